From an optimization exercise on the open Yosys and OpenROAD flow, aimed at small area; shortcuts taken in it are not production practice. Where RTL was checked, it was by simulation tests only, not by an equivalence proof against the original. Order is by start time. A run may have started before the one above it ended, and the first run may already hold edits. Not every run is shown, and edits may drop behaviour that the tests do not exercise. Function not checked in runs 2, 3, 6 and 8 to 14: the RTL went through the layout flow alone. The clock port is modelled as an ideal driver; clocking choices that lean on that would not hold on a real chip.

<file path="design/flow/config.mk">
export PLATFORM = sky130hd
export DESIGN_NAME = custom_instr_accum_unit
export DESIGN_NICKNAME = custom_instr_accum_unit
export VERILOG_FILES = /design/flow/design.v
export SDC_FILE = /design/flow/constraint.sdc
export NUM_CORES = 4
export LEC_CHECK = 0
export CAP_MARGIN = 20
export CORE_MARGIN = 2
export CORE_UTILIZATION = 40
export SLEW_MARGIN = 20
</file>
<file path="design/flow/constraint.sdc">
create_clock -name core_clock -period 10.0 [get_ports {clk}]
set_input_delay 2.0000 -clock core_clock [delete_from_list [all_inputs] [get_ports {clk}]]
set_output_delay 2.0000 -clock core_clock [all_outputs]
set_load 0.01 [all_outputs]
</file>
<file path="design/flow/design.v">
package custom_instr_accum_pkg;
  localparam logic [4:0] CUSTOM_0 = 5'b00010;
  typedef enum logic [2:0] {
    MINOR_LOAD     = 3'd0,
    MINOR_ADD      = 3'd1,
    MINOR_READ     = 3'd2,
    MINOR_SUB      = 3'd3,
    MINOR_MAC      = 3'd4,
    MINOR_CLEAR    = 3'd5,
    MINOR_READCLR  = 3'd6,
    MINOR_RESERVED = 3'd7
  } minor_op_e;
  localparam int unsigned IDX_W = 16;
  typedef logic [IDX_W-1:0] hid_t;
  typedef logic [IDX_W-1:0] sel_t;
  typedef struct packed {
    logic               sat;
    logic signed [127:0] val;
  } sat_res_t;
  function automatic sat_res_t sat_add(input logic signed [127:0] a,
                                       input logic signed [127:0] b,
                                       input int unsigned         w);
    logic signed [127:0] sum;
    logic signed [127:0] max_v;
    logic signed [127:0] min_v;
    sat_res_t            r;
    sum   = a + b;
    max_v = $signed((128'd1 << (w - 1)) - 128'd1);
    min_v = -max_v - 128'sd1;
    r.sat = 1'b0;
    r.val = sum;
    if (sum > max_v) begin
      r.sat = 1'b1;
      r.val = max_v;
    end else if (sum < min_v) begin
      r.sat = 1'b1;
      r.val = min_v;
    end
    sat_add = r;
  endfunction
endpackage
module custom_instr_accum_pipe #(
  parameter int unsigned LATENCY = 1,
  parameter int unsigned WIDTH   = 32
) (
  input  logic             clk_i,
  input  logic             rst_ni,
  input  logic             vld_i,
  input  logic [WIDTH-1:0] dat_i,
  output logic             vld_o,
  output logic [WIDTH-1:0] dat_o
);
  logic [LATENCY-1:0]            vld_q;
  logic [LATENCY-1:0][WIDTH-1:0] dat_q;
  always_ff @(posedge clk_i or negedge rst_ni) begin
    if (!rst_ni) begin
      vld_q <= '0;
      dat_q <= '0;
    end else begin
      vld_q[0] <= vld_i;
      dat_q[0] <= dat_i;
      for (int i = 1; i < int'(LATENCY); i++) begin
        vld_q[i] <= vld_q[i-1];
        dat_q[i] <= dat_q[i-1];
      end
    end
  end
  assign vld_o = vld_q[LATENCY-1];
  assign dat_o = dat_q[LATENCY-1];
endmodule
module custom_instr_accum_unit #(
  parameter int unsigned       HART_COUNT     = 2,
  parameter int unsigned       ACC_COUNT      = 4,
  parameter int unsigned       DATA_W         = 32,
  parameter int unsigned       RESULT_LATENCY = 1,
  parameter logic [DATA_W-1:0] DEFAULT_RESULT = 32'hdeadbeef,
  localparam int unsigned      HID_W = (HART_COUNT > 1) ? $clog2(HART_COUNT) : 1,
  localparam int unsigned      SEL_W = (ACC_COUNT > 1) ? $clog2(ACC_COUNT) : 1
) (
  input  logic              clk,
  input  logic              rst,
  input  logic              valid_in,
  input  logic [HID_W-1:0]  hid_in,
  input  logic [4:0]        major_opcode_in,
  input  logic [2:0]        minor_opcode_in,
  input  logic [DATA_W-1:0] op1_in,
  input  logic [DATA_W-1:0] op2_in,
  input  logic [31:0]       imm_in,
  input  logic [6:0]        funct7_in,
  output logic [DATA_W-1:0] result_out,
  output logic [15:0]       illegal_count_out
);
  logic [DATA_W-1:0] acc_q [HART_COUNT][ACC_COUNT];
  logic [15:0]       illegal_cnt_q, illegal_cnt_d;
  custom_instr_accum_pkg::minor_op_e         minor;
  logic [SEL_W-1:0]  sel;
  logic              hid_ok, sel_ok, accept, illegal;
  logic [DATA_W-1:0] acc_old, acc_new;
  logic              wr_en, clr_all, rd_en;
  logic              pipe_vld;
  logic [DATA_W-1:0] pipe_dat;
  logic              unused_imm;
  assign minor      = custom_instr_accum_pkg::minor_op_e'(minor_opcode_in);
  assign sel        = imm_in[SEL_W-1:0];
  assign unused_imm = ^imm_in;
  assign hid_ok     = custom_instr_accum_pkg::hid_t'(hid_in) < custom_instr_accum_pkg::hid_t'(HART_COUNT);
  assign sel_ok     = custom_instr_accum_pkg::sel_t'(sel) < custom_instr_accum_pkg::sel_t'(ACC_COUNT);
  assign accept     = valid_in && (major_opcode_in == custom_instr_accum_pkg::CUSTOM_0) && hid_ok;
  assign illegal    = (minor == custom_instr_accum_pkg::MINOR_RESERVED) || (funct7_in != 7'd0);
  assign acc_old    = sel_ok ? acc_q[hid_in][sel] : '0;
  logic [DATA_W-1:0] prod_lo;
  assign prod_lo = op1_in * op2_in;
  always_comb begin
    acc_new = acc_old;
    wr_en   = 1'b0;
    clr_all = 1'b0;
    rd_en   = 1'b0;
    if (accept && !illegal && sel_ok) begin
      unique case (minor)
        custom_instr_accum_pkg::MINOR_LOAD: begin
          wr_en   = 1'b1;
          acc_new = op1_in;
        end
        custom_instr_accum_pkg::MINOR_ADD: begin
          wr_en = 1'b1;
          acc_new = acc_old + op2_in;
        end
        custom_instr_accum_pkg::MINOR_SUB: begin
          wr_en = 1'b1;
          acc_new = acc_old - op2_in;
        end
        custom_instr_accum_pkg::MINOR_MAC: begin
          wr_en = 1'b1;
          acc_new = acc_old + prod_lo;
        end
        custom_instr_accum_pkg::MINOR_READ: rd_en = 1'b1;
        custom_instr_accum_pkg::MINOR_CLEAR: begin
          clr_all = 1'b1;
        end
        custom_instr_accum_pkg::MINOR_READCLR: begin
          rd_en   = 1'b1;
          wr_en   = 1'b1;
          acc_new = '0;
        end
        default: ;
      endcase
    end
  end
  always_ff @(posedge clk or negedge rst) begin
    if (!rst) begin
      for (int h = 0; h < int'(HART_COUNT); h++)
        for (int a = 0; a < int'(ACC_COUNT); a++)
          acc_q[h][a] <= '0;
    end else if (clr_all) begin
      for (int a = 0; a < int'(ACC_COUNT); a++)
        acc_q[hid_in][a] <= '0;
    end else if (wr_en) begin
      acc_q[hid_in][sel] <= acc_new;
    end
  end
  always_comb begin
    illegal_cnt_d = illegal_cnt_q;
    if (accept && illegal && (illegal_cnt_q != 16'hffff))
      illegal_cnt_d = illegal_cnt_q + 16'd1;
  end
  always_ff @(posedge clk or negedge rst) begin
    if (!rst) illegal_cnt_q <= '0;
    else      illegal_cnt_q <= illegal_cnt_d;
  end
  custom_instr_accum_pipe #(
    .LATENCY (RESULT_LATENCY),
    .WIDTH   (DATA_W)
  ) u_pipe (
    .clk_i  (clk),
    .rst_ni (rst),
    .vld_i  (rd_en),
    .dat_i  (acc_old),
    .vld_o  (pipe_vld),
    .dat_o  (pipe_dat)
  );
  assign result_out        = pipe_vld ? pipe_dat : DEFAULT_RESULT;
  assign illegal_count_out = illegal_cnt_q;
endmodule
</file>
<file path="design/flow/run.sh">
#!/bin/bash
# synth_recipe.tcl (not shown) runs the flow's synth.tcl, then flattens the netlist and writes it again
# the make line also repeats each setting of config.mk as NAME=value (left out here)
make -C /OpenROAD-flow-scripts/flow DESIGN_CONFIG=/design/flow/config.mk WORK_HOME=/design/flow/orfs CLKGATE_MAP_FILE= SYNTH_SCRIPT=/design/flow/synth_recipe.tcl finish
</file>
==> results of run 1 <==
-- worst max-delay path, delay by kind of cell --
kind / cells / cell delay (ps)
buffers and inverters: 9 / 920
AO/OA/AOI/OAI: 10 / 1930
adder cells (fa/ha/maj): 9 / 4420
AND/OR/NAND/NOR: 3 / 640
multiplexers: 1 / 100
-- worst paths after layout --
path | start | slack (ps) | endpoint | depth (start not counted)
worst max-delay path | hid_in[0] | 410 | acc_q[0][29]$_DFFE_PN0P_ | 32
worst min-delay path | acc_q[5][5]$_DFFE_PN0P_ | 470 | acc_q[5][5]$_DFFE_PN0P_ | 2
worst max register to register | acc_q[3][23]$_DFFE_PN0P_ | 1920 | acc_q[0][29]$_DFFE_PN0P_ | 29
worst min register to register | acc_q[5][5]$_DFFE_PN0P_ | 470 | acc_q[5][5]$_DFFE_PN0P_ | 2
max in group asynchronous | rst | 7150 | u_pipe.dat_q[9]$_DFF_PN0_ | 2
min in group asynchronous | rst | 1450 | acc_q[6][31]$_DFFE_PN0P_ | 1
-- per-layer routing --
layer  track usage, %  vias to the layer above  share of wire [%]
met4             5.91                        8                2.4
met2             39.2                      862                 46
met1             34.9                    13184                 45
met5                0                        -              0.047
met3             3.57                      140                7.3
li1                 -                    11826                  -
-- synth_stat cells, types with 34 or more instances --
master / number / area, sq um
a21oi_1: 117 / 586
and2_1: 273 / 1710
clkbuf_1: 201 / 754
dfrtp_1: 305 / 7630
fa_1: 439 / 8790
ha_1: 157 / 1960
inv_1: 543 / 2040
mux2_2: 49 / 552
mux2i_1: 34 / 340
nand2_1: 460 / 1730
nand2b_1: 40 / 250
nand3_1: 137 / 686
nor2_1: 156 / 586
o21ai_0: 215 / 1080
o21ai_1: 39 / 195
xnor2_1: 100 / 876
xor2_1: 57 / 499
-- final cells by class --
cell class	count	area (sq um)
multi-input combinational	2553	22400
clock inverter	15	184
antenna	3	7.51
sequential	305	7630
timing repair buffer	360	3330
fill	7952	44100
tap	1070	1340
clock buffer	38	830
inverter	546	2050
-- cells by family (layout without fill, tap and decap cells) --
| group | after synthesis | count (layout) | synth area share (%) |
|---|---|---|---|
| other | 0 | 3 | 0 |
| buffers and inverters | 772 | 959 | 8.88 |
| AOI/OAI and AO/OA | 546 | 546 | 10.0 |
| muxes | 111 | 111 | 4.49 |
| xor gates and xnor gates | 157 | 157 | 4.18 |
| DFF | 305 | 305 | 23.2 |
| and+or+nand+nor | 1143 | 1143 | 16.6 |
| adders and majority gates | 596 | 596 | 32.7 |
-- sequential cells by signal, indices dropped and copies added (netlist names) --
name,count
u_pipe.dat_q,32
u_pipe.vld_q,1
illegal_cnt_q,16
acc_q,256
-- through the flow --
stage	instance area, sq um	instances	hold WS [ps]
after floorplan	32900	3630	433
after global routing	37800	4887	491
after CTS	37800	4886	467
after detailed placement	36700	4833	455
after global placement	36700	4833	451
final	37800	4890	467
==> results.cfg, run 1 <==
[run_status]
outcome = no timing/DRC/antenna violations

[cells_and_area]
final_cell_mix = inv_1, nand2_1, fa_1, dfrtp_1, and2_1
layout-drive-gt1-share_pct = 10.2
final_core_util_pct = 46.2
finish.net_count = 4506
layout_commonest_cell = inv_1
area_delta_synth_final_pct = 14.8

[floorplanning]
core_sq_mm = 0.0818
die_w_microns = 291
rows = 105
die_h_microns = 291
start_util_pct = 40.2
die_area_sq_mm = 0.0846
num_io_pins = 163

[synthesis]
seq_area_frac_synth_pct = 23.2
syn_area_per_cell_sq_um = 9.07
ys_types = 75
synth_cells = 3630
yosysWarnings = 3
syn_nets = 4341
synth_ff_type = dfrtp_1
syn-cell-area_sq_mm = 0.0329
synthArstFlopShare_pct = 100
synth-edff-count = 0
synth_seq_cells = 305

[clock_tree]
cts_max_level = 1
root_buffer = clkbuf_16
numClockSinks = 305
cts_hold_buf = 0
numCtsBuffers = 29
cts_tree = built
post_cts_buffers = 0
clkTransAtPathRegs_ps = 60
clk_path_buf_depth = 3
cts_resized = 0
clock_latency_ps = 570

[grt]
grt.total_usage_pct = 24.4
grt_max_degree = 111
antenna_found_initial = 8
grt_pass1_vias = 27313
overflow = 0
grt_pass1_wl_microns = 161000

[routing]
drt_iter0_drc = 1935
dr.pass1.iters = 9
vias = 26020
avgRoutedWirePerCell_microns = 20.7
drc = 0
drtAntennaViolNets = 0
viasPerCell = 5.32
wirelength_microns = 101000

[timing]
max_slew_margin_pct = 28.7
fin_skew_ps = 20.6
finalWorstPathRequiredPeriod_ps = 9590
fin_tns_setup_ps = 0
rsz0062_at_grt = false
tightest_slew_ps = 1070
clock.fmax_ghz = 0.104
slew_violations = 0
hold_viol = 0
worst_slack_ps = 408
finalSetupViolations = 0
period_share_pct = 95.9

[critical_path]
critPathRequiredTime_ps = 10420
worstPathArrival_ps = 10010
worstSetupPathType = in -> reg
startpoint_type = input port
crit_path_max_fanout = 10
critPathMaxStageDelay_ps = 570
slowest_stage = fa_1
endpoint_kind = register
crit_path_frequent_cell = fa_1

[placed_design]
io_buffers = 132
pre_cts_ws_ps = -173
gp_congestion = 0.903
post-dp-hpwl_microns = 76800

[job]
maxCapViolations = 0

[worst_hold_path]
worst_hold_path_type = reg -> reg
Power of run 1 is left out: the tool's default activity adds up to more than one toggle a clock period on the data nets, which glitch-free logic cannot reach.
==> run 2: changes to the inputs <==
==> design/flow/design.v (replaced) <==
package custom_instr_accum_pkg;
  localparam logic [4:0] CUSTOM_0 = 5'b00010;
  typedef enum logic [2:0] {
    MINOR_LOAD     = 3'd0,
    MINOR_ADD      = 3'd1,
    MINOR_READ     = 3'd2,
    MINOR_SUB      = 3'd3,
    MINOR_MAC      = 3'd4,
    MINOR_CLEAR    = 3'd5,
    MINOR_READCLR  = 3'd6,
    MINOR_RESERVED = 3'd7
  } minor_op_e;
  localparam int unsigned IDX_W = 16;
  typedef logic [IDX_W-1:0] hid_t;
  typedef logic [IDX_W-1:0] sel_t;
  typedef struct packed {
    logic               sat;
    logic signed [127:0] val;
  } sat_res_t;
  function automatic sat_res_t sat_add(input logic signed [127:0] a,
                                       input logic signed [127:0] b,
                                       input int unsigned         w);
    logic signed [127:0] sum;
    logic signed [127:0] max_v;
    logic signed [127:0] min_v;
    sat_res_t            r;
    sum   = a + b;
    max_v = $signed((128'd1 << (w - 1)) - 128'd1);
    min_v = -max_v - 128'sd1;
    r.sat = 1'b0;
    r.val = sum;
    if (sum > max_v) begin
      r.sat = 1'b1;
      r.val = max_v;
    end else if (sum < min_v) begin
      r.sat = 1'b1;
      r.val = min_v;
    end
    sat_add = r;
  endfunction
endpackage
module custom_instr_accum_pipe #(
  parameter int unsigned LATENCY = 1,
  parameter int unsigned WIDTH   = 32
) (
  input  logic             clk_i,
  input  logic             rst_ni,
  input  logic             vld_i,
  input  logic [WIDTH-1:0] dat_i,
  output logic             vld_o,
  output logic [WIDTH-1:0] dat_o
);
  logic [LATENCY-1:0]            vld_q;
  logic [LATENCY-1:0][WIDTH-1:0] dat_q;
  always_ff @(posedge clk_i or negedge rst_ni) begin
    if (!rst_ni) begin
      vld_q <= '0;
      dat_q <= '0;
    end else begin
      vld_q[0] <= vld_i;
      dat_q[0] <= dat_i;
      for (int i = 1; i < int'(LATENCY); i++) begin
        vld_q[i] <= vld_q[i-1];
        dat_q[i] <= dat_q[i-1];
      end
    end
  end
  assign vld_o = vld_q[LATENCY-1];
  assign dat_o = dat_q[LATENCY-1];
endmodule
module custom_instr_accum_unit #(
  parameter int unsigned       HART_COUNT     = 2,
  parameter int unsigned       ACC_COUNT      = 4,
  parameter int unsigned       DATA_W         = 32,
  parameter int unsigned       RESULT_LATENCY = 1,
  parameter logic [DATA_W-1:0] DEFAULT_RESULT = 32'hdeadbeef,
  localparam int unsigned      HID_W = (HART_COUNT > 1) ? $clog2(HART_COUNT) : 1,
  localparam int unsigned      SEL_W = (ACC_COUNT > 1) ? $clog2(ACC_COUNT) : 1
) (
  input  logic              clk,
  input  logic              rst,
  input  logic              valid_in,
  input  logic [HID_W-1:0]  hid_in,
  input  logic [4:0]        major_opcode_in,
  input  logic [2:0]        minor_opcode_in,
  input  logic [DATA_W-1:0] op1_in,
  input  logic [DATA_W-1:0] op2_in,
  input  logic [31:0]       imm_in,
  input  logic [6:0]        funct7_in,
  output logic [DATA_W-1:0] result_out,
  output logic [15:0]       illegal_count_out
);
  localparam int unsigned N = HART_COUNT * ACC_COUNT;
  logic [DATA_W-1:0] acc_q [N];
  logic [N-1:0]      acc_vld_q;
  logic [15:0]       illegal_cnt_q;
  logic              rd_vld_q;
  logic [DATA_W-1:0] rd_dat_q;
  logic              accept, illegal, legal;
  logic              op_load, op_add, op_read, op_sub, op_mac, op_clear, op_readclr;
  logic [HID_W+SEL_W-1:0] idx;
  logic [DATA_W-1:0] cur, rd_val, base, mul_x, mul_y, acc_new;
  logic              cur_vld, wr_en;
  assign accept  = valid_in && (major_opcode_in == custom_instr_accum_pkg::CUSTOM_0);
  assign illegal = (minor_opcode_in == 3'd7) || (funct7_in != 7'd0);
  assign legal   = accept && !illegal;
  assign op_load    = (minor_opcode_in == 3'd0);
  assign op_add     = (minor_opcode_in == 3'd1);
  assign op_read    = (minor_opcode_in == 3'd2);
  assign op_sub     = (minor_opcode_in == 3'd3);
  assign op_mac     = (minor_opcode_in == 3'd4);
  assign op_clear   = (minor_opcode_in == 3'd5);
  assign op_readclr = (minor_opcode_in == 3'd6);
  assign idx     = {hid_in, imm_in[SEL_W-1:0]};
  assign cur     = acc_q[idx];
  assign cur_vld = acc_vld_q[idx];
  assign rd_val  = cur_vld ? cur : '0;
  assign base    = (cur_vld && !op_load) ? cur : '0;
  assign mul_x   = (op_add || op_sub) ? op2_in : op1_in;
  assign mul_y   = op_mac ? op2_in : (op_sub ? '1 : DATA_W'(1));
  assign acc_new = base + mul_x * mul_y;
  assign wr_en   = legal && (op_load || op_add || op_sub || op_mac);
  always_ff @(posedge clk) begin
    for (int i = 0; i < int'(N); i++)
      if (wr_en && (idx == i)) acc_q[i] <= acc_new;
  end
  always_ff @(posedge clk or negedge rst) begin
    if (!rst) begin
      acc_vld_q <= '0;
    end else begin
      for (int i = 0; i < int'(N); i++) begin
        if (legal && op_clear && (hid_in == i / ACC_COUNT))
          acc_vld_q[i] <= 1'b0;
        else if (legal && op_readclr && (idx == i))
          acc_vld_q[i] <= 1'b0;
        else if (wr_en && (idx == i))
          acc_vld_q[i] <= 1'b1;
      end
    end
  end
  always_ff @(posedge clk or negedge rst) begin
    if (!rst)
      illegal_cnt_q <= '0;
    else if (accept && illegal && (illegal_cnt_q != 16'hffff))
      illegal_cnt_q <= illegal_cnt_q + 16'd1;
  end
  always_ff @(posedge clk or negedge rst) begin
    if (!rst) rd_vld_q <= 1'b0;
    else      rd_vld_q <= legal && (op_read || op_readclr);
  end
  always_ff @(posedge clk) begin
    rd_dat_q <= rd_val;
  end
  assign result_out        = rd_vld_q ? rd_dat_q : DEFAULT_RESULT;
  assign illegal_count_out = illegal_cnt_q;
endmodule
==> run 2 against run 1 <==
Compared with the run above:
- still clean on timing, DRC and antenna
- die area down 12%
- via count decreased by 14%
- critical path depth shrank 2
- non-clock buffer count rose by 286
- clock-buffer cell count rose by 5
- sequential cell count rose by 8
- first-iteration DRC count decreased by 7.1%
- clock skew shrank 2.0 ps
- synthesized cell count fell by 24%
- final cell count shrank 12%
- cell area fell by 1.9%
- worst setup slack worse by 140 ps
- critical path type unchanged
==> results.cfg, run 2 <==
[run_status]
outcome = no timing/DRC/antenna violations

[placed_design]
post-dp-hpwl_microns = 82700
pre_cts_ws_ps = -1360
post_dp_cell_area_sq_mm = 0.0351
gp_congestion = 1.05
io_buffers = 132

[critical_path]
endpoint_kind = register
slowest_stage = fa_1
worst-path-buf-inv = 10
path_delay_family = adder cells
critPathRequiredTime_ps = 10290
rrSetupSlack_ps = 1570
r2r-end = acc_q[3][31]$_DFFE_PP_
startpoint_type = input port
reg2reg_depth = 28
rr_startpoint = acc_vld_q[3]$_DFFE_PN0P_
crit_path_frequent_cell = fa_1
critPathMaxStageDelay_ps = 550
worstSetupPathType = in -> reg
crit_path_max_fanout = 8
worstPathArrival_ps = 10020

[worst_hold_path]
min_path_cells = 1
worst_hold_path_type = reg -> reg
hold_path.startpoint = illegal_cnt_q[11]$_DFFE_PN0P_
worstHoldEndpoint = illegal_cnt_q[11]$_DFFE_PN0P_

[timing]
whs_ps = 495
worst_slack_ps = 269
rsz0062_at_grt = false
fin_skew_ps = 18.6
period_share_pct = 97.3
max_slew_margin_pct = 33.7
hold_viol = 0
finalSetupViolations = 0
clock.fmax_ghz = 0.103
tightest_slew_ps = 989
slew_violations = 0
finalWorstPathRequiredPeriod_ps = 9730

[cells_and_area]
top_regs = acc_q: 256 flops, rd_dat_q: 32 flops, illegal_cnt_q: 16 flops
finish.net_count = 3998
area_delta_synth_final_pct = 27.6
diodes = 0
layout_commonest_cell = inv_1
largest_reg_flops = 256
layout-drive-gt1-share_pct = 22.1
regMostFlops = acc_q
final_cell_mix = inv_1, buf_4, fa_1, nor2_1, nand2_1
fin_area_sq_mm = 0.0371
final.fill_count = 6448

[routing]
vias = 22265
avgRoutedWirePerCell_microns = 23.3
viasPerCell = 5.19
drtAntennaViolNets = 0
drc = 0
drt_iter0_drc = 1798
dr.pass1.iters = 5
wirelength_microns = 99900

[floorplanning]
die_w_microns = 274
die_h_microns = 274
die_area_sq_mm = 0.0748
num_io_pins = 163
start_util_pct = 40.5
core_sq_mm = 0.0717
rows = 98

[clock_tree]
cts_hold_buf = 0
cts_tree = built
cts_max_level = 1
clk_path_buf_depth = 3
root_buffer = clkbuf_16
clkTransAtPathRegs_ps = 70
clock_latency_ps = 580
numClockSinks = 313
numCtsBuffers = 29

[synthesis]
yosysWarnings = 2
synth_cells = 2761
yosys.area.top_type = fa_1
ys_top_cells_by_count = inv_1, fa_1, nor2_1, nand2_1, edfxtp_1
synthArstFlopShare_pct = 7.99
seq_area_frac_synth_pct = 30.8
syn_area_per_cell_sq_um = 10.5
syn-cell-area_sq_mm = 0.0291
post-synth-top-count-cell = inv_1
synthTopCellsByArea = fa_1, edfxtp_1, inv_1
syn_nets = 3439
ys_types = 69
yosys.area.top_type_share_pct = 30.2
synth_ff_type = edfxtp_1
synth-edff-count = 256
synth_seq_cells = 313

[grt]
grt.total_usage_pct = 26.9
grt_pass1_wl_microns = 149000
overflow = 0
grt_pass1_vias = 23371
antenna_found_initial = 0
grt_max_degree = 34

[job]
maxCapViolations = 0
run 2: what timing repair did:
item,4_1_cts,5_1_grt
setup buffers,2,25
endpoints found under the setup margin,112,104
gates resized for setup,28,95
pin swaps,3,31
gates cloned,1,2
run 2: worst max path at each step:
stage	endpoint	from	cells past startpoint	slack [ps]
after detailed placement	acc_q[4][30]$_DFFE_PP_	hid_in[0]	29	-1360
after CTS	acc_q[6][27]$_DFFE_PP_	minor_opcode_in[0]	32	6
after global placement	acc_q[4][30]$_DFFE_PP_	hid_in[0]	29	-1320
final	acc_q[3][31]$_DFFE_PP_	imm_in[1]	30	270
after global routing	acc_q[6][28]$_DFFE_PP_	imm_in[0]	36	20
after floorplan	acc_q[0][31]$_DFFE_PP_	minor_opcode_in[0]	35	7
run 2: metrics by stage:
| step | std cells | util (%) | TNS, ps |
|---|---|---|---|
| 6_report | 4293 | 51.7 | 0 |
| 5_1_grt | 4293 | 51.7 | 0 |
| 4_1_cts | 4265 | 50.7 | 0 |
| 3_5_place_dp | 4208 | 49.0 | -122010 |
| 3_3_place_gp | 4208 | 49.0 | -101200 |
| 2_1_floorplan | 2761 | - | 0 |
run 2: cell families (layout without fill, tap and decap cells):
family / Yosys count / after routing / synth area share (%)
fa+ha+maj: 563 / 563 / 35.6
xor+xnor: 101 / 101 / 3.14
simple gates: 803 / 803 / 11.6
compound gates: 269 / 269 / 6.13
buf+inv: 604 / 1186 / 8.12
mux: 108 / 108 / 4.68
flops: 313 / 313 / 30.8
run 2: routing by layer:
metal | track usage [%] | vias to the layer above | part of all wire (%)
li1 | - | 9904 | -
met1 | 38.1 | 11416 | 43
met2 | 43.7 | 793 | 47
met3 | 3.00 | 152 | 6.7
met4 | 7.56 | 0 | 3.5
met5 | 0 | - | 0
run 2: cell type report:
class | count | area [sq um] | share of cell area [%]
multi-input combinational | 1844 | 18300 | 49.3
sequential | 313 | 8950 | 24.2
timing repair buffer | 646 | 5780 | 15.6
inverter | 486 | 1830 | 4.93
tap | 950 | 1190 | 3.21
clock buffer | 43 | 923 | 2.49
clock inverter | 11 | 106 | 0.287
Power of run 2 is not shown: the default activity estimate is doubtful for this run.
==> run 3: changes to the inputs <==
--- a/design/flow/design.v
+++ b/design/flow/design.v
@@ -40,32 +40,1696 @@
   endfunction
 endpackage
-module custom_instr_accum_pipe #(
-  parameter int unsigned LATENCY = 1,
-  parameter int unsigned WIDTH   = 32
-) (
-  input  logic             clk_i,
-  input  logic             rst_ni,
-  input  logic             vld_i,
-  input  logic [WIDTH-1:0] dat_i,
-  output logic             vld_o,
-  output logic [WIDTH-1:0] dat_o
+module custom_instr_accum_mac (
+  input  logic [31:0] base,
+  input  logic [31:0] x1,
+  input  logic [31:0] x2,
+  input  logic [31:0] y,
+  input  logic        mac,
+  input  logic        addsub,
+  input  logic        sub,
+  output logic [31:0] res
 );
-  logic [LATENCY-1:0]            vld_q;
-  logic [LATENCY-1:0][WIDTH-1:0] dat_q;
-  always_ff @(posedge clk_i or negedge rst_ni) begin
-    if (!rst_ni) begin
-      vld_q <= '0;
-      dat_q <= '0;
-    end else begin
-      vld_q[0] <= vld_i;
-      dat_q[0] <= dat_i;
-      for (int i = 1; i < int'(LATENCY); i++) begin
-        vld_q[i] <= vld_q[i-1];
-        dat_q[i] <= dat_q[i-1];
-      end
-    end
-  end
-  assign vld_o = vld_q[LATENCY-1];
-  assign dat_o = dat_q[LATENCY-1];
+  logic [15:0] one, two, neg;
+  assign one[0] = mac ? y[0] : !addsub;
+  assign two[0] = mac & y[1] & !y[0];
+  assign neg[0] = mac ? y[1] : sub;
+  logic as0;
+  assign as0 = !mac & addsub;
+  assign one[1] = mac & (y[2] ^ y[1]);
+  assign two[1] = mac & ((y[3] & !y[2] & !y[1]) | (!y[3] & y[2] & y[1]));
+  assign neg[1] = mac & y[3];
+  assign one[2] = mac & (y[4] ^ y[3]);
+  assign two[2] = mac & ((y[5] & !y[4] & !y[3]) | (!y[5] & y[4] & y[3]));
+  assign neg[2] = mac & y[5];
+  assign one[3] = mac & (y[6] ^ y[5]);
+  assign two[3] = mac & ((y[7] & !y[6] & !y[5]) | (!y[7] & y[6] & y[5]));
+  assign neg[3] = mac & y[7];
+  assign one[4] = mac & (y[8] ^ y[7]);
+  assign two[4] = mac & ((y[9] & !y[8] & !y[7]) | (!y[9] & y[8] & y[7]));
+  assign neg[4] = mac & y[9];
+  assign one[5] = mac & (y[10] ^ y[9]);
+  assign two[5] = mac & ((y[11] & !y[10] & !y[9]) | (!y[11] & y[10] & y[9]));
+  assign neg[5] = mac & y[11];
+  assign one[6] = mac & (y[12] ^ y[11]);
+  assign two[6] = mac & ((y[13] & !y[12] & !y[11]) | (!y[13] & y[12] & y[11]));
+  assign neg[6] = mac & y[13];
+  assign one[7] = mac & (y[14] ^ y[13]);
+  assign two[7] = mac & ((y[15] & !y[14] & !y[13]) | (!y[15] & y[14] & y[13]));
+  assign neg[7] = mac & y[15];
+  assign one[8] = mac & (y[16] ^ y[15]);
+  assign two[8] = mac & ((y[17] & !y[16] & !y[15]) | (!y[17] & y[16] & y[15]));
+  assign neg[8] = mac & y[17];
+  assign one[9] = mac & (y[18] ^ y[17]);
+  assign two[9] = mac & ((y[19] & !y[18] & !y[17]) | (!y[19] & y[18] & y[17]));
+  assign neg[9] = mac & y[19];
+  assign one[10] = mac & (y[20] ^ y[19]);
+  assign two[10] = mac & ((y[21] & !y[20] & !y[19]) | (!y[21] & y[20] & y[19]));
+  assign neg[10] = mac & y[21];
+  assign one[11] = mac & (y[22] ^ y[21]);
+  assign two[11] = mac & ((y[23] & !y[22] & !y[21]) | (!y[23] & y[22] & y[21]));
+  assign neg[11] = mac & y[23];
+  assign one[12] = mac & (y[24] ^ y[23]);
+  assign two[12] = mac & ((y[25] & !y[24] & !y[23]) | (!y[25] & y[24] & y[23]));
+  assign neg[12] = mac & y[25];
+  assign one[13] = mac & (y[26] ^ y[25]);
+  assign two[13] = mac & ((y[27] & !y[26] & !y[25]) | (!y[27] & y[26] & y[25]));
+  assign neg[13] = mac & y[27];
+  assign one[14] = mac & (y[28] ^ y[27]);
+  assign two[14] = mac & ((y[29] & !y[28] & !y[27]) | (!y[29] & y[28] & y[27]));
+  assign neg[14] = mac & y[29];
+  assign one[15] = mac & (y[30] ^ y[29]);
+  assign two[15] = mac & ((y[31] & !y[30] & !y[29]) | (!y[31] & y[30] & y[29]));
+  assign neg[15] = mac & y[31];
+  logic pp_0_0;
+  assign pp_0_0 = ((one[0] & x1[0]) | (two[0] & 1'b0) | (as0 & x2[0])) ^ neg[0];
+  logic pp_0_1;
+  assign pp_0_1 = ((one[0] & x1[1]) | (two[0] & x1[0]) | (as0 & x2[1])) ^ neg[0];
+  logic pp_0_2;
+  assign pp_0_2 = ((one[0] & x1[2]) | (two[0] & x1[1]) | (as0 & x2[2])) ^ neg[0];
+  logic pp_0_3;
+  assign pp_0_3 = ((one[0] & x1[3]) | (two[0] & x1[2]) | (as0 & x2[3])) ^ neg[0];
+  logic pp_0_4;
+  assign pp_0_4 = ((one[0] & x1[4]) | (two[0] & x1[3]) | (as0 & x2[4])) ^ neg[0];
+  logic pp_0_5;
+  assign pp_0_5 = ((one[0] & x1[5]) | (two[0] & x1[4]) | (as0 & x2[5])) ^ neg[0];
+  logic pp_0_6;
+  assign pp_0_6 = ((one[0] & x1[6]) | (two[0] & x1[5]) | (as0 & x2[6])) ^ neg[0];
+  logic pp_0_7;
+  assign pp_0_7 = ((one[0] & x1[7]) | (two[0] & x1[6]) | (as0 & x2[7])) ^ neg[0];
+  logic pp_0_8;
+  assign pp_0_8 = ((one[0] & x1[8]) | (two[0] & x1[7]) | (as0 & x2[8])) ^ neg[0];
+  logic pp_0_9;
+  assign pp_0_9 = ((one[0] & x1[9]) | (two[0] & x1[8]) | (as0 & x2[9])) ^ neg[0];
+  logic pp_0_10;
+  assign pp_0_10 = ((one[0] & x1[10]) | (two[0] & x1[9]) | (as0 & x2[10])) ^ neg[0];
+  logic pp_0_11;
+  assign pp_0_11 = ((one[0] & x1[11]) | (two[0] & x1[10]) | (as0 & x2[11])) ^ neg[0];
+  logic pp_0_12;
+  assign pp_0_12 = ((one[0] & x1[12]) | (two[0] & x1[11]) | (as0 & x2[12])) ^ neg[0];
+  logic pp_0_13;
+  assign pp_0_13 = ((one[0] & x1[13]) | (two[0] & x1[12]) | (as0 & x2[13])) ^ neg[0];
+  logic pp_0_14;
+  assign pp_0_14 = ((one[0] & x1[14]) | (two[0] & x1[13]) | (as0 & x2[14])) ^ neg[0];
+  logic pp_0_15;
+  assign pp_0_15 = ((one[0] & x1[15]) | (two[0] & x1[14]) | (as0 & x2[15])) ^ neg[0];
+  logic pp_0_16;
+  assign pp_0_16 = ((one[0] & x1[16]) | (two[0] & x1[15]) | (as0 & x2[16])) ^ neg[0];
+  logic pp_0_17;
+  assign pp_0_17 = ((one[0] & x1[17]) | (two[0] & x1[16]) | (as0 & x2[17])) ^ neg[0];
+  logic pp_0_18;
+  assign pp_0_18 = ((one[0] & x1[18]) | (two[0] & x1[17]) | (as0 & x2[18])) ^ neg[0];
+  logic pp_0_19;
+  assign pp_0_19 = ((one[0] & x1[19]) | (two[0] & x1[18]) | (as0 & x2[19])) ^ neg[0];
+  logic pp_0_20;
+  assign pp_0_20 = ((one[0] & x1[20]) | (two[0] & x1[19]) | (as0 & x2[20])) ^ neg[0];
+  logic pp_0_21;
+  assign pp_0_21 = ((one[0] & x1[21]) | (two[0] & x1[20]) | (as0 & x2[21])) ^ neg[0];
+  logic pp_0_22;
+  assign pp_0_22 = ((one[0] & x1[22]) | (two[0] & x1[21]) | (as0 & x2[22])) ^ neg[0];
+  logic pp_0_23;
+  assign pp_0_23 = ((one[0] & x1[23]) | (two[0] & x1[22]) | (as0 & x2[23])) ^ neg[0];
+  logic pp_0_24;
+  assign pp_0_24 = ((one[0] & x1[24]) | (two[0] & x1[23]) | (as0 & x2[24])) ^ neg[0];
+  logic pp_0_25;
+  assign pp_0_25 = ((one[0] & x1[25]) | (two[0] & x1[24]) | (as0 & x2[25])) ^ neg[0];
+  logic pp_0_26;
+  assign pp_0_26 = ((one[0] & x1[26]) | (two[0] & x1[25]) | (as0 & x2[26])) ^ neg[0];
+  logic pp_0_27;
+  assign pp_0_27 = ((one[0] & x1[27]) | (two[0] & x1[26]) | (as0 & x2[27])) ^ neg[0];
+  logic pp_0_28;
+  assign pp_0_28 = ((one[0] & x1[28]) | (two[0] & x1[27]) | (as0 & x2[28])) ^ neg[0];
+  logic pp_0_29;
+  assign pp_0_29 = ((one[0] & x1[29]) | (two[0] & x1[28]) | (as0 & x2[29])) ^ neg[0];
+  logic pp_0_30;
+  assign pp_0_30 = ((one[0] & x1[30]) | (two[0] & x1[29]) | (as0 & x2[30])) ^ neg[0];
+  logic pp_0_31;
+  assign pp_0_31 = ((one[0] & x1[31]) | (two[0] & x1[30]) | (as0 & x2[31])) ^ neg[0];
+  logic pp_1_0;
+  assign pp_1_0 = ((one[1] & x1[0]) | (two[1] & 1'b0)) ^ neg[1];
+  logic pp_1_1;
+  assign pp_1_1 = ((one[1] & x1[1]) | (two[1] & x1[0])) ^ neg[1];
+  logic pp_1_2;
+  assign pp_1_2 = ((one[1] & x1[2]) | (two[1] & x1[1])) ^ neg[1];
+  logic pp_1_3;
+  assign pp_1_3 = ((one[1] & x1[3]) | (two[1] & x1[2])) ^ neg[1];
+  logic pp_1_4;
+  assign pp_1_4 = ((one[1] & x1[4]) | (two[1] & x1[3])) ^ neg[1];
+  logic pp_1_5;
+  assign pp_1_5 = ((one[1] & x1[5]) | (two[1] & x1[4])) ^ neg[1];
+  logic pp_1_6;
+  assign pp_1_6 = ((one[1] & x1[6]) | (two[1] & x1[5])) ^ neg[1];
+  logic pp_1_7;
+  assign pp_1_7 = ((one[1] & x1[7]) | (two[1] & x1[6])) ^ neg[1];
+  logic pp_1_8;
+  assign pp_1_8 = ((one[1] & x1[8]) | (two[1] & x1[7])) ^ neg[1];
+  logic pp_1_9;
+  assign pp_1_9 = ((one[1] & x1[9]) | (two[1] & x1[8])) ^ neg[1];
+  logic pp_1_10;
+  assign pp_1_10 = ((one[1] & x1[10]) | (two[1] & x1[9])) ^ neg[1];
+  logic pp_1_11;
+  assign pp_1_11 = ((one[1] & x1[11]) | (two[1] & x1[10])) ^ neg[1];
+  logic pp_1_12;
+  assign pp_1_12 = ((one[1] & x1[12]) | (two[1] & x1[11])) ^ neg[1];
+  logic pp_1_13;
+  assign pp_1_13 = ((one[1] & x1[13]) | (two[1] & x1[12])) ^ neg[1];
+  logic pp_1_14;
+  assign pp_1_14 = ((one[1] & x1[14]) | (two[1] & x1[13])) ^ neg[1];
+  logic pp_1_15;
+  assign pp_1_15 = ((one[1] & x1[15]) | (two[1] & x1[14])) ^ neg[1];
+  logic pp_1_16;
+  assign pp_1_16 = ((one[1] & x1[16]) | (two[1] & x1[15])) ^ neg[1];
+  logic pp_1_17;
+  assign pp_1_17 = ((one[1] & x1[17]) | (two[1] & x1[16])) ^ neg[1];
+  logic pp_1_18;
+  assign pp_1_18 = ((one[1] & x1[18]) | (two[1] & x1[17])) ^ neg[1];
+  logic pp_1_19;
+  assign pp_1_19 = ((one[1] & x1[19]) | (two[1] & x1[18])) ^ neg[1];
+  logic pp_1_20;
+  assign pp_1_20 = ((one[1] & x1[20]) | (two[1] & x1[19])) ^ neg[1];
+  logic pp_1_21;
+  assign pp_1_21 = ((one[1] & x1[21]) | (two[1] & x1[20])) ^ neg[1];
+  logic pp_1_22;
+  assign pp_1_22 = ((one[1] & x1[22]) | (two[1] & x1[21])) ^ neg[1];
+  logic pp_1_23;
+  assign pp_1_23 = ((one[1] & x1[23]) | (two[1] & x1[22])) ^ neg[1];
+  logic pp_1_24;
+  assign pp_1_24 = ((one[1] & x1[24]) | (two[1] & x1[23])) ^ neg[1];
+  logic pp_1_25;
+  assign pp_1_25 = ((one[1] & x1[25]) | (two[1] & x1[24])) ^ neg[1];
+  logic pp_1_26;
+  assign pp_1_26 = ((one[1] & x1[26]) | (two[1] & x1[25])) ^ neg[1];
+  logic pp_1_27;
+  assign pp_1_27 = ((one[1] & x1[27]) | (two[1] & x1[26])) ^ neg[1];
+  logic pp_1_28;
+  assign pp_1_28 = ((one[1] & x1[28]) | (two[1] & x1[27])) ^ neg[1];
+  logic pp_1_29;
+  assign pp_1_29 = ((one[1] & x1[29]) | (two[1] & x1[28])) ^ neg[1];
+  logic pp_2_0;
+  assign pp_2_0 = ((one[2] & x1[0]) | (two[2] & 1'b0)) ^ neg[2];
+  logic pp_2_1;
+  assign pp_2_1 = ((one[2] & x1[1]) | (two[2] & x1[0])) ^ neg[2];
+  logic pp_2_2;
+  assign pp_2_2 = ((one[2] & x1[2]) | (two[2] & x1[1])) ^ neg[2];
+  logic pp_2_3;
+  assign pp_2_3 = ((one[2] & x1[3]) | (two[2] & x1[2])) ^ neg[2];
+  logic pp_2_4;
+  assign pp_2_4 = ((one[2] & x1[4]) | (two[2] & x1[3])) ^ neg[2];
+  logic pp_2_5;
+  assign pp_2_5 = ((one[2] & x1[5]) | (two[2] & x1[4])) ^ neg[2];
+  logic pp_2_6;
+  assign pp_2_6 = ((one[2] & x1[6]) | (two[2] & x1[5])) ^ neg[2];
+  logic pp_2_7;
+  assign pp_2_7 = ((one[2] & x1[7]) | (two[2] & x1[6])) ^ neg[2];
+  logic pp_2_8;
+  assign pp_2_8 = ((one[2] & x1[8]) | (two[2] & x1[7])) ^ neg[2];
+  logic pp_2_9;
+  assign pp_2_9 = ((one[2] & x1[9]) | (two[2] & x1[8])) ^ neg[2];
+  logic pp_2_10;
+  assign pp_2_10 = ((one[2] & x1[10]) | (two[2] & x1[9])) ^ neg[2];
+  logic pp_2_11;
+  assign pp_2_11 = ((one[2] & x1[11]) | (two[2] & x1[10])) ^ neg[2];
+  logic pp_2_12;
+  assign pp_2_12 = ((one[2] & x1[12]) | (two[2] & x1[11])) ^ neg[2];
+  logic pp_2_13;
+  assign pp_2_13 = ((one[2] & x1[13]) | (two[2] & x1[12])) ^ neg[2];
+  logic pp_2_14;
+  assign pp_2_14 = ((one[2] & x1[14]) | (two[2] & x1[13])) ^ neg[2];
+  logic pp_2_15;
+  assign pp_2_15 = ((one[2] & x1[15]) | (two[2] & x1[14])) ^ neg[2];
+  logic pp_2_16;
+  assign pp_2_16 = ((one[2] & x1[16]) | (two[2] & x1[15])) ^ neg[2];
+  logic pp_2_17;
+  assign pp_2_17 = ((one[2] & x1[17]) | (two[2] & x1[16])) ^ neg[2];
+  logic pp_2_18;
+  assign pp_2_18 = ((one[2] & x1[18]) | (two[2] & x1[17])) ^ neg[2];
+  logic pp_2_19;
+  assign pp_2_19 = ((one[2] & x1[19]) | (two[2] & x1[18])) ^ neg[2];
+  logic pp_2_20;
+  assign pp_2_20 = ((one[2] & x1[20]) | (two[2] & x1[19])) ^ neg[2];
+  logic pp_2_21;
+  assign pp_2_21 = ((one[2] & x1[21]) | (two[2] & x1[20])) ^ neg[2];
+  logic pp_2_22;
+  assign pp_2_22 = ((one[2] & x1[22]) | (two[2] & x1[21])) ^ neg[2];
+  logic pp_2_23;
+  assign pp_2_23 = ((one[2] & x1[23]) | (two[2] & x1[22])) ^ neg[2];
+  logic pp_2_24;
+  assign pp_2_24 = ((one[2] & x1[24]) | (two[2] & x1[23])) ^ neg[2];
+  logic pp_2_25;
+  assign pp_2_25 = ((one[2] & x1[25]) | (two[2] & x1[24])) ^ neg[2];
+  logic pp_2_26;
+  assign pp_2_26 = ((one[2] & x1[26]) | (two[2] & x1[25])) ^ neg[2];
+  logic pp_2_27;
+  assign pp_2_27 = ((one[2] & x1[27]) | (two[2] & x1[26])) ^ neg[2];
+  logic pp_3_0;
+  assign pp_3_0 = ((one[3] & x1[0]) | (two[3] & 1'b0)) ^ neg[3];
+  logic pp_3_1;
+  assign pp_3_1 = ((one[3] & x1[1]) | (two[3] & x1[0])) ^ neg[3];
+  logic pp_3_2;
+  assign pp_3_2 = ((one[3] & x1[2]) | (two[3] & x1[1])) ^ neg[3];
+  logic pp_3_3;
+  assign pp_3_3 = ((one[3] & x1[3]) | (two[3] & x1[2])) ^ neg[3];
+  logic pp_3_4;
+  assign pp_3_4 = ((one[3] & x1[4]) | (two[3] & x1[3])) ^ neg[3];
+  logic pp_3_5;
+  assign pp_3_5 = ((one[3] & x1[5]) | (two[3] & x1[4])) ^ neg[3];
+  logic pp_3_6;
+  assign pp_3_6 = ((one[3] & x1[6]) | (two[3] & x1[5])) ^ neg[3];
+  logic pp_3_7;
+  assign pp_3_7 = ((one[3] & x1[7]) | (two[3] & x1[6])) ^ neg[3];
+  logic pp_3_8;
+  assign pp_3_8 = ((one[3] & x1[8]) | (two[3] & x1[7])) ^ neg[3];
+  logic pp_3_9;
+  assign pp_3_9 = ((one[3] & x1[9]) | (two[3] & x1[8])) ^ neg[3];
+  logic pp_3_10;
+  assign pp_3_10 = ((one[3] & x1[10]) | (two[3] & x1[9])) ^ neg[3];
+  logic pp_3_11;
+  assign pp_3_11 = ((one[3] & x1[11]) | (two[3] & x1[10])) ^ neg[3];
+  logic pp_3_12;
+  assign pp_3_12 = ((one[3] & x1[12]) | (two[3] & x1[11])) ^ neg[3];
+  logic pp_3_13;
+  assign pp_3_13 = ((one[3] & x1[13]) | (two[3] & x1[12])) ^ neg[3];
+  logic pp_3_14;
+  assign pp_3_14 = ((one[3] & x1[14]) | (two[3] & x1[13])) ^ neg[3];
+  logic pp_3_15;
+  assign pp_3_15 = ((one[3] & x1[15]) | (two[3] & x1[14])) ^ neg[3];
+  logic pp_3_16;
+  assign pp_3_16 = ((one[3] & x1[16]) | (two[3] & x1[15])) ^ neg[3];
+  logic pp_3_17;
+  assign pp_3_17 = ((one[3] & x1[17]) | (two[3] & x1[16])) ^ neg[3];
+  logic pp_3_18;
+  assign pp_3_18 = ((one[3] & x1[18]) | (two[3] & x1[17])) ^ neg[3];
+  logic pp_3_19;
+  assign pp_3_19 = ((one[3] & x1[19]) | (two[3] & x1[18])) ^ neg[3];
+  logic pp_3_20;
+  assign pp_3_20 = ((one[3] & x1[20]) | (two[3] & x1[19])) ^ neg[3];
+  logic pp_3_21;
+  assign pp_3_21 = ((one[3] & x1[21]) | (two[3] & x1[20])) ^ neg[3];
+  logic pp_3_22;
+  assign pp_3_22 = ((one[3] & x1[22]) | (two[3] & x1[21])) ^ neg[3];
+  logic pp_3_23;
+  assign pp_3_23 = ((one[3] & x1[23]) | (two[3] & x1[22])) ^ neg[3];
+  logic pp_3_24;
+  assign pp_3_24 = ((one[3] & x1[24]) | (two[3] & x1[23])) ^ neg[3];
+  logic pp_3_25;
+  assign pp_3_25 = ((one[3] & x1[25]) | (two[3] & x1[24])) ^ neg[3];
+  logic pp_4_0;
+  assign pp_4_0 = ((one[4] & x1[0]) | (two[4] & 1'b0)) ^ neg[4];
+  logic pp_4_1;
+  assign pp_4_1 = ((one[4] & x1[1]) | (two[4] & x1[0])) ^ neg[4];
+  logic pp_4_2;
+  assign pp_4_2 = ((one[4] & x1[2]) | (two[4] & x1[1])) ^ neg[4];
+  logic pp_4_3;
+  assign pp_4_3 = ((one[4] & x1[3]) | (two[4] & x1[2])) ^ neg[4];
+  logic pp_4_4;
+  assign pp_4_4 = ((one[4] & x1[4]) | (two[4] & x1[3])) ^ neg[4];
+  logic pp_4_5;
+  assign pp_4_5 = ((one[4] & x1[5]) | (two[4] & x1[4])) ^ neg[4];
+  logic pp_4_6;
+  assign pp_4_6 = ((one[4] & x1[6]) | (two[4] & x1[5])) ^ neg[4];
+  logic pp_4_7;
+  assign pp_4_7 = ((one[4] & x1[7]) | (two[4] & x1[6])) ^ neg[4];
+  logic pp_4_8;
+  assign pp_4_8 = ((one[4] & x1[8]) | (two[4] & x1[7])) ^ neg[4];
+  logic pp_4_9;
+  assign pp_4_9 = ((one[4] & x1[9]) | (two[4] & x1[8])) ^ neg[4];
+  logic pp_4_10;
+  assign pp_4_10 = ((one[4] & x1[10]) | (two[4] & x1[9])) ^ neg[4];
+  logic pp_4_11;
+  assign pp_4_11 = ((one[4] & x1[11]) | (two[4] & x1[10])) ^ neg[4];
+  logic pp_4_12;
+  assign pp_4_12 = ((one[4] & x1[12]) | (two[4] & x1[11])) ^ neg[4];
+  logic pp_4_13;
+  assign pp_4_13 = ((one[4] & x1[13]) | (two[4] & x1[12])) ^ neg[4];
+  logic pp_4_14;
+  assign pp_4_14 = ((one[4] & x1[14]) | (two[4] & x1[13])) ^ neg[4];
+  logic pp_4_15;
+  assign pp_4_15 = ((one[4] & x1[15]) | (two[4] & x1[14])) ^ neg[4];
+  logic pp_4_16;
+  assign pp_4_16 = ((one[4] & x1[16]) | (two[4] & x1[15])) ^ neg[4];
+  logic pp_4_17;
+  assign pp_4_17 = ((one[4] & x1[17]) | (two[4] & x1[16])) ^ neg[4];
+  logic pp_4_18;
+  assign pp_4_18 = ((one[4] & x1[18]) | (two[4] & x1[17])) ^ neg[4];
+  logic pp_4_19;
+  assign pp_4_19 = ((one[4] & x1[19]) | (two[4] & x1[18])) ^ neg[4];
+  logic pp_4_20;
+  assign pp_4_20 = ((one[4] & x1[20]) | (two[4] & x1[19])) ^ neg[4];
+  logic pp_4_21;
+  assign pp_4_21 = ((one[4] & x1[21]) | (two[4] & x1[20])) ^ neg[4];
+  logic pp_4_22;
+  assign pp_4_22 = ((one[4] & x1[22]) | (two[4] & x1[21])) ^ neg[4];
+  logic pp_4_23;
+  assign pp_4_23 = ((one[4] & x1[23]) | (two[4] & x1[22])) ^ neg[4];
+  logic pp_5_0;
+  assign pp_5_0 = ((one[5] & x1[0]) | (two[5] & 1'b0)) ^ neg[5];
+  logic pp_5_1;
+  assign pp_5_1 = ((one[5] & x1[1]) | (two[5] & x1[0])) ^ neg[5];
+  logic pp_5_2;
+  assign pp_5_2 = ((one[5] & x1[2]) | (two[5] & x1[1])) ^ neg[5];
+  logic pp_5_3;
+  assign pp_5_3 = ((one[5] & x1[3]) | (two[5] & x1[2])) ^ neg[5];
+  logic pp_5_4;
+  assign pp_5_4 = ((one[5] & x1[4]) | (two[5] & x1[3])) ^ neg[5];
+  logic pp_5_5;
+  assign pp_5_5 = ((one[5] & x1[5]) | (two[5] & x1[4])) ^ neg[5];
+  logic pp_5_6;
+  assign pp_5_6 = ((one[5] & x1[6]) | (two[5] & x1[5])) ^ neg[5];
+  logic pp_5_7;
+  assign pp_5_7 = ((one[5] & x1[7]) | (two[5] & x1[6])) ^ neg[5];
+  logic pp_5_8;
+  assign pp_5_8 = ((one[5] & x1[8]) | (two[5] & x1[7])) ^ neg[5];
+  logic pp_5_9;
+  assign pp_5_9 = ((one[5] & x1[9]) | (two[5] & x1[8])) ^ neg[5];
+  logic pp_5_10;
+  assign pp_5_10 = ((one[5] & x1[10]) | (two[5] & x1[9])) ^ neg[5];
+  logic pp_5_11;
+  assign pp_5_11 = ((one[5] & x1[11]) | (two[5] & x1[10])) ^ neg[5];
+  logic pp_5_12;
+  assign pp_5_12 = ((one[5] & x1[12]) | (two[5] & x1[11])) ^ neg[5];
+  logic pp_5_13;
+  assign pp_5_13 = ((one[5] & x1[13]) | (two[5] & x1[12])) ^ neg[5];
+  logic pp_5_14;
+  assign pp_5_14 = ((one[5] & x1[14]) | (two[5] & x1[13])) ^ neg[5];
+  logic pp_5_15;
+  assign pp_5_15 = ((one[5] & x1[15]) | (two[5] & x1[14])) ^ neg[5];
+  logic pp_5_16;
+  assign pp_5_16 = ((one[5] & x1[16]) | (two[5] & x1[15])) ^ neg[5];
+  logic pp_5_17;
+  assign pp_5_17 = ((one[5] & x1[17]) | (two[5] & x1[16])) ^ neg[5];
+  logic pp_5_18;
+  assign pp_5_18 = ((one[5] & x1[18]) | (two[5] & x1[17])) ^ neg[5];
+  logic pp_5_19;
+  assign pp_5_19 = ((one[5] & x1[19]) | (two[5] & x1[18])) ^ neg[5];
+  logic pp_5_20;
+  assign pp_5_20 = ((one[5] & x1[20]) | (two[5] & x1[19])) ^ neg[5];
+  logic pp_5_21;
+  assign pp_5_21 = ((one[5] & x1[21]) | (two[5] & x1[20])) ^ neg[5];
+  logic pp_6_0;
+  assign pp_6_0 = ((one[6] & x1[0]) | (two[6] & 1'b0)) ^ neg[6];
+  logic pp_6_1;
+  assign pp_6_1 = ((one[6] & x1[1]) | (two[6] & x1[0])) ^ neg[6];
+  logic pp_6_2;
+  assign pp_6_2 = ((one[6] & x1[2]) | (two[6] & x1[1])) ^ neg[6];
+  logic pp_6_3;
+  assign pp_6_3 = ((one[6] & x1[3]) | (two[6] & x1[2])) ^ neg[6];
+  logic pp_6_4;
+  assign pp_6_4 = ((one[6] & x1[4]) | (two[6] & x1[3])) ^ neg[6];
+  logic pp_6_5;
+  assign pp_6_5 = ((one[6] & x1[5]) | (two[6] & x1[4])) ^ neg[6];
+  logic pp_6_6;
+  assign pp_6_6 = ((one[6] & x1[6]) | (two[6] & x1[5])) ^ neg[6];
+  logic pp_6_7;
+  assign pp_6_7 = ((one[6] & x1[7]) | (two[6] & x1[6])) ^ neg[6];
+  logic pp_6_8;
+  assign pp_6_8 = ((one[6] & x1[8]) | (two[6] & x1[7])) ^ neg[6];
+  logic pp_6_9;
+  assign pp_6_9 = ((one[6] & x1[9]) | (two[6] & x1[8])) ^ neg[6];
+  logic pp_6_10;
+  assign pp_6_10 = ((one[6] & x1[10]) | (two[6] & x1[9])) ^ neg[6];
+  logic pp_6_11;
+  assign pp_6_11 = ((one[6] & x1[11]) | (two[6] & x1[10])) ^ neg[6];
+  logic pp_6_12;
+  assign pp_6_12 = ((one[6] & x1[12]) | (two[6] & x1[11])) ^ neg[6];
+  logic pp_6_13;
+  assign pp_6_13 = ((one[6] & x1[13]) | (two[6] & x1[12])) ^ neg[6];
+  logic pp_6_14;
+  assign pp_6_14 = ((one[6] & x1[14]) | (two[6] & x1[13])) ^ neg[6];
+  logic pp_6_15;
+  assign pp_6_15 = ((one[6] & x1[15]) | (two[6] & x1[14])) ^ neg[6];
+  logic pp_6_16;
+  assign pp_6_16 = ((one[6] & x1[16]) | (two[6] & x1[15])) ^ neg[6];
+  logic pp_6_17;
+  assign pp_6_17 = ((one[6] & x1[17]) | (two[6] & x1[16])) ^ neg[6];
+  logic pp_6_18;
+  assign pp_6_18 = ((one[6] & x1[18]) | (two[6] & x1[17])) ^ neg[6];
+  logic pp_6_19;
+  assign pp_6_19 = ((one[6] & x1[19]) | (two[6] & x1[18])) ^ neg[6];
+  logic pp_7_0;
+  assign pp_7_0 = ((one[7] & x1[0]) | (two[7] & 1'b0)) ^ neg[7];
+  logic pp_7_1;
+  assign pp_7_1 = ((one[7] & x1[1]) | (two[7] & x1[0])) ^ neg[7];
+  logic pp_7_2;
+  assign pp_7_2 = ((one[7] & x1[2]) | (two[7] & x1[1])) ^ neg[7];
+  logic pp_7_3;
+  assign pp_7_3 = ((one[7] & x1[3]) | (two[7] & x1[2])) ^ neg[7];
+  logic pp_7_4;
+  assign pp_7_4 = ((one[7] & x1[4]) | (two[7] & x1[3])) ^ neg[7];
+  logic pp_7_5;
+  assign pp_7_5 = ((one[7] & x1[5]) | (two[7] & x1[4])) ^ neg[7];
+  logic pp_7_6;
+  assign pp_7_6 = ((one[7] & x1[6]) | (two[7] & x1[5])) ^ neg[7];
+  logic pp_7_7;
+  assign pp_7_7 = ((one[7] & x1[7]) | (two[7] & x1[6])) ^ neg[7];
+  logic pp_7_8;
+  assign pp_7_8 = ((one[7] & x1[8]) | (two[7] & x1[7])) ^ neg[7];
+  logic pp_7_9;
+  assign pp_7_9 = ((one[7] & x1[9]) | (two[7] & x1[8])) ^ neg[7];
+  logic pp_7_10;
+  assign pp_7_10 = ((one[7] & x1[10]) | (two[7] & x1[9])) ^ neg[7];
+  logic pp_7_11;
+  assign pp_7_11 = ((one[7] & x1[11]) | (two[7] & x1[10])) ^ neg[7];
+  logic pp_7_12;
+  assign pp_7_12 = ((one[7] & x1[12]) | (two[7] & x1[11])) ^ neg[7];
+  logic pp_7_13;
+  assign pp_7_13 = ((one[7] & x1[13]) | (two[7] & x1[12])) ^ neg[7];
+  logic pp_7_14;
+  assign pp_7_14 = ((one[7] & x1[14]) | (two[7] & x1[13])) ^ neg[7];
+  logic pp_7_15;
+  assign pp_7_15 = ((one[7] & x1[15]) | (two[7] & x1[14])) ^ neg[7];
+  logic pp_7_16;
+  assign pp_7_16 = ((one[7] & x1[16]) | (two[7] & x1[15])) ^ neg[7];
+  logic pp_7_17;
+  assign pp_7_17 = ((one[7] & x1[17]) | (two[7] & x1[16])) ^ neg[7];
+  logic pp_8_0;
+  assign pp_8_0 = ((one[8] & x1[0]) | (two[8] & 1'b0)) ^ neg[8];
+  logic pp_8_1;
+  assign pp_8_1 = ((one[8] & x1[1]) | (two[8] & x1[0])) ^ neg[8];
+  logic pp_8_2;
+  assign pp_8_2 = ((one[8] & x1[2]) | (two[8] & x1[1])) ^ neg[8];
+  logic pp_8_3;
+  assign pp_8_3 = ((one[8] & x1[3]) | (two[8] & x1[2])) ^ neg[8];
+  logic pp_8_4;
+  assign pp_8_4 = ((one[8] & x1[4]) | (two[8] & x1[3])) ^ neg[8];
+  logic pp_8_5;
+  assign pp_8_5 = ((one[8] & x1[5]) | (two[8] & x1[4])) ^ neg[8];
+  logic pp_8_6;
+  assign pp_8_6 = ((one[8] & x1[6]) | (two[8] & x1[5])) ^ neg[8];
+  logic pp_8_7;
+  assign pp_8_7 = ((one[8] & x1[7]) | (two[8] & x1[6])) ^ neg[8];
+  logic pp_8_8;
+  assign pp_8_8 = ((one[8] & x1[8]) | (two[8] & x1[7])) ^ neg[8];
+  logic pp_8_9;
+  assign pp_8_9 = ((one[8] & x1[9]) | (two[8] & x1[8])) ^ neg[8];
+  logic pp_8_10;
+  assign pp_8_10 = ((one[8] & x1[10]) | (two[8] & x1[9])) ^ neg[8];
+  logic pp_8_11;
+  assign pp_8_11 = ((one[8] & x1[11]) | (two[8] & x1[10])) ^ neg[8];
+  logic pp_8_12;
+  assign pp_8_12 = ((one[8] & x1[12]) | (two[8] & x1[11])) ^ neg[8];
+  logic pp_8_13;
+  assign pp_8_13 = ((one[8] & x1[13]) | (two[8] & x1[12])) ^ neg[8];
+  logic pp_8_14;
+  assign pp_8_14 = ((one[8] & x1[14]) | (two[8] & x1[13])) ^ neg[8];
+  logic pp_8_15;
+  assign pp_8_15 = ((one[8] & x1[15]) | (two[8] & x1[14])) ^ neg[8];
+  logic pp_9_0;
+  assign pp_9_0 = ((one[9] & x1[0]) | (two[9] & 1'b0)) ^ neg[9];
+  logic pp_9_1;
+  assign pp_9_1 = ((one[9] & x1[1]) | (two[9] & x1[0])) ^ neg[9];
+  logic pp_9_2;
+  assign pp_9_2 = ((one[9] & x1[2]) | (two[9] & x1[1])) ^ neg[9];
+  logic pp_9_3;
+  assign pp_9_3 = ((one[9] & x1[3]) | (two[9] & x1[2])) ^ neg[9];
+  logic pp_9_4;
+  assign pp_9_4 = ((one[9] & x1[4]) | (two[9] & x1[3])) ^ neg[9];
+  logic pp_9_5;
+  assign pp_9_5 = ((one[9] & x1[5]) | (two[9] & x1[4])) ^ neg[9];
+  logic pp_9_6;
+  assign pp_9_6 = ((one[9] & x1[6]) | (two[9] & x1[5])) ^ neg[9];
+  logic pp_9_7;
+  assign pp_9_7 = ((one[9] & x1[7]) | (two[9] & x1[6])) ^ neg[9];
+  logic pp_9_8;
+  assign pp_9_8 = ((one[9] & x1[8]) | (two[9] & x1[7])) ^ neg[9];
+  logic pp_9_9;
+  assign pp_9_9 = ((one[9] & x1[9]) | (two[9] & x1[8])) ^ neg[9];
+  logic pp_9_10;
+  assign pp_9_10 = ((one[9] & x1[10]) | (two[9] & x1[9])) ^ neg[9];
+  logic pp_9_11;
+  assign pp_9_11 = ((one[9] & x1[11]) | (two[9] & x1[10])) ^ neg[9];
+  logic pp_9_12;
+  assign pp_9_12 = ((one[9] & x1[12]) | (two[9] & x1[11])) ^ neg[9];
+  logic pp_9_13;
+  assign pp_9_13 = ((one[9] & x1[13]) | (two[9] & x1[12])) ^ neg[9];
+  logic pp_10_0;
+  assign pp_10_0 = ((one[10] & x1[0]) | (two[10] & 1'b0)) ^ neg[10];
+  logic pp_10_1;
+  assign pp_10_1 = ((one[10] & x1[1]) | (two[10] & x1[0])) ^ neg[10];
+  logic pp_10_2;
+  assign pp_10_2 = ((one[10] & x1[2]) | (two[10] & x1[1])) ^ neg[10];
+  logic pp_10_3;
+  assign pp_10_3 = ((one[10] & x1[3]) | (two[10] & x1[2])) ^ neg[10];
+  logic pp_10_4;
+  assign pp_10_4 = ((one[10] & x1[4]) | (two[10] & x1[3])) ^ neg[10];
+  logic pp_10_5;
+  assign pp_10_5 = ((one[10] & x1[5]) | (two[10] & x1[4])) ^ neg[10];
+  logic pp_10_6;
+  assign pp_10_6 = ((one[10] & x1[6]) | (two[10] & x1[5])) ^ neg[10];
+  logic pp_10_7;
+  assign pp_10_7 = ((one[10] & x1[7]) | (two[10] & x1[6])) ^ neg[10];
+  logic pp_10_8;
+  assign pp_10_8 = ((one[10] & x1[8]) | (two[10] & x1[7])) ^ neg[10];
+  logic pp_10_9;
+  assign pp_10_9 = ((one[10] & x1[9]) | (two[10] & x1[8])) ^ neg[10];
+  logic pp_10_10;
+  assign pp_10_10 = ((one[10] & x1[10]) | (two[10] & x1[9])) ^ neg[10];
+  logic pp_10_11;
+  assign pp_10_11 = ((one[10] & x1[11]) | (two[10] & x1[10])) ^ neg[10];
+  logic pp_11_0;
+  assign pp_11_0 = ((one[11] & x1[0]) | (two[11] & 1'b0)) ^ neg[11];
+  logic pp_11_1;
+  assign pp_11_1 = ((one[11] & x1[1]) | (two[11] & x1[0])) ^ neg[11];
+  logic pp_11_2;
+  assign pp_11_2 = ((one[11] & x1[2]) | (two[11] & x1[1])) ^ neg[11];
+  logic pp_11_3;
+  assign pp_11_3 = ((one[11] & x1[3]) | (two[11] & x1[2])) ^ neg[11];
+  logic pp_11_4;
+  assign pp_11_4 = ((one[11] & x1[4]) | (two[11] & x1[3])) ^ neg[11];
+  logic pp_11_5;
+  assign pp_11_5 = ((one[11] & x1[5]) | (two[11] & x1[4])) ^ neg[11];
+  logic pp_11_6;
+  assign pp_11_6 = ((one[11] & x1[6]) | (two[11] & x1[5])) ^ neg[11];
+  logic pp_11_7;
+  assign pp_11_7 = ((one[11] & x1[7]) | (two[11] & x1[6])) ^ neg[11];
+  logic pp_11_8;
+  assign pp_11_8 = ((one[11] & x1[8]) | (two[11] & x1[7])) ^ neg[11];
+  logic pp_11_9;
+  assign pp_11_9 = ((one[11] & x1[9]) | (two[11] & x1[8])) ^ neg[11];
+  logic pp_12_0;
+  assign pp_12_0 = ((one[12] & x1[0]) | (two[12] & 1'b0)) ^ neg[12];
+  logic pp_12_1;
+  assign pp_12_1 = ((one[12] & x1[1]) | (two[12] & x1[0])) ^ neg[12];
+  logic pp_12_2;
+  assign pp_12_2 = ((one[12] & x1[2]) | (two[12] & x1[1])) ^ neg[12];
+  logic pp_12_3;
+  assign pp_12_3 = ((one[12] & x1[3]) | (two[12] & x1[2])) ^ neg[12];
+  logic pp_12_4;
+  assign pp_12_4 = ((one[12] & x1[4]) | (two[12] & x1[3])) ^ neg[12];
+  logic pp_12_5;
+  assign pp_12_5 = ((one[12] & x1[5]) | (two[12] & x1[4])) ^ neg[12];
+  logic pp_12_6;
+  assign pp_12_6 = ((one[12] & x1[6]) | (two[12] & x1[5])) ^ neg[12];
+  logic pp_12_7;
+  assign pp_12_7 = ((one[12] & x1[7]) | (two[12] & x1[6])) ^ neg[12];
+  logic pp_13_0;
+  assign pp_13_0 = ((one[13] & x1[0]) | (two[13] & 1'b0)) ^ neg[13];
+  logic pp_13_1;
+  assign pp_13_1 = ((one[13] & x1[1]) | (two[13] & x1[0])) ^ neg[13];
+  logic pp_13_2;
+  assign pp_13_2 = ((one[13] & x1[2]) | (two[13] & x1[1])) ^ neg[13];
+  logic pp_13_3;
+  assign pp_13_3 = ((one[13] & x1[3]) | (two[13] & x1[2])) ^ neg[13];
+  logic pp_13_4;
+  assign pp_13_4 = ((one[13] & x1[4]) | (two[13] & x1[3])) ^ neg[13];
+  logic pp_13_5;
+  assign pp_13_5 = ((one[13] & x1[5]) | (two[13] & x1[4])) ^ neg[13];
+  logic pp_14_0;
+  assign pp_14_0 = ((one[14] & x1[0]) | (two[14] & 1'b0)) ^ neg[14];
+  logic pp_14_1;
+  assign pp_14_1 = ((one[14] & x1[1]) | (two[14] & x1[0])) ^ neg[14];
+  logic pp_14_2;
+  assign pp_14_2 = ((one[14] & x1[2]) | (two[14] & x1[1])) ^ neg[14];
+  logic pp_14_3;
+  assign pp_14_3 = ((one[14] & x1[3]) | (two[14] & x1[2])) ^ neg[14];
+  logic pp_15_0;
+  assign pp_15_0 = ((one[15] & x1[0]) | (two[15] & 1'b0)) ^ neg[15];
+  logic pp_15_1;
+  assign pp_15_1 = ((one[15] & x1[1]) | (two[15] & x1[0])) ^ neg[15];
+  logic s1, c2;
+  assign s1 = neg[11] ^ pp_0_22;
+  assign c2 = neg[11] & pp_0_22;
+  logic s3, c4;
+  assign s3 = pp_0_23 ^ pp_10_3;
+  assign c4 = pp_0_23 & pp_10_3;
+  logic s5, c6;
+  assign s5 = neg[12] ^ pp_0_24 ^ pp_10_4;
+  assign c6 = (neg[12] & pp_0_24) | (neg[12] & pp_10_4) | (pp_0_24 & pp_10_4);
+  logic s7, c8;
+  assign s7 = pp_11_2 ^ pp_12_0;
+  assign c8 = pp_11_2 & pp_12_0;
+  logic s9, c10;
+  assign s9 = pp_0_25 ^ pp_10_5 ^ pp_11_3;
+  assign c10 = (pp_0_25 & pp_10_5) | (pp_0_25 & pp_11_3) | (pp_10_5 & pp_11_3);
+  logic s11, c12;
+  assign s11 = pp_12_1 ^ pp_1_23;
+  assign c12 = pp_12_1 & pp_1_23;
+  logic s13, c14;
+  assign s13 = neg[13] ^ pp_0_26 ^ pp_10_6;
+  assign c14 = (neg[13] & pp_0_26) | (neg[13] & pp_10_6) | (pp_0_26 & pp_10_6);
+  logic s15, c16;
+  assign s15 = pp_11_4 ^ pp_12_2 ^ pp_13_0;
+  assign c16 = (pp_11_4 & pp_12_2) | (pp_11_4 & pp_13_0) | (pp_12_2 & pp_13_0);
+  logic s17, c18;
+  assign s17 = pp_1_24 ^ pp_2_22;
+  assign c18 = pp_1_24 & pp_2_22;
+  logic s19, c20;
+  assign s19 = pp_0_27 ^ pp_10_7 ^ pp_11_5;
+  assign c20 = (pp_0_27 & pp_10_7) | (pp_0_27 & pp_11_5) | (pp_10_7 & pp_11_5);
+  logic s21, c22;
+  assign s21 = pp_12_3 ^ pp_13_1 ^ pp_1_25;
+  assign c22 = (pp_12_3 & pp_13_1) | (pp_12_3 & pp_1_25) | (pp_13_1 & pp_1_25);
+  logic s23, c24;
+  assign s23 = pp_2_23 ^ pp_3_21;
+  assign c24 = pp_2_23 & pp_3_21;
+  logic s25, c26;
+  assign s25 = neg[14] ^ pp_0_28 ^ pp_10_8;
+  assign c26 = (neg[14] & pp_0_28) | (neg[14] & pp_10_8) | (pp_0_28 & pp_10_8);
+  logic s27, c28;
+  assign s27 = pp_11_6 ^ pp_12_4 ^ pp_13_2;
+  assign c28 = (pp_11_6 & pp_12_4) | (pp_11_6 & pp_13_2) | (pp_12_4 & pp_13_2);
+  logic s29, c30;
+  assign s29 = pp_14_0 ^ pp_1_26 ^ pp_2_24;
+  assign c30 = (pp_14_0 & pp_1_26) | (pp_14_0 & pp_2_24) | (pp_1_26 & pp_2_24);
+  logic s31, c32;
+  assign s31 = pp_3_22 ^ pp_4_20;
+  assign c32 = pp_3_22 & pp_4_20;
+  logic s33, c34;
+  assign s33 = pp_0_29 ^ pp_10_9 ^ pp_11_7;
+  assign c34 = (pp_0_29 & pp_10_9) | (pp_0_29 & pp_11_7) | (pp_10_9 & pp_11_7);
+  logic s35, c36;
+  assign s35 = pp_12_5 ^ pp_13_3 ^ pp_14_1;
+  assign c36 = (pp_12_5 & pp_13_3) | (pp_12_5 & pp_14_1) | (pp_13_3 & pp_14_1);
+  logic s37, c38;
+  assign s37 = pp_1_27 ^ pp_2_25 ^ pp_3_23;
+  assign c38 = (pp_1_27 & pp_2_25) | (pp_1_27 & pp_3_23) | (pp_2_25 & pp_3_23);
+  logic s39, c40;
+  assign s39 = pp_4_21 ^ pp_5_19;
+  assign c40 = pp_4_21 & pp_5_19;
+  logic s41, c42;
+  assign s41 = neg[15] ^ pp_0_30 ^ pp_10_10;
+  assign c42 = (neg[15] & pp_0_30) | (neg[15] & pp_10_10) | (pp_0_30 & pp_10_10);
+  logic s43, c44;
+  assign s43 = pp_11_8 ^ pp_12_6 ^ pp_13_4;
+  assign c44 = (pp_11_8 & pp_12_6) | (pp_11_8 & pp_13_4) | (pp_12_6 & pp_13_4);
+  logic s45, c46;
+  assign s45 = pp_14_2 ^ pp_15_0 ^ pp_1_28;
+  assign c46 = (pp_14_2 & pp_15_0) | (pp_14_2 & pp_1_28) | (pp_15_0 & pp_1_28);
+  logic s47, c48;
+  assign s47 = pp_2_26 ^ pp_3_24 ^ pp_4_22;
+  assign c48 = (pp_2_26 & pp_3_24) | (pp_2_26 & pp_4_22) | (pp_3_24 & pp_4_22);
+  logic s49, c50;
+  assign s49 = pp_5_20 ^ pp_6_18;
+  assign c50 = pp_5_20 & pp_6_18;
+  logic s51, c52;
+  assign s51 = pp_0_31 ^ pp_10_11 ^ pp_11_9;
+  assign c52 = (pp_0_31 & pp_10_11) | (pp_0_31 & pp_11_9) | (pp_10_11 & pp_11_9);
+  logic s53, c54;
+  assign s53 = pp_12_7 ^ pp_13_5 ^ pp_14_3;
+  assign c54 = (pp_12_7 & pp_13_5) | (pp_12_7 & pp_14_3) | (pp_13_5 & pp_14_3);
+  logic s55, c56;
+  assign s55 = pp_15_1 ^ pp_1_29 ^ pp_2_27;
+  assign c56 = (pp_15_1 & pp_1_29) | (pp_15_1 & pp_2_27) | (pp_1_29 & pp_2_27);
+  logic s57, c58;
+  assign s57 = pp_3_25 ^ pp_4_23 ^ pp_5_21;
+  assign c58 = (pp_3_25 & pp_4_23) | (pp_3_25 & pp_5_21) | (pp_4_23 & pp_5_21);
+  logic s59, c60;
+  assign s59 = pp_6_19 ^ pp_7_17;
+  assign c60 = pp_6_19 & pp_7_17;
+  logic s61, c62;
+  assign s61 = neg[7] ^ pp_0_14;
+  assign c62 = neg[7] & pp_0_14;
+  logic s63, c64;
+  assign s63 = pp_0_15 ^ pp_1_13;
+  assign c64 = pp_0_15 & pp_1_13;
+  logic s65, c66;
+  assign s65 = neg[8] ^ pp_0_16 ^ pp_1_14;
+  assign c66 = (neg[8] & pp_0_16) | (neg[8] & pp_1_14) | (pp_0_16 & pp_1_14);
+  logic s67, c68;
+  assign s67 = pp_2_12 ^ pp_3_10;
+  assign c68 = pp_2_12 & pp_3_10;
+  logic s69, c70;
+  assign s69 = pp_0_17 ^ pp_1_15 ^ pp_2_13;
+  assign c70 = (pp_0_17 & pp_1_15) | (pp_0_17 & pp_2_13) | (pp_1_15 & pp_2_13);
+  logic s71, c72;
+  assign s71 = pp_3_11 ^ pp_4_9;
+  assign c72 = pp_3_11 & pp_4_9;
+  logic s73, c74;
+  assign s73 = neg[9] ^ pp_0_18 ^ pp_1_16;
+  assign c74 = (neg[9] & pp_0_18) | (neg[9] & pp_1_16) | (pp_0_18 & pp_1_16);
+  logic s75, c76;
+  assign s75 = pp_2_14 ^ pp_3_12 ^ pp_4_10;
+  assign c76 = (pp_2_14 & pp_3_12) | (pp_2_14 & pp_4_10) | (pp_3_12 & pp_4_10);
+  logic s77, c78;
+  assign s77 = pp_5_8 ^ pp_6_6;
+  assign c78 = pp_5_8 & pp_6_6;
+  logic s79, c80;
+  assign s79 = pp_0_19 ^ pp_1_17 ^ pp_2_15;
+  assign c80 = (pp_0_19 & pp_1_17) | (pp_0_19 & pp_2_15) | (pp_1_17 & pp_2_15);
+  logic s81, c82;
+  assign s81 = pp_3_13 ^ pp_4_11 ^ pp_5_9;
+  assign c82 = (pp_3_13 & pp_4_11) | (pp_3_13 & pp_5_9) | (pp_4_11 & pp_5_9);
+  logic s83, c84;
+  assign s83 = pp_6_7 ^ pp_7_5;
+  assign c84 = pp_6_7 & pp_7_5;
+  logic s85, c86;
+  assign s85 = neg[10] ^ pp_0_20 ^ pp_10_0;
+  assign c86 = (neg[10] & pp_0_20) | (neg[10] & pp_10_0) | (pp_0_20 & pp_10_0);
+  logic s87, c88;
+  assign s87 = pp_1_18 ^ pp_2_16 ^ pp_3_14;
+  assign c88 = (pp_1_18 & pp_2_16) | (pp_1_18 & pp_3_14) | (pp_2_16 & pp_3_14);
+  logic s89, c90;
+  assign s89 = pp_4_12 ^ pp_5_10 ^ pp_6_8;
+  assign c90 = (pp_4_12 & pp_5_10) | (pp_4_12 & pp_6_8) | (pp_5_10 & pp_6_8);
+  logic s91, c92;
+  assign s91 = pp_7_6 ^ pp_8_4;
+  assign c92 = pp_7_6 & pp_8_4;
+  logic s93, c94;
+  assign s93 = pp_0_21 ^ pp_10_1 ^ pp_1_19;
+  assign c94 = (pp_0_21 & pp_10_1) | (pp_0_21 & pp_1_19) | (pp_10_1 & pp_1_19);
+  logic s95, c96;
+  assign s95 = pp_2_17 ^ pp_3_15 ^ pp_4_13;
+  assign c96 = (pp_2_17 & pp_3_15) | (pp_2_17 & pp_4_13) | (pp_3_15 & pp_4_13);
+  logic s97, c98;
+  assign s97 = pp_5_11 ^ pp_6_9 ^ pp_7_7;
+  assign c98 = (pp_5_11 & pp_6_9) | (pp_5_11 & pp_7_7) | (pp_6_9 & pp_7_7);
+  logic s99, c100;
+  assign s99 = pp_8_5 ^ pp_9_3;
+  assign c100 = pp_8_5 & pp_9_3;
+  logic s101, c102;
+  assign s101 = pp_10_2 ^ pp_11_0 ^ pp_1_20;
+  assign c102 = (pp_10_2 & pp_11_0) | (pp_10_2 & pp_1_20) | (pp_11_0 & pp_1_20);
+  logic s103, c104;
+  assign s103 = pp_2_18 ^ pp_3_16 ^ pp_4_14;
+  assign c104 = (pp_2_18 & pp_3_16) | (pp_2_18 & pp_4_14) | (pp_3_16 & pp_4_14);
+  logic s105, c106;
+  assign s105 = pp_5_12 ^ pp_6_10 ^ pp_7_8;
+  assign c106 = (pp_5_12 & pp_6_10) | (pp_5_12 & pp_7_8) | (pp_6_10 & pp_7_8);
+  logic s107, c108;
+  assign s107 = pp_8_6 ^ pp_9_4 ^ base[22];
+  assign c108 = (pp_8_6 & pp_9_4) | (pp_8_6 & base[22]) | (pp_9_4 & base[22]);
+  logic s109, c110;
+  assign s109 = pp_11_1 ^ pp_1_21 ^ pp_2_19;
+  assign c110 = (pp_11_1 & pp_1_21) | (pp_11_1 & pp_2_19) | (pp_1_21 & pp_2_19);
+  logic s111, c112;
+  assign s111 = pp_3_17 ^ pp_4_15 ^ pp_5_13;
+  assign c112 = (pp_3_17 & pp_4_15) | (pp_3_17 & pp_5_13) | (pp_4_15 & pp_5_13);
+  logic s113, c114;
+  assign s113 = pp_6_11 ^ pp_7_9 ^ pp_8_7;
+  assign c114 = (pp_6_11 & pp_7_9) | (pp_6_11 & pp_8_7) | (pp_7_9 & pp_8_7);
+  logic s115, c116;
+  assign s115 = pp_9_5 ^ base[23] ^ c2;
+  assign c116 = (pp_9_5 & base[23]) | (pp_9_5 & c2) | (base[23] & c2);
+  logic s117, c118;
+  assign s117 = pp_1_22 ^ pp_2_20 ^ pp_3_18;
+  assign c118 = (pp_1_22 & pp_2_20) | (pp_1_22 & pp_3_18) | (pp_2_20 & pp_3_18);
+  logic s119, c120;
+  assign s119 = pp_4_16 ^ pp_5_14 ^ pp_6_12;
+  assign c120 = (pp_4_16 & pp_5_14) | (pp_4_16 & pp_6_12) | (pp_5_14 & pp_6_12);
+  logic s121, c122;
+  assign s121 = pp_7_10 ^ pp_8_8 ^ pp_9_6;
+  assign c122 = (pp_7_10 & pp_8_8) | (pp_7_10 & pp_9_6) | (pp_8_8 & pp_9_6);
+  logic s123, c124;
+  assign s123 = base[24] ^ c4 ^ s5;
+  assign c124 = (base[24] & c4) | (base[24] & s5) | (c4 & s5);
+  logic s125, c126;
+  assign s125 = pp_2_21 ^ pp_3_19 ^ pp_4_17;
+  assign c126 = (pp_2_21 & pp_3_19) | (pp_2_21 & pp_4_17) | (pp_3_19 & pp_4_17);
+  logic s127, c128;
+  assign s127 = pp_5_15 ^ pp_6_13 ^ pp_7_11;
+  assign c128 = (pp_5_15 & pp_6_13) | (pp_5_15 & pp_7_11) | (pp_6_13 & pp_7_11);
+  logic s129, c130;
+  assign s129 = pp_8_9 ^ pp_9_7 ^ base[25];
+  assign c130 = (pp_8_9 & pp_9_7) | (pp_8_9 & base[25]) | (pp_9_7 & base[25]);
+  logic s131, c132;
+  assign s131 = c6 ^ c8 ^ s9;
+  assign c132 = (c6 & c8) | (c6 & s9) | (c8 & s9);
+  logic s133, c134;
+  assign s133 = pp_3_20 ^ pp_4_18 ^ pp_5_16;
+  assign c134 = (pp_3_20 & pp_4_18) | (pp_3_20 & pp_5_16) | (pp_4_18 & pp_5_16);
+  logic s135, c136;
+  assign s135 = pp_6_14 ^ pp_7_12 ^ pp_8_10;
+  assign c136 = (pp_6_14 & pp_7_12) | (pp_6_14 & pp_8_10) | (pp_7_12 & pp_8_10);
+  logic s137, c138;
+  assign s137 = pp_9_8 ^ base[26] ^ c10;
+  assign c138 = (pp_9_8 & base[26]) | (pp_9_8 & c10) | (base[26] & c10);
+  logic s139, c140;
+  assign s139 = c12 ^ s13 ^ s15;
+  assign c140 = (c12 & s13) | (c12 & s15) | (s13 & s15);
+  logic s141, c142;
+  assign s141 = pp_4_19 ^ pp_5_17 ^ pp_6_15;
+  assign c142 = (pp_4_19 & pp_5_17) | (pp_4_19 & pp_6_15) | (pp_5_17 & pp_6_15);
+  logic s143, c144;
+  assign s143 = pp_7_13 ^ pp_8_11 ^ pp_9_9;
+  assign c144 = (pp_7_13 & pp_8_11) | (pp_7_13 & pp_9_9) | (pp_8_11 & pp_9_9);
+  logic s145, c146;
+  assign s145 = base[27] ^ c14 ^ c16;
+  assign c146 = (base[27] & c14) | (base[27] & c16) | (c14 & c16);
+  logic s147, c148;
+  assign s147 = c18 ^ s19 ^ s21;
+  assign c148 = (c18 & s19) | (c18 & s21) | (s19 & s21);
+  logic s149, c150;
+  assign s149 = pp_5_18 ^ pp_6_16 ^ pp_7_14;
+  assign c150 = (pp_5_18 & pp_6_16) | (pp_5_18 & pp_7_14) | (pp_6_16 & pp_7_14);
+  logic s151, c152;
+  assign s151 = pp_8_12 ^ pp_9_10 ^ base[28];
+  assign c152 = (pp_8_12 & pp_9_10) | (pp_8_12 & base[28]) | (pp_9_10 & base[28]);
+  logic s153, c154;
+  assign s153 = c20 ^ c22 ^ c24;
+  assign c154 = (c20 & c22) | (c20 & c24) | (c22 & c24);
+  logic s155, c156;
+  assign s155 = s25 ^ s27 ^ s29;
+  assign c156 = (s25 & s27) | (s25 & s29) | (s27 & s29);
+  logic s157, c158;
+  assign s157 = pp_6_17 ^ pp_7_15 ^ pp_8_13;
+  assign c158 = (pp_6_17 & pp_7_15) | (pp_6_17 & pp_8_13) | (pp_7_15 & pp_8_13);
+  logic s159, c160;
+  assign s159 = pp_9_11 ^ base[29] ^ c26;
+  assign c160 = (pp_9_11 & base[29]) | (pp_9_11 & c26) | (base[29] & c26);
+  logic s161, c162;
+  assign s161 = c28 ^ c30 ^ c32;
+  assign c162 = (c28 & c30) | (c28 & c32) | (c30 & c32);
+  logic s163, c164;
+  assign s163 = s33 ^ s35 ^ s37;
+  assign c164 = (s33 & s35) | (s33 & s37) | (s35 & s37);
+  logic s165, c166;
+  assign s165 = pp_7_16 ^ pp_8_14 ^ pp_9_12;
+  assign c166 = (pp_7_16 & pp_8_14) | (pp_7_16 & pp_9_12) | (pp_8_14 & pp_9_12);
+  logic s167, c168;
+  assign s167 = base[30] ^ c34 ^ c36;
+  assign c168 = (base[30] & c34) | (base[30] & c36) | (c34 & c36);
+  logic s169, c170;
+  assign s169 = c38 ^ c40 ^ s41;
+  assign c170 = (c38 & c40) | (c38 & s41) | (c40 & s41);
+  logic s171, c172;
+  assign s171 = s43 ^ s45 ^ s47;
+  assign c172 = (s43 & s45) | (s43 & s47) | (s45 & s47);
+  logic s173, c174;
+  assign s173 = pp_8_15 ^ pp_9_13 ^ base[31];
+  assign c174 = (pp_8_15 & pp_9_13) | (pp_8_15 & base[31]) | (pp_9_13 & base[31]);
+  logic s175, c176;
+  assign s175 = c42 ^ c44 ^ c46;
+  assign c176 = (c42 & c44) | (c42 & c46) | (c44 & c46);
+  logic s177, c178;
+  assign s177 = c48 ^ c50 ^ s51;
+  assign c178 = (c48 & c50) | (c48 & s51) | (c50 & s51);
+  logic s179, c180;
+  assign s179 = s53 ^ s55 ^ s57;
+  assign c180 = (s53 & s55) | (s53 & s57) | (s55 & s57);
+  logic s181, c182;
+  assign s181 = neg[4] ^ pp_0_8;
+  assign c182 = neg[4] & pp_0_8;
+  logic s183, c184;
+  assign s183 = pp_0_9 ^ pp_1_7;
+  assign c184 = pp_0_9 & pp_1_7;
+  logic s185, c186;
+  assign s185 = neg[5] ^ pp_0_10 ^ pp_1_8;
+  assign c186 = (neg[5] & pp_0_10) | (neg[5] & pp_1_8) | (pp_0_10 & pp_1_8);
+  logic s187, c188;
+  assign s187 = pp_2_6 ^ pp_3_4;
+  assign c188 = pp_2_6 & pp_3_4;
+  logic s189, c190;
+  assign s189 = pp_0_11 ^ pp_1_9 ^ pp_2_7;
+  assign c190 = (pp_0_11 & pp_1_9) | (pp_0_11 & pp_2_7) | (pp_1_9 & pp_2_7);
+  logic s191, c192;
+  assign s191 = pp_3_5 ^ pp_4_3;
+  assign c192 = pp_3_5 & pp_4_3;
+  logic s193, c194;
+  assign s193 = neg[6] ^ pp_0_12 ^ pp_1_10;
+  assign c194 = (neg[6] & pp_0_12) | (neg[6] & pp_1_10) | (pp_0_12 & pp_1_10);
+  logic s195, c196;
+  assign s195 = pp_2_8 ^ pp_3_6 ^ pp_4_4;
+  assign c196 = (pp_2_8 & pp_3_6) | (pp_2_8 & pp_4_4) | (pp_3_6 & pp_4_4);
+  logic s197, c198;
+  assign s197 = pp_5_2 ^ pp_6_0;
+  assign c198 = pp_5_2 & pp_6_0;
+  logic s199, c200;
+  assign s199 = pp_0_13 ^ pp_1_11 ^ pp_2_9;
+  assign c200 = (pp_0_13 & pp_1_11) | (pp_0_13 & pp_2_9) | (pp_1_11 & pp_2_9);
+  logic s201, c202;
+  assign s201 = pp_3_7 ^ pp_4_5 ^ pp_5_3;
+  assign c202 = (pp_3_7 & pp_4_5) | (pp_3_7 & pp_5_3) | (pp_4_5 & pp_5_3);
+  logic s203, c204;
+  assign s203 = pp_6_1 ^ base[13];
+  assign c204 = pp_6_1 & base[13];
+  logic s205, c206;
+  assign s205 = pp_1_12 ^ pp_2_10 ^ pp_3_8;
+  assign c206 = (pp_1_12 & pp_2_10) | (pp_1_12 & pp_3_8) | (pp_2_10 & pp_3_8);
+  logic s207, c208;
+  assign s207 = pp_4_6 ^ pp_5_4 ^ pp_6_2;
+  assign c208 = (pp_4_6 & pp_5_4) | (pp_4_6 & pp_6_2) | (pp_5_4 & pp_6_2);
+  logic s209, c210;
+  assign s209 = pp_7_0 ^ base[14] ^ s61;
+  assign c210 = (pp_7_0 & base[14]) | (pp_7_0 & s61) | (base[14] & s61);
+  logic s211, c212;
+  assign s211 = pp_2_11 ^ pp_3_9 ^ pp_4_7;
+  assign c212 = (pp_2_11 & pp_3_9) | (pp_2_11 & pp_4_7) | (pp_3_9 & pp_4_7);
+  logic s213, c214;
+  assign s213 = pp_5_5 ^ pp_6_3 ^ pp_7_1;
+  assign c214 = (pp_5_5 & pp_6_3) | (pp_5_5 & pp_7_1) | (pp_6_3 & pp_7_1);
+  logic s215, c216;
+  assign s215 = base[15] ^ c62 ^ s63;
+  assign c216 = (base[15] & c62) | (base[15] & s63) | (c62 & s63);
+  logic s217, c218;
+  assign s217 = pp_4_8 ^ pp_5_6 ^ pp_6_4;
+  assign c218 = (pp_4_8 & pp_5_6) | (pp_4_8 & pp_6_4) | (pp_5_6 & pp_6_4);
+  logic s219, c220;
+  assign s219 = pp_7_2 ^ pp_8_0 ^ base[16];
+  assign c220 = (pp_7_2 & pp_8_0) | (pp_7_2 & base[16]) | (pp_8_0 & base[16]);
+  logic s221, c222;
+  assign s221 = c64 ^ s65 ^ s67;
+  assign c222 = (c64 & s65) | (c64 & s67) | (s65 & s67);
+  logic s223, c224;
+  assign s223 = pp_5_7 ^ pp_6_5 ^ pp_7_3;
+  assign c224 = (pp_5_7 & pp_6_5) | (pp_5_7 & pp_7_3) | (pp_6_5 & pp_7_3);
+  logic s225, c226;
+  assign s225 = pp_8_1 ^ base[17] ^ c66;
+  assign c226 = (pp_8_1 & base[17]) | (pp_8_1 & c66) | (base[17] & c66);
+  logic s227, c228;
+  assign s227 = c68 ^ s69 ^ s71;
+  assign c228 = (c68 & s69) | (c68 & s71) | (s69 & s71);
+  logic s229, c230;
+  assign s229 = pp_7_4 ^ pp_8_2 ^ pp_9_0;
+  assign c230 = (pp_7_4 & pp_8_2) | (pp_7_4 & pp_9_0) | (pp_8_2 & pp_9_0);
+  logic s231, c232;
+  assign s231 = base[18] ^ c70 ^ c72;
+  assign c232 = (base[18] & c70) | (base[18] & c72) | (c70 & c72);
+  logic s233, c234;
+  assign s233 = s73 ^ s75 ^ s77;
+  assign c234 = (s73 & s75) | (s73 & s77) | (s75 & s77);
+  logic s235, c236;
+  assign s235 = pp_8_3 ^ pp_9_1 ^ base[19];
+  assign c236 = (pp_8_3 & pp_9_1) | (pp_8_3 & base[19]) | (pp_9_1 & base[19]);
+  logic s237, c238;
+  assign s237 = c74 ^ c76 ^ c78;
+  assign c238 = (c74 & c76) | (c74 & c78) | (c76 & c78);
+  logic s239, c240;
+  assign s239 = s79 ^ s81 ^ s83;
+  assign c240 = (s79 & s81) | (s79 & s83) | (s81 & s83);
+  logic s241, c242;
+  assign s241 = pp_9_2 ^ base[20] ^ c80;
+  assign c242 = (pp_9_2 & base[20]) | (pp_9_2 & c80) | (base[20] & c80);
+  logic s243, c244;
+  assign s243 = c82 ^ c84 ^ s85;
+  assign c244 = (c82 & c84) | (c82 & s85) | (c84 & s85);
+  logic s245, c246;
+  assign s245 = s87 ^ s89 ^ s91;
+  assign c246 = (s87 & s89) | (s87 & s91) | (s89 & s91);
+  logic s247, c248;
+  assign s247 = base[21] ^ c86 ^ c88;
+  assign c248 = (base[21] & c86) | (base[21] & c88) | (c86 & c88);
+  logic s249, c250;
+  assign s249 = c90 ^ c92 ^ s93;
+  assign c250 = (c90 & c92) | (c90 & s93) | (c92 & s93);
+  logic s251, c252;
+  assign s251 = s95 ^ s97 ^ s99;
+  assign c252 = (s95 & s97) | (s95 & s99) | (s97 & s99);
+  logic s253, c254;
+  assign s253 = s1 ^ c94 ^ c96;
+  assign c254 = (s1 & c94) | (s1 & c96) | (c94 & c96);
+  logic s255, c256;
+  assign s255 = c98 ^ c100 ^ s101;
+  assign c256 = (c98 & c100) | (c98 & s101) | (c100 & s101);
+  logic s257, c258;
+  assign s257 = s103 ^ s105 ^ s107;
+  assign c258 = (s103 & s105) | (s103 & s107) | (s105 & s107);
+  logic s259, c260;
+  assign s259 = s3 ^ c102 ^ c104;
+  assign c260 = (s3 & c102) | (s3 & c104) | (c102 & c104);
+  logic s261, c262;
+  assign s261 = c106 ^ c108 ^ s109;
+  assign c262 = (c106 & c108) | (c106 & s109) | (c108 & s109);
+  logic s263, c264;
+  assign s263 = s111 ^ s113 ^ s115;
+  assign c264 = (s111 & s113) | (s111 & s115) | (s113 & s115);
+  logic s265, c266;
+  assign s265 = s7 ^ c110 ^ c112;
+  assign c266 = (s7 & c110) | (s7 & c112) | (c110 & c112);
+  logic s267, c268;
+  assign s267 = c114 ^ c116 ^ s117;
+  assign c268 = (c114 & c116) | (c114 & s117) | (c116 & s117);
+  logic s269, c270;
+  assign s269 = s119 ^ s121 ^ s123;
+  assign c270 = (s119 & s121) | (s119 & s123) | (s121 & s123);
+  logic s271, c272;
+  assign s271 = s11 ^ c118 ^ c120;
+  assign c272 = (s11 & c118) | (s11 & c120) | (c118 & c120);
+  logic s273, c274;
+  assign s273 = c122 ^ c124 ^ s125;
+  assign c274 = (c122 & c124) | (c122 & s125) | (c124 & s125);
+  logic s275, c276;
+  assign s275 = s127 ^ s129 ^ s131;
+  assign c276 = (s127 & s129) | (s127 & s131) | (s129 & s131);
+  logic s277, c278;
+  assign s277 = s17 ^ c126 ^ c128;
+  assign c278 = (s17 & c126) | (s17 & c128) | (c126 & c128);
+  logic s279, c280;
+  assign s279 = c130 ^ c132 ^ s133;
+  assign c280 = (c130 & c132) | (c130 & s133) | (c132 & s133);
+  logic s281, c282;
+  assign s281 = s135 ^ s137 ^ s139;
+  assign c282 = (s135 & s137) | (s135 & s139) | (s137 & s139);
+  logic s283, c284;
+  assign s283 = s23 ^ c134 ^ c136;
+  assign c284 = (s23 & c134) | (s23 & c136) | (c134 & c136);
+  logic s285, c286;
+  assign s285 = c138 ^ c140 ^ s141;
+  assign c286 = (c138 & c140) | (c138 & s141) | (c140 & s141);
+  logic s287, c288;
+  assign s287 = s143 ^ s145 ^ s147;
+  assign c288 = (s143 & s145) | (s143 & s147) | (s145 & s147);
+  logic s289, c290;
+  assign s289 = s31 ^ c142 ^ c144;
+  assign c290 = (s31 & c142) | (s31 & c144) | (c142 & c144);
+  logic s291, c292;
+  assign s291 = c146 ^ c148 ^ s149;
+  assign c292 = (c146 & c148) | (c146 & s149) | (c148 & s149);
+  logic s293, c294;
+  assign s293 = s151 ^ s153 ^ s155;
+  assign c294 = (s151 & s153) | (s151 & s155) | (s153 & s155);
+  logic s295, c296;
+  assign s295 = s39 ^ c150 ^ c152;
+  assign c296 = (s39 & c150) | (s39 & c152) | (c150 & c152);
+  logic s297, c298;
+  assign s297 = c154 ^ c156 ^ s157;
+  assign c298 = (c154 & c156) | (c154 & s157) | (c156 & s157);
+  logic s299, c300;
+  assign s299 = s159 ^ s161 ^ s163;
+  assign c300 = (s159 & s161) | (s159 & s163) | (s161 & s163);
+  logic s301, c302;
+  assign s301 = s49 ^ c158 ^ c160;
+  assign c302 = (s49 & c158) | (s49 & c160) | (c158 & c160);
+  logic s303, c304;
+  assign s303 = c162 ^ c164 ^ s165;
+  assign c304 = (c162 & c164) | (c162 & s165) | (c164 & s165);
+  logic s305, c306;
+  assign s305 = s167 ^ s169 ^ s171;
+  assign c306 = (s167 & s169) | (s167 & s171) | (s169 & s171);
+  logic s307, c308;
+  assign s307 = s59 ^ c166 ^ c168;
+  assign c308 = (s59 & c166) | (s59 & c168) | (c166 & c168);
+  logic s309, c310;
+  assign s309 = c170 ^ c172 ^ s173;
+  assign c310 = (c170 & c172) | (c170 & s173) | (c172 & s173);
+  logic s311, c312;
+  assign s311 = s175 ^ s177 ^ s179;
+  assign c312 = (s175 & s177) | (s175 & s179) | (s177 & s179);
+  logic s313, c314;
+  assign s313 = neg[2] ^ pp_0_4;
+  assign c314 = neg[2] & pp_0_4;
+  logic s315, c316;
+  assign s315 = pp_0_5 ^ pp_1_3;
+  assign c316 = pp_0_5 & pp_1_3;
+  logic s317, c318;
+  assign s317 = neg[3] ^ pp_0_6 ^ pp_1_4;
+  assign c318 = (neg[3] & pp_0_6) | (neg[3] & pp_1_4) | (pp_0_6 & pp_1_4);
+  logic s319, c320;
+  assign s319 = pp_2_2 ^ pp_3_0;
+  assign c320 = pp_2_2 & pp_3_0;
+  logic s321, c322;
+  assign s321 = pp_0_7 ^ pp_1_5 ^ pp_2_3;
+  assign c322 = (pp_0_7 & pp_1_5) | (pp_0_7 & pp_2_3) | (pp_1_5 & pp_2_3);
+  logic s323, c324;
+  assign s323 = pp_3_1 ^ base[7];
+  assign c324 = pp_3_1 & base[7];
+  logic s325, c326;
+  assign s325 = pp_1_6 ^ pp_2_4 ^ pp_3_2;
+  assign c326 = (pp_1_6 & pp_2_4) | (pp_1_6 & pp_3_2) | (pp_2_4 & pp_3_2);
+  logic s327, c328;
+  assign s327 = pp_4_0 ^ base[8] ^ s181;
+  assign c328 = (pp_4_0 & base[8]) | (pp_4_0 & s181) | (base[8] & s181);
+  logic s329, c330;
+  assign s329 = pp_2_5 ^ pp_3_3 ^ pp_4_1;
+  assign c330 = (pp_2_5 & pp_3_3) | (pp_2_5 & pp_4_1) | (pp_3_3 & pp_4_1);
+  logic s331, c332;
+  assign s331 = base[9] ^ c182 ^ s183;
+  assign c332 = (base[9] & c182) | (base[9] & s183) | (c182 & s183);
+  logic s333, c334;
+  assign s333 = pp_4_2 ^ pp_5_0 ^ base[10];
+  assign c334 = (pp_4_2 & pp_5_0) | (pp_4_2 & base[10]) | (pp_5_0 & base[10]);
+  logic s335, c336;
+  assign s335 = c184 ^ s185 ^ s187;
+  assign c336 = (c184 & s185) | (c184 & s187) | (s185 & s187);
+  logic s337, c338;
+  assign s337 = pp_5_1 ^ base[11] ^ c186;
+  assign c338 = (pp_5_1 & base[11]) | (pp_5_1 & c186) | (base[11] & c186);
+  logic s339, c340;
+  assign s339 = c188 ^ s189 ^ s191;
+  assign c340 = (c188 & s189) | (c188 & s191) | (s189 & s191);
+  logic s341, c342;
+  assign s341 = base[12] ^ c190 ^ c192;
+  assign c342 = (base[12] & c190) | (base[12] & c192) | (c190 & c192);
+  logic s343, c344;
+  assign s343 = s193 ^ s195 ^ s197;
+  assign c344 = (s193 & s195) | (s193 & s197) | (s195 & s197);
+  logic s345, c346;
+  assign s345 = c194 ^ c196 ^ c198;
+  assign c346 = (c194 & c196) | (c194 & c198) | (c196 & c198);
+  logic s347, c348;
+  assign s347 = s199 ^ s201 ^ s203;
+  assign c348 = (s199 & s201) | (s199 & s203) | (s201 & s203);
+  logic s349, c350;
+  assign s349 = c200 ^ c202 ^ c204;
+  assign c350 = (c200 & c202) | (c200 & c204) | (c202 & c204);
+  logic s351, c352;
+  assign s351 = s205 ^ s207 ^ s209;
+  assign c352 = (s205 & s207) | (s205 & s209) | (s207 & s209);
+  logic s353, c354;
+  assign s353 = c206 ^ c208 ^ c210;
+  assign c354 = (c206 & c208) | (c206 & c210) | (c208 & c210);
+  logic s355, c356;
+  assign s355 = s211 ^ s213 ^ s215;
+  assign c356 = (s211 & s213) | (s211 & s215) | (s213 & s215);
+  logic s357, c358;
+  assign s357 = c212 ^ c214 ^ c216;
+  assign c358 = (c212 & c214) | (c212 & c216) | (c214 & c216);
+  logic s359, c360;
+  assign s359 = s217 ^ s219 ^ s221;
+  assign c360 = (s217 & s219) | (s217 & s221) | (s219 & s221);
+  logic s361, c362;
+  assign s361 = c218 ^ c220 ^ c222;
+  assign c362 = (c218 & c220) | (c218 & c222) | (c220 & c222);
+  logic s363, c364;
+  assign s363 = s223 ^ s225 ^ s227;
+  assign c364 = (s223 & s225) | (s223 & s227) | (s225 & s227);
+  logic s365, c366;
+  assign s365 = c224 ^ c226 ^ c228;
+  assign c366 = (c224 & c226) | (c224 & c228) | (c226 & c228);
+  logic s367, c368;
+  assign s367 = s229 ^ s231 ^ s233;
+  assign c368 = (s229 & s231) | (s229 & s233) | (s231 & s233);
+  logic s369, c370;
+  assign s369 = c230 ^ c232 ^ c234;
+  assign c370 = (c230 & c232) | (c230 & c234) | (c232 & c234);
+  logic s371, c372;
+  assign s371 = s235 ^ s237 ^ s239;
+  assign c372 = (s235 & s237) | (s235 & s239) | (s237 & s239);
+  logic s373, c374;
+  assign s373 = c236 ^ c238 ^ c240;
+  assign c374 = (c236 & c238) | (c236 & c240) | (c238 & c240);
+  logic s375, c376;
+  assign s375 = s241 ^ s243 ^ s245;
+  assign c376 = (s241 & s243) | (s241 & s245) | (s243 & s245);
+  logic s377, c378;
+  assign s377 = c242 ^ c244 ^ c246;
+  assign c378 = (c242 & c244) | (c242 & c246) | (c244 & c246);
+  logic s379, c380;
+  assign s379 = s247 ^ s249 ^ s251;
+  assign c380 = (s247 & s249) | (s247 & s251) | (s249 & s251);
+  logic s381, c382;
+  assign s381 = c248 ^ c250 ^ c252;
+  assign c382 = (c248 & c250) | (c248 & c252) | (c250 & c252);
+  logic s383, c384;
+  assign s383 = s253 ^ s255 ^ s257;
+  assign c384 = (s253 & s255) | (s253 & s257) | (s255 & s257);
+  logic s385, c386;
+  assign s385 = c254 ^ c256 ^ c258;
+  assign c386 = (c254 & c256) | (c254 & c258) | (c256 & c258);
+  logic s387, c388;
+  assign s387 = s259 ^ s261 ^ s263;
+  assign c388 = (s259 & s261) | (s259 & s263) | (s261 & s263);
+  logic s389, c390;
+  assign s389 = c260 ^ c262 ^ c264;
+  assign c390 = (c260 & c262) | (c260 & c264) | (c262 & c264);
+  logic s391, c392;
+  assign s391 = s265 ^ s267 ^ s269;
+  assign c392 = (s265 & s267) | (s265 & s269) | (s267 & s269);
+  logic s393, c394;
+  assign s393 = c266 ^ c268 ^ c270;
+  assign c394 = (c266 & c268) | (c266 & c270) | (c268 & c270);
+  logic s395, c396;
+  assign s395 = s271 ^ s273 ^ s275;
+  assign c396 = (s271 & s273) | (s271 & s275) | (s273 & s275);
+  logic s397, c398;
+  assign s397 = c272 ^ c274 ^ c276;
+  assign c398 = (c272 & c274) | (c272 & c276) | (c274 & c276);
+  logic s399, c400;
+  assign s399 = s277 ^ s279 ^ s281;
+  assign c400 = (s277 & s279) | (s277 & s281) | (s279 & s281);
+  logic s401, c402;
+  assign s401 = c278 ^ c280 ^ c282;
+  assign c402 = (c278 & c280) | (c278 & c282) | (c280 & c282);
+  logic s403, c404;
+  assign s403 = s283 ^ s285 ^ s287;
+  assign c404 = (s283 & s285) | (s283 & s287) | (s285 & s287);
+  logic s405, c406;
+  assign s405 = c284 ^ c286 ^ c288;
+  assign c406 = (c284 & c286) | (c284 & c288) | (c286 & c288);
+  logic s407, c408;
+  assign s407 = s289 ^ s291 ^ s293;
+  assign c408 = (s289 & s291) | (s289 & s293) | (s291 & s293);
+  logic s409, c410;
+  assign s409 = c290 ^ c292 ^ c294;
+  assign c410 = (c290 & c292) | (c290 & c294) | (c292 & c294);
+  logic s411, c412;
+  assign s411 = s295 ^ s297 ^ s299;
+  assign c412 = (s295 & s297) | (s295 & s299) | (s297 & s299);
+  logic s413, c414;
+  assign s413 = c296 ^ c298 ^ c300;
+  assign c414 = (c296 & c298) | (c296 & c300) | (c298 & c300);
+  logic s415, c416;
+  assign s415 = s301 ^ s303 ^ s305;
+  assign c416 = (s301 & s303) | (s301 & s305) | (s303 & s305);
+  logic s417, c418;
+  assign s417 = c302 ^ c304 ^ c306;
+  assign c418 = (c302 & c304) | (c302 & c306) | (c304 & c306);
+  logic s419, c420;
+  assign s419 = s307 ^ s309 ^ s311;
+  assign c420 = (s307 & s309) | (s307 & s311) | (s309 & s311);
+  logic s421, c422;
+  assign s421 = neg[1] ^ pp_0_2;
+  assign c422 = neg[1] & pp_0_2;
+  logic s423, c424;
+  assign s423 = pp_0_3 ^ pp_1_1;
+  assign c424 = pp_0_3 & pp_1_1;
+  logic s425, c426;
+  assign s425 = pp_1_2 ^ pp_2_0 ^ base[4];
+  assign c426 = (pp_1_2 & pp_2_0) | (pp_1_2 & base[4]) | (pp_2_0 & base[4]);
+  logic s427, c428;
+  assign s427 = pp_2_1 ^ base[5] ^ c314;
+  assign c428 = (pp_2_1 & base[5]) | (pp_2_1 & c314) | (base[5] & c314);
+  logic s429, c430;
+  assign s429 = base[6] ^ c316 ^ s317;
+  assign c430 = (base[6] & c316) | (base[6] & s317) | (c316 & s317);
+  logic s431, c432;
+  assign s431 = c318 ^ c320 ^ s321;
+  assign c432 = (c318 & c320) | (c318 & s321) | (c320 & s321);
+  logic s433, c434;
+  assign s433 = c322 ^ c324 ^ s325;
+  assign c434 = (c322 & c324) | (c322 & s325) | (c324 & s325);
+  logic s435, c436;
+  assign s435 = c326 ^ c328 ^ s329;
+  assign c436 = (c326 & c328) | (c326 & s329) | (c328 & s329);
+  logic s437, c438;
+  assign s437 = c330 ^ c332 ^ s333;
+  assign c438 = (c330 & c332) | (c330 & s333) | (c332 & s333);
+  logic s439, c440;
+  assign s439 = c334 ^ c336 ^ s337;
+  assign c440 = (c334 & c336) | (c334 & s337) | (c336 & s337);
+  logic s441, c442;
+  assign s441 = c338 ^ c340 ^ s341;
+  assign c442 = (c338 & c340) | (c338 & s341) | (c340 & s341);
+  logic s443, c444;
+  assign s443 = c342 ^ c344 ^ s345;
+  assign c444 = (c342 & c344) | (c342 & s345) | (c344 & s345);
+  logic s445, c446;
+  assign s445 = c346 ^ c348 ^ s349;
+  assign c446 = (c346 & c348) | (c346 & s349) | (c348 & s349);
+  logic s447, c448;
+  assign s447 = c350 ^ c352 ^ s353;
+  assign c448 = (c350 & c352) | (c350 & s353) | (c352 & s353);
+  logic s449, c450;
+  assign s449 = c354 ^ c356 ^ s357;
+  assign c450 = (c354 & c356) | (c354 & s357) | (c356 & s357);
+  logic s451, c452;
+  assign s451 = c358 ^ c360 ^ s361;
+  assign c452 = (c358 & c360) | (c358 & s361) | (c360 & s361);
+  logic s453, c454;
+  assign s453 = c362 ^ c364 ^ s365;
+  assign c454 = (c362 & c364) | (c362 & s365) | (c364 & s365);
+  logic s455, c456;
+  assign s455 = c366 ^ c368 ^ s369;
+  assign c456 = (c366 & c368) | (c366 & s369) | (c368 & s369);
+  logic s457, c458;
+  assign s457 = c370 ^ c372 ^ s373;
+  assign c458 = (c370 & c372) | (c370 & s373) | (c372 & s373);
+  logic s459, c460;
+  assign s459 = c374 ^ c376 ^ s377;
+  assign c460 = (c374 & c376) | (c374 & s377) | (c376 & s377);
+  logic s461, c462;
+  assign s461 = c378 ^ c380 ^ s381;
+  assign c462 = (c378 & c380) | (c378 & s381) | (c380 & s381);
+  logic s463, c464;
+  assign s463 = c382 ^ c384 ^ s385;
+  assign c464 = (c382 & c384) | (c382 & s385) | (c384 & s385);
+  logic s465, c466;
+  assign s465 = c386 ^ c388 ^ s389;
+  assign c466 = (c386 & c388) | (c386 & s389) | (c388 & s389);
+  logic s467, c468;
+  assign s467 = c390 ^ c392 ^ s393;
+  assign c468 = (c390 & c392) | (c390 & s393) | (c392 & s393);
+  logic s469, c470;
+  assign s469 = c394 ^ c396 ^ s397;
+  assign c470 = (c394 & c396) | (c394 & s397) | (c396 & s397);
+  logic s471, c472;
+  assign s471 = c398 ^ c400 ^ s401;
+  assign c472 = (c398 & c400) | (c398 & s401) | (c400 & s401);
+  logic s473, c474;
+  assign s473 = c402 ^ c404 ^ s405;
+  assign c474 = (c402 & c404) | (c402 & s405) | (c404 & s405);
+  logic s475, c476;
+  assign s475 = c406 ^ c408 ^ s409;
+  assign c476 = (c406 & c408) | (c406 & s409) | (c408 & s409);
+  logic s477, c478;
+  assign s477 = c410 ^ c412 ^ s413;
+  assign c478 = (c410 & c412) | (c410 & s413) | (c412 & s413);
+  logic s479, c480;
+  assign s479 = c414 ^ c416 ^ s417;
+  assign c480 = (c414 & c416) | (c414 & s417) | (c416 & s417);
+  logic s481, c482;
+  assign s481 = neg[0] ^ pp_0_0;
+  assign c482 = neg[0] & pp_0_0;
+  logic s483, c484;
+  assign s483 = pp_0_1 ^ base[1];
+  assign c484 = pp_0_1 & base[1];
+  logic s485, c486;
+  assign s485 = pp_1_0 ^ base[2] ^ s421;
+  assign c486 = (pp_1_0 & base[2]) | (pp_1_0 & s421) | (base[2] & s421);
+  logic s487, c488;
+  assign s487 = base[3] ^ c422 ^ s423;
+  assign c488 = (base[3] & c422) | (base[3] & s423) | (c422 & s423);
+  logic s489, c490;
+  assign s489 = s313 ^ c424 ^ s425;
+  assign c490 = (s313 & c424) | (s313 & s425) | (c424 & s425);
+  logic s491, c492;
+  assign s491 = s315 ^ c426 ^ s427;
+  assign c492 = (s315 & c426) | (s315 & s427) | (c426 & s427);
+  logic s493, c494;
+  assign s493 = s319 ^ c428 ^ s429;
+  assign c494 = (s319 & c428) | (s319 & s429) | (c428 & s429);
+  logic s495, c496;
+  assign s495 = s323 ^ c430 ^ s431;
+  assign c496 = (s323 & c430) | (s323 & s431) | (c430 & s431);
+  logic s497, c498;
+  assign s497 = s327 ^ c432 ^ s433;
+  assign c498 = (s327 & c432) | (s327 & s433) | (c432 & s433);
+  logic s499, c500;
+  assign s499 = s331 ^ c434 ^ s435;
+  assign c500 = (s331 & c434) | (s331 & s435) | (c434 & s435);
+  logic s501, c502;
+  assign s501 = s335 ^ c436 ^ s437;
+  assign c502 = (s335 & c436) | (s335 & s437) | (c436 & s437);
+  logic s503, c504;
+  assign s503 = s339 ^ c438 ^ s439;
+  assign c504 = (s339 & c438) | (s339 & s439) | (c438 & s439);
+  logic s505, c506;
+  assign s505 = s343 ^ c440 ^ s441;
+  assign c506 = (s343 & c440) | (s343 & s441) | (c440 & s441);
+  logic s507, c508;
+  assign s507 = s347 ^ c442 ^ s443;
+  assign c508 = (s347 & c442) | (s347 & s443) | (c442 & s443);
+  logic s509, c510;
+  assign s509 = s351 ^ c444 ^ s445;
+  assign c510 = (s351 & c444) | (s351 & s445) | (c444 & s445);
+  logic s511, c512;
+  assign s511 = s355 ^ c446 ^ s447;
+  assign c512 = (s355 & c446) | (s355 & s447) | (c446 & s447);
+  logic s513, c514;
+  assign s513 = s359 ^ c448 ^ s449;
+  assign c514 = (s359 & c448) | (s359 & s449) | (c448 & s449);
+  logic s515, c516;
+  assign s515 = s363 ^ c450 ^ s451;
+  assign c516 = (s363 & c450) | (s363 & s451) | (c450 & s451);
+  logic s517, c518;
+  assign s517 = s367 ^ c452 ^ s453;
+  assign c518 = (s367 & c452) | (s367 & s453) | (c452 & s453);
+  logic s519, c520;
+  assign s519 = s371 ^ c454 ^ s455;
+  assign c520 = (s371 & c454) | (s371 & s455) | (c454 & s455);
+  logic s521, c522;
+  assign s521 = s375 ^ c456 ^ s457;
+  assign c522 = (s375 & c456) | (s375 & s457) | (c456 & s457);
+  logic s523, c524;
+  assign s523 = s379 ^ c458 ^ s459;
+  assign c524 = (s379 & c458) | (s379 & s459) | (c458 & s459);
+  logic s525, c526;
+  assign s525 = s383 ^ c460 ^ s461;
+  assign c526 = (s383 & c460) | (s383 & s461) | (c460 & s461);
+  logic s527, c528;
+  assign s527 = s387 ^ c462 ^ s463;
+  assign c528 = (s387 & c462) | (s387 & s463) | (c462 & s463);
+  logic s529, c530;
+  assign s529 = s391 ^ c464 ^ s465;
+  assign c530 = (s391 & c464) | (s391 & s465) | (c464 & s465);
+  logic s531, c532;
+  assign s531 = s395 ^ c466 ^ s467;
+  assign c532 = (s395 & c466) | (s395 & s467) | (c466 & s467);
+  logic s533, c534;
+  assign s533 = s399 ^ c468 ^ s469;
+  assign c534 = (s399 & c468) | (s399 & s469) | (c468 & s469);
+  logic s535, c536;
+  assign s535 = s403 ^ c470 ^ s471;
+  assign c536 = (s403 & c470) | (s403 & s471) | (c470 & s471);
+  logic s537, c538;
+  assign s537 = s407 ^ c472 ^ s473;
+  assign c538 = (s407 & c472) | (s407 & s473) | (c472 & s473);
+  logic s539, c540;
+  assign s539 = s411 ^ c474 ^ s475;
+  assign c540 = (s411 & c474) | (s411 & s475) | (c474 & s475);
+  logic s541, c542;
+  assign s541 = s415 ^ c476 ^ s477;
+  assign c542 = (s415 & c476) | (s415 & s477) | (c476 & s477);
+  logic s543, c544;
+  assign s543 = s419 ^ c478 ^ s479;
+  assign c544 = (s419 & c478) | (s419 & s479) | (c478 & s479);
+  logic [31:0] ra, rb;
+  assign ra[0] = base[0];
+  assign rb[0] = s481;
+  assign ra[1] = c482;
+  assign rb[1] = s483;
+  assign ra[2] = c484;
+  assign rb[2] = s485;
+  assign ra[3] = c486;
+  assign rb[3] = s487;
+  assign ra[4] = c488;
+  assign rb[4] = s489;
+  assign ra[5] = c490;
+  assign rb[5] = s491;
+  assign ra[6] = c492;
+  assign rb[6] = s493;
+  assign ra[7] = c494;
+  assign rb[7] = s495;
+  assign ra[8] = c496;
+  assign rb[8] = s497;
+  assign ra[9] = c498;
+  assign rb[9] = s499;
+  assign ra[10] = c500;
+  assign rb[10] = s501;
+  assign ra[11] = c502;
+  assign rb[11] = s503;
+  assign ra[12] = c504;
+  assign rb[12] = s505;
+  assign ra[13] = c506;
+  assign rb[13] = s507;
+  assign ra[14] = c508;
+  assign rb[14] = s509;
+  assign ra[15] = c510;
+  assign rb[15] = s511;
+  assign ra[16] = c512;
+  assign rb[16] = s513;
+  assign ra[17] = c514;
+  assign rb[17] = s515;
+  assign ra[18] = c516;
+  assign rb[18] = s517;
+  assign ra[19] = c518;
+  assign rb[19] = s519;
+  assign ra[20] = c520;
+  assign rb[20] = s521;
+  assign ra[21] = c522;
+  assign rb[21] = s523;
+  assign ra[22] = c524;
+  assign rb[22] = s525;
+  assign ra[23] = c526;
+  assign rb[23] = s527;
+  assign ra[24] = c528;
+  assign rb[24] = s529;
+  assign ra[25] = c530;
+  assign rb[25] = s531;
+  assign ra[26] = c532;
+  assign rb[26] = s533;
+  assign ra[27] = c534;
+  assign rb[27] = s535;
+  assign ra[28] = c536;
+  assign rb[28] = s537;
+  assign ra[29] = c538;
+  assign rb[29] = s539;
+  assign ra[30] = c540;
+  assign rb[30] = s541;
+  assign ra[31] = c542;
+  assign rb[31] = s543;
+  logic [31:0] g0, p0;
+  assign g0 = ra & rb;
+  assign p0 = ra ^ rb;
+  logic gg545, pg546;
+  assign gg545 = g0[1] | (p0[1] & g0[0]);
+  assign pg546 = p0[1] & p0[0];
+  logic gg547, pg548;
+  assign gg547 = g0[3] | (p0[3] & g0[2]);
+  assign pg548 = p0[3] & p0[2];
+  logic gg549, pg550;
+  assign gg549 = g0[5] | (p0[5] & g0[4]);
+  assign pg550 = p0[5] & p0[4];
+  logic gg551, pg552;
+  assign gg551 = g0[7] | (p0[7] & g0[6]);
+  assign pg552 = p0[7] & p0[6];
+  logic gg553, pg554;
+  assign gg553 = g0[9] | (p0[9] & g0[8]);
+  assign pg554 = p0[9] & p0[8];
+  logic gg555, pg556;
+  assign gg555 = g0[11] | (p0[11] & g0[10]);
+  assign pg556 = p0[11] & p0[10];
+  logic gg557, pg558;
+  assign gg557 = g0[13] | (p0[13] & g0[12]);
+  assign pg558 = p0[13] & p0[12];
+  logic gg559, pg560;
+  assign gg559 = g0[15] | (p0[15] & g0[14]);
+  assign pg560 = p0[15] & p0[14];
+  logic gg561, pg562;
+  assign gg561 = g0[17] | (p0[17] & g0[16]);
+  assign pg562 = p0[17] & p0[16];
+  logic gg563, pg564;
+  assign gg563 = g0[19] | (p0[19] & g0[18]);
+  assign pg564 = p0[19] & p0[18];
+  logic gg565, pg566;
+  assign gg565 = g0[21] | (p0[21] & g0[20]);
+  assign pg566 = p0[21] & p0[20];
+  logic gg567, pg568;
+  assign gg567 = g0[23] | (p0[23] & g0[22]);
+  assign pg568 = p0[23] & p0[22];
+  logic gg569, pg570;
+  assign gg569 = g0[25] | (p0[25] & g0[24]);
+  assign pg570 = p0[25] & p0[24];
+  logic gg571, pg572;
+  assign gg571 = g0[27] | (p0[27] & g0[26]);
+  assign pg572 = p0[27] & p0[26];
+  logic gg573, pg574;
+  assign gg573 = g0[29] | (p0[29] & g0[28]);
+  assign pg574 = p0[29] & p0[28];
+  logic gg575, pg576;
+  assign gg575 = g0[31] | (p0[31] & g0[30]);
+  assign pg576 = p0[31] & p0[30];
+  logic gg577, pg578;
+  assign gg577 = gg547 | (pg548 & gg545);
+  assign pg578 = pg548 & pg546;
+  logic gg579, pg580;
+  assign gg579 = gg551 | (pg552 & gg549);
+  assign pg580 = pg552 & pg550;
+  logic gg581, pg582;
+  assign gg581 = gg555 | (pg556 & gg553);
+  assign pg582 = pg556 & pg554;
+  logic gg583, pg584;
+  assign gg583 = gg559 | (pg560 & gg557);
+  assign pg584 = pg560 & pg558;
+  logic gg585, pg586;
+  assign gg585 = gg563 | (pg564 & gg561);
+  assign pg586 = pg564 & pg562;
+  logic gg587, pg588;
+  assign gg587 = gg567 | (pg568 & gg565);
+  assign pg588 = pg568 & pg566;
+  logic gg589, pg590;
+  assign gg589 = gg571 | (pg572 & gg569);
+  assign pg590 = pg572 & pg570;
+  logic gg591, pg592;
+  assign gg591 = gg575 | (pg576 & gg573);
+  assign pg592 = pg576 & pg574;
+  logic gg593, pg594;
+  assign gg593 = gg579 | (pg580 & gg577);
+  assign pg594 = pg580 & pg578;
+  logic gg595, pg596;
+  assign gg595 = gg583 | (pg584 & gg581);
+  assign pg596 = pg584 & pg582;
+  logic gg597, pg598;
+  assign gg597 = gg587 | (pg588 & gg585);
+  assign pg598 = pg588 & pg586;
+  logic gg599, pg600;
+  assign gg599 = gg591 | (pg592 & gg589);
+  assign pg600 = pg592 & pg590;
+  logic gg601, pg602;
+  assign gg601 = gg595 | (pg596 & gg593);
+  assign pg602 = pg596 & pg594;
+  logic gg603, pg604;
+  assign gg603 = gg599 | (pg600 & gg597);
+  assign pg604 = pg600 & pg598;
+  logic gg605, pg606;
+  assign gg605 = gg603 | (pg604 & gg601);
+  assign pg606 = pg604 & pg602;
+  logic gg607, pg608;
+  assign gg607 = gg597 | (pg598 & gg601);
+  assign pg608 = pg598 & pg602;
+  logic gg609, pg610;
+  assign gg609 = gg581 | (pg582 & gg593);
+  assign pg610 = pg582 & pg594;
+  logic gg611, pg612;
+  assign gg611 = gg585 | (pg586 & gg601);
+  assign pg612 = pg586 & pg602;
+  logic gg613, pg614;
+  assign gg613 = gg589 | (pg590 & gg607);
+  assign pg614 = pg590 & pg608;
+  logic gg615, pg616;
+  assign gg615 = gg549 | (pg550 & gg577);
+  assign pg616 = pg550 & pg578;
+  logic gg617, pg618;
+  assign gg617 = gg553 | (pg554 & gg593);
+  assign pg618 = pg554 & pg594;
+  logic gg619, pg620;
+  assign gg619 = gg557 | (pg558 & gg609);
+  assign pg620 = pg558 & pg610;
+  logic gg621, pg622;
+  assign gg621 = gg561 | (pg562 & gg601);
+  assign pg622 = pg562 & pg602;
+  logic gg623, pg624;
+  assign gg623 = gg565 | (pg566 & gg611);
+  assign pg624 = pg566 & pg612;
+  logic gg625, pg626;
+  assign gg625 = gg569 | (pg570 & gg607);
+  assign pg626 = pg570 & pg608;
+  logic gg627, pg628;
+  assign gg627 = gg573 | (pg574 & gg613);
+  assign pg628 = pg574 & pg614;
+  logic gg629, pg630;
+  assign gg629 = g0[2] | (p0[2] & gg545);
+  assign pg630 = p0[2] & pg546;
+  logic gg631, pg632;
+  assign gg631 = g0[4] | (p0[4] & gg577);
+  assign pg632 = p0[4] & pg578;
+  logic gg633, pg634;
+  assign gg633 = g0[6] | (p0[6] & gg615);
+  assign pg634 = p0[6] & pg616;
+  logic gg635, pg636;
+  assign gg635 = g0[8] | (p0[8] & gg593);
+  assign pg636 = p0[8] & pg594;
+  logic gg637, pg638;
+  assign gg637 = g0[10] | (p0[10] & gg617);
+  assign pg638 = p0[10] & pg618;
+  logic gg639, pg640;
+  assign gg639 = g0[12] | (p0[12] & gg609);
+  assign pg640 = p0[12] & pg610;
+  logic gg641, pg642;
+  assign gg641 = g0[14] | (p0[14] & gg619);
+  assign pg642 = p0[14] & pg620;
+  logic gg643, pg644;
+  assign gg643 = g0[16] | (p0[16] & gg601);
+  assign pg644 = p0[16] & pg602;
+  logic gg645, pg646;
+  assign gg645 = g0[18] | (p0[18] & gg621);
+  assign pg646 = p0[18] & pg622;
+  logic gg647, pg648;
+  assign gg647 = g0[20] | (p0[20] & gg611);
+  assign pg648 = p0[20] & pg612;
+  logic gg649, pg650;
+  assign gg649 = g0[22] | (p0[22] & gg623);
+  assign pg650 = p0[22] & pg624;
+  logic gg651, pg652;
+  assign gg651 = g0[24] | (p0[24] & gg607);
+  assign pg652 = p0[24] & pg608;
+  logic gg653, pg654;
+  assign gg653 = g0[26] | (p0[26] & gg625);
+  assign pg654 = p0[26] & pg626;
+  logic gg655, pg656;
+  assign gg655 = g0[28] | (p0[28] & gg613);
+  assign pg656 = p0[28] & pg614;
+  logic gg657, pg658;
+  assign gg657 = g0[30] | (p0[30] & gg627);
+  assign pg658 = p0[30] & pg628;
+  assign res[0] = p0[0];
+  assign res[1] = p0[1] ^ g0[0];
+  assign res[2] = p0[2] ^ gg545;
+  assign res[3] = p0[3] ^ gg629;
+  assign res[4] = p0[4] ^ gg577;
+  assign res[5] = p0[5] ^ gg631;
+  assign res[6] = p0[6] ^ gg615;
+  assign res[7] = p0[7] ^ gg633;
+  assign res[8] = p0[8] ^ gg593;
+  assign res[9] = p0[9] ^ gg635;
+  assign res[10] = p0[10] ^ gg617;
+  assign res[11] = p0[11] ^ gg637;
+  assign res[12] = p0[12] ^ gg609;
+  assign res[13] = p0[13] ^ gg639;
+  assign res[14] = p0[14] ^ gg619;
+  assign res[15] = p0[15] ^ gg641;
+  assign res[16] = p0[16] ^ gg601;
+  assign res[17] = p0[17] ^ gg643;
+  assign res[18] = p0[18] ^ gg621;
+  assign res[19] = p0[19] ^ gg645;
+  assign res[20] = p0[20] ^ gg611;
+  assign res[21] = p0[21] ^ gg647;
+  assign res[22] = p0[22] ^ gg623;
+  assign res[23] = p0[23] ^ gg649;
+  assign res[24] = p0[24] ^ gg607;
+  assign res[25] = p0[25] ^ gg651;
+  assign res[26] = p0[26] ^ gg625;
+  assign res[27] = p0[27] ^ gg653;
+  assign res[28] = p0[28] ^ gg613;
+  assign res[29] = p0[29] ^ gg655;
+  assign res[30] = p0[30] ^ gg627;
+  assign res[31] = p0[31] ^ gg657;
 endmodule
 module custom_instr_accum_unit #(
@@ -100,5 +1764,5 @@
   logic              op_load, op_add, op_read, op_sub, op_mac, op_clear, op_readclr;
   logic [HID_W+SEL_W-1:0] idx;
-  logic [DATA_W-1:0] cur, rd_val, base, mul_x, mul_y, acc_new;
+  logic [DATA_W-1:0] cur, rd_val, base, acc_new;
   logic              cur_vld, wr_en;
   assign accept  = valid_in && (major_opcode_in == custom_instr_accum_pkg::CUSTOM_0);
@@ -116,8 +1780,15 @@
   assign cur_vld = acc_vld_q[idx];
   assign rd_val  = cur_vld ? cur : '0;
-  assign base    = (cur_vld && !op_load) ? cur : '0;
-  assign mul_x   = (op_add || op_sub) ? op2_in : op1_in;
-  assign mul_y   = op_mac ? op2_in : (op_sub ? '1 : DATA_W'(1));
-  assign acc_new = base + mul_x * mul_y;
+  assign base    = (cur_vld && (minor_opcode_in[0] || minor_opcode_in[2])) ? cur : '0;
+  custom_instr_accum_mac u_mac (
+    .base   (base),
+    .x1     (op1_in),
+    .x2     (op2_in),
+    .y      (op2_in),
+    .mac    (minor_opcode_in[2]),
+    .addsub (minor_opcode_in[0]),
+    .sub    (minor_opcode_in[1]),
+    .res    (acc_new)
+  );
   assign wr_en   = legal && (op_load || op_add || op_sub || op_mac);
   always_ff @(posedge clk) begin
--- a/design/flow/config.mk
+++ b/design/flow/config.mk
@@ -6,6 +6,8 @@
 export NUM_CORES = 4
 export LEC_CHECK = 0
+export ABC_AREA = 1
 export CAP_MARGIN = 20
 export CORE_MARGIN = 2
 export CORE_UTILIZATION = 40
+export GPL_TIMING_DRIVEN = 0
 export SLEW_MARGIN = 20
==> run 3 against run 2 <==
Compared with the run above:
- sequential cell count unchanged
- sequential share of layout area up 6.6 points
- synthesized area shrank 13%
- critical path type unchanged
==> results.cfg, run 3 <==
[run_status]
outcome = no timing/DRC/antenna violations

[cells_and_area]
diodes = 0
layout_commonest_cell = nand2_1
regMostFlops = acc_q
final_cell_mix = nand2_1, inv_1, xor2_1, edfxtp_1, fa_1
final_core_util_pct = 47.0
layout-drive-gt1-share_pct = 7.36
largest_reg_flops = 256
top_regs = acc_q: 256 flops, rd_dat_q: 32 flops, illegal_cnt_q: 16 flops
area_delta_synth_final_pct = 15.6
fin_area_sq_mm = 0.0291
finish.net_count = 3234

[clock_tree]
clock_latency_ps = 580
clk_path_buf_depth = 3
cts_tree = built
numCtsBuffers = 29
clkTransAtPathRegs_ps = 70
root_buffer = clkbuf_16
numClockSinks = 313
cts_max_level = 1
cts_hold_buf = 0

[worst_hold_path]
worstHoldEndpoint = acc_vld_q[1]$_DFFE_PN0P_
min_path_cells = 1
hold_path.startpoint = acc_vld_q[1]$_DFFE_PN0P_
worst_hold_path_type = reg -> reg

[synthesis]
synthTopCellsByArea = edfxtp_1, fa_1, xor2_1
ys_top_cells_by_count = nand2_1, inv_1, xor2_1, edfxtp_1, fa_1
syn-cell-area_sq_mm = 0.0252
synth_cells = 2640
synth_comb_area_leader = adder cells
syn_area_per_cell_sq_um = 9.54
synthMuxAreaShare_pct = 0.0447
seq_area_frac_synth_pct = 35.6
synthArstFlopShare_pct = 7.99
synth_ff_type = edfxtp_1
synth-compound-area-share_pct = 9.72
ys_types = 56
synth-adder-area-share_pct = 22.1
syn_nets = 3056
synth-xor-area-share_pct = 10.0
synth-edff-count = 256
synth_seq_cells = 313
post-synth-top-count-cell = nand2_1
yosys.area.top_type = edfxtp_1
synthSimpleGateAreaFrac_pct = 13.5
yosys.area.top_type_share_pct = 30.5
yosysWarnings = 2

[critical_path]
worstSetupPathType = in -> reg
startpoint_type = input port
rr_startpoint = acc_vld_q[0]$_DFFE_PN0P_
critPathRequiredTime_ps = 10260
rrSetupSlack_ps = 1900
crit_path_max_fanout = 19
endpoint_kind = register
cp.depth = 34
r2r-end = acc_q[1][31]$_DFFE_PP_
crit_path_frequent_cell = nand2_1
path_delay_family = adder cells
worstPathArrival_ps = 10030
reg2reg_depth = 35
slowest_stage = clkdlybuf4s50_1
critPathMaxStageDelay_ps = 630
worst-path-buf-inv = 7

[timing]
finalSetupViolations = 0
slew_violations = 0
max_slew_margin_pct = 24.1
hold_viol = 0
finalWorstPathRequiredPeriod_ps = 9780
clock.fmax_ghz = 0.102
fin_skew_ps = 37.7
worst_slack_ps = 222
tightest_slew_ps = 1140
period_share_pct = 97.8

[floorplanning]
die_area_sq_mm = 0.0650
start_util_pct = 40.6
die_w_microns = 255
rows = 91
die_h_microns = 255
num_io_pins = 163
core_sq_mm = 0.0619

[routing]
wirelength_microns = 95900
drtAntennaViolNets = 0
dr.pass1.iters = 6
drt_iter0_drc = 1999
drc = 0
avgRoutedWirePerCell_microns = 26.1
viasPerCell = 5.50
vias = 20215

[grt]
met3_usage_pct = 2.74
antenna_found_initial = 0
grt_max_degree = 26
overflow = 0
grt.total_usage_pct = 29.7
use_met2_pct = 49.9
busiest_layer = met2
grt_pass1_wl_microns = 138000
met1_usage_pct = 39.8
grt_pass1_vias = 20202

[placed_design]
post_dp_cell_area_sq_mm = 0.0278
io_buffers = 128
gp_congestion = 1.06
post-dp-hpwl_microns = 76400
pre_cts_ws_ps = -1300

[job]
maxCapViolations = 0
==> run 3: changes by cell type after synthesis, moves of 38 or more <==
cell     change
nand3_1     +84
nor2_1     -267
nand2_1    +209
inv_1       -61
ha_1        -64
xnor2_1     -72
o22ai_1    +206
mux2i_1     -38
xor2_1     +261
mux2_2      -44
a21oi_1     -47
fa_1       -198
a21o_1      -41
==> run 3: per-stage QoR <==
step,setup TNS [ps],hold WS [ps],std cells
CTS,0,501,3668
global route,-28.7,510,3678
detailed placement,-20740,485,3616
floorplan,0,460,2640
global placement,-17020,478,3605
finish,0,496,3678
==> run 3: repair_timing <==
action	4_1_cts	5_1_grt
gates resized for setup	9	81
endpoints found under the setup margin	8	8
pin swaps	0	2
setup buffers	0	13
cloned	0	0
==> run 3: worst max-delay path by stage <==
| stage | slack, ps | end | from |
|---|---|---|---|
| finish | 220 | acc_q[1][31]$_DFFE_PP_ | minor_opcode_in[2] |
| global route | -4 | acc_q[7][31]$_DFFE_PP_ | imm_in[1] |
| CTS | 3 | acc_q[1][31]$_DFFE_PP_ | imm_in[1] |
| detailed placement | -1300 | acc_q[4][31]$_DFFE_PP_ | minor_opcode_in[2] |
| global placement | -1190 | acc_q[4][31]$_DFFE_PP_ | minor_opcode_in[2] |
| floorplan | 1770 | acc_q[0][31]$_DFFE_PP_ | minor_opcode_in[2] |
==> run 3: metal layers <==
| layer | routed length, microns | up-vias | part of all wire, % |
|---|---|---|---|
| met5 | 0 | - | 0 |
| met4 | 4420 | 0 | 4.6 |
| met3 | 6450 | 215 | 6.7 |
| met2 | 45600 | 1000 | 48 |
| met1 | 39400 | 10008 | 41 |
| li1 | - | 8992 | - |
==> run 3: cells by family (layout without fill, tap and decap cells) <==
group	after synthesis	in the layout
AOI/OAI and AO/OA	371	371
xor gates and xnor gates	288	288
adders and majority gates	301	301
buffers and inverters	583	784
DFF	313	313
muxes	1	1
and+or+nand+nor	783	783
==> run 3: final cells by class <==
| type | count | area, sq um |
|---|---|---|
| Tap cell | 837 | 1050 |
| Inverter | 456 | 1750 |
| Clock inverter | 18 | 258 |
| Fill cell | 5936 | 32800 |
| Timing Repair Buffer | 152 | 1660 |
| Buffer | 122 | 568 |
| Sequential cell | 313 | 8950 |
| Multi-Input combinational cell | 1744 | 14100 |
| Clock buffer | 36 | 782 |
==> run 3: worst reg2reg max path, delay by kind of cell (launching register included) <==
family,cells,cell delay (ps)
AOI/OAI and AO/OA,4,790
xor gates and xnor gates,1,270
adders and majority gates,7,3140
buffers and inverters,8,1160
DFF,1,360
and+or+nand+nor,15,2020
Power of run 3 is not shown: the default activity estimate is doubtful for this run.
==> run 4: changes to the inputs <==
--- a/design/flow/design.v
+++ b/design/flow/design.v
@@ -646,819 +646,547 @@
   assign pp_15_1 = ((one[15] & x1[1]) | (two[15] & x1[0])) ^ neg[15];
   logic s1, c2;
-  assign s1 = neg[11] ^ pp_0_22;
-  assign c2 = neg[11] & pp_0_22;
+  custom_instr_accum_ha u_s1 (.a(neg[11]), .b(pp_0_22), .s(s1), .co(c2));
   logic s3, c4;
-  assign s3 = pp_0_23 ^ pp_10_3;
-  assign c4 = pp_0_23 & pp_10_3;
+  custom_instr_accum_ha u_s3 (.a(pp_0_23), .b(pp_10_3), .s(s3), .co(c4));
   logic s5, c6;
-  assign s5 = neg[12] ^ pp_0_24 ^ pp_10_4;
-  assign c6 = (neg[12] & pp_0_24) | (neg[12] & pp_10_4) | (pp_0_24 & pp_10_4);
+  custom_instr_accum_fa u_s5 (.a(neg[12]), .b(pp_0_24), .c(pp_10_4), .s(s5), .co(c6));
   logic s7, c8;
-  assign s7 = pp_11_2 ^ pp_12_0;
-  assign c8 = pp_11_2 & pp_12_0;
+  custom_instr_accum_ha u_s7 (.a(pp_11_2), .b(pp_12_0), .s(s7), .co(c8));
   logic s9, c10;
-  assign s9 = pp_0_25 ^ pp_10_5 ^ pp_11_3;
-  assign c10 = (pp_0_25 & pp_10_5) | (pp_0_25 & pp_11_3) | (pp_10_5 & pp_11_3);
+  custom_instr_accum_fa u_s9 (.a(pp_0_25), .b(pp_10_5), .c(pp_11_3), .s(s9), .co(c10));
   logic s11, c12;
-  assign s11 = pp_12_1 ^ pp_1_23;
-  assign c12 = pp_12_1 & pp_1_23;
+  custom_instr_accum_ha u_s11 (.a(pp_12_1), .b(pp_1_23), .s(s11), .co(c12));
   logic s13, c14;
-  assign s13 = neg[13] ^ pp_0_26 ^ pp_10_6;
-  assign c14 = (neg[13] & pp_0_26) | (neg[13] & pp_10_6) | (pp_0_26 & pp_10_6);
+  custom_instr_accum_fa u_s13 (.a(neg[13]), .b(pp_0_26), .c(pp_10_6), .s(s13), .co(c14));
   logic s15, c16;
-  assign s15 = pp_11_4 ^ pp_12_2 ^ pp_13_0;
-  assign c16 = (pp_11_4 & pp_12_2) | (pp_11_4 & pp_13_0) | (pp_12_2 & pp_13_0);
+  custom_instr_accum_fa u_s15 (.a(pp_11_4), .b(pp_12_2), .c(pp_13_0), .s(s15), .co(c16));
   logic s17, c18;
-  assign s17 = pp_1_24 ^ pp_2_22;
-  assign c18 = pp_1_24 & pp_2_22;
+  custom_instr_accum_ha u_s17 (.a(pp_1_24), .b(pp_2_22), .s(s17), .co(c18));
   logic s19, c20;
-  assign s19 = pp_0_27 ^ pp_10_7 ^ pp_11_5;
-  assign c20 = (pp_0_27 & pp_10_7) | (pp_0_27 & pp_11_5) | (pp_10_7 & pp_11_5);
+  custom_instr_accum_fa u_s19 (.a(pp_0_27), .b(pp_10_7), .c(pp_11_5), .s(s19), .co(c20));
   logic s21, c22;
-  assign s21 = pp_12_3 ^ pp_13_1 ^ pp_1_25;
-  assign c22 = (pp_12_3 & pp_13_1) | (pp_12_3 & pp_1_25) | (pp_13_1 & pp_1_25);
+  custom_instr_accum_fa u_s21 (.a(pp_12_3), .b(pp_13_1), .c(pp_1_25), .s(s21), .co(c22));
   logic s23, c24;
-  assign s23 = pp_2_23 ^ pp_3_21;
-  assign c24 = pp_2_23 & pp_3_21;
+  custom_instr_accum_ha u_s23 (.a(pp_2_23), .b(pp_3_21), .s(s23), .co(c24));
   logic s25, c26;
-  assign s25 = neg[14] ^ pp_0_28 ^ pp_10_8;
-  assign c26 = (neg[14] & pp_0_28) | (neg[14] & pp_10_8) | (pp_0_28 & pp_10_8);
+  custom_instr_accum_fa u_s25 (.a(neg[14]), .b(pp_0_28), .c(pp_10_8), .s(s25), .co(c26));
   logic s27, c28;
-  assign s27 = pp_11_6 ^ pp_12_4 ^ pp_13_2;
-  assign c28 = (pp_11_6 & pp_12_4) | (pp_11_6 & pp_13_2) | (pp_12_4 & pp_13_2);
+  custom_instr_accum_fa u_s27 (.a(pp_11_6), .b(pp_12_4), .c(pp_13_2), .s(s27), .co(c28));
   logic s29, c30;
-  assign s29 = pp_14_0 ^ pp_1_26 ^ pp_2_24;
-  assign c30 = (pp_14_0 & pp_1_26) | (pp_14_0 & pp_2_24) | (pp_1_26 & pp_2_24);
+  custom_instr_accum_fa u_s29 (.a(pp_14_0), .b(pp_1_26), .c(pp_2_24), .s(s29), .co(c30));
   logic s31, c32;
-  assign s31 = pp_3_22 ^ pp_4_20;
-  assign c32 = pp_3_22 & pp_4_20;
+  custom_instr_accum_ha u_s31 (.a(pp_3_22), .b(pp_4_20), .s(s31), .co(c32));
   logic s33, c34;
-  assign s33 = pp_0_29 ^ pp_10_9 ^ pp_11_7;
-  assign c34 = (pp_0_29 & pp_10_9) | (pp_0_29 & pp_11_7) | (pp_10_9 & pp_11_7);
+  custom_instr_accum_fa u_s33 (.a(pp_0_29), .b(pp_10_9), .c(pp_11_7), .s(s33), .co(c34));
   logic s35, c36;
-  assign s35 = pp_12_5 ^ pp_13_3 ^ pp_14_1;
-  assign c36 = (pp_12_5 & pp_13_3) | (pp_12_5 & pp_14_1) | (pp_13_3 & pp_14_1);
+  custom_instr_accum_fa u_s35 (.a(pp_12_5), .b(pp_13_3), .c(pp_14_1), .s(s35), .co(c36));
   logic s37, c38;
-  assign s37 = pp_1_27 ^ pp_2_25 ^ pp_3_23;
-  assign c38 = (pp_1_27 & pp_2_25) | (pp_1_27 & pp_3_23) | (pp_2_25 & pp_3_23);
+  custom_instr_accum_fa u_s37 (.a(pp_1_27), .b(pp_2_25), .c(pp_3_23), .s(s37), .co(c38));
   logic s39, c40;
-  assign s39 = pp_4_21 ^ pp_5_19;
-  assign c40 = pp_4_21 & pp_5_19;
+  custom_instr_accum_ha u_s39 (.a(pp_4_21), .b(pp_5_19), .s(s39), .co(c40));
   logic s41, c42;
-  assign s41 = neg[15] ^ pp_0_30 ^ pp_10_10;
-  assign c42 = (neg[15] & pp_0_30) | (neg[15] & pp_10_10) | (pp_0_30 & pp_10_10);
+  custom_instr_accum_fa u_s41 (.a(neg[15]), .b(pp_0_30), .c(pp_10_10), .s(s41), .co(c42));
   logic s43, c44;
-  assign s43 = pp_11_8 ^ pp_12_6 ^ pp_13_4;
-  assign c44 = (pp_11_8 & pp_12_6) | (pp_11_8 & pp_13_4) | (pp_12_6 & pp_13_4);
+  custom_instr_accum_fa u_s43 (.a(pp_11_8), .b(pp_12_6), .c(pp_13_4), .s(s43), .co(c44));
   logic s45, c46;
-  assign s45 = pp_14_2 ^ pp_15_0 ^ pp_1_28;
-  assign c46 = (pp_14_2 & pp_15_0) | (pp_14_2 & pp_1_28) | (pp_15_0 & pp_1_28);
+  custom_instr_accum_fa u_s45 (.a(pp_14_2), .b(pp_15_0), .c(pp_1_28), .s(s45), .co(c46));
   logic s47, c48;
-  assign s47 = pp_2_26 ^ pp_3_24 ^ pp_4_22;
-  assign c48 = (pp_2_26 & pp_3_24) | (pp_2_26 & pp_4_22) | (pp_3_24 & pp_4_22);
+  custom_instr_accum_fa u_s47 (.a(pp_2_26), .b(pp_3_24), .c(pp_4_22), .s(s47), .co(c48));
   logic s49, c50;
-  assign s49 = pp_5_20 ^ pp_6_18;
-  assign c50 = pp_5_20 & pp_6_18;
+  custom_instr_accum_ha u_s49 (.a(pp_5_20), .b(pp_6_18), .s(s49), .co(c50));
   logic s51, c52;
-  assign s51 = pp_0_31 ^ pp_10_11 ^ pp_11_9;
-  assign c52 = (pp_0_31 & pp_10_11) | (pp_0_31 & pp_11_9) | (pp_10_11 & pp_11_9);
+  custom_instr_accum_fa u_s51 (.a(pp_0_31), .b(pp_10_11), .c(pp_11_9), .s(s51), .co(c52));
   logic s53, c54;
-  assign s53 = pp_12_7 ^ pp_13_5 ^ pp_14_3;
-  assign c54 = (pp_12_7 & pp_13_5) | (pp_12_7 & pp_14_3) | (pp_13_5 & pp_14_3);
+  custom_instr_accum_fa u_s53 (.a(pp_12_7), .b(pp_13_5), .c(pp_14_3), .s(s53), .co(c54));
   logic s55, c56;
-  assign s55 = pp_15_1 ^ pp_1_29 ^ pp_2_27;
-  assign c56 = (pp_15_1 & pp_1_29) | (pp_15_1 & pp_2_27) | (pp_1_29 & pp_2_27);
+  custom_instr_accum_fa u_s55 (.a(pp_15_1), .b(pp_1_29), .c(pp_2_27), .s(s55), .co(c56));
   logic s57, c58;
-  assign s57 = pp_3_25 ^ pp_4_23 ^ pp_5_21;
-  assign c58 = (pp_3_25 & pp_4_23) | (pp_3_25 & pp_5_21) | (pp_4_23 & pp_5_21);
+  custom_instr_accum_fa u_s57 (.a(pp_3_25), .b(pp_4_23), .c(pp_5_21), .s(s57), .co(c58));
   logic s59, c60;
-  assign s59 = pp_6_19 ^ pp_7_17;
-  assign c60 = pp_6_19 & pp_7_17;
+  custom_instr_accum_ha u_s59 (.a(pp_6_19), .b(pp_7_17), .s(s59), .co(c60));
   logic s61, c62;
-  assign s61 = neg[7] ^ pp_0_14;
-  assign c62 = neg[7] & pp_0_14;
+  custom_instr_accum_ha u_s61 (.a(neg[7]), .b(pp_0_14), .s(s61), .co(c62));
   logic s63, c64;
-  assign s63 = pp_0_15 ^ pp_1_13;
-  assign c64 = pp_0_15 & pp_1_13;
+  custom_instr_accum_ha u_s63 (.a(pp_0_15), .b(pp_1_13), .s(s63), .co(c64));
   logic s65, c66;
-  assign s65 = neg[8] ^ pp_0_16 ^ pp_1_14;
-  assign c66 = (neg[8] & pp_0_16) | (neg[8] & pp_1_14) | (pp_0_16 & pp_1_14);
+  custom_instr_accum_fa u_s65 (.a(neg[8]), .b(pp_0_16), .c(pp_1_14), .s(s65), .co(c66));
   logic s67, c68;
-  assign s67 = pp_2_12 ^ pp_3_10;
-  assign c68 = pp_2_12 & pp_3_10;
+  custom_instr_accum_ha u_s67 (.a(pp_2_12), .b(pp_3_10), .s(s67), .co(c68));
   logic s69, c70;
-  assign s69 = pp_0_17 ^ pp_1_15 ^ pp_2_13;
-  assign c70 = (pp_0_17 & pp_1_15) | (pp_0_17 & pp_2_13) | (pp_1_15 & pp_2_13);
+  custom_instr_accum_fa u_s69 (.a(pp_0_17), .b(pp_1_15), .c(pp_2_13), .s(s69), .co(c70));
   logic s71, c72;
-  assign s71 = pp_3_11 ^ pp_4_9;
-  assign c72 = pp_3_11 & pp_4_9;
+  custom_instr_accum_ha u_s71 (.a(pp_3_11), .b(pp_4_9), .s(s71), .co(c72));
   logic s73, c74;
-  assign s73 = neg[9] ^ pp_0_18 ^ pp_1_16;
-  assign c74 = (neg[9] & pp_0_18) | (neg[9] & pp_1_16) | (pp_0_18 & pp_1_16);
+  custom_instr_accum_fa u_s73 (.a(neg[9]), .b(pp_0_18), .c(pp_1_16), .s(s73), .co(c74));
   logic s75, c76;
-  assign s75 = pp_2_14 ^ pp_3_12 ^ pp_4_10;
-  assign c76 = (pp_2_14 & pp_3_12) | (pp_2_14 & pp_4_10) | (pp_3_12 & pp_4_10);
+  custom_instr_accum_fa u_s75 (.a(pp_2_14), .b(pp_3_12), .c(pp_4_10), .s(s75), .co(c76));
   logic s77, c78;
-  assign s77 = pp_5_8 ^ pp_6_6;
-  assign c78 = pp_5_8 & pp_6_6;
+  custom_instr_accum_ha u_s77 (.a(pp_5_8), .b(pp_6_6), .s(s77), .co(c78));
   logic s79, c80;
-  assign s79 = pp_0_19 ^ pp_1_17 ^ pp_2_15;
-  assign c80 = (pp_0_19 & pp_1_17) | (pp_0_19 & pp_2_15) | (pp_1_17 & pp_2_15);
+  custom_instr_accum_fa u_s79 (.a(pp_0_19), .b(pp_1_17), .c(pp_2_15), .s(s79), .co(c80));
   logic s81, c82;
-  assign s81 = pp_3_13 ^ pp_4_11 ^ pp_5_9;
-  assign c82 = (pp_3_13 & pp_4_11) | (pp_3_13 & pp_5_9) | (pp_4_11 & pp_5_9);
+  custom_instr_accum_fa u_s81 (.a(pp_3_13), .b(pp_4_11), .c(pp_5_9), .s(s81), .co(c82));
   logic s83, c84;
-  assign s83 = pp_6_7 ^ pp_7_5;
-  assign c84 = pp_6_7 & pp_7_5;
+  custom_instr_accum_ha u_s83 (.a(pp_6_7), .b(pp_7_5), .s(s83), .co(c84));
   logic s85, c86;
-  assign s85 = neg[10] ^ pp_0_20 ^ pp_10_0;
-  assign c86 = (neg[10] & pp_0_20) | (neg[10] & pp_10_0) | (pp_0_20 & pp_10_0);
+  custom_instr_accum_fa u_s85 (.a(neg[10]), .b(pp_0_20), .c(pp_10_0), .s(s85), .co(c86));
   logic s87, c88;
-  assign s87 = pp_1_18 ^ pp_2_16 ^ pp_3_14;
-  assign c88 = (pp_1_18 & pp_2_16) | (pp_1_18 & pp_3_14) | (pp_2_16 & pp_3_14);
+  custom_instr_accum_fa u_s87 (.a(pp_1_18), .b(pp_2_16), .c(pp_3_14), .s(s87), .co(c88));
   logic s89, c90;
-  assign s89 = pp_4_12 ^ pp_5_10 ^ pp_6_8;
-  assign c90 = (pp_4_12 & pp_5_10) | (pp_4_12 & pp_6_8) | (pp_5_10 & pp_6_8);
+  custom_instr_accum_fa u_s89 (.a(pp_4_12), .b(pp_5_10), .c(pp_6_8), .s(s89), .co(c90));
   logic s91, c92;
-  assign s91 = pp_7_6 ^ pp_8_4;
-  assign c92 = pp_7_6 & pp_8_4;
+  custom_instr_accum_ha u_s91 (.a(pp_7_6), .b(pp_8_4), .s(s91), .co(c92));
   logic s93, c94;
-  assign s93 = pp_0_21 ^ pp_10_1 ^ pp_1_19;
-  assign c94 = (pp_0_21 & pp_10_1) | (pp_0_21 & pp_1_19) | (pp_10_1 & pp_1_19);
+  custom_instr_accum_fa u_s93 (.a(pp_0_21), .b(pp_10_1), .c(pp_1_19), .s(s93), .co(c94));
   logic s95, c96;
-  assign s95 = pp_2_17 ^ pp_3_15 ^ pp_4_13;
-  assign c96 = (pp_2_17 & pp_3_15) | (pp_2_17 & pp_4_13) | (pp_3_15 & pp_4_13);
+  custom_instr_accum_fa u_s95 (.a(pp_2_17), .b(pp_3_15), .c(pp_4_13), .s(s95), .co(c96));
   logic s97, c98;
-  assign s97 = pp_5_11 ^ pp_6_9 ^ pp_7_7;
-  assign c98 = (pp_5_11 & pp_6_9) | (pp_5_11 & pp_7_7) | (pp_6_9 & pp_7_7);
+  custom_instr_accum_fa u_s97 (.a(pp_5_11), .b(pp_6_9), .c(pp_7_7), .s(s97), .co(c98));
   logic s99, c100;
-  assign s99 = pp_8_5 ^ pp_9_3;
-  assign c100 = pp_8_5 & pp_9_3;
+  custom_instr_accum_ha u_s99 (.a(pp_8_5), .b(pp_9_3), .s(s99), .co(c100));
   logic s101, c102;
-  assign s101 = pp_10_2 ^ pp_11_0 ^ pp_1_20;
-  assign c102 = (pp_10_2 & pp_11_0) | (pp_10_2 & pp_1_20) | (pp_11_0 & pp_1_20);
+  custom_instr_accum_fa u_s101 (.a(pp_10_2), .b(pp_11_0), .c(pp_1_20), .s(s101), .co(c102));
   logic s103, c104;
-  assign s103 = pp_2_18 ^ pp_3_16 ^ pp_4_14;
-  assign c104 = (pp_2_18 & pp_3_16) | (pp_2_18 & pp_4_14) | (pp_3_16 & pp_4_14);
+  custom_instr_accum_fa u_s103 (.a(pp_2_18), .b(pp_3_16), .c(pp_4_14), .s(s103), .co(c104));
   logic s105, c106;
-  assign s105 = pp_5_12 ^ pp_6_10 ^ pp_7_8;
-  assign c106 = (pp_5_12 & pp_6_10) | (pp_5_12 & pp_7_8) | (pp_6_10 & pp_7_8);
+  custom_instr_accum_fa u_s105 (.a(pp_5_12), .b(pp_6_10), .c(pp_7_8), .s(s105), .co(c106));
   logic s107, c108;
-  assign s107 = pp_8_6 ^ pp_9_4 ^ base[22];
-  assign c108 = (pp_8_6 & pp_9_4) | (pp_8_6 & base[22]) | (pp_9_4 & base[22]);
+  custom_instr_accum_fa u_s107 (.a(pp_8_6), .b(pp_9_4), .c(base[22]), .s(s107), .co(c108));
   logic s109, c110;
-  assign s109 = pp_11_1 ^ pp_1_21 ^ pp_2_19;
-  assign c110 = (pp_11_1 & pp_1_21) | (pp_11_1 & pp_2_19) | (pp_1_21 & pp_2_19);
+  custom_instr_accum_fa u_s109 (.a(pp_11_1), .b(pp_1_21), .c(pp_2_19), .s(s109), .co(c110));
   logic s111, c112;
-  assign s111 = pp_3_17 ^ pp_4_15 ^ pp_5_13;
-  assign c112 = (pp_3_17 & pp_4_15) | (pp_3_17 & pp_5_13) | (pp_4_15 & pp_5_13);
+  custom_instr_accum_fa u_s111 (.a(pp_3_17), .b(pp_4_15), .c(pp_5_13), .s(s111), .co(c112));
   logic s113, c114;
-  assign s113 = pp_6_11 ^ pp_7_9 ^ pp_8_7;
-  assign c114 = (pp_6_11 & pp_7_9) | (pp_6_11 & pp_8_7) | (pp_7_9 & pp_8_7);
+  custom_instr_accum_fa u_s113 (.a(pp_6_11), .b(pp_7_9), .c(pp_8_7), .s(s113), .co(c114));
   logic s115, c116;
-  assign s115 = pp_9_5 ^ base[23] ^ c2;
-  assign c116 = (pp_9_5 & base[23]) | (pp_9_5 & c2) | (base[23] & c2);
+  custom_instr_accum_fa u_s115 (.a(pp_9_5), .b(base[23]), .c(c2), .s(s115), .co(c116));
   logic s117, c118;
-  assign s117 = pp_1_22 ^ pp_2_20 ^ pp_3_18;
-  assign c118 = (pp_1_22 & pp_2_20) | (pp_1_22 & pp_3_18) | (pp_2_20 & pp_3_18);
+  custom_instr_accum_fa u_s117 (.a(pp_1_22), .b(pp_2_20), .c(pp_3_18), .s(s117), .co(c118));
   logic s119, c120;
-  assign s119 = pp_4_16 ^ pp_5_14 ^ pp_6_12;
-  assign c120 = (pp_4_16 & pp_5_14) | (pp_4_16 & pp_6_12) | (pp_5_14 & pp_6_12);
+  custom_instr_accum_fa u_s119 (.a(pp_4_16), .b(pp_5_14), .c(pp_6_12), .s(s119), .co(c120));
   logic s121, c122;
-  assign s121 = pp_7_10 ^ pp_8_8 ^ pp_9_6;
-  assign c122 = (pp_7_10 & pp_8_8) | (pp_7_10 & pp_9_6) | (pp_8_8 & pp_9_6);
+  custom_instr_accum_fa u_s121 (.a(pp_7_10), .b(pp_8_8), .c(pp_9_6), .s(s121), .co(c122));
   logic s123, c124;
-  assign s123 = base[24] ^ c4 ^ s5;
-  assign c124 = (base[24] & c4) | (base[24] & s5) | (c4 & s5);
+  custom_instr_accum_fa u_s123 (.a(base[24]), .b(c4), .c(s5), .s(s123), .co(c124));
   logic s125, c126;
-  assign s125 = pp_2_21 ^ pp_3_19 ^ pp_4_17;
-  assign c126 = (pp_2_21 & pp_3_19) | (pp_2_21 & pp_4_17) | (pp_3_19 & pp_4_17);
+  custom_instr_accum_fa u_s125 (.a(pp_2_21), .b(pp_3_19), .c(pp_4_17), .s(s125), .co(c126));
   logic s127, c128;
-  assign s127 = pp_5_15 ^ pp_6_13 ^ pp_7_11;
-  assign c128 = (pp_5_15 & pp_6_13) | (pp_5_15 & pp_7_11) | (pp_6_13 & pp_7_11);
+  custom_instr_accum_fa u_s127 (.a(pp_5_15), .b(pp_6_13), .c(pp_7_11), .s(s127), .co(c128));
   logic s129, c130;
-  assign s129 = pp_8_9 ^ pp_9_7 ^ base[25];
-  assign c130 = (pp_8_9 & pp_9_7) | (pp_8_9 & base[25]) | (pp_9_7 & base[25]);
+  custom_instr_accum_fa u_s129 (.a(pp_8_9), .b(pp_9_7), .c(base[25]), .s(s129), .co(c130));
   logic s131, c132;
-  assign s131 = c6 ^ c8 ^ s9;
-  assign c132 = (c6 & c8) | (c6 & s9) | (c8 & s9);
+  custom_instr_accum_fa u_s131 (.a(c6), .b(c8), .c(s9), .s(s131), .co(c132));
   logic s133, c134;
-  assign s133 = pp_3_20 ^ pp_4_18 ^ pp_5_16;
-  assign c134 = (pp_3_20 & pp_4_18) | (pp_3_20 & pp_5_16) | (pp_4_18 & pp_5_16);
+  custom_instr_accum_fa u_s133 (.a(pp_3_20), .b(pp_4_18), .c(pp_5_16), .s(s133), .co(c134));
   logic s135, c136;
-  assign s135 = pp_6_14 ^ pp_7_12 ^ pp_8_10;
-  assign c136 = (pp_6_14 & pp_7_12) | (pp_6_14 & pp_8_10) | (pp_7_12 & pp_8_10);
+  custom_instr_accum_fa u_s135 (.a(pp_6_14), .b(pp_7_12), .c(pp_8_10), .s(s135), .co(c136));
   logic s137, c138;
-  assign s137 = pp_9_8 ^ base[26] ^ c10;
-  assign c138 = (pp_9_8 & base[26]) | (pp_9_8 & c10) | (base[26] & c10);
+  custom_instr_accum_fa u_s137 (.a(pp_9_8), .b(base[26]), .c(c10), .s(s137), .co(c138));
   logic s139, c140;
-  assign s139 = c12 ^ s13 ^ s15;
-  assign c140 = (c12 & s13) | (c12 & s15) | (s13 & s15);
+  custom_instr_accum_fa u_s139 (.a(c12), .b(s13), .c(s15), .s(s139), .co(c140));
   logic s141, c142;
-  assign s141 = pp_4_19 ^ pp_5_17 ^ pp_6_15;
-  assign c142 = (pp_4_19 & pp_5_17) | (pp_4_19 & pp_6_15) | (pp_5_17 & pp_6_15);
+  custom_instr_accum_fa u_s141 (.a(pp_4_19), .b(pp_5_17), .c(pp_6_15), .s(s141), .co(c142));
   logic s143, c144;
-  assign s143 = pp_7_13 ^ pp_8_11 ^ pp_9_9;
-  assign c144 = (pp_7_13 & pp_8_11) | (pp_7_13 & pp_9_9) | (pp_8_11 & pp_9_9);
+  custom_instr_accum_fa u_s143 (.a(pp_7_13), .b(pp_8_11), .c(pp_9_9), .s(s143), .co(c144));
   logic s145, c146;
-  assign s145 = base[27] ^ c14 ^ c16;
-  assign c146 = (base[27] & c14) | (base[27] & c16) | (c14 & c16);
+  custom_instr_accum_fa u_s145 (.a(base[27]), .b(c14), .c(c16), .s(s145), .co(c146));
   logic s147, c148;
-  assign s147 = c18 ^ s19 ^ s21;
-  assign c148 = (c18 & s19) | (c18 & s21) | (s19 & s21);
+  custom_instr_accum_fa u_s147 (.a(c18), .b(s19), .c(s21), .s(s147), .co(c148));
   logic s149, c150;
-  assign s149 = pp_5_18 ^ pp_6_16 ^ pp_7_14;
-  assign c150 = (pp_5_18 & pp_6_16) | (pp_5_18 & pp_7_14) | (pp_6_16 & pp_7_14);
+  custom_instr_accum_fa u_s149 (.a(pp_5_18), .b(pp_6_16), .c(pp_7_14), .s(s149), .co(c150));
   logic s151, c152;
-  assign s151 = pp_8_12 ^ pp_9_10 ^ base[28];
-  assign c152 = (pp_8_12 & pp_9_10) | (pp_8_12 & base[28]) | (pp_9_10 & base[28]);
+  custom_instr_accum_fa u_s151 (.a(pp_8_12), .b(pp_9_10), .c(base[28]), .s(s151), .co(c152));
   logic s153, c154;
-  assign s153 = c20 ^ c22 ^ c24;
-  assign c154 = (c20 & c22) | (c20 & c24) | (c22 & c24);
+  custom_instr_accum_fa u_s153 (.a(c20), .b(c22), .c(c24), .s(s153), .co(c154));
   logic s155, c156;
-  assign s155 = s25 ^ s27 ^ s29;
-  assign c156 = (s25 & s27) | (s25 & s29) | (s27 & s29);
+  custom_instr_accum_fa u_s155 (.a(s25), .b(s27), .c(s29), .s(s155), .co(c156));
   logic s157, c158;
-  assign s157 = pp_6_17 ^ pp_7_15 ^ pp_8_13;
-  assign c158 = (pp_6_17 & pp_7_15) | (pp_6_17 & pp_8_13) | (pp_7_15 & pp_8_13);
+  custom_instr_accum_fa u_s157 (.a(pp_6_17), .b(pp_7_15), .c(pp_8_13), .s(s157), .co(c158));
   logic s159, c160;
-  assign s159 = pp_9_11 ^ base[29] ^ c26;
-  assign c160 = (pp_9_11 & base[29]) | (pp_9_11 & c26) | (base[29] & c26);
+  custom_instr_accum_fa u_s159 (.a(pp_9_11), .b(base[29]), .c(c26), .s(s159), .co(c160));
   logic s161, c162;
-  assign s161 = c28 ^ c30 ^ c32;
-  assign c162 = (c28 & c30) | (c28 & c32) | (c30 & c32);
+  custom_instr_accum_fa u_s161 (.a(c28), .b(c30), .c(c32), .s(s161), .co(c162));
   logic s163, c164;
-  assign s163 = s33 ^ s35 ^ s37;
-  assign c164 = (s33 & s35) | (s33 & s37) | (s35 & s37);
+  custom_instr_accum_fa u_s163 (.a(s33), .b(s35), .c(s37), .s(s163), .co(c164));
   logic s165, c166;
-  assign s165 = pp_7_16 ^ pp_8_14 ^ pp_9_12;
-  assign c166 = (pp_7_16 & pp_8_14) | (pp_7_16 & pp_9_12) | (pp_8_14 & pp_9_12);
+  custom_instr_accum_fa u_s165 (.a(pp_7_16), .b(pp_8_14), .c(pp_9_12), .s(s165), .co(c166));
   logic s167, c168;
-  assign s167 = base[30] ^ c34 ^ c36;
-  assign c168 = (base[30] & c34) | (base[30] & c36) | (c34 & c36);
+  custom_instr_accum_fa u_s167 (.a(base[30]), .b(c34), .c(c36), .s(s167), .co(c168));
   logic s169, c170;
-  assign s169 = c38 ^ c40 ^ s41;
-  assign c170 = (c38 & c40) | (c38 & s41) | (c40 & s41);
+  custom_instr_accum_fa u_s169 (.a(c38), .b(c40), .c(s41), .s(s169), .co(c170));
   logic s171, c172;
-  assign s171 = s43 ^ s45 ^ s47;
-  assign c172 = (s43 & s45) | (s43 & s47) | (s45 & s47);
+  custom_instr_accum_fa u_s171 (.a(s43), .b(s45), .c(s47), .s(s171), .co(c172));
   logic s173, c174;
-  assign s173 = pp_8_15 ^ pp_9_13 ^ base[31];
-  assign c174 = (pp_8_15 & pp_9_13) | (pp_8_15 & base[31]) | (pp_9_13 & base[31]);
+  custom_instr_accum_fa u_s173 (.a(pp_8_15), .b(pp_9_13), .c(base[31]), .s(s173), .co(c174));
   logic s175, c176;
-  assign s175 = c42 ^ c44 ^ c46;
-  assign c176 = (c42 & c44) | (c42 & c46) | (c44 & c46);
+  custom_instr_accum_fa u_s175 (.a(c42), .b(c44), .c(c46), .s(s175), .co(c176));
   logic s177, c178;
-  assign s177 = c48 ^ c50 ^ s51;
-  assign c178 = (c48 & c50) | (c48 & s51) | (c50 & s51);
+  custom_instr_accum_fa u_s177 (.a(c48), .b(c50), .c(s51), .s(s177), .co(c178));
   logic s179, c180;
-  assign s179 = s53 ^ s55 ^ s57;
-  assign c180 = (s53 & s55) | (s53 & s57) | (s55 & s57);
+  custom_instr_accum_fa u_s179 (.a(s53), .b(s55), .c(s57), .s(s179), .co(c180));
   logic s181, c182;
-  assign s181 = neg[4] ^ pp_0_8;
-  assign c182 = neg[4] & pp_0_8;
+  custom_instr_accum_ha u_s181 (.a(neg[4]), .b(pp_0_8), .s(s181), .co(c182));
   logic s183, c184;
-  assign s183 = pp_0_9 ^ pp_1_7;
-  assign c184 = pp_0_9 & pp_1_7;
+  custom_instr_accum_ha u_s183 (.a(pp_0_9), .b(pp_1_7), .s(s183), .co(c184));
   logic s185, c186;
-  assign s185 = neg[5] ^ pp_0_10 ^ pp_1_8;
-  assign c186 = (neg[5] & pp_0_10) | (neg[5] & pp_1_8) | (pp_0_10 & pp_1_8);
+  custom_instr_accum_fa u_s185 (.a(neg[5]), .b(pp_0_10), .c(pp_1_8), .s(s185), .co(c186));
   logic s187, c188;
-  assign s187 = pp_2_6 ^ pp_3_4;
-  assign c188 = pp_2_6 & pp_3_4;
+  custom_instr_accum_ha u_s187 (.a(pp_2_6), .b(pp_3_4), .s(s187), .co(c188));
   logic s189, c190;
-  assign s189 = pp_0_11 ^ pp_1_9 ^ pp_2_7;
-  assign c190 = (pp_0_11 & pp_1_9) | (pp_0_11 & pp_2_7) | (pp_1_9 & pp_2_7);
+  custom_instr_accum_fa u_s189 (.a(pp_0_11), .b(pp_1_9), .c(pp_2_7), .s(s189), .co(c190));
   logic s191, c192;
-  assign s191 = pp_3_5 ^ pp_4_3;
-  assign c192 = pp_3_5 & pp_4_3;
+  custom_instr_accum_ha u_s191 (.a(pp_3_5), .b(pp_4_3), .s(s191), .co(c192));
   logic s193, c194;
-  assign s193 = neg[6] ^ pp_0_12 ^ pp_1_10;
-  assign c194 = (neg[6] & pp_0_12) | (neg[6] & pp_1_10) | (pp_0_12 & pp_1_10);
+  custom_instr_accum_fa u_s193 (.a(neg[6]), .b(pp_0_12), .c(pp_1_10), .s(s193), .co(c194));
   logic s195, c196;
-  assign s195 = pp_2_8 ^ pp_3_6 ^ pp_4_4;
-  assign c196 = (pp_2_8 & pp_3_6) | (pp_2_8 & pp_4_4) | (pp_3_6 & pp_4_4);
+  custom_instr_accum_fa u_s195 (.a(pp_2_8), .b(pp_3_6), .c(pp_4_4), .s(s195), .co(c196));
   logic s197, c198;
-  assign s197 = pp_5_2 ^ pp_6_0;
-  assign c198 = pp_5_2 & pp_6_0;
+  custom_instr_accum_ha u_s197 (.a(pp_5_2), .b(pp_6_0), .s(s197), .co(c198));
   logic s199, c200;
-  assign s199 = pp_0_13 ^ pp_1_11 ^ pp_2_9;
-  assign c200 = (pp_0_13 & pp_1_11) | (pp_0_13 & pp_2_9) | (pp_1_11 & pp_2_9);
+  custom_instr_accum_fa u_s199 (.a(pp_0_13), .b(pp_1_11), .c(pp_2_9), .s(s199), .co(c200));
   logic s201, c202;
-  assign s201 = pp_3_7 ^ pp_4_5 ^ pp_5_3;
-  assign c202 = (pp_3_7 & pp_4_5) | (pp_3_7 & pp_5_3) | (pp_4_5 & pp_5_3);
+  custom_instr_accum_fa u_s201 (.a(pp_3_7), .b(pp_4_5), .c(pp_5_3), .s(s201), .co(c202));
   logic s203, c204;
-  assign s203 = pp_6_1 ^ base[13];
-  assign c204 = pp_6_1 & base[13];
+  custom_instr_accum_ha u_s203 (.a(pp_6_1), .b(base[13]), .s(s203), .co(c204));
   logic s205, c206;
-  assign s205 = pp_1_12 ^ pp_2_10 ^ pp_3_8;
-  assign c206 = (pp_1_12 & pp_2_10) | (pp_1_12 & pp_3_8) | (pp_2_10 & pp_3_8);
+  custom_instr_accum_fa u_s205 (.a(pp_1_12), .b(pp_2_10), .c(pp_3_8), .s(s205), .co(c206));
   logic s207, c208;
-  assign s207 = pp_4_6 ^ pp_5_4 ^ pp_6_2;
-  assign c208 = (pp_4_6 & pp_5_4) | (pp_4_6 & pp_6_2) | (pp_5_4 & pp_6_2);
+  custom_instr_accum_fa u_s207 (.a(pp_4_6), .b(pp_5_4), .c(pp_6_2), .s(s207), .co(c208));
   logic s209, c210;
-  assign s209 = pp_7_0 ^ base[14] ^ s61;
-  assign c210 = (pp_7_0 & base[14]) | (pp_7_0 & s61) | (base[14] & s61);
+  custom_instr_accum_fa u_s209 (.a(pp_7_0), .b(base[14]), .c(s61), .s(s209), .co(c210));
   logic s211, c212;
-  assign s211 = pp_2_11 ^ pp_3_9 ^ pp_4_7;
-  assign c212 = (pp_2_11 & pp_3_9) | (pp_2_11 & pp_4_7) | (pp_3_9 & pp_4_7);
+  custom_instr_accum_fa u_s211 (.a(pp_2_11), .b(pp_3_9), .c(pp_4_7), .s(s211), .co(c212));
   logic s213, c214;
-  assign s213 = pp_5_5 ^ pp_6_3 ^ pp_7_1;
-  assign c214 = (pp_5_5 & pp_6_3) | (pp_5_5 & pp_7_1) | (pp_6_3 & pp_7_1);
+  custom_instr_accum_fa u_s213 (.a(pp_5_5), .b(pp_6_3), .c(pp_7_1), .s(s213), .co(c214));
   logic s215, c216;
-  assign s215 = base[15] ^ c62 ^ s63;
-  assign c216 = (base[15] & c62) | (base[15] & s63) | (c62 & s63);
+  custom_instr_accum_fa u_s215 (.a(base[15]), .b(c62), .c(s63), .s(s215), .co(c216));
   logic s217, c218;
-  assign s217 = pp_4_8 ^ pp_5_6 ^ pp_6_4;
-  assign c218 = (pp_4_8 & pp_5_6) | (pp_4_8 & pp_6_4) | (pp_5_6 & pp_6_4);
+  custom_instr_accum_fa u_s217 (.a(pp_4_8), .b(pp_5_6), .c(pp_6_4), .s(s217), .co(c218));
   logic s219, c220;
-  assign s219 = pp_7_2 ^ pp_8_0 ^ base[16];
-  assign c220 = (pp_7_2 & pp_8_0) | (pp_7_2 & base[16]) | (pp_8_0 & base[16]);
+  custom_instr_accum_fa u_s219 (.a(pp_7_2), .b(pp_8_0), .c(base[16]), .s(s219), .co(c220));
   logic s221, c222;
-  assign s221 = c64 ^ s65 ^ s67;
-  assign c222 = (c64 & s65) | (c64 & s67) | (s65 & s67);
+  custom_instr_accum_fa u_s221 (.a(c64), .b(s65), .c(s67), .s(s221), .co(c222));
   logic s223, c224;
-  assign s223 = pp_5_7 ^ pp_6_5 ^ pp_7_3;
-  assign c224 = (pp_5_7 & pp_6_5) | (pp_5_7 & pp_7_3) | (pp_6_5 & pp_7_3);
+  custom_instr_accum_fa u_s223 (.a(pp_5_7), .b(pp_6_5), .c(pp_7_3), .s(s223), .co(c224));
   logic s225, c226;
-  assign s225 = pp_8_1 ^ base[17] ^ c66;
-  assign c226 = (pp_8_1 & base[17]) | (pp_8_1 & c66) | (base[17] & c66);
+  custom_instr_accum_fa u_s225 (.a(pp_8_1), .b(base[17]), .c(c66), .s(s225), .co(c226));
   logic s227, c228;
-  assign s227 = c68 ^ s69 ^ s71;
-  assign c228 = (c68 & s69) | (c68 & s71) | (s69 & s71);
+  custom_instr_accum_fa u_s227 (.a(c68), .b(s69), .c(s71), .s(s227), .co(c228));
   logic s229, c230;
-  assign s229 = pp_7_4 ^ pp_8_2 ^ pp_9_0;
-  assign c230 = (pp_7_4 & pp_8_2) | (pp_7_4 & pp_9_0) | (pp_8_2 & pp_9_0);
+  custom_instr_accum_fa u_s229 (.a(pp_7_4), .b(pp_8_2), .c(pp_9_0), .s(s229), .co(c230));
   logic s231, c232;
-  assign s231 = base[18] ^ c70 ^ c72;
-  assign c232 = (base[18] & c70) | (base[18] & c72) | (c70 & c72);
+  custom_instr_accum_fa u_s231 (.a(base[18]), .b(c70), .c(c72), .s(s231), .co(c232));
   logic s233, c234;
-  assign s233 = s73 ^ s75 ^ s77;
-  assign c234 = (s73 & s75) | (s73 & s77) | (s75 & s77);
+  custom_instr_accum_fa u_s233 (.a(s73), .b(s75), .c(s77), .s(s233), .co(c234));
   logic s235, c236;
-  assign s235 = pp_8_3 ^ pp_9_1 ^ base[19];
-  assign c236 = (pp_8_3 & pp_9_1) | (pp_8_3 & base[19]) | (pp_9_1 & base[19]);
+  custom_instr_accum_fa u_s235 (.a(pp_8_3), .b(pp_9_1), .c(base[19]), .s(s235), .co(c236));
   logic s237, c238;
-  assign s237 = c74 ^ c76 ^ c78;
-  assign c238 = (c74 & c76) | (c74 & c78) | (c76 & c78);
+  custom_instr_accum_fa u_s237 (.a(c74), .b(c76), .c(c78), .s(s237), .co(c238));
   logic s239, c240;
-  assign s239 = s79 ^ s81 ^ s83;
-  assign c240 = (s79 & s81) | (s79 & s83) | (s81 & s83);
+  custom_instr_accum_fa u_s239 (.a(s79), .b(s81), .c(s83), .s(s239), .co(c240));
   logic s241, c242;
-  assign s241 = pp_9_2 ^ base[20] ^ c80;
-  assign c242 = (pp_9_2 & base[20]) | (pp_9_2 & c80) | (base[20] & c80);
+  custom_instr_accum_fa u_s241 (.a(pp_9_2), .b(base[20]), .c(c80), .s(s241), .co(c242));
   logic s243, c244;
-  assign s243 = c82 ^ c84 ^ s85;
-  assign c244 = (c82 & c84) | (c82 & s85) | (c84 & s85);
+  custom_instr_accum_fa u_s243 (.a(c82), .b(c84), .c(s85), .s(s243), .co(c244));
   logic s245, c246;
-  assign s245 = s87 ^ s89 ^ s91;
-  assign c246 = (s87 & s89) | (s87 & s91) | (s89 & s91);
+  custom_instr_accum_fa u_s245 (.a(s87), .b(s89), .c(s91), .s(s245), .co(c246));
   logic s247, c248;
-  assign s247 = base[21] ^ c86 ^ c88;
-  assign c248 = (base[21] & c86) | (base[21] & c88) | (c86 & c88);
+  custom_instr_accum_fa u_s247 (.a(base[21]), .b(c86), .c(c88), .s(s247), .co(c248));
   logic s249, c250;
-  assign s249 = c90 ^ c92 ^ s93;
-  assign c250 = (c90 & c92) | (c90 & s93) | (c92 & s93);
+  custom_instr_accum_fa u_s249 (.a(c90), .b(c92), .c(s93), .s(s249), .co(c250));
   logic s251, c252;
-  assign s251 = s95 ^ s97 ^ s99;
-  assign c252 = (s95 & s97) | (s95 & s99) | (s97 & s99);
+  custom_instr_accum_fa u_s251 (.a(s95), .b(s97), .c(s99), .s(s251), .co(c252));
   logic s253, c254;
-  assign s253 = s1 ^ c94 ^ c96;
-  assign c254 = (s1 & c94) | (s1 & c96) | (c94 & c96);
+  custom_instr_accum_fa u_s253 (.a(s1), .b(c94), .c(c96), .s(s253), .co(c254));
   logic s255, c256;
-  assign s255 = c98 ^ c100 ^ s101;
-  assign c256 = (c98 & c100) | (c98 & s101) | (c100 & s101);
+  custom_instr_accum_fa u_s255 (.a(c98), .b(c100), .c(s101), .s(s255), .co(c256));
   logic s257, c258;
-  assign s257 = s103 ^ s105 ^ s107;
-  assign c258 = (s103 & s105) | (s103 & s107) | (s105 & s107);
+  custom_instr_accum_fa u_s257 (.a(s103), .b(s105), .c(s107), .s(s257), .co(c258));
   logic s259, c260;
-  assign s259 = s3 ^ c102 ^ c104;
-  assign c260 = (s3 & c102) | (s3 & c104) | (c102 & c104);
+  custom_instr_accum_fa u_s259 (.a(s3), .b(c102), .c(c104), .s(s259), .co(c260));
   logic s261, c262;
-  assign s261 = c106 ^ c108 ^ s109;
-  assign c262 = (c106 & c108) | (c106 & s109) | (c108 & s109);
+  custom_instr_accum_fa u_s261 (.a(c106), .b(c108), .c(s109), .s(s261), .co(c262));
   logic s263, c264;
-  assign s263 = s111 ^ s113 ^ s115;
-  assign c264 = (s111 & s113) | (s111 & s115) | (s113 & s115);
+  custom_instr_accum_fa u_s263 (.a(s111), .b(s113), .c(s115), .s(s263), .co(c264));
   logic s265, c266;
-  assign s265 = s7 ^ c110 ^ c112;
-  assign c266 = (s7 & c110) | (s7 & c112) | (c110 & c112);
+  custom_instr_accum_fa u_s265 (.a(s7), .b(c110), .c(c112), .s(s265), .co(c266));
   logic s267, c268;
-  assign s267 = c114 ^ c116 ^ s117;
-  assign c268 = (c114 & c116) | (c114 & s117) | (c116 & s117);
+  custom_instr_accum_fa u_s267 (.a(c114), .b(c116), .c(s117), .s(s267), .co(c268));
   logic s269, c270;
-  assign s269 = s119 ^ s121 ^ s123;
-  assign c270 = (s119 & s121) | (s119 & s123) | (s121 & s123);
+  custom_instr_accum_fa u_s269 (.a(s119), .b(s121), .c(s123), .s(s269), .co(c270));
   logic s271, c272;
-  assign s271 = s11 ^ c118 ^ c120;
-  assign c272 = (s11 & c118) | (s11 & c120) | (c118 & c120);
+  custom_instr_accum_fa u_s271 (.a(s11), .b(c118), .c(c120), .s(s271), .co(c272));
   logic s273, c274;
-  assign s273 = c122 ^ c124 ^ s125;
-  assign c274 = (c122 & c124) | (c122 & s125) | (c124 & s125);
+  custom_instr_accum_fa u_s273 (.a(c122), .b(c124), .c(s125), .s(s273), .co(c274));
   logic s275, c276;
-  assign s275 = s127 ^ s129 ^ s131;
-  assign c276 = (s127 & s129) | (s127 & s131) | (s129 & s131);
+  custom_instr_accum_fa u_s275 (.a(s127), .b(s129), .c(s131), .s(s275), .co(c276));
   logic s277, c278;
-  assign s277 = s17 ^ c126 ^ c128;
-  assign c278 = (s17 & c126) | (s17 & c128) | (c126 & c128);
+  custom_instr_accum_fa u_s277 (.a(s17), .b(c126), .c(c128), .s(s277), .co(c278));
   logic s279, c280;
-  assign s279 = c130 ^ c132 ^ s133;
-  assign c280 = (c130 & c132) | (c130 & s133) | (c132 & s133);
+  custom_instr_accum_fa u_s279 (.a(c130), .b(c132), .c(s133), .s(s279), .co(c280));
   logic s281, c282;
-  assign s281 = s135 ^ s137 ^ s139;
-  assign c282 = (s135 & s137) | (s135 & s139) | (s137 & s139);
+  custom_instr_accum_fa u_s281 (.a(s135), .b(s137), .c(s139), .s(s281), .co(c282));
   logic s283, c284;
-  assign s283 = s23 ^ c134 ^ c136;
-  assign c284 = (s23 & c134) | (s23 & c136) | (c134 & c136);
+  custom_instr_accum_fa u_s283 (.a(s23), .b(c134), .c(c136), .s(s283), .co(c284));
   logic s285, c286;
-  assign s285 = c138 ^ c140 ^ s141;
-  assign c286 = (c138 & c140) | (c138 & s141) | (c140 & s141);
+  custom_instr_accum_fa u_s285 (.a(c138), .b(c140), .c(s141), .s(s285), .co(c286));
   logic s287, c288;
-  assign s287 = s143 ^ s145 ^ s147;
-  assign c288 = (s143 & s145) | (s143 & s147) | (s145 & s147);
+  custom_instr_accum_fa u_s287 (.a(s143), .b(s145), .c(s147), .s(s287), .co(c288));
   logic s289, c290;
-  assign s289 = s31 ^ c142 ^ c144;
-  assign c290 = (s31 & c142) | (s31 & c144) | (c142 & c144);
+  custom_instr_accum_fa u_s289 (.a(s31), .b(c142), .c(c144), .s(s289), .co(c290));
   logic s291, c292;
-  assign s291 = c146 ^ c148 ^ s149;
-  assign c292 = (c146 & c148) | (c146 & s149) | (c148 & s149);
+  custom_instr_accum_fa u_s291 (.a(c146), .b(c148), .c(s149), .s(s291), .co(c292));
   logic s293, c294;
-  assign s293 = s151 ^ s153 ^ s155;
-  assign c294 = (s151 & s153) | (s151 & s155) | (s153 & s155);
+  custom_instr_accum_fa u_s293 (.a(s151), .b(s153), .c(s155), .s(s293), .co(c294));
   logic s295, c296;
-  assign s295 = s39 ^ c150 ^ c152;
-  assign c296 = (s39 & c150) | (s39 & c152) | (c150 & c152);
+  custom_instr_accum_fa u_s295 (.a(s39), .b(c150), .c(c152), .s(s295), .co(c296));
   logic s297, c298;
-  assign s297 = c154 ^ c156 ^ s157;
-  assign c298 = (c154 & c156) | (c154 & s157) | (c156 & s157);
+  custom_instr_accum_fa u_s297 (.a(c154), .b(c156), .c(s157), .s(s297), .co(c298));
   logic s299, c300;
-  assign s299 = s159 ^ s161 ^ s163;
-  assign c300 = (s159 & s161) | (s159 & s163) | (s161 & s163);
+  custom_instr_accum_fa u_s299 (.a(s159), .b(s161), .c(s163), .s(s299), .co(c300));
   logic s301, c302;
-  assign s301 = s49 ^ c158 ^ c160;
-  assign c302 = (s49 & c158) | (s49 & c160) | (c158 & c160);
+  custom_instr_accum_fa u_s301 (.a(s49), .b(c158), .c(c160), .s(s301), .co(c302));
   logic s303, c304;
-  assign s303 = c162 ^ c164 ^ s165;
-  assign c304 = (c162 & c164) | (c162 & s165) | (c164 & s165);
+  custom_instr_accum_fa u_s303 (.a(c162), .b(c164), .c(s165), .s(s303), .co(c304));
   logic s305, c306;
-  assign s305 = s167 ^ s169 ^ s171;
-  assign c306 = (s167 & s169) | (s167 & s171) | (s169 & s171);
+  custom_instr_accum_fa u_s305 (.a(s167), .b(s169), .c(s171), .s(s305), .co(c306));
   logic s307, c308;
-  assign s307 = s59 ^ c166 ^ c168;
-  assign c308 = (s59 & c166) | (s59 & c168) | (c166 & c168);
+  custom_instr_accum_fa u_s307 (.a(s59), .b(c166), .c(c168), .s(s307), .co(c308));
   logic s309, c310;
-  assign s309 = c170 ^ c172 ^ s173;
-  assign c310 = (c170 & c172) | (c170 & s173) | (c172 & s173);
+  custom_instr_accum_fa u_s309 (.a(c170), .b(c172), .c(s173), .s(s309), .co(c310));
   logic s311, c312;
-  assign s311 = s175 ^ s177 ^ s179;
-  assign c312 = (s175 & s177) | (s175 & s179) | (s177 & s179);
+  custom_instr_accum_fa u_s311 (.a(s175), .b(s177), .c(s179), .s(s311), .co(c312));
   logic s313, c314;
-  assign s313 = neg[2] ^ pp_0_4;
-  assign c314 = neg[2] & pp_0_4;
+  custom_instr_accum_ha u_s313 (.a(neg[2]), .b(pp_0_4), .s(s313), .co(c314));
   logic s315, c316;
-  assign s315 = pp_0_5 ^ pp_1_3;
-  assign c316 = pp_0_5 & pp_1_3;
+  custom_instr_accum_ha u_s315 (.a(pp_0_5), .b(pp_1_3), .s(s315), .co(c316));
   logic s317, c318;
-  assign s317 = neg[3] ^ pp_0_6 ^ pp_1_4;
-  assign c318 = (neg[3] & pp_0_6) | (neg[3] & pp_1_4) | (pp_0_6 & pp_1_4);
+  custom_instr_accum_fa u_s317 (.a(neg[3]), .b(pp_0_6), .c(pp_1_4), .s(s317), .co(c318));
   logic s319, c320;
-  assign s319 = pp_2_2 ^ pp_3_0;
-  assign c320 = pp_2_2 & pp_3_0;
+  custom_instr_accum_ha u_s319 (.a(pp_2_2), .b(pp_3_0), .s(s319), .co(c320));
   logic s321, c322;
-  assign s321 = pp_0_7 ^ pp_1_5 ^ pp_2_3;
-  assign c322 = (pp_0_7 & pp_1_5) | (pp_0_7 & pp_2_3) | (pp_1_5 & pp_2_3);
+  custom_instr_accum_fa u_s321 (.a(pp_0_7), .b(pp_1_5), .c(pp_2_3), .s(s321), .co(c322));
   logic s323, c324;
-  assign s323 = pp_3_1 ^ base[7];
-  assign c324 = pp_3_1 & base[7];
+  custom_instr_accum_ha u_s323 (.a(pp_3_1), .b(base[7]), .s(s323), .co(c324));
   logic s325, c326;
-  assign s325 = pp_1_6 ^ pp_2_4 ^ pp_3_2;
-  assign c326 = (pp_1_6 & pp_2_4) | (pp_1_6 & pp_3_2) | (pp_2_4 & pp_3_2);
+  custom_instr_accum_fa u_s325 (.a(pp_1_6), .b(pp_2_4), .c(pp_3_2), .s(s325), .co(c326));
   logic s327, c328;
-  assign s327 = pp_4_0 ^ base[8] ^ s181;
-  assign c328 = (pp_4_0 & base[8]) | (pp_4_0 & s181) | (base[8] & s181);
+  custom_instr_accum_fa u_s327 (.a(pp_4_0), .b(base[8]), .c(s181), .s(s327), .co(c328));
   logic s329, c330;
-  assign s329 = pp_2_5 ^ pp_3_3 ^ pp_4_1;
-  assign c330 = (pp_2_5 & pp_3_3) | (pp_2_5 & pp_4_1) | (pp_3_3 & pp_4_1);
+  custom_instr_accum_fa u_s329 (.a(pp_2_5), .b(pp_3_3), .c(pp_4_1), .s(s329), .co(c330));
   logic s331, c332;
-  assign s331 = base[9] ^ c182 ^ s183;
-  assign c332 = (base[9] & c182) | (base[9] & s183) | (c182 & s183);
+  custom_instr_accum_fa u_s331 (.a(base[9]), .b(c182), .c(s183), .s(s331), .co(c332));
   logic s333, c334;
-  assign s333 = pp_4_2 ^ pp_5_0 ^ base[10];
-  assign c334 = (pp_4_2 & pp_5_0) | (pp_4_2 & base[10]) | (pp_5_0 & base[10]);
+  custom_instr_accum_fa u_s333 (.a(pp_4_2), .b(pp_5_0), .c(base[10]), .s(s333), .co(c334));
   logic s335, c336;
-  assign s335 = c184 ^ s185 ^ s187;
-  assign c336 = (c184 & s185) | (c184 & s187) | (s185 & s187);
+  custom_instr_accum_fa u_s335 (.a(c184), .b(s185), .c(s187), .s(s335), .co(c336));
   logic s337, c338;
-  assign s337 = pp_5_1 ^ base[11] ^ c186;
-  assign c338 = (pp_5_1 & base[11]) | (pp_5_1 & c186) | (base[11] & c186);
+  custom_instr_accum_fa u_s337 (.a(pp_5_1), .b(base[11]), .c(c186), .s(s337), .co(c338));
   logic s339, c340;
-  assign s339 = c188 ^ s189 ^ s191;
-  assign c340 = (c188 & s189) | (c188 & s191) | (s189 & s191);
+  custom_instr_accum_fa u_s339 (.a(c188), .b(s189), .c(s191), .s(s339), .co(c340));
   logic s341, c342;
-  assign s341 = base[12] ^ c190 ^ c192;
-  assign c342 = (base[12] & c190) | (base[12] & c192) | (c190 & c192);
+  custom_instr_accum_fa u_s341 (.a(base[12]), .b(c190), .c(c192), .s(s341), .co(c342));
   logic s343, c344;
-  assign s343 = s193 ^ s195 ^ s197;
-  assign c344 = (s193 & s195) | (s193 & s197) | (s195 & s197);
+  custom_instr_accum_fa u_s343 (.a(s193), .b(s195), .c(s197), .s(s343), .co(c344));
   logic s345, c346;
-  assign s345 = c194 ^ c196 ^ c198;
-  assign c346 = (c194 & c196) | (c194 & c198) | (c196 & c198);
+  custom_instr_accum_fa u_s345 (.a(c194), .b(c196), .c(c198), .s(s345), .co(c346));
   logic s347, c348;
-  assign s347 = s199 ^ s201 ^ s203;
-  assign c348 = (s199 & s201) | (s199 & s203) | (s201 & s203);
+  custom_instr_accum_fa u_s347 (.a(s199), .b(s201), .c(s203), .s(s347), .co(c348));
   logic s349, c350;
-  assign s349 = c200 ^ c202 ^ c204;
-  assign c350 = (c200 & c202) | (c200 & c204) | (c202 & c204);
+  custom_instr_accum_fa u_s349 (.a(c200), .b(c202), .c(c204), .s(s349), .co(c350));
   logic s351, c352;
-  assign s351 = s205 ^ s207 ^ s209;
-  assign c352 = (s205 & s207) | (s205 & s209) | (s207 & s209);
+  custom_instr_accum_fa u_s351 (.a(s205), .b(s207), .c(s209), .s(s351), .co(c352));
   logic s353, c354;
-  assign s353 = c206 ^ c208 ^ c210;
-  assign c354 = (c206 & c208) | (c206 & c210) | (c208 & c210);
+  custom_instr_accum_fa u_s353 (.a(c206), .b(c208), .c(c210), .s(s353), .co(c354));
   logic s355, c356;
-  assign s355 = s211 ^ s213 ^ s215;
-  assign c356 = (s211 & s213) | (s211 & s215) | (s213 & s215);
+  custom_instr_accum_fa u_s355 (.a(s211), .b(s213), .c(s215), .s(s355), .co(c356));
   logic s357, c358;
-  assign s357 = c212 ^ c214 ^ c216;
-  assign c358 = (c212 & c214) | (c212 & c216) | (c214 & c216);
+  custom_instr_accum_fa u_s357 (.a(c212), .b(c214), .c(c216), .s(s357), .co(c358));
   logic s359, c360;
-  assign s359 = s217 ^ s219 ^ s221;
-  assign c360 = (s217 & s219) | (s217 & s221) | (s219 & s221);
+  custom_instr_accum_fa u_s359 (.a(s217), .b(s219), .c(s221), .s(s359), .co(c360));
   logic s361, c362;
-  assign s361 = c218 ^ c220 ^ c222;
-  assign c362 = (c218 & c220) | (c218 & c222) | (c220 & c222);
+  custom_instr_accum_fa u_s361 (.a(c218), .b(c220), .c(c222), .s(s361), .co(c362));
   logic s363, c364;
-  assign s363 = s223 ^ s225 ^ s227;
-  assign c364 = (s223 & s225) | (s223 & s227) | (s225 & s227);
+  custom_instr_accum_fa u_s363 (.a(s223), .b(s225), .c(s227), .s(s363), .co(c364));
   logic s365, c366;
-  assign s365 = c224 ^ c226 ^ c228;
-  assign c366 = (c224 & c226) | (c224 & c228) | (c226 & c228);
+  custom_instr_accum_fa u_s365 (.a(c224), .b(c226), .c(c228), .s(s365), .co(c366));
   logic s367, c368;
-  assign s367 = s229 ^ s231 ^ s233;
-  assign c368 = (s229 & s231) | (s229 & s233) | (s231 & s233);
+  custom_instr_accum_fa u_s367 (.a(s229), .b(s231), .c(s233), .s(s367), .co(c368));
   logic s369, c370;
-  assign s369 = c230 ^ c232 ^ c234;
-  assign c370 = (c230 & c232) | (c230 & c234) | (c232 & c234);
+  custom_instr_accum_fa u_s369 (.a(c230), .b(c232), .c(c234), .s(s369), .co(c370));
   logic s371, c372;
-  assign s371 = s235 ^ s237 ^ s239;
-  assign c372 = (s235 & s237) | (s235 & s239) | (s237 & s239);
+  custom_instr_accum_fa u_s371 (.a(s235), .b(s237), .c(s239), .s(s371), .co(c372));
   logic s373, c374;
-  assign s373 = c236 ^ c238 ^ c240;
-  assign c374 = (c236 & c238) | (c236 & c240) | (c238 & c240);
+  custom_instr_accum_fa u_s373 (.a(c236), .b(c238), .c(c240), .s(s373), .co(c374));
   logic s375, c376;
-  assign s375 = s241 ^ s243 ^ s245;
-  assign c376 = (s241 & s243) | (s241 & s245) | (s243 & s245);
+  custom_instr_accum_fa u_s375 (.a(s241), .b(s243), .c(s245), .s(s375), .co(c376));
   logic s377, c378;
-  assign s377 = c242 ^ c244 ^ c246;
-  assign c378 = (c242 & c244) | (c242 & c246) | (c244 & c246);
+  custom_instr_accum_fa u_s377 (.a(c242), .b(c244), .c(c246), .s(s377), .co(c378));
   logic s379, c380;
-  assign s379 = s247 ^ s249 ^ s251;
-  assign c380 = (s247 & s249) | (s247 & s251) | (s249 & s251);
+  custom_instr_accum_fa u_s379 (.a(s247), .b(s249), .c(s251), .s(s379), .co(c380));
   logic s381, c382;
-  assign s381 = c248 ^ c250 ^ c252;
-  assign c382 = (c248 & c250) | (c248 & c252) | (c250 & c252);
+  custom_instr_accum_fa u_s381 (.a(c248), .b(c250), .c(c252), .s(s381), .co(c382));
   logic s383, c384;
-  assign s383 = s253 ^ s255 ^ s257;
-  assign c384 = (s253 & s255) | (s253 & s257) | (s255 & s257);
+  custom_instr_accum_fa u_s383 (.a(s253), .b(s255), .c(s257), .s(s383), .co(c384));
   logic s385, c386;
-  assign s385 = c254 ^ c256 ^ c258;
-  assign c386 = (c254 & c256) | (c254 & c258) | (c256 & c258);
+  custom_instr_accum_fa u_s385 (.a(c254), .b(c256), .c(c258), .s(s385), .co(c386));
   logic s387, c388;
-  assign s387 = s259 ^ s261 ^ s263;
-  assign c388 = (s259 & s261) | (s259 & s263) | (s261 & s263);
+  custom_instr_accum_fa u_s387 (.a(s259), .b(s261), .c(s263), .s(s387), .co(c388));
   logic s389, c390;
-  assign s389 = c260 ^ c262 ^ c264;
-  assign c390 = (c260 & c262) | (c260 & c264) | (c262 & c264);
+  custom_instr_accum_fa u_s389 (.a(c260), .b(c262), .c(c264), .s(s389), .co(c390));
   logic s391, c392;
-  assign s391 = s265 ^ s267 ^ s269;
-  assign c392 = (s265 & s267) | (s265 & s269) | (s267 & s269);
+  custom_instr_accum_fa u_s391 (.a(s265), .b(s267), .c(s269), .s(s391), .co(c392));
   logic s393, c394;
-  assign s393 = c266 ^ c268 ^ c270;
-  assign c394 = (c266 & c268) | (c266 & c270) | (c268 & c270);
+  custom_instr_accum_fa u_s393 (.a(c266), .b(c268), .c(c270), .s(s393), .co(c394));
   logic s395, c396;
-  assign s395 = s271 ^ s273 ^ s275;
-  assign c396 = (s271 & s273) | (s271 & s275) | (s273 & s275);
+  custom_instr_accum_fa u_s395 (.a(s271), .b(s273), .c(s275), .s(s395), .co(c396));
   logic s397, c398;
-  assign s397 = c272 ^ c274 ^ c276;
-  assign c398 = (c272 & c274) | (c272 & c276) | (c274 & c276);
+  custom_instr_accum_fa u_s397 (.a(c272), .b(c274), .c(c276), .s(s397), .co(c398));
   logic s399, c400;
-  assign s399 = s277 ^ s279 ^ s281;
-  assign c400 = (s277 & s279) | (s277 & s281) | (s279 & s281);
+  custom_instr_accum_fa u_s399 (.a(s277), .b(s279), .c(s281), .s(s399), .co(c400));
   logic s401, c402;
-  assign s401 = c278 ^ c280 ^ c282;
-  assign c402 = (c278 & c280) | (c278 & c282) | (c280 & c282);
+  custom_instr_accum_fa u_s401 (.a(c278), .b(c280), .c(c282), .s(s401), .co(c402));
   logic s403, c404;
-  assign s403 = s283 ^ s285 ^ s287;
-  assign c404 = (s283 & s285) | (s283 & s287) | (s285 & s287);
+  custom_instr_accum_fa u_s403 (.a(s283), .b(s285), .c(s287), .s(s403), .co(c404));
   logic s405, c406;
-  assign s405 = c284 ^ c286 ^ c288;
-  assign c406 = (c284 & c286) | (c284 & c288) | (c286 & c288);
+  custom_instr_accum_fa u_s405 (.a(c284), .b(c286), .c(c288), .s(s405), .co(c406));
   logic s407, c408;
-  assign s407 = s289 ^ s291 ^ s293;
-  assign c408 = (s289 & s291) | (s289 & s293) | (s291 & s293);
+  custom_instr_accum_fa u_s407 (.a(s289), .b(s291), .c(s293), .s(s407), .co(c408));
   logic s409, c410;
-  assign s409 = c290 ^ c292 ^ c294;
-  assign c410 = (c290 & c292) | (c290 & c294) | (c292 & c294);
+  custom_instr_accum_fa u_s409 (.a(c290), .b(c292), .c(c294), .s(s409), .co(c410));
   logic s411, c412;
-  assign s411 = s295 ^ s297 ^ s299;
-  assign c412 = (s295 & s297) | (s295 & s299) | (s297 & s299);
+  custom_instr_accum_fa u_s411 (.a(s295), .b(s297), .c(s299), .s(s411), .co(c412));
   logic s413, c414;
-  assign s413 = c296 ^ c298 ^ c300;
-  assign c414 = (c296 & c298) | (c296 & c300) | (c298 & c300);
+  custom_instr_accum_fa u_s413 (.a(c296), .b(c298), .c(c300), .s(s413), .co(c414));
   logic s415, c416;
-  assign s415 = s301 ^ s303 ^ s305;
-  assign c416 = (s301 & s303) | (s301 & s305) | (s303 & s305);
+  custom_instr_accum_fa u_s415 (.a(s301), .b(s303), .c(s305), .s(s415), .co(c416));
   logic s417, c418;
-  assign s417 = c302 ^ c304 ^ c306;
-  assign c418 = (c302 & c304) | (c302 & c306) | (c304 & c306);
+  custom_instr_accum_fa u_s417 (.a(c302), .b(c304), .c(c306), .s(s417), .co(c418));
   logic s419, c420;
-  assign s419 = s307 ^ s309 ^ s311;
-  assign c420 = (s307 & s309) | (s307 & s311) | (s309 & s311);
+  custom_instr_accum_fa u_s419 (.a(s307), .b(s309), .c(s311), .s(s419), .co(c420));
   logic s421, c422;
-  assign s421 = neg[1] ^ pp_0_2;
-  assign c422 = neg[1] & pp_0_2;
+  custom_instr_accum_ha u_s421 (.a(neg[1]), .b(pp_0_2), .s(s421), .co(c422));
   logic s423, c424;
-  assign s423 = pp_0_3 ^ pp_1_1;
-  assign c424 = pp_0_3 & pp_1_1;
+  custom_instr_accum_ha u_s423 (.a(pp_0_3), .b(pp_1_1), .s(s423), .co(c424));
   logic s425, c426;
-  assign s425 = pp_1_2 ^ pp_2_0 ^ base[4];
-  assign c426 = (pp_1_2 & pp_2_0) | (pp_1_2 & base[4]) | (pp_2_0 & base[4]);
+  custom_instr_accum_fa u_s425 (.a(pp_1_2), .b(pp_2_0), .c(base[4]), .s(s425), .co(c426));
   logic s427, c428;
-  assign s427 = pp_2_1 ^ base[5] ^ c314;
-  assign c428 = (pp_2_1 & base[5]) | (pp_2_1 & c314) | (base[5] & c314);
+  custom_instr_accum_fa u_s427 (.a(pp_2_1), .b(base[5]), .c(c314), .s(s427), .co(c428));
   logic s429, c430;
-  assign s429 = base[6] ^ c316 ^ s317;
-  assign c430 = (base[6] & c316) | (base[6] & s317) | (c316 & s317);
+  custom_instr_accum_fa u_s429 (.a(base[6]), .b(c316), .c(s317), .s(s429), .co(c430));
   logic s431, c432;
-  assign s431 = c318 ^ c320 ^ s321;
-  assign c432 = (c318 & c320) | (c318 & s321) | (c320 & s321);
+  custom_instr_accum_fa u_s431 (.a(c318), .b(c320), .c(s321), .s(s431), .co(c432));
   logic s433, c434;
-  assign s433 = c322 ^ c324 ^ s325;
-  assign c434 = (c322 & c324) | (c322 & s325) | (c324 & s325);
+  custom_instr_accum_fa u_s433 (.a(c322), .b(c324), .c(s325), .s(s433), .co(c434));
   logic s435, c436;
-  assign s435 = c326 ^ c328 ^ s329;
-  assign c436 = (c326 & c328) | (c326 & s329) | (c328 & s329);
+  custom_instr_accum_fa u_s435 (.a(c326), .b(c328), .c(s329), .s(s435), .co(c436));
   logic s437, c438;
-  assign s437 = c330 ^ c332 ^ s333;
-  assign c438 = (c330 & c332) | (c330 & s333) | (c332 & s333);
+  custom_instr_accum_fa u_s437 (.a(c330), .b(c332), .c(s333), .s(s437), .co(c438));
   logic s439, c440;
-  assign s439 = c334 ^ c336 ^ s337;
-  assign c440 = (c334 & c336) | (c334 & s337) | (c336 & s337);
+  custom_instr_accum_fa u_s439 (.a(c334), .b(c336), .c(s337), .s(s439), .co(c440));
   logic s441, c442;
-  assign s441 = c338 ^ c340 ^ s341;
-  assign c442 = (c338 & c340) | (c338 & s341) | (c340 & s341);
+  custom_instr_accum_fa u_s441 (.a(c338), .b(c340), .c(s341), .s(s441), .co(c442));
   logic s443, c444;
-  assign s443 = c342 ^ c344 ^ s345;
-  assign c444 = (c342 & c344) | (c342 & s345) | (c344 & s345);
+  custom_instr_accum_fa u_s443 (.a(c342), .b(c344), .c(s345), .s(s443), .co(c444));
   logic s445, c446;
-  assign s445 = c346 ^ c348 ^ s349;
-  assign c446 = (c346 & c348) | (c346 & s349) | (c348 & s349);
+  custom_instr_accum_fa u_s445 (.a(c346), .b(c348), .c(s349), .s(s445), .co(c446));
   logic s447, c448;
-  assign s447 = c350 ^ c352 ^ s353;
-  assign c448 = (c350 & c352) | (c350 & s353) | (c352 & s353);
+  custom_instr_accum_fa u_s447 (.a(c350), .b(c352), .c(s353), .s(s447), .co(c448));
   logic s449, c450;
-  assign s449 = c354 ^ c356 ^ s357;
-  assign c450 = (c354 & c356) | (c354 & s357) | (c356 & s357);
+  custom_instr_accum_fa u_s449 (.a(c354), .b(c356), .c(s357), .s(s449), .co(c450));
   logic s451, c452;
-  assign s451 = c358 ^ c360 ^ s361;
-  assign c452 = (c358 & c360) | (c358 & s361) | (c360 & s361);
+  custom_instr_accum_fa u_s451 (.a(c358), .b(c360), .c(s361), .s(s451), .co(c452));
   logic s453, c454;
-  assign s453 = c362 ^ c364 ^ s365;
-  assign c454 = (c362 & c364) | (c362 & s365) | (c364 & s365);
+  custom_instr_accum_fa u_s453 (.a(c362), .b(c364), .c(s365), .s(s453), .co(c454));
   logic s455, c456;
-  assign s455 = c366 ^ c368 ^ s369;
-  assign c456 = (c366 & c368) | (c366 & s369) | (c368 & s369);
+  custom_instr_accum_fa u_s455 (.a(c366), .b(c368), .c(s369), .s(s455), .co(c456));
   logic s457, c458;
-  assign s457 = c370 ^ c372 ^ s373;
-  assign c458 = (c370 & c372) | (c370 & s373) | (c372 & s373);
+  custom_instr_accum_fa u_s457 (.a(c370), .b(c372), .c(s373), .s(s457), .co(c458));
   logic s459, c460;
-  assign s459 = c374 ^ c376 ^ s377;
-  assign c460 = (c374 & c376) | (c374 & s377) | (c376 & s377);
+  custom_instr_accum_fa u_s459 (.a(c374), .b(c376), .c(s377), .s(s459), .co(c460));
   logic s461, c462;
-  assign s461 = c378 ^ c380 ^ s381;
-  assign c462 = (c378 & c380) | (c378 & s381) | (c380 & s381);
+  custom_instr_accum_fa u_s461 (.a(c378), .b(c380), .c(s381), .s(s461), .co(c462));
   logic s463, c464;
-  assign s463 = c382 ^ c384 ^ s385;
-  assign c464 = (c382 & c384) | (c382 & s385) | (c384 & s385);
+  custom_instr_accum_fa u_s463 (.a(c382), .b(c384), .c(s385), .s(s463), .co(c464));
   logic s465, c466;
-  assign s465 = c386 ^ c388 ^ s389;
-  assign c466 = (c386 & c388) | (c386 & s389) | (c388 & s389);
+  custom_instr_accum_fa u_s465 (.a(c386), .b(c388), .c(s389), .s(s465), .co(c466));
   logic s467, c468;
-  assign s467 = c390 ^ c392 ^ s393;
-  assign c468 = (c390 & c392) | (c390 & s393) | (c392 & s393);
+  custom_instr_accum_fa u_s467 (.a(c390), .b(c392), .c(s393), .s(s467), .co(c468));
   logic s469, c470;
-  assign s469 = c394 ^ c396 ^ s397;
-  assign c470 = (c394 & c396) | (c394 & s397) | (c396 & s397);
+  custom_instr_accum_fa u_s469 (.a(c394), .b(c396), .c(s397), .s(s469), .co(c470));
   logic s471, c472;
-  assign s471 = c398 ^ c400 ^ s401;
-  assign c472 = (c398 & c400) | (c398 & s401) | (c400 & s401);
+  custom_instr_accum_fa u_s471 (.a(c398), .b(c400), .c(s401), .s(s471), .co(c472));
   logic s473, c474;
-  assign s473 = c402 ^ c404 ^ s405;
-  assign c474 = (c402 & c404) | (c402 & s405) | (c404 & s405);
+  custom_instr_accum_fa u_s473 (.a(c402), .b(c404), .c(s405), .s(s473), .co(c474));
   logic s475, c476;
-  assign s475 = c406 ^ c408 ^ s409;
-  assign c476 = (c406 & c408) | (c406 & s409) | (c408 & s409);
+  custom_instr_accum_fa u_s475 (.a(c406), .b(c408), .c(s409), .s(s475), .co(c476));
   logic s477, c478;
-  assign s477 = c410 ^ c412 ^ s413;
-  assign c478 = (c410 & c412) | (c410 & s413) | (c412 & s413);
+  custom_instr_accum_fa u_s477 (.a(c410), .b(c412), .c(s413), .s(s477), .co(c478));
   logic s479, c480;
-  assign s479 = c414 ^ c416 ^ s417;
-  assign c480 = (c414 & c416) | (c414 & s417) | (c416 & s417);
+  custom_instr_accum_fa u_s479 (.a(c414), .b(c416), .c(s417), .s(s479), .co(c480));
   logic s481, c482;
-  assign s481 = neg[0] ^ pp_0_0;
-  assign c482 = neg[0] & pp_0_0;
+  custom_instr_accum_ha u_s481 (.a(neg[0]), .b(pp_0_0), .s(s481), .co(c482));
   logic s483, c484;
-  assign s483 = pp_0_1 ^ base[1];
-  assign c484 = pp_0_1 & base[1];
+  custom_instr_accum_ha u_s483 (.a(pp_0_1), .b(base[1]), .s(s483), .co(c484));
   logic s485, c486;
-  assign s485 = pp_1_0 ^ base[2] ^ s421;
-  assign c486 = (pp_1_0 & base[2]) | (pp_1_0 & s421) | (base[2] & s421);
+  custom_instr_accum_fa u_s485 (.a(pp_1_0), .b(base[2]), .c(s421), .s(s485), .co(c486));
   logic s487, c488;
-  assign s487 = base[3] ^ c422 ^ s423;
-  assign c488 = (base[3] & c422) | (base[3] & s423) | (c422 & s423);
+  custom_instr_accum_fa u_s487 (.a(base[3]), .b(c422), .c(s423), .s(s487), .co(c488));
   logic s489, c490;
-  assign s489 = s313 ^ c424 ^ s425;
-  assign c490 = (s313 & c424) | (s313 & s425) | (c424 & s425);
+  custom_instr_accum_fa u_s489 (.a(s313), .b(c424), .c(s425), .s(s489), .co(c490));
   logic s491, c492;
-  assign s491 = s315 ^ c426 ^ s427;
-  assign c492 = (s315 & c426) | (s315 & s427) | (c426 & s427);
+  custom_instr_accum_fa u_s491 (.a(s315), .b(c426), .c(s427), .s(s491), .co(c492));
   logic s493, c494;
-  assign s493 = s319 ^ c428 ^ s429;
-  assign c494 = (s319 & c428) | (s319 & s429) | (c428 & s429);
+  custom_instr_accum_fa u_s493 (.a(s319), .b(c428), .c(s429), .s(s493), .co(c494));
   logic s495, c496;
-  assign s495 = s323 ^ c430 ^ s431;
-  assign c496 = (s323 & c430) | (s323 & s431) | (c430 & s431);
+  custom_instr_accum_fa u_s495 (.a(s323), .b(c430), .c(s431), .s(s495), .co(c496));
   logic s497, c498;
-  assign s497 = s327 ^ c432 ^ s433;
-  assign c498 = (s327 & c432) | (s327 & s433) | (c432 & s433);
+  custom_instr_accum_fa u_s497 (.a(s327), .b(c432), .c(s433), .s(s497), .co(c498));
   logic s499, c500;
-  assign s499 = s331 ^ c434 ^ s435;
-  assign c500 = (s331 & c434) | (s331 & s435) | (c434 & s435);
+  custom_instr_accum_fa u_s499 (.a(s331), .b(c434), .c(s435), .s(s499), .co(c500));
   logic s501, c502;
-  assign s501 = s335 ^ c436 ^ s437;
-  assign c502 = (s335 & c436) | (s335 & s437) | (c436 & s437);
+  custom_instr_accum_fa u_s501 (.a(s335), .b(c436), .c(s437), .s(s501), .co(c502));
   logic s503, c504;
-  assign s503 = s339 ^ c438 ^ s439;
-  assign c504 = (s339 & c438) | (s339 & s439) | (c438 & s439);
+  custom_instr_accum_fa u_s503 (.a(s339), .b(c438), .c(s439), .s(s503), .co(c504));
   logic s505, c506;
-  assign s505 = s343 ^ c440 ^ s441;
-  assign c506 = (s343 & c440) | (s343 & s441) | (c440 & s441);
+  custom_instr_accum_fa u_s505 (.a(s343), .b(c440), .c(s441), .s(s505), .co(c506));
   logic s507, c508;
-  assign s507 = s347 ^ c442 ^ s443;
-  assign c508 = (s347 & c442) | (s347 & s443) | (c442 & s443);
+  custom_instr_accum_fa u_s507 (.a(s347), .b(c442), .c(s443), .s(s507), .co(c508));
   logic s509, c510;
-  assign s509 = s351 ^ c444 ^ s445;
-  assign c510 = (s351 & c444) | (s351 & s445) | (c444 & s445);
+  custom_instr_accum_fa u_s509 (.a(s351), .b(c444), .c(s445), .s(s509), .co(c510));
   logic s511, c512;
-  assign s511 = s355 ^ c446 ^ s447;
-  assign c512 = (s355 & c446) | (s355 & s447) | (c446 & s447);
+  custom_instr_accum_fa u_s511 (.a(s355), .b(c446), .c(s447), .s(s511), .co(c512));
   logic s513, c514;
-  assign s513 = s359 ^ c448 ^ s449;
-  assign c514 = (s359 & c448) | (s359 & s449) | (c448 & s449);
+  custom_instr_accum_fa u_s513 (.a(s359), .b(c448), .c(s449), .s(s513), .co(c514));
   logic s515, c516;
-  assign s515 = s363 ^ c450 ^ s451;
-  assign c516 = (s363 & c450) | (s363 & s451) | (c450 & s451);
+  custom_instr_accum_fa u_s515 (.a(s363), .b(c450), .c(s451), .s(s515), .co(c516));
   logic s517, c518;
-  assign s517 = s367 ^ c452 ^ s453;
-  assign c518 = (s367 & c452) | (s367 & s453) | (c452 & s453);
+  custom_instr_accum_fa u_s517 (.a(s367), .b(c452), .c(s453), .s(s517), .co(c518));
   logic s519, c520;
-  assign s519 = s371 ^ c454 ^ s455;
-  assign c520 = (s371 & c454) | (s371 & s455) | (c454 & s455);
+  custom_instr_accum_fa u_s519 (.a(s371), .b(c454), .c(s455), .s(s519), .co(c520));
   logic s521, c522;
-  assign s521 = s375 ^ c456 ^ s457;
-  assign c522 = (s375 & c456) | (s375 & s457) | (c456 & s457);
+  custom_instr_accum_fa u_s521 (.a(s375), .b(c456), .c(s457), .s(s521), .co(c522));
   logic s523, c524;
-  assign s523 = s379 ^ c458 ^ s459;
-  assign c524 = (s379 & c458) | (s379 & s459) | (c458 & s459);
+  custom_instr_accum_fa u_s523 (.a(s379), .b(c458), .c(s459), .s(s523), .co(c524));
   logic s525, c526;
-  assign s525 = s383 ^ c460 ^ s461;
-  assign c526 = (s383 & c460) | (s383 & s461) | (c460 & s461);
+  custom_instr_accum_fa u_s525 (.a(s383), .b(c460), .c(s461), .s(s525), .co(c526));
   logic s527, c528;
-  assign s527 = s387 ^ c462 ^ s463;
-  assign c528 = (s387 & c462) | (s387 & s463) | (c462 & s463);
+  custom_instr_accum_fa u_s527 (.a(s387), .b(c462), .c(s463), .s(s527), .co(c528));
   logic s529, c530;
-  assign s529 = s391 ^ c464 ^ s465;
-  assign c530 = (s391 & c464) | (s391 & s465) | (c464 & s465);
+  custom_instr_accum_fa u_s529 (.a(s391), .b(c464), .c(s465), .s(s529), .co(c530));
   logic s531, c532;
-  assign s531 = s395 ^ c466 ^ s467;
-  assign c532 = (s395 & c466) | (s395 & s467) | (c466 & s467);
+  custom_instr_accum_fa u_s531 (.a(s395), .b(c466), .c(s467), .s(s531), .co(c532));
   logic s533, c534;
-  assign s533 = s399 ^ c468 ^ s469;
-  assign c534 = (s399 & c468) | (s399 & s469) | (c468 & s469);
+  custom_instr_accum_fa u_s533 (.a(s399), .b(c468), .c(s469), .s(s533), .co(c534));
   logic s535, c536;
-  assign s535 = s403 ^ c470 ^ s471;
-  assign c536 = (s403 & c470) | (s403 & s471) | (c470 & s471);
+  custom_instr_accum_fa u_s535 (.a(s403), .b(c470), .c(s471), .s(s535), .co(c536));
   logic s537, c538;
-  assign s537 = s407 ^ c472 ^ s473;
-  assign c538 = (s407 & c472) | (s407 & s473) | (c472 & s473);
+  custom_instr_accum_fa u_s537 (.a(s407), .b(c472), .c(s473), .s(s537), .co(c538));
   logic s539, c540;
-  assign s539 = s411 ^ c474 ^ s475;
-  assign c540 = (s411 & c474) | (s411 & s475) | (c474 & s475);
+  custom_instr_accum_fa u_s539 (.a(s411), .b(c474), .c(s475), .s(s539), .co(c540));
   logic s541, c542;
-  assign s541 = s415 ^ c476 ^ s477;
-  assign c542 = (s415 & c476) | (s415 & s477) | (c476 & s477);
+  custom_instr_accum_fa u_s541 (.a(s415), .b(c476), .c(s477), .s(s541), .co(c542));
   logic s543, c544;
-  assign s543 = s419 ^ c478 ^ s479;
-  assign c544 = (s419 & c478) | (s419 & s479) | (c478 & s479);
+  custom_instr_accum_fa u_s543 (.a(s419), .b(c478), .c(s479), .s(s543), .co(c544));
   logic [31:0] ra, rb;
   assign ra[0] = base[0];
@@ -1733,4 +1461,12 @@
   assign res[31] = p0[31] ^ gg657;
 endmodule
+module custom_instr_accum_fa (input logic a, b, c, output logic s, co);
+  assign s  = a ^ b ^ c;
+  assign co = (a & b) | (a & c) | (b & c);
+endmodule
+module custom_instr_accum_ha (input logic a, b, output logic s, co);
+  assign s  = a ^ b;
+  assign co = a & b;
+endmodule
 module custom_instr_accum_unit #(
   parameter int unsigned       HART_COUNT     = 2,
==> design/flow/flow/run.sh (new file) <==
#!/bin/bash
# Own layout flow: the standard ORFS flow with three changes.
#  1. Synthesis is synth_recipe.tcl unchanged except that ABC maps with
#     flow/abc_area.script (area-only mapping, no ABC buffering/upsizing);
#     OpenROAD's resizer does the timing repair afterwards.
#  2. Port buffers are the smallest buffer cell.
#  3. CTS uses small clock buffers and no dummy loads.
# Each tool's output goes to a log file of its own in this folder.
set -euo pipefail
W=$PWD
sed "s|@ABC_SCRIPT@|$W/flow/abc_area.script|; s|@FLOW_SYNTH@|$W/synth_recipe.tcl|" \
  flow/my_synth.tcl.in > my_synth.tcl
EXTRA=(
  "SYNTH_SCRIPT=$W/my_synth.tcl"
  "BUFFER_PORTS_ARGS=-buffer_cell sky130_fd_sc_hd__buf_1"
  "CTS_ARGS=-sink_clustering_enable -repair_clock_nets -dont_use_dummy_load -buf_list {sky130_fd_sc_hd__clkbuf_4 sky130_fd_sc_hd__clkbuf_8}"
)
bash standard.sh "${EXTRA[@]}" synth > log_synth.txt 2>&1
bash standard.sh "${EXTRA[@]}" finish > log_finish.txt 2>&1
cp orfs/logs/sky130hd/custom_instr_accum_unit/base/*.log . 2>/dev/null || true
==> design/flow/flow/abc_area.script (new file) <==
&get -n
&st
&dch
&nf -R 1000
&put
topo
==> design/flow/flow/my_synth.tcl.in (new file) <==
# synth_recipe.tcl with ABC's mapping script replaced by an area-only one.
proc abc {args} {
  set i [lsearch -exact $args -script]
  if { $i >= 0 } { set args [lreplace $args [expr {$i + 1}] [expr {$i + 1}] @ABC_SCRIPT@] }
  yosys abc {*}$args
}
source @FLOW_SYNTH@
==> design/flow/standard.sh (new file) <==
#!/bin/bash
# synth_recipe.tcl (not shown) runs the flow's synth.tcl, then flattens the netlist and writes it again
# the make line also repeats each setting of config.mk as NAME=value (left out here)
make -C /OpenROAD-flow-scripts/flow DESIGN_CONFIG=/design/flow/config.mk WORK_HOME=/design/flow/orfs CLKGATE_MAP_FILE= SYNTH_SCRIPT=/design/flow/synth_recipe.tcl "${@:-finish}"
--- a/design/flow/config.mk
+++ b/design/flow/config.mk
@@ -12,2 +12,4 @@
 export GPL_TIMING_DRIVEN = 0
 export SLEW_MARGIN = 20
+export SYNTH_HIERARCHICAL = 1
+export SYNTH_MINIMUM_KEEP_SIZE = 0
removed: design/flow/run.sh
==> run 4 against run 3 <==
Compared with the run above:
- core utilization is 0.55 points lower
- sequential share of layout area is 3.5 points higher
- still clean on timing, DRC and antenna
- critical path depth is 9 lower
- clock skew is 41 ps higher
- first-iteration DRC count is 9.7% lower
- worst setup slack better by 220 ps
- worst hold slack better by 3.1 ps
- synthesized area is 9.7% lower
- routed wire length is 25% lower
- clock-buffer cell count is 12 higher
- non-clock buffer count is 84 lower
==> results.cfg, run 4 <==
[synthesis]
synthMuxAreaShare_pct = 0.336
synth-edff-count = 256
ys_types = 40
synth_comb_area_leader = adder cells
syn-cell-area_sq_mm = 0.0227
synthTopCellsByArea = edfxtp_1, fa_1, xnor2_1
synthSimpleGateAreaFrac_pct = 6.99
seq_area_frac_synth_pct = 39.4
synth_seq_cells = 313
syn_nets = 2223
ys_top_cells_by_count = xnor2_1, a22oi_1, edfxtp_1, fa_1, nor2_1
post-synth-top-count-cell = xnor2_1
synth-xor-area-share_pct = 11.7
synthArstFlopShare_pct = 7.99
yosys.area.top_type = edfxtp_1
yosys.area.top_type_share_pct = 33.8
synth-adder-area-share_pct = 25.9
synth-compound-area-share_pct = 15.0
synth_cells = 1790
syn_area_per_cell_sq_um = 12.7
yosysWarnings = 8
synth_ff_type = edfxtp_1

[worst_hold_path]
worst_hold_path_type = reg -> reg

[timing]
slew_violations = 0
period_share_pct = 95.6
finalSetupViolations = 0
hold_viol = 0
clock.fmax_ghz = 0.105
max_slew_margin_pct = 19.1
finalWorstPathRequiredPeriod_ps = 9560
tightest_slew_ps = 1210
fin_tns_setup_ps = 0
fin_skew_ps = 78.7
rsz0062_at_grt = false

[grt]
grt.total_usage_pct = 24.2
grt_pass1_wl_microns = 108000
grt_max_degree = 33
overflow = 0
grt_pass1_vias = 17287
antenna_found_initial = 8

[routing]
drc = 0
drtAntennaViolNets = 0
viasPerCell = 6.04
avgRoutedWirePerCell_microns = 25.7
drt_iter0_drc = 1805
dr.pass1.iters = 6
wirelength_microns = 71400
vias = 16822

[placed_design]
post-dp-hpwl_microns = 51200
gp_congestion = 0.843
io_buffers = 132
post_dp_cell_area_sq_mm = 0.0255

[clock_tree]
numCtsBuffers = 48
clk_path_buf_depth = 3
cts_tree = built
numClockSinks = 313
clkTransAtPathRegs_ps = 60
clock_latency_ps = 590
cts_max_level = 2
root_buffer = clkbuf_8

[critical_path]
critPathRequiredTime_ps = 10260
worstPathArrival_ps = 9810
startpoint_type = input port
endpoint_kind = register
crit_path_max_fanout = 32
worstSetupPathType = in -> reg

[floorplanning]
num_io_pins = 163
core_sq_mm = 0.0563
die_area_sq_mm = 0.0588
start_util_pct = 40.4
rows = 87
die_h_microns = 242
die_w_microns = 242

[cells_and_area]
area_delta_synth_final_pct = 14.9
finish.net_count = 2463
fin_area_sq_mm = 0.0261
final_cell_mix = xnor2_1, a22oi_1, fa_1, edfxtp_1, buf_1
multi_input_area_sq_mm = 0.0140
top_regs = acc_q: 256 flops, rd_dat_q: 32 flops, illegal_cnt_q: 16 flops
layout_commonest_cell = xnor2_1
seq_area_sq_mm = 0.00895
final.fill_count = 5143
largest_reg_flops = 256
regMostFlops = acc_q
layout-drive-gt1-share_pct = 8.63

[run_status]
outcome = no timing/DRC/antenna violations

[job]
maxCapViolations = 0
run 4: cell types whose count changed in the layout (fill, tap and decap cells not counted), sizes merged, moves of 209 or more:
cell / previous run / this run
a22oi: 11 / 278
inv: 440 / 0
xor2: 276 / 17
nand2: 511 / 98
xnor2: 12 / 286
o22ai: 209 / 0
run 4: area by class of cell:
type	instances	area share (%)
multi-input combinational	1437	53.4
sequential	313	34.3
timing repair buffer	190	5.53
tap	756	3.62
clock buffer	48	2.53
inverter	40	0.603
antenna	1	0.00957
run 4: modules after synthesis (local to each module, per instance):
module	times used	flops+latches
custom_instr_accum_unit	1	313
custom_instr_accum_mac	1	0
custom_instr_accum_fa	240	0
custom_instr_accum_ha	32	0
run 4: final timing paths:
check                                         startpoint                             to  slack, ps  depth (start not counted)
min in group asynchronous                            rst       acc_vld_q[7]$_DFFE_PN0P_       1420                          1
max reg2reg                     acc_vld_q[7]$_DFFE_PN0P_         acc_q[7][31]$_DFFE_PP_       2230                         21
max                                   minor_opcode_in[2]         acc_q[7][31]$_DFFE_PP_        440                         25
max in group asynchronous                            rst             rd_vld_q$_DFF_PN0_       8150                          1
min reg2reg                illegal_cnt_q[15]$_DFFE_PN0P_  illegal_cnt_q[15]$_DFFE_PN0P_        500                          1
min                        illegal_cnt_q[15]$_DFFE_PN0P_  illegal_cnt_q[15]$_DFFE_PN0P_        500                          1
run 4: per-stage QoR:
stage	utilization (%)	hold slack, ps	worst slack (ps)	std cells
after floorplan	-	460	780	1790
after global placement	43.0	481	-6120	2678
after detailed placement	45.2	487	-397	2736
after CTS	46.4	498	81.1	2784
after global routing	46.4	510	63.9	2785
final	46.4	499	441	2785
run 4: worst max-delay path: stages:
cell and delay [ps]:
clkbuf_4 310, buf_12 260, nor2b_4 480, a21oi_4 240, buf_16 250, a22o_1 230
a21oi_1 150, xnor2_1 210, fa_1 510, fa_1 430, fa_1 530, fa_1 420
ha_1 340, nand2_1 80, nor2_1 40, a211oi_1 350, nor2_1 80, a2111oi_0 520
o31ai_2 330, a21oi_1 530, o31ai_1 290, nand3_1 140, nand2_1 80, fa_1 460
xnor2_2 460
run 4: cell families after synthesis:
family                     after synthesis
DFF                                    313
xor gates and xnor gates               303
buffers and inverters                   40
adders and majority gates              318
AOI/OAI and AO/OA                      463
and+or+nand+nor                        348
muxes                                    5
run 4: layer usage:
layer | wire (microns) | part of all wire, % | track usage [%]
met5 | 82 | 0.11 | 0
met4 | 1880 | 2.6 | 7.23
met1 | 30500 | 43 | 34.0
met2 | 32200 | 45 | 37.0
met3 | 6860 | 9.6 | 5.87
run 4: repair_timing:
item                       in CTS  in global routing
setup endpoints to repair       0                  8
setup buffers                   0                  0
gates resized for setup         0                  3
hold buffers                    0                  0
Power of run 4 is not shown: the default activity estimate is doubtful for this run.
==> run 5: changes to the inputs <==
--- a/design/flow/flow/run.sh
+++ b/design/flow/flow/run.sh
@@ -14,5 +14,5 @@
   "SYNTH_SCRIPT=$W/my_synth.tcl"
   "BUFFER_PORTS_ARGS=-buffer_cell sky130_fd_sc_hd__buf_1"
-  "CTS_ARGS=-sink_clustering_enable -repair_clock_nets -dont_use_dummy_load -buf_list {sky130_fd_sc_hd__clkbuf_4 sky130_fd_sc_hd__clkbuf_8}"
+  "CTS_ARGS=-sink_clustering_enable -repair_clock_nets -dont_use_dummy_load -buf_list {sky130_fd_sc_hd__clkbuf_4}"
 )
 bash standard.sh "${EXTRA[@]}" synth > log_synth.txt 2>&1
==> run 5 against run 4 <==
Compared with the run above:
- final cell count up 1.2%
- cell area down 0.25%
- routed wire length up 0.30%
- critical endpoint is now acc_q[0][31]$_DFFE_PP_
- global-route usage up 0.26 points
- clock-buffer cell count up 32
==> results.cfg, run 5 <==
[synthesis]
synth_cells = 1790
syn-cell-area_sq_mm = 0.0227
yosysWarnings = 8
synthTopCellsByArea = edfxtp_1, fa_1, xnor2_1
post-synth-top-count-cell = xnor2_1
synth_seq_cells = 313
yosys.area.top_type = edfxtp_1
yosys.area.top_type_share_pct = 33.8
synth_ff_type = edfxtp_1
ys_top_cells_by_count = xnor2_1, a22oi_1, edfxtp_1, fa_1, nor2_1
ys_types = 40
synthArstFlopShare_pct = 7.99
synth-edff-count = 256
syn_area_per_cell_sq_um = 12.7
seq_area_frac_synth_pct = 39.4
syn_nets = 2223

[timing]
max_slew_margin_pct = 19.2
slew_violations = 0
finalWorstPathRequiredPeriod_ps = 9610
tightest_slew_ps = 1210
fin_skew_ps = 133
rsz0062_at_grt = false
period_share_pct = 96.1
hold_viol = 0
finalSetupViolations = 0
clock.fmax_ghz = 0.104

[clock_tree]
numCtsBuffers = 80
cts_tree = built
numClockSinks = 313
post_cts_buffers = 0
cts_max_level = 3
clkTransAtPathRegs_ps = 60
clock_latency_ps = 770
root_buffer = clkbuf_4
clk_path_buf_depth = 3

[critical_path]
worst-path-buf-inv = 3
critPathRequiredTime_ps = 10370
worstSetupPathType = in -> reg
worstPathArrival_ps = 9980
crit_path_max_fanout = 32
startpoint_type = input port
slowest_stage = a21oi_4
path_delay_family = compound AO/OA/AOI/OAI gates
crit_start = minor_opcode_in[2]
rr_startpoint = acc_vld_q[6]$_DFFE_PN0P_
endpoint_kind = register
critPathMaxStageDelay_ps = 590
crit_path_frequent_cell = fa_1

[floorplanning]
num_io_pins = 163
die_w_microns = 242
die_area_sq_mm = 0.0588
start_util_pct = 40.4
die_h_microns = 242
rows = 87
core_sq_mm = 0.0563

[grt]
grt.total_usage_pct = 24.4
grt_pass1_wl_microns = 108000
grt_pass1_vias = 17551
grt_max_degree = 33
antenna_found_initial = 9
overflow = 0

[routing]
drtAntennaViolNets = 0
vias = 16999
avgRoutedWirePerCell_microns = 25.4
drc = 0
dr.pass1.iters = 6
wirelength_microns = 71700
viasPerCell = 6.03
drt_iter0_drc = 1874

[cells_and_area]
layoutNonFillerInstCount = 2818
layout_commonest_cell = xnor2_1
regMostFlops = acc_q
final.fill_count = 5175
finish.net_count = 2495
final_cell_mix = xnor2_1, a22oi_1, fa_1, edfxtp_1, buf_1
top_regs = acc_q: 256 flops, rd_dat_q: 32 flops, illegal_cnt_q: 16 flops
layout-drive-gt1-share_pct = 10.0
fin_area_sq_mm = 0.0261
area_delta_synth_final_pct = 14.6
largest_reg_flops = 256

[job]
maxCapViolations = 0

[placed_design]
gp_congestion = 0.843
io_buffers = 132
post_dp_cell_area_sq_mm = 0.0255
post-dp-hpwl_microns = 51200
post-place-cells = 2736

[worst_hold_path]
worst_hold_path_type = reg -> reg
hold_path.startpoint = acc_q[0][31]$_DFFE_PP_

[run_status]
outcome = no timing/DRC/antenna violations
==> run 5: cell count changes in the layout (fill, tap and decap cells not counted) <==
cell	delta
clkbuf_8	-48
clkbuf_4	+79
nor3b_4	-1
buf_2	+1
diode_2	+1
nor3b_2	+1
==> run 5: area by class of cell <==
| type | count | area (sq um) | share of cell area (%) |
|---|---|---|---|
| Timing Repair Buffer | 190 | 1440 | 5.54 |
| Multi-Input combinational cell | 1437 | 14000 | 53.6 |
| Sequential cell | 313 | 8950 | 34.3 |
| Antenna cell | 2 | 5.00 | 0.0192 |
| Clock buffer | 80 | 601 | 2.30 |
| Tap cell | 756 | 946 | 3.63 |
| Inverter | 40 | 158 | 0.605 |
==> run 5: timing repair <==
action | in CTS | in global routing
setup endpoints to repair | 0 | 8
hold buffers | 0 | 0
gates resized for setup | 0 | 1
==> run 5: worst paths after layout <==
path,slack (ps),cells after the start,end
min in group asynchronous,1230,1,illegal_cnt_q[9]$_DFFE_PN0P_
max reg2reg,2150,21,acc_q[0][31]$_DFFE_PP_
max in group asynchronous,8360,1,rd_vld_q$_DFF_PN0_
min,410,2,rd_dat_q[31]$_SDFF_PN0_
max,390,25,acc_q[0][31]$_DFFE_PP_
min reg2reg,410,2,rd_dat_q[31]$_SDFF_PN0_
==> run 5: kinds of logic (layout without fill, tap and decap cells) <==
group,after synthesis,count (layout),share of synthesized area (%)
compound gates,463,463,15.0
simple gates,348,348,6.99
fa+ha+maj,318,318,25.9
flops,313,313,39.4
xor+xnor,303,303,11.7
buf+inv,40,310,0.660
mux,5,5,0.336
other cells,0,2,0
==> run 5: per-stage QoR <==
step | hold slack (ps) | setup WS, ps | setup TNS (ps) | utilization [%]
detailed placement | 487 | -397 | -3170 | 45.2
floorplan | 460 | 780 | 0 | -
global placement | 481 | -6120 | -1166120 | 43.0
global route | 448 | 25.2 | 0 | 46.3
CTS | 418 | 230 | 0 | 46.3
finish | 408 | 391 | 0 | 46.3
==> run 5: worst reg2reg max path, delay by kind of cell (launching register included) <==
kind	cells	cell delay, ps
multiplexers	2	1060
XOR/XNOR	1	460
AO/OA/AOI/OAI	7	2670
adder cells (fa/ha/maj)	5	2180
flip-flops	1	390
buffers and inverters	1	240
AND/OR/NAND/NOR	5	470
==> run 5: routing by layer <==
metal,routed length (microns),GRT usage [%]
met5,82,0
met4,1860,7.68
met3,7710,7.07
met2,32100,37.2
met1,29900,33.7
==> run 5: modules after synthesis, one instance, submodules excluded <==
module / cells / cell area (sq um) / times used / flip-flops and latches
custom_instr_accum_ha: 1 / 12.5 / 32 / 0
custom_instr_accum_fa: 1 / 20.0 / 240 / 0
custom_instr_accum_mac: 831 / 6320 / 1 / 0
custom_instr_accum_unit: 687 / 11200 / 1 / 313
Power of run 5 is not shown: the default activity estimate is doubtful for this run.
==> run 6: changes to the inputs <==
--- a/design/flow/design.v
+++ b/design/flow/design.v
@@ -1500,6 +1500,6 @@
   logic              op_load, op_add, op_read, op_sub, op_mac, op_clear, op_readclr;
   logic [HID_W+SEL_W-1:0] idx;
-  logic [DATA_W-1:0] cur, rd_val, base, acc_new;
-  logic              cur_vld, wr_en;
+  logic [DATA_W-1:0] rd_val, base, acc_new;
+  logic              wr_en;
   assign accept  = valid_in && (major_opcode_in == custom_instr_accum_pkg::CUSTOM_0);
   assign illegal = (minor_opcode_in == 3'd7) || (funct7_in != 7'd0);
@@ -1513,8 +1513,13 @@
   assign op_readclr = (minor_opcode_in == 3'd6);
   assign idx     = {hid_in, imm_in[SEL_W-1:0]};
-  assign cur     = acc_q[idx];
-  assign cur_vld = acc_vld_q[idx];
-  assign rd_val  = cur_vld ? cur : '0;
-  assign base    = (cur_vld && (minor_opcode_in[0] || minor_opcode_in[2])) ? cur : '0;
+  logic [N-1:0] rsel;
+  always_comb begin
+    rd_val = '0;
+    for (int k = 0; k < int'(N); k++) begin
+      rsel[k] = (idx == k) && acc_vld_q[k];
+      rd_val  = rd_val | ({DATA_W{rsel[k]}} & acc_q[k]);
+    end
+  end
+  assign base    = (minor_opcode_in[0] || minor_opcode_in[2]) ? rd_val : '0;
   custom_instr_accum_mac u_mac (
     .base   (base),
--- a/design/flow/flow/run.sh
+++ b/design/flow/flow/run.sh
@@ -6,4 +6,6 @@
 #  2. Port buffers are the smallest buffer cell.
 #  3. CTS uses small clock buffers and no dummy loads.
+#  4. Synthesis leaves half adders to ABC (no ha cells).
+#  5. Repair steps may not use the largest buffers (flow/hooks.tcl).
 # Each tool's output goes to a log file of its own in this folder.
 set -euo pipefail
@@ -14,7 +16,14 @@
   "SYNTH_SCRIPT=$W/my_synth.tcl"
   "BUFFER_PORTS_ARGS=-buffer_cell sky130_fd_sc_hd__buf_1"
-  "CTS_ARGS=-sink_clustering_enable -repair_clock_nets -dont_use_dummy_load -buf_list {sky130_fd_sc_hd__clkbuf_4}"
+  "CTS_ARGS=-sink_clustering_enable -repair_clock_nets -dont_use_dummy_load -sink_clustering_size 8 -sink_clustering_max_diameter 50 -buf_list {sky130_fd_sc_hd__clkbuf_4}"
+  "PRE_FLOORPLAN_TCL=$W/flow/hooks.tcl"
+  "PRE_RESIZE_TCL=$W/flow/hooks.tcl"
+  "PRE_CTS_TCL=$W/flow/hooks.tcl"
+  "PRE_GLOBAL_ROUTE_TCL=$W/flow/hooks.tcl"
 )
-bash standard.sh "${EXTRA[@]}" synth > log_synth.txt 2>&1
+# Synthesis only: half adders stay plain gates for ABC (no ha cells), the
+# platform's own don't-use list otherwise.
+DU_PLATFORM="sky130_fd_sc_hd__probe_p_8 sky130_fd_sc_hd__probec_p_8 sky130_fd_sc_hd__lpflow_bleeder_1 sky130_fd_sc_hd__lpflow_clkbufkapwr_1 sky130_fd_sc_hd__lpflow_clkbufkapwr_16 sky130_fd_sc_hd__lpflow_clkbufkapwr_2 sky130_fd_sc_hd__lpflow_clkbufkapwr_4 sky130_fd_sc_hd__lpflow_clkbufkapwr_8 sky130_fd_sc_hd__lpflow_clkinvkapwr_1 sky130_fd_sc_hd__lpflow_clkinvkapwr_16 sky130_fd_sc_hd__lpflow_clkinvkapwr_2 sky130_fd_sc_hd__lpflow_clkinvkapwr_4 sky130_fd_sc_hd__lpflow_clkinvkapwr_8 sky130_fd_sc_hd__lpflow_decapkapwr_12 sky130_fd_sc_hd__lpflow_decapkapwr_3 sky130_fd_sc_hd__lpflow_decapkapwr_4 sky130_fd_sc_hd__lpflow_decapkapwr_6 sky130_fd_sc_hd__lpflow_decapkapwr_8 sky130_fd_sc_hd__lpflow_inputiso0n_1 sky130_fd_sc_hd__lpflow_inputiso0p_1 sky130_fd_sc_hd__lpflow_inputiso1n_1 sky130_fd_sc_hd__lpflow_inputiso1p_1 sky130_fd_sc_hd__lpflow_inputisolatch_1 sky130_fd_sc_hd__lpflow_isobufsrc_1 sky130_fd_sc_hd__lpflow_isobufsrc_16 sky130_fd_sc_hd__lpflow_isobufsrc_2 sky130_fd_sc_hd__lpflow_isobufsrc_4 sky130_fd_sc_hd__lpflow_isobufsrc_8 sky130_fd_sc_hd__lpflow_isobufsrckapwr_16 sky130_fd_sc_hd__lpflow_lsbuf_lh_hl_isowell_tap_1 sky130_fd_sc_hd__lpflow_lsbuf_lh_hl_isowell_tap_2 sky130_fd_sc_hd__lpflow_lsbuf_lh_hl_isowell_tap_4 sky130_fd_sc_hd__lpflow_lsbuf_lh_isowell_4 sky130_fd_sc_hd__lpflow_lsbuf_lh_isowell_tap_1 sky130_fd_sc_hd__lpflow_lsbuf_lh_isowell_tap_2 sky130_fd_sc_hd__lpflow_lsbuf_lh_isowell_tap_4"
+bash standard.sh "${EXTRA[@]}" "DONT_USE_CELLS=$DU_PLATFORM sky130_fd_sc_hd__ha_1 sky130_fd_sc_hd__ha_2 sky130_fd_sc_hd__ha_4" synth > log_synth.txt 2>&1
 bash standard.sh "${EXTRA[@]}" finish > log_finish.txt 2>&1
 cp orfs/logs/sky130hd/custom_instr_accum_unit/base/*.log . 2>/dev/null || true
==> design/flow/flow/hooks.tcl (new file) <==
# Run before each step that repairs or sizes: keep buffering and sizing to
# small cells, so repair uses several small buffers rather than one large one.
set big {}
foreach lc [get_lib_cells sky130_fd_sc_hd__*] {
  set n [get_name $lc]
  if { [regexp {_(6|8|12|16)$} $n] && ![regexp {clkbuf|tap|fill|decap|diode} $n] } {
    lappend big $n
  }
}
set_dont_use $big
==> run 6 against run 5 <==
Compared with the run above:
- final cell count grew 0.28%
- non-clock buffer count shrank 4
- worst setup slack gained 89 ps
- core utilization shrank 1.5 points
- critical path type unchanged
- largest cell class unchanged
==> results.cfg, run 6 <==
[run_status]
outcome = no timing/DRC/antenna violations

[synthesis]
synthTopCellsByArea = edfxtp_1, fa_1, xnor2_1
synth_seq_cells = 313
yosys.area.top_type_share_pct = 34.0
ys_types = 46
syn_nets = 2209
syn_area_per_cell_sq_um = 12.3
synthArstFlopShare_pct = 7.99
synth_ff_type = edfxtp_1
ys_top_cells_by_count = xnor2_1, edfxtp_1, fa_1, a22oi_1, nand2_1
yosys.area.top_type = edfxtp_1
post-synth-top-count-cell = xnor2_1
synth-edff-count = 256
syn-cell-area_sq_mm = 0.0226
yosysWarnings = 8
synth_cells = 1838
seq_area_frac_synth_pct = 39.6

[routing]
drc = 0
drt_iter0_drc = 1846
drtAntennaViolNets = 0
wirelength_microns = 70900
viasPerCell = 6.03
dr.pass1.iters = 6
avgRoutedWirePerCell_microns = 25.1
vias = 17029

[cells_and_area]
final_cell_mix = xnor2_1, fa_1, edfxtp_1, a22oi_1, nand2_1
regMostFlops = acc_q
largest_reg_flops = 256
top_regs = acc_q: 256 flops, rd_dat_q: 32 flops, illegal_cnt_q: 16 flops
layout_commonest_cell = xnor2_1
finish.net_count = 2442
area_delta_synth_final_pct = 11.3
layout-drive-gt1-share_pct = 7.93

[clock_tree]
numClockSinks = 313
clkTransAtPathRegs_ps = 90
cts_tree = built
clock_latency_ps = 700
cts_hold_buf = 0
numCtsBuffers = 45

[timing]
whs_ps = 481
finalWorstPathRequiredPeriod_ps = 9520
max_slew_margin_pct = 25.9
tightest_slew_ps = 1110
rsz0062_at_grt = false
clock.fmax_ghz = 0.105
period_share_pct = 95.2
finalSetupViolations = 0
fin_skew_ps = 97.7
slew_violations = 0
hold_viol = 0
fin_tns_setup_ps = 0

[grt]
grt_pass1_wl_microns = 108000
grt_pass1_vias = 17610
grt.total_usage_pct = 24.0
antenna_found_initial = 3
grt_max_degree = 33
overflow = 0

[critical_path]
crit_start = minor_opcode_in[2]
startpoint_type = input port
crit_path_max_fanout = 28
critPathRequiredTime_ps = 10330
endpoint_kind = register
reg2reg_depth = 24
rr_startpoint = acc_vld_q[0]$_DFFE_PN0P_
worstSetupPathType = in -> reg
worstPathArrival_ps = 9850

[placed_design]
gp_congestion = 0.890
io_buffers = 132
post-dp-hpwl_microns = 49900

[floorplanning]
die_area_sq_mm = 0.0585
die_h_microns = 242
core_sq_mm = 0.0562
num_io_pins = 163
rows = 87
start_util_pct = 40.3
die_w_microns = 242

[job]
maxCapViolations = 0

[worst_hold_path]
min_path_cells = 2
hold_path.startpoint = acc_q[2][24]$_DFFE_PP_
worst_hold_path_type = reg -> reg
## run 6: cell count changes in the layout (fill, tap and decap cells not counted), sizes merged, moves of 19 or more
cell / before / now
ha: 62 / 0
and2: 10 / 41
nor2b: 5 / 29
a22oi: 278 / 232
o21ai: 9 / 28
nand2: 98 / 133
clkbuf: 80 / 46
## run 6: per-module statistics from Yosys (local to each module, per instance)
module | cells inside | cell area, sq um
custom_instr_accum_fa | 1 | 20.0
custom_instr_accum_unit | 671 | 11100
custom_instr_accum_mac | 831 | 6250
custom_instr_accum_ha | 3 | 13.8
## run 6: metrics by stage
stage               cells  instance area [sq um]  util, %  setup slack (ps)
floorplan            1838                  22600        -               310
finish               2826                  25200     44.9               480
global placement     2726                  24100     42.9             -5540
CTS                  2825                  25200     44.8               286
detailed placement   2780                  24800     44.2              -352
global route         2826                  25200     44.9               137
## run 6: routing by layer
metal / global-route usage [%] / share of wire, %
met2: 40.3 / 49
met3: 3.61 / 7.1
met4: 7.26 / 2.9
met5: 0 / 0.018
met1: 32.2 / 41
## run 6: logic make-up after synthesis
group,after synthesis,synth area share [%]
AOI/OAI and AO/OA,458,15.1
adders and majority gates,256,22.6
muxes,1,0.0442
and+or+nand+nor,454,9.83
buffers and inverters,45,0.746
DFF,313,39.6
xor gates and xnor gates,311,12.0
## run 6: area by class of cell
cell class | instances | area [sq um]
clock buffer | 45 | 338
inverter | 45 | 178
timing repair buffer | 186 | 897
antenna | 1 | 2.50
multi-input combinational | 1480 | 13900
tap | 756 | 946
sequential | 313 | 8950
fill | 5281 | 31000
## run 6: critical path, stage by stage
cell and delay (ps):
buf_2 450, buf_4 460, mux2i_1 320, clkinv_2 300, buf_4 370, xnor2_1 320, and2_0 250, nor2_1 90
fa_1 460, fa_1 400, fa_1 530, fa_1 440, xor2_1 200, o21ai_0 80, a21oi_1 80, nand2_1 100
nor3_1 60, a2111oi_2 740, nor3_1 160, a211oi_2 390, nor3b_1 100, a211o_1 330, a211o_1 280, fa_1 370
xnor2_1 480
## run 6: final timing paths
kind	slack (ps)	end
setup / recovery	480	acc_q[6][31]$_DFFE_PP_
hold / removal	480	rd_dat_q[24]$_DFF_P_
setup reg to reg	2360	acc_q[6][31]$_DFFE_PP_
hold reg to reg	480	rd_dat_q[24]$_DFF_P_
max in group asynchronous	8260	rd_vld_q$_DFF_PN0_
min in group asynchronous	1310	illegal_cnt_q[3]$_DFFE_PN0P_
## run 6: timing repair
item	4_1_cts	5_1_grt
gates resized for setup	0	1
setup endpoints to repair	0	8
setup buffers	0	0
endpoints found under the hold margin	0	0
Power of run 6 is not shown: the default activity estimate is doubtful for this run.
## Run 7: large edit since run 6, in outline
design/flow/design.v: 1568 -> 1650 lines; modules unchanged: 1
  custom_instr_accum_mac: edited, 1421 -> 1494 lines, shown in part
  custom_instr_accum_unit: edited, 98 -> 111 lines
  removed: custom_instr_accum_ha
==> module custom_instr_accum_mac as of run 7, first 56 of 1494 lines <==
module custom_instr_accum_mac (
  input  logic [31:0] base_n,   
  input  logic [31:0] x,        
  input  logic [15:0] s1, s2, s3,  
  output logic [31:0] res
);
  logic [31:0] x3;
  logic [31:1] x3g, x3p;
  assign x3g = x[31:1] & x[30:0];
  assign x3p = x[31:1] ^ x[30:0];
  logic gg1, pg2;
  assign gg1 = x3g[2] | (x3p[2] & x3g[1]);
  assign pg2 = x3p[2] & x3p[1];
  logic gg3, pg4;
  assign gg3 = x3g[4] | (x3p[4] & x3g[3]);
  assign pg4 = x3p[4] & x3p[3];
  logic gg5, pg6;
  assign gg5 = x3g[6] | (x3p[6] & x3g[5]);
  assign pg6 = x3p[6] & x3p[5];
  logic gg7, pg8;
  assign gg7 = x3g[8] | (x3p[8] & x3g[7]);
  assign pg8 = x3p[8] & x3p[7];
  logic gg9, pg10;
  assign gg9 = x3g[10] | (x3p[10] & x3g[9]);
  assign pg10 = x3p[10] & x3p[9];
  logic gg11, pg12;
  assign gg11 = x3g[12] | (x3p[12] & x3g[11]);
  assign pg12 = x3p[12] & x3p[11];
  logic gg13, pg14;
  assign gg13 = x3g[14] | (x3p[14] & x3g[13]);
  assign pg14 = x3p[14] & x3p[13];
  logic gg15, pg16;
  assign gg15 = x3g[16] | (x3p[16] & x3g[15]);
  assign pg16 = x3p[16] & x3p[15];
  logic gg17, pg18;
  assign gg17 = x3g[18] | (x3p[18] & x3g[17]);
  assign pg18 = x3p[18] & x3p[17];
  logic gg19, pg20;
  assign gg19 = x3g[20] | (x3p[20] & x3g[19]);
  assign pg20 = x3p[20] & x3p[19];
  logic gg21, pg22;
  assign gg21 = x3g[22] | (x3p[22] & x3g[21]);
  assign pg22 = x3p[22] & x3p[21];
  logic gg23, pg24;
  assign gg23 = x3g[24] | (x3p[24] & x3g[23]);
  assign pg24 = x3p[24] & x3p[23];
  logic gg25, pg26;
  assign gg25 = x3g[26] | (x3p[26] & x3g[25]);
  assign pg26 = x3p[26] & x3p[25];
  logic gg27, pg28;
  assign gg27 = x3g[28] | (x3p[28] & x3g[27]);
  assign pg28 = x3p[28] & x3p[27];
  logic gg29, pg30;
  assign gg29 = x3g[30] | (x3p[30] & x3g[29]);
  assign pg30 = x3p[30] & x3p[29];
  logic gg31, pg32;
==> module custom_instr_accum_unit, changes in run 7 <==
@@ -30,5 +30,5 @@
   logic              op_load, op_add, op_read, op_sub, op_mac, op_clear, op_readclr;
   logic [HID_W+SEL_W-1:0] idx;
-  logic [DATA_W-1:0] rd_val, base, acc_new;
+  logic [DATA_W-1:0] rd_val, acc_new;
   logic              wr_en;
   assign accept  = valid_in && (major_opcode_in == custom_instr_accum_pkg::CUSTOM_0);
@@ -51,13 +51,26 @@
     end
   end
-  assign base    = (minor_opcode_in[0] || minor_opcode_in[2]) ? rd_val : '0;
+  logic              dec_mac, dec_add, dec_sub, dec_load;
+  logic [DATA_W/2-1:0] s1, s2, s3;
+  logic [DATA_W-1:0] base_n;
+  assign dec_mac  = minor_opcode_in[2];
+  assign dec_add  = !minor_opcode_in[2] && !minor_opcode_in[1];
+  assign dec_sub  = !minor_opcode_in[2] && minor_opcode_in[1];
+  assign dec_load = !minor_opcode_in[2] && !minor_opcode_in[0];
+  always_comb begin
+    for (int i = 0; i < int'(DATA_W / 2); i++) begin
+      s1[i] = dec_mac && !op1_in[2*i+1] && op1_in[2*i];
+      s2[i] = dec_mac && op1_in[2*i+1] && !op1_in[2*i];
+      s3[i] = (dec_mac && op1_in[2*i+1] && op1_in[2*i]) || dec_sub;
+    end
+    s1[0] = s1[0] || (dec_add && minor_opcode_in[0]);
+  end
+  assign base_n = ~(dec_load ? op1_in : rd_val);
   custom_instr_accum_mac u_mac (
-    .base   (base),
-    .x1     (op1_in),
-    .x2     (op2_in),
-    .y      (op2_in),
-    .mac    (minor_opcode_in[2]),
-    .addsub (minor_opcode_in[0]),
-    .sub    (minor_opcode_in[1]),
+    .base_n (base_n),
+    .x      (op2_in),
+    .s1     (s1),
+    .s2     (s2),
+    .s3     (s3),
     .res    (acc_new)
   );
--- a/design/flow/config.mk
+++ b/design/flow/config.mk
@@ -8,7 +8,10 @@
 export ABC_AREA = 1
 export CAP_MARGIN = 20
+export CELL_PAD_IN_SITES_DETAIL_PLACEMENT = 1
+export CELL_PAD_IN_SITES_GLOBAL_PLACEMENT = 1
 export CORE_MARGIN = 2
-export CORE_UTILIZATION = 40
+export CORE_UTILIZATION = 30
 export GPL_TIMING_DRIVEN = 0
+export PLACE_DENSITY = 0.45
 export SLEW_MARGIN = 20
 export SYNTH_HIERARCHICAL = 1
==> run 7 against run 6 <==
Compared with the run above:
- sequential cell count did not move
- critical path type unchanged
- core utilization decreased by 11 points
- sequential share of layout area up 1.8 points
- cell area decreased by 4.8%
- largest cell class unchanged
- routed wire length grew 24%
- register-to-register slack better by 390 ps
- synthesized cell count down 14%
- non-clock buffer count stayed put
- final cell count fell by 2.6%
- via count about the same
- first-iteration DRC count rose by 47%
- worst setup slack worse by 150 ps
==> results.cfg, run 7 <==
[synthesis]
post-synth-top-count-cell = a222oi_1
yosys.area.top_type = edfxtp_1
synth_comb_area_leader = adder cells
syn-cell-area_sq_mm = 0.0211
synth_seq_cells = 313
syn_nets = 1946
synth-adder-area-share_pct = 24.3
synthArstFlopShare_pct = 7.99
synth-edff-count = 256
syn_area_per_cell_sq_um = 13.4
synth-xor-area-share_pct = 2.90
ys_top_cells_by_count = a222oi_1, edfxtp_1, fa_1, nand2_1, nor2_1
ys_types = 48
yosysWarnings = 8
synth-compound-area-share_pct = 19.8
synth_ff_type = edfxtp_1
synthMuxAreaShare_pct = 1.52
seq_area_frac_synth_pct = 42.4
synthTopCellsByArea = edfxtp_1, fa_1, a222oi_1
synth_cells = 1575
synthSimpleGateAreaFrac_pct = 8.18
yosys.area.top_type_share_pct = 36.4

[routing]
drt_iter0_drc = 2722
avgRoutedWirePerCell_microns = 31.8
dr.pass1.iters = 11
wirelength_microns = 87600
drc = 0
vias = 17018
viasPerCell = 6.18
drtAntennaViolNets = 0

[clock_tree]
cts_tree = built
numCtsBuffers = 50
numClockSinks = 313
post_cts_buffers = 0
clock_latency_ps = 840
cts_hold_buf = 0
clkTransAtPathRegs_ps = 80

[grt]
grt_pass1_vias = 18120
grt.total_usage_pct = 23.8
overflow = 0
grt_pass1_wl_microns = 128000
antenna_found_initial = 4
grt_max_degree = 38

[placed_design]
gp_congestion = 0.826
io_buffers = 132
post-dp-hpwl_microns = 63600

[timing]
finalWorstPathRequiredPeriod_ps = 9670
clock.fmax_ghz = 0.103
rsz0062_at_grt = false
finalSetupViolations = 0
tightest_slew_ps = 1160
hold_viol = 0
period_share_pct = 96.7
slew_violations = 0
max_slew_margin_pct = 22.6
fin_tns_setup_ps = 0
fin_skew_ps = 95.9

[floorplanning]
die_w_microns = 269
core_sq_mm = 0.0699
die_h_microns = 269
start_util_pct = 30.2
rows = 97
die_area_sq_mm = 0.0726
num_io_pins = 163

[critical_path]
rr_startpoint = acc_vld_q[6]$_DFFE_PN0P_
worst-path-buf-inv = 2
startpoint_type = input port
slowest_stage = fa_1
critPathMaxStageDelay_ps = 540
worstSetupPathType = in -> reg
reg2reg_depth = 21
critPathRequiredTime_ps = 10520
r2r-end = acc_q[3][30]$_DFFE_PP_
crit_path_max_fanout = 25
worstPathArrival_ps = 10190
rrSetupSlack_ps = 2750
crit_path_frequent_cell = fa_1
path_delay_family = adder cells
endpoint_kind = register

[job]
maxCapViolations = 0

[worst_hold_path]
hold_path.startpoint = acc_q[2][28]$_DFFE_PP_
worstHoldEndpoint = rd_dat_q[28]$_DFF_P_
worst_hold_path_type = reg -> reg
min_path_cells = 2

[cells_and_area]
area_delta_synth_final_pct = 13.5
final.fill_count = 7494
largest_reg_flops = 256
top_regs = acc_q: 256 flops, rd_dat_q: 32 flops, illegal_cnt_q: 16 flops
regMostFlops = acc_q
layout_commonest_cell = a222oi_1
layout-drive-gt1-share_pct = 10.1
finish.net_count = 2184
final_cell_mix = a222oi_1, edfxtp_1, fa_1, nand2_1, buf_1

[run_status]
outcome = no timing/DRC/antenna violations
-- run 7: changes by cell type after synthesis, sizes merged, moves of 12 or more --
cell and delta:
a221o -14, a222oi +254, a22o -18, a22oi -202, and2 -31, mux2i +31
nand3 +30, nand4b -12, nor2 -37, nor2b -27, o21ai +13, o31ai -15
or2 +15, xnor2 -246
-- run 7: modules after synthesis, one instance, submodules excluded --
| module | copies in the design | cells |
|---|---|---|
| custom_instr_accum_unit | 1 | 725 |
| custom_instr_accum_mac | 1 | 625 |
| custom_instr_accum_fa | 225 | 1 |
-- run 7: cell type report --
cell class	instances	area [sq um]	share of cell area (%)
Clock buffer	50	375	1.56
Multi-Input combinational cell	1208	12400	51.5
Timing Repair Buffer	186	928	3.87
Sequential cell	313	8950	37.3
Antenna cell	2	5.00	0.0209
Tap cell	940	1180	4.90
Inverter	54	203	0.845
-- run 7: worst max-delay path by stage --
stage	start	to	slack, ps	cells after the start
after global routing	op2_in[4]	acc_q[3][31]$_DFFE_PP_	20	29
final	op2_in[4]	acc_q[3][31]$_DFFE_PP_	330	29
after global placement	minor_opcode_in[2]	acc_q[6][31]$_DFFE_PP_	-4950	19
after floorplan	op2_in[1]	acc_q[0][31]$_DFFE_PP_	680	29
after CTS	op2_in[1]	acc_q[7][30]$_DFFE_PP_	30	29
after detailed placement	op2_in[1]	acc_q[6][31]$_DFFE_PP_	-1440	30
-- run 7: worst register-to-register path: stages (launching register included) --
cell and delay [ps]:
dfrtp_1 380, clkinv_1 110, nor2_4 530, buf_4 450, a22o_1 230, a221oi_1 50, nand3_1 280, mux2i_1 270
fa_1 620, fa_1 460, fa_1 410, fa_1 520, fa_1 590, o22ai_1 110, nand3b_1 200, a211oi_1 310
nand3_1 120, nand4_1 220, a31o_1 260, nand4_1 110, o311ai_1 190, fa_2 630
-- run 7: through the flow --
stage	util, %	setup slack, ps	hold slack (ps)	instance area, sq um	instances
6_report	34.3	329	485	24000	2753
5_1_grt	34.3	15.7	525	24000	2753
4_1_cts	34.2	33.6	503	23900	2751
3_5_place_dp	33.6	-1440	498	23500	2701
3_3_place_gp	32.6	-4950	483	22800	2647
2_1_floorplan	-	680	439	21100	1575
-- run 7: routing by layer --
layer  track usage (%)  vias up  wire length [microns]
li1                  -     7045                      -
met1              31.7     9007                  36600
met2              39.9      831                  42400
met3              3.72      131                   6360
met4              6.93        4                   2220
met5                 0        -                     19
-- run 7: kinds of logic after synthesis --
logic type      count (synthesis)
compound gates                480
simple gates                  369
flops                         313
fa+ha+maj                     257
xor+xnor                       70
buf+inv                        54
mux                            32
-- run 7: repair_timing --
item | CTS | global route
setup endpoints to repair | 40 | 65
gates resized for setup | 8 | 10
pin swaps | 1 | 6
Power of run 7 is not shown: the default activity estimate is doubtful for this run.
==> run 8: changes to the inputs <==
--- a/design/flow/design.v
+++ b/design/flow/design.v
@@ -783,405 +783,405 @@
   assign ppn_15_1 = ~((s1[15] & x[1]) | (s2[15] & x[0]) | (s3[15] & x3[1]));
   logic s105, c106;
-  assign s105 = ~(base_n[24] ^ ppn_0_24);
-  assign c106 = base_n[24] | ppn_0_24;
+  assign s105 = ~(ppn_12_0 ^ ppn_11_2);
+  assign c106 = ppn_12_0 | ppn_11_2;
   logic s107, c108;
-  custom_instr_accum_fa u_s107 (.a(base_n[25]), .b(ppn_0_25), .c(ppn_1_23), .s(s107), .co(c108));
+  custom_instr_accum_fa u_s107 (.a(ppn_12_1), .b(base_n[25]), .c(ppn_11_3), .s(s107), .co(c108));
   logic s109, c110;
-  custom_instr_accum_fa u_s109 (.a(base_n[26]), .b(ppn_0_26), .c(ppn_1_24), .s(s109), .co(c110));
+  custom_instr_accum_fa u_s109 (.a(ppn_13_0), .b(ppn_12_2), .c(base_n[26]), .s(s109), .co(c110));
   logic s111, c112;
-  assign s111 = ~(ppn_2_22 ^ ppn_3_20);
-  assign c112 = ppn_2_22 | ppn_3_20;
+  assign s111 = ~(ppn_11_4 ^ ppn_10_6);
+  assign c112 = ppn_11_4 | ppn_10_6;
   logic s113, c114;
-  custom_instr_accum_fa u_s113 (.a(base_n[27]), .b(ppn_0_27), .c(ppn_1_25), .s(s113), .co(c114));
+  custom_instr_accum_fa u_s113 (.a(ppn_13_1), .b(base_n[27]), .c(ppn_12_3), .s(s113), .co(c114));
   logic s115, c116;
-  custom_instr_accum_fa u_s115 (.a(ppn_2_23), .b(ppn_3_21), .c(ppn_4_19), .s(s115), .co(c116));
+  custom_instr_accum_fa u_s115 (.a(ppn_10_7), .b(ppn_11_5), .c(ppn_6_15), .s(s115), .co(c116));
   logic s117, c118;
-  custom_instr_accum_fa u_s117 (.a(base_n[28]), .b(ppn_0_28), .c(ppn_1_26), .s(s117), .co(c118));
+  custom_instr_accum_fa u_s117 (.a(ppn_14_0), .b(ppn_13_2), .c(base_n[28]), .s(s117), .co(c118));
   logic s119, c120;
-  custom_instr_accum_fa u_s119 (.a(ppn_2_24), .b(ppn_3_22), .c(ppn_4_20), .s(s119), .co(c120));
+  custom_instr_accum_fa u_s119 (.a(ppn_12_4), .b(ppn_10_8), .c(ppn_11_6), .s(s119), .co(c120));
   logic s121, c122;
-  assign s121 = ~(ppn_5_18 ^ ppn_6_16);
-  assign c122 = ppn_5_18 | ppn_6_16;
+  assign s121 = ~(ppn_6_16 ^ ppn_7_14);
+  assign c122 = ppn_6_16 | ppn_7_14;
   logic s123, c124;
-  custom_instr_accum_fa u_s123 (.a(base_n[29]), .b(ppn_0_29), .c(ppn_1_27), .s(s123), .co(c124));
+  custom_instr_accum_fa u_s123 (.a(ppn_14_1), .b(base_n[29]), .c(ppn_13_3), .s(s123), .co(c124));
   logic s125, c126;
-  custom_instr_accum_fa u_s125 (.a(ppn_2_25), .b(ppn_3_23), .c(ppn_4_21), .s(s125), .co(c126));
+  custom_instr_accum_fa u_s125 (.a(ppn_11_7), .b(ppn_12_5), .c(ppn_10_9), .s(s125), .co(c126));
   logic s127, c128;
-  custom_instr_accum_fa u_s127 (.a(ppn_5_19), .b(ppn_6_17), .c(ppn_7_15), .s(s127), .co(c128));
+  custom_instr_accum_fa u_s127 (.a(ppn_7_15), .b(ppn_8_13), .c(ppn_9_11), .s(s127), .co(c128));
   logic s129, c130;
-  custom_instr_accum_fa u_s129 (.a(base_n[30]), .b(ppn_0_30), .c(ppn_1_28), .s(s129), .co(c130));
+  custom_instr_accum_fa u_s129 (.a(ppn_15_0), .b(ppn_14_2), .c(base_n[30]), .s(s129), .co(c130));
   logic s131, c132;
-  custom_instr_accum_fa u_s131 (.a(ppn_2_26), .b(ppn_3_24), .c(ppn_4_22), .s(s131), .co(c132));
+  custom_instr_accum_fa u_s131 (.a(ppn_13_4), .b(ppn_11_8), .c(ppn_12_6), .s(s131), .co(c132));
   logic s133, c134;
-  custom_instr_accum_fa u_s133 (.a(ppn_5_20), .b(ppn_6_18), .c(ppn_7_16), .s(s133), .co(c134));
+  custom_instr_accum_fa u_s133 (.a(ppn_10_10), .b(ppn_7_16), .c(ppn_8_14), .s(s133), .co(c134));
   logic s135, c136;
-  assign s135 = ~(ppn_8_14 ^ ppn_9_12);
-  assign c136 = ppn_8_14 | ppn_9_12;
+  assign s135 = ~(ppn_9_12 ^ ppn_0_30);
+  assign c136 = ppn_9_12 | ppn_0_30;
   logic s137, c138;
-  custom_instr_accum_fa u_s137 (.a(base_n[31]), .b(ppn_0_31), .c(ppn_1_29), .s(s137), .co(c138));
+  custom_instr_accum_fa u_s137 (.a(ppn_15_1), .b(base_n[31]), .c(ppn_14_3), .s(s137), .co(c138));
   logic s139, c140;
-  custom_instr_accum_fa u_s139 (.a(ppn_2_27), .b(ppn_3_25), .c(ppn_4_23), .s(s139), .co(c140));
+  custom_instr_accum_fa u_s139 (.a(ppn_12_7), .b(ppn_13_5), .c(ppn_10_11), .s(s139), .co(c140));
   logic s141, c142;
-  custom_instr_accum_fa u_s141 (.a(ppn_5_21), .b(ppn_6_19), .c(ppn_7_17), .s(s141), .co(c142));
+  custom_instr_accum_fa u_s141 (.a(ppn_11_9), .b(ppn_8_15), .c(ppn_9_13), .s(s141), .co(c142));
   logic s143, c144;
-  custom_instr_accum_fa u_s143 (.a(ppn_8_15), .b(ppn_9_13), .c(ppn_10_11), .s(s143), .co(c144));
+  custom_instr_accum_fa u_s143 (.a(ppn_0_31), .b(ppn_1_29), .c(ppn_2_27), .s(s143), .co(c144));
   logic s145, c146;
-  assign s145 = ~(base_n[16] ^ ppn_0_16);
-  assign c146 = base_n[16] | ppn_0_16;
+  assign s145 = ~(ppn_8_0 ^ ppn_7_2);
+  assign c146 = ppn_8_0 | ppn_7_2;
   logic s147, c148;
-  custom_instr_accum_fa u_s147 (.a(base_n[17]), .b(ppn_0_17), .c(ppn_1_15), .s(s147), .co(c148));
+  custom_instr_accum_fa u_s147 (.a(ppn_8_1), .b(base_n[17]), .c(ppn_7_3), .s(s147), .co(c148));
   logic s149, c150;
-  custom_instr_accum_fa u_s149 (.a(base_n[18]), .b(ppn_0_18), .c(ppn_1_16), .s(s149), .co(c150));
+  custom_instr_accum_fa u_s149 (.a(ppn_9_0), .b(ppn_8_2), .c(base_n[18]), .s(s149), .co(c150));
   logic s151, c152;
-  assign s151 = ~(ppn_2_14 ^ ppn_3_12);
-  assign c152 = ppn_2_14 | ppn_3_12;
+  assign s151 = ~(ppn_7_4 ^ ppn_5_8);
+  assign c152 = ppn_7_4 | ppn_5_8;
   logic s153, c154;
-  custom_instr_accum_fa u_s153 (.a(base_n[19]), .b(ppn_0_19), .c(ppn_1_17), .s(s153), .co(c154));
+  custom_instr_accum_fa u_s153 (.a(ppn_9_1), .b(base_n[19]), .c(ppn_8_3), .s(s153), .co(c154));
   logic s155, c156;
-  custom_instr_accum_fa u_s155 (.a(ppn_2_15), .b(ppn_3_13), .c(ppn_4_11), .s(s155), .co(c156));
+  custom_instr_accum_fa u_s155 (.a(ppn_6_7), .b(ppn_7_5), .c(ppn_2_15), .s(s155), .co(c156));
   logic s157, c158;
-  custom_instr_accum_fa u_s157 (.a(base_n[20]), .b(ppn_0_20), .c(ppn_1_18), .s(s157), .co(c158));
+  custom_instr_accum_fa u_s157 (.a(ppn_10_0), .b(ppn_9_2), .c(base_n[20]), .s(s157), .co(c158));
   logic s159, c160;
-  custom_instr_accum_fa u_s159 (.a(ppn_2_16), .b(ppn_3_14), .c(ppn_4_12), .s(s159), .co(c160));
+  custom_instr_accum_fa u_s159 (.a(ppn_8_4), .b(ppn_6_8), .c(ppn_7_6), .s(s159), .co(c160));
   logic s161, c162;
-  assign s161 = ~(ppn_5_10 ^ ppn_6_8);
-  assign c162 = ppn_5_10 | ppn_6_8;
+  assign s161 = ~(ppn_2_16 ^ ppn_3_14);
+  assign c162 = ppn_2_16 | ppn_3_14;
   logic s163, c164;
-  custom_instr_accum_fa u_s163 (.a(base_n[21]), .b(ppn_0_21), .c(ppn_1_19), .s(s163), .co(c164));
+  custom_instr_accum_fa u_s163 (.a(ppn_10_1), .b(base_n[21]), .c(ppn_9_3), .s(s163), .co(c164));
   logic s165, c166;
-  custom_instr_accum_fa u_s165 (.a(ppn_2_17), .b(ppn_3_15), .c(ppn_4_13), .s(s165), .co(c166));
+  custom_instr_accum_fa u_s165 (.a(ppn_7_7), .b(ppn_8_5), .c(ppn_3_15), .s(s165), .co(c166));
   logic s167, c168;
-  custom_instr_accum_fa u_s167 (.a(ppn_5_11), .b(ppn_6_9), .c(ppn_7_7), .s(s167), .co(c168));
+  custom_instr_accum_fa u_s167 (.a(ppn_4_13), .b(ppn_5_11), .c(ppn_6_9), .s(s167), .co(c168));
   logic s169, c170;
-  custom_instr_accum_fa u_s169 (.a(base_n[22]), .b(ppn_0_22), .c(ppn_1_20), .s(s169), .co(c170));
+  custom_instr_accum_fa u_s169 (.a(ppn_11_0), .b(ppn_10_2), .c(base_n[22]), .s(s169), .co(c170));
   logic s171, c172;
-  custom_instr_accum_fa u_s171 (.a(ppn_2_18), .b(ppn_3_16), .c(ppn_4_14), .s(s171), .co(c172));
+  custom_instr_accum_fa u_s171 (.a(ppn_9_4), .b(ppn_7_8), .c(ppn_8_6), .s(s171), .co(c172));
   logic s173, c174;
-  custom_instr_accum_fa u_s173 (.a(ppn_5_12), .b(ppn_6_10), .c(ppn_7_8), .s(s173), .co(c174));
+  custom_instr_accum_fa u_s173 (.a(ppn_3_16), .b(ppn_4_14), .c(ppn_5_12), .s(s173), .co(c174));
   logic s175, c176;
-  assign s175 = ~(ppn_8_6 ^ ppn_9_4);
-  assign c176 = ppn_8_6 | ppn_9_4;
+  assign s175 = ~(ppn_6_10 ^ ppn_0_22);
+  assign c176 = ppn_6_10 | ppn_0_22;
   logic s177, c178;
-  custom_instr_accum_fa u_s177 (.a(base_n[23]), .b(ppn_0_23), .c(ppn_1_21), .s(s177), .co(c178));
+  custom_instr_accum_fa u_s177 (.a(ppn_11_1), .b(base_n[23]), .c(ppn_10_3), .s(s177), .co(c178));
   logic s179, c180;
-  custom_instr_accum_fa u_s179 (.a(ppn_2_19), .b(ppn_3_17), .c(ppn_4_15), .s(s179), .co(c180));
+  custom_instr_accum_fa u_s179 (.a(ppn_8_7), .b(ppn_9_5), .c(ppn_4_15), .s(s179), .co(c180));
   logic s181, c182;
   custom_instr_accum_fa u_s181 (.a(ppn_5_13), .b(ppn_6_11), .c(ppn_7_9), .s(s181), .co(c182));
   logic s183, c184;
-  custom_instr_accum_fa u_s183 (.a(ppn_8_7), .b(ppn_9_5), .c(ppn_10_3), .s(s183), .co(c184));
+  custom_instr_accum_fa u_s183 (.a(ppn_0_23), .b(ppn_1_21), .c(ppn_2_19), .s(s183), .co(c184));
   logic s185, c186;
-  custom_instr_accum_fa u_s185 (.a(ppn_1_22), .b(ppn_2_20), .c(ppn_3_18), .s(s185), .co(c186));
+  custom_instr_accum_fa u_s185 (.a(s105), .b(base_n[24]), .c(ppn_10_4), .s(s185), .co(c186));
   logic s187, c188;
-  custom_instr_accum_fa u_s187 (.a(ppn_4_16), .b(ppn_5_14), .c(ppn_6_12), .s(s187), .co(c188));
+  custom_instr_accum_fa u_s187 (.a(ppn_8_8), .b(ppn_9_6), .c(ppn_4_16), .s(s187), .co(c188));
   logic s189, c190;
-  custom_instr_accum_fa u_s189 (.a(ppn_7_10), .b(ppn_8_8), .c(ppn_9_6), .s(s189), .co(c190));
+  custom_instr_accum_fa u_s189 (.a(ppn_5_14), .b(ppn_6_12), .c(ppn_7_10), .s(s189), .co(c190));
   logic s191, c192;
-  custom_instr_accum_fa u_s191 (.a(ppn_10_4), .b(ppn_11_2), .c(ppn_12_0), .s(s191), .co(c192));
+  custom_instr_accum_fa u_s191 (.a(ppn_0_24), .b(ppn_1_22), .c(ppn_2_20), .s(s191), .co(c192));
   logic s193, c194;
-  custom_instr_accum_fa u_s193 (.a(ppn_2_21), .b(ppn_3_19), .c(ppn_4_17), .s(s193), .co(c194));
+  custom_instr_accum_fa u_s193 (.a(c106), .b(s107), .c(ppn_10_5), .s(s193), .co(c194));
   logic s195, c196;
-  custom_instr_accum_fa u_s195 (.a(ppn_5_15), .b(ppn_6_13), .c(ppn_7_11), .s(s195), .co(c196));
+  custom_instr_accum_fa u_s195 (.a(ppn_9_7), .b(ppn_5_15), .c(ppn_6_13), .s(s195), .co(c196));
   logic s197, c198;
-  custom_instr_accum_fa u_s197 (.a(ppn_8_9), .b(ppn_9_7), .c(ppn_10_5), .s(s197), .co(c198));
+  custom_instr_accum_fa u_s197 (.a(ppn_7_11), .b(ppn_8_9), .c(ppn_0_25), .s(s197), .co(c198));
   logic s199, c200;
-  custom_instr_accum_fa u_s199 (.a(ppn_11_3), .b(ppn_12_1), .c(c106), .s(s199), .co(c200));
+  custom_instr_accum_fa u_s199 (.a(ppn_1_23), .b(ppn_2_21), .c(ppn_3_19), .s(s199), .co(c200));
   logic s201, c202;
-  custom_instr_accum_fa u_s201 (.a(ppn_4_18), .b(ppn_5_16), .c(ppn_6_14), .s(s201), .co(c202));
+  custom_instr_accum_fa u_s201 (.a(s109), .b(c108), .c(ppn_9_8), .s(s201), .co(c202));
   logic s203, c204;
-  custom_instr_accum_fa u_s203 (.a(ppn_7_12), .b(ppn_8_10), .c(ppn_9_8), .s(s203), .co(c204));
+  custom_instr_accum_fa u_s203 (.a(s111), .b(ppn_5_16), .c(ppn_6_14), .s(s203), .co(c204));
   logic s205, c206;
-  custom_instr_accum_fa u_s205 (.a(ppn_10_6), .b(ppn_11_4), .c(ppn_12_2), .s(s205), .co(c206));
+  custom_instr_accum_fa u_s205 (.a(ppn_7_12), .b(ppn_8_10), .c(ppn_0_26), .s(s205), .co(c206));
   logic s207, c208;
-  custom_instr_accum_fa u_s207 (.a(ppn_13_0), .b(c108), .c(s109), .s(s207), .co(c208));
+  custom_instr_accum_fa u_s207 (.a(ppn_1_24), .b(ppn_2_22), .c(ppn_3_20), .s(s207), .co(c208));
   logic s209, c210;
-  custom_instr_accum_fa u_s209 (.a(ppn_5_17), .b(ppn_6_15), .c(ppn_7_13), .s(s209), .co(c210));
+  custom_instr_accum_fa u_s209 (.a(c110), .b(s113), .c(c112), .s(s209), .co(c210));
   logic s211, c212;
-  custom_instr_accum_fa u_s211 (.a(ppn_8_11), .b(ppn_9_9), .c(ppn_10_7), .s(s211), .co(c212));
+  custom_instr_accum_fa u_s211 (.a(ppn_7_13), .b(ppn_8_11), .c(ppn_9_9), .s(s211), .co(c212));
   logic s213, c214;
-  custom_instr_accum_fa u_s213 (.a(ppn_11_5), .b(ppn_12_3), .c(ppn_13_1), .s(s213), .co(c214));
+  custom_instr_accum_fa u_s213 (.a(s115), .b(ppn_0_27), .c(ppn_1_25), .s(s213), .co(c214));
   logic s215, c216;
-  custom_instr_accum_fa u_s215 (.a(c110), .b(c112), .c(s113), .s(s215), .co(c216));
+  custom_instr_accum_fa u_s215 (.a(ppn_2_23), .b(ppn_3_21), .c(ppn_4_19), .s(s215), .co(c216));
   logic s217, c218;
-  custom_instr_accum_fa u_s217 (.a(ppn_7_14), .b(ppn_8_12), .c(ppn_9_10), .s(s217), .co(c218));
+  custom_instr_accum_fa u_s217 (.a(s117), .b(c114), .c(s119), .s(s217), .co(c218));
   logic s219, c220;
-  custom_instr_accum_fa u_s219 (.a(ppn_10_8), .b(ppn_11_6), .c(ppn_12_4), .s(s219), .co(c220));
+  custom_instr_accum_fa u_s219 (.a(ppn_8_12), .b(ppn_9_10), .c(s121), .s(s219), .co(c220));
   logic s221, c222;
-  custom_instr_accum_fa u_s221 (.a(ppn_13_2), .b(ppn_14_0), .c(c114), .s(s221), .co(c222));
+  custom_instr_accum_fa u_s221 (.a(c116), .b(ppn_0_28), .c(ppn_1_26), .s(s221), .co(c222));
   logic s223, c224;
-  custom_instr_accum_fa u_s223 (.a(c116), .b(s117), .c(s119), .s(s223), .co(c224));
+  custom_instr_accum_fa u_s223 (.a(ppn_2_24), .b(ppn_3_22), .c(ppn_4_20), .s(s223), .co(c224));
   logic s225, c226;
-  custom_instr_accum_fa u_s225 (.a(ppn_8_13), .b(ppn_9_11), .c(ppn_10_9), .s(s225), .co(c226));
+  custom_instr_accum_fa u_s225 (.a(c118), .b(s123), .c(c120), .s(s225), .co(c226));
   logic s227, c228;
-  custom_instr_accum_fa u_s227 (.a(ppn_11_7), .b(ppn_12_5), .c(ppn_13_3), .s(s227), .co(c228));
+  custom_instr_accum_fa u_s227 (.a(c122), .b(s125), .c(s127), .s(s227), .co(c228));
   logic s229, c230;
-  custom_instr_accum_fa u_s229 (.a(ppn_14_1), .b(c118), .c(c120), .s(s229), .co(c230));
+  custom_instr_accum_fa u_s229 (.a(ppn_0_29), .b(ppn_1_27), .c(ppn_2_25), .s(s229), .co(c230));
   logic s231, c232;
-  custom_instr_accum_fa u_s231 (.a(c122), .b(s123), .c(s125), .s(s231), .co(c232));
+  custom_instr_accum_fa u_s231 (.a(ppn_3_23), .b(ppn_4_21), .c(ppn_5_19), .s(s231), .co(c232));
   logic s233, c234;
-  custom_instr_accum_fa u_s233 (.a(ppn_10_10), .b(ppn_11_8), .c(ppn_12_6), .s(s233), .co(c234));
+  custom_instr_accum_fa u_s233 (.a(s129), .b(c124), .c(s131), .s(s233), .co(c234));
   logic s235, c236;
-  custom_instr_accum_fa u_s235 (.a(ppn_13_4), .b(ppn_14_2), .c(ppn_15_0), .s(s235), .co(c236));
+  custom_instr_accum_fa u_s235 (.a(c126), .b(c128), .c(s133), .s(s235), .co(c236));
   logic s237, c238;
-  custom_instr_accum_fa u_s237 (.a(c124), .b(c126), .c(c128), .s(s237), .co(c238));
+  custom_instr_accum_fa u_s237 (.a(ppn_1_28), .b(ppn_2_26), .c(ppn_3_24), .s(s237), .co(c238));
   logic s239, c240;
-  custom_instr_accum_fa u_s239 (.a(s129), .b(s131), .c(s133), .s(s239), .co(c240));
+  custom_instr_accum_fa u_s239 (.a(ppn_4_22), .b(ppn_5_20), .c(ppn_6_18), .s(s239), .co(c240));
   logic s241, c242;
-  custom_instr_accum_fa u_s241 (.a(ppn_11_9), .b(ppn_12_7), .c(ppn_13_5), .s(s241), .co(c242));
+  custom_instr_accum_fa u_s241 (.a(c130), .b(s137), .c(c132), .s(s241), .co(c242));
   logic s243, c244;
-  custom_instr_accum_fa u_s243 (.a(ppn_14_3), .b(ppn_15_1), .c(c130), .s(s243), .co(c244));
+  custom_instr_accum_fa u_s243 (.a(c134), .b(s139), .c(s141), .s(s243), .co(c244));
   logic s245, c246;
-  custom_instr_accum_fa u_s245 (.a(c132), .b(c134), .c(c136), .s(s245), .co(c246));
+  custom_instr_accum_fa u_s245 (.a(ppn_3_25), .b(ppn_4_23), .c(ppn_5_21), .s(s245), .co(c246));
   logic s247, c248;
-  custom_instr_accum_fa u_s247 (.a(s137), .b(s139), .c(s141), .s(s247), .co(c248));
+  custom_instr_accum_fa u_s247 (.a(ppn_6_19), .b(ppn_7_17), .c(c136), .s(s247), .co(c248));
   logic s249, c250;
-  assign s249 = ~(base_n[10] ^ ppn_0_10);
-  assign c250 = base_n[10] | ppn_0_10;
+  assign s249 = ~(ppn_5_0 ^ ppn_4_2);
+  assign c250 = ppn_5_0 | ppn_4_2;
   logic s251, c252;
-  custom_instr_accum_fa u_s251 (.a(base_n[11]), .b(ppn_0_11), .c(ppn_1_9), .s(s251), .co(c252));
+  custom_instr_accum_fa u_s251 (.a(ppn_5_1), .b(base_n[11]), .c(ppn_4_3), .s(s251), .co(c252));
   logic s253, c254;
-  custom_instr_accum_fa u_s253 (.a(base_n[12]), .b(ppn_0_12), .c(ppn_1_10), .s(s253), .co(c254));
+  custom_instr_accum_fa u_s253 (.a(ppn_6_0), .b(ppn_5_2), .c(base_n[12]), .s(s253), .co(c254));
   logic s255, c256;
-  assign s255 = ~(ppn_2_8 ^ ppn_3_6);
-  assign c256 = ppn_2_8 | ppn_3_6;
+  assign s255 = ~(ppn_4_4 ^ ppn_2_8);
+  assign c256 = ppn_4_4 | ppn_2_8;
   logic s257, c258;
-  custom_instr_accum_fa u_s257 (.a(base_n[13]), .b(ppn_0_13), .c(ppn_1_11), .s(s257), .co(c258));
+  custom_instr_accum_fa u_s257 (.a(ppn_6_1), .b(base_n[13]), .c(ppn_5_3), .s(s257), .co(c258));
   logic s259, c260;
-  custom_instr_accum_fa u_s259 (.a(ppn_2_9), .b(ppn_3_7), .c(ppn_4_5), .s(s259), .co(c260));
+  custom_instr_accum_fa u_s259 (.a(ppn_3_7), .b(ppn_4_5), .c(ppn_0_13), .s(s259), .co(c260));
   logic s261, c262;
-  custom_instr_accum_fa u_s261 (.a(base_n[14]), .b(ppn_0_14), .c(ppn_1_12), .s(s261), .co(c262));
+  custom_instr_accum_fa u_s261 (.a(ppn_7_0), .b(ppn_6_2), .c(base_n[14]), .s(s261), .co(c262));
   logic s263, c264;
-  custom_instr_accum_fa u_s263 (.a(ppn_2_10), .b(ppn_3_8), .c(ppn_4_6), .s(s263), .co(c264));
+  custom_instr_accum_fa u_s263 (.a(ppn_5_4), .b(ppn_3_8), .c(ppn_4_6), .s(s263), .co(c264));
   logic s265, c266;
-  assign s265 = ~(ppn_5_4 ^ ppn_6_2);
-  assign c266 = ppn_5_4 | ppn_6_2;
+  assign s265 = ~(ppn_0_14 ^ ppn_1_12);
+  assign c266 = ppn_0_14 | ppn_1_12;
   logic s267, c268;
-  custom_instr_accum_fa u_s267 (.a(base_n[15]), .b(ppn_0_15), .c(ppn_1_13), .s(s267), .co(c268));
+  custom_instr_accum_fa u_s267 (.a(ppn_7_1), .b(base_n[15]), .c(ppn_6_3), .s(s267), .co(c268));
   logic s269, c270;
-  custom_instr_accum_fa u_s269 (.a(ppn_2_11), .b(ppn_3_9), .c(ppn_4_7), .s(s269), .co(c270));
+  custom_instr_accum_fa u_s269 (.a(ppn_4_7), .b(ppn_5_5), .c(ppn_0_15), .s(s269), .co(c270));
   logic s271, c272;
-  custom_instr_accum_fa u_s271 (.a(ppn_5_5), .b(ppn_6_3), .c(ppn_7_1), .s(s271), .co(c272));
+  custom_instr_accum_fa u_s271 (.a(ppn_1_13), .b(ppn_2_11), .c(ppn_3_9), .s(s271), .co(c272));
   logic s273, c274;
-  custom_instr_accum_fa u_s273 (.a(ppn_1_14), .b(ppn_2_12), .c(ppn_3_10), .s(s273), .co(c274));
+  custom_instr_accum_fa u_s273 (.a(s145), .b(base_n[16]), .c(ppn_6_4), .s(s273), .co(c274));
   logic s275, c276;
-  custom_instr_accum_fa u_s275 (.a(ppn_4_8), .b(ppn_5_6), .c(ppn_6_4), .s(s275), .co(c276));
+  custom_instr_accum_fa u_s275 (.a(ppn_4_8), .b(ppn_5_6), .c(ppn_0_16), .s(s275), .co(c276));
   logic s277, c278;
-  custom_instr_accum_fa u_s277 (.a(ppn_7_2), .b(ppn_8_0), .c(s145), .s(s277), .co(c278));
+  custom_instr_accum_fa u_s277 (.a(ppn_1_14), .b(ppn_2_12), .c(ppn_3_10), .s(s277), .co(c278));
   logic s279, c280;
-  custom_instr_accum_fa u_s279 (.a(ppn_2_13), .b(ppn_3_11), .c(ppn_4_9), .s(s279), .co(c280));
+  custom_instr_accum_fa u_s279 (.a(c146), .b(s147), .c(ppn_5_7), .s(s279), .co(c280));
   logic s281, c282;
-  custom_instr_accum_fa u_s281 (.a(ppn_5_7), .b(ppn_6_5), .c(ppn_7_3), .s(s281), .co(c282));
+  custom_instr_accum_fa u_s281 (.a(ppn_6_5), .b(ppn_1_15), .c(ppn_2_13), .s(s281), .co(c282));
   logic s283, c284;
-  custom_instr_accum_fa u_s283 (.a(ppn_8_1), .b(c146), .c(s147), .s(s283), .co(c284));
+  custom_instr_accum_fa u_s283 (.a(ppn_3_11), .b(ppn_4_9), .c(ppn_0_17), .s(s283), .co(c284));
   logic s285, c286;
-  custom_instr_accum_fa u_s285 (.a(ppn_4_10), .b(ppn_5_8), .c(ppn_6_6), .s(s285), .co(c286));
+  custom_instr_accum_fa u_s285 (.a(s149), .b(c148), .c(ppn_6_6), .s(s285), .co(c286));
   logic s287, c288;
-  custom_instr_accum_fa u_s287 (.a(ppn_7_4), .b(ppn_8_2), .c(ppn_9_0), .s(s287), .co(c288));
+  custom_instr_accum_fa u_s287 (.a(s151), .b(ppn_1_16), .c(ppn_2_14), .s(s287), .co(c288));
   logic s289, c290;
-  custom_instr_accum_fa u_s289 (.a(c148), .b(s149), .c(s151), .s(s289), .co(c290));
+  custom_instr_accum_fa u_s289 (.a(ppn_3_12), .b(ppn_4_10), .c(ppn_0_18), .s(s289), .co(c290));
   logic s291, c292;
-  custom_instr_accum_fa u_s291 (.a(ppn_5_9), .b(ppn_6_7), .c(ppn_7_5), .s(s291), .co(c292));
+  custom_instr_accum_fa u_s291 (.a(c150), .b(s153), .c(c152), .s(s291), .co(c292));
   logic s293, c294;
-  custom_instr_accum_fa u_s293 (.a(ppn_8_3), .b(ppn_9_1), .c(c150), .s(s293), .co(c294));
+  custom_instr_accum_fa u_s293 (.a(ppn_3_13), .b(ppn_4_11), .c(ppn_5_9), .s(s293), .co(c294));
   logic s295, c296;
-  custom_instr_accum_fa u_s295 (.a(c152), .b(s153), .c(s155), .s(s295), .co(c296));
+  custom_instr_accum_fa u_s295 (.a(s155), .b(ppn_0_19), .c(ppn_1_17), .s(s295), .co(c296));
   logic s297, c298;
-  custom_instr_accum_fa u_s297 (.a(ppn_7_6), .b(ppn_8_4), .c(ppn_9_2), .s(s297), .co(c298));
+  custom_instr_accum_fa u_s297 (.a(s157), .b(c154), .c(s159), .s(s297), .co(c298));
   logic s299, c300;
-  custom_instr_accum_fa u_s299 (.a(ppn_10_0), .b(c154), .c(c156), .s(s299), .co(c300));
+  custom_instr_accum_fa u_s299 (.a(ppn_4_12), .b(ppn_5_10), .c(s161), .s(s299), .co(c300));
   logic s301, c302;
-  custom_instr_accum_fa u_s301 (.a(s157), .b(s159), .c(s161), .s(s301), .co(c302));
+  custom_instr_accum_fa u_s301 (.a(c156), .b(ppn_0_20), .c(ppn_1_18), .s(s301), .co(c302));
   logic s303, c304;
-  custom_instr_accum_fa u_s303 (.a(ppn_8_5), .b(ppn_9_3), .c(ppn_10_1), .s(s303), .co(c304));
+  custom_instr_accum_fa u_s303 (.a(c158), .b(s163), .c(c160), .s(s303), .co(c304));
   logic s305, c306;
-  custom_instr_accum_fa u_s305 (.a(c158), .b(c160), .c(c162), .s(s305), .co(c306));
+  custom_instr_accum_fa u_s305 (.a(c162), .b(s165), .c(s167), .s(s305), .co(c306));
   logic s307, c308;
-  custom_instr_accum_fa u_s307 (.a(s163), .b(s165), .c(s167), .s(s307), .co(c308));
+  custom_instr_accum_fa u_s307 (.a(ppn_0_21), .b(ppn_1_19), .c(ppn_2_17), .s(s307), .co(c308));
   logic s309, c310;
-  custom_instr_accum_fa u_s309 (.a(ppn_10_2), .b(ppn_11_0), .c(c164), .s(s309), .co(c310));
+  custom_instr_accum_fa u_s309 (.a(s169), .b(c164), .c(s171), .s(s309), .co(c310));
   logic s311, c312;
-  custom_instr_accum_fa u_s311 (.a(c166), .b(c168), .c(s169), .s(s311), .co(c312));
+  custom_instr_accum_fa u_s311 (.a(c166), .b(c168), .c(s173), .s(s311), .co(c312));
   logic s313, c314;
-  custom_instr_accum_fa u_s313 (.a(s171), .b(s173), .c(s175), .s(s313), .co(c314));
+  custom_instr_accum_fa u_s313 (.a(ppn_1_20), .b(ppn_2_18), .c(s175), .s(s313), .co(c314));
   logic s315, c316;
-  custom_instr_accum_fa u_s315 (.a(ppn_11_1), .b(c170), .c(c172), .s(s315), .co(c316));
+  custom_instr_accum_fa u_s315 (.a(c170), .b(s177), .c(c172), .s(s315), .co(c316));
   logic s317, c318;
-  custom_instr_accum_fa u_s317 (.a(c174), .b(c176), .c(s177), .s(s317), .co(c318));
+  custom_instr_accum_fa u_s317 (.a(c174), .b(s179), .c(s181), .s(s317), .co(c318));
   logic s319, c320;
-  custom_instr_accum_fa u_s319 (.a(s179), .b(s181), .c(s183), .s(s319), .co(c320));
+  custom_instr_accum_fa u_s319 (.a(ppn_3_17), .b(c176), .c(s183), .s(s319), .co(c320));
   logic s321, c322;
-  custom_instr_accum_fa u_s321 (.a(s105), .b(c178), .c(c180), .s(s321), .co(c322));
+  custom_instr_accum_fa u_s321 (.a(c178), .b(s185), .c(c180), .s(s321), .co(c322));
   logic s323, c324;
-  custom_instr_accum_fa u_s323 (.a(c182), .b(c184), .c(s185), .s(s323), .co(c324));
+  custom_instr_accum_fa u_s323 (.a(c182), .b(s187), .c(s189), .s(s323), .co(c324));
   logic s325, c326;
-  custom_instr_accum_fa u_s325 (.a(s187), .b(s189), .c(s191), .s(s325), .co(c326));
+  custom_instr_accum_fa u_s325 (.a(ppn_3_18), .b(c184), .c(s191), .s(s325), .co(c326));
   logic s327, c328;
-  custom_instr_accum_fa u_s327 (.a(s107), .b(c186), .c(c188), .s(s327), .co(c328));
+  custom_instr_accum_fa u_s327 (.a(c186), .b(s193), .c(c188), .s(s327), .co(c328));
   logic s329, c330;
-  custom_instr_accum_fa u_s329 (.a(c190), .b(c192), .c(s193), .s(s329), .co(c330));
+  custom_instr_accum_fa u_s329 (.a(c190), .b(s195), .c(ppn_4_17), .s(s329), .co(c330));
   logic s331, c332;
-  custom_instr_accum_fa u_s331 (.a(s195), .b(s197), .c(s199), .s(s331), .co(c332));
+  custom_instr_accum_fa u_s331 (.a(c192), .b(s197), .c(s199), .s(s331), .co(c332));
   logic s333, c334;
-  custom_instr_accum_fa u_s333 (.a(s111), .b(c194), .c(c196), .s(s333), .co(c334));
+  custom_instr_accum_fa u_s333 (.a(c194), .b(s201), .c(c196), .s(s333), .co(c334));
   logic s335, c336;
-  custom_instr_accum_fa u_s335 (.a(c198), .b(c200), .c(s201), .s(s335), .co(c336));
+  custom_instr_accum_fa u_s335 (.a(s203), .b(ppn_4_18), .c(c198), .s(s335), .co(c336));
   logic s337, c338;
-  custom_instr_accum_fa u_s337 (.a(s203), .b(s205), .c(s207), .s(s337), .co(c338));
+  custom_instr_accum_fa u_s337 (.a(c200), .b(s205), .c(s207), .s(s337), .co(c338));
   logic s339, c340;
-  custom_instr_accum_fa u_s339 (.a(s115), .b(c202), .c(c204), .s(s339), .co(c340));
+  custom_instr_accum_fa u_s339 (.a(c202), .b(s209), .c(c204), .s(s339), .co(c340));
   logic s341, c342;
-  custom_instr_accum_fa u_s341 (.a(c206), .b(c208), .c(s209), .s(s341), .co(c342));
+  custom_instr_accum_fa u_s341 (.a(s211), .b(ppn_5_17), .c(c206), .s(s341), .co(c342));
   logic s343, c344;
-  custom_instr_accum_fa u_s343 (.a(s211), .b(s213), .c(s215), .s(s343), .co(c344));
+  custom_instr_accum_fa u_s343 (.a(c208), .b(s213), .c(s215), .s(s343), .co(c344));
   logic s345, c346;
-  custom_instr_accum_fa u_s345 (.a(s121), .b(c210), .c(c212), .s(s345), .co(c346));
+  custom_instr_accum_fa u_s345 (.a(c210), .b(s217), .c(c212), .s(s345), .co(c346));
   logic s347, c348;
-  custom_instr_accum_fa u_s347 (.a(c214), .b(c216), .c(s217), .s(s347), .co(c348));
+  custom_instr_accum_fa u_s347 (.a(ppn_5_18), .b(s219), .c(c214), .s(s347), .co(c348));
   logic s349, c350;
-  custom_instr_accum_fa u_s349 (.a(s219), .b(s221), .c(s223), .s(s349), .co(c350));
+  custom_instr_accum_fa u_s349 (.a(c216), .b(s221), .c(s223), .s(s349), .co(c350));
   logic s351, c352;
-  custom_instr_accum_fa u_s351 (.a(s127), .b(c218), .c(c220), .s(s351), .co(c352));
+  custom_instr_accum_fa u_s351 (.a(c218), .b(s225), .c(ppn_6_17), .s(s351), .co(c352));
   logic s353, c354;
-  custom_instr_accum_fa u_s353 (.a(c222), .b(c224), .c(s225), .s(s353), .co(c354));
+  custom_instr_accum_fa u_s353 (.a(c220), .b(s227), .c(c222), .s(s353), .co(c354));
   logic s355, c356;
-  custom_instr_accum_fa u_s355 (.a(s227), .b(s229), .c(s231), .s(s355), .co(c356));
+  custom_instr_accum_fa u_s355 (.a(c224), .b(s229), .c(s231), .s(s355), .co(c356));
   logic s357, c358;
-  custom_instr_accum_fa u_s357 (.a(s135), .b(c226), .c(c228), .s(s357), .co(c358));
+  custom_instr_accum_fa u_s357 (.a(c226), .b(s233), .c(s135), .s(s357), .co(c358));
   logic s359, c360;
-  custom_instr_accum_fa u_s359 (.a(c230), .b(c232), .c(s233), .s(s359), .co(c360));
+  custom_instr_accum_fa u_s359 (.a(c228), .b(s235), .c(c230), .s(s359), .co(c360));
   logic s361, c362;
-  custom_instr_accum_fa u_s361 (.a(s235), .b(s237), .c(s239), .s(s361), .co(c362));
+  custom_instr_accum_fa u_s361 (.a(c232), .b(s237), .c(s239), .s(s361), .co(c362));
   logic s363, c364;
-  custom_instr_accum_fa u_s363 (.a(s143), .b(c234), .c(c236), .s(s363), .co(c364));
+  custom_instr_accum_fa u_s363 (.a(c234), .b(s241), .c(c236), .s(s363), .co(c364));
   logic s365, c366;
-  custom_instr_accum_fa u_s365 (.a(c238), .b(c240), .c(s241), .s(s365), .co(c366));
+  custom_instr_accum_fa u_s365 (.a(s243), .b(c238), .c(c240), .s(s365), .co(c366));
   logic s367, c368;
-  custom_instr_accum_fa u_s367 (.a(s243), .b(s245), .c(s247), .s(s367), .co(c368));
+  custom_instr_accum_fa u_s367 (.a(s143), .b(s245), .c(s247), .s(s367), .co(c368));
   logic s369, c370;
-  assign s369 = ~(base_n[6] ^ ppn_0_6);
-  assign c370 = base_n[6] | ppn_0_6;
+  assign s369 = ~(ppn_3_0 ^ ppn_2_2);
+  assign c370 = ppn_3_0 | ppn_2_2;
   logic s371, c372;
-  custom_instr_accum_fa u_s371 (.a(base_n[7]), .b(ppn_0_7), .c(ppn_1_5), .s(s371), .co(c372));
+  custom_instr_accum_fa u_s371 (.a(ppn_3_1), .b(base_n[7]), .c(ppn_2_3), .s(s371), .co(c372));
   logic s373, c374;
-  custom_instr_accum_fa u_s373 (.a(base_n[8]), .b(ppn_0_8), .c(ppn_1_6), .s(s373), .co(c374));
+  custom_instr_accum_fa u_s373 (.a(ppn_4_0), .b(ppn_3_2), .c(base_n[8]), .s(s373), .co(c374));
   logic s375, c376;
-  assign s375 = ~(ppn_2_4 ^ ppn_3_2);
-  assign c376 = ppn_2_4 | ppn_3_2;
+  assign s375 = ~(ppn_2_4 ^ ppn_0_8);
+  assign c376 = ppn_2_4 | ppn_0_8;
   logic s377, c378;
-  custom_instr_accum_fa u_s377 (.a(base_n[9]), .b(ppn_0_9), .c(ppn_1_7), .s(s377), .co(c378));
+  custom_instr_accum_fa u_s377 (.a(ppn_4_1), .b(base_n[9]), .c(ppn_3_3), .s(s377), .co(c378));
   logic s379, c380;
-  custom_instr_accum_fa u_s379 (.a(ppn_2_5), .b(ppn_3_3), .c(ppn_4_1), .s(s379), .co(c380));
+  custom_instr_accum_fa u_s379 (.a(ppn_1_7), .b(ppn_2_5), .c(ppn_0_9), .s(s379), .co(c380));
   logic s381, c382;
-  custom_instr_accum_fa u_s381 (.a(ppn_1_8), .b(ppn_2_6), .c(ppn_3_4), .s(s381), .co(c382));
+  custom_instr_accum_fa u_s381 (.a(s249), .b(base_n[10]), .c(ppn_3_4), .s(s381), .co(c382));
   logic s383, c384;
-  custom_instr_accum_fa u_s383 (.a(ppn_4_2), .b(ppn_5_0), .c(s249), .s(s383), .co(c384));
+  custom_instr_accum_fa u_s383 (.a(ppn_1_8), .b(ppn_2_6), .c(ppn_0_10), .s(s383), .co(c384));
   logic s385, c386;
-  custom_instr_accum_fa u_s385 (.a(ppn_2_7), .b(ppn_3_5), .c(ppn_4_3), .s(s385), .co(c386));
+  custom_instr_accum_fa u_s385 (.a(c250), .b(s251), .c(ppn_2_7), .s(s385), .co(c386));
   logic s387, c388;
-  custom_instr_accum_fa u_s387 (.a(ppn_5_1), .b(c250), .c(s251), .s(s387), .co(c388));
+  custom_instr_accum_fa u_s387 (.a(ppn_3_5), .b(ppn_0_11), .c(ppn_1_9), .s(s387), .co(c388));
   logic s389, c390;
-  custom_instr_accum_fa u_s389 (.a(ppn_4_4), .b(ppn_5_2), .c(ppn_6_0), .s(s389), .co(c390));
+  custom_instr_accum_fa u_s389 (.a(s253), .b(c252), .c(ppn_3_6), .s(s389), .co(c390));
   logic s391, c392;
-  custom_instr_accum_fa u_s391 (.a(c252), .b(s253), .c(s255), .s(s391), .co(c392));
+  custom_instr_accum_fa u_s391 (.a(s255), .b(ppn_0_12), .c(ppn_1_10), .s(s391), .co(c392));
   logic s393, c394;
-  custom_instr_accum_fa u_s393 (.a(ppn_5_3), .b(ppn_6_1), .c(c254), .s(s393), .co(c394));
+  custom_instr_accum_fa u_s393 (.a(c254), .b(s257), .c(c256), .s(s393), .co(c394));
   logic s395, c396;
-  custom_instr_accum_fa u_s395 (.a(c256), .b(s257), .c(s259), .s(s395), .co(c396));
+  custom_instr_accum_fa u_s395 (.a(ppn_1_11), .b(ppn_2_9), .c(s259), .s(s395), .co(c396));
   logic s397, c398;
-  custom_instr_accum_fa u_s397 (.a(ppn_7_0), .b(c258), .c(c260), .s(s397), .co(c398));
+  custom_instr_accum_fa u_s397 (.a(s261), .b(c258), .c(s263), .s(s397), .co(c398));
   logic s399, c400;
-  custom_instr_accum_fa u_s399 (.a(s261), .b(s263), .c(s265), .s(s399), .co(c400));
+  custom_instr_accum_fa u_s399 (.a(ppn_2_10), .b(s265), .c(c260), .s(s399), .co(c400));
   logic s401, c402;
-  custom_instr_accum_fa u_s401 (.a(c262), .b(c264), .c(c266), .s(s401), .co(c402));
+  custom_instr_accum_fa u_s401 (.a(c262), .b(s267), .c(c264), .s(s401), .co(c402));
   logic s403, c404;
-  custom_instr_accum_fa u_s403 (.a(s267), .b(s269), .c(s271), .s(s403), .co(c404));
+  custom_instr_accum_fa u_s403 (.a(c266), .b(s269), .c(s271), .s(s403), .co(c404));
   logic s405, c406;
-  custom_instr_accum_fa u_s405 (.a(c268), .b(c270), .c(c272), .s(s405), .co(c406));
+  custom_instr_accum_fa u_s405 (.a(c268), .b(s273), .c(c270), .s(s405), .co(c406));
   logic s407, c408;
-  custom_instr_accum_fa u_s407 (.a(s273), .b(s275), .c(s277), .s(s407), .co(c408));
+  custom_instr_accum_fa u_s407 (.a(c272), .b(s275), .c(s277), .s(s407), .co(c408));
   logic s409, c410;
-  custom_instr_accum_fa u_s409 (.a(c274), .b(c276), .c(c278), .s(s409), .co(c410));
+  custom_instr_accum_fa u_s409 (.a(c274), .b(s279), .c(c276), .s(s409), .co(c410));
   logic s411, c412;
-  custom_instr_accum_fa u_s411 (.a(s279), .b(s281), .c(s283), .s(s411), .co(c412));
+  custom_instr_accum_fa u_s411 (.a(c278), .b(s281), .c(s283), .s(s411), .co(c412));
   logic s413, c414;
-  custom_instr_accum_fa u_s413 (.a(c280), .b(c282), .c(c284), .s(s413), .co(c414));
+  custom_instr_accum_fa u_s413 (.a(c280), .b(s285), .c(c282), .s(s413), .co(c414));
   logic s415, c416;
-  custom_instr_accum_fa u_s415 (.a(s285), .b(s287), .c(s289), .s(s415), .co(c416));
+  custom_instr_accum_fa u_s415 (.a(s287), .b(c284), .c(s289), .s(s415), .co(c416));
   logic s417, c418;
-  custom_instr_accum_fa u_s417 (.a(c286), .b(c288), .c(c290), .s(s417), .co(c418));
+  custom_instr_accum_fa u_s417 (.a(c286), .b(s291), .c(c288), .s(s417), .co(c418));
   logic s419, c420;
-  custom_instr_accum_fa u_s419 (.a(s291), .b(s293), .c(s295), .s(s419), .co(c420));
+  custom_instr_accum_fa u_s419 (.a(s293), .b(c290), .c(s295), .s(s419), .co(c420));
   logic s421, c422;
-  custom_instr_accum_fa u_s421 (.a(c292), .b(c294), .c(c296), .s(s421), .co(c422));
+  custom_instr_accum_fa u_s421 (.a(c292), .b(s297), .c(c294), .s(s421), .co(c422));
   logic s423, c424;
-  custom_instr_accum_fa u_s423 (.a(s297), .b(s299), .c(s301), .s(s423), .co(c424));
+  custom_instr_accum_fa u_s423 (.a(s299), .b(c296), .c(s301), .s(s423), .co(c424));
   logic s425, c426;
-  custom_instr_accum_fa u_s425 (.a(c298), .b(c300), .c(c302), .s(s425), .co(c426));
+  custom_instr_accum_fa u_s425 (.a(c298), .b(s303), .c(c300), .s(s425), .co(c426));
   logic s427, c428;
-  custom_instr_accum_fa u_s427 (.a(s303), .b(s305), .c(s307), .s(s427), .co(c428));
+  custom_instr_accum_fa u_s427 (.a(s305), .b(c302), .c(s307), .s(s427), .co(c428));
   logic s429, c430;
-  custom_instr_accum_fa u_s429 (.a(c304), .b(c306), .c(c308), .s(s429), .co(c430));
+  custom_instr_accum_fa u_s429 (.a(c304), .b(s309), .c(c306), .s(s429), .co(c430));
   logic s431, c432;
-  custom_instr_accum_fa u_s431 (.a(s309), .b(s311), .c(s313), .s(s431), .co(c432));
+  custom_instr_accum_fa u_s431 (.a(s311), .b(c308), .c(s313), .s(s431), .co(c432));
   logic s433, c434;
-  custom_instr_accum_fa u_s433 (.a(c310), .b(c312), .c(c314), .s(s433), .co(c434));
+  custom_instr_accum_fa u_s433 (.a(c310), .b(s315), .c(c312), .s(s433), .co(c434));
   logic s435, c436;
-  custom_instr_accum_fa u_s435 (.a(s315), .b(s317), .c(s319), .s(s435), .co(c436));
+  custom_instr_accum_fa u_s435 (.a(s317), .b(c314), .c(s319), .s(s435), .co(c436));
   logic s437, c438;
-  custom_instr_accum_fa u_s437 (.a(c316), .b(c318), .c(c320), .s(s437), .co(c438));
+  custom_instr_accum_fa u_s437 (.a(c316), .b(c318), .c(s321), .s(s437), .co(c438));
   logic s439, c440;
-  custom_instr_accum_fa u_s439 (.a(s321), .b(s323), .c(s325), .s(s439), .co(c440));
+  custom_instr_accum_fa u_s439 (.a(s323), .b(c320), .c(s325), .s(s439), .co(c440));
   logic s441, c442;
-  custom_instr_accum_fa u_s441 (.a(c322), .b(c324), .c(c326), .s(s441), .co(c442));
+  custom_instr_accum_fa u_s441 (.a(c322), .b(c324), .c(s327), .s(s441), .co(c442));
   logic s443, c444;
-  custom_instr_accum_fa u_s443 (.a(s327), .b(s329), .c(s331), .s(s443), .co(c444));
+  custom_instr_accum_fa u_s443 (.a(s329), .b(c326), .c(s331), .s(s443), .co(c444));
   logic s445, c446;
-  custom_instr_accum_fa u_s445 (.a(c328), .b(c330), .c(c332), .s(s445), .co(c446));
+  custom_instr_accum_fa u_s445 (.a(c328), .b(s333), .c(c330), .s(s445), .co(c446));
   logic s447, c448;
-  custom_instr_accum_fa u_s447 (.a(s333), .b(s335), .c(s337), .s(s447), .co(c448));
+  custom_instr_accum_fa u_s447 (.a(c332), .b(s335), .c(s337), .s(s447), .co(c448));
   logic s449, c450;
-  custom_instr_accum_fa u_s449 (.a(c334), .b(c336), .c(c338), .s(s449), .co(c450));
+  custom_instr_accum_fa u_s449 (.a(c334), .b(s339), .c(c336), .s(s449), .co(c450));
   logic s451, c452;
-  custom_instr_accum_fa u_s451 (.a(s339), .b(s341), .c(s343), .s(s451), .co(c452));
+  custom_instr_accum_fa u_s451 (.a(c338), .b(s341), .c(s343), .s(s451), .co(c452));
   logic s453, c454;
-  custom_instr_accum_fa u_s453 (.a(c340), .b(c342), .c(c344), .s(s453), .co(c454));
+  custom_instr_accum_fa u_s453 (.a(c340), .b(s345), .c(c342), .s(s453), .co(c454));
   logic s455, c456;
-  custom_instr_accum_fa u_s455 (.a(s345), .b(s347), .c(s349), .s(s455), .co(c456));
+  custom_instr_accum_fa u_s455 (.a(c344), .b(s347), .c(s349), .s(s455), .co(c456));
   logic s457, c458;
-  custom_instr_accum_fa u_s457 (.a(c346), .b(c348), .c(c350), .s(s457), .co(c458));
+  custom_instr_accum_fa u_s457 (.a(c346), .b(s351), .c(c348), .s(s457), .co(c458));
   logic s459, c460;
-  custom_instr_accum_fa u_s459 (.a(s351), .b(s353), .c(s355), .s(s459), .co(c460));
+  custom_instr_accum_fa u_s459 (.a(c350), .b(s353), .c(s355), .s(s459), .co(c460));
   logic s461, c462;
-  custom_instr_accum_fa u_s461 (.a(c352), .b(c354), .c(c356), .s(s461), .co(c462));
+  custom_instr_accum_fa u_s461 (.a(c352), .b(s357), .c(c354), .s(s461), .co(c462));
   logic s463, c464;
-  custom_instr_accum_fa u_s463 (.a(s357), .b(s359), .c(s361), .s(s463), .co(c464));
+  custom_instr_accum_fa u_s463 (.a(c356), .b(s359), .c(s361), .s(s463), .co(c464));
   logic s465, c466;
-  custom_instr_accum_fa u_s465 (.a(c358), .b(c360), .c(c362), .s(s465), .co(c466));
+  custom_instr_accum_fa u_s465 (.a(c358), .b(s363), .c(c360), .s(s465), .co(c466));
   logic s467, c468;
-  custom_instr_accum_fa u_s467 (.a(s363), .b(s365), .c(s367), .s(s467), .co(c468));
+  custom_instr_accum_fa u_s467 (.a(c362), .b(s365), .c(s367), .s(s467), .co(c468));
   logic s469, c470;
-  assign s469 = ~(base_n[4] ^ ppn_0_4);
-  assign c470 = base_n[4] | ppn_0_4;
+  assign s469 = ~(ppn_2_0 ^ ppn_1_2);
+  assign c470 = ppn_2_0 | ppn_1_2;
   logic s471, c472;
-  custom_instr_accum_fa u_s471 (.a(base_n[5]), .b(ppn_0_5), .c(ppn_1_3), .s(s471), .co(c472));
+  custom_instr_accum_fa u_s471 (.a(ppn_2_1), .b(base_n[5]), .c(ppn_1_3), .s(s471), .co(c472));
   logic s473, c474;
-  custom_instr_accum_fa u_s473 (.a(ppn_1_4), .b(ppn_2_2), .c(ppn_3_0), .s(s473), .co(c474));
+  custom_instr_accum_fa u_s473 (.a(s369), .b(base_n[6]), .c(ppn_1_4), .s(s473), .co(c474));
   logic s475, c476;
-  custom_instr_accum_fa u_s475 (.a(ppn_2_3), .b(ppn_3_1), .c(c370), .s(s475), .co(c476));
+  custom_instr_accum_fa u_s475 (.a(c370), .b(s371), .c(ppn_0_7), .s(s475), .co(c476));
   logic s477, c478;
-  custom_instr_accum_fa u_s477 (.a(ppn_4_0), .b(c372), .c(s373), .s(s477), .co(c478));
+  custom_instr_accum_fa u_s477 (.a(s373), .b(c372), .c(ppn_1_6), .s(s477), .co(c478));
   logic s479, c480;
-  custom_instr_accum_fa u_s479 (.a(c374), .b(c376), .c(s377), .s(s479), .co(c480));
+  custom_instr_accum_fa u_s479 (.a(c374), .b(s377), .c(c376), .s(s479), .co(c480));
   logic s481, c482;
-  custom_instr_accum_fa u_s481 (.a(c378), .b(c380), .c(s381), .s(s481), .co(c482));
+  custom_instr_accum_fa u_s481 (.a(c378), .b(s381), .c(c380), .s(s481), .co(c482));
   logic s483, c484;
-  custom_instr_accum_fa u_s483 (.a(c382), .b(c384), .c(s385), .s(s483), .co(c484));
+  custom_instr_accum_fa u_s483 (.a(c382), .b(s385), .c(c384), .s(s483), .co(c484));
   logic s485, c486;
-  custom_instr_accum_fa u_s485 (.a(c386), .b(c388), .c(s389), .s(s485), .co(c486));
+  custom_instr_accum_fa u_s485 (.a(c386), .b(s389), .c(c388), .s(s485), .co(c486));
   logic s487, c488;
-  custom_instr_accum_fa u_s487 (.a(c390), .b(c392), .c(s393), .s(s487), .co(c488));
+  custom_instr_accum_fa u_s487 (.a(c390), .b(s393), .c(c392), .s(s487), .co(c488));
   logic s489, c490;
-  custom_instr_accum_fa u_s489 (.a(c394), .b(c396), .c(s397), .s(s489), .co(c490));
+  custom_instr_accum_fa u_s489 (.a(c394), .b(s397), .c(c396), .s(s489), .co(c490));
   logic s491, c492;
-  custom_instr_accum_fa u_s491 (.a(c398), .b(c400), .c(s401), .s(s491), .co(c492));
+  custom_instr_accum_fa u_s491 (.a(c398), .b(s401), .c(c400), .s(s491), .co(c492));
   logic s493, c494;
   custom_instr_accum_fa u_s493 (.a(c402), .b(c404), .c(s405), .s(s493), .co(c494));
@@ -1189,50 +1189,50 @@
   custom_instr_accum_fa u_s495 (.a(c406), .b(c408), .c(s409), .s(s495), .co(c496));
   logic s497, c498;
-  custom_instr_accum_fa u_s497 (.a(c410), .b(c412), .c(s413), .s(s497), .co(c498));
+  custom_instr_accum_fa u_s497 (.a(c410), .b(s413), .c(c412), .s(s497), .co(c498));
   logic s499, c500;
-  custom_instr_accum_fa u_s499 (.a(c414), .b(c416), .c(s417), .s(s499), .co(c500));
+  custom_instr_accum_fa u_s499 (.a(c414), .b(s417), .c(c416), .s(s499), .co(c500));
   logic s501, c502;
-  custom_instr_accum_fa u_s501 (.a(c418), .b(c420), .c(s421), .s(s501), .co(c502));
+  custom_instr_accum_fa u_s501 (.a(c418), .b(s421), .c(c420), .s(s501), .co(c502));
   logic s503, c504;
-  custom_instr_accum_fa u_s503 (.a(c422), .b(c424), .c(s425), .s(s503), .co(c504));
+  custom_instr_accum_fa u_s503 (.a(c422), .b(s425), .c(c424), .s(s503), .co(c504));
   logic s505, c506;
-  custom_instr_accum_fa u_s505 (.a(c426), .b(c428), .c(s429), .s(s505), .co(c506));
+  custom_instr_accum_fa u_s505 (.a(c426), .b(s429), .c(c428), .s(s505), .co(c506));
   logic s507, c508;
-  custom_instr_accum_fa u_s507 (.a(c430), .b(c432), .c(s433), .s(s507), .co(c508));
+  custom_instr_accum_fa u_s507 (.a(c430), .b(s433), .c(c432), .s(s507), .co(c508));
   logic s509, c510;
-  custom_instr_accum_fa u_s509 (.a(c434), .b(c436), .c(s437), .s(s509), .co(c510));
+  custom_instr_accum_fa u_s509 (.a(c434), .b(s437), .c(c436), .s(s509), .co(c510));
   logic s511, c512;
-  custom_instr_accum_fa u_s511 (.a(c438), .b(c440), .c(s441), .s(s511), .co(c512));
+  custom_instr_accum_fa u_s511 (.a(c438), .b(s441), .c(c440), .s(s511), .co(c512));
   logic s513, c514;
-  custom_instr_accum_fa u_s513 (.a(c442), .b(c444), .c(s445), .s(s513), .co(c514));
+  custom_instr_accum_fa u_s513 (.a(c442), .b(s445), .c(c444), .s(s513), .co(c514));
   logic s515, c516;
-  custom_instr_accum_fa u_s515 (.a(c446), .b(c448), .c(s449), .s(s515), .co(c516));
+  custom_instr_accum_fa u_s515 (.a(c446), .b(s449), .c(c448), .s(s515), .co(c516));
   logic s517, c518;
-  custom_instr_accum_fa u_s517 (.a(c450), .b(c452), .c(s453), .s(s517), .co(c518));
+  custom_instr_accum_fa u_s517 (.a(c450), .b(s453), .c(c452), .s(s517), .co(c518));
   logic s519, c520;
-  custom_instr_accum_fa u_s519 (.a(c454), .b(c456), .c(s457), .s(s519), .co(c520));
+  custom_instr_accum_fa u_s519 (.a(c454), .b(s457), .c(c456), .s(s519), .co(c520));
   logic s521, c522;
-  custom_instr_accum_fa u_s521 (.a(c458), .b(c460), .c(s461), .s(s521), .co(c522));
+  custom_instr_accum_fa u_s521 (.a(c458), .b(s461), .c(c460), .s(s521), .co(c522));
   logic s523, c524;
-  custom_instr_accum_fa u_s523 (.a(c462), .b(c464), .c(s465), .s(s523), .co(c524));
+  custom_instr_accum_fa u_s523 (.a(c462), .b(s465), .c(c464), .s(s523), .co(c524));
   logic s525, c526;
-  assign s525 = ~(base_n[2] ^ ppn_0_2);
-  assign c526 = base_n[2] | ppn_0_2;
+  assign s525 = ~(ppn_1_0 ^ ppn_0_2);
+  assign c526 = ppn_1_0 | ppn_0_2;
   logic s527, c528;
-  custom_instr_accum_fa u_s527 (.a(base_n[3]), .b(ppn_0_3), .c(ppn_1_1), .s(s527), .co(c528));
+  custom_instr_accum_fa u_s527 (.a(ppn_1_1), .b(base_n[3]), .c(ppn_0_3), .s(s527), .co(c528));
   logic s529, c530;
-  custom_instr_accum_fa u_s529 (.a(ppn_1_2), .b(ppn_2_0), .c(s469), .s(s529), .co(c530));
+  custom_instr_accum_fa u_s529 (.a(s469), .b(base_n[4]), .c(ppn_0_4), .s(s529), .co(c530));
   logic s531, c532;
-  custom_instr_accum_fa u_s531 (.a(ppn_2_1), .b(c470), .c(s471), .s(s531), .co(c532));
+  custom_instr_accum_fa u_s531 (.a(c470), .b(s471), .c(ppn_0_5), .s(s531), .co(c532));
   logic s533, c534;
-  custom_instr_accum_fa u_s533 (.a(s369), .b(c472), .c(s473), .s(s533), .co(c534));
+  custom_instr_accum_fa u_s533 (.a(c472), .b(s473), .c(ppn_0_6), .s(s533), .co(c534));
   logic s535, c536;
-  custom_instr_accum_fa u_s535 (.a(s371), .b(c474), .c(s475), .s(s535), .co(c536));
+  custom_instr_accum_fa u_s535 (.a(c474), .b(ppn_1_5), .c(s475), .s(s535), .co(c536));
   logic s537, c538;
   custom_instr_accum_fa u_s537 (.a(s375), .b(c476), .c(s477), .s(s537), .co(c538));
   logic s539, c540;
-  custom_instr_accum_fa u_s539 (.a(s379), .b(c478), .c(s479), .s(s539), .co(c540));
+  custom_instr_accum_fa u_s539 (.a(c478), .b(s479), .c(s379), .s(s539), .co(c540));
   logic s541, c542;
-  custom_instr_accum_fa u_s541 (.a(s383), .b(c480), .c(s481), .s(s541), .co(c542));
+  custom_instr_accum_fa u_s541 (.a(c480), .b(s383), .c(s481), .s(s541), .co(c542));
   logic s543, c544;
   custom_instr_accum_fa u_s543 (.a(s387), .b(c482), .c(s483), .s(s543), .co(c544));
@@ -1240,7 +1240,7 @@
   custom_instr_accum_fa u_s545 (.a(s391), .b(c484), .c(s485), .s(s545), .co(c546));
   logic s547, c548;
-  custom_instr_accum_fa u_s547 (.a(s395), .b(c486), .c(s487), .s(s547), .co(c548));
+  custom_instr_accum_fa u_s547 (.a(c486), .b(s487), .c(s395), .s(s547), .co(c548));
   logic s549, c550;
-  custom_instr_accum_fa u_s549 (.a(s399), .b(c488), .c(s489), .s(s549), .co(c550));
+  custom_instr_accum_fa u_s549 (.a(c488), .b(s399), .c(s489), .s(s549), .co(c550));
   logic s551, c552;
   custom_instr_accum_fa u_s551 (.a(s403), .b(c490), .c(s491), .s(s551), .co(c552));
@@ -1248,7 +1248,7 @@
   custom_instr_accum_fa u_s553 (.a(s407), .b(c492), .c(s493), .s(s553), .co(c554));
   logic s555, c556;
-  custom_instr_accum_fa u_s555 (.a(s411), .b(c494), .c(s495), .s(s555), .co(c556));
+  custom_instr_accum_fa u_s555 (.a(c494), .b(s495), .c(s411), .s(s555), .co(c556));
   logic s557, c558;
-  custom_instr_accum_fa u_s557 (.a(s415), .b(c496), .c(s497), .s(s557), .co(c558));
+  custom_instr_accum_fa u_s557 (.a(c496), .b(s415), .c(s497), .s(s557), .co(c558));
   logic s559, c560;
   custom_instr_accum_fa u_s559 (.a(s419), .b(c498), .c(s499), .s(s559), .co(c560));
@@ -1260,5 +1260,5 @@
   custom_instr_accum_fa u_s565 (.a(s431), .b(c504), .c(s505), .s(s565), .co(c566));
   logic s567, c568;
-  custom_instr_accum_fa u_s567 (.a(s435), .b(c506), .c(s507), .s(s567), .co(c568));
+  custom_instr_accum_fa u_s567 (.a(c506), .b(s435), .c(s507), .s(s567), .co(c568));
   logic s569, c570;
   custom_instr_accum_fa u_s569 (.a(s439), .b(c508), .c(s509), .s(s569), .co(c570));
@@ -1278,9 +1278,9 @@
   custom_instr_accum_fa u_s583 (.a(s467), .b(c522), .c(s523), .s(s583), .co(c584));
   logic [31:0] ra, rb;
-  assign ra[0] = ~base_n[0];
-  assign rb[0] = ~ppn_0_0;
-  assign ra[1] = ~base_n[1];
-  assign rb[1] = ~ppn_0_1;
-  assign ra[2] = ~ppn_1_0;
+  assign ra[0] = ~ppn_0_0;
+  assign rb[0] = ~base_n[0];
+  assign ra[1] = ~ppn_0_1;
+  assign rb[1] = ~base_n[1];
+  assign ra[2] = ~base_n[2];
   assign rb[2] = ~s525;
   assign ra[3] = ~c526;
==> run 8 against run 7 <==
Compared with the run above:
- first-iteration DRC count fell by 9.2%
- highest routed layer unchanged
- critical path type unchanged
- die area barely moved
- fmax rose by 0.66%
==> results.cfg, run 8 <==
[floorplanning]
rows = 97
die_w_microns = 269
core_sq_mm = 0.0699
num_io_pins = 163
die_h_microns = 269
start_util_pct = 30.2
die_area_sq_mm = 0.0726

[cells_and_area]
layout-drive-gt1-share_pct = 9.83
regMostFlops = acc_q
largest_reg_flops = 256
fin_area_sq_mm = 0.0240
finish.net_count = 2184
top_regs = acc_q: 256 flops, rd_dat_q: 32 flops, illegal_cnt_q: 16 flops
final_cell_mix = a222oi_1, edfxtp_1, fa_1, nand2_1, buf_1
area_delta_synth_final_pct = 13.5
layout_commonest_cell = a222oi_1

[grt]
met3_usage_pct = 3.38
use_met2_pct = 39.7
antenna_found_initial = 3
busiest_layer = met2
overflow = 0
met1_usage_pct = 30.0
grt.total_usage_pct = 23.1
grt_pass1_wl_microns = 126000
grt_pass1_vias = 18229
grt_max_degree = 35

[routing]
drtAntennaViolNets = 0
viasPerCell = 6.17
drt_iter0_drc = 2471
wirelength_microns = 84800
drc = 0
dr.pass1.iters = 13
vias = 16993
avgRoutedWirePerCell_microns = 30.8

[timing]
max_slew_margin_pct = 17.6
rsz0062_at_grt = false
tightest_slew_ps = 1230
period_share_pct = 96.1
fin_skew_ps = 121
finalSetupViolations = 0
fin_tns_setup_ps = 0
hold_viol = 0
worst_slack_ps = 393
finalWorstPathRequiredPeriod_ps = 9610
slew_violations = 0
whs_ps = 489
clock.fmax_ghz = 0.104

[critical_path]
critPathRequiredTime_ps = 10490
crit_path_max_fanout = 13
worstPathArrival_ps = 10100
endpoint_kind = register
startpoint_type = input port
worstSetupPathType = in -> reg

[placed_design]
post_dp_cell_area_sq_mm = 0.0235
post-dp-hpwl_microns = 59300
gp_congestion = 0.820
io_buffers = 132
pre_cts_ws_ps = -1030

[synthesis]
synth_cells = 1578
syn_area_per_cell_sq_um = 13.4
yosys.area.top_type = edfxtp_1
ys_types = 48
ys_top_cells_by_count = a222oi_1, edfxtp_1, fa_1, nand2_1, nor2_1
yosysWarnings = 8
synth-edff-count = 256
synth_ff_type = edfxtp_1
syn-cell-area_sq_mm = 0.0211
synth_seq_cells = 313
syn_nets = 1949
synthArstFlopShare_pct = 7.99
seq_area_frac_synth_pct = 42.4
yosys.area.top_type_share_pct = 36.4
synthTopCellsByArea = edfxtp_1, fa_1, a222oi_1
post-synth-top-count-cell = a222oi_1

[run_status]
outcome = no timing/DRC/antenna violations

[clock_tree]
clock_latency_ps = 780
cts_tree = built
clkTransAtPathRegs_ps = 90
numClockSinks = 313
cts_hold_buf = 0
numCtsBuffers = 49

[worst_hold_path]
worst_hold_path_type = reg -> reg

[job]
maxCapViolations = 0
run 8: changes by cell type after synthesis, moves of 2 or more:
| cell | change |
|---|---|
| a21oi_1 | -4 |
| a22oi_1 | -2 |
| a31oi_1 | +7 |
| nand2_1 | +10 |
| nand2b_1 | -2 |
| nand3_1 | +2 |
| nor2b_1 | +2 |
| nor3_1 | -5 |
| o21a_1 | -2 |
| o21ai_0 | +2 |
run 8: Yosys stat by module, one instance, submodules excluded:
module                   copies in the design  cell area [sq um]  cells  flip-flops and latches
custom_instr_accum_mac                      1               5060    628                       0
custom_instr_accum_fa                     225               20.0      1                       0
custom_instr_accum_unit                     1              11600    725                     313
run 8: kinds of logic (layout without fill, tap and decap cells):
kind of cell / after synthesis / count (layout) / synth area share (%)
fa+ha+maj: 256 / 256 / 24.3
buf+inv: 53 / 286 / 0.941
simple gates: 376 / 376 / 8.30
flops: 313 / 313 / 42.4
xor+xnor: 69 / 69 / 2.86
compound gates: 479 / 479 / 19.8
mux: 32 / 32 / 1.52
other cells: 0 / 1 / 0
run 8: through the flow:
step | cells | util [%]
after floorplan | 1578 | -
after global placement | 2650 | 32.6
after detailed placement | 2701 | 33.6
after CTS | 2751 | 34.2
after global routing | 2752 | 34.3
final | 2752 | 34.3
run 8: what timing repair did:
item                                    4_1_cts  5_1_grt
gates resized for setup                       3       15
cloned                                        1        0
setup buffers                                 0        0
endpoints found under the setup margin       24       64
pin swaps                                     0        3
run 8: final cells by class:
cell class / count / area [sq um]
Tap cell: 940 / 1180
Timing Repair Buffer: 184 / 937
Inverter: 53 / 199
Antenna cell: 1 / 2.50
Sequential cell: 313 / 8950
Clock buffer: 49 / 368
Multi-Input combinational cell: 1212 / 12400
Fill cell: 7535 / 45900
run 8: final timing paths:
kind | cells after the start | slack [ps] | to | start
min in group asynchronous | 1 | 1240 | illegal_cnt_q[4]$_DFFE_PN0P_ | rst
max | 26 | 390 | acc_q[6][30]$_DFFE_PP_ | op2_in[1]
max reg2reg | 23 | 2640 | acc_q[1][31]$_DFFE_PP_ | acc_vld_q[1]$_DFFE_PN0P_
min reg2reg | 2 | 490 | rd_dat_q[30]$_DFF_P_ | acc_q[2][30]$_DFFE_PP_
max in group asynchronous | 1 | 8310 | rd_vld_q$_DFF_PN0_ | rst
min | 2 | 490 | rd_dat_q[30]$_DFF_P_ | acc_q[2][30]$_DFFE_PP_
run 8: metal layers:
metal / wire [microns] / up-vias / part of all wire (%)
met1: 34800 / 9048 / 41
met3: 5270 / 158 / 6.2
met5: 19 / - / 0.022
met4: 2590 / 4 / 3.1
met2: 42200 / 733 / 50
li1: - / 7050 / -
run 8: critical path: stages:
cell	delay [ps]
clkbuf_4	230
clkbuf_8	250
and2_0	250
fa_1	460
a31o_1	260
o31ai_2	80
nand3b_1	190
a31oi_2	160
a21oi_1	230
o21ai_1	140
fa_2	630
a222oi_1	440
fa_1	510
fa_1	500
fa_1	530
fa_1	440
fa_1	630
xor2_2	200
o21ai_0	160
a211oi_1	310
nand3_1	150
nand4_1	190
a31o_1	260
nand4_1	100
o311ai_0	170
fa_2	620
Power of run 8 is not shown: the default activity estimate is doubtful for this run.
==> run 9: changes to the inputs <==
--- a/design/flow/config.mk
+++ b/design/flow/config.mk
@@ -7,5 +7,5 @@
 export LEC_CHECK = 0
 export ABC_AREA = 1
-export CAP_MARGIN = 20
+export CAP_MARGIN = 10
 export CELL_PAD_IN_SITES_DETAIL_PLACEMENT = 1
 export CELL_PAD_IN_SITES_GLOBAL_PLACEMENT = 1
@@ -14,5 +14,5 @@
 export GPL_TIMING_DRIVEN = 0
 export PLACE_DENSITY = 0.45
-export SLEW_MARGIN = 20
+export SLEW_MARGIN = 10
 export SYNTH_HIERARCHICAL = 1
 export SYNTH_MINIMUM_KEEP_SIZE = 0
==> run 9 against run 8 <==
Compared with the run above:
- via count fell by 0.36%
- worst setup slack improved by 4.5 ps
- core utilization fell by 0.15 points
- still clean on timing, DRC and antenna
- critical path depth fell by 2
- non-clock buffer count fell by 12
- final cell count fell by 0.40%
- synthesized cell count did not move
- cell area fell by 0.45%
- largest cell class unchanged
==> results.cfg, run 9 <==
[synthesis]
synthSimpleGateAreaFrac_pct = 8.30
synth-compound-area-share_pct = 19.8
synthTopCellsByArea = edfxtp_1, fa_1, a222oi_1
yosys.area.top_type = edfxtp_1
yosys.area.top_type_share_pct = 36.4
synth-xor-area-share_pct = 2.86
synth-adder-area-share_pct = 24.3
synth-edff-count = 256
syn-cell-area_sq_mm = 0.0211
synthArstFlopShare_pct = 7.99
yosysWarnings = 8
synthMuxAreaShare_pct = 1.52
synth_cells = 1578
ys_types = 48
synth_comb_area_leader = adder cells
seq_area_frac_synth_pct = 42.4
synth_seq_cells = 313
syn_area_per_cell_sq_um = 13.4
post-synth-top-count-cell = a222oi_1
syn_nets = 1949
synth_ff_type = edfxtp_1
ys_top_cells_by_count = a222oi_1, edfxtp_1, fa_1, nand2_1, nor2_1

[critical_path]
critPathMaxStageDelay_ps = 1150
crit_chain = clkbuf_4 > clkbuf_16 > and2_0 > fa_1 > a31o_1 > o31ai_2 > nand3b_1 > nand2_1 > fa_1 > a222oi_1 > fa_1 > fa_1 > fa_1 > fa_1 > fa_1 > xor2_1 > o21ai_0 > a211oi_1 > nand3_1 > nand4_1 > a31o_1 > nand4_1 > o311ai_0 > fa_2
slowest_stage = fa_1
startpoint_type = input port
path_delay_family = adder cells
worst-path-buf-inv = 2
worstSetupPathType = in -> reg
crit_path_max_fanout = 26
critPathRequiredTime_ps = 10490
endpoint_kind = register
worstPathArrival_ps = 10090
crit_path_frequent_cell = fa_1

[floorplanning]
die_h_microns = 269
die_area_sq_mm = 0.0726
core_sq_mm = 0.0699
start_util_pct = 30.2
rows = 97
die_w_microns = 269
num_io_pins = 163

[clock_tree]
post_cts_buffers = 0
clock_latency_ps = 770
clkTransAtPathRegs_ps = 90
numClockSinks = 313
numCtsBuffers = 48
cts_tree = built

[timing]
slew_violations = 0
fin_tns_setup_ps = 0
hold_viol = 0
period_share_pct = 96.0
fin_skew_ps = 135
tightest_slew_ps = 1320
max_slew_margin_pct = 12.0
finalSetupViolations = 0
finalWorstPathRequiredPeriod_ps = 9600
rsz0062_at_grt = false
clock.fmax_ghz = 0.104

[routing]
vias = 16931
viasPerCell = 6.18
drtAntennaViolNets = 0
drc = 0
drt_iter0_drc = 2476
wirelength_microns = 85000
avgRoutedWirePerCell_microns = 31.0
dr.pass1.iters = 14

[job]
maxCapViolations = 0

[placed_design]
io_buffers = 132
gp_congestion = 0.820
post-dp-hpwl_microns = 58600

[cells_and_area]
top_regs = acc_q: 256 flops, rd_dat_q: 32 flops, illegal_cnt_q: 16 flops
final_core_util_pct = 34.2
final_cell_mix = a222oi_1, edfxtp_1, fa_1, nand2_1, buf_1
largest_reg_flops = 256
regMostFlops = acc_q
layout_commonest_cell = a222oi_1
layout-drive-gt1-share_pct = 8.95
area_delta_synth_final_pct = 13.0
finish.net_count = 2171

[worst_hold_path]
worst_hold_path_type = reg -> reg

[grt]
grt_pass1_vias = 18066
grt_pass1_wl_microns = 126000
grt_max_degree = 39
grt.total_usage_pct = 23.1
overflow = 0
antenna_found_initial = 4

[run_status]
outcome = no timing/DRC/antenna violations
-- run 9: final cells by class --
cell class / instances / area, sq um
fillers: 7549 / 46000
multi-input cells: 1212 / 12300
flip-flops and latches: 313 / 8950
well taps: 940 / 1180
repair buffers: 172 / 856
clock buffers: 48 / 360
inverters: 53 / 199
diodes: 3 / 7.51
-- run 9: timing repair --
action / CTS / global route
resized for setup: 7 / 16
hold endpoints to repair: 0 / 0
setup endpoints to repair: 40 / 64
gates cloned: 0 / 0
pin swaps: 0 / 3
hold buffers: 0 / 0
-- run 9: logic make-up after synthesis --
group / Yosys count
compound gates: 479
simple gates: 376
flops: 313
fa+ha+maj: 256
xor+xnor: 69
buf+inv: 53
mux: 32
-- run 9: metrics by stage --
step                hold slack [ps]  area [sq um]  worst slack, ps  instances
floorplan                       439         21100              799       1578
global placement                477         22800            -3430       2650
detailed placement              478         23400            -1030       2689
CTS                             442         23800             13.4       2737
global route                    467         23900             52.3       2741
finish                          473         23900              397       2741
-- run 9: final timing paths --
check / cells after the start / to / from / slack [ps]
max in group asynchronous: 1 / rd_vld_q$_DFF_PN0_ / rst / 8330
setup reg to reg: 23 / acc_q[0][31]$_DFFE_PP_ / acc_vld_q[1]$_DFFE_PN0P_ / 2570
hold / removal: 2 / rd_dat_q[1]$_DFF_P_ / acc_q[5][1]$_DFFE_PP_ / 470
setup / recovery: 24 / acc_q[6][30]$_DFFE_PP_ / op2_in[1] / 400
hold reg to reg: 2 / rd_dat_q[1]$_DFF_P_ / acc_q[5][1]$_DFFE_PP_ / 470
min in group asynchronous: 1 / acc_vld_q[4]$_DFFE_PN0P_ / rst / 1230
-- run 9: layer usage --
metal  track usage (%)  wire, microns  vias up
met5                 0             13        -
li1                  -              -     7026
met1              30.3          34500     9017
met2              39.7          42600      746
met4              6.87           2490        2
met3              3.11           5380      140
-- run 9: worst min-delay path: cells and delay by family, from the launching register on --
kind,cells,cell delay [ps]
compound gates,1,90
flops,1,330
simple gates,1,130
-- run 9: Yosys stat by module (local to each module, per instance) --
module                   cells inside  copies in the design  flops+latches
custom_instr_accum_unit           725                     1            313
custom_instr_accum_mac            628                     1              0
custom_instr_accum_fa               1                   225              0
Power of run 9 is not shown: the default activity estimate is doubtful for this run.
==> run 10: changes to the inputs <==
--- a/design/flow/config.mk
+++ b/design/flow/config.mk
@@ -7,12 +7,12 @@
 export LEC_CHECK = 0
 export ABC_AREA = 1
-export CAP_MARGIN = 10
+export CAP_MARGIN = 20
 export CELL_PAD_IN_SITES_DETAIL_PLACEMENT = 1
 export CELL_PAD_IN_SITES_GLOBAL_PLACEMENT = 1
 export CORE_MARGIN = 2
-export CORE_UTILIZATION = 30
+export CORE_UTILIZATION = 35
 export GPL_TIMING_DRIVEN = 0
-export PLACE_DENSITY = 0.45
-export SLEW_MARGIN = 10
+export PLACE_DENSITY = 0.5
+export SLEW_MARGIN = 20
 export SYNTH_HIERARCHICAL = 1
 export SYNTH_MINIMUM_KEEP_SIZE = 0
==> run 10 against run 9 <==
Compared with the run above:
- sequential cell count did not move
- core utilization rose by 5.2 points
- fmax barely moved
- synthesized area did not move
- cell area fell by 1.1%
- critical path type unchanged
- highest routed layer unchanged
==> results.cfg, run 10 <==
[synthesis]
yosys.area.top_type_share_pct = 36.4
yosysWarnings = 8
syn_area_per_cell_sq_um = 13.4
synth_seq_cells = 313
post-synth-top-count-cell = a222oi_1
synth-edff-count = 256
synth_ff_type = edfxtp_1
yosys.area.top_type = edfxtp_1
ys_top_cells_by_count = a222oi_1, edfxtp_1, fa_1, nand2_1, nor2_1
syn-cell-area_sq_mm = 0.0211
synthArstFlopShare_pct = 7.99
seq_area_frac_synth_pct = 42.4
synthTopCellsByArea = edfxtp_1, fa_1, a222oi_1
synth_cells = 1578
ys_types = 48
syn_nets = 1949

[routing]
drt_iter0_drc = 2558
vias = 16831
viasPerCell = 6.51
avgRoutedWirePerCell_microns = 31.3
drtAntennaViolNets = 0
drc = 0
dr.pass1.iters = 19
wirelength_microns = 81000

[critical_path]
slowest_stage = fa_1
worstPathArrival_ps = 10010
critPathRequiredTime_ps = 10410
crit_path_max_fanout = 12
reg2reg_depth = 21
crit_path_frequent_cell = fa_1
worstSetupPathType = in -> reg
startpoint_type = input port
endpoint_kind = register
critPathMaxStageDelay_ps = 690

[clock_tree]
cts_hold_buf = 0
cts_resized = 0
numCtsBuffers = 47
clkTransAtPathRegs_ps = 90
clock_latency_ps = 840
post_cts_buffers = 0
numClockSinks = 313
cts_tree = built

[floorplanning]
die_area_sq_mm = 0.0624
num_io_pins = 163
rows = 90
die_w_microns = 250
die_h_microns = 250
core_sq_mm = 0.0600
start_util_pct = 35.2

[timing]
tightest_slew_ps = 1150
hold_viol = 0
clock.fmax_ghz = 0.104
period_share_pct = 96.0
rsz0062_at_grt = false
finalSetupViolations = 0
worst_slack_ps = 401
fin_skew_ps = 133
finalWorstPathRequiredPeriod_ps = 9600
whs_ps = 486
max_slew_margin_pct = 23.4
slew_violations = 0

[worst_hold_path]
worst_hold_path_type = reg -> reg
min_path_cells = 2

[cells_and_area]
area_delta_synth_final_pct = 11.7
final_core_util_pct = 39.3
finish.net_count = 2173
layout_commonest_cell = a222oi_1
layout-drive-gt1-share_pct = 8.89
regMostFlops = acc_q
final_cell_mix = a222oi_1, fa_1, edfxtp_1, nand2_1, buf_1
fin_area_sq_mm = 0.0236
largest_reg_flops = 256
top_regs = acc_q: 256 flops, rd_dat_q: 32 flops, illegal_cnt_q: 16 flops

[placed_design]
pre_cts_ws_ps = -727
gp_congestion = 0.833
post-dp-hpwl_microns = 58200
io_buffers = 132
post_dp_cell_area_sq_mm = 0.0232

[grt]
grt.total_usage_pct = 26.0
antenna_found_initial = 4
grt_pass1_wl_microns = 121000
overflow = 0
grt_pass1_vias = 17979
grt_max_degree = 36

[run_status]
outcome = no timing/DRC/antenna violations

[job]
maxCapViolations = 0
[run 10: cell counts after synthesis]
No cell type changed its count.
[run 10: layout make-up]
class                      count  area, sq um
antenna                        3         7.51
clock buffer                  47          353
fill                        6329        36400
inverter                      53          199
multi-input combinational   1212        12300
sequential                   313         8950
tap                          782          978
timing repair buffer         175          832
[run 10: final timing paths]
check                                         start                        to  slack (ps)
min in group asynchronous                       rst  acc_vld_q[7]$_DFFE_PN0P_        1180
min                           acc_q[7][4]$_DFFE_PP_       rd_dat_q[4]$_DFF_P_         490
max in group asynchronous                       rst        rd_vld_q$_DFF_PN0_        8380
max reg2reg                acc_vld_q[0]$_DFFE_PN0P_    acc_q[5][30]$_DFFE_PP_        2610
max                                       op2_in[1]    acc_q[5][30]$_DFFE_PP_         400
min reg2reg                   acc_q[7][4]$_DFFE_PP_       rd_dat_q[4]$_DFF_P_         490
[run 10: kinds of logic (layout without fill, tap and decap cells)]
family | count (synthesis) | after routing | share of synthesized area [%]
compound gates | 479 | 479 | 19.8
flops | 313 | 313 | 42.4
other cells | 0 | 3 | 0
simple gates | 376 | 376 | 8.30
buf+inv | 53 | 275 | 0.941
mux | 32 | 32 | 1.52
fa+ha+maj | 256 | 256 | 24.3
xor+xnor | 69 | 69 | 2.86
[run 10: through the flow]
stage               setup TNS (ps)  instances
floorplan                        0       1578
finish                           0       2585
detailed placement          -26580       2535
CTS                              0       2582
global placement           -499790       2492
global route                     0       2584
[run 10: layer usage]
layer,GRT usage [%],routed length [microns],up-vias
li1,-,-,7022
met1,36.5,34700,8888
met2,41.6,38100,797
met3,4.44,6450,122
met4,7.21,1830,2
met5,0,7,-
[run 10: worst max-delay path: cells and delay by family]
family          cells  cell delay, ps
compound gates     10            2370
simple gates        5             980
xor+xnor            1             250
buf+inv             1             300
fa+ha+maj           8            4100
[run 10: Yosys stat by module (local to each module, per instance)]
module                   cells inside  cell area (sq um)
custom_instr_accum_fa               1               20.0
custom_instr_accum_mac            628               5060
custom_instr_accum_unit           725              11600
Power of run 10 is not shown: the default activity estimate is doubtful for this run.
==> run 11: changes to the inputs <==
--- a/design/flow/flow/run.sh
+++ b/design/flow/flow/run.sh
@@ -16,5 +16,5 @@
   "SYNTH_SCRIPT=$W/my_synth.tcl"
   "BUFFER_PORTS_ARGS=-buffer_cell sky130_fd_sc_hd__buf_1"
-  "CTS_ARGS=-sink_clustering_enable -repair_clock_nets -dont_use_dummy_load -sink_clustering_size 8 -sink_clustering_max_diameter 50 -buf_list {sky130_fd_sc_hd__clkbuf_4}"
+  "CTS_ARGS=-sink_clustering_enable -repair_clock_nets -dont_use_dummy_load -sink_clustering_size 10 -sink_clustering_max_diameter 60 -buf_list {sky130_fd_sc_hd__clkbuf_2 sky130_fd_sc_hd__clkbuf_4}"
   "PRE_FLOORPLAN_TCL=$W/flow/hooks.tcl"
   "PRE_RESIZE_TCL=$W/flow/hooks.tcl"
--- a/design/flow/config.mk
+++ b/design/flow/config.mk
@@ -7,12 +7,12 @@
 export LEC_CHECK = 0
 export ABC_AREA = 1
-export CAP_MARGIN = 20
+export CAP_MARGIN = 10
 export CELL_PAD_IN_SITES_DETAIL_PLACEMENT = 1
 export CELL_PAD_IN_SITES_GLOBAL_PLACEMENT = 1
 export CORE_MARGIN = 2
-export CORE_UTILIZATION = 35
+export CORE_UTILIZATION = 30
 export GPL_TIMING_DRIVEN = 0
-export PLACE_DENSITY = 0.5
-export SLEW_MARGIN = 20
+export PLACE_DENSITY = 0.45
+export SLEW_MARGIN = 10
 export SYNTH_HIERARCHICAL = 1
 export SYNTH_MINIMUM_KEEP_SIZE = 0
==> run 11 against run 10 <==
Compared with the run above:
- final cell count increased by 5.8%
- clock skew increased by 27 ps
- register-to-register slack got worse by 100 ps
- cell area increased by 0.96%
- routed wire length increased by 5.5%
- core utilization decreased by 5.2 points
- worst setup slack got worse by 110 ps
- first-iteration DRC count increased by 3.7%
- non-clock buffer count increased by 2
- largest cell class unchanged
- highest routed layer unchanged
==> results.cfg, run 11 <==
[run_status]
outcome = no timing/DRC/antenna violations

[cells_and_area]
layout-drive-gt1-share_pct = 8.75
final_cell_mix = a222oi_1, edfxtp_1, fa_1, nand2_1, buf_1
layout_commonest_cell = a222oi_1
largest_reg_flops = 256
final_core_util_pct = 34.1
top_regs = acc_q: 256 flops, rd_dat_q: 32 flops, illegal_cnt_q: 16 flops
finish.net_count = 2168
area_delta_synth_final_pct = 12.8
regMostFlops = acc_q

[synthesis]
synth_seq_cells = 313
post-synth-top-count-cell = a222oi_1
seq_area_frac_synth_pct = 42.4
ys_types = 48
yosys.area.top_type_share_pct = 36.4
synth_ff_type = edfxtp_1
ys_top_cells_by_count = a222oi_1, edfxtp_1, fa_1, nand2_1, nor2_1
syn_nets = 1949
syn_area_per_cell_sq_um = 13.4
synthArstFlopShare_pct = 7.99
synth_cells = 1578
synth-edff-count = 256
yosysWarnings = 8
synthTopCellsByArea = edfxtp_1, fa_1, a222oi_1
syn-cell-area_sq_mm = 0.0211
yosys.area.top_type = edfxtp_1

[timing]
finalWorstPathRequiredPeriod_ps = 9710
slew_violations = 0
tightest_slew_ps = 1250
hold_viol = 0
finalSetupViolations = 0
fin_skew_ps = 160
max_slew_margin_pct = 16.9
clock.fmax_ghz = 0.103
period_share_pct = 97.1
whs_ps = 390

[critical_path]
reg2reg_depth = 23
critPathRequiredTime_ps = 10400
endpoint_kind = register
startpoint_type = input port
crit_path_max_fanout = 13
worstPathArrival_ps = 10110
worstSetupPathType = in -> reg

[floorplanning]
rows = 97
die_w_microns = 269
num_io_pins = 163
start_util_pct = 30.2
die_area_sq_mm = 0.0726
core_sq_mm = 0.0699
die_h_microns = 269

[routing]
dr.pass1.iters = 12
vias = 16904
drt_iter0_drc = 2652
viasPerCell = 6.18
drc = 0
wirelength_microns = 85500
avgRoutedWirePerCell_microns = 31.2
drtAntennaViolNets = 0

[clock_tree]
numClockSinks = 313
clock_latency_ps = 810
cts_hold_buf = 0
clkTransAtPathRegs_ps = 120
cts_tree = built
numCtsBuffers = 40

[grt]
grt_max_degree = 39
antenna_found_initial = 3
use_met2_pct = 39.8
grt.total_usage_pct = 23.2
met3_usage_pct = 3.05
overflow = 0
grt_pass1_vias = 17976
grt_pass1_wl_microns = 126000
busiest_layer = met2
met1_usage_pct = 30.5

[placed_design]
gp_congestion = 0.820
io_buffers = 132
post-dp-hpwl_microns = 58600

[worst_hold_path]
min_path_cells = 2
worst_hold_path_type = reg -> reg

[job]
maxCapViolations = 0
[run 11: logic make-up after synthesis]
family | count (synthesis) | share of synthesized area [%]
compound gates | 479 | 19.8
buf+inv | 53 | 0.941
mux | 32 | 1.52
fa+ha+maj | 256 | 24.3
flops | 313 | 42.4
simple gates | 376 | 8.30
xor+xnor | 69 | 2.86
[run 11: worst max-delay path, cell delays in order]
cell      delay (ps)
clkbuf_4         230
clkbuf_8         270
and2_0           220
fa_1             440
a31o_1           260
o31ai_2           80
nand3b_1         220
nand2_1          100
fa_1            1150
a222oi_1         270
fa_1             630
fa_1             460
fa_1             550
fa_1             450
fa_1             590
xor2_1           250
o21ai_0          200
a211oi_2         240
nand3_1          130
nand4_1          200
a31o_1           260
nand4_1          100
o311ai_0         170
fa_2             610
[run 11: worst paths after layout]
path	startpoint	to	slack, ps
hold reg to reg	acc_q[6][0]$_DFFE_PP_	rd_dat_q[0]$_DFF_P_	390
min in group asynchronous	rst	acc_vld_q[5]$_DFFE_PN0P_	1170
hold / removal	acc_q[6][0]$_DFFE_PP_	rd_dat_q[0]$_DFF_P_	390
setup / recovery	op2_in[1]	acc_q[1][30]$_DFFE_PP_	290
setup reg to reg	acc_vld_q[1]$_DFFE_PN0P_	acc_q[3][31]$_DFFE_PP_	2510
max in group asynchronous	rst	illegal_cnt_q[11]$_DFFE_PN0P_	8320
[run 11: repair_timing]
| item | in CTS | in global routing |
|---|---|---|
| resized for setup | 9 | 14 |
| pin swaps | 0 | 5 |
| cloned | 2 | 0 |
| endpoints found under the hold margin | 0 | 0 |
| setup buffers | 0 | 2 |
| setup endpoints to repair | 56 | 56 |
[run 11: area by class of cell]
cell class | count | area [sq um]
fillers | 7546 | 46100
well taps | 940 | 1180
repair buffers | 177 | 871
diodes | 1 | 2.50
clock buffers | 40 | 300
inverters | 53 | 199
multi-input cells | 1212 | 12300
flip-flops and latches | 313 | 8950
[run 11: metrics by stage]
| stage | TNS (ps) | instances | worst slack [ps] | cell area [sq um] |
|---|---|---|---|---|
| floorplan | 0 | 1578 | 799 | 21100 |
| global placement | -530340 | 2650 | -3430 | 22800 |
| detailed placement | -70430 | 2689 | -1030 | 23400 |
| CTS | 0 | 2731 | 78.9 | 23700 |
| global route | -49.8 | 2736 | -24.9 | 23800 |
| finish | 0 | 2736 | 291 | 23800 |
[run 11: per-layer routing]
| layer | wire length (microns) | up-vias |
|---|---|---|
| li1 | - | 7007 |
| met1 | 34900 | 9012 |
| met2 | 42400 | 724 |
| met3 | 5320 | 159 |
| met4 | 2830 | 2 |
| met5 | 10 | - |
[run 11: modules after synthesis, one instance, submodules excluded]
module / flops+latches / copies in the design
custom_instr_accum_fa: 0 / 225
custom_instr_accum_mac: 0 / 1
custom_instr_accum_unit: 313 / 1
Power of run 11 is not shown: the default activity estimate is doubtful for this run.
==> run 12: changes to the inputs <==
--- a/design/flow/flow/run.sh
+++ b/design/flow/flow/run.sh
@@ -16,5 +16,5 @@
   "SYNTH_SCRIPT=$W/my_synth.tcl"
   "BUFFER_PORTS_ARGS=-buffer_cell sky130_fd_sc_hd__buf_1"
-  "CTS_ARGS=-sink_clustering_enable -repair_clock_nets -dont_use_dummy_load -sink_clustering_size 10 -sink_clustering_max_diameter 60 -buf_list {sky130_fd_sc_hd__clkbuf_2 sky130_fd_sc_hd__clkbuf_4}"
+  "CTS_ARGS=-sink_clustering_enable -repair_clock_nets -dont_use_dummy_load -sink_clustering_size 8 -sink_clustering_max_diameter 50 -buf_list {sky130_fd_sc_hd__clkbuf_4}"
   "PRE_FLOORPLAN_TCL=$W/flow/hooks.tcl"
   "PRE_RESIZE_TCL=$W/flow/hooks.tcl"
--- a/design/flow/config.mk
+++ b/design/flow/config.mk
@@ -11,7 +11,7 @@
 export CELL_PAD_IN_SITES_GLOBAL_PLACEMENT = 1
 export CORE_MARGIN = 2
-export CORE_UTILIZATION = 30
+export CORE_UTILIZATION = 35
 export GPL_TIMING_DRIVEN = 0
-export PLACE_DENSITY = 0.45
+export PLACE_DENSITY = 0.5
 export SLEW_MARGIN = 10
 export SYNTH_HIERARCHICAL = 1
==> run 12 against run 11 <==
Compared with the run above:
- non-clock buffer count fell by 6
- synthesized cell count did not move
- critical path depth rose by 3
- final cell count fell by 5.6%
- routed wire length fell by 5.3%
- clock-buffer cell count rose by 8
- worst hold slack improved by 99 ps
- via count barely moved
- global-route usage rose by 2.7 points
- critical endpoint is now acc_q[5][30]$_DFFE_PP_
- highest routed layer unchanged
==> results.cfg, run 12 <==
[floorplanning]
rows = 90
num_io_pins = 163
die_w_microns = 250
start_util_pct = 35.2
die_h_microns = 250
core_sq_mm = 0.0600
die_area_sq_mm = 0.0624

[worst_hold_path]
worst_hold_path_type = reg -> reg
min_path_cells = 2
hold_path.startpoint = acc_q[5][4]$_DFFE_PP_

[critical_path]
worstPathArrival_ps = 10060
worst-path-buf-inv = 3
startpoint_type = input port
crit_path_frequent_cell = fa_1
rr_startpoint = acc_vld_q[0]$_DFFE_PN0P_
r2r-end = acc_q[5][30]$_DFFE_PP_
endpoint_kind = register
critPathMaxStageDelay_ps = 670
crit_start = op2_in[1]
worstSetupPathType = in -> reg
cp.depth = 27
rrSetupSlack_ps = 2640
crit_path_max_fanout = 34
endpoint = acc_q[5][30]$_DFFE_PP_
critPathRequiredTime_ps = 10460
reg2reg_depth = 21
path_delay_family = adder cells
slowest_stage = xnor2_2

[grt]
grt_pass1_wl_microns = 121000
antenna_found_initial = 4
grt.total_usage_pct = 25.9
grt_max_degree = 38
grt_pass1_vias = 17980
overflow = 0

[clock_tree]
clock_latency_ps = 830
cts_hold_buf = 0
numCtsBuffers = 48
numClockSinks = 313
cts_tree = built
clkTransAtPathRegs_ps = 100

[synthesis]
syn-cell-area_sq_mm = 0.0211
synth_cells = 1578
syn_nets = 1949
yosys.area.top_type = edfxtp_1
synth_seq_cells = 313
post-synth-top-count-cell = a222oi_1
seq_area_frac_synth_pct = 42.4
ys_types = 48
yosys.area.top_type_share_pct = 36.4
syn_area_per_cell_sq_um = 13.4
synth-edff-count = 256
synthArstFlopShare_pct = 7.99
synth_ff_type = edfxtp_1
synthTopCellsByArea = edfxtp_1, fa_1, a222oi_1
ys_top_cells_by_count = a222oi_1, edfxtp_1, fa_1, nand2_1, nor2_1
yosysWarnings = 8

[timing]
tightest_slew_ps = 1360
finalSetupViolations = 0
clock.fmax_ghz = 0.104
hold_viol = 0
rsz0062_at_grt = false
worst_slack_ps = 398
max_slew_margin_pct = 9.29
period_share_pct = 96.0
fin_skew_ps = 111
slew_violations = 0
finalWorstPathRequiredPeriod_ps = 9600

[routing]
drtAntennaViolNets = 0
avgRoutedWirePerCell_microns = 31.3
drt_iter0_drc = 2517
viasPerCell = 6.55
dr.pass1.iters = 15
wirelength_microns = 80900
vias = 16919
drc = 0

[cells_and_area]
top_regs = acc_q: 256 flops, rd_dat_q: 32 flops, illegal_cnt_q: 16 flops
area_delta_synth_final_pct = 11.7
finish.net_count = 2170
layout_commonest_cell = a222oi_1
layout-drive-gt1-share_pct = 8.63
largest_reg_flops = 256
final_cell_mix = a222oi_1, edfxtp_1, fa_1, nand2_1, buf_1
final.fill_count = 6312
regMostFlops = acc_q

[placed_design]
pre_cts_ws_ps = -1030
gp_congestion = 0.833
io_buffers = 132
post-dp-hpwl_microns = 56800

[job]
maxCapViolations = 0

[run_status]
outcome = no timing/DRC/antenna violations
==> run 12: worst reg2reg max path, cell delays in order, from the launching register on <==
cell and delay [ps]:
dfrtp_1 370, clkinv_1 110, nor2_4 600, buf_4 470, a222oi_1 140, a21boi_0 160
nand3_1 190, mux2i_1 140, fa_1 560, fa_1 460, fa_1 530, fa_1 440
fa_1 560, xor2_1 260, a21oi_1 150, o21ai_0 400, nand2_1 100, nand4_1 240
a31o_1 270, nand4_1 100, o311ai_0 150, fa_1 610
==> run 12: how the worst min path moves through the flow <==
stage	end	slack, ps
final	rd_dat_q[4]$_DFF_P_	490
after global routing	rd_dat_q[7]$_DFF_P_	490
after CTS	rd_dat_q[7]$_DFF_P_	460
after detailed placement	rd_dat_q[19]$_DFF_P_	500
after global placement	illegal_cnt_q[15]$_DFFE_PN0P_	490
after floorplan	rd_dat_q[19]$_DFF_P_	440
==> run 12: modules after synthesis, one instance, submodules excluded <==
module                   flops+latches  cells
custom_instr_accum_mac               0    628
custom_instr_accum_unit            313    725
custom_instr_accum_fa                0      1
==> run 12: what timing repair did <==
item	in CTS	in global routing
setup buffers	0	0
setup endpoints to repair	16	36
gates resized for setup	3	7
pin swaps	0	1
==> run 12: routing by layer <==
metal  part of all wire (%)  global-route usage [%]  vias to the layer above
li1                       -                       -                     7014
met1                     43                    36.5                     9006
met2                     47                    41.6                      781
met3                    7.9                    4.09                      116
met4                    2.2                    6.88                        2
met5                  0.011                       0                        -
==> run 12: final cells by class <==
class                   count  area [sq um]  share of cell area [%]
diodes                      5          12.5                  0.0530
clock buffers              48           360                    1.53
repair buffers            171           821                    3.48
flip-flops and latches    313          8950                    38.0
well taps                 782           978                    4.15
inverters                  53           199                   0.843
multi-input cells        1212         12300                    52.0
==> run 12: cells by family (layout without fill, tap and decap cells) <==
kind of cell | count (synthesis) | count (layout) | synth area share [%]
adder cells (fa/ha/maj) | 256 | 256 | 24.3
AO/OA/AOI/OAI | 479 | 479 | 19.8
XOR/XNOR | 69 | 69 | 2.86
other | 0 | 5 | 0
multiplexers | 32 | 32 | 1.52
buffers and inverters | 53 | 272 | 0.941
AND/OR/NAND/NOR | 376 | 376 | 8.30
flip-flops | 313 | 313 | 42.4
==> run 12: stage by stage <==
step / TNS (ps) / instances / cell area (sq um) / hold slack (ps) / util (%)
after global routing: 0 / 2581 / 23600 / 494 / 39.3
after floorplan: 0 / 1578 / 21100 / 439 / -
after global placement: -499790 / 2492 / 22600 / 492 / 37.7
after detailed placement: -56300 / 2531 / 23200 / 501 / 38.6
after CTS: 0 / 2579 / 23500 / 463 / 39.2
final: 0 / 2584 / 23600 / 488 / 39.3
Power of run 12 is not shown: the default activity estimate is doubtful for this run.
==> run 13: changes to the inputs <==
==> design/flow/flow/abc_area.script (replaced) <==
strash
dch
amap
&get -n
&st
&dch
&nf -R 1000
&put
topo
==> run 13 against run 12 <==
Compared with the run above:
- via count down 1.3%
- cell area shrank 0.13%
- clock-buffer cell count decreased by 3
- still clean on timing, DRC and antenna
- fmax shrank 0.85%
==> results.cfg, run 13 <==
[synthesis]
yosysWarnings = 8
synth_cells = 1567
post-synth-top-count-cell = a222oi_1
ys_types = 45
synth_ff_type = edfxtp_1
yosys.area.top_type_share_pct = 36.5
syn_area_per_cell_sq_um = 13.4
synthTopCellsByArea = edfxtp_1, fa_1, a222oi_1
syn-cell-area_sq_mm = 0.0210
ys_top_cells_by_count = a222oi_1, edfxtp_1, fa_1, nand2_1, nor2_1
synth-edff-count = 256
syn_nets = 1938
seq_area_frac_synth_pct = 42.5
yosys.area.top_type = edfxtp_1
synthArstFlopShare_pct = 7.99
synth_seq_cells = 313

[routing]
drtAntennaViolNets = 0
wirelength_microns = 79500
dr.pass1.iters = 10
drc = 0
drt_iter0_drc = 2740
avgRoutedWirePerCell_microns = 31.1
viasPerCell = 6.53
vias = 16704

[cells_and_area]
fin_area_sq_mm = 0.0236
layout_commonest_cell = a222oi_1
seq_area_sq_mm = 0.00895
final.fill_count = 6312
finish.net_count = 2156
layout-drive-gt1-share_pct = 8.75
area_delta_synth_final_pct = 12.0
multi_input_area_sq_mm = 0.0123
regMostFlops = acc_q
layoutNonFillerInstCount = 2557
top_regs = acc_q: 256 flops, rd_dat_q: 32 flops, illegal_cnt_q: 16 flops
final_cell_mix = a222oi_1, edfxtp_1, fa_1, buf_1, nand2_1
final_core_util_pct = 39.8
largest_reg_flops = 256

[placed_design]
post-dp-hpwl_microns = 54700
post-place-cells = 2504
io_buffers = 132
post_dp_cell_area_sq_mm = 0.0230
gp_congestion = 0.812

[grt]
grt_pass1_wl_microns = 119000
grt_pass1_vias = 17677
grt.total_usage_pct = 25.3
overflow = 0
grt_max_degree = 35
antenna_found_initial = 2

[timing]
finalWorstPathRequiredPeriod_ps = 9680
period_share_pct = 96.8
clock.fmax_ghz = 0.103
finalSetupViolations = 0
fin_skew_ps = 54.6
tightest_slew_ps = 1270
hold_viol = 0
slew_violations = 0
max_slew_margin_pct = 15.2
whs_ps = 509

[floorplanning]
rows = 89
die_h_microns = 249
num_io_pins = 163
die_w_microns = 249
start_util_pct = 35.5
core_sq_mm = 0.0592
die_area_sq_mm = 0.0621

[critical_path]
r2r-end = acc_q[5][30]$_DFFE_PP_
worstSetupPathType = in -> reg
worstPathArrival_ps = 10060
slowest_stage = fa_1
rrSetupSlack_ps = 2450
crit_path_frequent_cell = fa_1
rr_startpoint = acc_vld_q[4]$_DFFE_PN0P_
reg2reg_depth = 22
critPathRequiredTime_ps = 10380
endpoint_kind = register
critPathMaxStageDelay_ps = 530
startpoint_type = input port
crit_path_max_fanout = 17

[job]
maxCapViolations = 0

[clock_tree]
numClockSinks = 313
numCtsBuffers = 45
cts_tree = built
clkTransAtPathRegs_ps = 90
clock_latency_ps = 700
cts_hold_buf = 0

[run_status]
outcome = no timing/DRC/antenna violations

[worst_hold_path]
min_path_cells = 2
worst_hold_path_type = reg -> reg
worstHoldEndpoint = rd_dat_q[19]$_DFF_P_
hold_path.startpoint = acc_q[6][19]$_DFFE_PP_
==> run 13: changes by cell type after synthesis, sizes merged, moves of 5 or more <==
cell and delta:
a21oi +6, a221oi -5, a22o +5, a22oi +5, nand2 -20, nand4 -7
nor2 +10, nor3 +5, o221a -8, o22ai +7, xnor2 +7, xor2 -9
==> run 13: critical path: cells and delay by family <==
kind	cells	cell delay, ps
xor gates and xnor gates	4	900
adders and majority gates	7	3060
AOI/OAI and AO/OA	14	2900
buffers and inverters	1	220
and+or+nand+nor	3	940
==> run 13: area by class of cell <==
type	count	share of cell area, %
clock buffer	45	1.43
timing repair buffer	171	3.55
sequential	313	38.0
antenna	1	0.0106
inverter	55	0.876
tap	773	4.10
multi-input combinational	1199	52.0
==> run 13: per-module statistics from Yosys (local to each module, per instance) <==
module / times used / area, sq um / flip-flops and latches / cells inside
custom_instr_accum_fa: 225 / 20.0 / 0 / 1
custom_instr_accum_mac: 1 / 4990 / 0 / 607
custom_instr_accum_unit: 1 / 11600 / 313 / 735
==> run 13: worst max-delay path by stage <==
stage	endpoint	startpoint	cells past startpoint
after floorplan	acc_q[0][31]$_DFFE_PP_	minor_opcode_in[0]	19
after global placement	acc_q[0][30]$_DFFE_PP_	minor_opcode_in[2]	23
after detailed placement	acc_q[2][31]$_DFFE_PP_	op2_in[1]	33
after CTS	acc_q[6][31]$_DFFE_PP_	op2_in[1]	29
after global routing	acc_q[2][31]$_DFFE_PP_	op2_in[1]	30
final	acc_q[6][31]$_DFFE_PP_	op2_in[1]	29
==> run 13: per-stage QoR <==
stage	setup TNS, ps	worst slack [ps]
global route	-235	-32.4
floorplan	0	618
global placement	-546580	-3760
finish	0	316
CTS	0	38.8
detailed placement	-81830	-1490
==> run 13: per-layer routing <==
metal	GRT usage, %	wire [microns]
met5	0	13
met4	4.13	1290
met3	3.58	5940
met2	42.1	38300
met1	35.7	34000
==> run 13: what timing repair did <==
| action | 4_1_cts | 5_1_grt |
|---|---|---|
| setup buffers | 1 | 2 |
| setup endpoints to repair | 56 | 55 |
| pin swaps | 1 | 5 |
| gates cloned | 2 | 0 |
| gates resized for setup | 13 | 15 |
==> run 13: cell families after synthesis <==
kind of cell             Yosys count  share of synthesized area (%)
flip-flops                       313                           42.5
XOR/XNOR                          68                           2.90
multiplexers                      33                           1.57
AO/OA/AOI/OAI                    484                           19.7
buffers and inverters             55                          0.981
AND/OR/NAND/NOR                  356                           7.84
adder cells (fa/ha/maj)          258                           24.4
Power of run 13 is not shown: the default activity estimate is doubtful for this run.
==> run 14: changes to the inputs <==
==> design/flow/flow/abc_area.script (replaced) <==
&get -n
&st
&dch
&nf -R 1000
&put
topo
==> design/flow/flow/hooks.tcl (replaced) <==
# Run before each step that repairs or sizes: keep buffering and sizing to
# small cells, so repair uses several small buffers rather than one large one.
# Logic gates stay at drive strength 2 or less; buffers may go up to 4.
set big {}
foreach lc [get_lib_cells sky130_fd_sc_hd__*] {
  set n [get_name $lc]
  if { [regexp {clkbuf|tap|fill|decap|diode} $n] } { continue }
  if { [regexp {_(6|8|12|16)$} $n] || ([regexp {_4$} $n] && ![regexp {^sky130_fd_sc_hd__buf_4$} $n]) } {
    lappend big $n
  }
}
set_dont_use $big
==> run 14 against run 13 <==
Compared with the run above:
- still clean on timing, DRC and antenna
- register-to-register slack improved by 260 ps
- clock skew rose by 52 ps
- cell area rose by 0.59%
- sequential cell count did not move
- global-route usage rose by 0.84 points
- synthesized cell count rose by 0.70%
- critical path depth fell by 9
- routed wire length rose by 2.0%
- critical path type unchanged
- highest routed layer unchanged
==> results.cfg, run 14 <==
[clock_tree]
clock_latency_ps = 810
numCtsBuffers = 48
numClockSinks = 313
cts_hold_buf = 0
cts_tree = built
clkTransAtPathRegs_ps = 90
post_cts_buffers = 0

[synthesis]
yosysWarnings = 8
ys_top_cells_by_count = a222oi_1, edfxtp_1, fa_1, nand2_1, nor2_1
synth_seq_cells = 313
post-synth-top-count-cell = a222oi_1
synth-edff-count = 256
yosys.area.top_type_share_pct = 36.4
synthTopCellsByArea = edfxtp_1, fa_1, a222oi_1
seq_area_frac_synth_pct = 42.4
ys_types = 48
yosys.area.top_type = edfxtp_1
synth_cells = 1578
syn_area_per_cell_sq_um = 13.4
syn-cell-area_sq_mm = 0.0211
synth_ff_type = edfxtp_1
syn_nets = 1949
synthArstFlopShare_pct = 7.99

[floorplanning]
num_io_pins = 163
start_util_pct = 35.2
die_area_sq_mm = 0.0624
rows = 90
die_h_microns = 250
core_sq_mm = 0.0600
die_w_microns = 250

[routing]
vias = 17078
drtAntennaViolNets = 0
dr.pass1.iters = 12
drc = 0
avgRoutedWirePerCell_microns = 31.0
drt_iter0_drc = 2575
viasPerCell = 6.53
wirelength_microns = 81100

[timing]
hold_viol = 0
clock.fmax_ghz = 0.104
max_slew_margin_pct = 10.0
tightest_slew_ps = 1350
worst_slack_ps = 368
fin_skew_ps = 107
rsz0062_at_grt = false
finalSetupViolations = 0
finalWorstPathRequiredPeriod_ps = 9630
slew_violations = 0
period_share_pct = 96.3

[grt]
grt_pass1_vias = 18131
overflow = 0
antenna_found_initial = 5
grt.total_usage_pct = 26.1
grt_pass1_wl_microns = 122000
grt_max_degree = 38

[placed_design]
post_dp_cell_area_sq_mm = 0.0233
io_buffers = 132
gp_congestion = 0.833
pre_cts_ws_ps = -1000
post-dp-hpwl_microns = 58700

[cells_and_area]
fin_area_sq_mm = 0.0237
top_regs = acc_q: 256 flops, rd_dat_q: 32 flops, illegal_cnt_q: 16 flops
regMostFlops = acc_q
finish.net_count = 2202
final.fill_count = 6383
layout-drive-gt1-share_pct = 10.1
largest_reg_flops = 256
layout_commonest_cell = a222oi_1
area_delta_synth_final_pct = 12.2
final_cell_mix = a222oi_1, fa_1, edfxtp_1, nand2_1, buf_1

[worst_hold_path]
worst_hold_path_type = reg -> reg

[critical_path]
endpoint_kind = register
critPathRequiredTime_ps = 10460
worstPathArrival_ps = 10090
crit_path_max_fanout = 26
worstSetupPathType = in -> reg
startpoint_type = input port

[job]
maxCapViolations = 0

[run_status]
outcome = no timing/DRC/antenna violations
==> run 14: cell types whose count changed in the layout (fill, tap and decap cells not counted), sizes merged, moves of 6 or more <==
cell and delta:
buf +35, nand2 +20, nor2 -10, xor2 +9, o221a +8, nand4 +7, o22ai -7, xnor2 -7
a21oi -6
==> run 14: per-layer routing <==
metal  global-route usage [%]  up-vias  share of wire [%]
li1                         -     7080                  -
met1                     36.9     9049                 42
met2                     42.2      840                 48
met3                     4.33      107                8.4
met4                     6.02        2                2.0
met5                        0        -             0.0086
==> run 14: through the flow <==
step | std cells | setup TNS (ps) | hold slack, ps | util, %
2_1_floorplan | 1578 | 0 | 439 | -
3_3_place_gp | 2492 | -499790 | 492 | 37.7
3_5_place_dp | 2563 | -54940 | 493 | 38.8
4_1_cts | 2611 | 0 | 473 | 39.4
5_1_grt | 2613 | 0 | 489 | 39.5
6_report | 2615 | 0 | 481 | 39.5
==> run 14: final timing paths <==
check | depth (start not counted) | slack, ps | startpoint | to
max reg2reg | 24 | 2710 | acc_vld_q[1]$_DFFE_PN0P_ | acc_q[5][31]$_DFFE_PP_
min reg2reg | 2 | 480 | acc_q[2][19]$_DFFE_PP_ | rd_dat_q[19]$_DFF_P_
max in group asynchronous | 1 | 8380 | rst | illegal_cnt_q[13]$_DFFE_PN0P_
min in group asynchronous | 1 | 1190 | rst | acc_vld_q[7]$_DFFE_PN0P_
min | 2 | 480 | acc_q[2][19]$_DFFE_PP_ | rd_dat_q[19]$_DFF_P_
max | 20 | 370 | minor_opcode_in[2] | acc_q[1][30]$_DFFE_PP_
==> run 14: per-module statistics from Yosys, one instance, submodules excluded <==
module,times used,flip-flops and latches,cell area (sq um),cells
custom_instr_accum_unit,1,313,11600,725
custom_instr_accum_mac,1,0,5060,628
custom_instr_accum_fa,225,0,20.0,1
==> run 14: timing repair <==
action / 4_1_cts / 5_1_grt
endpoints found under the setup margin: 16 / 34
resized for setup: 3 / 4
pin swaps: 0 / 1
==> run 14: logic make-up after synthesis <==
| group | Yosys count | share of synthesized area, % |
|---|---|---|
| xor gates and xnor gates | 69 | 2.86 |
| adders and majority gates | 256 | 24.3 |
| buffers and inverters | 53 | 0.941 |
| muxes | 32 | 1.52 |
| DFF | 313 | 42.4 |
| AOI/OAI and AO/OA | 479 | 19.8 |
| and+or+nand+nor | 376 | 8.30 |
==> run 14: critical path, cell delays in order <==
cell      delay (ps)
buf_2            360
nand2b_1        1070
nand2_1         1100
a222oi_1         700
fa_1             520
fa_1             500
fa_1             480
fa_1             620
xor2_1           290
o21ai_0          140
a21oi_1          190
nor2b_1          270
nand3_1          100
nand3_1          270
nand3_1          120
nand4_1          210
a31o_1           270
nand4_1           90
o311ai_0         150
fa_1             600
==> run 14: final cells by class <==
cell class                 count  area, sq um  share of cell area (%)
timing repair buffer         203         1060                    4.48
antenna                        4         10.0                  0.0422
sequential                   313         8950                    37.8
tap                          782          978                    4.13
multi-input combinational   1212        12100                    51.2
clock buffer                  48          360                    1.52
inverter                      53          199                   0.839
Power of run 14 is not shown: the default activity estimate is doubtful for this run.
==> run 15: changes to the inputs <==
--- a/design/flow/design.v
+++ b/design/flow/design.v
@@ -1565,5 +1565,5 @@
   logic [15:0]       illegal_cnt_q;
   logic              rd_vld_q;
-  logic [DATA_W-1:0] rd_dat_q;
+  logic [DATA_W-1:0] rd_dat_n_q;
   logic              accept, illegal, legal;
   logic              op_load, op_add, op_read, op_sub, op_mac, op_clear, op_readclr;
@@ -1644,7 +1644,7 @@
   end
   always_ff @(posedge clk) begin
-    rd_dat_q <= rd_val;
+    rd_dat_n_q <= ~rd_val;
   end
-  assign result_out        = rd_vld_q ? rd_dat_q : DEFAULT_RESULT;
+  assign result_out        = rd_vld_q ? ~rd_dat_n_q : DEFAULT_RESULT;
   assign illegal_count_out = illegal_cnt_q;
 endmodule
==> design/flow/flow/abc_area.script (replaced) <==
strash
dch
amap
&get -n
&st
&dch
&nf -R 1000
&put
topo
==> design/flow/flow/hooks.tcl (replaced) <==
# Run before each step that repairs or sizes: keep buffering and sizing to
# small cells, so repair uses several small buffers rather than one large one.
set big {}
foreach lc [get_lib_cells sky130_fd_sc_hd__*] {
  set n [get_name $lc]
  if { [regexp {_(6|8|12|16)$} $n] && ![regexp {clkbuf|tap|fill|decap|diode} $n] } {
    lappend big $n
  }
}
set_dont_use $big
==> run 15 against run 14 <==
Compared with the run above:
- still clean
- worst setup slack worse by 100 ps
- worst hold slack worse by 67 ps
- cell area down 0.42%
- die area down 0.63%
- register-to-register slack worse by 410 ps
==> results.cfg, run 15 <==
[synthesis]
synth_cells = 1605
post-synth-top-count-cell = a222oi_1
synth_seq_cells = 313
seq_area_frac_synth_pct = 42.6
syn_area_per_cell_sq_um = 13.1
synthArstFlopShare_pct = 7.99
yosys.area.top_type_share_pct = 36.6
synth-edff-count = 256
syn_nets = 1976
syn-cell-area_sq_mm = 0.0210
yosysWarnings = 8
synth_ff_type = edfxtp_1
synthTopCellsByArea = edfxtp_1, fa_1, a222oi_1
ys_top_cells_by_count = a222oi_1, edfxtp_1, fa_1, nand2_1, nor2_1
yosys.area.top_type = edfxtp_1
ys_types = 48

[floorplanning]
die_h_microns = 249
die_w_microns = 249
die_area_sq_mm = 0.0620
core_sq_mm = 0.0591
num_io_pins = 163
start_util_pct = 35.5
rows = 89

[grt]
grt_pass1_wl_microns = 120000
antenna_found_initial = 2
overflow = 0
grt_pass1_vias = 17587
grt_max_degree = 39
grt.total_usage_pct = 25.8

[timing]
max_slew_margin_pct = 11.3
tightest_slew_ps = 1330
finalWorstPathRequiredPeriod_ps = 9730
fin_skew_ps = 123
clock.fmax_ghz = 0.103
finalSetupViolations = 0
rsz0062_at_grt = false
hold_viol = 0
fin_tns_setup_ps = 0
slew_violations = 0
period_share_pct = 97.3

[cells_and_area]
top_regs = acc_q: 256 flops, rd_dat_n_q: 32 flops, illegal_cnt_q: 16 flops
largest_reg_flops = 256
finish.net_count = 2207
fin_area_sq_mm = 0.0236
layout-drive-gt1-share_pct = 9.71
area_delta_synth_final_pct = 12.4
regMostFlops = acc_q
layout_commonest_cell = a222oi_1
final_cell_mix = a222oi_1, edfxtp_1, fa_1, nand2_1, buf_1

[routing]
dr.pass1.iters = 15
drc = 0
avgRoutedWirePerCell_microns = 30.9
maxUsedRoutingLayer = met4
wl_met2_microns = 36700
met3_length_microns = 6520
viasPerCell = 6.54
vias = 17057
wirelength_microns = 80700
drtAntennaViolNets = 0
drt_iter0_drc = 2900
drt-met1-wl_microns = 36300

[run_status]
outcome = no timing/DRC/antenna violations

[placed_design]
gp_congestion = 0.846
post_dp_cell_area_sq_mm = 0.0230
post-dp-hpwl_microns = 56200
io_buffers = 132

[critical_path]
crit_path_frequent_cell = fa_1
worstPathArrival_ps = 10140
crit_path_max_fanout = 9
endpoint_kind = register
startpoint_type = input port
slowest_stage = xnor2_2
critPathMaxStageDelay_ps = 630
critPathRequiredTime_ps = 10400
worstSetupPathType = in -> reg

[clock_tree]
numClockSinks = 313
cts_hold_buf = 0
numCtsBuffers = 50
cts_tree = built
clkTransAtPathRegs_ps = 90
clock_latency_ps = 800

[worst_hold_path]
worst_hold_path_type = reg -> reg

[job]
maxCapViolations = 0
[run 15: cells by family (layout without fill, tap and decap cells)]
group	count (synthesis)	count (layout)	share of synthesized area, %
flip-flops	313	313	42.6
AND/OR/NAND/NOR	386	386	8.20
multiplexers	4	4	0.209
other	0	3	0
buffers and inverters	58	287	1.04
AO/OA/AOI/OAI	519	519	20.5
adder cells (fa/ha/maj)	258	258	24.5
XOR/XNOR	67	67	2.86
[run 15: cell type report]
cell class / count / area [sq um]
Sequential cell: 313 / 8950
Fill cell: 6303 / 35500
Multi-Input combinational cell: 1234 / 12200
Timing Repair Buffer: 179 / 860
Inverter: 58 / 218
Tap cell: 773 / 967
Clock buffer: 50 / 375
Antenna cell: 3 / 7.51
[run 15: routing by layer]
metal | vias to the layer above | global-route usage [%]
met5 | - | 0
met4 | 0 | 5.07
li1 | 7099 | -
met3 | 95 | 3.95
met2 | 882 | 40.0
met1 | 8981 | 38.3
[run 15: through the flow]
step	instances	setup slack [ps]	hold slack [ps]	util, %
floorplan	1605	654	413	-
global placement	2510	-4330	445	38.0
detailed placement	2549	-1690	444	38.9
CTS	2605	47.7	419	39.8
global route	2610	25.2	442	39.9
finish	2610	266	414	39.9
[run 15: repair_timing]
item                                    in CTS  in global routing
setup buffers                                4                  2
gates resized for setup                     16                 13
gates cloned                                 2                  0
pin swaps                                    3                  7
endpoints found under the setup margin      53                 40
[run 15: per-module statistics from Yosys, one instance, submodules excluded]
module | times used | cells inside | flops+latches | cell area [sq um]
custom_instr_accum_unit | 1 | 773 | 313 | 11500
custom_instr_accum_mac | 1 | 607 | 0 | 4990
custom_instr_accum_fa | 225 | 1 | 0 | 20.0
[run 15: final timing paths]
| check | start | end | slack (ps) | depth (start not counted) |
|---|---|---|---|---|
| min reg2reg | acc_q[6][24]$_DFFE_PP_ | rd_dat_n_q[24]$_DFF_P_ | 410 | 1 |
| min in group asynchronous | rst | illegal_cnt_q[4]$_DFFE_PN0P_ | 1190 | 1 |
| max | op2_in[1] | acc_q[0][31]$_DFFE_PP_ | 270 | 29 |
| min | acc_q[6][24]$_DFFE_PP_ | rd_dat_n_q[24]$_DFF_P_ | 410 | 1 |
| max reg2reg | acc_vld_q[7]$_DFFE_PN0P_ | acc_q[0][31]$_DFFE_PP_ | 2300 | 25 |
| max in group asynchronous | rst | rd_vld_q$_DFF_PN0_ | 8370 | 1 |
[run 15: worst max-delay path: cells and delay by family]
kind,cells,cell delay [ps]
AOI/OAI and AO/OA,12,2210
xor gates and xnor gates,2,800
adders and majority gates,8,3760
buffers and inverters,3,500
and+or+nand+nor,4,850
Power of run 15 is not shown: the default activity estimate is doubtful for this run.
==> run 16: changes to the inputs <==
==> design/flow/flow/abc_area.script (replaced) <==
&get -n
&st
&dch
&nf -R 1000
&put
topo
==> run 16 against run 15 <==
Compared with the run above:
- still clean
- non-clock buffer count fell by 7
- cell area is 0.52% lower
- fmax is 1.0% higher
- global-route usage shrank 0.088 points
- core utilization is 0.28 points lower
- clock skew decreased by 20 ps
- clock-buffer cell count decreased by 3
- via count shrank 0.25%
- worst hold slack worse by 17 ps
- sequential cell count stayed put
- critical path depth fell by 2
- critical endpoint is now acc_q[3][30]$_DFFE_PP_
==> results.cfg, run 16 <==
[run_status]
outcome = no timing/DRC/antenna violations

[cells_and_area]
area_delta_synth_final_pct = 11.5
largest_reg_flops = 256
finish.net_count = 2214
regMostFlops = acc_q
final_cell_mix = a222oi_1, edfxtp_1, fa_1, nand2_1, buf_1
top_regs = acc_q: 256 flops, rd_dat_n_q: 32 flops, illegal_cnt_q: 16 flops
fin_area_sq_mm = 0.0235
layout-drive-gt1-share_pct = 8.31
layout_commonest_cell = a222oi_1
layoutNonFillerInstCount = 2617
final.fill_count = 6364
final_core_util_pct = 39.6

[routing]
drc = 0
drtAntennaViolNets = 0
avgRoutedWirePerCell_microns = 30.6
dr.pass1.iters = 15
drt_iter0_drc = 2871
vias = 17015
viasPerCell = 6.50
wirelength_microns = 80000

[job]
maxCapViolations = 0

[timing]
tightest_slew_ps = 1220
fin_skew_ps = 103
clock.fmax_ghz = 0.104
slew_violations = 0
period_share_pct = 96.4
finalWorstPathRequiredPeriod_ps = 9640
hold_viol = 0
fin_tns_setup_ps = 0
rsz0062_at_grt = false
max_slew_margin_pct = 18.7
finalSetupViolations = 0

[synthesis]
syn_nets = 1993
post-synth-top-count-cell = a222oi_1
synth_ff_type = edfxtp_1
syn_area_per_cell_sq_um = 13.0
yosysWarnings = 8
yosys.area.top_type_share_pct = 36.5
yosys.area.top_type = edfxtp_1
synth_seq_cells = 313
ys_top_cells_by_count = a222oi_1, edfxtp_1, fa_1, nand2_1, nor2_1
synthTopCellsByArea = edfxtp_1, fa_1, a222oi_1
synth_cells = 1622
syn-cell-area_sq_mm = 0.0211
ys_types = 42
synthArstFlopShare_pct = 7.99
synth-edff-count = 256
seq_area_frac_synth_pct = 42.5

[floorplanning]
die_area_sq_mm = 0.0621
start_util_pct = 35.5
die_w_microns = 249
num_io_pins = 163
core_sq_mm = 0.0592
die_h_microns = 249
rows = 89

[clock_tree]
cts_hold_buf = 0
numCtsBuffers = 47
numClockSinks = 313
cts_tree = built
clkTransAtPathRegs_ps = 90
clock_latency_ps = 780

[grt]
grt_max_degree = 65
overflow = 0
antenna_found_initial = 3
grt.total_usage_pct = 25.7
grt_pass1_wl_microns = 120000
grt_pass1_vias = 17976

[critical_path]
startpoint_type = input port
critPathMaxStageDelay_ps = 720
worst-path-buf-inv = 2
critPathRequiredTime_ps = 10460
endpoint_kind = register
rrSetupSlack_ps = 2650
crit_path_max_fanout = 34
path_delay_family = adder cells
worstSetupPathType = in -> reg
slowest_stage = xnor2_2
worstPathArrival_ps = 10090
crit_path_frequent_cell = fa_1

[placed_design]
post-place-cells = 2560
post-dp-hpwl_microns = 55700
post_dp_cell_area_sq_mm = 0.0230
io_buffers = 132
gp_congestion = 0.854

[worst_hold_path]
worst_hold_path_type = reg -> reg
run 16: cell count changes after synthesis, moves of 11 or more:
cell | before | now
xor2_1 | 12 | 23
nand4_1 | 5 | 21
a222oi_1 | 275 | 289
a21oi_1 | 81 | 44
nand2_1 | 144 | 216
o21ai_0 | 44 | 75
a22oi_1 | 43 | 19
nor2_1 | 124 | 78
run 16: final timing paths:
path / start / to / cells after the start
worst max-delay path: op2_in[1] / acc_q[3][30]$_DFFE_PP_ / 27
worst min register to register: acc_q[7][16]$_DFFE_PP_ / rd_dat_n_q[16]$_DFF_P_ / 1
min in group asynchronous: rst / acc_vld_q[6]$_DFFE_PN0P_ / 1
worst min-delay path: acc_q[7][16]$_DFFE_PP_ / rd_dat_n_q[16]$_DFF_P_ / 1
max in group asynchronous: rst / rd_vld_q$_DFF_PN0_ / 1
worst max register to register: acc_vld_q[0]$_DFFE_PN0P_ / acc_q[3][30]$_DFFE_PP_ / 22
run 16: Yosys stat by module (local to each module, per instance):
| module | cell area (sq um) | flip-flops and latches | copies in the design | cells |
|---|---|---|---|---|
| custom_instr_accum_mac | 5060 | 0 | 1 | 628 |
| custom_instr_accum_fa | 20.0 | 0 | 225 | 1 |
| custom_instr_accum_unit | 11500 | 313 | 1 | 769 |
run 16: timing repair:
| action | in CTS | in global routing |
|---|---|---|
| pin swaps | 0 | 3 |
| setup buffers | 0 | 4 |
| endpoints found under the setup margin | 64 | 64 |
| gates resized for setup | 8 | 10 |
| cloned | 0 | 0 |
run 16: kinds of logic after synthesis:
logic type      share of synthesized area [%]
flops                                    42.5
fa+ha+maj                                24.3
buf+inv                                 0.945
simple gates                             9.32
compound gates                           20.0
xor+xnor                                 2.87
run 16: final cells by class:
class	instances	area, sq um	share of cell area, %
Sequential cell	313	8950	38.1
Multi-Input combinational cell	1256	12200	51.9
Tap cell	773	967	4.12
Inverter	53	199	0.847
Antenna cell	3	7.51	0.0320
Clock buffer	47	353	1.50
Timing Repair Buffer	172	823	3.51
run 16: metal layers:
layer | vias up | wire length (microns) | global-route usage, %
met4 | 0 | 1890 | 6.76
li1 | 7160 | - | -
met5 | - | 0 | 0
met2 | 772 | 37400 | 41.4
met3 | 113 | 5610 | 3.90
met1 | 8970 | 35100 | 36.2
run 16: metrics by stage:
step	hold slack, ps	setup WS, ps
6_report	397	363
5_1_grt	400	55.2
4_1_cts	402	23.9
3_5_place_dp	463	-1440
3_3_place_gp	455	-3460
2_1_floorplan	431	1100
Power of run 16 is not shown: the default activity estimate is doubtful for this run.
==> run 17: changes to the inputs <==
--- a/design/flow/flow/run.sh
+++ b/design/flow/flow/run.sh
@@ -16,5 +16,5 @@
   "SYNTH_SCRIPT=$W/my_synth.tcl"
   "BUFFER_PORTS_ARGS=-buffer_cell sky130_fd_sc_hd__buf_1"
-  "CTS_ARGS=-sink_clustering_enable -repair_clock_nets -dont_use_dummy_load -sink_clustering_size 8 -sink_clustering_max_diameter 50 -buf_list {sky130_fd_sc_hd__clkbuf_4}"
+  "CTS_ARGS=-sink_clustering_enable -repair_clock_nets -dont_use_dummy_load -sink_clustering_size 16 -sink_clustering_max_diameter 50 -buf_list {sky130_fd_sc_hd__clkbuf_8}"
   "PRE_FLOORPLAN_TCL=$W/flow/hooks.tcl"
   "PRE_RESIZE_TCL=$W/flow/hooks.tcl"
==> run 17 against run 16 <==
Compared with the run above:
- still clean
- register-to-register slack lost 50 ps
- non-clock buffer count shrank 1
- first-iteration DRC count grew 2.0%
- fmax grew 0.38%
- sequential share of layout area shrank 0.30 points
- largest cell class unchanged
==> results.cfg, run 17 <==
[grt]
busiest_layer = met2
met3_usage_pct = 4.03
grt.total_usage_pct = 25.6
grt_pass1_vias = 17865
antenna_found_initial = 2
met1_usage_pct = 36.0
grt_pass1_wl_microns = 120000
grt_max_degree = 65
use_met2_pct = 41.5
overflow = 0

[synthesis]
synthTopCellsByArea = edfxtp_1, fa_1, a222oi_1
synthArstFlopShare_pct = 7.99
synth_seq_cells = 313
syn-cell-area_sq_mm = 0.0211
seq_area_frac_synth_pct = 42.5
synth_ff_type = edfxtp_1
post-synth-top-count-cell = a222oi_1
synth_cells = 1622
yosysWarnings = 8
ys_types = 42
yosys.area.top_type = edfxtp_1
yosys.area.top_type_share_pct = 36.5
synth-edff-count = 256
syn_nets = 1993
syn_area_per_cell_sq_um = 13.0
ys_top_cells_by_count = a222oi_1, edfxtp_1, fa_1, nand2_1, nor2_1

[timing]
slew_violations = 0
finalSetupViolations = 0
rsz0062_at_grt = false
fin_tns_setup_ps = 0
clock.fmax_ghz = 0.104
period_share_pct = 96.0
finalWorstPathRequiredPeriod_ps = 9600
tightest_slew_ps = 1350
hold_viol = 0
whs_ps = 436
max_slew_margin_pct = 10.3
fin_skew_ps = 71.6

[cells_and_area]
final.fill_count = 6331
seq_area_sq_mm = 0.00895
final_cell_mix = a222oi_1, edfxtp_1, fa_1, nand2_1, buf_1
largest_reg_flops = 256
area_delta_synth_final_pct = 12.4
finish.net_count = 2204
regMostFlops = acc_q
layout-drive-gt1-share_pct = 8.14
multi_input_area_sq_mm = 0.0122
layout_commonest_cell = a222oi_1
top_regs = acc_q: 256 flops, rd_dat_n_q: 32 flops, illegal_cnt_q: 16 flops

[worst_hold_path]
hold_path.startpoint = acc_q[7][16]$_DFFE_PP_
min_path_cells = 1
worstHoldEndpoint = rd_dat_n_q[16]$_DFF_P_
worst_hold_path_type = reg -> reg

[placed_design]
post-dp-hpwl_microns = 55700
gp_congestion = 0.854
io_buffers = 132

[critical_path]
crit_start = op2_in[1]
reg2reg_depth = 22
r2r-end = acc_q[1][30]$_DFFE_PP_
critPathRequiredTime_ps = 10310
crit_path_max_fanout = 34
critPathMaxStageDelay_ps = 770
crit_path_frequent_cell = fa_1
endpoint_kind = register
slowest_stage = xnor2_2
rr_startpoint = acc_vld_q[0]$_DFFE_PN0P_
startpoint_type = input port
worstPathArrival_ps = 9910
rrSetupSlack_ps = 2600
worstSetupPathType = in -> reg

[clock_tree]
clkTransAtPathRegs_ps = 80
numCtsBuffers = 38
cts_hold_buf = 0
clock_latency_ps = 610
cts_tree = built
numClockSinks = 313

[floorplanning]
die_h_microns = 249
num_io_pins = 163
rows = 89
die_w_microns = 249
die_area_sq_mm = 0.0621
start_util_pct = 35.5
core_sq_mm = 0.0592

[routing]
vias = 17061
viasPerCell = 6.55
drc = 0
wirelength_microns = 80000
drt_iter0_drc = 2928
drtAntennaViolNets = 0
avgRoutedWirePerCell_microns = 30.7
dr.pass1.iters = 11

[run_status]
outcome = no timing/DRC/antenna violations

[job]
maxCapViolations = 0
run 17: cell counts after synthesis:
Identical to the previous run, type by type.
run 17: area by class of cell:
class,count,share of cell area [%]
diodes,2,0.0211
clock buffers,38,2.21
inverters,53,0.841
multi-input cells,1256,51.6
flip-flops and latches,313,37.8
well taps,773,4.09
repair buffers,171,3.44
run 17: kinds of logic after synthesis:
family                     share of synthesized area, %
and+or+nand+nor                                    9.32
adders and majority gates                          24.3
DFF                                                42.5
buffers and inverters                             0.945
AOI/OAI and AO/OA                                  20.0
xor gates and xnor gates                           2.87
run 17: repair_timing:
action                     4_1_cts  5_1_grt
pin swaps                        0        5
setup buffers                    0        5
gates resized for setup          9       15
setup endpoints to repair       64       64
run 17: worst max path at each step:
stage	slack (ps)	depth (start not counted)	end
final	400	25	acc_q[1][30]$_DFFE_PP_
after global routing	20	26	acc_q[1][30]$_DFFE_PP_
after CTS	6	26	acc_q[1][31]$_DFFE_PP_
after detailed placement	-1440	25	acc_q[3][25]$_DFFE_PP_
after global placement	-3460	16	acc_q[0][25]$_DFFE_PP_
after floorplan	1100	25	acc_q[0][30]$_DFFE_PP_
run 17: Yosys stat by module, one instance, submodules excluded:
module,cells,times used
custom_instr_accum_unit,769,1
custom_instr_accum_mac,628,1
custom_instr_accum_fa,1,225
run 17: critical path, delay by kind of cell:
family | cells | cell delay, ps
AOI/OAI and AO/OA | 7 | 1380
and+or+nand+nor | 6 | 930
buffers and inverters | 2 | 390
adders and majority gates | 8 | 4180
xor gates and xnor gates | 2 | 980
run 17: stage by stage:
| stage | util, % | setup slack [ps] | cells | instance area [sq um] |
|---|---|---|---|---|
| 2_1_floorplan | - | 1100 | 1622 | 21100 |
| 3_3_place_gp | 38.0 | -3460 | 2527 | 22500 |
| 3_5_place_dp | 38.8 | -1440 | 2560 | 23000 |
| 4_1_cts | 39.7 | 6.24 | 2598 | 23500 |
| 5_1_grt | 40.0 | 19.5 | 2606 | 23700 |
| 6_report | 40.0 | 399 | 2606 | 23700 |
run 17: routing by layer:
metal / share of wire (%) / vias to the layer above
met5: 0 / -
met2: 47 / 839
li1: - / 7113
met1: 43 / 8988
met4: 2.2 / 0
met3: 8.0 / 121
Power of run 17 is not shown: the default activity estimate is doubtful for this run.
==> run 18: changes to the inputs <==
--- a/design/flow/flow/run.sh
+++ b/design/flow/flow/run.sh
@@ -16,5 +16,5 @@
   "SYNTH_SCRIPT=$W/my_synth.tcl"
   "BUFFER_PORTS_ARGS=-buffer_cell sky130_fd_sc_hd__buf_1"
-  "CTS_ARGS=-sink_clustering_enable -repair_clock_nets -dont_use_dummy_load -sink_clustering_size 16 -sink_clustering_max_diameter 50 -buf_list {sky130_fd_sc_hd__clkbuf_8}"
+  "CTS_ARGS=-sink_clustering_enable -repair_clock_nets -dont_use_dummy_load -sink_clustering_size 8 -sink_clustering_max_diameter 50 -buf_list {sky130_fd_sc_hd__clkbuf_4}"
   "PRE_FLOORPLAN_TCL=$W/flow/hooks.tcl"
   "PRE_RESIZE_TCL=$W/flow/hooks.tcl"
--- a/design/flow/config.mk
+++ b/design/flow/config.mk
@@ -11,7 +11,7 @@
 export CELL_PAD_IN_SITES_GLOBAL_PLACEMENT = 1
 export CORE_MARGIN = 2
-export CORE_UTILIZATION = 35
+export CORE_UTILIZATION = 38
 export GPL_TIMING_DRIVEN = 0
-export PLACE_DENSITY = 0.5
+export PLACE_DENSITY = 0.55
 export SLEW_MARGIN = 10
 export SYNTH_HIERARCHICAL = 1
==> run 18 against run 17 <==
Compared with the run above:
- first-iteration DRC count rose by 13%
- largest cell class unchanged
- still clean on timing, DRC and antenna
- final cell count decreased by 0.65%
- critical endpoint is now acc_q[3][30]$_DFFE_PP_
- fmax down 0.26%
==> results.cfg, run 18 <==
[synthesis]
syn-cell-area_sq_mm = 0.0211
seq_area_frac_synth_pct = 42.5
ys_types = 42
yosysWarnings = 8
synth_seq_cells = 313
post-synth-top-count-cell = a222oi_1
ys_top_cells_by_count = a222oi_1, edfxtp_1, fa_1, nand2_1, nor2_1
yosys.area.top_type_share_pct = 36.5
synth_ff_type = edfxtp_1
syn_nets = 1993
synthTopCellsByArea = edfxtp_1, fa_1, a222oi_1
synth-edff-count = 256
yosys.area.top_type = edfxtp_1
synthArstFlopShare_pct = 7.99
synth_cells = 1622
syn_area_per_cell_sq_um = 13.0

[timing]
fin_tns_setup_ps = 0
fin_skew_ps = 123
max_slew_margin_pct = 9.40
tightest_slew_ps = 1360
finalWorstPathRequiredPeriod_ps = 9630
period_share_pct = 96.3
rsz0062_at_grt = false
slew_violations = 0
whs_ps = 462
finalSetupViolations = 0
clock.fmax_ghz = 0.104
hold_viol = 0

[placed_design]
post-dp-hpwl_microns = 53900
post_dp_cell_area_sq_mm = 0.0229
io_buffers = 132
gp_congestion = 0.894

[grt]
grt_pass1_vias = 17891
grt.total_usage_pct = 27.2
grt_pass1_wl_microns = 116000
overflow = 0
antenna_found_initial = 4
grt_max_degree = 44

[clock_tree]
cts_tree = built
clock_latency_ps = 790
clkTransAtPathRegs_ps = 90
numCtsBuffers = 48
numClockSinks = 313

[routing]
drc = 0
wirelength_microns = 77400
avgRoutedWirePerCell_microns = 29.9
drtAntennaViolNets = 0
dr.pass1.iters = 11
drt_iter0_drc = 3309
vias = 17232
viasPerCell = 6.66

[job]
maxCapViolations = 0

[critical_path]
critPathRequiredTime_ps = 10480
reg2reg_depth = 21
worstPathArrival_ps = 10110
worstSetupPathType = in -> reg
startpoint_type = input port
crit_path_max_fanout = 34
rr_startpoint = acc_vld_q[0]$_DFFE_PN0P_
crit_start = op2_in[1]
endpoint_kind = register

[floorplanning]
start_util_pct = 38.3
die_h_microns = 239
die_area_sq_mm = 0.0573
core_sq_mm = 0.0550
rows = 86
die_w_microns = 239
num_io_pins = 163

[worst_hold_path]
hold_path.startpoint = acc_q[7][16]$_DFFE_PP_
worst_hold_path_type = reg -> reg
min_path_cells = 1

[cells_and_area]
layout-drive-gt1-share_pct = 8.17
seq_area_sq_mm = 0.00895
fin_area_sq_mm = 0.0234
top_regs = acc_q: 256 flops, rd_dat_n_q: 32 flops, illegal_cnt_q: 16 flops
largest_reg_flops = 256
final.fill_count = 5809
area_delta_synth_final_pct = 11.3
finish.net_count = 2210
layout_commonest_cell = a222oi_1
multi_input_area_sq_mm = 0.0122
regMostFlops = acc_q
final_cell_mix = a222oi_1, edfxtp_1, fa_1, nand2_1, buf_1

[run_status]
outcome = no timing/DRC/antenna violations
[run 18: cell counts after synthesis]
Identical to the previous run, type by type.
[run 18: layer usage]
metal  up-vias  GRT usage [%]  routed length (microns)
met5         -              0                        9
met1      9038           37.5                    32200
met2       921           43.9                    36500
met4         2           8.28                     1940
met3       141           5.00                     6760
li1       7130              -                        -
[run 18: final cells by class]
cell class,instances,area share (%)
multi-input cells,1256,52.0
flip-flops and latches,313,38.2
well taps,748,3.99
repair buffers,167,3.35
clock buffers,48,1.54
inverters,53,0.849
diodes,4,0.0427
[run 18: stage by stage]
| stage | util [%] | setup WS (ps) | instances |
|---|---|---|---|
| 2_1_floorplan | - | 1100 | 1622 |
| 3_3_place_gp | 40.9 | -3030 | 2502 |
| 3_5_place_dp | 41.7 | -1370 | 2533 |
| 4_1_cts | 42.4 | 37.1 | 2581 |
| 5_1_grt | 42.6 | 55.2 | 2589 |
| 6_report | 42.6 | 374 | 2589 |
[run 18: cell families (layout without fill, tap and decap cells)]
kind of cell	count (synthesis)	after routing	share of synthesized area [%]
AOI/OAI and AO/OA	497	497	20.0
and+or+nand+nor	434	434	9.32
DFF	313	313	42.5
adders and majority gates	256	256	24.3
xor gates and xnor gates	69	69	2.87
buffers and inverters	53	268	0.945
other	0	4	0
[run 18: per-module statistics from Yosys, one instance, submodules excluded]
module / flops+latches / times used / cell area (sq um) / cells inside
custom_instr_accum_unit: 313 / 1 / 11500 / 769
custom_instr_accum_mac: 0 / 1 / 5060 / 628
custom_instr_accum_fa: 0 / 225 / 20.0 / 1
[run 18: path summary, 6_finish.rpt]
path / end / slack, ps
min in group asynchronous: illegal_cnt_q[10]$_DFFE_PN0P_ / 1220
setup reg to reg: acc_q[3][30]$_DFFE_PP_ / 2500
setup / recovery: acc_q[3][30]$_DFFE_PP_ / 370
hold / removal: rd_dat_n_q[16]$_DFF_P_ / 460
max in group asynchronous: rd_vld_q$_DFF_PN0_ / 8330
hold reg to reg: rd_dat_n_q[16]$_DFF_P_ / 460
[run 18: critical path: stages]
cell and delay (ps):
clkbuf_8 220, and2_0 260, fa_1 440, o31ai_1 370, nand3b_1 250, nand2_1 100, fa_1 430, xnor2_2 780
a222oi_1 260, fa_1 610, fa_1 480, fa_1 520, fa_1 460, fa_1 640, xor2_1 270, o21ai_0 180
a211oi_1 290, nand3_1 130, nand4_1 280, a31o_1 240, nand4_1 90, o311ai_0 170, fa_2 630
[run 18: timing repair]
| action | CTS | global route |
|---|---|---|
| pin swaps | 0 | 3 |
| cloned | 0 | 0 |
| setup buffers | 0 | 4 |
| hold buffers | 0 | 0 |
| gates resized for setup | 7 | 14 |
| endpoints found under the setup margin | 64 | 64 |
Power of run 18 is not shown: the default activity estimate is doubtful for this run.
==> run 19: changes to the inputs <==
--- a/design/flow/config.mk
+++ b/design/flow/config.mk
@@ -11,7 +11,8 @@
 export CELL_PAD_IN_SITES_GLOBAL_PLACEMENT = 1
 export CORE_MARGIN = 2
-export CORE_UTILIZATION = 38
+export CORE_UTILIZATION = 35
+export GPL_ROUTABILITY_DRIVEN = 0
 export GPL_TIMING_DRIVEN = 0
-export PLACE_DENSITY = 0.55
+export PLACE_DENSITY = 0.5
 export SLEW_MARGIN = 10
 export SYNTH_HIERARCHICAL = 1
==> run 19 against run 18 <==
Compared with the run above:
- still clean
- clock-buffer cell count shrank 1
- sequential cell count stayed put
- die area increased by 8.4%
- global-route usage decreased by 1.5 points
- critical endpoint unchanged
- highest routed layer is now met4
==> results.cfg, run 19 <==
[cells_and_area]
layout-drive-gt1-share_pct = 8.31
finish.net_count = 2214
top_regs = acc_q: 256 flops, rd_dat_n_q: 32 flops, illegal_cnt_q: 16 flops
seq_area_sq_mm = 0.00895
layout_commonest_cell = a222oi_1
final_cell_mix = a222oi_1, edfxtp_1, fa_1, nand2_1, buf_1
final.fill_count = 6364
multi_input_area_sq_mm = 0.0122
regMostFlops = acc_q
largest_reg_flops = 256
layoutNonFillerInstCount = 2617
area_delta_synth_final_pct = 11.5

[critical_path]
endpoint_kind = register
critPathMaxStageDelay_ps = 720
critPathRequiredTime_ps = 10460
worstSetupPathType = in -> reg
rrSetupSlack_ps = 2650
worstPathArrival_ps = 10090
crit_path_max_fanout = 34
startpoint_type = input port
slowest_stage = xnor2_2
crit_path_frequent_cell = fa_1

[worst_hold_path]
worst_hold_path_type = reg -> reg

[routing]
drt_iter0_drc = 2871
dr.pass1.iters = 15
drtAntennaViolNets = 0
wirelength_microns = 80000
drc = 0
vias = 17015
viasPerCell = 6.50
avgRoutedWirePerCell_microns = 30.6

[timing]
finalSetupViolations = 0
clock.fmax_ghz = 0.104
tightest_slew_ps = 1220
fin_skew_ps = 103
period_share_pct = 96.4
rsz0062_at_grt = false
worst_slack_ps = 363
slew_violations = 0
max_slew_margin_pct = 18.7
hold_viol = 0
finalWorstPathRequiredPeriod_ps = 9640

[synthesis]
syn_nets = 1993
yosys.area.top_type = edfxtp_1
syn-cell-area_sq_mm = 0.0211
ys_types = 42
syn_area_per_cell_sq_um = 13.0
yosys.area.top_type_share_pct = 36.5
synth-edff-count = 256
synthArstFlopShare_pct = 7.99
ys_top_cells_by_count = a222oi_1, edfxtp_1, fa_1, nand2_1, nor2_1
synth_ff_type = edfxtp_1
synthTopCellsByArea = edfxtp_1, fa_1, a222oi_1
synth_seq_cells = 313
seq_area_frac_synth_pct = 42.5
yosysWarnings = 8
synth_cells = 1622
post-synth-top-count-cell = a222oi_1

[floorplanning]
core_sq_mm = 0.0592
num_io_pins = 163
die_area_sq_mm = 0.0621
die_h_microns = 249
start_util_pct = 35.5
rows = 89
die_w_microns = 249

[grt]
grt.total_usage_pct = 25.7
grt_pass1_vias = 17976
grt_pass1_wl_microns = 120000
grt_max_degree = 65
antenna_found_initial = 3
overflow = 0

[placed_design]
pre_cts_ws_ps = -1440
io_buffers = 132
post-place-cells = 2560
post-dp-hpwl_microns = 55700

[clock_tree]
clkTransAtPathRegs_ps = 90
numClockSinks = 313
numCtsBuffers = 47
clock_latency_ps = 780
cts_tree = built
cts_hold_buf = 0

[job]
maxCapViolations = 0

[run_status]
outcome = no timing/DRC/antenna violations
run 19: worst max-delay path, delay by kind of cell:
family                     cells  cell delay, ps
AOI/OAI and AO/OA              8            1570
xor gates and xnor gates       2            1000
adders and majority gates      8            4040
buffers and inverters          2             390
and+or+nand+nor                7            1050
run 19: repair_timing:
item,4_1_cts,5_1_grt
pin swaps,0,3
setup endpoints to repair,64,64
resized for setup,8,10
setup buffers,0,4
run 19: path summary, 6_finish.rpt:
path	depth (start not counted)	end	startpoint
min in group asynchronous	1	acc_vld_q[6]$_DFFE_PN0P_	rst
hold reg to reg	1	rd_dat_n_q[16]$_DFF_P_	acc_q[7][16]$_DFFE_PP_
setup reg to reg	22	acc_q[3][30]$_DFFE_PP_	acc_vld_q[0]$_DFFE_PN0P_
hold / removal	1	rd_dat_n_q[16]$_DFF_P_	acc_q[7][16]$_DFFE_PP_
setup / recovery	27	acc_q[3][30]$_DFFE_PP_	op2_in[1]
max in group asynchronous	1	rd_vld_q$_DFF_PN0_	rst
run 19: routing by layer:
metal | vias up | wire length (microns) | part of all wire, % | global-route usage (%)
li1 | 7160 | - | - | -
met2 | 772 | 37400 | 47 | 41.4
met3 | 113 | 5610 | 7.0 | 3.90
met5 | - | 0 | 0 | 0
met4 | 0 | 1890 | 2.4 | 6.76
met1 | 8970 | 35100 | 44 | 36.2
run 19: cells by family after synthesis:
group,share of synthesized area (%)
simple gates,9.32
flops,42.5
buf+inv,0.945
xor+xnor,2.87
compound gates,20.0
fa+ha+maj,24.3
run 19: cell type report:
class / count / share of cell area, %
clock buffer: 47 / 1.50
sequential: 313 / 38.1
multi-input combinational: 1256 / 51.9
antenna: 3 / 0.0320
inverter: 53 / 0.847
timing repair buffer: 172 / 3.51
tap: 773 / 4.12
run 19: metrics by stage:
step / instance area, sq um / setup TNS [ps] / util, % / hold WS, ps
2_1_floorplan: 21100 / 0 / - / 431
3_3_place_gp: 22500 / -478530 / 38.0 / 455
3_5_place_dp: 23000 / -100790 / 38.8 / 463
4_1_cts: 23400 / 0 / 39.4 / 402
5_1_grt: 23500 / 0 / 39.6 / 400
6_report: 23500 / 0 / 39.6 / 397
run 19: modules after synthesis (local to each module, per instance):
module / area [sq um] / cells inside / times used / flops+latches
custom_instr_accum_fa: 20.0 / 1 / 225 / 0
custom_instr_accum_unit: 11500 / 769 / 1 / 313
custom_instr_accum_mac: 5060 / 628 / 1 / 0
Power of run 19 is not shown: the default activity estimate is doubtful for this run.
==> run 20: changes to the inputs <==
--- a/design/flow/config.mk
+++ b/design/flow/config.mk
@@ -8,9 +8,6 @@
 export ABC_AREA = 1
 export CAP_MARGIN = 10
-export CELL_PAD_IN_SITES_DETAIL_PLACEMENT = 1
-export CELL_PAD_IN_SITES_GLOBAL_PLACEMENT = 1
 export CORE_MARGIN = 2
 export CORE_UTILIZATION = 35
-export GPL_ROUTABILITY_DRIVEN = 0
 export GPL_TIMING_DRIVEN = 0
 export PLACE_DENSITY = 0.5
==> run 20 against run 19 <==
Compared with the run above:
- still clean
- synthesized area did not move
- worst hold slack improved by 24 ps
- global-route usage fell by 2.9 points
- fmax is 0.98% higher
- final cell count fell by 0.31%
- critical path type unchanged
- highest routed layer unchanged
==> results.cfg, run 20 <==
[synthesis]
ys_types = 42
post-synth-top-count-cell = a222oi_1
synthTopCellsByArea = edfxtp_1, fa_1, a222oi_1
ys_top_cells_by_count = a222oi_1, edfxtp_1, fa_1, nand2_1, nor2_1
syn-cell-area_sq_mm = 0.0211
synth-edff-count = 256
synth_ff_type = edfxtp_1
yosysWarnings = 8
syn_area_per_cell_sq_um = 13.0
synth_seq_cells = 313
seq_area_frac_synth_pct = 42.5
yosys.area.top_type_share_pct = 36.5
synth_cells = 1622
syn_nets = 1993
synthArstFlopShare_pct = 7.99
yosys.area.top_type = edfxtp_1

[critical_path]
critPathRequiredTime_ps = 10450
crit_path_frequent_cell = fa_1
crit_path_max_fanout = 26
startpoint_type = input port
endpoint_kind = register
critPathMaxStageDelay_ps = 1120
crit_chain = buf_2 > nand2b_1 > nand2_1 > a222oi_1 > fa_1 > fa_1 > fa_1 > fa_1 > xor2_1 > o21ai_0 > a21oi_1 > nor2b_1 > a21oi_1 > nand3_1 > nand3_1 > nand4_1 > a31o_2 > nand4_1 > o311ai_0 > fa_2 > xnor2_1
worstSetupPathType = in -> reg
slowest_stage = nand2_1
worstPathArrival_ps = 9990

[routing]
viasPerCell = 6.52
drc = 0
drtAntennaViolNets = 0
vias = 17012
drt_iter0_drc = 3505
wirelength_microns = 71400
avgRoutedWirePerCell_microns = 27.4
dr.pass1.iters = 17

[cells_and_area]
final.fill_count = 5676
top_regs = acc_q: 256 flops, rd_dat_n_q: 32 flops, illegal_cnt_q: 16 flops
area_delta_synth_final_pct = 11.2
layout_commonest_cell = a222oi_1
layoutNonFillerInstCount = 2609
final_cell_mix = a222oi_1, edfxtp_1, fa_1, nand2_1, buf_1
largest_reg_flops = 256
final_core_util_pct = 39.5
regMostFlops = acc_q
layout-drive-gt1-share_pct = 7.70
finish.net_count = 2205

[grt]
grt_pass1_wl_microns = 109000
antenna_found_initial = 2
overflow = 0
grt.total_usage_pct = 22.8
grt_pass1_vias = 17072
grt_max_degree = 40

[floorplanning]
die_w_microns = 249
core_sq_mm = 0.0592
rows = 89
num_io_pins = 163
die_area_sq_mm = 0.0621
start_util_pct = 35.5
die_h_microns = 249

[clock_tree]
cts_hold_buf = 0
numClockSinks = 313
cts_tree = built
clock_latency_ps = 790
numCtsBuffers = 46
clkTransAtPathRegs_ps = 90

[placed_design]
pre_cts_ws_ps = -1090
gp_congestion = 0.930
io_buffers = 132
post-dp-hpwl_microns = 50100
post-place-cells = 2558

[timing]
max_slew_margin_pct = 7.03
whs_ps = 421
finalWorstPathRequiredPeriod_ps = 9540
finalSetupViolations = 0
slew_violations = 0
tightest_slew_ps = 1390
clock.fmax_ghz = 0.105
worst_slack_ps = 457
fin_skew_ps = 100
hold_viol = 0
rsz0062_at_grt = false
period_share_pct = 95.4

[job]
maxCapViolations = 0

[run_status]
outcome = no timing/DRC/antenna violations

[worst_hold_path]
worst_hold_path_type = reg -> reg
-- run 20: cell counts after synthesis --
No cell type changed its count.
-- run 20: cells by family (layout without fill, tap and decap cells) --
family | count (synthesis) | count (layout) | share of synthesized area, %
other | 0 | 4 | 0
AOI/OAI and AO/OA | 497 | 497 | 20.0
buffers and inverters | 53 | 263 | 0.945
and+or+nand+nor | 434 | 434 | 9.32
adders and majority gates | 256 | 256 | 24.3
DFF | 313 | 313 | 42.5
xor gates and xnor gates | 69 | 69 | 2.87
-- run 20: final timing paths --
| path | slack [ps] | to | cells after the start | from |
|---|---|---|---|---|
| worst max-delay path | 460 | acc_q[1][31]$_DFFE_PP_ | 21 | minor_opcode_in[2] |
| worst min-delay path | 420 | rd_dat_n_q[4]$_DFF_P_ | 1 | acc_q[7][4]$_DFFE_PP_ |
| worst max register to register | 1940 | acc_q[1][31]$_DFFE_PP_ | 23 | acc_vld_q[0]$_DFFE_PN0P_ |
| worst min register to register | 420 | rd_dat_n_q[4]$_DFF_P_ | 1 | acc_q[7][4]$_DFFE_PP_ |
| max in group asynchronous | 8350 | rd_vld_q$_DFF_PN0_ | 1 | rst |
| min in group asynchronous | 1200 | illegal_cnt_q[10]$_DFFE_PN0P_ | 1 | rst |
-- run 20: routing by layer --
layer / GRT usage, % / wire length (microns)
met1: 31.4 / 29100
met4: 6.87 / 2170
met5: 0 / 0
met2: 36.4 / 33100
met3: 4.35 / 7080
-- run 20: worst max-delay path, delay by kind of cell --
| family | cells | cell delay (ps) |
|---|---|---|
| xor gates and xnor gates | 2 | 690 |
| adders and majority gates | 5 | 2330 |
| and+or+nand+nor | 7 | 2980 |
| buffers and inverters | 1 | 410 |
| AOI/OAI and AO/OA | 6 | 1540 |
-- run 20: stage by stage --
step	area (sq um)	TNS [ps]
after floorplan	21100	0
after global placement	22500	-378680
after detailed placement	22900	-65220
after CTS	23300	0
after global routing	23400	0
final	23400	0
-- run 20: repair_timing --
action                                  CTS  global route
setup buffers                             0             1
gates resized for setup                   6            12
endpoints found under the setup margin   48            64
pin swaps                                 0             1
-- run 20: cell type report --
type / count / area [sq um] / area share, %
Multi-Input combinational cell: 1256 / 12200 / 52.0
Timing Repair Buffer: 164 / 767 / 3.28
Clock buffer: 46 / 345 / 1.48
Inverter: 53 / 199 / 0.850
Antenna cell: 4 / 10.0 / 0.0428
Sequential cell: 313 / 8950 / 38.3
Tap cell: 773 / 967 / 4.13
-- run 20: Yosys stat by module (local to each module, per instance) --
module | area (sq um) | cells inside
custom_instr_accum_unit | 11500 | 769
custom_instr_accum_mac | 5060 | 628
custom_instr_accum_fa | 20.0 | 1
Power of run 20 is not shown: the default activity estimate is doubtful for this run.

static timing again, ports no longer ideal:
The results above use ideal ports. As a check the final layouts listed here were re-extracted and re-timed, cells and wires unchanged.
Step 1 (the two cells are an assumption about what drives the block):
set clk [get_ports {clk}]
set_driving_cell -lib_cell sky130_fd_sc_hd__clkbuf_16 $clk
set_driving_cell -lib_cell sky130_fd_sc_hd__buf_2 [delete_from_list [all_inputs] $clk]
Step 2 also shifts input and output timing later by t, the mid clock arrival at the registers, as if the neighbouring blocks saw the same clock.
Slacks: ideal / step 1 / step 2; pairs: ideal / step 1.
run	t, ns	setup WS [ns]	worst setup path after step 2	cell pins on the clock port's net
run 1	0.611	0.408 / 0.425 / -0.186	input to register	1
run 2	0.614	0.269 / 0.292 / -0.322	input to register	1
run 3	0.613	0.222 / 0.249 / -0.364	input to register	1
run 4	0.603	0.441 / 0.473 / -0.130	input to register	1
run 5	0.755	0.391 / 0.425 / -0.331	input to register	1
run 6	0.695	0.480 / 0.503 / -0.192	input to register	1
run 7	0.844	0.329 / 0.350 / -0.494	input to register	1
run 8	0.767	0.393 / 0.416 / -0.351	input to register	1
run 9	0.758	0.397 / 0.430 / -0.328	input to register	1
run 10	0.831	0.401 / 0.435 / -0.396	input to register	1
run 11	0.793	0.291 / 0.332 / -0.462	input to register	1
run 12	0.829	0.398 / 0.431 / -0.397	input to register	1
run 13	0.716	0.316 / 0.222 / -0.494	input to register	1
run 14	0.815	0.368 / 0.403 / -0.411	input to register	1
run 15	0.794	0.266 / 0.273 / -0.522	input to register	1
run 16	0.784	0.363 / 0.369 / -0.415	input to register	1
run 17	0.625	0.399 / 0.406 / -0.220	input to register	1
run 18	0.778	0.374 / 0.372 / -0.407	input to register	1
run 19	0.784	0.363 / 0.369 / -0.415	input to register	1
run 20	0.787	0.457 / 0.486 / -0.301	input to register	1
With both steps, setup timing fails in every run listed, where it was met with ideal ports. The setup slack of run 7, which loses most, moves by +0.021 ns with the drivers and by -0.823 ns with both steps.
